Background: an optimization exercise with open tools, aiming at small area, a short achievable clock period and few clock cycles per item. Do not read the settings as production practice. RTL that was checked went through simulation tests only; none was proved equivalent to the original. Runs are listed by start time; runs that overlapped did not see each other's results, and the first one shown may already differ from the original design. Some runs may be left out. An edit can pass the tests and still lose a function that they never use. Only the layout flow was run in runs 2 to 4, 13, 14, 23, 24 and 30; the RTL was not checked for function there. The flow treats the clock pin as an ideal source. Dropping or thinning the clock tree relies on that and would not hold on a real chip. No activity file was given, so power comes from the tool's default toggle rates.

File: flow/config.mk
export PLATFORM = sky130hd
export DESIGN_NAME = fuzzy_signature_scanner
export DESIGN_NICKNAME = fuzzy_signature_scanner
export VERILOG_FILES = /design/flow/design.v
export SDC_FILE = /design/flow/constraint.sdc
export NUM_CORES = 4
export LEC_CHECK = 0
export CAP_MARGIN = 20
export CORE_MARGIN = 2
export CORE_UTILIZATION = 40
export SLEW_MARGIN = 20
File: flow/constraint.sdc
create_clock -name core_clock -period 7.5 [get_ports {clock}]
set_input_delay 1.5000 -clock core_clock [delete_from_list [all_inputs] [get_ports {clock}]]
set_output_delay 1.5000 -clock core_clock [all_outputs]
set_load 0.01 [all_outputs]
File: flow/design.v
package fss_pkg;
   localparam int BYTE_BITS         = 8;
   localparam int CSR_INDEX_BITS    = 3;
   localparam int CSR_DATA_BITS     = 64;
   localparam int MATCH_BITS        = 6;
   localparam int OFFSET_OUT_BITS   = 32;
   localparam int REG_PATTERN_BYTES = 31;
   localparam int PATTERN_REG_BITS  = 4 * CSR_DATA_BITS;
   localparam logic [MATCH_BITS-1:0] MIN_MATCHES_RESET = 6'd31;
   typedef enum logic [CSR_INDEX_BITS-1:0] {
      CSR_PATTERN_LO    = 3'd0,
      CSR_PATTERN_MID   = 3'd1,
      CSR_PATTERN_UPPER = 3'd2,
      CSR_PATTERN_TOP   = 3'd3,
      CSR_FINAL_BYTE    = 3'd4,
      CSR_MIN_MATCHES   = 3'd5
   } csr_index_type;
   typedef struct packed {
      logic [CSR_DATA_BITS-1:0] pattern_top;
      logic [CSR_DATA_BITS-1:0] pattern_upper;
      logic [CSR_DATA_BITS-1:0] pattern_mid;
      logic [CSR_DATA_BITS-1:0] pattern_lo;
      logic [BYTE_BITS-1:0]     final_byte;
      logic [MATCH_BITS-1:0]    min_matches;
   } cfg_type;
endpackage
import fss_pkg::*;
module fss_match #(
   parameter int PATTERN_LEN = 32
) (
   input  logic [PATTERN_LEN-1:0][fss_pkg::BYTE_BITS-1:0] window,
   input  fss_pkg::cfg_type                               cfg,
   output logic                                           hit
);
   localparam int CNT_BITS = $clog2(PATTERN_LEN + 1);
   localparam int CMP_BITS = (CNT_BITS > MATCH_BITS) ? CNT_BITS : MATCH_BITS;
   logic [PATTERN_REG_BITS-1:0]           pattern_flat;
   logic [PATTERN_LEN-1:0][BYTE_BITS-1:0] pattern;
   logic [PATTERN_LEN-1:0]                equal;
   logic [CNT_BITS-1:0]                   count;
   assign pattern_flat = {cfg.pattern_top, cfg.pattern_upper, cfg.pattern_mid, cfg.pattern_lo};
   for (genvar j = 0; j < PATTERN_LEN; j++) begin : g_pos
      if (j == PATTERN_LEN - 1) begin : g_final
         assign pattern[j] = cfg.final_byte;
      end else if (j < REG_PATTERN_BYTES) begin : g_reg
         assign pattern[j] = pattern_flat[BYTE_BITS*j +: BYTE_BITS];
      end else begin : g_zero
         assign pattern[j] = '0;
      end
      assign equal[j] = (window[j] == pattern[j]);
   end
   assign count = CNT_BITS'($countones(equal));
   assign hit   = (CMP_BITS'(count) >= CMP_BITS'(cfg.min_matches));
endmodule
import fss_pkg::*;
module fuzzy_signature_scanner #(
   parameter int PATTERN_LEN = 32,
   parameter int OFFSET_BITS = 32
) (
   input  logic                      clock,
   input  logic                      reset,
   input  logic                      req_valid,
   output logic                      req_ready,
   input  logic [7:0]                req_data_byte,
   input  logic                      req_end_of_region,
   output logic                      rsp_valid,
   input  logic                      rsp_ready,
   output logic                      rsp_found,
   output logic [31:0]               rsp_hit_offset,
   input  logic                      csr_wr_en,
   input  logic [2:0]                csr_index,
   input  logic [63:0]               csr_wdata
);
   localparam int WIDE_BITS = (OFFSET_BITS > OFFSET_OUT_BITS) ? OFFSET_BITS : OFFSET_OUT_BITS;
   fss_pkg::cfg_type cfg_ff;
   logic [PATTERN_LEN-1:0][BYTE_BITS-1:0] win_ff, win_in;
   logic [OFFSET_BITS-1:0]                seen_ff, seen_in, seen_base;
   logic                                  stage_valid_ff, stage_valid_in;
   logic                                  region_end_ff, region_end_in;
   logic                                  hit_ff, hit_in;
   logic                                  rsp_valid_ff, rsp_valid_in;
   logic                                  rsp_found_ff, rsp_found_in;
   logic [OFFSET_OUT_BITS-1:0]            rsp_offset_ff, rsp_offset_in;
   logic                   accept, out_free, advance, full, window_hit, hit_now, emit;
   logic [OFFSET_BITS-1:0] offset_diff;
   logic [WIDE_BITS-1:0]   offset_wide;
   always_ff @(posedge clock) begin
      if (reset) begin
         cfg_ff.pattern_lo    <= '0;
         cfg_ff.pattern_mid   <= '0;
         cfg_ff.pattern_upper <= '0;
         cfg_ff.pattern_top   <= '0;
         cfg_ff.final_byte    <= '0;
         cfg_ff.min_matches   <= MIN_MATCHES_RESET;
      end else if (csr_wr_en) begin
         unique case (csr_index)
            CSR_PATTERN_LO:    cfg_ff.pattern_lo    <= csr_wdata;
            CSR_PATTERN_MID:   cfg_ff.pattern_mid   <= csr_wdata;
            CSR_PATTERN_UPPER: cfg_ff.pattern_upper <= csr_wdata;
            CSR_PATTERN_TOP:   cfg_ff.pattern_top   <= csr_wdata;
            CSR_FINAL_BYTE:    cfg_ff.final_byte    <= csr_wdata[BYTE_BITS-1:0];
            CSR_MIN_MATCHES:   cfg_ff.min_matches   <= csr_wdata[MATCH_BITS-1:0];
            default: ;
         endcase
      end
   end
   fss_match #(
      .PATTERN_LEN(PATTERN_LEN)
   ) u_match (
      .window(win_ff),
      .cfg   (cfg_ff),
      .hit   (window_hit)
   );
   assign out_free        = !rsp_valid_ff || rsp_ready;
   assign advance         = stage_valid_ff && out_free;
   assign req_ready       = !stage_valid_ff || out_free;
   assign accept          = req_valid && req_ready;
   always_comb begin
      seen_base      = region_end_ff ? '0 : seen_ff;
      seen_in        = (&seen_base) ? seen_base : seen_base + 1'b1;
      win_in         = {req_data_byte, win_ff[PATTERN_LEN-1:1]};
      region_end_in  = accept ? req_end_of_region : region_end_ff;
      stage_valid_in = accept ? 1'b1 : (advance ? 1'b0 : stage_valid_ff);
      full        = (seen_ff >= OFFSET_BITS'(PATTERN_LEN));
      hit_now     = full && window_hit && !hit_ff;
      emit        = advance && !hit_ff && (hit_now || region_end_ff);
      hit_in      = advance ? (!region_end_ff && (hit_ff || hit_now)) : hit_ff;
      offset_diff = seen_ff - OFFSET_BITS'(PATTERN_LEN);
      offset_wide = WIDE_BITS'(offset_diff);
      rsp_valid_in  = emit ? 1'b1 : (rsp_ready ? 1'b0 : rsp_valid_ff);
      rsp_found_in  = emit ? hit_now : rsp_found_ff;
      rsp_offset_in = emit ? (hit_now ? offset_wide[OFFSET_OUT_BITS-1:0] : '0) : rsp_offset_ff;
   end
   always_ff @(posedge clock) begin
      if (reset) begin
         stage_valid_ff <= 1'b0;
         region_end_ff  <= 1'b1;
         hit_ff         <= 1'b0;
         rsp_valid_ff   <= 1'b0;
      end else begin
         stage_valid_ff <= stage_valid_in;
         region_end_ff  <= region_end_in;
         hit_ff         <= hit_in;
         rsp_valid_ff   <= rsp_valid_in;
      end
   end
   always_ff @(posedge clock) begin
      if (accept) begin
         win_ff  <= win_in;
         seen_ff <= seen_in;
      end
      rsp_found_ff  <= rsp_found_in;
      rsp_offset_ff <= rsp_offset_in;
   end
   assign rsp_valid      = rsp_valid_ff;
   assign rsp_found      = rsp_found_ff;
   assign rsp_hit_offset = rsp_offset_ff;
endmodule
File: flow/run.sh
#!/bin/bash
# synth_recipe.tcl (not shown) runs the flow's synth.tcl, then flattens the netlist and writes it again
# the make line also repeats each setting of config.mk as NAME=value (left out here)
make -C /OpenROAD-flow-scripts/flow DESIGN_CONFIG=/design/flow/config.mk WORK_HOME=/design/flow/orfs CLKGATE_MAP_FILE= SYNTH_SCRIPT=/design/flow/synth_recipe.tcl finish
==> summary.md, run 1 <==
| Metric | Value |
|---|---|
| Detailed-route vias per instance | around 5.2 |
| First-pass GRT wire length | between 90 and 100 mm |
| Max VDD drop | between 0.2 and 0.25 mV |
| Synth-to-Final Area Change | 16.26% |
| Clock power share | 43.3% |
| Slew headroom | 23.39% |
| Hold WC Path Type | flip-flop to flip-flop |
| Initial antenna violation count | 2 |
| Worst path cell trace | xor2_1 -> nor4_1 -> nand2_1 -> fa_1 -> fa_1 -> fa_1 -> fa_1 -> fa_1 -> fa_1 -> inv_1 -> ha_1 -> inv_1 -> fa_1 -> inv_1 -> a21o_1 -> a21oi_1 -> xnor2_1 -> ha_1 -> nand3_1 -> o31ai_2 -> nand2_1 -> a211oi_4 -> buf_12 |
| Crit end category | flip-flop |
| Startpoint of the worst register-to-register path | win_ff[113] |
| IO buf count | 115 |
| Reg2reg end | rsp_offset_ff[25] |
| Post-synthesis compound-gate area fraction | between 6 and 7% |
| Share of cells above drive strength 1 | 6.393% |
| Area fraction of the dominant cell type after synthesis | 39.77% |
| Max incr delay on CP | about 640 ps |
| Drt total wl | between 60 and 70 mm |
| Post-synthesis xor/xnor area fraction | 10.55% |
| Simple-gate share of the synthesized area | 15.12% |
| DRT Pass-1 Iters | 5 |
| Diodes inserted | 0 |
| Cell Pwr Density | 253.9 mW/mm2 |
| ANT nets after route | 0 |
| Max-cap viol count | 0 |
| Setup TNS Final | 0 ps |
| Post-synthesis adder-cell area fraction | ~2.8% |
| GPL Wtd Cong | 0.8593 |
| Post-CTS Repair Setup Buffers | 0 |
| Reg-to-reg slack, setup | 470 ps |
| Cts bufs inserted | 61 |
| Crit path required time | 7840 ps |
| CTS tree | built |
| Largest family of logic cells by synthesized area | simple AND/OR/NAND/NOR gates |
| Core area | 0.06013 mm2 |
| Global route overflow | 0 |
| Part of the Yosys area used for sequential elements | 61.74% |
| Hold path cells | 0 |
| R2R depth | 23 |
| Clock slew at reported path FFs | roughly 60 ps |
| CP max-delay cell | fa_1 |
| Initial Utilization | 40.31% |
| Num Clock Sinks | between 500 and 600 |
| Switching fraction of total power | about a quarter |
| Synth Warn # | 1 |
| Clock root cell | clkbuf_16 |
| WL per Instance | 20.32 um |
| Cell family with most CP delay | adder cells |
| Synth Area per Inst | about 11 um2 |
| Yosys top cell by area | edfxtp_1 |
| Worst slew pin tran | around 1100 ps |
| # nets final | 2431 |
| # setup viols final | 0 |
| Post-synth top flop | edfxtp_1 |
| Synthesized area | 0.02424 mm2 |
| Startpoint types | flip-flop |
| Most numerous cell on the critical path | fa_1 |
| Clock Skew | 52.04 ps |
| Final Hold Fails | 0 |
| Register share of total power | 51.3% |
| Clock latency on the worst-skew pair | around 660 ps |
| Netlist cell types | 48 |
| Synthesized Nets | 2350 |
| Worst Path Max Fanout | 33 |
| Synth async-reset ratio | 0% |
| Psw | 1.681 mW |
| Die Span Y | 250.2 um |
| # rows | 90 |
| Routed via count | roughly 16000 |
| FMAX | 142.2 MHz |
| Hold endpoint | win_ff[165] |
| Combinational power share | 5.4% |
| Unrepaired setup endpoints after global routing | false |
| Final Critical Period | about 7000 ps |
| Internal Power | around 5.5 mW |
| H-tree levels | 2 |
| Die X | between 200 and 300 um |
| Worst Path Buf+Inv | 4 |
| Most common cell in the netlist | nand2_1 |
| Slew Limit Fails | 0 |
| Vias in the first global route | 15882 |
| EDFF count, synth | 321 |
| Flops & latches, synth | ~590 |
| Worst-case clock buffer depth | 3 |
| Post-Route Utilization | around 47% |
| All-layer global routing usage | 20.23% |
| Crit Path Class | flip-flop to flip-flop |
| I/O pin cnt | approximately 120 |
| Arr. time, crit path | 7380 ps |
| Synth Instances | 2229 |
| Period utilisation layout | 93.79% |
| Status | timing/DRC/antenna clean |
| Hold wc startpoint | win_ff[173] |
| Static Leak | ~10 nW |
| Synth top area cells | edfxtp_1, dfxtp_1, nand2_1, xor2_1, a21oi_1 |
| Post-DP HPWL | 44.41 mm |
| DRC viols | 0 |
| Pin count of the biggest net entering global routing | 169 |
| Most common library cells after synthesis | nand2_1, edfxtp_1, a21oi_1 |
| Mux contribution to synthesized area | 0.2736% |
| Die area | between 0.06 and 0.07 mm2 |
| Drt first-iter violations | 1545 |
## state kept, by name (all words and copies together), names as in the netlist
name and count:
hit_ff 1, rsp_offset_ff 32, cfg_ff 262, stage_valid_ff 1, seen_ff 32, rsp_found_ff 1, win_ff 256, rsp_valid_ff 1
region_end_ff 1
## worst register-to-register path: cells and delay by family (launching register included)
kind | cells | cell delay, ps
AOI/OAI and AO/OA | 4 | 770
xor gates and xnor gates | 2 | 290
adders and majority gates | 9 | 3970
buffers and inverters | 4 | 440
DFF | 1 | 410
and+or+nand+nor | 4 | 810
## worst max path at each step
stage	depth (start not counted)	from	slack (ps)	to
final	23	win_ff[113]	470	rsp_offset_ff[25]
after global routing	23	win_ff[195]	30	rsp_offset_ff[31]
after CTS	23	win_ff[76]	310	rsp_offset_ff[31]
after detailed placement	23	win_ff[76]	320	rsp_offset_ff[25]
after global placement	23	win_ff[76]	400	rsp_offset_ff[22]
after floorplan	22	win_ff[4]	440	rsp_found_ff
## timing repair
item,in CTS,in global routing
setup endpoints to repair,0,33
gates resized for setup,0,2
hold buffers,0,0
## cell families (layout without fill, tap and decap cells)
kind of cell             after synthesis  in the layout
AO/OA/AOI/OAI                        311            311
XOR/XNOR                             292            292
adder cells (fa/ha/maj)               40             40
buffers and inverters                163            296
flip-flops                           587            587
multiplexers                           6              6
AND/OR/NAND/NOR                      830            830
## power by group through the flow
stage | Sequential, mW | Combinational (mW) | Clock [mW]
detailed placement | 3.74 | 0.387 | 0
global placement | 3.73 | 0.382 | 0
floorplan | 3.69 | 0.226 | 0
global route | 3.68 | 0.420 | 3.27
CTS | 3.67 | 0.389 | 3.14
finish | 3.67 | 0.386 | 3.10
## routing by layer
metal,track usage (%),routed length (um),vias to the layer above
met4,5.920,1825,2
li1,-,-,7748
met1,27.76,28280,8034
met5,0,11,-
met3,3.689,3949,115
met2,32.78,29810,459
## cells in the final DEF, fill, tap and decap left out, types with 4 or more instances in the layout
| cell | synthesis | layout |
|---|---|---|
| clkbuf_16 | 0 | 63 |
| buf_4 | 3 | 13 |
| or4_1 | 10 | 10 |
| clkbuf_8 | 0 | 4 |
| clkdlybuf4s50_1 | 0 | 114 |
| clkinv_2 | 0 | 20 |
| nand2_1 | 578 | 576 |
| dfxtp_1 | 266 | 266 |
| nor4_1 | 64 | 63 |
| nand3b_1 | 5 | 5 |
| or3_1 | 10 | 10 |
| edfxtp_1 | 321 | 321 |
| inv_1 | 50 | 50 |
| nor4_2 | 5 | 6 |
| nor3_1 | 12 | 11 |
| nor3_2 | 4 | 5 |
| nand3_1 | 15 | 14 |
| o211ai_1 | 5 | 5 |
| fa_1 | 24 | 24 |
| nand2b_1 | 7 | 7 |
| nand4b_1 | 5 | 5 |
| bufinv_16 | 0 | 6 |
| ha_1 | 16 | 16 |
| clkinv_1 | 0 | 7 |
| clkbuf_1 | 86 | 9 |
| o21ai_0 | 6 | 6 |
| mux2_2 | 5 | 5 |
| o31ai_1 | 8 | 7 |
| a21oi_1 | 277 | 277 |
| xnor2_1 | 65 | 65 |
| nor2b_1 | 10 | 10 |
| nand4_1 | 22 | 22 |
| nor2_1 | 66 | 65 |
| xor2_1 | 227 | 227 |
## through the flow
step | cell area (um2) | setup WS (ps) | cells | total power [mW] | hold WS [ps]
floorplan | 24250 | 437.9 | 2229 | 3.912 | 436.3
global placement | 26090 | 395.8 | 3029 | 4.114 | 447.6
detailed placement | 26090 | 323.0 | 3029 | 4.123 | 456.8
CTS | 28160 | 309.2 | 3144 | 7.202 | 443.1
global route | 28180 | 27.82 | 3144 | 7.378 | 460.6
finish | 28180 | 465.7 | 3144 | 7.156 | 440.3
## cell type report
| class | count | area (um2) |
|---|---|---|
| Clock buffer | 75 | 1652 |
| Clock inverter | 40 | 417.9 |
| Fill cell | 5538 | 31950 |
| Inverter | 50 | 187.7 |
| Multi-Input combinational cell | 1479 | 8666 |
| Sequential cell | 587 | 14960 |
| Tap cell | 782 | 978.4 |
| Timing Repair Buffer | 131 | 1313 |
Testbench counts, summed over its fixed seeds: cycles 35,186, bytes 35,180.
==> inputs of run 2 (changes only) <==
==> flow/design.v (replaced) <==
package fss_pkg;
   localparam int BYTE_BITS         = 8;
   localparam int CSR_INDEX_BITS    = 3;
   localparam int CSR_DATA_BITS     = 64;
   localparam int MATCH_BITS        = 6;
   localparam int OFFSET_OUT_BITS   = 32;
   localparam int REG_PATTERN_BYTES = 31;
   localparam int PATTERN_REG_BITS  = 4 * CSR_DATA_BITS;
   localparam logic [MATCH_BITS-1:0] MIN_MATCHES_RESET = 6'd31;
   typedef enum logic [CSR_INDEX_BITS-1:0] {
      CSR_PATTERN_LO    = 3'd0,
      CSR_PATTERN_MID   = 3'd1,
      CSR_PATTERN_UPPER = 3'd2,
      CSR_PATTERN_TOP   = 3'd3,
      CSR_FINAL_BYTE    = 3'd4,
      CSR_MIN_MATCHES   = 3'd5
   } csr_index_type;
   typedef struct packed {
      logic [CSR_DATA_BITS-1:0] pattern_top;
      logic [CSR_DATA_BITS-1:0] pattern_upper;
      logic [CSR_DATA_BITS-1:0] pattern_mid;
      logic [CSR_DATA_BITS-1:0] pattern_lo;
      logic [BYTE_BITS-1:0]     final_byte;
      logic [MATCH_BITS-1:0]    min_matches;
   } cfg_type;
endpackage
import fss_pkg::*;
module fss_match #(
   parameter int PATTERN_LEN = 32
) (
   input  logic [BYTE_BITS-1:0]                           data_byte,
   input  logic [PATTERN_LEN-1:0][BYTE_BITS-1:0]          pattern,
   output logic [PATTERN_LEN-1:0]                         equal
);
   for (genvar j = 0; j < PATTERN_LEN; j++) begin : g_pos
      assign equal[j] = (data_byte == pattern[j]);
   end
endmodule
import fss_pkg::*;
module fuzzy_signature_scanner #(
   parameter int PATTERN_LEN = 32,
   parameter int OFFSET_BITS = 32
) (
   input  logic                      clock,
   input  logic                      reset,
   input  logic                      req_valid,
   output logic                      req_ready,
   input  logic [7:0]                req_data_byte,
   input  logic                      req_end_of_region,
   output logic                      rsp_valid,
   input  logic                      rsp_ready,
   output logic                      rsp_found,
   output logic [31:0]               rsp_hit_offset,
   input  logic                      csr_wr_en,
   input  logic [2:0]                csr_index,
   input  logic [63:0]               csr_wdata
);
   localparam int N = PATTERN_LEN;
   logic [REG_PATTERN_BYTES-1:0][BYTE_BITS-1:0] pat_ff;    
   logic [BYTE_BITS-1:0]                        final_ff;  
   logic [MATCH_BITS-1:0]                       min_ff;
   logic [CSR_DATA_BITS-1:0] wdata;
   logic [5:0]               wr;
   assign wdata = reset ? {{(CSR_DATA_BITS-MATCH_BITS){1'b0}}, MIN_MATCHES_RESET} : csr_wdata;
   for (genvar r = 0; r < 6; r++) begin : g_wr
      assign wr[r] = reset || (csr_wr_en && csr_index == 3'(r));
   end
   always_ff @(posedge clock) begin
      if (wr[CSR_PATTERN_LO])    pat_ff[7:0]   <= reset ? '0 : wdata;
      if (wr[CSR_PATTERN_MID])   pat_ff[15:8]  <= reset ? '0 : wdata;
      if (wr[CSR_PATTERN_UPPER]) pat_ff[23:16] <= reset ? '0 : wdata;
      if (wr[CSR_PATTERN_TOP])   pat_ff[30:24] <= reset ? '0 : wdata[55:0];
      if (wr[CSR_FINAL_BYTE])    final_ff      <= reset ? '0 : wdata[BYTE_BITS-1:0];
      if (wr[CSR_MIN_MATCHES])   min_ff        <= wdata[MATCH_BITS-1:0];
   end
   logic                 in_valid_ff;
   logic [BYTE_BITS-1:0] in_byte_ff;
   logic                 in_eor_ff;
   logic                 ready_ff;
   logic                   first_ff;      
   logic [4:0]             seen_ff;       
   logic                   past_ff;       
   logic                   hit_done_ff;   
   logic [OFFSET_BITS-1:0] off_ff;        
   logic                   rsp_valid_ff, rsp_found_ff;
   logic [N-1:1][5:0] part;
   logic [N-1:0][BYTE_BITS-1:0] pattern;
   logic [N-1:0]                equal;
   assign pattern = {final_ff, pat_ff};
   fss_match #(
      .PATTERN_LEN(N)
   ) u_match (
      .data_byte(in_byte_ff),
      .pattern  (pattern),
      .equal    (equal)
   );
   logic hd, live, risky, stall, go;
   logic hit_if_eq, hit_if_ne, hit_now, miss_now, report;
   assign hd    = hit_done_ff && !first_ff;
   assign live  = !first_ff && (&seen_ff) && !hd;
   assign risky = live || (in_eor_ff && !hd);
   assign stall = rsp_valid_ff && risky;
   assign go    = in_valid_ff && !stall;
   assign hit_if_eq = (part[1] + 6'd1) >= min_ff;
   assign hit_if_ne = part[1] >= min_ff;
   assign hit_now   = live && (equal[N-1] ? hit_if_eq : hit_if_ne);
   assign miss_now  = in_eor_ff && !hd && !hit_now;
   assign report    = go && (hit_now || miss_now);
   logic                   in_valid_d, in_eor_d, first_d, hit_done_d, rsp_valid_d;
   logic [4:0]             seen_d;
   logic                   hd_d, live_d, risky_d, stall_d;
   logic [OFFSET_BITS-1:0] off_inc;
   always_comb begin
      in_valid_d  = (req_valid && ready_ff) || (in_valid_ff && !go);
      in_eor_d    = ready_ff ? req_end_of_region : in_eor_ff;
      first_d     = go ? in_eor_ff : first_ff;
      seen_d      = go ? (first_ff ? 5'd1 : ((&seen_ff) ? seen_ff : seen_ff + 5'd1)) : seen_ff;
      hit_done_d  = go ? (hd || hit_now) : hit_done_ff;
      rsp_valid_d = report || (rsp_valid_ff && !rsp_ready);
      hd_d    = hit_done_d && !first_d;
      live_d  = !first_d && (&seen_d) && !hd_d;
      risky_d = live_d || (in_eor_d && !hd_d);
      stall_d = rsp_valid_d && risky_d;
      off_inc = (off_ff == {{(OFFSET_BITS-6){1'b1}}, 6'b011111}) ? off_ff : off_ff + 1'b1;
   end
   always_ff @(posedge clock) begin
      if (reset) begin
         in_valid_ff  <= 1'b0;
         ready_ff     <= 1'b1;
         first_ff     <= 1'b1;
         rsp_valid_ff <= 1'b0;
      end else begin
         in_valid_ff  <= in_valid_d;
         ready_ff     <= !(in_valid_d && stall_d);
         first_ff     <= first_d;
         rsp_valid_ff <= rsp_valid_d;
      end
   end
   always_ff @(posedge clock) begin
      if (ready_ff) begin
         in_byte_ff <= req_data_byte;
         in_eor_ff  <= req_end_of_region;
      end
      seen_ff     <= seen_d;
      hit_done_ff <= hit_done_d;
      if (go) begin
         past_ff <= !first_ff && (&seen_ff);
         if (miss_now)
            off_ff <= '0;
         else if (live)
            off_ff <= past_ff ? off_inc : '0;
      end
      if (report)
         rsp_found_ff <= hit_now;
   end
   for (genvar k = 1; k < N; k++) begin : g_part
      localparam int W = $clog2(N - k + 1);
      logic [W-1:0] part_ff;
      if (k == N - 1) begin : g_last
         always_ff @(posedge clock)
            if (go) part_ff <= equal[0];
      end else begin : g_mid
         always_ff @(posedge clock)
            if (go) part_ff <= W'(part[k+1]) + W'(equal[N-1-k]);
      end
      assign part[k] = 6'(part_ff);
   end
   assign req_ready      = ready_ff;
   assign rsp_valid      = rsp_valid_ff;
   assign rsp_found      = rsp_found_ff;
   assign rsp_hit_offset = off_ff;
endmodule
==> run 2 against run 1 <==
Largest power group unchanged. Combinational power is about 30% higher. Cell area fell by 17%. Synthesized area fell by 17%. Wire length down 36%. Clock power shrank about 30%. Setup slack gained 3100 ps. Largest cell class unchanged. Power shrank 20%. Sequential power fell by 18%. Still clean. Critical path type unchanged. Register-to-register slack better by 3100 ps.
==> summary.md, run 2 <==
| Metric | Value |
|---|---|
| Startpoint of the worst register-to-register path | g_part[1].part_ff[0] |
| Dpl cell area | 0.02190 mm2 |
| Largest register FFs | 248 |
| Max-cap viol count | 0 |
| All-layer global routing usage | 16.18% |
| Crit end category | flip-flop |
| Part of the Yosys area used for sequential elements | 66.08% |
| Unrepaired setup endpoints after global routing | false |
| Synth Warn # | 1 |
| Netlist cell types | 48 |
| I/O pin cnt | 116 |
| WL per Instance | 18.36 um |
| Setup WS pre-CTS | roughly 3500 ps |
| Post-synth top flop | edfxtp_1 |
| Synthesized Nets | 1533 |
| # setup viols final | 0 |
| Final Instance Area | 0.02335 mm2 |
| Global route overflow | 0 |
| Initial antenna violation count | 2 |
| Worst-case clock buffer depth | 3 |
| H-tree levels | 2 |
| Number of hold buffers added after CTS | 0 |
| Post-CTS Repair Setup Buffers | 0 |
| Synth-to-Final Area Change | 16.68% |
| Drt first-iter violations | between 800 and 900 |
| Most common cell in the netlist | edfxtp_1 |
| Yosys top cell by area | edfxtp_1 |
| Most flops, register | pat_ff |
| Reg-to-reg slack, setup | ~3500 ps |
| Clock Skew | between 20 and 25 ps |
| Fin cells | between 2000 and 2500 |
| Detailed-route vias per instance | ~5 |
| Static Leak | 7.757 nW |
| Post-cts sizing count | 0 |
| Vias in the first global route | 11041 |
| Post-DP HPWL | 26.65 mm |
| Arr. time, crit path | 4150 ps |
| Reg2reg end | off_ff[10] |
| Synth Instances | 1380 |
| Synth async-reset ratio | 0% |
| ANT nets after route | 0 |
| Slew headroom | 31.67% |
| Die X | 227.7 um |
| Cell family with most CP delay | compound AO/OA/AOI/OAI gates |
| Status | timing/DRC/antenna clean |
| Slew Limit Fails | 0 |
| Final Critical Period | 3954 ps |
| CP max-delay cell | o211a_2 |
| Cts bufs inserted | 48 |
| Most numerous cell on the critical path | ha_1 |
| Clock latency on the worst-skew pair | ~580 ps |
| Cell Pwr Density | about 240 mW/mm2 |
| Setup TNS Final | 0 ps |
| CTS tree | built |
| IO buf count | 115 |
| Share of cells above drive strength 1 | 6.137% |
| Hold path cells | 1 |
| Initial Utilization | roughly two fifths |
| Max incr delay on CP | 870 ps |
| Worst path cell trace | ha_1 -> xor2_1 -> ha_1 -> a21o_1 -> a31oi_1 -> o21ai_0 -> mux2_4 -> a31oi_4 -> o211a_2 |
| Post-Place Cells | 2123 |
| # nets final | 1662 |
| # rows | about 80 |
| Period utilisation layout | 52.72% |
| Synth Area per Inst | 14.50 um2 |
| Die Span Y | 227.7 um |
| Flops & latches, synth | roughly 440 |
| Routed via count | 10798 |
| Final Hold Fails | 0 |
| Most frequent cells in the layout | edfxtp_1, xnor2_1, nor2b_1 |
| Diodes inserted | 0 |
| Hold WC Path Type | flip-flop to flip-flop |
| Biggest regs | pat_ff: 248 flops, g_part.part_ff: 129 flops, off_ff: 32 flops |
| Core area | about 0.049 mm2 |
| Startpoint types | flip-flop |
| Worst Path Max Fanout | 33 |
| Commonest non-fill, non-tap cell in the layout | edfxtp_1 |
| Crit path required time | 7690 ps |
| Num Clock Sinks | 444 |
| Hold wc startpoint | g_part[5].part_ff[0] |
| Clock root cell | clkbuf_16 |
| DRT Pass-1 Iters | 5 |
| FMAX | 252.9 MHz |
| Die area | 0.05183 mm2 |
| GPL Wtd Cong | slightly above 0.8 |
| Synth top area cells | edfxtp_1, xnor2_1, ha_1, nor2b_1, xor2_1 |
| Worst slew pin tran | 1025 ps |
| Synthesized area | 0.02001 mm2 |
| Worst Path Buf+Inv | 0 |
| Area fraction of the dominant cell type after synthesis | 64.98% |
| R2R depth | 9 |
| DRC viols | 0 |
| Hold endpoint | g_part[4].part_ff[0] |
| Max VDD drop | 0.1669 mV |
| Crit Path Class | flip-flop to flip-flop |
| Final worst slack | 3546 ps |
| Pin count of the biggest net entering global routing | 82 |
| First-pass GRT wire length | around 63 mm |
| Drt total wl | 40.62 mm |
| Most common library cells after synthesis | edfxtp_1, xnor2_1, nor2b_1 |
| Power consumption | 5.700 mW |
| EDFF count, synth | 433 |
| Clock slew at reported path FFs | 60 ps |
## run 2: changes by cell type in the layout (fill, tap and decap cells not counted), moves of 47 or more
cell,before,now
a21oi_1,277,10
nand4_1,22,71
xor2_1,227,54
nor2b_1,10,126
dfxtp_1,266,11
nor4_1,63,3
nand3_1,14,61
ha_1,16,72
nand2_1,576,23
edfxtp_1,321,433
xnor2_1,65,301
## run 2: worst max path at each step
| stage | depth (start not counted) | endpoint | slack, ps | from |
|---|---|---|---|---|
| final | 9 | off_ff[10] | 3550 | g_part[1].part_ff[0] |
| after global routing | 9 | off_ff[17] | 3270 | g_part[1].part_ff[0] |
| after CTS | 9 | off_ff[22] | 3520 | g_part[1].part_ff[0] |
| after detailed placement | 4 | pat_ff[122] | 3530 | reset |
| after global placement | 10 | off_ff[22] | 3340 | g_part[1].part_ff[0] |
| after floorplan | 4 | off_ff[0] | 1460 | hit_done_ff |
## run 2: cell type report
class	count	area [um2]
Tap cell	664	830.8
Sequential cell	444	13220
Clock inverter	23	145.1
Timing Repair Buffer	130	1261
Clock buffer	66	1300
Multi-Input combinational cell	872	6538
Fill cell	4267	25810
Inverter	13	48.80
## run 2: routing by layer
layer | part of all wire [%] | vias up | wire length (um) | global-route usage (%)
li1 | - | 5210 | - | -
met1 | 46 | 5326 | 18720 | 21.61
met2 | 48 | 200 | 19480 | 27.00
met3 | 3.6 | 60 | 1453 | 2.571
met4 | 2.3 | 2 | 948 | 5.397
met5 | 0.044 | - | 18 | 0
## run 2: kinds of logic after synthesis
group	after synthesis	synth area share, %
xor+xnor	355	15.54
fa+ha+maj	72	4.502
buf+inv	64	1.332
mux	1	0.07502
compound gates	40	1.507
flops	444	66.08
simple gates	404	10.96
## run 2: per-stage QoR
stage                     util [%]  hold WS (ps)
after floorplan                  -         506.1
after global placement       44.56         529.4
after detailed placement     44.56         535.6
after CTS                    47.50         534.1
after global routing         47.50         562.4
final                        47.50         538.7
## run 2: power by group
group / switching [mW] / leakage (nW) / internal (mW)
sequential: 0.0871 / 4.26 / 2.93
combinational: 0.263 / 2.80 / 0.238
clock: 0.937 / 0.698 / 1.25
==> inputs of run 3 (changes only) <==
--- a/flow/design.v
+++ b/flow/design.v
@@ -102,7 +102,12 @@
    assign stall = rsp_valid_ff && risky;
    assign go    = in_valid_ff && !stall;
-   assign hit_if_eq = (part[1] + 6'd1) >= min_ff;
-   assign hit_if_ne = part[1] >= min_ff;
-   assign hit_now   = live && (equal[N-1] ? hit_if_eq : hit_if_ne);
+   logic hit_if_eq_ff, hit_if_ne_ff;
+   logic ge0, ge1, ge2;
+   assign ge0 = {1'b0, part[2]} >= {1'b0, min_ff};
+   assign ge1 = {1'b0, part[2]} + 7'd1 >= {1'b0, min_ff};
+   assign ge2 = {1'b0, part[2]} + 7'd2 >= {1'b0, min_ff};
+   assign hit_if_eq = equal[N-2] ? ge2 : ge1;
+   assign hit_if_ne = equal[N-2] ? ge1 : ge0;
+   assign hit_now   = live && (equal[N-1] ? hit_if_eq_ff : hit_if_ne_ff);
    assign miss_now  = in_eor_ff && !hd && !hit_now;
    assign report    = go && (hit_now || miss_now);
@@ -146,8 +151,8 @@
       if (go) begin
          past_ff <= !first_ff && (&seen_ff);
-         if (miss_now)
-            off_ff <= '0;
-         else if (live)
-            off_ff <= past_ff ? off_inc : '0;
+         hit_if_eq_ff <= hit_if_eq;
+         hit_if_ne_ff <= hit_if_ne;
+         if (live || (in_eor_ff && !hd))
+            off_ff <= (past_ff && live && !miss_now) ? off_inc : '0;
       end
       if (report)
--- a/flow/config.mk
+++ b/flow/config.mk
@@ -6,6 +6,8 @@
 export NUM_CORES = 4
 export LEC_CHECK = 0
+export ABC_CLOCK_PERIOD_IN_PS = 3000
 export CAP_MARGIN = 20
 export CORE_MARGIN = 2
-export CORE_UTILIZATION = 40
+export CORE_UTILIZATION = 55
+export SETUP_SLACK_MARGIN = 4.5
 export SLEW_MARGIN = 20
==> run 3 against run 2 <==
Die area fell by 27%. First-iteration DRC count fell by 13%. Sequential share of layout area fell by 0.53 points. Via count rose by 1.8%. Sequential power barely moved. Register-to-register slack improved by 1100 ps. Synthesized cell count rose by 0.51%. Power fell by 0.97%.
==> summary.md, run 3 <==
| Metric | Value |
|---|---|
| Core area | 0.03626 mm2 |
| Synth Warn # | 1 |
| Clock latency on the worst-skew pair | around 570 ps |
| Die Span Y | 195.2 um |
| Synth Instances | between 1000 and 1500 |
| Hold WS | 539.1 ps |
| Final Critical Period | between 2000 and 3000 ps |
| Startpoint types | flip-flop |
| Clock slew at reported path FFs | 60 ps |
| Number of hold buffers added after CTS | 0 |
| Clock Skew | 15.91 ps |
| Detailed-route vias per instance | 5.396 |
| Synthesized Nets | 1544 |
| Cts bufs inserted | 47 |
| Most common library cells after synthesis | edfxtp_1, xnor2_1, nor2b_1 |
| Setup WS pre-CTS | 3889 ps |
| Hold WC Path Type | flip-flop to flip-flop |
| Biggest regs | pat_ff: 248 flops, g_part.part_ff: 124 flops, off_ff: 32 flops |
| Global route overflow | 0 |
| # setup viols final | 0 |
| Dpl cell area | 0.02175 mm2 |
| Final Instance Area | 0.02343 mm2 |
| Synth top area cells | edfxtp_1, xnor2_1, ha_1, nor2b_1, nand4_1 |
| I/O pin cnt | 116 |
| Initial Utilization | 55.43% |
| Slew Limit Fails | 0 |
| Max incr delay on CP | 530 ps |
| FMAX | 338.7 MHz |
| Commonest non-fill, non-tap cell in the layout | edfxtp_1 |
| CTS tree | built |
| DRT Pass-1 Iters | 5 |
| EDFF count, synth | 430 |
| Area fraction of the dominant cell type after synthesis | 64.24% |
| Largest register FFs | 248 |
| Arr. time, crit path | 1450 ps |
| Internal Power | around 4.4 mW |
| Routed via count | about 11000 |
| Drt total wl | 42.05 mm |
| DRC viols | 0 |
| Cell Pwr Density | approximately 240 mW/mm2 |
| Psw | approximately 1.3 mW |
| IO buf count | between 100 and 150 |
| Register share of total power | 53.0% |
| Die area | between 0.03 and 0.04 mm2 |
| Status | timing/DRC/antenna clean |
| # nets final | 1691 |
| Setup TNS Final | 0 ps |
| First-pass GRT wire length | 62.87 mm |
| # rows | 70 |
| Synth async-reset ratio | 0% |
| Pin count of the biggest net entering global routing | 90 |
| Final Hold Fails | 0 |
| Worst path cell trace | clkdlybuf4s50_1 |
| Synth-to-Final Area Change | 16.58% |
| Synth Area per Inst | 14.49 um2 |
| Static Leak | 8.057 nW |
| Switching fraction of total power | 22.64% |
| GPL Wtd Cong | 0.7732 |
| Clock power share | 38.0% |
| Most common cell in the netlist | edfxtp_1 |
| Max-cap viol count | 0 |
| Post-DP HPWL | between 20 and 30 mm |
| H-tree levels | 2 |
| Synthesized area | 0.02010 mm2 |
| Netlist cell types | 57 |
| Final worst slack | ~4500 ps |
| Clock root cell | clkbuf_16 |
| Worst slew pin tran | 965.0 ps |
| Die X | 195.2 um |
| Period utilisation layout | 39.36% |
| Initial antenna violation count | 2 |
| Part of the Yosys area used for sequential elements | 65.34% |
| Yosys top cell by area | edfxtp_1 |
| Most frequent cells in the layout | edfxtp_1, xnor2_1, nor2b_1 |
| Num Clock Sinks | 441 |
| WL per Instance | about 21 um |
| ANT nets after route | 0 |
| CP max-delay cell | clkdlybuf4s50_1 |
| Flops & latches, synth | 441 |
| All-layer global routing usage | 21.83% |
| Unrepaired setup endpoints after global routing | true |
| Post-synth top flop | edfxtp_1 |
| Worst Path Max Fanout | 2 |
| Crit end category | output pin |
| Crit path required time | roughly 6000 ps |
| Drt first-iter violations | around 700 |
| Max VDD drop | 0.1941 mV |
| Crit Path Class | flip-flop to output pin |
| Cell family with most CP delay | buffers and inverters |
| Power consumption | around 5.6 mW |
| Vias in the first global route | 11011 |
| Worst-case clock buffer depth | 3 |
| Worst Path Buf+Inv | 1 |
| Share of cells above drive strength 1 | 9.120% |
| Most flops, register | pat_ff |
| Fillcell total | 2709 |
| Combinational power share | 9.1% |
| Slew headroom | 35.67% |
## run 3: stage by stage
step / std cells / utilization [%]
global route: 2036 / 64.62
floorplan: 1387 / -
CTS: 2030 / 64.27
finish: 2037 / 64.62
detailed placement: 1926 / 59.97
global placement: 1926 / 59.97
## run 3: cell families (layout without fill, tap and decap cells)
family                     count (synthesis)  in the layout  synth area share, %
AOI/OAI and AO/OA                         50             55                1.917
xor gates and xnor gates                 354            354                15.43
buffers and inverters                     72            248                1.463
and+or+nand+nor                          391            391                10.95
other                                      0              1                    0
DFF                                      441            441                65.34
muxes                                      3              3               0.1743
adders and majority gates                 76             76                4.731
## run 3: path summary, 6_finish.rpt
path              slack [ps]  cells past startpoint       start                     to
hold reg to reg          540                      1  seen_ff[1]             seen_ff[1]
hold / removal           540                      1  seen_ff[1]             seen_ff[1]
setup / recovery        4550                      1    ready_ff              req_ready
setup reg to reg        4620                      6    first_ff  g_part[20].part_ff[2]
## run 3: power by group through the flow
stage          sequential, mW  clock, mW  combinational, mW
2_1_floorplan            3.02          0              0.348
3_3_place_gp             3.05          0              0.494
3_5_place_dp             3.05          0              0.500
4_1_cts                  2.99       2.19              0.509
5_1_grt                  3.01       2.29              0.561
6_report                 2.99       2.14              0.512
## run 3: timing repair
item,CTS,global route
gates resized for setup,29,19
endpoints found under the setup margin,234,225
gates cloned,0,5
pin swaps,0,4
setup buffers,21,1
## run 3: layout make-up
cell class                      count  area (um2)  share of cell area [%]
Multi-Input combinational cell    879        6829                   29.14
Timing Repair Buffer              149        1409                   6.012
Inverter                           16       60.06                  0.2563
Clock buffer                       61        1271                   5.425
Sequential cell                   441       13150                   56.10
Tap cell                          468       585.6                   2.499
Clock inverter                     22       128.9                  0.5500
Antenna cell                        1       2.502                 0.01068
## run 3: per-layer routing
| layer | GRT usage (%) | wire (um) | share of wire, % | vias to the layer above |
|---|---|---|---|---|
| li1 | - | - | - | 5285 |
| met1 | 30.69 | 19230 | 46 | 5417 |
| met2 | 34.62 | 19460 | 46 | 235 |
| met3 | 4.542 | 2326 | 5.5 | 55 |
| met4 | 6.446 | 1032 | 2.5 | 0 |
| met5 | 0 | 0 | 0 | - |
==> inputs of run 4 (changes only) <==
--- a/flow/config.mk
+++ b/flow/config.mk
@@ -6,8 +6,8 @@
 export NUM_CORES = 4
 export LEC_CHECK = 0
-export ABC_CLOCK_PERIOD_IN_PS = 3000
+export ABC_CLOCK_PERIOD_IN_PS = 2500
 export CAP_MARGIN = 20
 export CORE_MARGIN = 2
 export CORE_UTILIZATION = 55
-export SETUP_SLACK_MARGIN = 4.5
+export SETUP_SLACK_MARGIN = 5
 export SLEW_MARGIN = 20
==> run 4 against run 3 <==
Still clean on timing, DRC and antenna. Sequential power hardly changed. Hold slack got worse by 2.2 ps. Wire length grew 7.2%. Clock skew fell by 0.76 ps. Synthesized area stayed put. Power is 2.6% higher. Cell area grew 3.4%. Non-clock buffer count is 42 higher. Global-route usage up 1.8 points. Cell count rose by 2.9%. Synthesized cell count is the same. Critical path type unchanged.
==> summary.md, run 4 <==
| Metric | Value |
|---|---|
| CP max-delay cell | edfxtp_1 |
| Startpoint types | flip-flop |
| Crit path required time | 6000 ps |
| Most flops, register | pat_ff |
| Biggest regs | pat_ff: 248 flops, g_part.part_ff: 124 flops, off_ff: 32 flops |
| Dpl cell area | 0.02175 mm2 |
| Max-cap viol count | 0 |
| Register share of total power | 51.6% |
| Final Critical Period | approximately 2700 ps |
| Clock root cell | clkbuf_16 |
| FMAX | 375.6 MHz |
| Number of hold buffers added after CTS | 0 |
| Cell Pwr Density | between 200 and 250 mW/mm2 |
| Critical path depth in cells | 1 |
| Worst-case clock buffer depth | 3 |
| Synthesized area | ~0.020 mm2 |
| Die X | 195.2 um |
| First-pass GRT wire length | 67.19 mm |
| Max VDD drop | 0.1822 mV |
| Synth top area cells | edfxtp_1, xnor2_1, ha_1, nor2b_1, nand4_1 |
| Psw | 1.332 mW |
| Synth Warn # | 1 |
| Synth Instances | between 1000 and 1500 |
| Worst Path Max Fanout | 2 |
| Combinational power share | about a tenth |
| Slew Limit Fails | 0 |
| Post-Route Utilization | 66.79% |
| GPL Wtd Cong | a little under 0.8 |
| R2R depth | 6 |
| Area fraction of the dominant cell type after synthesis | 64.24% |
| Initial Utilization | 55.43% |
| Synth async-reset ratio | 0% |
| Largest register FFs | around 250 |
| Final Hold Fails | 0 |
| Crit end category | output pin |
| # nets final | 1747 |
| Share of cells above drive strength 1 | 15.60% |
| Slew headroom | 50.12% |
| Most common library cells after synthesis | edfxtp_1, xnor2_1, nor2b_1 |
| Worst slew pin tran | roughly 750 ps |
| ANT nets after route | 0 |
| Max incr delay on CP | 410 ps |
| Most frequent cells in the layout | edfxtp_1, xnor2_1, nor2b_1 |
| Hold path cells | 1 |
| Netlist cell types | 57 |
| Die area | 0.03809 mm2 |
| Detailed-route vias per instance | roughly 5.5 |
| Period utilisation layout | 35.50% |
| Post-DP HPWL | 26.05 mm |
| Global route overflow | 0 |
| Core area | roughly 0.036 mm2 |
| Post-synth top flop | edfxtp_1 |
| Initial antenna violation count | 2 |
| Part of the Yosys area used for sequential elements | 65.34% |
| Synthesized Nets | around 1500 |
| Crit Path Class | flip-flop to output pin |
| Arr. time, crit path | roughly 1200 ps |
| # rows | 70 |
| Unrepaired setup endpoints after global routing | true |
| Status | timing/DRC/antenna clean |
| Most common cell in the netlist | edfxtp_1 |
| Internal Power | 4.459 mW |
| Clock Skew | 15.16 ps |
| Drt first-iter violations | 889 |
| H-tree levels | 2 |
| WL per Instance | 21.49 um |
| Setup TNS Final | 0 ps |
| Pin count of the biggest net entering global routing | 82 |
| Synth Area per Inst | 14.49 um2 |
| Cell family with most CP delay | flip-flops |
| Hold WS | around 540 ps |
| Flops & latches, synth | 441 |
| All-layer global routing usage | about a quarter |
| Synth-to-Final Area Change | 20.50% |
| Worst Path Buf+Inv | 1 |
| I/O pin cnt | 116 |
| Die Span Y | 195.2 um |
| Commonest non-fill, non-tap cell in the layout | edfxtp_1 |
| Final Instance Area | 0.02422 mm2 |
| Routed via count | ~12000 |
| Worst path cell trace | buf_2 |
| Vias in the first global route | 11464 |
| IO buf count | 115 |
| Cts bufs inserted | 47 |
| Yosys top cell by area | edfxtp_1 |
| Hold WC Path Type | flip-flop to flip-flop |
| Clock latency on the worst-skew pair | 580 ps |
| Static Leak | 8.410 nW |
| # setup viols final | 0 |
| Switching fraction of total power | 23.00% |
| Clock slew at reported path FFs | 60 ps |
| CTS tree | built |
| Clock power share | 38.5% |
| DRC viols | 0 |
| DRT Pass-1 Iters | 6 |
| EDFF count, synth | 430 |
| Drt total wl | 45.07 mm |
| Num Clock Sinks | 441 |
-- run 4: power by group through the flow --
stage | Sequential [mW] | Clock [mW] | Combinational (mW)
2_1_floorplan | 3.02 | 0 | 0.349
3_3_place_gp | 3.04 | 0 | 0.496
3_5_place_dp | 3.05 | 0 | 0.501
4_1_cts | 2.99 | 2.27 | 0.559
5_1_grt | 3.01 | 2.36 | 0.625
6_report | 2.99 | 2.23 | 0.572
-- run 4: worst reg2reg max path: stages (launching register included) --
cell and delay [ps]:
dfxtp_2 400, nand2b_4 190, and2_4 220, a21o_4 240, a31oi_4 330, clkbuf_16 310, o221a_2 410
-- run 4: worst paths after layout --
kind	from	to	slack (ps)
worst min register to register	seen_ff[1]	seen_ff[1]	540
worst max register to register	first_ff	off_ff[9]	5080
worst max-delay path	off_ff[18]	rsp_hit_offset[18]	4840
worst min-delay path	seen_ff[1]	seen_ff[1]	540
-- run 4: timing repair --
action / 4_1_cts / 5_1_grt
pin swaps: 9 / 5
gates resized for setup: 196 / 22
setup buffers: 49 / 13
setup endpoints to repair: 472 / 311
cloned: 15 / 7
-- run 4: cell type report --
type / instances / area (um2)
Tap cell: 468 / 585.6
Sequential cell: 441 / 13150
Clock inverter: 31 / 241.5
Clock buffer: 56 / 1231
Antenna cell: 1 / 2.502
Timing Repair Buffer: 191 / 1887
Inverter: 16 / 60.06
Fill cell: 2699 / 12040
Multi-Input combinational cell: 893 / 7064
-- run 4: routing by layer --
layer / global-route usage [%] / share of wire [%] / up-vias
met4: 6.814 / 2.0 / 0
met1: 33.35 / 45 / 5686
met2: 37.84 / 47 / 298
met5: 0 / 0 / -
li1: - / - / 5465
met3: 4.473 / 6.6 / 58
-- run 4: kinds of logic after synthesis --
family	count (synthesis)	synth area share, %
buf+inv	72	1.463
mux	3	0.1743
compound gates	50	1.917
simple gates	391	10.95
xor+xnor	354	15.43
fa+ha+maj	76	4.731
flops	441	65.34
-- run 4: metrics by stage --
stage                     cells  total power [mW]  setup WS (ps)
after floorplan            1387             3.373           3080
after global placement     1925             3.540           3847
after detailed placement   1925             3.548           3791
after CTS                  2076             5.822           4812
after global routing       2096             5.996           4809
final                      2097             5.791           4838
==> inputs of run 5 (changes only) <==
--- a/flow/design.v
+++ b/flow/design.v
@@ -115,5 +115,6 @@
    logic [4:0]             seen_d;
    logic                   hd_d, live_d, risky_d, stall_d;
-   logic [OFFSET_BITS-1:0] off_inc;
+   logic [OFFSET_BITS-1:0] off_inc, off_d;
+   logic                   off_upd, off_sel;
    always_comb begin
       in_valid_d  = (req_valid && ready_ff) || (in_valid_ff && !go);
@@ -128,4 +129,7 @@
       stall_d = rsp_valid_d && risky_d;
       off_inc = (off_ff == {{(OFFSET_BITS-6){1'b1}}, 6'b011111}) ? off_ff : off_ff + 1'b1;
+      off_upd = go && (live || (in_eor_ff && !hd));
+      off_sel = off_upd && past_ff && live && !miss_now;
+      off_d   = ({OFFSET_BITS{!off_upd}} & off_ff) | ({OFFSET_BITS{off_sel}} & off_inc);
    end
    always_ff @(posedge clock) begin
@@ -153,9 +157,7 @@
          hit_if_eq_ff <= hit_if_eq;
          hit_if_ne_ff <= hit_if_ne;
-         if (live || (in_eor_ff && !hd))
-            off_ff <= (past_ff && live && !miss_now) ? off_inc : '0;
       end
-      if (report)
-         rsp_found_ff <= hit_now;
+      off_ff       <= off_d;
+      rsp_found_ff <= (report && hit_now) || (!report && rsp_found_ff);
    end
    for (genvar k = 1; k < N; k++) begin : g_part
==> run 5 against run 4 <==
Hold slack gained 0.83 ps. Core utilization grew 0.80 points. Wire length decreased by 2.4%. Global-route usage shrank 0.62 points. Die area is 0.53% lower. Fmax rose by 2.2%. Sequential power down 1%. Cell count up 1.3%. Setup slack gained 58 ps. First-iteration DRC count down 22%. Register-to-register slack improved by 40 ps. Sequential cell count did not move. Critical path type unchanged. Critical endpoint is now rsp_found. Largest power group unchanged. Highest routed layer is now met5.
==> summary.md, run 5 <==
| Metric | Value |
|---|---|
| Global route overflow | 0 |
| WL per Instance | 20.71 um |
| Synthesized area | 0.01999 mm2 |
| Post-synth top flop | edfxtp_1 |
| First-pass GRT wire length | 65.93 mm |
| Synthesized Nets | around 1600 |
| Crit Path Class | flip-flop to output pin |
| Synth Area per Inst | 13.79 um2 |
| # rows | 69 |
| Yosys top cell by area | edfxtp_1 |
| Worst Path Buf+Inv | 1 |
| Crit end category | output pin |
| Final Critical Period | 2604 ps |
| Part of the Yosys area used for sequential elements | between 60 and 70% |
| Fillcell total | 2569 |
| Routed via count | approximately 12000 |
| CTS tree | built |
| Drt first-iter violations | 689 |
| Cell family with most CP delay | flip-flops |
| Period utilisation layout | 34.72% |
| Crit path required time | 6000 ps |
| Core area | 0.03566 mm2 |
| All-layer global routing usage | roughly 23% |
| Synth-to-Final Area Change | 20.57% |
| Clock power share | roughly two fifths |
| Worst Path Max Fanout | 1 |
| Most flops, register | pat_ff |
| Slew headroom | ~56% |
| Switching fraction of total power | 22.52% |
| FMAX | slightly below 400 MHz |
| Arr. time, crit path | roughly 1100 ps |
| Clock slew at reported path FFs | 60 ps |
| Worst slew pin tran | 650.8 ps |
| Commonest non-fill, non-tap cell in the layout | edfxtp_1 |
| Final Hold Fails | 0 |
| Slew Limit Fails | 0 |
| Flops & latches, synth | approximately 440 |
| Most common cell in the netlist | edfxtp_1 |
| Max VDD drop | 0.1804 mV |
| Area fraction of the dominant cell type after synthesis | 59.79% |
| H-tree levels | 2 |
| # nets final | roughly 1800 |
| Initial antenna violation count | 1 |
| Diodes inserted | 0 |
| Vias in the first global route | between 10000 and 15000 |
| Worst-case clock buffer depth | 3 |
| Final Instance Area | around 0.024 mm2 |
| Max-cap viol count | 0 |
| I/O pin cnt | 116 |
| EDFF count, synth | ~400 |
| Dpl cell area | 0.02163 mm2 |
| Worst path cell trace | buf_2 |
| Detailed-route vias per instance | approximately 5.6 |
| Netlist cell types | 57 |
| Initial Utilization | 56.07% |
| Unrepaired setup endpoints after global routing | true |
| Number of hold buffers added after CTS | 0 |
| Biggest regs | pat_ff: 248 flops, g_part.part_ff: 124 flops, off_ff: 32 flops |
| Pin count of the biggest net entering global routing | 88 |
| Setup WS pre-CTS | 3865 ps |
| ANT nets after route | 0 |
| Clock latency on the worst-skew pair | 590 ps |
| Most frequent cells in the layout | edfxtp_1, xnor2_1, nor2b_1 |
| Die area | around 0.038 mm2 |
| Static Leak | 8.368 nW |
| # setup viols final | 0 |
| IO buf count | 115 |
| Synth Warn # | 1 |
| Max incr delay on CP | between 300 and 400 ps |
| Setup TNS Final | 0 ps |
| Clock root cell | clkbuf_16 |
| Startpoint types | flip-flop |
| Register share of total power | 51.5% |
| Cts bufs inserted | 47 |
| Most common library cells after synthesis | edfxtp_1, xnor2_1, nor2b_1 |
| Cell Pwr Density | approximately 240 mW/mm2 |
| Drt total wl | approximately 44 mm |
| Num Clock Sinks | approximately 440 |
| Largest register FFs | 248 |
| Die X | between 150 and 200 um |
| CP max-delay cell | edfxtp_1 |
| Hold WC Path Type | flip-flop to flip-flop |
| Synth Instances | 1450 |
| GPL Wtd Cong | 0.7750 |
| Post-DP HPWL | 25.17 mm |
| DRT Pass-1 Iters | 4 |
| DRC viols | 0 |
| Synth top area cells | edfxtp_1, xnor2_1, ha_1, dfxtp_1, nor2b_1 |
| Die Span Y | approximately 200 um |
| Final worst slack | around 4900 ps |
| Combinational power share | 9.1% |
| Status | timing/DRC/antenna clean |
| Psw | between 1 and 1.5 mW |
| Synth async-reset ratio | 0% |
| Internal Power | 4.433 mW |
| Share of cells above drive strength 1 | 14.66% |
| Clock Skew | between 20 and 25 ps |
==> run 5: kinds of logic after synthesis <==
| logic type | synth area share [%] |
|---|---|
| AOI/OAI and AO/OA | 3.637 |
| muxes | 0.05633 |
| xor gates and xnor gates | 14.28 |
| adders and majority gates | 4.757 |
| buffers and inverters | 1.602 |
| and+or+nand+nor | 11.57 |
| DFF | 64.09 |
==> run 5: timing repair <==
| action | in CTS | in global routing |
|---|---|---|
| gates cloned | 13 | 5 |
| gates resized for setup | 273 | 39 |
| setup buffers | 41 | 3 |
| pin swaps | 8 | 2 |
| setup endpoints to repair | 643 | 216 |
==> run 5: final cells by class <==
type / instances / area, um2 / share of cell area, %
clock buffers: 66 / 1267 / 5.259
clock inverters: 19 / 230.2 / 0.9552
inverters: 21 / 105.1 / 0.4361
multi-input cells: 944 / 7239 / 30.04
flip-flops and latches: 441 / 12910 / 53.57
well taps: 461 / 576.8 / 2.393
repair buffers: 172 / 1762 / 7.309
repair inverters: 1 / 8.758 / 0.03634
==> run 5: per-layer routing <==
metal | part of all wire, % | GRT usage (%) | wire length [um]
met2 | 50 | 40.02 | 21860
met4 | 2.1 | 6.410 | 910
met1 | 43 | 30.04 | 18970
met3 | 5.1 | 3.800 | 2245
met5 | 0.025 | 0 | 11
==> run 5: final timing paths <==
path | start | end | slack [ps] | cells past startpoint
worst max register to register | seen_ff[0] | ready_ff | 5120 | 7
worst max-delay path | flip-flop | rsp_found | 4900 | 1
worst min-delay path | g_part[19].part_ff[0] | g_part[18].part_ff[0] | 540 | 1
worst min register to register | g_part[19].part_ff[0] | g_part[18].part_ff[0] | 540 | 1
==> run 5: power by group through the flow <==
stage	registers [mW]	logic, mW	clock network (mW)
floorplan	2.98	0.343	0
global placement	3.00	0.476	0
detailed placement	3.01	0.481	0
CTS	2.95	0.515	2.30
global route	2.96	0.566	2.40
finish	2.95	0.520	2.26
==> run 5: metrics by stage <==
step	hold slack, ps	power (mW)	cells	utilization (%)
global placement	480.6	3.479	1978	60.68
CTS	538.0	5.764	2117	66.99
global route	558.7	5.931	2125	67.60
detailed placement	488.7	3.486	1978	60.68
floorplan	488.7	3.326	1450	-
finish	537.7	5.722	2125	67.60
Testbench counts for the RTL of run 5, summed over its fixed seeds: cycles 35,186, bytes 35,180.
==> inputs of run 6 (changes only) <==
--- a/flow/config.mk
+++ b/flow/config.mk
@@ -10,4 +10,6 @@
 export CORE_MARGIN = 2
 export CORE_UTILIZATION = 55
+export CTS_CLUSTER_DIAMETER = 60
+export CTS_CLUSTER_SIZE = 25
 export SETUP_SLACK_MARGIN = 5
 export SLEW_MARGIN = 20
==> run 6 against run 5 <==
Highest routed layer unchanged. Synthesized cell count is the same. Critical endpoint unchanged. Hold slack worse by 0.72 ps. First-iteration DRC count rose by 1.6%.
==> summary.md, run 6 <==
| Metric | Value |
|---|---|
| Worst path cell trace | buf_2 |
| Static Leak | 8.342 nW |
| Synth Warn # | 1 |
| Synth top area cells | edfxtp_1, xnor2_1, ha_1, dfxtp_1, nor2b_1 |
| IO buf count | 115 |
| Max VDD drop | between 0.2 and 0.25 mV |
| Hold WS | between 500 and 600 ps |
| Cell family with most CP delay | flip-flops |
| Area fraction of the dominant cell type after synthesis | between 50 and 60% |
| Combinational power share | between 10% and 20% |
| Cts bufs inserted | 36 |
| Startpoint types | flip-flop |
| WL per Instance | 20.87 um |
| Synth-to-Final Area Change | 20.27% |
| Slew Limit Fails | 0 |
| Crit end category | output pin |
| Flops & latches, synth | 441 |
| Worst Path Max Fanout | 1 |
| Setup TNS Final | 0 ps |
| Yosys top cell by area | edfxtp_1 |
| # rows | a little under 70 |
| Die X | 194.6 um |
| Switching fraction of total power | 23.53% |
| Vias in the first global route | 11736 |
| Pin count of the biggest net entering global routing | 88 |
| CP max-delay cell | edfxtp_1 |
| Slew headroom | 56.98% |
| Clock Skew | 28.75 ps |
| Status | timing/DRC/antenna clean |
| Commonest non-fill, non-tap cell in the layout | edfxtp_1 |
| Cell Pwr Density | about 220 mW/mm2 |
| # setup viols final | 0 |
| Global route overflow | 0 |
| CTS tree | built |
| Power consumption | 5.381 mW |
| Part of the Yosys area used for sequential elements | 64.09% |
| Most flops, register | pat_ff |
| Drt first-iter violations | 700 |
| Drt total wl | 44.22 mm |
| FMAX | about 390 MHz |
| EDFF count, synth | ~400 |
| DRC viols | 0 |
| Number of hold buffers added after CTS | 0 |
| Worst slew pin tran | 639.9 ps |
| First-pass GRT wire length | ~66 mm |
| GPL Wtd Cong | 0.7750 |
| Die Span Y | 194.6 um |
| # nets final | 1787 |
| Die area | 0.03789 mm2 |
| I/O pin cnt | 116 |
| Most common library cells after synthesis | edfxtp_1, xnor2_1, nor2b_1 |
| Synth Area per Inst | 13.79 um2 |
| Setup WS pre-CTS | 3865 ps |
| Post-Route Utilization | a little under 70% |
| Clock slew at reported path FFs | 60 ps |
| Clock power share | around a third |
| Synth async-reset ratio | 0% |
| Most frequent cells in the layout | edfxtp_1, xnor2_1, nor2b_1 |
| Final Critical Period | 2566 ps |
| Sequential cell area | about 0.013 mm2 |
| Num Clock Sinks | between 400 and 500 |
| Post-DP HPWL | approximately 25 mm |
| Fillcell total | 2567 |
| Detailed-route vias per instance | between 5 and 6 |
| Initial antenna violation count | 2 |
| Routed via count | 11861 |
| Max incr delay on CP | 380 ps |
| Final Hold Fails | 0 |
| Clock root cell | clkbuf_16 |
| Clock latency on the worst-skew pair | 550 ps |
| Synth Instances | 1450 |
| Share of cells above drive strength 1 | 15.28% |
| Synthesized area | 0.01999 mm2 |
| Initial Utilization | about 56% |
| Final worst slack | 4934 ps |
| Largest register FFs | 248 |
| ANT nets after route | 0 |
| Biggest regs | pat_ff: 248 flops, g_part.part_ff: 124 flops, off_ff: 32 flops |
| Arr. time, crit path | between 1000 and 1500 ps |
| Unrepaired setup endpoints after global routing | true |
| Post-synth top flop | edfxtp_1 |
| Multi-input gate area | 0.007236 mm2 |
| Max-cap viol count | 0 |
| Internal Power | 4.114 mW |
| DRT Pass-1 Iters | 5 |
| Core area | 0.03566 mm2 |
| Synthesized Nets | 1607 |
| Worst-case clock buffer depth | 3 |
| Psw | ~1.3 mW |
| Worst Path Buf+Inv | 1 |
| All-layer global routing usage | 23.03% |
| Register share of total power | 54.7% |
| H-tree levels | 2 |
| Most common cell in the netlist | edfxtp_1 |
| Hold WC Path Type | flip-flop to flip-flop |
| Crit Path Class | flip-flop to output pin |
| Period utilisation layout | 34.21% |
| Crit path required time | ~6000 ps |
| Netlist cell types | 57 |
run 6: cell counts after synthesis:
No cell type changed its count.
run 6: routing by layer:
| metal | vias to the layer above | track usage [%] | share of wire, % |
|---|---|---|---|
| met3 | 62 | 3.765 | 5.5 |
| met2 | 279 | 40.05 | 50 |
| met1 | 5849 | 29.85 | 42 |
| met5 | - | 0 | 0.023 |
| li1 | 5669 | - | - |
| met4 | 2 | 6.781 | 2.4 |
run 6: kinds of logic after synthesis:
logic type | count (synthesis) | share of synthesized area (%)
AO/OA/AOI/OAI | 111 | 3.637
XOR/XNOR | 326 | 14.28
adder cells (fa/ha/maj) | 76 | 4.757
buffers and inverters | 81 | 1.602
flip-flops | 441 | 64.09
multiplexers | 1 | 0.05633
AND/OR/NAND/NOR | 414 | 11.57
run 6: what timing repair did:
action                                  4_1_cts  5_1_grt
hold endpoints to repair                      0        0
gates resized for setup                     263       50
endpoints found under the setup margin      643      275
pin swaps                                     9        3
cloned                                       14        4
setup buffers                                47       10
run 6: final cells by class:
| type | instances | share of cell area, % |
|---|---|---|
| inverter | 21 | 0.4371 |
| sequential | 441 | 53.71 |
| clock inverter | 24 | 0.8899 |
| clock buffer | 40 | 3.986 |
| timing repair buffer | 185 | 8.430 |
| timing repair inverter | 1 | 0.03643 |
| multi-input combinational | 944 | 30.09 |
| antenna | 2 | 0.02082 |
| tap | 461 | 2.399 |
run 6: power groups by stage:
| stage | logic [mW] | clock network [mW] | registers, mW |
|---|---|---|---|
| after floorplan | 0.343 | 0 | 2.98 |
| after global placement | 0.476 | 0 | 3.00 |
| after detailed placement | 0.481 | 0 | 3.01 |
| after CTS | 0.527 | 1.94 | 2.94 |
| after global routing | 0.590 | 2.03 | 2.96 |
| final | 0.544 | 1.89 | 2.94 |
run 6: worst paths after layout:
check	from	to	slack [ps]	depth (start not counted)
setup / recovery	flip-flop	rsp_found	4930	1
hold / removal	seen_ff[1]	seen_ff[1]	540	2
setup reg to reg	seen_ff[0]	ready_ff	5130	7
hold reg to reg	seen_ff[1]	seen_ff[1]	540	2
run 6: metrics by stage:
stage / std cells / area (um2)
2_1_floorplan: 1450 / 20100
3_3_place_gp: 1978 / 21630
3_5_place_dp: 1978 / 21630
4_1_cts: 2103 / 23650
5_1_grt: 2117 / 24040
6_report: 2119 / 24040
==> inputs of run 7 (changes only) <==
--- a/flow/config.mk
+++ b/flow/config.mk
@@ -10,6 +10,6 @@
 export CORE_MARGIN = 2
 export CORE_UTILIZATION = 55
-export CTS_CLUSTER_DIAMETER = 60
-export CTS_CLUSTER_SIZE = 25
+export CTS_CLUSTER_DIAMETER = 80
+export CTS_CLUSTER_SIZE = 30
 export SETUP_SLACK_MARGIN = 5
 export SLEW_MARGIN = 20
==> run 7 against run 6 <==
Critical endpoint unchanged. Still clean on timing, DRC and antenna. Clock power down 23%. Register-to-register slack got worse by 20 ps. Wire length is 0.59% lower. Highest routed layer is now met4.
==> summary.md, run 7 <==
| Metric | Value |
|---|---|
| H-tree levels | 1 |
| Worst-case clock buffer depth | 3 |
| DRC viols | 0 |
| Die X | slightly below 200 um |
| Netlist cell types | 57 |
| Max incr delay on CP | ~400 ps |
| Setup TNS Final | 0 ps |
| Initial Utilization | 56.07% |
| Clock slew at reported path FFs | 110 ps |
| Slew headroom | 54.08% |
| Mux contribution to synthesized area | less than 1% |
| # rows | 69 |
| Clock Skew | between 20 and 25 ps |
| Hold WS | 542.2 ps |
| Post-synthesis compound-gate area fraction | 3.636% |
| Critical path depth in cells | 1 |
| Post-synthesis xor/xnor area fraction | 14.28% |
| Hold WC Path Type | flip-flop to flip-flop |
| Reg2reg end | ready_ff |
| Final Hold Fails | 0 |
| Crit path required time | about 6000 ps |
| Synth Area per Inst | ~14 um2 |
| Power consumption | about 4.9 mW |
| EDFF count, synth | 398 |
| Most flops, register | pat_ff |
| CP max-delay cell | edfxtp_1 |
| Synth top area cells | edfxtp_1, xnor2_1, ha_1, dfxtp_1, nor2b_1 |
| Most frequent cells in the layout | edfxtp_1, xnor2_1, nor2b_1 |
| GPL Wtd Cong | roughly 0.78 |
| Most common library cells after synthesis | edfxtp_1, xnor2_1, nor2b_1 |
| All-layer global routing usage | a little under a quarter |
| Startpoint of the worst register-to-register path | in_byte_ff[5] |
| First-pass GRT wire length | around 65 mm |
| Crit end category | output pin |
| I/O pin cnt | between 100 and 150 |
| Largest register FFs | 248 |
| Biggest regs | pat_ff: 248 flops, g_part.part_ff: 124 flops, off_ff: 32 flops |
| IO buf count | 115 |
| Cts bufs inserted | 23 |
| Yosys top cell by area | edfxtp_1 |
| Die area | ~0.038 mm2 |
| Vias in the first global route | 11548 |
| Synthesized area | 0.01999 mm2 |
| DRT Pass-1 Iters | 7 |
| Commonest non-fill, non-tap cell in the layout | edfxtp_1 |
| Final Critical Period | between 2000 and 3000 ps |
| Synth-to-Final Area Change | 18.15% |
| ANT nets after route | 0 |
| Drt first-iter violations | 690 |
| Part of the Yosys area used for sequential elements | 64.09% |
| Post-Place Cells | 1978 |
| # setup viols final | 0 |
| FMAX | 383.9 MHz |
| Flops & latches, synth | around 440 |
| Detailed-route vias per instance | 5.588 |
| Static Leak | ~8.1 nW |
| Cell Pwr Density | 209.2 mW/mm2 |
| WL per Instance | 20.99 um |
| R2R depth | 7 |
| Synth Instances | 1450 |
| Worst path cell trace | buf_2 |
| Critical Path Sink | rsp_found |
| Clock latency on the worst-skew pair | about 570 ps |
| Share of cells above drive strength 1 | 14.34% |
| # nets final | 1775 |
| Number of hold buffers added after CTS | 0 |
| Worst Path Buf+Inv | 1 |
| Global route overflow | 0 |
| Synth Warn # | 1 |
| Crit Path Class | flip-flop to output pin |
| Reg-to-reg slack, setup | 5110 ps |
| Synth async-reset ratio | 0% |
| Area fraction of the dominant cell type after synthesis | 59.79% |
| Die Span Y | 194.6 um |
| Routed via count | 11701 |
| Unrepaired setup endpoints after global routing | true |
| Arr. time, crit path | 1100 ps |
| Core area | 0.03566 mm2 |
| Worst Path Max Fanout | 1 |
| Status | timing/DRC/antenna clean |
| Period utilisation layout | between 30% and 40% |
| Cell family with most CP delay | flip-flops |
| Worst slew pin tran | 683.1 ps |
| Simple-gate share of the synthesized area | a little under an eighth |
| Post-synth top flop | edfxtp_1 |
| Synthesized Nets | 1607 |
| Num Clock Sinks | 441 |
| Clock root cell | clkbuf_16 |
| Slew Limit Fails | 0 |
| Max-cap viol count | 0 |
| Drt total wl | about 44 mm |
| Fin cells | between 2000 and 2500 |
| Max VDD drop | 0.2544 mV |
| Largest family of logic cells by synthesized area | XOR/XNOR gates |
| Pin count of the biggest net entering global routing | a little under 90 |
| Initial antenna violation count | 1 |
| Post-synthesis adder-cell area fraction | 4.757% |
| Startpoint types | flip-flop |
| Most common cell in the netlist | edfxtp_1 |
| CTS tree | built |
| Post-DP HPWL | between 20 and 30 mm |
-- run 7: cell count changes in the layout (fill, tap and decap cells not counted), sizes merged, moves of 2 or more --
cell      before  now
inv           28   30
clkbuf        41   25
clkinvlp       4    0
clkinv        12    5
-- run 7: cells by family (layout without fill, tap and decap cells) --
| logic type | after synthesis | count (layout) |
|---|---|---|
| flip-flops | 441 | 441 |
| AND/OR/NAND/NOR | 414 | 414 |
| XOR/XNOR | 326 | 326 |
| AO/OA/AOI/OAI | 111 | 128 |
| buffers and inverters | 81 | 246 |
| adder cells (fa/ha/maj) | 76 | 76 |
| multiplexers | 1 | 1 |
| other | 0 | 1 |
-- run 7: how the worst min path moves through the flow --
stage,endpoint,from,cells after the start
2_1_floorplan,off_ff[18],off_ff[18],1
3_3_place_gp,off_ff[14],off_ff[14],1
3_5_place_dp,off_ff[18],off_ff[18],1
4_1_cts,seen_ff[1],seen_ff[1],2
5_1_grt,g_part[2].part_ff[0],g_part[3].part_ff[0],1
6_report,seen_ff[1],seen_ff[1],2
-- run 7: what timing repair did --
item	CTS	global route
setup endpoints to repair	644	212
gates resized for setup	277	33
gates cloned	13	6
setup buffers	42	15
pin swaps	8	4
-- run 7: through the flow --
stage	utilization, %	cell area [um2]	setup slack (ps)
after detailed placement	60.68	21630	3865
after floorplan	-	20100	4678
after CTS	65.10	23210	4856
final	66.24	23620	4895
after global placement	60.68	21630	3907
after global routing	66.24	23620	4831
-- run 7: area by class of cell --
cell class                 count  area, um2
fill                        2623      12040
timing repair inverter         1      8.758
timing repair buffer         185       1994
clock buffer                  25      583.1
inverter                      21      105.1
antenna                        1      2.502
multi-input combinational    945       7248
tap                          461      576.8
sequential                   441      12910
clock inverter                14      187.7
-- run 7: metal layers --
layer / up-vias / track usage [%] / share of wire (%)
met5: - / 0 / 0
met4: 0 / 4.786 / 2.0
met2: 242 / 40.91 / 51
met1: 5784 / 29.73 / 43
met3: 54 / 2.412 / 4.4
li1: 5621 / - / -
-- run 7: where the power goes --
group,internal (mW),switching (mW)
Combinational,0.261,0.279
Clock,0.615,0.845
Sequential,2.86,0.0800
==> inputs of run 8 (changes only) <==
==> flow/flow/run.sh (new file) <==
#!/bin/bash
set -euo pipefail
bash standard.sh \
  "BUFFER_PORTS_ARGS=-buffer_cell sky130_fd_sc_hd__buf_1" \
  "CTS_ARGS=-sink_clustering_enable -repair_clock_nets -sink_clustering_size 30 -sink_clustering_max_diameter 80 -dont_use_dummy_load" \
  finish > flow.log 2>&1
==> flow/standard.sh (new file) <==
#!/bin/bash
# synth_recipe.tcl (not shown) runs the flow's synth.tcl, then flattens the netlist and writes it again
# the make line also repeats each setting of config.mk as NAME=value (left out here)
make -C /OpenROAD-flow-scripts/flow DESIGN_CONFIG=/design/flow/config.mk WORK_HOME=/design/flow/orfs CLKGATE_MAP_FILE= SYNTH_SCRIPT=/design/flow/synth_recipe.tcl "${@:-finish}"
--- a/flow/config.mk
+++ b/flow/config.mk
@@ -9,7 +9,7 @@
 export CAP_MARGIN = 20
 export CORE_MARGIN = 2
-export CORE_UTILIZATION = 55
+export CORE_UTILIZATION = 60
 export CTS_CLUSTER_DIAMETER = 80
 export CTS_CLUSTER_SIZE = 30
-export SETUP_SLACK_MARGIN = 5
+export SETUP_SLACK_MARGIN = 4.9
 export SLEW_MARGIN = 20
removed: flow/run.sh
==> run 8 against run 7 <==
Still clean. Combinational power fell by 11%. Via count fell by 3.0%. Sequential cell count did not move. Die area fell by 8.2%. Critical endpoint is now pat_ff[58]. Largest power group unchanged. Highest routed layer is now met5.
==> summary.md, run 8 <==
| Metric | Value |
|---|---|
| Synth-to-Final Area Change | 9.821% |
| Synthesized Nets | 1607 |
| Static Leak | 7.356 nW |
| First-pass GRT wire length | about 61 mm |
| Pin count of the biggest net entering global routing | 72 |
| Synth top area cells | edfxtp_1, xnor2_1, ha_1, dfxtp_1, nor2b_1 |
| DRC viols | 0 |
| Drt first-iter violations | 708 |
| Most common library cells after synthesis | edfxtp_1, xnor2_1, nor2b_1 |
| Initial Utilization | 61.13% |
| Core area | 0.03270 mm2 |
| Clock Skew | 43.54 ps |
| Worst-case clock buffer depth | 3 |
| Die area | between 0.03 and 0.04 mm2 |
| Crit path required time | 7670 ps |
| Routed via count | 11348 |
| Num Clock Sinks | 441 |
| IO buf count | 115 |
| Vias in the first global route | between 10000 and 15000 |
| Post-DP HPWL | 25.25 mm |
| Slew headroom | 56.96% |
| Worst Path Max Fanout | 16 |
| Worst path cell trace | buf_1 -> nor2b_4 -> a21o_2 |
| Yosys top cell by area | edfxtp_1 |
| Biggest regs | pat_ff: 248 flops, g_part.part_ff: 124 flops, off_ff: 32 flops |
| Fillcell total | 2444 |
| Fin cells | 2000 |
| H-tree levels | 1 |
| Synth async-reset ratio | 0% |
| Drt total wl | 40.81 mm |
| Clock slew at reported path FFs | approximately 100 ps |
| Number of hold buffers added after CTS | 0 |
| Netlist cell types | 57 |
| Die Span Y | 186.5 um |
| Combinational power share | a little over a tenth |
| EDFF count, synth | 398 |
| Synthesized area | ~0.020 mm2 |
| Slew Limit Fails | 0 |
| # rows | 66 |
| FMAX | 366.4 MHz |
| Die X | 186.5 um |
| Final Critical Period | about 2700 ps |
| Post-Place Cells | 1960 |
| ANT nets after route | 0 |
| Register share of total power | 63.5% |
| Max incr delay on CP | 530 ps |
| Final Hold Fails | 0 |
| Global route overflow | 0 |
| Status | timing/DRC/antenna clean |
| Post-synth top flop | edfxtp_1 |
| Initial antenna violation count | 3 |
| Part of the Yosys area used for sequential elements | 64.09% |
| Final worst slack | approximately 4800 ps |
| Crit Path Class | input pin to flip-flop |
| Max-cap viol count | 0 |
| Detailed-route vias per instance | 5.674 |
| Flops & latches, synth | 441 |
| Internal Power | approximately 3.6 mW |
| Unrepaired setup endpoints after global routing | true |
| Hold WC Path Type | flip-flop to flip-flop |
| Share of cells above drive strength 1 | under 10% |
| Switching fraction of total power | 22.70% |
| Commonest non-fill, non-tap cell in the layout | edfxtp_1 |
| Clock power share | 26.0% |
| Synth Area per Inst | 13.79 um2 |
| WL per Instance | 20.41 um |
| Startpoint types | input pin |
| Worst slew pin tran | approximately 640 ps |
| Clock root cell | clkbuf_16 |
| # nets final | 1716 |
| Max VDD drop | approximately 0.20 mV |
| Most flops, register | pat_ff |
| Setup TNS Final | 0 ps |
| I/O pin cnt | 116 |
| # setup viols final | 0 |
| Clock latency on the worst-skew pair | 560 ps |
| Period utilisation layout | 36.39% |
| Synth Warn # | 1 |
| Most frequent cells in the layout | edfxtp_1, xnor2_1, nor2b_1 |
| Cts bufs inserted | 21 |
| CTS tree | built |
| Cell Pwr Density | 210.9 mW/mm2 |
| Area fraction of the dominant cell type after synthesis | 59.79% |
| Arr. time, crit path | 2900 ps |
| All-layer global routing usage | a little under a quarter |
| Synth Instances | 1450 |
| Most common cell in the netlist | edfxtp_1 |
| Crit end category | flip-flop |
| CP max-delay cell | a21o_2 |
| GPL Wtd Cong | 0.8007 |
| Largest register FFs | 248 |
| Setup WS pre-CTS | roughly 4100 ps |
| DRT Pass-1 Iters | 5 |
| Psw | 1.051 mW |
==> run 8: area by class of cell <==
| class | count | area (um2) | share of cell area [%] |
|---|---|---|---|
| clock buffers | 21 | 525.5 | 2.394 |
| repair inverters | 1 | 8.758 | 0.03990 |
| flip-flops and latches | 441 | 12910 | 58.79 |
| repair buffers | 140 | 797.0 | 3.630 |
| inverters | 21 | 105.1 | 0.4787 |
| well taps | 442 | 553.0 | 2.519 |
| diodes | 1 | 2.502 | 0.01140 |
| multi-input cells | 933 | 7056 | 32.14 |
==> run 8: kinds of logic (layout without fill, tap and decap cells) <==
kind of cell	Yosys count	count (layout)	share of synthesized area (%)
buffers and inverters	81	183	1.602
AND/OR/NAND/NOR	414	414	11.57
multiplexers	1	1	0.05633
flip-flops	441	441	64.09
XOR/XNOR	326	326	14.28
other	0	1	0
AO/OA/AOI/OAI	111	116	3.637
adder cells (fa/ha/maj)	76	76	4.757
==> run 8: worst max-delay path: cells and delay by family <==
family	cells	cell delay, ps
buffers and inverters	1	400
and+or+nand+nor	1	460
AOI/OAI and AO/OA	1	530
==> run 8: worst paths after layout <==
| check | start | endpoint | slack [ps] | depth (start not counted) |
|---|---|---|---|---|
| worst max-delay path | csr_wr_en | pat_ff[58] | 4770 | 3 |
| worst min-delay path | off_ff[18] | off_ff[18] | 460 | 1 |
| worst max register to register | in_byte_ff[3] | off_ff[27] | 5040 | 8 |
| worst min register to register | off_ff[18] | off_ff[18] | 460 | 1 |
==> run 8: timing repair <==
action,CTS,global route
gates cloned,0,6
gates resized for setup,59,77
pin swaps,0,4
setup buffers,1,10
endpoints found under the setup margin,362,406
==> run 8: metrics by stage <==
stage	util (%)	instance area [um2]	total power, mW	hold WS, ps
finish	67.13	21950	4.630	464.3
global route	67.13	21950	4.800	488.1
CTS	65.92	21560	4.640	478.6
detailed placement	63.89	20890	3.462	482.9
global placement	63.87	20890	3.452	477.8
floorplan	-	20080	3.325	488.7
==> run 8: layer usage <==
layer  global-route usage [%]  wire (um)
met1                    30.74      17850
met4                    6.410       1107
met3                    3.367       2397
met5                        0         11
met2                    38.45      19450
==> run 8: power groups by stage <==
stage          combinational [mW]  clock, mW  sequential, mW
2_1_floorplan               0.341          0            2.98
3_3_place_gp                0.450          0            3.00
3_5_place_dp                0.457          0            3.00
4_1_cts                     0.464       1.23            2.95
5_1_grt                     0.532       1.31            2.96
6_report                    0.484       1.20            2.94
==> inputs of run 9 (changes only) <==
==> flow/flow/run.sh (replaced) <==
#!/bin/bash
set -euo pipefail
bash standard.sh \
  "CTS_ARGS=-sink_clustering_enable -repair_clock_nets -sink_clustering_size 30 -sink_clustering_max_diameter 80 -dont_use_dummy_load" \
  finish > flow.log 2>&1
==> run 9 against run 8 <==
Sequential power about the same. Sequential share of layout area decreased by 2.4 points. Cell area grew 4.4%. Wire length is 5.1% higher. Via count grew 3.1%. First-iteration DRC count is 17% higher. Power grew 0.49%. Synthesized cell count stayed put. Critical endpoint is now rsp_hit_offset[17]. Largest cell class unchanged.
==> summary.md, run 9 <==
| Metric | Value |
|---|---|
| GPL Wtd Cong | 0.8204 |
| Most frequent cells in the layout | edfxtp_1, xnor2_1, nor2b_1 |
| # setup viols final | 0 |
| Diodes inserted | 0 |
| Startpoint of the worst register-to-register path | in_byte_ff[7] |
| Max VDD drop | 0.1744 mV |
| Setup TNS Final | 0 ps |
| GRT busiest layer | met2 |
| Worst Path Buf+Inv | 1 |
| Cell Pwr Density | just over 200 mW/mm2 |
| Status | timing/DRC/antenna clean |
| Static Leak | between 7 and 8 nW |
| Arr. time, crit path | 1070 ps |
| Clock Skew | 41.71 ps |
| Num Clock Sinks | 441 |
| Synth top area cells | edfxtp_1, xnor2_1, ha_1, dfxtp_1, nor2b_1 |
| Reg2reg end | g_part[4].part_ff[4] |
| Post-DP HPWL | 25.45 mm |
| H-tree levels | 1 |
| Final Hold Fails | 0 |
| I/O pin cnt | 116 |
| Startpoint types | flip-flop |
| Slew headroom | 55.42% |
| Critical path depth in cells | 1 |
| Crit path required time | about 6000 ps |
| Share of cells above drive strength 1 | around 13% |
| Yosys top cell by area | edfxtp_1 |
| Core area | 0.03270 mm2 |
| Met1 usage | 32.44% |
| Drt total wl | 42.91 mm |
| Synth Instances | 1450 |
| Number of hold buffers added after CTS | 0 |
| Most flops, register | pat_ff |
| Die area | 0.03479 mm2 |
| Post-synth top flop | edfxtp_1 |
| # rows | 66 |
| Routing usage on met3 | 3.254% |
| Worst-case clock buffer depth | 3 |
| CTS tree | built |
| Largest register FFs | 248 |
| Biggest regs | pat_ff: 248 flops, g_part.part_ff: 124 flops, off_ff: 32 flops |
| Die Span Y | 186.5 um |
| Slew Limit Fails | 0 |
| FMAX | 389.4 MHz |
| All-layer global routing usage | between 20% and 30% |
| # nets final | 1755 |
| Synthesized area | 0.01999 mm2 |
| Synth async-reset ratio | 0% |
| Drt first-iter violations | a little over 800 |
| Reg-to-reg slack, setup | 4980 ps |
| Pin count of the biggest net entering global routing | slightly below 80 |
| Fillcell total | 2321 |
| Part of the Yosys area used for sequential elements | between 60% and 70% |
| Most common library cells after synthesis | edfxtp_1, xnor2_1, nor2b_1 |
| Max incr delay on CP | ~340 ps |
| Clock slew at reported path FFs | 100 ps |
| Worst Path Max Fanout | 2 |
| Initial Utilization | between 60 and 70% |
| Unrepaired setup endpoints after global routing | true |
| DRT Pass-1 Iters | 7 |
| Die X | 186.5 um |
| Max-cap viol count | 0 |
| Period utilisation layout | 34.24% |
| Worst path cell trace | clkdlybuf4s15_2 |
| Cell family with most CP delay | flip-flops |
| Most common cell in the netlist | edfxtp_1 |
| Multi-input gate area | 0.007203 mm2 |
| Area fraction of the dominant cell type after synthesis | 59.79% |
| R2R depth | 8 |
| Clock latency on the worst-skew pair | 550 ps |
| Routed via count | 11703 |
| Flops & latches, synth | 441 |
| Crit end category | output pin |
| Sequential cell area | 0.01291 mm2 |
| Netlist cell types | 57 |
| Synth Warn # | 1 |
| Final worst slack | slightly below 5000 ps |
| Synthesized Nets | 1607 |
| Commonest non-fill, non-tap cell in the layout | edfxtp_1 |
| Critical Path Sink | rsp_hit_offset[17] |
| Synth Area per Inst | 13.79 um2 |
| Clock root cell | clkbuf_16 |
| ANT nets after route | 0 |
| Cts bufs inserted | 20 |
| WL per Instance | between 20 and 25 um |
| First-pass GRT wire length | roughly 65 mm |
| Setup WS pre-CTS | 3733 ps |
| M2 GR Usage | 42.31% |
| IO buf count | 115 |
| EDFF count, synth | 398 |
| Initial antenna violation count | 1 |
| Final Critical Period | 2568 ps |
| CP max-delay cell | dfxtp_2 |
| Crit Path Class | flip-flop to output pin |
| Hold WC Path Type | flip-flop to flip-flop |
| Global route overflow | 0 |
| Detailed-route vias per instance | 5.742 |
| DRC viols | 0 |
| Vias in the first global route | 11583 |
| Worst slew pin tran | 668.7 ps |
| Crit path from | off_ff[17] |
| Synth-to-Final Area Change | 14.65% |
==> run 9: worst min-delay path by stage <==
| stage | startpoint | endpoint | slack [ps] | cells past startpoint |
|---|---|---|---|---|
| global placement | off_ff[18] | off_ff[18] | 480 | 1 |
| global route | g_part[18].part_ff[3] | g_part[17].part_ff[3] | 530 | 1 |
| CTS | g_part[18].part_ff[3] | g_part[17].part_ff[3] | 510 | 1 |
| finish | g_part[18].part_ff[3] | g_part[17].part_ff[3] | 500 | 1 |
| floorplan | off_ff[18] | off_ff[18] | 490 | 1 |
| detailed placement | off_ff[18] | off_ff[18] | 480 | 1 |
==> run 9: logic make-up (layout without fill, tap and decap cells) <==
| kind of cell | Yosys count | after routing | synth area share, % |
|---|---|---|---|
| compound gates | 111 | 123 | 3.637 |
| xor+xnor | 326 | 326 | 14.28 |
| mux | 1 | 1 | 0.05633 |
| buf+inv | 81 | 215 | 1.602 |
| fa+ha+maj | 76 | 76 | 4.757 |
| flops | 441 | 441 | 64.09 |
| simple gates | 414 | 414 | 11.57 |
==> run 9: timing repair <==
action | CTS | global route
gates cloned | 13 | 1
gates resized for setup | 218 | 50
pin swaps | 6 | 2
setup endpoints to repair | 524 | 315
setup buffers | 38 | 6
==> run 9: cell type report <==
type / count / area share [%]
inverters: 21 / 0.4586
multi-input cells: 940 / 31.43
repair inverters: 1 / 0.02730
well taps: 442 / 2.413
clock buffers: 20 / 2.184
flip-flops and latches: 441 / 56.35
repair buffers: 173 / 7.141
==> run 9: report_power, final <==
part	internal [mW]	leakage, nW	switching, mW
registers	2.86	4.21	0.0812
logic	0.251	3.41	0.275
clock network	0.481	0.246	0.705
total	3.59	7.87	1.06
==> run 9: stage by stage <==
| step | util, % | hold WS [ps] | total power [mW] | instances | cell area, um2 |
|---|---|---|---|---|---|
| after global routing | 70.08 | 525.6 | 4.824 | 2038 | 22920 |
| final | 70.08 | 501.2 | 4.653 | 2038 | 22920 |
| after CTS | 69.65 | 509.3 | 4.662 | 2031 | 22780 |
| after floorplan | - | 488.7 | 3.325 | 1450 | 20080 |
| after global placement | 66.05 | 480.4 | 3.474 | 1960 | 21600 |
| after detailed placement | 66.07 | 478.6 | 3.487 | 1960 | 21610 |
==> run 9: layer usage <==
| layer | routed length [um] | vias to the layer above | share of wire (%) |
|---|---|---|---|
| li1 | - | 5554 | - |
| met3 | 2313 | 51 | 5.4 |
| met5 | 18 | - | 0.042 |
| met2 | 21460 | 312 | 50 |
| met4 | 1126 | 2 | 2.6 |
| met1 | 17990 | 5784 | 42 |
==> inputs of run 10 (changes only) <==
==> flow/flow/run.sh (replaced) <==
#!/bin/bash
set -euo pipefail
bash standard.sh \
  "BUFFER_PORTS_ARGS=-buffer_cell sky130_fd_sc_hd__buf_2" \
  "CTS_ARGS=-sink_clustering_enable -repair_clock_nets -sink_clustering_size 30 -sink_clustering_max_diameter 80 -dont_use_dummy_load" \
  finish > flow.log 2>&1
==> run 10 against run 9 <==
Combinational power decreased by 7.2%. Cell count decreased by 2.0%. Fmax decreased by 4.2%. Non-clock buffer count down 34. Via count decreased by 2.6%. Critical path type is now input pin to flip-flop.
==> summary.md, run 10 <==
| Metric | Value |
|---|---|
| Reg2reg end | off_ff[27] |
| Crit end category | flip-flop |
| All-layer global routing usage | 23.22% |
| GPL Wtd Cong | 0.7903 |
| Drt first-iter violations | 742 |
| Clock latency on the worst-skew pair | 550 ps |
| Status | timing/DRC/antenna clean |
| Part of the Yosys area used for sequential elements | 64.09% |
| Cts bufs inserted | 20 |
| Diodes inserted | 0 |
| FMAX | 373.1 MHz |
| Detailed-route vias per instance | 5.708 |
| Multi-input gate area | 0.007043 mm2 |
| Final Hold Fails | 0 |
| Synth async-reset ratio | 0% |
| Synth Instances | 1450 |
| Crit path from | csr_index[1] |
| Die area | 0.03479 mm2 |
| Number of hold buffers added after CTS | 0 |
| Share of cells above drive strength 1 | roughly 15% |
| Clock Skew | a little over 50 ps |
| Num Clock Sinks | 441 |
| # nets final | 1714 |
| Power consumption | 4.616 mW |
| CTS tree | built |
| Initial Utilization | between 60 and 70% |
| Drt total wl | 41.71 mm |
| Post-DP HPWL | approximately 26 mm |
| Hold wc startpoint | off_ff[14] |
| Unrepaired setup endpoints after global routing | true |
| Die X | about 190 um |
| WL per Instance | 20.89 um |
| Crit path required time | 7640 ps |
| Worst slew pin tran | around 700 ps |
| # rows | 66 |
| Area fraction of the dominant cell type after synthesis | about 60% |
| Netlist cell types | 57 |
| Synth Warn # | 1 |
| EDFF count, synth | 398 |
| Global route overflow | 0 |
| R2R depth | 8 |
| Pin count of the biggest net entering global routing | 74 |
| Worst Path Max Fanout | 32 |
| Most frequent cells in the layout | edfxtp_1, xnor2_1, nor2b_1 |
| Routed via count | about 11000 |
| Vias in the first global route | 11124 |
| Worst-case clock buffer depth | 3 |
| Slew Limit Fails | 0 |
| Setup TNS Final | 0 ps |
| Flops & latches, synth | 441 |
| Die Span Y | 186.5 um |
| Max-cap viol count | 0 |
| Reg-to-reg slack, setup | 5000 ps |
| Period utilisation layout | about 36% |
| Synth-to-Final Area Change | 9.777% |
| I/O pin cnt | 116 |
| ANT nets after route | 0 |
| Most common library cells after synthesis | edfxtp_1, xnor2_1, nor2b_1 |
| Arr. time, crit path | 2820 ps |
| Clock slew at reported path FFs | about 80 ps |
| Critical Path Sink | pat_ff[71] |
| DRT Pass-1 Iters | 7 |
| Final Critical Period | 2681 ps |
| Startpoint types | input pin |
| First-pass GRT wire length | 62.55 mm |
| # setup viols final | 0 |
| Slew headroom | around 54% |
| Most flops, register | pat_ff |
| Crit Path Class | input pin to flip-flop |
| Synthesized area | about 0.02 mm2 |
| Largest register FFs | 248 |
| H-tree levels | 1 |
| Initial antenna violation count | 0 |
| Cell Pwr Density | 210.3 mW/mm2 |
| Yosys top cell by area | edfxtp_1 |
| Post-synth top flop | edfxtp_1 |
| Hold WC Path Type | flip-flop to flip-flop |
| Static Leak | roughly 7.6 nW |
| Commonest non-fill, non-tap cell in the layout | edfxtp_1 |
| Startpoint of the worst register-to-register path | in_byte_ff[7] |
| Synth Area per Inst | 13.79 um2 |
| Core area | 0.03270 mm2 |
| Biggest regs | pat_ff: 248 flops, g_part.part_ff: 124 flops, off_ff: 32 flops |
| IO buf count | approximately 120 |
| Synthesized Nets | 1607 |
| Synth top area cells | edfxtp_1, xnor2_1, ha_1, dfxtp_1, nor2b_1 |
| Most common cell in the netlist | edfxtp_1 |
| Max VDD drop | 0.1859 mV |
| Sequential cell area | roughly 0.013 mm2 |
| Fillcell total | 2373 |
| DRC viols | 0 |
| Clock root cell | clkbuf_16 |
## run 10: cell counts after synthesis
No cell type changed its count.
## run 10: timing repair
| action | in CTS | in global routing |
|---|---|---|
| pin swaps | 0 | 7 |
| resized for setup | 49 | 41 |
| setup endpoints to repair | 373 | 466 |
| setup buffers | 3 | 8 |
| gates cloned | 1 | 5 |
## run 10: power by group
| group | switching (mW) | total [mW] | internal [mW] |
|---|---|---|---|
| clock network | 0.702 | 1.18 | 0.481 |
| logic | 0.271 | 0.488 | 0.217 |
| registers | 0.0809 | 2.94 | 2.86 |
## run 10: cell families after synthesis
kind of cell	count (synthesis)	synth area share, %
DFF	441	64.09
and+or+nand+nor	414	11.57
xor gates and xnor gates	326	14.28
AOI/OAI and AO/OA	111	3.637
buffers and inverters	81	1.602
adders and majority gates	76	4.757
muxes	1	0.05633
## run 10: cell type report
type | instances | share of cell area, %
Sequential cell | 441 | 58.69
Multi-Input combinational cell | 933 | 32.09
Timing Repair Buffer | 139 | 3.963
Tap cell | 442 | 2.520
Clock buffer | 20 | 2.281
Inverter | 21 | 0.4219
Timing Repair inverter | 1 | 0.02851
## run 10: through the flow
step / worst slack [ps] / util [%] / std cells / cell area [um2] / hold slack [ps]
6_report: 4819 / 67.11 / 1997 / 21940 / 470.9
3_5_place_dp: 3920 / 64.33 / 1960 / 21040 / 489.4
2_1_floorplan: 4678 / - / 1450 / 20080 / 488.7
4_1_cts: 4773 / 66.38 / 1984 / 21710 / 487.9
3_3_place_gp: 3994 / 64.31 / 1960 / 21030 / 477.4
5_1_grt: 4738 / 67.11 / 1997 / 21940 / 492.2
## run 10: how the worst min path moves through the flow
stage	end	slack, ps	depth (start not counted)
after global routing	off_ff[14]	490	1
final	off_ff[14]	470	1
after CTS	off_ff[19]	490	1
after global placement	off_ff[14]	480	1
after floorplan	off_ff[18]	490	1
after detailed placement	off_ff[18]	490	1
## run 10: routing by layer
metal  global-route usage, %  vias up  routed length (um)
met5                       0        -                   0
met4                   4.976        0                 800
met3                   2.840       37                2211
met2                   39.47      271               20280
met1                   32.51     5641               18410
li1                        -     5449                   -
## run 10: worst max-delay path: stages
cell	delay, ps
buf_2	110
nor2_1	540
a31o_4	640
==> inputs of run 11 (changes only) <==
==> flow/flow/run.sh (replaced) <==
#!/bin/bash
set -euo pipefail
bash standard.sh \
  "CTS_ARGS=-sink_clustering_enable -repair_clock_nets -sink_clustering_size 30 -sink_clustering_max_diameter 80 -dont_use_dummy_load" \
  SETUP_SLACK_MARGIN=5.2 \
  finish > flow.log 2>&1
--- a/flow/config.mk
+++ b/flow/config.mk
@@ -12,4 +12,3 @@
 export CTS_CLUSTER_DIAMETER = 80
 export CTS_CLUSTER_SIZE = 30
-export SETUP_SLACK_MARGIN = 4.9
 export SLEW_MARGIN = 20
==> run 11 against run 10 <==
Largest power group unchanged. Still clean. Setup slack improved by 100 ps. Power increased by 3.3%. Die area unchanged.
==> summary.md, run 11 <==
| Metric | Value |
|---|---|
| Slew Limit Fails | 0 |
| Static Leak | 8.617 nW |
| Most common library cells after synthesis | edfxtp_1, xnor2_1, nor2b_1 |
| Multi-input gate area | 0.007900 mm2 |
| Hold WC Path Type | flip-flop to flip-flop |
| Clock slew at reported path FFs | 110 ps |
| Power consumption | around 4.8 mW |
| Commonest non-fill, non-tap cell in the layout | edfxtp_1 |
| Fin cells | around 2100 |
| Die area | 0.03479 mm2 |
| Post-DP HPWL | 25.16 mm |
| Final Hold Fails | 0 |
| Vias in the first global route | 12189 |
| # nets final | 1825 |
| Initial Utilization | 61.13% |
| Netlist cell types | 57 |
| Worst-case clock buffer depth | 3 |
| Routed via count | between 10000 and 15000 |
| Cell family with most CP delay | flip-flops |
| Die Span Y | 186.5 um |
| CTS tree | built |
| Synth Warn # | 1 |
| Crit end category | output pin |
| Clock latency on the worst-skew pair | 550 ps |
| Startpoint types | flip-flop |
| All-layer global routing usage | about 28% |
| Worst path cell trace | buf_2 |
| H-tree levels | 1 |
| First-pass GRT wire length | 71.87 mm |
| Most flops, register | pat_ff |
| Worst Path Buf+Inv | 1 |
| Core area | 0.03270 mm2 |
| Final Instance Area | 0.02477 mm2 |
| Synth Instances | 1450 |
| Synth async-reset ratio | 0% |
| Synthesized Nets | 1607 |
| Worst Path Max Fanout | 1 |
| Drt first-iter violations | 1160 |
| Global route overflow | 0 |
| Yosys top cell by area | edfxtp_1 |
| Detailed-route vias per instance | 5.952 |
| Post-Route Utilization | 75.76% |
| Initial antenna violation count | 0 |
| Final Critical Period | 2578 ps |
| Synthesized area | 0.01999 mm2 |
| Setup WS pre-CTS | ~3900 ps |
| Switching fraction of total power | 23.44% |
| Clock Skew | between 30 and 40 ps |
| Worst slew pin tran | 653.5 ps |
| Area fraction of the dominant cell type after synthesis | about three fifths |
| Largest register FFs | 248 |
| Clock root cell | clkbuf_16 |
| Register share of total power | 61.8% |
| Fillcell total | 2009 |
| DRT Pass-1 Iters | 6 |
| FMAX | between 300 and 400 MHz |
| Die X | 186.5 um |
| Synth Area per Inst | 13.79 um2 |
| Crit path required time | 6000 ps |
| Most common cell in the netlist | edfxtp_1 |
| IO buf count | 115 |
| Dpl cell area | 0.02163 mm2 |
| Psw | 1.117 mW |
| Post-synth top flop | edfxtp_1 |
| Most frequent cells in the layout | edfxtp_1, xnor2_1, nor2b_1 |
| Slew headroom | 56.43% |
| Internal Power | ~3.6 mW |
| Setup TNS Final | 0 ps |
| Unrepaired setup endpoints after global routing | true |
| GPL Wtd Cong | approximately 0.78 |
| Num Clock Sinks | 441 |
| Synth-to-Final Area Change | 23.93% |
| Share of cells above drive strength 1 | 22.15% |
| EDFF count, synth | 398 |
| Period utilisation layout | 34.38% |
| I/O pin cnt | around 120 |
| Max VDD drop | 0.1920 mV |
| Combinational power share | 13.1% |
| CP max-delay cell | edfxtp_1 |
| Sequential cell area | 0.01293 mm2 |
| Cts bufs inserted | 20 |
| Status | timing/DRC/antenna clean |
| Drt total wl | 49.87 mm |
| Final worst slack | ~4900 ps |
| Cell Pwr Density | 192.4 mW/mm2 |
| ANT nets after route | 0 |
| Clock power share | 25.1% |
| Max-cap viol count | 0 |
| Hold WS | 533.0 ps |
| Part of the Yosys area used for sequential elements | 64.09% |
| Diodes inserted | 0 |
| Biggest regs | pat_ff: 248 flops, g_part.part_ff: 124 flops, off_ff: 32 flops |
| Synth top area cells | edfxtp_1, xnor2_1, ha_1, dfxtp_1, nor2b_1 |
| # rows | 66 |
| Flops & latches, synth | roughly 440 |
| DRC viols | 0 |
| # setup viols final | 0 |
| Crit Path Class | flip-flop to output pin |
| WL per Instance | 23.66 um |
| Arr. time, crit path | roughly 1100 ps |
| Max incr delay on CP | approximately 400 ps |
| Pin count of the biggest net entering global routing | 81 |
| Post-Place Cells | approximately 2000 |
==> run 11: timing repair <==
item / 4_1_cts / 5_1_grt
hold endpoints to repair: 0 / 0
gates resized for setup: 339 / 123
setup buffers: 72 / 29
endpoints found under the setup margin: 696 / 228
hold buffers: 0 / 0
cloned: 25 / 4
pin swaps: 18 / 65
==> run 11: path summary, 6_finish.rpt <==
check             slack [ps]                  start  cells after the start                     to
setup / recovery        4920              flip-flop                      1              rsp_found
setup reg to reg        5150             seen_ff[0]                     10             off_ff[23]
hold reg to reg          530  g_part[16].part_ff[4]                      1  g_part[15].part_ff[4]
hold / removal           530  g_part[16].part_ff[4]                      1  g_part[15].part_ff[4]
==> run 11: power by group through the flow <==
stage	Sequential [mW]	Combinational, mW	Clock [mW]
2_1_floorplan	2.98	0.346	0
3_5_place_dp	3.01	0.480	0
6_report	2.95	0.624	1.19
3_3_place_gp	3.00	0.474	0
4_1_cts	2.94	0.588	1.21
5_1_grt	2.97	0.668	1.28
==> run 11: layer usage <==
metal / track usage [%] / vias to the layer above / wire (um)
met3: 4.232 / 87 / 3157
met1: 35.92 / 6274 / 19860
met4: 9.554 / 0 / 1684
li1: - / 5703 / -
met5: 0 / - / 0
met2: 47.30 / 482 / 25170
==> run 11: final cells by class <==
cell class              instances  share of cell area [%]
multi-input cells             940                   31.89
well taps                     442                   2.232
flip-flops and latches        441                   52.19
repair buffers                242                   11.17
clock buffers                  20                   2.020
inverters                      21                  0.4242
repair inverters                2                 0.07071
==> run 11: kinds of logic (layout without fill, tap and decap cells) <==
| group | Yosys count | count (layout) | synth area share (%) |
|---|---|---|---|
| flip-flops | 441 | 441 | 64.09 |
| AND/OR/NAND/NOR | 414 | 414 | 11.57 |
| AO/OA/AOI/OAI | 111 | 123 | 3.637 |
| buffers and inverters | 81 | 285 | 1.602 |
| XOR/XNOR | 326 | 326 | 14.28 |
| multiplexers | 1 | 1 | 0.05633 |
| adder cells (fa/ha/maj) | 76 | 76 | 4.757 |
==> inputs of run 12 (changes only) <==
==> flow/flow/run.sh (replaced) <==
#!/bin/bash
set -euo pipefail
bash standard.sh \
  "CTS_ARGS=-sink_clustering_enable -repair_clock_nets -sink_clustering_size 30 -sink_clustering_max_diameter 80 -dont_use_dummy_load" \
  finish > flow.log 2>&1
--- a/flow/config.mk
+++ b/flow/config.mk
@@ -12,3 +12,4 @@
 export CTS_CLUSTER_DIAMETER = 80
 export CTS_CLUSTER_SIZE = 30
+export SETUP_SLACK_MARGIN = 5
 export SLEW_MARGIN = 20
==> run 12 against run 11 <==
Core utilization decreased by 4.1 points. Clock-buffer cell count increased by 3. Cell area decreased by 5.3%. Synthesized area unchanged. Power decreased by 0.22%. Critical path type unchanged. Setup slack improved by 22 ps. Fmax increased by 0.84%. Non-clock buffer count decreased by 56. Die area unchanged. Still clean. Critical path depth unchanged.
==> summary.md, run 12 <==
| Metric | Value |
|---|---|
| Synth async-reset ratio | 0% |
| Die X | 186.5 um |
| Fillcell total | ~2200 |
| Pin count of the biggest net entering global routing | 78 |
| Final Hold Fails | 0 |
| Synthesized area | 0.01999 mm2 |
| Most frequent cells in the layout | edfxtp_1, xnor2_1, nor2b_1 |
| I/O pin cnt | 116 |
| Period utilisation layout | 34.09% |
| ANT nets after route | 0 |
| Worst Path Max Fanout | 1 |
| Drt first-iter violations | between 900 and 1000 |
| Dpl cell area | about 0.022 mm2 |
| Worst Path Buf+Inv | 1 |
| Max-cap viol count | 0 |
| Post-DP HPWL | 25.21 mm |
| First-pass GRT wire length | 66.61 mm |
| Vias in the first global route | 11811 |
| Final worst slack | 4943 ps |
| Flops & latches, synth | 441 |
| Most flops, register | pat_ff |
| # setup viols final | 0 |
| Cell Pwr Density | roughly 200 mW/mm2 |
| Static Leak | 8.072 nW |
| Yosys top cell by area | edfxtp_1 |
| Status | timing/DRC/antenna clean |
| CTS tree | built |
| Drt total wl | 43.79 mm |
| Crit path required time | approximately 6000 ps |
| Setup WS pre-CTS | between 3000 and 4000 ps |
| Num Clock Sinks | 441 |
| Arr. time, crit path | about 1100 ps |
| Post-Route Utilization | between 70% and 80% |
| Slew Limit Fails | 0 |
| Unrepaired setup endpoints after global routing | true |
| Cts bufs inserted | 23 |
| Max incr delay on CP | 380 ps |
| Largest register FFs | 248 |
| FMAX | 391.1 MHz |
| Synth Area per Inst | 13.79 um2 |
| Final Critical Period | 2557 ps |
| CP max-delay cell | edfxtp_1 |
| Commonest non-fill, non-tap cell in the layout | edfxtp_1 |
| Clock slew at reported path FFs | roughly 110 ps |
| Synth Instances | 1450 |
| Hold WC Path Type | flip-flop to flip-flop |
| Initial antenna violation count | 0 |
| Crit Path Class | flip-flop to output pin |
| DRT Pass-1 Iters | 5 |
| WL per Instance | between 20 and 25 um |
| # nets final | 1773 |
| Detailed-route vias per instance | 5.767 |
| Synthesized Nets | 1607 |
| Number of hold buffers added after CTS | 0 |
| Global route overflow | 0 |
| Cell family with most CP delay | flip-flops |
| Clock root cell | clkbuf_16 |
| Clock Skew | 53.95 ps |
| Diodes inserted | 0 |
| Core area | 0.03270 mm2 |
| Slew headroom | a little under three fifths |
| Most common cell in the netlist | edfxtp_1 |
| Startpoint types | flip-flop |
| Worst-case clock buffer depth | 3 |
| Crit end category | output pin |
| GPL Wtd Cong | 0.7703 |
| Share of cells above drive strength 1 | 14.00% |
| DRC viols | 0 |
| Post-synth top flop | edfxtp_1 |
| # rows | 66 |
| EDFF count, synth | 398 |
| Synth-to-Final Area Change | 17.30% |
| Clock latency on the worst-skew pair | 570 ps |
| Worst path cell trace | buf_2 |
| Final Instance Area | 0.02345 mm2 |
| Initial Utilization | 61.13% |
| Synth top area cells | edfxtp_1, xnor2_1, ha_1, dfxtp_1, nor2b_1 |
| Netlist cell types | 57 |
| Worst slew pin tran | 662.6 ps |
| Synth Warn # | 1 |
| Routed via count | 11856 |
| Area fraction of the dominant cell type after synthesis | 59.79% |
| Die area | roughly 0.035 mm2 |
| H-tree levels | 1 |
| Biggest regs | pat_ff: 248 flops, g_part.part_ff: 124 flops, off_ff: 32 flops |
| Setup TNS Final | 0 ps |
| Most common library cells after synthesis | edfxtp_1, xnor2_1, nor2b_1 |
| Die Span Y | 186.5 um |
| Hold WS | 530.2 ps |
| IO buf count | approximately 120 |
| Max VDD drop | between 0.15 and 0.2 mV |
| All-layer global routing usage | 24.90% |
| Part of the Yosys area used for sequential elements | ~64% |
run 12: changes by cell type in the layout (fill, tap and decap cells not counted), sizes merged:
cell	delta
dlymetal6s2s	+1
clkdlybuf4s50	+1
buf	-50
clkdlybuf4s15	+1
dlygate4sd2	-2
bufbuf	-4
a21o	+1
run 12: layer usage:
metal	track usage [%]	routed length (um)	share of wire, %
met1	34.14	18750	43
met3	3.461	2653	6.1
met5	0	0	0
met2	43.28	21680	50
met4	4.304	706	1.6
run 12: through the flow:
stage	instances	power, mW
final	2056	4.756
after global routing	2056	4.923
after CTS	2050	4.772
after detailed placement	1959	3.487
after global placement	1959	3.474
after floorplan	1450	3.326
run 12: path summary, 6_finish.rpt:
| kind | startpoint | endpoint | cells after the start | slack, ps |
|---|---|---|---|---|
| worst max-delay path | flip-flop | rsp_found | 1 | 4940 |
| worst min-delay path | g_part[31].part_ff | g_part[30].part_ff[0] | 1 | 530 |
| worst max register to register | in_byte_ff[4] | ready_ff | 7 | 5020 |
| worst min register to register | g_part[31].part_ff | g_part[30].part_ff[0] | 1 | 530 |
run 12: power by group:
part | switching [mW] | total, mW | leakage, nW | internal (mW)
clock network | 0.720 | 1.27 | 0.283 | 0.548
registers | 0.0810 | 2.94 | 4.21 | 2.86
logic | 0.285 | 0.548 | 3.58 | 0.263
run 12: cells by family after synthesis:
kind of cell	share of synthesized area, %
AND/OR/NAND/NOR	11.57
adder cells (fa/ha/maj)	4.757
AO/OA/AOI/OAI	3.637
flip-flops	64.09
XOR/XNOR	14.28
buffers and inverters	1.602
multiplexers	0.05633
run 12: final cells by class:
type | count | area (um2) | share of cell area, %
Inverter | 21 | 105.1 | 0.4482
Clock buffer | 23 | 575.6 | 2.455
Timing Repair inverter | 2 | 17.52 | 0.07470
Sequential cell | 441 | 12920 | 55.09
Multi-Input combinational cell | 941 | 7262 | 30.97
Timing Repair Buffer | 186 | 2018 | 8.607
Tap cell | 442 | 553.0 | 2.358
run 12: repair_timing:
action	in CTS	in global routing
gates cloned	14	2
gates resized for setup	278	37
setup endpoints to repair	619	263
pin swaps	8	3
setup buffers	54	4
==> inputs of run 13 (changes only) <==
--- a/flow/design.v
+++ b/flow/design.v
@@ -115,5 +115,5 @@
    logic [4:0]             seen_d;
    logic                   hd_d, live_d, risky_d, stall_d;
-   logic [OFFSET_BITS-1:0] off_inc, off_d;
+   logic [OFFSET_BITS-1:0] off_inc, off_d, off_carry;
    logic                   off_upd, off_sel;
    always_comb begin
@@ -128,5 +128,8 @@
       risky_d = live_d || (in_eor_d && !hd_d);
       stall_d = rsp_valid_d && risky_d;
-      off_inc = (off_ff == {{(OFFSET_BITS-6){1'b1}}, 6'b011111}) ? off_ff : off_ff + 1'b1;
+      off_carry[0] = !(off_ff == {{(OFFSET_BITS-6){1'b1}}, 6'b011111});
+      for (int i = 1; i < OFFSET_BITS; i++)
+         off_carry[i] = off_carry[i-1] && off_ff[i-1];
+      off_inc = off_ff ^ off_carry;
       off_upd = go && (live || (in_eor_ff && !hd));
       off_sel = off_upd && past_ff && live && !miss_now;
@@ -168,6 +171,14 @@
             if (go) part_ff <= equal[0];
       end else begin : g_mid
+         logic [W-1:0] part_src, part_inc, part_cy;
+         assign part_src = W'(part[k+1]);
+         always_comb begin
+            part_cy[0] = equal[N-1-k];
+            for (int i = 1; i < W; i++)
+               part_cy[i] = part_cy[i-1] && part_src[i-1];
+            part_inc = part_src ^ part_cy;
+         end
          always_ff @(posedge clock)
-            if (go) part_ff <= W'(part[k+1]) + W'(equal[N-1-k]);
+            if (go) part_ff <= part_inc;
       end
       assign part[k] = 6'(part_ff);
--- a/flow/config.mk
+++ b/flow/config.mk
@@ -12,4 +12,4 @@
 export CTS_CLUSTER_DIAMETER = 80
 export CTS_CLUSTER_SIZE = 30
-export SETUP_SLACK_MARGIN = 5
+export SETUP_SLACK_MARGIN = 4.9
 export SLEW_MARGIN = 20
==> run 13 against run 12 <==
Still clean on timing, DRC and antenna. Combinational power fell by 5.3%. Sequential share of layout area rose by 0.52 points. Hold slack got worse by 24 ps. Cell count fell by 7.0%. Global-route usage fell by 0.66 points. Register-to-register slack got worse by 3800 ps. Synthesized area fell by 1.2%. Sequential power barely moved. Clock skew fell by 6.9 ps. Core utilization barely moved. Non-clock buffer count fell by 6.
==> summary.md, run 13 <==
| Metric | Value |
|---|---|
| Crit path required time | between 7000 and 8000 ps |
| WL per Instance | 21.75 um |
| Max incr delay on CP | 350 ps |
| Power consumption | 4.656 mW |
| Share of cells above drive strength 1 | 16.34% |
| # nets final | 1696 |
| GRT busiest layer | met2 |
| Arr. time, crit path | around 6700 ps |
| Slew headroom | 43.34% |
| Netlist cell types | 55 |
| Initial antenna violation count | 1 |
| Cell Pwr Density | 200.1 mW/mm2 |
| Detailed-route vias per instance | 5.698 |
| Initial Utilization | around three fifths |
| Clock slew at reported path FFs | 80 ps |
| Max VDD drop | roughly 0.18 mV |
| Combinational power share | between 10% and 20% |
| Area fraction of the dominant cell type after synthesis | 60.53% |
| Synth-to-Final Area Change | 17.88% |
| Synthesized Nets | between 1500 and 2000 |
| # setup viols final | 0 |
| Flops & latches, synth | 441 |
| Final worst slack | 1251 ps |
| Yosys top cell by area | edfxtp_1 |
| # rows | 66 |
| Most frequent cells in the layout | edfxtp_1, xnor2_1, nor2b_1 |
| All-layer global routing usage | 24.24% |
| Global route overflow | 0 |
| Status | timing/DRC/antenna clean |
| Drt total wl | between 40 and 50 mm |
| Pin count of the biggest net entering global routing | 86 |
| H-tree levels | 1 |
| Unrepaired setup endpoints after global routing | true |
| Switching fraction of total power | 22.61% |
| Final Instance Area | 0.02327 mm2 |
| Final Critical Period | 6249 ps |
| Synth Instances | 1311 |
| Post-DP HPWL | 23.70 mm |
| Die Span Y | 185.4 um |
| CTS tree | built |
| Synth Warn # | 1 |
| DRT Pass-1 Iters | 5 |
| Clock power share | 25.9% |
| DRC viols | 0 |
| FMAX | 160.0 MHz |
| Biggest regs | pat_ff: 248 flops, g_part.part_ff: 124 flops, off_ff: 32 flops |
| Worst-case clock buffer depth | 3 |
| First-pass GRT wire length | 61.87 mm |
| Crit end category | flip-flop |
| Drt first-iter violations | between 600 and 700 |
| ANT nets after route | 0 |
| Most common cell in the netlist | edfxtp_1 |
| Routed via count | 10894 |
| Synth top area cells | edfxtp_1, xnor2_1, ha_1, dfxtp_1, nor2b_1 |
| EDFF count, synth | 398 |
| Largest register FFs | 248 |
| Clock latency on the worst-skew pair | 550 ps |
| Register share of total power | 62.9% |
| Core area | 0.03245 mm2 |
| Cts bufs inserted | 21 |
| Commonest non-fill, non-tap cell in the layout | edfxtp_1 |
| Die area | ~0.034 mm2 |
| Hold WC Path Type | flip-flop to flip-flop |
| Vias in the first global route | 10884 |
| Final Hold Fails | 0 |
| I/O pin cnt | 116 |
| Slew Limit Fails | 0 |
| Crit Path Class | flip-flop to flip-flop |
| M2 GR Usage | 42.73% |
| Static Leak | 8.226 nW |
| GPL Wtd Cong | roughly 0.81 |
| Worst Path Max Fanout | 2 |
| Met1 usage | 32.20% |
| Startpoint types | flip-flop |
| Synth Area per Inst | approximately 15 um2 |
| Period utilisation layout | 83.32% |
| Setup WS pre-CTS | 1185 ps |
| Most numerous cell on the critical path | ha_4 |
| Dpl cell area | 0.02184 mm2 |
| Post-synth top flop | edfxtp_1 |
| Clock Skew | 47.09 ps |
| Max-cap viol count | 0 |
| CP max-delay cell | dfxtp_4 |
| Internal Power | roughly 3.6 mW |
| Synthesized area | approximately 0.020 mm2 |
| Hold WS | 506.0 ps |
| Most common library cells after synthesis | edfxtp_1, xnor2_1, ha_1 |
| Num Clock Sinks | 441 |
| Setup TNS Final | 0 ps |
| Most flops, register | pat_ff |
| Psw | 1.053 mW |
| Routing usage on met3 | 3.107% |
| Synth async-reset ratio | 0% |
| Die X | around 190 um |
| IO buf count | 115 |
| Part of the Yosys area used for sequential elements | 64.89% |
| Worst slew pin tran | roughly 850 ps |
| Clock root cell | clkbuf_16 |
-- run 13: cell count changes after synthesis, sizes merged, moves of 12 or more --
cell   before  now
xnor2     289  251
nand2      45   14
nor2       52   40
a21oi      32   11
ha         76  144
a22o        3   32
a31oi      27    5
nand3      67    3
-- run 13: per-layer routing --
metal | vias up | share of wire, %
li1 | 5106 | -
met1 | 5468 | 43
met2 | 267 | 50
met3 | 53 | 4.9
met4 | 0 | 2.1
met5 | - | 0
-- run 13: path summary, 6_finish.rpt --
kind              start         end  slack, ps  depth (start not counted)
max          off_ff[19]  off_ff[31]       1250                         37
min          off_ff[31]  off_ff[31]        510                          1
min reg2reg  off_ff[31]  off_ff[31]        510                          1
max reg2reg  off_ff[19]  off_ff[31]       1250                         37
-- run 13: logic make-up after synthesis --
family,after synthesis,share of synthesized area (%)
adder cells (fa/ha/maj),144,9.125
flip-flops,441,64.89
buffers and inverters,71,1.496
AO/OA/AOI/OAI,86,3.390
AND/OR/NAND/NOR,283,8.409
XOR/XNOR,286,12.69
-- run 13: layout make-up --
| cell class | count | area [um2] |
|---|---|---|
| Timing Repair Buffer | 180 | 1829 |
| Multi-Input combinational cell | 812 | 7365 |
| Inverter | 15 | 56.30 |
| Clock buffer | 21 | 525.5 |
| Antenna cell | 1 | 2.502 |
| Tap cell | 442 | 553.0 |
| Sequential cell | 441 | 12940 |
| Fill cell | 2147 | 9179 |
-- run 13: timing repair --
| action | CTS | global route |
|---|---|---|
| hold buffers | 0 | 0 |
| setup buffers | 42 | 11 |
| pin swaps | 18 | 6 |
| setup endpoints to repair | 568 | 284 |
| gates resized for setup | 260 | 16 |
| gates cloned | 13 | 0 |
-- run 13: stage by stage --
step | utilization, % | std cells
detailed placement | 67.31 | 1824
global placement | 67.28 | 1824
finish | 71.72 | 1912
CTS | 71.41 | 1900
global route | 71.72 | 1912
floorplan | - | 1311
-- run 13: worst max-delay path, delay by kind of cell (launching register included) --
kind | cells | cell delay [ps]
AOI/OAI and AO/OA | 2 | 310
DFF | 1 | 350
adders and majority gates | 31 | 4850
and+or+nand+nor | 4 | 670
-- run 13: power by group through the flow --
stage	clock network, mW	registers (mW)	logic, mW
2_1_floorplan	0	2.98	0.340
3_3_place_gp	0	2.99	0.464
3_5_place_dp	0	3.00	0.476
4_1_cts	1.24	2.93	0.523
5_1_grt	1.32	2.95	0.568
6_report	1.21	2.93	0.519
==> inputs of run 14 (changes only) <==
--- a/flow/design.v
+++ b/flow/design.v
@@ -171,11 +171,11 @@
             if (go) part_ff <= equal[0];
       end else begin : g_mid
-         logic [W-1:0] part_src, part_inc, part_cy;
+         logic [W-1:0] part_src, part_inc, part_ones;
          assign part_src = W'(part[k+1]);
          always_comb begin
-            part_cy[0] = equal[N-1-k];
+            part_ones[0] = 1'b1;
             for (int i = 1; i < W; i++)
-               part_cy[i] = part_cy[i-1] && part_src[i-1];
-            part_inc = part_src ^ part_cy;
+               part_ones[i] = part_ones[i-1] && part_src[i-1];
+            part_inc = part_src ^ (part_ones & {W{equal[N-1-k]}});
          end
          always_ff @(posedge clock)
==> run 14 against run 13 <==
Cell count is 3.2% higher. Clock power about the same. Core utilization decreased by 0.39 points. Wire length increased by 0.32%. Synthesized cell count increased by 5.0%. Cell area decreased by 0.29%. Setup slack improved by 85 ps. Die area is 0.54% higher. Register-to-register slack improved by 80 ps.
==> summary.md, run 14 <==
| Metric | Value |
|---|---|
| Status | timing/DRC/antenna clean |
| Clock latency on the worst-skew pair | about 550 ps |
| Reg2reg end | off_ff[30] |
| WL per Instance | 21.13 um |
| Clock slew at reported path FFs | about 80 ps |
| Worst Path Buf+Inv | 0 |
| Arr. time, crit path | 6590 ps |
| Startpoint of the worst register-to-register path | off_ff[29] |
| Dpl cell area | 0.02190 mm2 |
| Final Critical Period | slightly above 6000 ps |
| Crit Path Class | flip-flop to flip-flop |
| Drt total wl | 41.71 mm |
| Worst Path Max Fanout | 4 |
| Synth Warn # | 1 |
| Initial Utilization | 61.02% |
| Worst slew pin tran | 810.3 ps |
| Flops & latches, synth | 441 |
| Sequential cell area | 0.01291 mm2 |
| Most common library cells after synthesis | edfxtp_1, xnor2_1, nor2b_1 |
| Crit end category | flip-flop |
| Cell family with most CP delay | adder cells |
| Synth Instances | 1376 |
| Period utilisation layout | 82.19% |
| Commonest non-fill, non-tap cell in the layout | edfxtp_1 |
| DRT Pass-1 Iters | 5 |
| Cell Pwr Density | around 200 mW/mm2 |
| Diodes inserted | 0 |
| Met1 usage | 34.05% |
| H-tree levels | 1 |
| Synth Area per Inst | 14.43 um2 |
| # nets final | 1694 |
| FMAX | about 160 MHz |
| R2R depth | 35 |
| Largest register FFs | 248 |
| Multi-input gate area | between 0.007 and 0.008 mm2 |
| Share of cells above drive strength 1 | 14.82% |
| Final worst slack | 1336 ps |
| Post-Place Cells | around 1900 |
| Detailed-route vias per instance | roughly 5.7 |
| Hold WS | between 500 and 600 ps |
| Synthesized area | 0.01985 mm2 |
| Hold WC Path Type | flip-flop to flip-flop |
| Crit path from | off_ff[29] |
| Area fraction of the dominant cell type after synthesis | 60.20% |
| Worst-case clock buffer depth | 3 |
| Cts bufs inserted | 22 |
| Number of hold buffers added after CTS | 0 |
| Max VDD drop | ~0.18 mV |
| Routed via count | 11199 |
| # setup viols final | 0 |
| Post-DP HPWL | 24.52 mm |
| Pin count of the biggest net entering global routing | 98 |
| Synthesized Nets | 1536 |
| Global route overflow | 0 |
| Most numerous cell on the critical path | ha_4 |
| M2 GR Usage | 40.03% |
| All-layer global routing usage | 24.31% |
| Vias in the first global route | between 10000 and 15000 |
| Die Span Y | ~190 um |
| Netlist cell types | 50 |
| Die X | approximately 190 um |
| Most common cell in the netlist | edfxtp_1 |
| IO buf count | 115 |
| CTS tree | built |
| Crit path required time | 7920 ps |
| Final Instance Area | about 0.023 mm2 |
| Most flops, register | pat_ff |
| Biggest regs | pat_ff: 248 flops, g_part.part_ff: 124 flops, off_ff: 32 flops |
| Critical Path Sink | off_ff[30] |
| # rows | 66 |
| Synth-to-Final Area Change | 16.90% |
| Core area | between 0.03 and 0.04 mm2 |
| Fin cells | 1974 |
| Setup WS pre-CTS | approximately 1200 ps |
| Startpoint types | flip-flop |
| GRT busiest layer | met2 |
| CP max-delay cell | dfxtp_4 |
| Slew Limit Fails | 0 |
| Max-cap viol count | 0 |
| Post-synth top flop | edfxtp_1 |
| Max incr delay on CP | 380 ps |
| ANT nets after route | 0 |
| Static Leak | 7.948 nW |
| GPL Wtd Cong | a little over 0.8 |
| Clock root cell | clkbuf_16 |
| EDFF count, synth | around 400 |
| Clock Skew | approximately 53 ps |
| First-pass GRT wire length | 62.61 mm |
| I/O pin cnt | 116 |
| Routing usage on met3 | 3.091% |
| Reg-to-reg slack, setup | around 1300 ps |
| DRC viols | 0 |
| Fillcell total | 2233 |
| Slew headroom | 45.98% |
| Critical path depth in cells | 35 |
| Drt first-iter violations | 741 |
| Setup TNS Final | 0 ps |
| Part of the Yosys area used for sequential elements | 64.54% |
| Num Clock Sinks | 441 |
| Synth async-reset ratio | 0% |
| Initial antenna violation count | 1 |
| Die area | approximately 0.035 mm2 |
| Final Hold Fails | 0 |
| Synth top area cells | edfxtp_1, xnor2_1, ha_1, dfxtp_1, nor2b_1 |
| Yosys top cell by area | edfxtp_1 |
| Unrepaired setup endpoints after global routing | true |
| Most frequent cells in the layout | edfxtp_1, xnor2_1, nor2b_1 |
run 14: final cells by class:
type | instances | area share [%]
Sequential cell | 441 | 55.64
Multi-Input combinational cell | 885 | 32.01
Timing Repair Buffer | 173 | 7.408
Tap cell | 442 | 2.383
Clock buffer | 22 | 2.372
Inverter | 11 | 0.1779
run 14: power by group:
| group | switching [mW] | internal (mW) |
|---|---|---|
| clock | 0.709 | 0.525 |
| sequential | 0.0802 | 2.86 |
| combinational | 0.269 | 0.244 |
| total | 1.06 | 3.63 |
run 14: timing repair:
item                       CTS  global route
setup endpoints to repair  568           342
pin swaps                    8            32
setup buffers               31            14
resized for setup          184            28
cloned                      13             2
run 14: through the flow:
stage,utilization (%),power (mW)
2_1_floorplan,-,3.322
3_3_place_gp,67.31,3.460
3_5_place_dp,67.31,3.472
4_1_cts,70.84,4.714
5_1_grt,71.33,4.858
6_report,71.33,4.686
run 14: worst min path at each step:
stage,start,to,slack (ps),cells past startpoint
2_1_floorplan,off_ff[31],off_ff[31],460,1
3_3_place_gp,off_ff[31],off_ff[31],430,1
3_5_place_dp,off_ff[31],off_ff[31],460,1
4_1_cts,off_ff[7],off_ff[7],520,1
5_1_grt,off_ff[9],off_ff[9],520,1
6_report,off_ff[9],off_ff[9],510,1
run 14: kinds of logic (layout without fill, tap and decap cells):
group,after synthesis,in the layout,synth area share [%]
flops,441,441,64.54
simple gates,358,358,10.34
xor+xnor,351,351,15.48
compound gates,80,95,3.013
fa+ha+maj,79,79,4.979
buf+inv,65,206,1.544
mux,2,2,0.1008
run 14: layer usage:
layer,wire (um),up-vias
met5,13,-
met4,1378,2
met3,2060,69
met2,19870,293
met1,18390,5564
li1,-,5271
run 14: worst register-to-register path, delay by kind of cell, from the launching register on:
kind / cells / cell delay (ps)
AOI/OAI and AO/OA: 1 / 190
DFF: 1 / 380
adders and majority gates: 31 / 4970
and+or+nand+nor: 3 / 550
==> inputs of run 15 (changes only) <==
--- a/flow/design.v
+++ b/flow/design.v
@@ -115,5 +115,5 @@
    logic [4:0]             seen_d;
    logic                   hd_d, live_d, risky_d, stall_d;
-   logic [OFFSET_BITS-1:0] off_inc, off_d, off_carry;
+   logic [OFFSET_BITS-1:0] off_inc, off_d;
    logic                   off_upd, off_sel;
    always_comb begin
@@ -128,8 +128,5 @@
       risky_d = live_d || (in_eor_d && !hd_d);
       stall_d = rsp_valid_d && risky_d;
-      off_carry[0] = !(off_ff == {{(OFFSET_BITS-6){1'b1}}, 6'b011111});
-      for (int i = 1; i < OFFSET_BITS; i++)
-         off_carry[i] = off_carry[i-1] && off_ff[i-1];
-      off_inc = off_ff ^ off_carry;
+      off_inc = (off_ff == {{(OFFSET_BITS-6){1'b1}}, 6'b011111}) ? off_ff : off_ff + 1'b1;
       off_upd = go && (live || (in_eor_ff && !hd));
       off_sel = off_upd && past_ff && live && !miss_now;
==> flow/flow/run.sh (replaced) <==
#!/bin/bash
set -euo pipefail
bash standard.sh \
  "BUFFER_PORTS_ARGS=-buffer_cell sky130_fd_sc_hd__buf_1" \
  "PRE_RESIZE_TCL=$PWD/flow/ports.tcl" \
  "CTS_ARGS=-sink_clustering_enable -repair_clock_nets -sink_clustering_size 30 -sink_clustering_max_diameter 80 -dont_use_dummy_load" \
  finish > flow.log 2>&1
==> flow/flow/ports.tcl (new file) <==
# PRE_RESIZE hook: the port buffers start as buf_1; the inputs that fan out to many
# enables or feed long control paths get a stronger buffer.
foreach port {csr_wr_en csr_index[0] csr_index[1] csr_index[2] reset req_valid rsp_ready req_end_of_region} {
  foreach pin [get_pins -of_objects [get_nets $port]] {
    set inst [get_cells -of_objects $pin]
    set master [get_property [get_lib_cells -of_objects $inst] name]
    if {[string match "sky130_fd_sc_hd__buf_*" $master]} {
      puts "ports.tcl: [get_full_name $inst] ($master) -> sky130_fd_sc_hd__buf_4 for $port"
      replace_cell $inst sky130_fd_sc_hd__buf_4
    }
  }
}
==> run 15 against run 14 <==
Critical path depth decreased by 33. Via count is 0.69% higher. Synthesized cell count rose by 6.5%. Sequential cell count did not move. Non-clock buffer count fell by 33. Global-route usage is 0.86 points lower. Critical endpoint is now pat_ff[30]. Largest power group unchanged.
==> summary.md, run 15 <==
| Metric | Value |
|---|---|
| Netlist cell types | 58 |
| All-layer global routing usage | 23.45% |
| Core area | 0.03328 mm2 |
| Startpoint of the worst register-to-register path | in_byte_ff[5] |
| Synthesized area | between 0.02 and 0.025 mm2 |
| Reg-to-reg slack, setup | about 5000 ps |
| WL per Instance | roughly 20 um |
| Area fraction of the dominant cell type after synthesis | 59.50% |
| Clock root cell | clkbuf_16 |
| Max VDD drop | 0.2131 mV |
| Most common library cells after synthesis | edfxtp_1, xnor2_1, nor2b_1 |
| Crit path required time | 7640 ps |
| Synthesized Nets | 1595 |
| Part of the Yosys area used for sequential elements | 63.79% |
| Number of hold buffers added after CTS | 0 |
| Die X | 187.0 um |
| Post-synth top flop | edfxtp_1 |
| Biggest regs | pat_ff: 248 flops, g_part.part_ff: 124 flops, off_ff: 32 flops |
| Hold endpoint | off_ff[31] |
| Most flops, register | pat_ff |
| Crit Path Class | input pin to flip-flop |
| Slew headroom | 35.59% |
| Vias in the first global route | 10954 |
| Static Leak | about 7.4 nW |
| Synth Instances | ~1500 |
| Setup TNS Final | 0 ps |
| Final Critical Period | 2612 ps |
| First-pass GRT wire length | 62.89 mm |
| Crit end category | flip-flop |
| Worst Path Max Fanout | 68 |
| Synth-to-Final Area Change | 9.076% |
| Hold wc startpoint | off_ff[31] |
| # setup viols final | 0 |
| DRC viols | 0 |
| Cell Pwr Density | 211.7 mW/mm2 |
| Diodes inserted | 0 |
| Num Clock Sinks | between 400 and 500 |
| ANT nets after route | 0 |
| Power consumption | 4.639 mW |
| Reg2reg end | off_ff[16] |
| Startpoint types | input pin |
| Worst-case clock buffer depth | 3 |
| H-tree levels | 1 |
| Hold path cells | 1 |
| Final Hold Fails | 0 |
| DRT Pass-1 Iters | 5 |
| Die Span Y | 187.0 um |
| Synth Warn # | 1 |
| Pin count of the biggest net entering global routing | 85 |
| Status | timing/DRC/antenna clean |
| Clock latency on the worst-skew pair | 560 ps |
| R2R depth | 8 |
| Initial antenna violation count | 0 |
| Detailed-route vias per instance | roughly 5.6 |
| Most common cell in the netlist | edfxtp_1 |
| Hold WS | 456.7 ps |
| Cell family with most CP delay | compound AO/OA/AOI/OAI gates |
| Largest register FFs | 248 |
| Hold WC Path Type | flip-flop to flip-flop |
| FMAX | 382.9 MHz |
| Initial Utilization | between 60% and 70% |
| Arr. time, crit path | 2760 ps |
| Routed via count | 11276 |
| Share of cells above drive strength 1 | under 10% |
| IO buf count | 115 |
| Worst path cell trace | clkbuf_8 -> a21o_4 |
| # nets final | 1700 |
| Unrepaired setup endpoints after global routing | true |
| Synth top area cells | edfxtp_1, xnor2_1, dfxtp_1, nor2b_1, ha_1 |
| CP max-delay cell | a21o_4 |
| Final worst slack | 4888 ps |
| Worst slew pin tran | 966.1 ps |
| Setup WS pre-CTS | 3853 ps |
| Yosys top cell by area | edfxtp_1 |
| Die area | roughly 0.035 mm2 |
| Most frequent cells in the layout | edfxtp_1, xnor2_1, nor2b_1 |
| Worst Path Buf+Inv | 1 |
| I/O pin cnt | 116 |
| Synth async-reset ratio | 0% |
| GPL Wtd Cong | 0.7999 |
| Commonest non-fill, non-tap cell in the layout | edfxtp_1 |
| Cts bufs inserted | 22 |
| Flops & latches, synth | about 440 |
| EDFF count, synth | around 400 |
| Slew Limit Fails | 0 |
| Clock Skew | 42.57 ps |
| Max incr delay on CP | between 700 and 800 ps |
| # rows | 67 |
| CTS tree | built |
| Period utilisation layout | 34.82% |
| Drt total wl | 40.99 mm |
| Synth Area per Inst | 13.71 um2 |
| Global route overflow | 0 |
| Clock slew at reported path FFs | 90 ps |
| Max-cap viol count | 0 |
| Drt first-iter violations | between 800 and 900 |
| Post-DP HPWL | 26.67 mm |
==> run 15: cell types whose count changed after synthesis, sizes merged, moves of 6 or more <==
cell / before / now
ha: 79 / 49
a22o: 32 / 3
nand2: 36 / 58
a31oi: 2 / 22
nand3: 19 / 35
a21o: 3 / 14
a21oi: 18 / 29
inv: 11 / 21
clkbuf: 17 / 26
a41oi: 0 / 7
o21ai: 7 / 14
nor3: 6 / 12
==> run 15: kinds of logic (layout without fill, tap and decap cells) <==
group	Yosys count	after routing	share of synthesized area, %
adders and majority gates	49	49	3.052
muxes	3	3	0.1682
buffers and inverters	80	183	1.775
AOI/OAI and AO/OA	113	113	3.763
DFF	441	441	63.79
and+or+nand+nor	428	428	12.15
xor gates and xnor gates	351	351	15.31
==> run 15: per-stage QoR <==
stage	util (%)	area [um2]	cells
floorplan	-	20220	1465
global placement	63.01	20970	1982
detailed placement	63.09	21000	1982
CTS	65.43	21780	2008
global route	65.83	21910	2016
finish	65.83	21910	2016
==> run 15: worst max-delay path by stage <==
| stage | startpoint | end | slack [ps] | cells past startpoint |
|---|---|---|---|---|
| finish | reset | pat_ff[30] | 4890 | 2 |
| global route | reset | pat_ff[219] | 4820 | 2 |
| CTS | flip-flop | rsp_found | 4880 | 1 |
| detailed placement | first_ff | g_part[14].part_ff[2] | 3850 | 5 |
| global placement | first_ff | g_part[14].part_ff[2] | 3970 | 5 |
| floorplan | seen_ff[0] | off_ff[11] | 3280 | 7 |
==> run 15: per-layer routing <==
layer	track usage, %	wire length, um
met1	34.84	19140
met2	37.33	19120
met3	2.946	1834
met4	5.464	891
met5	0	0
==> run 15: where the power goes <==
group	total, mW	leakage (nW)	switching (mW)	internal (mW)
logic	0.467	2.93	0.257	0.209
registers	2.94	4.22	0.0830	2.86
clock network	1.23	0.271	0.703	0.525
total	4.64	7.41	1.04	3.60
==> run 15: cell type report <==
class | instances | area [um2]
Timing Repair Buffer | 140 | 780.7
Tap cell | 448 | 560.5
Clock buffer | 22 | 550.5
Fill cell | 2506 | 11370
Sequential cell | 441 | 12920
Multi-Input combinational cell | 944 | 7020
Inverter | 21 | 78.83
==> run 15: timing repair <==
item	4_1_cts	5_1_grt
setup buffers	4	8
gates resized for setup	86	31
setup endpoints to repair	594	306
pin swaps	0	2
Testbench counts for the RTL of run 15, summed over its fixed seeds: cycles 35,186, bytes 35,180.
==> inputs of run 16 (changes only) <==
--- a/flow/config.mk
+++ b/flow/config.mk
@@ -12,4 +12,4 @@
 export CTS_CLUSTER_DIAMETER = 80
 export CTS_CLUSTER_SIZE = 30
-export SETUP_SLACK_MARGIN = 4.9
+export SETUP_SLACK_MARGIN = 4.8
 export SLEW_MARGIN = 20
==> run 16 against run 15 <==
Sequential power about the same. Critical path depth down 1. Synthesized area unchanged. Register-to-register slack lost 40 ps. Clock skew fell by 2.7 ps. Setup slack got worse by 34 ps. Sequential cell count unchanged. Still clean. Sequential share of layout area up 0.21 points. Die area unchanged. Clock-buffer cell count stayed put. Largest power group unchanged.
==> summary.md, run 16 <==
| Metric | Value |
|---|---|
| Yosys top cell by area | edfxtp_1 |
| Netlist cell types | 58 |
| Worst Path Buf+Inv | 1 |
| Part of the Yosys area used for sequential elements | 63.79% |
| Most common library cells after synthesis | edfxtp_1, xnor2_1, nor2b_1 |
| Num Clock Sinks | 441 |
| DRC viols | 0 |
| Synth top area cells | edfxtp_1, xnor2_1, dfxtp_1, nor2b_1, ha_1 |
| Crit Path Class | flip-flop to output pin |
| Most common cell in the netlist | edfxtp_1 |
| Post-synth top flop | edfxtp_1 |
| All-layer global routing usage | roughly a quarter |
| Internal Power | 3.601 mW |
| Crit path required time | 6000 ps |
| Status | timing/DRC/antenna clean |
| Most frequent cells in the layout | edfxtp_1, xnor2_1, nor2b_1 |
| Worst slew pin tran | 950.7 ps |
| Synth-to-Final Area Change | 8.123% |
| Clock power share | between 20% and 30% |
| # rows | 67 |
| Global route overflow | 0 |
| Die Span Y | 187.0 um |
| Vias in the first global route | 10916 |
| CP max-delay cell | dfxtp_1 |
| Detailed-route vias per instance | 5.615 |
| Cell Pwr Density | ~210 mW/mm2 |
| Synth async-reset ratio | 0% |
| Crit end category | output pin |
| Max VDD drop | 0.2143 mV |
| Slew headroom | 36.62% |
| IO buf count | 115 |
| Biggest regs | pat_ff: 248 flops, g_part.part_ff: 124 flops, off_ff: 32 flops |
| Synthesized area | 0.02009 mm2 |
| Initial Utilization | 60.35% |
| Core area | about 0.033 mm2 |
| Final Critical Period | 2646 ps |
| Arr. time, crit path | 1150 ps |
| Reg-to-reg slack, setup | around 4900 ps |
| Largest register FFs | 248 |
| Setup WS pre-CTS | 3853 ps |
| Clock latency on the worst-skew pair | 560 ps |
| Commonest non-fill, non-tap cell in the layout | edfxtp_1 |
| CTS tree | built |
| Area fraction of the dominant cell type after synthesis | 59.50% |
| Combinational power share | approximately a tenth |
| Unrepaired setup endpoints after global routing | false |
| Worst-case clock buffer depth | 3 |
| Fin cells | around 2000 |
| Worst path cell trace | buf_1 |
| WL per Instance | 20.39 um |
| Startpoint types | flip-flop |
| Initial antenna violation count | 1 |
| H-tree levels | 1 |
| Die X | 187.0 um |
| Drt total wl | a little over 40 mm |
| Clock slew at reported path FFs | 90 ps |
| Switching fraction of total power | around 23% |
| Share of cells above drive strength 1 | 6.226% |
| Fillcell total | around 2500 |
| GPL Wtd Cong | between 0.7 and 0.8 |
| Max-cap viol count | 0 |
| Multi-input gate area | 0.007018 mm2 |
| Psw | 1.045 mW |
| Flops & latches, synth | approximately 440 |
| Drt first-iter violations | 797 |
| Period utilisation layout | 35.27% |
| Clock root cell | clkbuf_16 |
| Clock Skew | 39.84 ps |
| Pin count of the biggest net entering global routing | 85 |
| Hold WC Path Type | flip-flop to flip-flop |
| Static Leak | ~7.2 nW |
| Post-Place Cells | a little under 2000 |
| ANT nets after route | 0 |
| Slew Limit Fails | 0 |
| Die area | 0.03496 mm2 |
| I/O pin cnt | 116 |
| Synth Instances | roughly 1500 |
| Sequential cell area | roughly 0.013 mm2 |
| Cell family with most CP delay | flip-flops |
| # setup viols final | 0 |
| Hold WS | 486.6 ps |
| Setup TNS Final | 0 ps |
| Max incr delay on CP | 410 ps |
| DRT Pass-1 Iters | 5 |
| Most flops, register | pat_ff |
| Cts bufs inserted | 22 |
| Routed via count | 11263 |
| Diodes inserted | 0 |
| Final Hold Fails | 0 |
| Synth Warn # | 1 |
| Synthesized Nets | about 1600 |
| Power consumption | between 4 and 5 mW |
| Worst Path Max Fanout | 5 |
| Register share of total power | 63.5% |
| Post-DP HPWL | 26.67 mm |
| # nets final | 1690 |
| First-pass GRT wire length | between 60 and 70 mm |
| Number of hold buffers added after CTS | 0 |
| Synth Area per Inst | roughly 14 um2 |
| FMAX | 378.0 MHz |
| EDFF count, synth | ~400 |
| Final worst slack | 4854 ps |
==> run 16: cells by family (layout without fill, tap and decap cells) <==
| family | Yosys count | count (layout) | share of synthesized area (%) |
|---|---|---|---|
| AO/OA/AOI/OAI | 113 | 113 | 3.763 |
| XOR/XNOR | 351 | 351 | 15.31 |
| adder cells (fa/ha/maj) | 49 | 49 | 3.052 |
| flip-flops | 441 | 441 | 63.79 |
| AND/OR/NAND/NOR | 428 | 428 | 12.15 |
| multiplexers | 3 | 3 | 0.1682 |
| buffers and inverters | 80 | 173 | 1.775 |
==> run 16: area by class of cell <==
| type | instances | share of cell area (%) |
|---|---|---|
| sequential | 441 | 59.18 |
| multi-input combinational | 944 | 32.32 |
| timing repair buffer | 130 | 3.030 |
| tap | 448 | 2.581 |
| clock buffer | 22 | 2.535 |
| inverter | 21 | 0.3630 |
==> run 16: worst register-to-register path, stage by stage (launching register included) <==
cell and delay, ps:
dfxtp_1 490, nand2b_1 300, a31oi_4 390, a21boi_4 290
buf_12 290, buf_16 380
==> run 16: path summary, 6_finish.rpt <==
path / from / to / depth (start not counted)
worst max register to register: first_ff / g_part[7].part_ff[0] / 5
worst min-delay path: off_ff[18] / off_ff[18] / 1
worst min register to register: off_ff[18] / off_ff[18] / 1
worst max-delay path: off_ff[21] / rsp_hit_offset[21] / 1
==> run 16: power by group through the flow <==
stage | registers [mW] | clock network (mW) | logic (mW)
6_report | 2.95 | 1.23 | 0.464
5_1_grt | 2.97 | 1.34 | 0.511
4_1_cts | 2.95 | 1.26 | 0.466
3_5_place_dp | 3.01 | 0 | 0.460
3_3_place_gp | 3.01 | 0 | 0.453
2_1_floorplan | 2.99 | 0 | 0.347
==> run 16: repair_timing <==
item                       CTS  global route
setup buffers                1             1
resized for setup           25            25
pin swaps                    0             0
setup endpoints to repair  550           120
==> run 16: metal layers <==
layer	global-route usage (%)	vias up	part of all wire (%)
met1	34.70	5543	47
met4	5.617	0	2.2
li1	-	5440	-
met2	37.16	230	46
met3	2.983	50	4.1
met5	0	-	0
==> run 16: stage by stage <==
step	util [%]	cell area, um2
after floorplan	-	20220
after global placement	63.01	20970
after detailed placement	63.09	21000
after CTS	65.01	21640
after global routing	65.25	21720
final	65.25	21720
==> inputs of run 17 (changes only) <==
--- a/flow/config.mk
+++ b/flow/config.mk
@@ -12,4 +12,4 @@
 export CTS_CLUSTER_DIAMETER = 80
 export CTS_CLUSTER_SIZE = 30
-export SETUP_SLACK_MARGIN = 4.8
+export SETUP_SLACK_MARGIN = 4.7
 export SLEW_MARGIN = 20
==> run 17 against run 16 <==
Largest power group unchanged. Clock-buffer cell count unchanged. Cell count is essentially flat. First-iteration DRC count up 0.38%. Fmax fell by 7.5%. Wire length rose by 0.72%. Highest routed layer is now met5. Register-to-register slack about the same. Largest cell class unchanged. Setup slack got worse by 210 ps. Via count up 1.1%. Critical path type is now input pin to flip-flop. Global-route usage grew 0.15 points. Synthesized cell count did not move. Core utilization fell by 0.19 points. Die area unchanged.
==> summary.md, run 17 <==
| Metric | Value |
|---|---|
| Reg2reg end | ready_ff |
| Synthesized area | around 0.020 mm2 |
| Commonest non-fill, non-tap cell in the layout | edfxtp_1 |
| Drt first-iter violations | 800 |
| Netlist cell types | 58 |
| Largest register FFs | 248 |
| Final Hold Fails | 0 |
| Synth async-reset ratio | 0% |
| Core area | approximately 0.033 mm2 |
| Pin count of the biggest net entering global routing | 75 |
| Number of hold buffers added after CTS | 0 |
| Die area | about 0.035 mm2 |
| DRC viols | 0 |
| DRT Pass-1 Iters | 5 |
| Hold wc startpoint | off_ff[28] |
| Post-CTS Repair Setup Buffers | 0 |
| Hold endpoint | off_ff[28] |
| Worst-case clock buffer depth | 3 |
| Most common cell in the netlist | edfxtp_1 |
| Yosys top cell by area | edfxtp_1 |
| Period utilisation layout | 38.12% |
| IO buf count | ~120 |
| Slew Limit Fails | 0 |
| H-tree levels | 1 |
| Synth Instances | 1465 |
| Crit Path Class | input pin to flip-flop |
| First-pass GRT wire length | 62.99 mm |
| GPL Wtd Cong | 0.7797 |
| Die X | ~190 um |
| Status | timing/DRC/antenna clean |
| Num Clock Sinks | 441 |
| All-layer global routing usage | 23.53% |
| Detailed-route vias per instance | 5.678 |
| Clock latency on the worst-skew pair | about 560 ps |
| Hold WC Path Type | flip-flop to flip-flop |
| Flops & latches, synth | 441 |
| Most common library cells after synthesis | edfxtp_1, xnor2_1, nor2b_1 |
| Most frequent cells in the layout | edfxtp_1, xnor2_1, nor2b_1 |
| Worst Path Max Fanout | 64 |
| Synth Area per Inst | 13.71 um2 |
| Setup TNS Final | 0 ps |
| Biggest regs | pat_ff: 248 flops, g_part.part_ff: 124 flops, off_ff: 32 flops |
| I/O pin cnt | about 120 |
| ANT nets after route | 0 |
| Max VDD drop | 0.2073 mV |
| Area fraction of the dominant cell type after synthesis | 59.50% |
| Drt total wl | about 40 mm |
| Cell Pwr Density | 214.9 mW/mm2 |
| Most flops, register | pat_ff |
| R2R depth | 7 |
| # rows | 67 |
| Static Leak | 7.192 nW |
| Synth Warn # | 1 |
| FMAX | 349.8 MHz |
| Cts bufs inserted | 22 |
| Clock slew at reported path FFs | 70 ps |
| # nets final | 1688 |
| # setup viols final | 0 |
| Final Critical Period | about 2900 ps |
| Part of the Yosys area used for sequential elements | 63.79% |
| Post-synth top flop | edfxtp_1 |
| EDFF count, synth | about 400 |
| Dpl cell area | 0.02099 mm2 |
| WL per Instance | 20.54 um |
| Post-DP HPWL | 26.65 mm |
| Crit path required time | about 7700 ps |
| Vias in the first global route | about 11000 |
| Initial Utilization | 60.35% |
| Synth top area cells | edfxtp_1, xnor2_1, dfxtp_1, nor2b_1, ha_1 |
| Die Span Y | between 150 and 200 um |
| Share of cells above drive strength 1 | under 10% |
| Clock Skew | 42.24 ps |
| Final Instance Area | around 0.022 mm2 |
| Startpoint types | input pin |
| Synth-to-Final Area Change | 7.812% |
| Fillcell total | 2541 |
| Crit end category | flip-flop |
| Arr. time, crit path | 3010 ps |
| Max-cap viol count | 0 |
| Startpoint of the worst register-to-register path | first_ff |
| Reg-to-reg slack, setup | 4900 ps |
| Routed via count | 11385 |
| Slew headroom | a little over a third |
| Synthesized Nets | 1595 |
| Global route overflow | 0 |
| Initial antenna violation count | 4 |
| Worst slew pin tran | between 900 and 1000 ps |
| CTS tree | built |
| Unrepaired setup endpoints after global routing | true |
| Clock root cell | clkbuf_16 |
| Hold path cells | 1 |
run 17: how the worst max path moves through the flow:
stage / from / endpoint / slack, ps / cells past startpoint
3_5_place_dp: first_ff / g_part[17].part_ff[3] / 3870 / 5
2_1_floorplan: seen_ff[0] / off_ff[11] / 3280 / 7
6_report: csr_index[1] / pat_ff[24] / 4640 / 3
4_1_cts: first_ff / off_ff[11] / 4610 / 7
3_3_place_gp: first_ff / g_part[19].part_ff[3] / 3970 / 5
5_1_grt: reset / pat_ff[19] / 4610 / 2
run 17: cell type report:
cell class	count	area, um2	share of cell area, %
Clock buffer	22	550.5	2.542
Timing Repair Buffer	127	610.6	2.820
Antenna cell	1	2.502	0.01156
Sequential cell	441	12820	59.22
Inverter	21	78.83	0.3640
Tap cell	448	560.5	2.589
Multi-Input combinational cell	945	7027	32.45
run 17: power breakdown:
group | internal [mW] | switching (mW) | total [mW]
Clock | 0.525 | 0.715 | 1.24
Sequential | 2.87 | 0.0841 | 2.95
Combinational | 0.206 | 0.254 | 0.460
run 17: per-layer routing:
layer / share of wire (%) / up-vias / track usage (%)
li1: - / 5428 / -
met1: 46 / 5619 / 34.71
met2: 46 / 282 / 36.67
met3: 6.4 / 52 / 4.353
met4: 2.1 / 4 / 5.525
met5: 0.066 / - / 0
run 17: critical path, stage by stage:
cell and delay (ps):
buf_4 120, nor2_1 490, a21o_4 800
run 17: cells by family (layout without fill, tap and decap cells):
group	Yosys count	count (layout)	synth area share [%]
AO/OA/AOI/OAI	113	114	3.763
adder cells (fa/ha/maj)	49	49	3.052
flip-flops	441	441	63.79
multiplexers	3	3	0.1682
other	0	1	0
buffers and inverters	80	170	1.775
AND/OR/NAND/NOR	428	428	12.15
XOR/XNOR	351	351	15.31
run 17: through the flow:
step	power (mW)	instances	hold WS [ps]	util (%)	setup slack, ps
finish	4.654	2005	497.7	65.07	4641
global route	4.834	2005	517.9	65.07	4610
CTS	4.688	2004	500.1	64.86	4607
detailed placement	3.467	1981	474.2	63.07	3867
global placement	3.457	1981	466.0	62.99	3974
floorplan	3.336	1465	492.5	-	3281
run 17: what timing repair did:
action,in CTS,in global routing
pin swaps,0,1
resized for setup,10,17
endpoints found under the setup margin,251,267
cloned,1,0
==> inputs of run 18 (changes only) <==
--- a/flow/config.mk
+++ b/flow/config.mk
@@ -9,7 +9,7 @@
 export CAP_MARGIN = 20
 export CORE_MARGIN = 2
-export CORE_UTILIZATION = 60
+export CORE_UTILIZATION = 70
 export CTS_CLUSTER_DIAMETER = 80
 export CTS_CLUSTER_SIZE = 30
-export SETUP_SLACK_MARGIN = 4.7
+export SETUP_SLACK_MARGIN = 4.8
 export SLEW_MARGIN = 20
==> run 18 against run 17 <==
Combinational power about the same. Clock power decreased by 9%. Clock-buffer cell count decreased by 3. Register-to-register slack about the same. Hold slack about the same. Fmax increased by 0.78%. Sequential share of layout area increased by 0.40 points. Largest power group unchanged. Highest routed layer is now met4.
==> summary.md, run 18 <==
| Metric | Value |
|---|---|
| GRT busiest layer | met2 |
| Startpoint of the worst register-to-register path | in_byte_ff[2] |
| Synth Instances | 1465 |
| Synthesized Nets | roughly 1600 |
| CTS tree | built |
| Fin cells | 1938 |
| Synthesized area | 0.02009 mm2 |
| I/O pin cnt | ~120 |
| Arr. time, crit path | 2950 ps |
| Unrepaired setup endpoints after global routing | true |
| Clock slew at reported path FFs | 110 ps |
| Die Span Y | between 150 and 200 um |
| FMAX | roughly 350 MHz |
| Hold WC Path Type | flip-flop to flip-flop |
| # setup viols final | 0 |
| Clock latency on the worst-skew pair | 540 ps |
| Core area | 0.02847 mm2 |
| Netlist cell types | 58 |
| DRC viols | 0 |
| Internal Power | 3.534 mW |
| Post-DP HPWL | 25.92 mm |
| Clock root cell | clkbuf_16 |
| Drt total wl | 39.88 mm |
| Crit path from | reset |
| Initial antenna violation count | 1 |
| Diodes inserted | 0 |
| Vias in the first global route | 11231 |
| Area fraction of the dominant cell type after synthesis | 59.50% |
| Yosys top cell by area | edfxtp_1 |
| DRT Pass-1 Iters | 5 |
| EDFF count, synth | between 300 and 400 |
| Worst slew pin tran | a little under 1000 ps |
| Reg-to-reg slack, setup | 4900 ps |
| Synth-to-Final Area Change | 7.176% |
| Setup TNS Final | 0 ps |
| GPL Wtd Cong | 0.8231 |
| Most common cell in the netlist | edfxtp_1 |
| Routing usage on met3 | around 3% |
| All-layer global routing usage | 26.37% |
| # nets final | about 1700 |
| Status | timing/DRC/antenna clean |
| Post-CTS Repair Setup Buffers | 0 |
| # rows | 62 |
| Die X | roughly 170 um |
| Synth Warn # | 1 |
| Max incr delay on CP | 770 ps |
| Final Critical Period | 2837 ps |
| Post-synth top flop | edfxtp_1 |
| Combinational power share | 10.2% |
| Synth async-reset ratio | 0% |
| First-pass GRT wire length | 61.22 mm |
| Synth Area per Inst | about 14 um2 |
| Routed via count | 11455 |
| ANT nets after route | 0 |
| Met1 usage | 37.49% |
| Psw | 1.018 mW |
| Final Hold Fails | 0 |
| Cell Pwr Density | 211.5 mW/mm2 |
| Post-Place Cells | 1917 |
| Worst path cell trace | buf_4 -> a21o_4 |
| Fillcell total | 1856 |
| Cell family with most CP delay | compound AO/OA/AOI/OAI gates |
| Synth top area cells | edfxtp_1, xnor2_1, dfxtp_1, nor2b_1, ha_1 |
| Startpoint types | input pin |
| Most flops, register | pat_ff |
| H-tree levels | 1 |
| Largest register FFs | 248 |
| Clock power share | 24.9% |
| Detailed-route vias per instance | just under 6 |
| Cts bufs inserted | 19 |
| Pin count of the biggest net entering global routing | 77 |
| Num Clock Sinks | 441 |
| Switching fraction of total power | 22.36% |
| Worst-case clock buffer depth | 3 |
| Part of the Yosys area used for sequential elements | 63.79% |
| Slew Limit Fails | 0 |
| M2 GR Usage | between 40 and 50% |
| Die area | between 0.03 and 0.04 mm2 |
| Initial Utilization | 70.55% |
| Commonest non-fill, non-tap cell in the layout | edfxtp_1 |
| Register share of total power | 64.9% |
| Slew headroom | 35.91% |
| Worst Path Max Fanout | 75 |
| Static Leak | 7.173 nW |
| Share of cells above drive strength 1 | around 5.5% |
| Worst Path Buf+Inv | 1 |
| Global route overflow | 0 |
| Biggest regs | pat_ff: 248 flops, g_part.part_ff: 124 flops, off_ff: 32 flops |
| Clock Skew | 57.00 ps |
| CP max-delay cell | a21o_4 |
| Power consumption | approximately 4.6 mW |
| Max-cap viol count | 0 |
| Drt first-iter violations | 1076 |
| Period utilisation layout | 37.82% |
| IO buf count | 115 |
| Flops & latches, synth | 441 |
| Crit end category | flip-flop |
| Max VDD drop | 0.1982 mV |
| Crit Path Class | input pin to flip-flop |
| Hold wc startpoint | off_ff[25] |
| Most frequent cells in the layout | edfxtp_1, xnor2_1, nor2b_1 |
| Most common library cells after synthesis | edfxtp_1, xnor2_1, nor2b_1 |
| WL per Instance | just over 20 um |
| Crit path required time | 7620 ps |
-- run 18: changes by cell type in the layout (fill, tap and decap cells not counted), moves of 2 or more --
cell and delta:
dfxtp_1 -5, clkbuf_16 -3, dfxtp_2 +3, a31o_2 +2, dfxtp_4 +2
-- run 18: final timing paths --
path | to | depth (start not counted)
max | pat_ff[187] | 2
min | off_ff[25] | 2
max reg2reg | off_ff[16] | 8
min reg2reg | off_ff[25] | 2
-- run 18: worst reg2reg max path, delay by kind of cell, from the launching register on --
family          cells  cell delay, ps
simple gates        4             960
xor+xnor            1             290
buf+inv             2             580
compound gates      1             250
flops               1             410
-- run 18: stage by stage --
stage          cell area, um2  utilization [%]  worst slack [ps]  hold WS [ps]
3_5_place_dp            20910            73.45              3860         482.3
3_3_place_gp            20880            73.35              3960         465.7
2_1_floorplan           20220                -              3281         492.5
4_1_cts                 21450            75.36              4611         500.3
5_1_grt                 21530            75.61              4582         519.5
6_report                21530            75.61              4663         497.5
-- run 18: layer usage --
layer	up-vias	share of wire, %
li1	5422	-
met2	341	49
met4	0	2.0
met5	-	0
met3	56	5.2
met1	5636	44
-- run 18: area by class of cell --
| cell class | count | area [um2] | share of cell area (%) |
|---|---|---|---|
| multi-input cells | 946 | 7043 | 32.72 |
| well taps | 384 | 480.5 | 2.232 |
| repair buffers | 127 | 613.1 | 2.848 |
| flip-flops and latches | 441 | 12840 | 59.63 |
| clock buffers | 19 | 475.5 | 2.209 |
| inverters | 21 | 78.83 | 0.3662 |
-- run 18: cell families (layout without fill, tap and decap cells) --
logic type | count (synthesis) | after routing | synth area share, %
and+or+nand+nor | 428 | 428 | 12.15
muxes | 3 | 3 | 0.1682
adders and majority gates | 49 | 49 | 3.052
buffers and inverters | 80 | 167 | 1.775
AOI/OAI and AO/OA | 113 | 115 | 3.763
xor gates and xnor gates | 351 | 351 | 15.31
DFF | 441 | 441 | 63.79
-- run 18: power groups by stage --
stage	clock network [mW]	logic [mW]	registers [mW]
after detailed placement	0	0.452	3.01
after floorplan	0	0.347	2.99
after CTS	1.15	0.461	2.96
final	1.13	0.463	2.96
after global placement	0	0.441	3.01
after global routing	1.22	0.507	2.97
-- run 18: what timing repair did --
action                                  CTS  global route
hold buffers                              0             0
gates cloned                              1             1
endpoints found under the setup margin  524           456
resized for setup                        17            20
==> inputs of run 19 (changes only) <==
--- a/flow/flow/ports.tcl
+++ b/flow/flow/ports.tcl
@@ -11,2 +11,5 @@
   }
 }
+# A fanout limit, so that the resizer builds buffer trees for the wide enables (CSR writes,
+# the match counters' step) before timing repair.
+set_max_fanout 16 [current_design]
--- a/flow/config.mk
+++ b/flow/config.mk
@@ -9,5 +9,5 @@
 export CAP_MARGIN = 20
 export CORE_MARGIN = 2
-export CORE_UTILIZATION = 70
+export CORE_UTILIZATION = 60
 export CTS_CLUSTER_DIAMETER = 80
 export CTS_CLUSTER_SIZE = 30
==> run 19 against run 18 <==
Clock skew is 11 ps higher. Core utilization decreased by 8.9 points. Die area is 16% higher. Combinational power grew 9.5%. Largest cell class unchanged. Non-clock buffer count rose by 63. Critical path type is now flip-flop to output pin. Hold slack got worse by 8.6 ps. Setup slack improved by 170 ps. Still clean. Via count up 1.5%. Clock-buffer cell count increased by 2. Synthesized cell count is the same.
==> summary.md, run 19 <==
| Metric | Value |
|---|---|
| Synth Instances | about 1500 |
| Psw | 1.067 mW |
| Pin count of the biggest net entering global routing | 31 |
| Core area | 0.03328 mm2 |
| WL per Instance | 21.48 um |
| I/O pin cnt | approximately 120 |
| Setup TNS Final | 0 ps |
| Drt first-iter violations | 851 |
| Synth top area cells | edfxtp_1, xnor2_1, dfxtp_1, nor2b_1, ha_1 |
| Synth async-reset ratio | 0% |
| Clock root cell | clkbuf_16 |
| Flops & latches, synth | 441 |
| Post-Place Cells | around 2000 |
| # rows | 67 |
| Static Leak | 7.531 nW |
| Setup WS pre-CTS | 1497 ps |
| Yosys top cell by area | edfxtp_1 |
| Cell family with most CP delay | flip-flops |
| Vias in the first global route | 11328 |
| Power consumption | ~4.7 mW |
| Cell Pwr Density | roughly 210 mW/mm2 |
| Combinational power share | 10.9% |
| Synth Area per Inst | 13.71 um2 |
| GPL Wtd Cong | 0.7999 |
| Largest register FFs | 248 |
| Share of cells above drive strength 1 | 10.33% |
| Clock power share | 25.9% |
| Worst path cell trace | buf_1 |
| DRC viols | 0 |
| Register share of total power | 63.2% |
| FMAX | 374.6 MHz |
| Synth Warn # | 1 |
| Hold WC Path Type | flip-flop to flip-flop |
| Arr. time, crit path | 1170 ps |
| Most common cell in the netlist | edfxtp_1 |
| Final Instance Area | 0.02221 mm2 |
| Startpoint types | flip-flop |
| Initial antenna violation count | 2 |
| Die area | between 0.03 and 0.04 mm2 |
| Max-cap viol count | 0 |
| Most flops, register | pat_ff |
| Commonest non-fill, non-tap cell in the layout | edfxtp_1 |
| All-layer global routing usage | 25.38% |
| Worst Path Max Fanout | 12 |
| ANT nets after route | 0 |
| Fin cells | 2065 |
| CP max-delay cell | dfxtp_2 |
| Sequential cell area | 0.01284 mm2 |
| First-pass GRT wire length | 67.11 mm |
| EDFF count, synth | approximately 400 |
| Detailed-route vias per instance | 5.629 |
| Max VDD drop | 0.1980 mV |
| Worst Path Buf+Inv | 1 |
| Synthesized Nets | 1595 |
| Status | timing/DRC/antenna clean |
| Synth-to-Final Area Change | 10.56% |
| Switching fraction of total power | a little under a quarter |
| Worst slew pin tran | 642.6 ps |
| Crit path required time | 6000 ps |
| Slew Limit Fails | 0 |
| Most common library cells after synthesis | edfxtp_1, xnor2_1, nor2b_1 |
| Netlist cell types | 58 |
| Initial Utilization | 60.35% |
| Unrepaired setup endpoints after global routing | true |
| CTS tree | built |
| Drt total wl | 44.35 mm |
| Period utilisation layout | 35.60% |
| Post-synth top flop | edfxtp_1 |
| Clock latency on the worst-skew pair | around 560 ps |
| H-tree levels | 1 |
| Crit end category | output pin |
| Multi-input gate area | 0.007099 mm2 |
| DRT Pass-1 Iters | 5 |
| Routed via count | 11624 |
| Part of the Yosys area used for sequential elements | 63.79% |
| Post-DP HPWL | 32.18 mm |
| Fillcell total | 2525 |
| Crit Path Class | flip-flop to output pin |
| Final Hold Fails | 0 |
| # nets final | 1749 |
| Clock slew at reported path FFs | 110 ps |
| Biggest regs | pat_ff: 248 flops, g_part.part_ff: 124 flops, off_ff: 32 flops |
| Slew headroom | between 50% and 60% |
| Final worst slack | 4830 ps |
| Worst-case clock buffer depth | 3 |
| Max incr delay on CP | 460 ps |
| Dpl cell area | 0.02153 mm2 |
| # setup viols final | 0 |
| Most frequent cells in the layout | edfxtp_1, xnor2_1, nor2b_1 |
| Cts bufs inserted | 21 |
| Area fraction of the dominant cell type after synthesis | between 50% and 60% |
| Final Critical Period | 2670 ps |
| Die Span Y | about 190 um |
| Post-Route Utilization | 66.73% |
| Global route overflow | 0 |
| Hold WS | a little under 500 ps |
| Internal Power | around 3.6 mW |
| Clock Skew | slightly below 70 ps |
| Diodes inserted | 0 |
| Synthesized area | 0.02009 mm2 |
| Num Clock Sinks | 441 |
| Die X | 187.0 um |
| IO buf count | 115 |
==> run 19: cell types whose count changed in the layout (fill, tap and decap cells not counted), sizes merged <==
cell,change
clkdlybuf4s15,+8
buf,+51
a31o,-2
dlygate4sd2,+1
clkbuf,+5
==> run 19: routing by layer <==
metal | wire [um] | vias to the layer above | track usage, %
li1 | - | 5551 | -
met1 | 19930 | 5715 | 36.26
met2 | 21080 | 307 | 41.91
met3 | 2471 | 51 | 3.452
met4 | 866 | 0 | 5.647
met5 | 0 | - | 0
==> run 19: layout make-up <==
type	count	share of cell area, %
flip-flops and latches	441	57.83
clock buffers	21	2.366
repair buffers	190	4.952
multi-input cells	944	31.97
inverters	21	0.3550
well taps	448	2.524
==> run 19: path summary, 6_finish.rpt <==
path	start	endpoint	slack (ps)	depth (start not counted)
max	off_ff[12]	rsp_hit_offset[12]	4830	1
min	off_ff[18]	off_ff[18]	490	1
max reg2reg	in_byte_ff[2]	off_ff[24]	4910	11
min reg2reg	off_ff[18]	off_ff[18]	490	1
==> run 19: logic make-up after synthesis <==
kind of cell	after synthesis	synth area share (%)
DFF	441	63.79
and+or+nand+nor	428	12.15
xor gates and xnor gates	351	15.31
AOI/OAI and AO/OA	113	3.763
buffers and inverters	80	1.775
adders and majority gates	49	3.052
muxes	3	0.1682
==> run 19: power by group through the flow <==
stage | Sequential (mW) | Clock (mW) | Combinational (mW)
after detailed placement | 3.01 | 0 | 0.502
after global routing | 2.97 | 1.31 | 0.552
final | 2.95 | 1.21 | 0.507
after CTS | 2.95 | 1.23 | 0.504
after floorplan | 2.99 | 0 | 0.347
after global placement | 3.01 | 0 | 0.453
==> run 19: repair_timing <==
item                                    4_1_cts  5_1_grt
setup buffers                                 0        6
gates resized for setup                     282       40
endpoints found under the setup margin      786      175
hold buffers                                  0        0
pin swaps                                     1        4
==> inputs of run 20 (changes only) <==
--- a/flow/flow/ports.tcl
+++ b/flow/flow/ports.tcl
@@ -13,3 +13,3 @@
 # A fanout limit, so that the resizer builds buffer trees for the wide enables (CSR writes,
 # the match counters' step) before timing repair.
-set_max_fanout 16 [current_design]
+set_max_fanout 24 [current_design]
==> run 20 against run 19 <==
Still clean on timing, DRC and antenna. First-iteration DRC count increased by 15%. Clock skew shrank 7.0 ps. Cell count is 1.1% lower. Setup slack worse by 58 ps. Non-clock buffer count is 22 lower. Via count is 0.52% higher. Clock power is essentially flat. Cell area about the same. Critical path depth is 10 higher. Largest cell class unchanged. Largest power group unchanged.
==> summary.md, run 20 <==
| Metric | Value |
|---|---|
| Crit path required time | 7930 ps |
| Yosys top cell by area | edfxtp_1 |
| Dpl cell area | 0.02124 mm2 |
| Diodes inserted | 0 |
| Die X | between 150 and 200 um |
| Cell Pwr Density | roughly 210 mW/mm2 |
| Final Hold Fails | 0 |
| Core area | 0.03328 mm2 |
| CTS tree | built |
| Setup TNS Final | 0 ps |
| WL per Instance | 22.07 um |
| Synth Warn # | 1 |
| # nets final | approximately 1700 |
| Post-synth top flop | edfxtp_1 |
| EDFF count, synth | ~400 |
| Final Critical Period | 2728 ps |
| Commonest non-fill, non-tap cell in the layout | edfxtp_1 |
| DRT Pass-1 Iters | 5 |
| Hold wc startpoint | off_ff[18] |
| Hold WS | 494.5 ps |
| Clock Skew | 61.01 ps |
| Post-DP HPWL | 31.16 mm |
| H-tree levels | 1 |
| Area fraction of the dominant cell type after synthesis | 59.50% |
| R2R depth | 11 |
| Netlist cell types | 58 |
| Initial Utilization | roughly 60% |
| ANT nets after route | 0 |
| Vias in the first global route | 11319 |
| Synth Area per Inst | 13.71 um2 |
| Synth Instances | around 1500 |
| Worst-case clock buffer depth | 3 |
| Power consumption | 4.676 mW |
| Synth top area cells | edfxtp_1, xnor2_1, dfxtp_1, nor2b_1, ha_1 |
| Die Span Y | 187.0 um |
| Most frequent cells in the layout | edfxtp_1, xnor2_1, nor2b_1 |
| Max-cap viol count | 0 |
| Unrepaired setup endpoints after global routing | true |
| Hold path cells | 1 |
| Num Clock Sinks | 441 |
| FMAX | around 370 MHz |
| Synth async-reset ratio | 0% |
| Pin count of the biggest net entering global routing | 31 |
| Share of cells above drive strength 1 | 8.777% |
| Period utilisation layout | 36.37% |
| Startpoint of the worst register-to-register path | in_byte_ff[4] |
| Reg-to-reg slack, setup | 4770 ps |
| Worst slew pin tran | 843.7 ps |
| Clock root cell | clkbuf_16 |
| Flops & latches, synth | 441 |
| Slew headroom | 43.76% |
| First-pass GRT wire length | between 60 and 70 mm |
| DRC viols | 0 |
| IO buf count | 115 |
| I/O pin cnt | roughly 120 |
| Detailed-route vias per instance | 5.720 |
| Drt first-iter violations | 977 |
| Synthesized area | 0.02009 mm2 |
| Part of the Yosys area used for sequential elements | 63.79% |
| Clock slew at reported path FFs | 110 ps |
| Startpoint types | flip-flop |
| Static Leak | 7.503 nW |
| Most flops, register | pat_ff |
| GPL Wtd Cong | 0.7999 |
| Largest register FFs | 248 |
| # setup viols final | 0 |
| Arr. time, crit path | 3160 ps |
| Hold endpoint | off_ff[18] |
| Die area | ~0.035 mm2 |
| Post-Route Utilization | around 67% |
| All-layer global routing usage | 25.65% |
| Biggest regs | pat_ff: 248 flops, g_part.part_ff: 124 flops, off_ff: 32 flops |
| Synthesized Nets | 1595 |
| Global route overflow | 0 |
| Crit Path Class | flip-flop to flip-flop |
| Routed via count | 11685 |
| Slew Limit Fails | 0 |
| Number of hold buffers added after CTS | 0 |
| Max VDD drop | between 0.15 and 0.2 mV |
| Clock latency on the worst-skew pair | 560 ps |
| # rows | 67 |
| Final Instance Area | 0.02220 mm2 |
| Most common cell in the netlist | edfxtp_1 |
| Crit end category | flip-flop |
| Drt total wl | about 45 mm |
| Most common library cells after synthesis | edfxtp_1, xnor2_1, nor2b_1 |
| Hold WC Path Type | flip-flop to flip-flop |
| Status | timing/DRC/antenna clean |
| Initial antenna violation count | 4 |
| Worst Path Max Fanout | 24 |
| Reg2reg end | off_ff[16] |
| Cts bufs inserted | 21 |
| Synth-to-Final Area Change | 10.51% |
## run 20: worst max-delay path by stage
stage                              from                    end  slack [ps]  depth (start not counted)
final                     in_byte_ff[4]             off_ff[16]        4770                         11
after global routing      in_byte_ff[3]             off_ff[16]        4690                         11
after CTS                 in_byte_ff[4]             off_ff[16]        4720                         11
after detailed placement          reset              pat_ff[0]        1440                          6
after global placement         first_ff  g_part[14].part_ff[2]        3970                          5
after floorplan              seen_ff[0]             off_ff[11]        3280                          7
## run 20: cell families (layout without fill, tap and decap cells)
| kind of cell | after synthesis | count (layout) | synth area share, % |
|---|---|---|---|
| AO/OA/AOI/OAI | 113 | 113 | 3.763 |
| XOR/XNOR | 351 | 351 | 15.31 |
| adder cells (fa/ha/maj) | 49 | 49 | 3.052 |
| buffers and inverters | 80 | 210 | 1.775 |
| flip-flops | 441 | 441 | 63.79 |
| multiplexers | 3 | 3 | 0.1682 |
| AND/OR/NAND/NOR | 428 | 428 | 12.15 |
## run 20: power breakdown
part / internal [mW] / leakage, nW / switching (mW)
registers: 2.87 / 4.20 / 0.0844
clock network: 0.503 / 0.259 / 0.706
logic: 0.233 / 3.04 / 0.281
## run 20: critical path, stage by stage (launching register included)
cell,delay [ps]
edfxtp_1,380
buf_6,190
buf_16,210
xnor2_2,220
nand4_1,210
nor4b_4,370
nor3_4,70
buf_4,160
buf_6,170
buf_8,180
and3_1,170
a221o_1,250
## run 20: layer usage
metal,track usage (%),share of wire [%],routed length [um],vias up
met2,41.99,48,21540,289
met3,2.589,5.1,2280,49
met5,0,0.029,13,-
li1,-,-,-,5523
met1,37.28,45,20390,5822
met4,6.471,1.9,866,2
## run 20: timing repair
| action | 4_1_cts | 5_1_grt |
|---|---|---|
| setup buffers | 3 | 2 |
| resized for setup | 146 | 34 |
| gates cloned | 0 | 2 |
| setup endpoints to repair | 539 | 186 |
| endpoints found under the hold margin | 0 | 0 |
| pin swaps | 1 | 4 |
## run 20: stage by stage
| stage | setup slack (ps) | std cells |
|---|---|---|
| finish | 4772 | 2043 |
| global route | 4691 | 2043 |
| CTS | 4716 | 2039 |
| detailed placement | 1444 | 2015 |
| global placement | 3967 | 1982 |
| floorplan | 3281 | 1465 |
## run 20: area by class of cell
type                            count  area (um2)
Sequential cell                   441       12850
Fill cell                        2478       11080
Multi-Input combinational cell    944        7077
Timing Repair Buffer              168        1106
Tap cell                          448       560.5
Inverter                           21       78.83
Clock buffer                       21       525.5
==> inputs of run 21 (changes only) <==
--- a/flow/flow/ports.tcl
+++ b/flow/flow/ports.tcl
@@ -11,5 +11,2 @@
   }
 }
-# A fanout limit, so that the resizer builds buffer trees for the wide enables (CSR writes,
-# the match counters' step) before timing repair.
-set_max_fanout 24 [current_design]
--- a/flow/config.mk
+++ b/flow/config.mk
@@ -9,5 +9,5 @@
 export CAP_MARGIN = 20
 export CORE_MARGIN = 2
-export CORE_UTILIZATION = 60
+export CORE_UTILIZATION = 65
 export CTS_CLUSTER_DIAMETER = 80
 export CTS_CLUSTER_SIZE = 30
==> run 21 against run 20 <==
Critical path type is now input pin to flip-flop. Global-route usage fell by 1.1 points. Wire length fell by 11%. Largest cell class unchanged. Clock-buffer cell count did not move. Clock skew fell by 5.5 ps. Power fell by 1.5%. Largest power group unchanged. Still clean.
==> summary.md, run 21 <==
| Metric | Value |
|---|---|
| Fillcell total | 2074 |
| Startpoint types | input pin |
| # nets final | around 1700 |
| Slew Limit Fails | 0 |
| Unrepaired setup endpoints after global routing | true |
| Flops & latches, synth | 441 |
| Setup TNS Final | 0 ps |
| Sequential cell area | roughly 0.013 mm2 |
| Most common cell in the netlist | edfxtp_1 |
| Synth Warn # | 1 |
| Drt first-iter violations | 936 |
| Slew headroom | between 30 and 40% |
| Final Instance Area | between 0.02 and 0.025 mm2 |
| Cts bufs inserted | 21 |
| Most flops, register | pat_ff |
| Largest register FFs | 248 |
| Synth Area per Inst | 13.71 um2 |
| Crit end category | flip-flop |
| Hold path cells | 1 |
| Startpoint of the worst register-to-register path | in_byte_ff[4] |
| DRT Pass-1 Iters | 5 |
| Final worst slack | 4764 ps |
| H-tree levels | 1 |
| Synth top area cells | edfxtp_1, xnor2_1, dfxtp_1, nor2b_1, ha_1 |
| Max VDD drop | 0.1852 mV |
| All-layer global routing usage | 24.52% |
| Synthesized Nets | roughly 1600 |
| R2R depth | 8 |
| Arr. time, crit path | about 2900 ps |
| Dpl cell area | 0.02093 mm2 |
| CTS tree | built |
| IO buf count | ~120 |
| Vias in the first global route | 11175 |
| Pin count of the biggest net entering global routing | 95 |
| Final Critical Period | between 2000 and 3000 ps |
| Cell Pwr Density | 212.4 mW/mm2 |
| # rows | between 60 and 70 |
| Crit path required time | approximately 7600 ps |
| Reg-to-reg slack, setup | 5000 ps |
| Global route overflow | 0 |
| Status | timing/DRC/antenna clean |
| Die X | approximately 180 um |
| Area fraction of the dominant cell type after synthesis | 59.50% |
| Post-Place Cells | 1929 |
| # setup viols final | 0 |
| First-pass GRT wire length | 61.69 mm |
| Worst Path Max Fanout | 64 |
| Final Hold Fails | 0 |
| Drt total wl | 40.07 mm |
| Die Span Y | 179.8 um |
| FMAX | 365.5 MHz |
| WL per Instance | 20.42 um |
| Setup WS pre-CTS | 3910 ps |
| Initial Utilization | 65.83% |
| Clock latency on the worst-skew pair | 550 ps |
| Synth-to-Final Area Change | 7.930% |
| Fin cells | slightly below 2000 |
| Share of cells above drive strength 1 | 6.960% |
| DRC viols | 0 |
| Hold wc startpoint | off_ff[18] |
| Initial antenna violation count | 3 |
| Clock Skew | 55.52 ps |
| Diodes inserted | 0 |
| I/O pin cnt | 116 |
| Netlist cell types | 58 |
| Reg2reg end | off_ff[16] |
| Yosys top cell by area | edfxtp_1 |
| Synth Instances | 1465 |
| Synth async-reset ratio | 0% |
| Multi-input gate area | roughly 0.007 mm2 |
| Period utilisation layout | between 30% and 40% |
| Routed via count | 11478 |
| Worst-case clock buffer depth | 3 |
| Synthesized area | 0.02009 mm2 |
| Most common library cells after synthesis | edfxtp_1, xnor2_1, nor2b_1 |
| Die area | 0.03232 mm2 |
| Worst slew pin tran | roughly 950 ps |
| GPL Wtd Cong | approximately 0.84 |
| Post-DP HPWL | 26.37 mm |
| Biggest regs | pat_ff: 248 flops, g_part.part_ff: 124 flops, off_ff: 32 flops |
| Clock root cell | clkbuf_16 |
| Part of the Yosys area used for sequential elements | 63.79% |
| Most frequent cells in the layout | edfxtp_1, xnor2_1, nor2b_1 |
| Hold WC Path Type | flip-flop to flip-flop |
| Hold endpoint | off_ff[18] |
| Post-synth top flop | edfxtp_1 |
| EDFF count, synth | 398 |
| Commonest non-fill, non-tap cell in the layout | edfxtp_1 |
| Clock slew at reported path FFs | roughly 100 ps |
| Crit Path Class | input pin to flip-flop |
| ANT nets after route | 0 |
| Static Leak | 7.256 nW |
| Core area | between 0.03 and 0.04 mm2 |
| Max-cap viol count | 0 |
| Num Clock Sinks | 441 |
| Detailed-route vias per instance | about 6 |
==> run 21: cell counts after synthesis <==
Identical to the previous run, type by type.
==> run 21: report_power, final <==
group | total [mW] | switching (mW) | internal (mW) | leakage [nW]
logic | 0.462 | 0.253 | 0.208 | 2.80
registers | 2.95 | 0.0853 | 2.87 | 4.20
clock network | 1.19 | 0.686 | 0.503 | 0.259
==> run 21: timing repair <==
action                                  CTS  global route
endpoints found under the hold margin     0             0
resized for setup                        33            16
pin swaps                                 0             2
endpoints found under the setup margin  316           177
gates cloned                              0             1
hold buffers                              0             0
setup buffers                             0            11
==> run 21: logic make-up after synthesis <==
kind of cell	Yosys count	share of synthesized area, %
flip-flops	441	63.79
AND/OR/NAND/NOR	428	12.15
XOR/XNOR	351	15.31
AO/OA/AOI/OAI	113	3.763
buffers and inverters	80	1.775
adder cells (fa/ha/maj)	49	3.052
multiplexers	3	0.1682
==> run 21: routing by layer <==
layer  GRT usage (%)  vias up  routed length, um
li1                -     5453                  -
met1           35.70     5672              18070
met2           39.98      308              19150
met3           3.485       43               2187
met4           5.106        2                653
met5               0        -                  9
==> run 21: critical path: stages <==
cell and delay [ps]:
buf_4 110, nor2_1 390, a21o_4 800
==> run 21: worst max path at each step <==
stage                 start                    end  slack, ps  cells after the start
2_1_floorplan    seen_ff[0]             off_ff[11]       3280                      7
3_3_place_gp       first_ff  g_part[22].part_ff[3]       4000                      5
3_5_place_dp       first_ff  g_part[22].part_ff[3]       3910                      5
4_1_cts               reset             pat_ff[89]       4790                      2
5_1_grt        csr_index[1]            pat_ff[110]       4710                      3
6_report       csr_index[1]             pat_ff[25]       4760                      3
==> run 21: per-stage QoR <==
step                      hold WS [ps]  util (%)  power [mW]
after floorplan                  492.5         -       3.336
after global placement           464.3     68.50       3.451
after detailed placement         484.3     68.59       3.465
after CTS                        498.0     70.63       4.638
after global routing             508.7     71.05       4.783
final                            479.6     71.05       4.605
==> run 21: area by class of cell <==
class                      instances  share of cell area [%]
sequential                       441                   59.28
clock buffer                      21                   2.424
timing repair buffer             138                   3.232
inverter                          21                  0.3636
tap                              396                   2.286
multi-input combinational        945                   32.41
==> inputs of run 22 (changes only) <==
--- a/flow/config.mk
+++ b/flow/config.mk
@@ -9,7 +9,7 @@
 export CAP_MARGIN = 20
 export CORE_MARGIN = 2
-export CORE_UTILIZATION = 65
+export CORE_UTILIZATION = 60
 export CTS_CLUSTER_DIAMETER = 80
 export CTS_CLUSTER_SIZE = 30
-export SETUP_SLACK_MARGIN = 4.8
+export SETUP_SLACK_MARGIN = 4.85
 export SLEW_MARGIN = 20
==> run 22 against run 21 <==
Still clean. Register-to-register slack lost 80 ps. Power grew 0.87%. Via count shrank 1.8%. Setup slack gained 120 ps.
==> summary.md, run 22 <==
| Metric | Value |
|---|---|
| Status | timing/DRC/antenna clean |
| Synth-to-Final Area Change | 8.510% |
| Worst slew pin tran | 955.5 ps |
| Most frequent cells in the layout | edfxtp_1, xnor2_1, nor2b_1 |
| Post-synth top flop | edfxtp_1 |
| Cell family with most CP delay | flip-flops |
| Vias in the first global route | 10924 |
| ANT nets after route | 0 |
| Commonest non-fill, non-tap cell in the layout | edfxtp_1 |
| Most common library cells after synthesis | edfxtp_1, xnor2_1, nor2b_1 |
| # nets final | 1694 |
| Largest register FFs | 248 |
| Synth Warn # | 1 |
| Number of hold buffers added after CTS | 0 |
| Max incr delay on CP | around 400 ps |
| Setup TNS Final | 0 ps |
| I/O pin cnt | 116 |
| Cts bufs inserted | 22 |
| Crit end category | output pin |
| Share of cells above drive strength 1 | about 7.4% |
| Crit Path Class | flip-flop to output pin |
| Biggest regs | pat_ff: 248 flops, g_part.part_ff: 124 flops, off_ff: 32 flops |
| Flops & latches, synth | 441 |
| Hold WC Path Type | flip-flop to flip-flop |
| Unrepaired setup endpoints after global routing | true |
| Post-Place Cells | 1982 |
| Worst-case clock buffer depth | 3 |
| Core area | ~0.033 mm2 |
| Most flops, register | pat_ff |
| Max VDD drop | 0.2129 mV |
| Clock slew at reported path FFs | 90 ps |
| Worst path cell trace | buf_1 |
| Synthesized area | approximately 0.020 mm2 |
| WL per Instance | 20.34 um |
| Routed via count | 11268 |
| Final Hold Fails | 0 |
| Crit path required time | around 6000 ps |
| DRC viols | 0 |
| Synthesized Nets | around 1600 |
| FMAX | 383.0 MHz |
| Global route overflow | 0 |
| Max-cap viol count | 0 |
| Die X | 187.0 um |
| Startpoint types | flip-flop |
| GPL Wtd Cong | 0.7999 |
| Arr. time, crit path | ~1100 ps |
| Worst Path Buf+Inv | 1 |
| Post-DP HPWL | 26.67 mm |
| Setup WS pre-CTS | 3853 ps |
| H-tree levels | 1 |
| Cell Pwr Density | roughly 210 mW/mm2 |
| Synth async-reset ratio | 0% |
| Initial antenna violation count | 0 |
| Num Clock Sinks | between 400 and 500 |
| # rows | 67 |
| Drt first-iter violations | 813 |
| Initial Utilization | 60.35% |
| Die area | 0.03496 mm2 |
| Final Critical Period | about 2600 ps |
| Pin count of the biggest net entering global routing | 85 |
| CTS tree | built |
| Detailed-route vias per instance | around 5.6 |
| EDFF count, synth | 398 |
| Area fraction of the dominant cell type after synthesis | 59.50% |
| Clock Skew | 41.06 ps |
| Slew Limit Fails | 0 |
| Most common cell in the netlist | edfxtp_1 |
| First-pass GRT wire length | 62.78 mm |
| Worst Path Max Fanout | 7 |
| Final worst slack | 4889 ps |
| # setup viols final | 0 |
| IO buf count | 115 |
| Clock root cell | clkbuf_16 |
| Netlist cell types | 58 |
| Synth Area per Inst | 13.71 um2 |
| Diodes inserted | 0 |
| Part of the Yosys area used for sequential elements | 63.79% |
| CP max-delay cell | dfxtp_2 |
| Yosys top cell by area | edfxtp_1 |
| Slew headroom | 36.30% |
| Die Span Y | 187.0 um |
| Synth Instances | between 1000 and 1500 |
| Clock latency on the worst-skew pair | 560 ps |
| Period utilisation layout | a little over a third |
| All-layer global routing usage | 23.40% |
| DRT Pass-1 Iters | 5 |
| Synth top area cells | edfxtp_1, xnor2_1, dfxtp_1, nor2b_1, ha_1 |
| Drt total wl | 40.88 mm |
| Fin cells | around 2000 |
| Static Leak | slightly above 7 nW |
[run 22: cell counts after synthesis]
Identical to the previous run, type by type.
[run 22: what timing repair did]
item | CTS | global route
endpoints found under the setup margin | 577 | 181
hold endpoints to repair | 0 | 0
gates resized for setup | 44 | 29
pin swaps | 0 | 2
setup buffers | 2 | 4
[run 22: cell families after synthesis]
logic type | count (synthesis) | share of synthesized area (%)
flops | 441 | 63.79
simple gates | 428 | 12.15
xor+xnor | 351 | 15.31
compound gates | 113 | 3.763
buf+inv | 80 | 1.775
fa+ha+maj | 49 | 3.052
mux | 3 | 0.1682
[run 22: final timing paths]
path / slack, ps / end / startpoint / cells past startpoint
setup reg to reg: 4920 / off_ff[16] / in_byte_ff[2] / 8
hold / removal: 470 / off_ff[30] / off_ff[30] / 1
setup / recovery: 4890 / rsp_hit_offset[29] / off_ff[29] / 1
hold reg to reg: 470 / off_ff[30] / off_ff[30] / 1
[run 22: layer usage]
| metal | wire length, um | part of all wire [%] | global-route usage (%) | vias to the layer above |
|---|---|---|---|---|
| met5 | 0 | 0 | 0 | - |
| met4 | 914 | 2.2 | 5.617 | 0 |
| met3 | 1647 | 4.0 | 2.983 | 50 |
| met2 | 18980 | 46 | 37.12 | 231 |
| met1 | 19350 | 47 | 34.78 | 5543 |
| li1 | - | - | - | 5444 |
[run 22: final cells by class]
class	instances	area [um2]
tap	448	560.5
multi-input combinational	944	7020
fill	2523	11490
clock buffer	22	550.5
timing repair buffer	134	709.4
inverter	21	78.83
sequential	441	12870
[run 22: metrics by stage]
stage | area, um2 | hold slack (ps) | util, % | power (mW)
floorplan | 20220 | 492.5 | - | 3.336
global route | 21790 | 491.2 | 65.49 | 4.826
global placement | 20970 | 467.0 | 63.01 | 3.459
detailed placement | 21000 | 477.4 | 63.09 | 3.469
finish | 21790 | 474.2 | 65.49 | 4.645
CTS | 21680 | 487.5 | 65.14 | 4.684
[run 22: where the power goes]
group          internal, mW  switching [mW]
Combinational         0.210           0.257
Sequential             2.87          0.0831
Clock                 0.525           0.704
==> inputs of run 23 (changes only) <==
--- a/flow/design.v
+++ b/flow/design.v
@@ -74,8 +74,5 @@
       if (wr[CSR_MIN_MATCHES])   min_ff        <= wdata[MATCH_BITS-1:0];
    end
-   logic                 in_valid_ff;
-   logic [BYTE_BITS-1:0] in_byte_ff;
-   logic                 in_eor_ff;
-   logic                 ready_ff;
+   logic                   ready_ff;
    logic                   first_ff;      
    logic [4:0]             seen_ff;       
@@ -84,4 +81,5 @@
    logic [OFFSET_BITS-1:0] off_ff;        
    logic                   rsp_valid_ff, rsp_found_ff;
+   logic                   pend_ff;       
    logic [N-1:1][5:0] part;
    logic [N-1:0][BYTE_BITS-1:0] pattern;
@@ -91,15 +89,13 @@
       .PATTERN_LEN(N)
    ) u_match (
-      .data_byte(in_byte_ff),
+      .data_byte(req_data_byte),
       .pattern  (pattern),
       .equal    (equal)
    );
-   logic hd, live, risky, stall, go;
-   logic hit_if_eq, hit_if_ne, hit_now, miss_now, report;
-   assign hd    = hit_done_ff && !first_ff;
-   assign live  = !first_ff && (&seen_ff) && !hd;
-   assign risky = live || (in_eor_ff && !hd);
-   assign stall = rsp_valid_ff && risky;
-   assign go    = in_valid_ff && !stall;
+   logic hd, live, go;
+   logic hit_if_eq, hit_if_ne, hit_now, hit_rep, miss_rep, move;
+   assign hd   = hit_done_ff && !first_ff;
+   assign live = !first_ff && (&seen_ff) && !hd;    
+   assign go   = req_valid && ready_ff;
    logic hit_if_eq_ff, hit_if_ne_ff;
    logic ge0, ge1, ge2;
@@ -110,45 +106,40 @@
    assign hit_if_ne = equal[N-2] ? ge1 : ge0;
    assign hit_now   = live && (equal[N-1] ? hit_if_eq_ff : hit_if_ne_ff);
-   assign miss_now  = in_eor_ff && !hd && !hit_now;
-   assign report    = go && (hit_now || miss_now);
-   logic                   in_valid_d, in_eor_d, first_d, hit_done_d, rsp_valid_d;
+   assign hit_rep  = go && hit_now;
+   assign miss_rep = go && req_end_of_region && !hd && !hit_now;
+   assign move     = pend_ff && (!rsp_valid_ff || rsp_ready);
+   logic                   first_d, hit_done_d, rsp_valid_d, pend_d;
    logic [4:0]             seen_d;
-   logic                   hd_d, live_d, risky_d, stall_d;
+   logic                   hd_d, live_d;
    logic [OFFSET_BITS-1:0] off_inc, off_d;
-   logic                   off_upd, off_sel;
+   logic                   off_chk, off_clr;
    always_comb begin
-      in_valid_d  = (req_valid && ready_ff) || (in_valid_ff && !go);
-      in_eor_d    = ready_ff ? req_end_of_region : in_eor_ff;
-      first_d     = go ? in_eor_ff : first_ff;
+      first_d     = go ? req_end_of_region : first_ff;
       seen_d      = go ? (first_ff ? 5'd1 : ((&seen_ff) ? seen_ff : seen_ff + 5'd1)) : seen_ff;
       hit_done_d  = go ? (hd || hit_now) : hit_done_ff;
-      rsp_valid_d = report || (rsp_valid_ff && !rsp_ready);
-      hd_d    = hit_done_d && !first_d;
-      live_d  = !first_d && (&seen_d) && !hd_d;
-      risky_d = live_d || (in_eor_d && !hd_d);
-      stall_d = rsp_valid_d && risky_d;
+      rsp_valid_d = hit_rep || move || (rsp_valid_ff && !rsp_ready);
+      pend_d      = miss_rep || (pend_ff && !move);
+      hd_d   = hit_done_d && !first_d;
+      live_d = !first_d && (&seen_d) && !hd_d;
       off_inc = (off_ff == {{(OFFSET_BITS-6){1'b1}}, 6'b011111}) ? off_ff : off_ff + 1'b1;
-      off_upd = go && (live || (in_eor_ff && !hd));
-      off_sel = off_upd && past_ff && live && !miss_now;
-      off_d   = ({OFFSET_BITS{!off_upd}} & off_ff) | ({OFFSET_BITS{off_sel}} & off_inc);
+      off_chk = go && live;
+      off_clr = move || (off_chk && !past_ff);
+      off_d   = ({OFFSET_BITS{!off_chk && !off_clr}} & off_ff)
+              | ({OFFSET_BITS{off_chk && past_ff}} & off_inc);
    end
    always_ff @(posedge clock) begin
       if (reset) begin
-         in_valid_ff  <= 1'b0;
          ready_ff     <= 1'b1;
          first_ff     <= 1'b1;
          rsp_valid_ff <= 1'b0;
+         pend_ff      <= 1'b0;
       end else begin
-         in_valid_ff  <= in_valid_d;
-         ready_ff     <= !(in_valid_d && stall_d);
+         ready_ff     <= !((live_d && (rsp_valid_d || pend_d)) || (!hd_d && rsp_valid_d && pend_d));
          first_ff     <= first_d;
          rsp_valid_ff <= rsp_valid_d;
+         pend_ff      <= pend_d;
       end
    end
    always_ff @(posedge clock) begin
-      if (ready_ff) begin
-         in_byte_ff <= req_data_byte;
-         in_eor_ff  <= req_end_of_region;
-      end
       seen_ff     <= seen_d;
       hit_done_ff <= hit_done_d;
@@ -159,5 +150,5 @@
       end
       off_ff       <= off_d;
-      rsp_found_ff <= (report && hit_now) || (!report && rsp_found_ff);
+      rsp_found_ff <= hit_rep || (!move && rsp_found_ff);
    end
    for (genvar k = 1; k < N; k++) begin : g_part
--- a/flow/config.mk
+++ b/flow/config.mk
@@ -12,4 +12,4 @@
 export CTS_CLUSTER_DIAMETER = 80
 export CTS_CLUSTER_SIZE = 30
-export SETUP_SLACK_MARGIN = 4.85
+export SETUP_SLACK_MARGIN = 4.8
 export SLEW_MARGIN = 20
==> run 23 against run 22 <==
Cell count rose by 1.7%. Setup slack got worse by 84 ps. Wire length rose by 10%. Still clean. Critical path type is now input pin to flip-flop. Synthesized cell count fell by 0.48%. Synthesized area fell by 1.9%. Largest power group unchanged. Critical endpoint is now g_part[21].part_ff[3]. Non-clock buffer count rose by 42. Sequential power barely moved. Power rose by 3.8%. Sequential share of layout area fell by 5.7 points. First-iteration DRC count rose by 11%. Core utilization rose by 7.0 points.
==> summary.md, run 23 <==
| Metric | Value |
|---|---|
| Slew Limit Fails | 0 |
| # nets final | 1734 |
| ANT nets after route | 0 |
| Netlist cell types | 58 |
| Crit path required time | slightly below 8000 ps |
| Synth-to-Final Area Change | 19.37% |
| Post-DP HPWL | 27.07 mm |
| Period utilisation layout | 35.94% |
| Most common cell in the netlist | edfxtp_1 |
| Core area | between 0.03 and 0.04 mm2 |
| Synth async-reset ratio | 0% |
| First-pass GRT wire length | between 60 and 70 mm |
| H-tree levels | 1 |
| Drt total wl | 45.01 mm |
| Part of the Yosys area used for sequential elements | 63.67% |
| Status | timing/DRC/antenna clean |
| Die X | ~190 um |
| I/O pin cnt | 116 |
| Most flops, register | pat_ff |
| Synthesized Nets | 1588 |
| Synth Warn # | 1 |
| Most common library cells after synthesis | edfxtp_1, xnor2_1, nor2b_1 |
| Yosys top cell by area | edfxtp_1 |
| Crit path from | req_data_byte[3] |
| Setup TNS Final | 0 ps |
| EDFF count, synth | 389 |
| DRT Pass-1 Iters | 5 |
| Crit end category | flip-flop |
| Biggest regs | pat_ff: 248 flops, g_part.part_ff: 124 flops, off_ff: 32 flops |
| Synth top area cells | edfxtp_1, xnor2_1, dfxtp_1, nor2b_1, ha_1 |
| Max VDD drop | 0.2219 mV |
| Cell Pwr Density | 205.1 mW/mm2 |
| Reg-to-reg slack, setup | 5010 ps |
| Reg2reg end | off_ff[23] |
| WL per Instance | 22.02 um |
| Synth Area per Inst | 13.51 um2 |
| Commonest non-fill, non-tap cell in the layout | edfxtp_1 |
| # setup viols final | 0 |
| Worst slew pin tran | 737.6 ps |
| Diodes inserted | 0 |
| Clock root cell | clkbuf_16 |
| Most frequent cells in the layout | edfxtp_1, xnor2_2, xnor2_1 |
| DRC viols | 0 |
| Initial Utilization | 60.69% |
| Max-cap viol count | 0 |
| # rows | 66 |
| Die area | 0.03430 mm2 |
| Drt first-iter violations | 902 |
| Synthesized area | 0.01970 mm2 |
| Die Span Y | 185.2 um |
| Synth Instances | 1458 |
| FMAX | 371.0 MHz |
| IO buf count | 115 |
| Unrepaired setup endpoints after global routing | false |
| Routed via count | 11668 |
| Post-synth top flop | edfxtp_1 |
| CTS tree | built |
| Power consumption | 4.822 mW |
| Final Critical Period | between 2000 and 3000 ps |
| Fillcell total | 2198 |
| Worst Path Max Fanout | 12 |
| Pin count of the biggest net entering global routing | 82 |
| Static Leak | ~8.5 nW |
| Worst-case clock buffer depth | 3 |
| Slew headroom | 50.83% |
| Global route overflow | 0 |
| Share of cells above drive strength 1 | approximately a fifth |
| Startpoint of the worst register-to-register path | seen_ff[0] |
| GPL Wtd Cong | 0.7894 |
| Vias in the first global route | around 11000 |
| Detailed-route vias per instance | 5.708 |
| Initial antenna violation count | 0 |
| Critical Path Sink | g_part[21].part_ff[3] |
| Num Clock Sinks | 432 |
| Clock Skew | roughly 66 ps |
| Startpoint types | input pin |
| Area fraction of the dominant cell type after synthesis | 59.30% |
| Crit Path Class | input pin to flip-flop |
| Arr. time, crit path | around 3000 ps |
| Cts bufs inserted | 23 |
| Largest register FFs | 248 |
| Final Hold Fails | 0 |
| Flops & latches, synth | 432 |
| All-layer global routing usage | 26.52% |
| Number of hold buffers added after CTS | 0 |
| Clock slew at reported path FFs | 100 ps |
| R2R depth | 7 |
| Hold WC Path Type | flip-flop to flip-flop |
| Post-Route Utilization | 72.45% |
| Clock latency on the worst-skew pair | 580 ps |
==> run 23: cell count changes in the layout (fill, tap and decap cells not counted), moves of 20 or more <==
cell	previous run	this run
o21ai_0	9	40
xnor2_2	0	152
dfxtp_1	11	34
nor2_1	49	29
buf_4	13	39
xnor2_1	290	137
==> run 23: cell families after synthesis <==
kind of cell	share of synthesized area, %
and+or+nand+nor	12.22
DFF	63.67
xor gates and xnor gates	15.61
AOI/OAI and AO/OA	3.437
buffers and inverters	1.734
adders and majority gates	3.170
muxes	0.1588
==> run 23: worst min path at each step <==
stage / end / slack, ps / cells past startpoint / startpoint
after floorplan: hit_done_ff / 470 / 1 / hit_done_ff
after global placement: rsp_found_ff / 440 / 1 / rsp_found_ff
after detailed placement: rsp_found_ff / 440 / 1 / rsp_found_ff
after CTS: rsp_found_ff / 460 / 1 / rsp_found_ff
after global routing: rsp_found_ff / 500 / 1 / rsp_found_ff
final: rsp_found_ff / 460 / 1 / rsp_found_ff
==> run 23: final cells by class <==
cell class,count,area (um2),share of cell area (%)
repair buffers,176,1495,6.359
multi-input cells,954,8262,35.14
clock buffers,23,575.6,2.448
well taps,442,553.0,2.352
flip-flops and latches,432,12550,53.39
inverters,17,75.07,0.3193
==> run 23: critical path: stages <==
cell	delay [ps]
buf_12	150
bufbuf_16	360
xnor2_2	130
nand4_1	150
nor2_1	220
and3_1	260
nand2_1	80
xnor2_1	120
==> run 23: repair_timing <==
item / in CTS / in global routing
setup buffers: 22 / 18
pin swaps: 10 / 16
gates resized for setup: 85 / 38
gates cloned: 11 / 2
endpoints found under the setup margin: 576 / 116
==> run 23: per-layer routing <==
metal,part of all wire [%],track usage (%)
met1,43,36.42
met2,49,45.53
met3,6.1,3.795
met4,2.1,5.619
met5,0,0
==> run 23: through the flow <==
step	instance area, um2	std cells	setup slack, ps	hold slack, ps
final	23510	2044	4804	458.5
after global routing	23510	2044	4734	502.1
after CTS	23190	2024	4751	462.8
after detailed placement	21760	1968	3317	439.5
after global placement	21730	1968	3370	439.3
after floorplan	21410	1458	4649	473.2
==> run 23: power by group <==
part | leakage (nW) | internal [mW] | switching [mW]
registers | 4.16 | 2.83 | 0.117
clock network | 0.283 | 0.547 | 0.710
logic | 4.03 | 0.317 | 0.302
==> inputs of run 24 (changes only) <==
--- a/flow/config.mk
+++ b/flow/config.mk
@@ -12,4 +12,4 @@
 export CTS_CLUSTER_DIAMETER = 80
 export CTS_CLUSTER_SIZE = 30
-export SETUP_SLACK_MARGIN = 4.8
+export SETUP_SLACK_MARGIN = 4.85
 export SLEW_MARGIN = 20
==> run 24 against run 23 <==
Still clean on timing, DRC and antenna. Via count shrank 0.93%. Die area is the same. Power shrank 0.71%. Wire length shrank 3.4%. First-iteration DRC count grew 21%. Critical path depth shrank 4. Sequential share of layout area grew 0.57 points. Hold slack gained 3.9 ps. Clock-buffer cell count shrank 1. Fmax grew 1.8%. Cell area shrank 0.79%.
==> summary.md, run 24 <==
| Metric | Value |
|---|---|
| DRC viols | 0 |
| Clock slew at reported path FFs | roughly 90 ps |
| Worst path cell trace | clkbuf_8 -> clkinvlp_4 -> buf_4 -> nand2_8 |
| GRT busiest layer | met2 |
| Number of hold buffers added after CTS | 0 |
| # rows | 66 |
| Met1 usage | between 30% and 40% |
| Cell Pwr Density | 205.2 mW/mm2 |
| Power consumption | between 4 and 5 mW |
| Cts bufs inserted | 22 |
| Status | timing/DRC/antenna clean |
| All-layer global routing usage | 25.62% |
| Final Critical Period | 2647 ps |
| Netlist cell types | 58 |
| Post-synthesis adder-cell area fraction | ~3.2% |
| First-pass GRT wire length | 65.37 mm |
| Crit Path Class | input pin to flip-flop |
| Clock Skew | roughly 55 ps |
| FMAX | approximately 380 MHz |
| Largest register FFs | 248 |
| Initial antenna violation count | 1 |
| Fin cells | 2018 |
| Clock latency on the worst-skew pair | ~550 ps |
| Area fraction of the dominant cell type after synthesis | approximately three fifths |
| Max VDD drop | 0.2089 mV |
| Drt first-iter violations | 1094 |
| Detailed-route vias per instance | 5.728 |
| Synth-to-Final Area Change | 18.43% |
| Most common cell in the netlist | edfxtp_1 |
| Period utilisation layout | around a third |
| Setup TNS Final | 0 ps |
| Static Leak | approximately 8.3 nW |
| CTS tree | built |
| Post-Route Utilization | between 70% and 80% |
| Initial Utilization | 60.69% |
| Final Hold Fails | 0 |
| Setup WS pre-CTS | 3326 ps |
| Post-synthesis xor/xnor area fraction | 15.61% |
| Global route overflow | 0 |
| Crit path required time | about 7600 ps |
| Simple-gate share of the synthesized area | 12.22% |
| Most flops, register | pat_ff |
| Synthesized Nets | 1588 |
| Post-DP HPWL | 27.46 mm |
| Num Clock Sinks | between 400 and 500 |
| Die Span Y | 185.2 um |
| Worst Path Buf+Inv | 3 |
| Biggest regs | pat_ff: 248 flops, g_part.part_ff: 124 flops, off_ff: 32 flops |
| Final worst slack | 4853 ps |
| Unrepaired setup endpoints after global routing | true |
| Synth async-reset ratio | 0% |
| Cell family with most CP delay | buffers and inverters |
| Flops & latches, synth | around 430 |
| Commonest non-fill, non-tap cell in the layout | edfxtp_1 |
| Startpoint types | input pin |
| I/O pin cnt | 116 |
| Pin count of the biggest net entering global routing | 80 |
| Worst slew pin tran | 711.3 ps |
| IO buf count | 115 |
| Drt total wl | 43.46 mm |
| Synth top area cells | edfxtp_1, xnor2_1, dfxtp_1, nor2b_1, ha_1 |
| Synth Warn # | 1 |
| Yosys top cell by area | edfxtp_1 |
| Clock root cell | clkbuf_16 |
| # nets final | 1707 |
| Die area | ~0.034 mm2 |
| Max incr delay on CP | 440 ps |
| Crit end category | flip-flop |
| H-tree levels | 1 |
| Largest family of logic cells by synthesized area | XOR/XNOR gates |
| Post-synth top flop | edfxtp_1 |
| Max-cap viol count | 0 |
| Slew headroom | 52.58% |
| Worst-case clock buffer depth | 3 |
| Synth Area per Inst | 13.51 um2 |
| Synthesized area | a little under 0.02 mm2 |
| CP max-delay cell | nand2_8 |
| Hold WC Path Type | flip-flop to flip-flop |
| Worst Path Max Fanout | 64 |
| ANT nets after route | 0 |
| WL per Instance | 21.54 um |
| DRT Pass-1 Iters | 5 |
| Post-synthesis compound-gate area fraction | 3.436% |
| Synth Instances | 1458 |
| Arr. time, crit path | 2790 ps |
| Most frequent cells in the layout | edfxtp_1, xnor2_2, xnor2_1 |
| Routing usage on met3 | 3.264% |
| Post-Place Cells | just under 2000 |
| Vias in the first global route | 11455 |
| # setup viols final | 0 |
| Routed via count | 11559 |
| Slew Limit Fails | 0 |
| GPL Wtd Cong | about 0.82 |
| M2 GR Usage | a little over two fifths |
| Fillcell total | 2140 |
| Mux contribution to synthesized area | less than 1% |
| Share of cells above drive strength 1 | 20.95% |
| Most common library cells after synthesis | edfxtp_1, xnor2_1, nor2b_1 |
| Core area | about 0.032 mm2 |
| Die X | approximately 190 um |
| Part of the Yosys area used for sequential elements | 63.67% |
| EDFF count, synth | roughly 400 |
[run 24: cell types whose count changed in the layout (fill, tap and decap cells not counted), moves of 4 or more]
| cell | before | now |
|---|---|---|
| dfxtp_1 | 34 | 17 |
| dfxtp_4 | 0 | 5 |
| buf_16 | 11 | 15 |
| buf_1 | 99 | 89 |
| nor2_2 | 11 | 15 |
| and3_1 | 28 | 23 |
| clkbuf_2 | 0 | 9 |
| dfxtp_2 | 9 | 21 |
| nor2_1 | 29 | 23 |
| buf_4 | 39 | 23 |
| buf_12 | 14 | 4 |
| and3_4 | 6 | 10 |
[run 24: worst register-to-register path, delay by kind of cell (launching register included)]
family / cells / cell delay, ps
fa+ha+maj: 1 / 270
mux: 1 / 300
simple gates: 2 / 680
compound gates: 2 / 710
flops: 1 / 450
[run 24: final timing paths]
| kind | start | endpoint | slack, ps | cells past startpoint |
|---|---|---|---|---|
| setup reg to reg | seen_ff[0] | off_ff[0] | 5010 | 6 |
| setup / recovery | reset | pat_ff[76] | 4850 | 4 |
| hold / removal | rsp_found_ff | rsp_found_ff | 460 | 1 |
| hold reg to reg | rsp_found_ff | rsp_found_ff | 460 | 1 |
[run 24: cell families (layout without fill, tap and decap cells)]
family,after synthesis,in the layout
xor+xnor,351,351
buf+inv,76,191
mux,3,3
fa+ha+maj,50,50
simple gates,433,435
compound gates,113,113
other cells,0,1
flops,432,432
[run 24: cell type report]
type,count,area [um2],area share [%]
Antenna cell,1,2.502,0.01073
Clock buffer,22,550.5,2.360
Inverter,17,80.08,0.3433
Multi-Input combinational cell,952,8270,35.45
Sequential cell,432,12590,53.96
Tap cell,442,553.0,2.371
Timing Repair Buffer,152,1284,5.503
[run 24: per-layer routing]
layer / routed length [um] / up-vias
met5: 0 / -
met1: 18660 / 5697
li1: - / 5465
met2: 21260 / 345
met4: 904 / 0
met3: 2639 / 52
[run 24: per-stage QoR]
stage / hold WS [ps] / cell area, um2
floorplan: 473.2 / 21420
global placement: 435.2 / 21730
detailed placement: 443.0 / 21750
CTS: 465.9 / 23040
global route: 484.7 / 23320
finish: 462.4 / 23330
[run 24: power by group]
group          switching, mW  leakage (nW)  internal, mW
clock                  0.715         0.271         0.526
sequential             0.117          4.17          2.83
combinational          0.297          3.91         0.306
total                   1.13          8.35          3.66
[run 24: timing repair]
| item | in CTS | in global routing |
|---|---|---|
| setup buffers | 14 | 3 |
| hold endpoints to repair | 0 | 0 |
| cloned | 7 | 4 |
| gates resized for setup | 109 | 58 |
| pin swaps | 8 | 14 |
| setup endpoints to repair | 654 | 119 |
==> inputs of run 25 (changes only) <==
==> flow/design.v: back to that of run 15 <==
--- a/flow/config.mk
+++ b/flow/config.mk
@@ -9,7 +9,7 @@
 export CAP_MARGIN = 20
 export CORE_MARGIN = 2
-export CORE_UTILIZATION = 60
+export CORE_UTILIZATION = 55
 export CTS_CLUSTER_DIAMETER = 80
 export CTS_CLUSTER_SIZE = 30
-export SETUP_SLACK_MARGIN = 4.85
+export SETUP_SLACK_MARGIN = 4.8
 export SLEW_MARGIN = 20
==> run 25 against run 24 <==
Non-clock buffer count down 20. Sequential cell count rose by 9. Fmax down 4.4%. Die area up 11%. Core utilization decreased by 11 points. Synthesized area is 2.0% higher. Critical endpoint is now pat_ff[60].
==> summary.md, run 25 <==
| Metric | Value |
|---|---|
| Synthesized Nets | 1595 |
| Worst-case clock buffer depth | 3 |
| Most frequent cells in the layout | edfxtp_1, xnor2_1, nor2b_1 |
| Synth top area cells | edfxtp_1, xnor2_1, dfxtp_1, nor2b_1, ha_1 |
| Area fraction of the dominant cell type after synthesis | 59.50% |
| FMAX | 361.2 MHz |
| Synth async-reset ratio | 0% |
| Slew headroom | 33.55% |
| # rows | 69 |
| Cts bufs inserted | 23 |
| Dpl cell area | 0.02101 mm2 |
| Static Leak | 7.291 nW |
| Number of hold buffers added after CTS | 0 |
| Final worst slack | 4732 ps |
| Post-Route Utilization | roughly three fifths |
| Cell family with most CP delay | compound AO/OA/AOI/OAI gates |
| CTS tree | built |
| Clock Skew | about 53 ps |
| # setup viols final | 0 |
| Fin cells | between 2000 and 2500 |
| Crit Path Class | input pin to flip-flop |
| Crit end category | flip-flop |
| First-pass GRT wire length | 64.73 mm |
| Arr. time, crit path | 2910 ps |
| Share of cells above drive strength 1 | 6.919% |
| Drt first-iter violations | 740 |
| Post-synth top flop | edfxtp_1 |
| ANT nets after route | 0 |
| Hold WS | 487.9 ps |
| Yosys top cell by area | edfxtp_1 |
| Worst Path Max Fanout | 64 |
| Most flops, register | pat_ff |
| WL per Instance | 20.63 um |
| GPL Wtd Cong | around 0.76 |
| IO buf count | 115 |
| Clock latency on the worst-skew pair | 560 ps |
| Slew Limit Fails | 0 |
| Final Critical Period | ~2800 ps |
| Biggest regs | pat_ff: 248 flops, g_part.part_ff: 124 flops, off_ff: 32 flops |
| Drt total wl | roughly 42 mm |
| All-layer global routing usage | 22.15% |
| Clock root cell | clkbuf_16 |
| Netlist cell types | 58 |
| Detailed-route vias per instance | 5.560 |
| CP max-delay cell | a21o_4 |
| Diodes inserted | 0 |
| Part of the Yosys area used for sequential elements | 63.79% |
| Cell Pwr Density | 215.1 mW/mm2 |
| EDFF count, synth | 398 |
| Final Instance Area | 0.02181 mm2 |
| H-tree levels | 1 |
| DRC viols | 0 |
| Worst slew pin tran | 996.8 ps |
| Startpoint types | input pin |
| Vias in the first global route | 11095 |
| Synth Area per Inst | 13.71 um2 |
| Synth-to-Final Area Change | 8.565% |
| Post-Place Cells | about 2000 |
| Status | timing/DRC/antenna clean |
| Clock slew at reported path FFs | 120 ps |
| Synthesized area | 0.02009 mm2 |
| Initial antenna violation count | 2 |
| Routed via count | 11242 |
| Die X | 195.1 um |
| # nets final | 1693 |
| Most common cell in the netlist | edfxtp_1 |
| Setup TNS Final | 0 ps |
| Crit path required time | 7640 ps |
| Most common library cells after synthesis | edfxtp_1, xnor2_1, nor2b_1 |
| Commonest non-fill, non-tap cell in the layout | edfxtp_1 |
| Pin count of the biggest net entering global routing | 87 |
| Setup WS pre-CTS | roughly 3900 ps |
| Power consumption | between 4 and 5 mW |
| Max incr delay on CP | 810 ps |
| Hold WC Path Type | flip-flop to flip-flop |
| I/O pin cnt | 116 |
| Largest register FFs | between 200 and 250 |
| DRT Pass-1 Iters | 5 |
| Num Clock Sinks | roughly 440 |
| Synth Instances | 1465 |
| Synth Warn # | 1 |
| Worst Path Buf+Inv | 1 |
| Flops & latches, synth | between 400 and 500 |
| Worst path cell trace | clkbuf_4 -> a21o_4 |
| Unrepaired setup endpoints after global routing | true |
| Period utilisation layout | between 30% and 40% |
| Initial Utilization | 56.20% |
| Die area | 0.03806 mm2 |
| Post-DP HPWL | 27.51 mm |
| Global route overflow | 0 |
| Final Hold Fails | 0 |
| Core area | 0.03574 mm2 |
| Max VDD drop | 0.2063 mV |
| Die Span Y | 195.1 um |
| Max-cap viol count | 0 |
run 25: final cells by class:
class                      count  area, um2
clock buffer                  23      575.6
fill                        2821      13940
inverter                      21      78.83
multi-input combinational    944       7041
sequential                   441      12850
tap                          461      576.8
timing repair buffer         132      680.7
run 25: final timing paths:
path | start | endpoint | slack [ps] | cells past startpoint
max | reset | pat_ff[60] | 4730 | 2
min | off_ff[28] | off_ff[28] | 490 | 1
max reg2reg | first_ff | ready_ff | 4950 | 7
min reg2reg | off_ff[28] | off_ff[28] | 490 | 1
run 25: power by group:
| group | switching, mW | internal, mW |
|---|---|---|
| sequential | 0.0833 | 2.87 |
| clock | 0.724 | 0.548 |
| combinational | 0.258 | 0.209 |
| total | 1.07 | 3.62 |
run 25: kinds of logic (layout without fill, tap and decap cells):
kind of cell | Yosys count | after routing | share of synthesized area [%]
compound gates | 113 | 113 | 3.763
xor+xnor | 351 | 351 | 15.31
fa+ha+maj | 49 | 49 | 3.052
buf+inv | 80 | 176 | 1.775
flops | 441 | 441 | 63.79
mux | 3 | 3 | 0.1682
simple gates | 428 | 428 | 12.15
run 25: what timing repair did:
item / 4_1_cts / 5_1_grt
setup buffers: 0 / 4
pin swaps: 0 / 1
gates resized for setup: 36 / 22
setup endpoints to repair: 485 / 485
run 25: metal layers:
layer	GRT usage, %	up-vias	wire length, um
met5	0	-	0
li1	-	5434	-
met4	4.100	0	737
met3	2.055	35	1583
met2	35.85	226	19460
met1	33.20	5547	19940
Testbench counts for the RTL of run 25, summed over its fixed seeds: cycles 35,186, bytes 35,180.
==> inputs of run 26 (changes only) <==
==> flow/flow/run.sh (replaced) <==
#!/bin/bash
set -euo pipefail
bash standard.sh \
  "BUFFER_PORTS_ARGS=-buffer_cell sky130_fd_sc_hd__buf_1" \
  "PRE_RESIZE_TCL=$PWD/flow/ports.tcl" \
  "CTS_ARGS=-sink_clustering_enable -repair_clock_nets -sink_clustering_size 36 -sink_clustering_max_diameter 70 -dont_use_dummy_load" \
  finish > flow.log 2>&1
--- a/flow/config.mk
+++ b/flow/config.mk
@@ -9,7 +9,7 @@
 export CAP_MARGIN = 20
 export CORE_MARGIN = 2
-export CORE_UTILIZATION = 55
-export CTS_CLUSTER_DIAMETER = 80
-export CTS_CLUSTER_SIZE = 30
+export CORE_UTILIZATION = 60
+export CTS_CLUSTER_DIAMETER = 70
+export CTS_CLUSTER_SIZE = 36
 export SETUP_SLACK_MARGIN = 4.8
 export SLEW_MARGIN = 20
==> run 26 against run 25 <==
Largest cell class unchanged. Largest power group unchanged. Global-route usage grew 1.3 points. Wire length shrank 1.6%. Critical endpoint is now rsp_hit_offset[21]. Cell area grew 0.26%.
==> summary.md, run 26 <==
| Metric | Value |
|---|---|
| Status | timing/DRC/antenna clean |
| Synth async-reset ratio | 0% |
| CTS tree | built |
| Startpoint types | flip-flop |
| Power consumption | roughly 4.8 mW |
| Worst path cell trace | buf_1 |
| GPL Wtd Cong | roughly 0.8 |
| Die area | approximately 0.035 mm2 |
| Worst-case clock buffer depth | 3 |
| Post-Place Cells | approximately 2000 |
| Switching fraction of total power | ~22% |
| Crit end category | output pin |
| Synth Area per Inst | 13.71 um2 |
| Initial antenna violation count | 0 |
| Psw | 1.078 mW |
| Slew headroom | 36.06% |
| Most frequent cells in the layout | edfxtp_1, xnor2_1, nor2b_1 |
| CP max-delay cell | dfxtp_1 |
| Largest register FFs | 248 |
| Crit path required time | 6000 ps |
| Detailed-route vias per instance | 5.621 |
| Routed via count | 11310 |
| Synth Instances | 1465 |
| Die X | 187.0 um |
| Drt first-iter violations | 841 |
| Arr. time, crit path | 1130 ps |
| Cell family with most CP delay | flip-flops |
| Reg-to-reg slack, setup | between 4000 and 5000 ps |
| Clock latency on the worst-skew pair | about 600 ps |
| Diodes inserted | 0 |
| # rows | 67 |
| # setup viols final | 0 |
| Flops & latches, synth | 441 |
| WL per Instance | around 20 um |
| Biggest regs | pat_ff: 248 flops, g_part.part_ff: 124 flops, off_ff: 32 flops |
| Part of the Yosys area used for sequential elements | 63.79% |
| EDFF count, synth | 398 |
| Vias in the first global route | 10963 |
| IO buf count | 115 |
| Synthesized area | between 0.02 and 0.025 mm2 |
| H-tree levels | 1 |
| Max-cap viol count | 0 |
| Most flops, register | pat_ff |
| Static Leak | 7.302 nW |
| Worst Path Buf+Inv | 1 |
| Max incr delay on CP | 410 ps |
| Clock Skew | 106.3 ps |
| Final Hold Fails | 0 |
| Commonest non-fill, non-tap cell in the layout | edfxtp_1 |
| Die Span Y | 187.0 um |
| Worst Path Max Fanout | 5 |
| Number of hold buffers added after CTS | 0 |
| DRC viols | 0 |
| Area fraction of the dominant cell type after synthesis | about three fifths |
| Slew Limit Fails | 0 |
| Share of cells above drive strength 1 | under 10% |
| Clock root cell | clkbuf_16 |
| ANT nets after route | 0 |
| First-pass GRT wire length | 62.90 mm |
| Num Clock Sinks | roughly 440 |
| Clock power share | ~29% |
| Register share of total power | 61.4% |
| Worst slew pin tran | between 900 and 1000 ps |
| Netlist cell types | 58 |
| Yosys top cell by area | edfxtp_1 |
| Setup TNS Final | 0 ps |
| Unrepaired setup endpoints after global routing | false |
| Pin count of the biggest net entering global routing | 85 |
| Most common library cells after synthesis | edfxtp_1, xnor2_1, nor2b_1 |
| Cts bufs inserted | 28 |
| Fin cells | 2012 |
| Clock slew at reported path FFs | 90 ps |
| Synth Warn # | 1 |
| Synth-to-Final Area Change | 8.852% |
| All-layer global routing usage | about a quarter |
| Initial Utilization | 60.35% |
| Drt total wl | a little over 40 mm |
| FMAX | 379.8 MHz |
| Hold WC Path Type | flip-flop to flip-flop |
| DRT Pass-1 Iters | 5 |
| Post-DP HPWL | 26.67 mm |
| Most common cell in the netlist | edfxtp_1 |
| Global route overflow | 0 |
| Combinational power share | 9.6% |
| I/O pin cnt | between 100 and 150 |
| Synth top area cells | edfxtp_1, xnor2_1, dfxtp_1, nor2b_1, ha_1 |
| Period utilisation layout | 35.11% |
| Core area | 0.03328 mm2 |
| Internal Power | between 3 and 4 mW |
| Post-synth top flop | edfxtp_1 |
| Cell Pwr Density | 220.2 mW/mm2 |
| Max VDD drop | approximately 0.21 mV |
| # nets final | approximately 1700 |
| Fillcell total | approximately 2500 |
| Synthesized Nets | 1595 |
| Crit Path Class | flip-flop to output pin |
| Final Critical Period | roughly 2600 ps |
-- run 26: cell counts after synthesis --
No cell type changed its count.
-- run 26: layer usage --
layer | global-route usage (%) | vias up | part of all wire [%]
met3 | 3.283 | 48 | 4.9
met4 | 5.159 | 0 | 2.0
met2 | 37.37 | 266 | 46
li1 | - | 5445 | -
met1 | 34.72 | 5551 | 47
met5 | 0 | - | 0
-- run 26: cell type report --
class | instances | area (um2) | share of cell area [%]
sequential | 441 | 12850 | 58.77
timing repair buffer | 130 | 655.6 | 2.999
inverter | 21 | 78.83 | 0.3605
clock buffer | 28 | 700.7 | 3.205
multi-input combinational | 944 | 7018 | 32.10
tap | 448 | 560.5 | 2.564
-- run 26: worst paths after layout --
check | from | end | cells after the start
worst max-delay path | off_ff[21] | rsp_hit_offset[21] | 1
worst min-delay path | off_ff[18] | off_ff[18] | 1
worst max register to register | first_ff | g_part[13].part_ff[3] | 5
worst min register to register | off_ff[18] | off_ff[18] | 1
-- run 26: timing repair --
item,CTS,global route
setup buffers,1,1
endpoints found under the setup margin,528,121
gates resized for setup,24,26
gates cloned,0,0
-- run 26: logic make-up (layout without fill, tap and decap cells) --
family                   count (synthesis)  after routing  synth area share (%)
AO/OA/AOI/OAI                          113            113                 3.763
XOR/XNOR                               351            351                 15.31
adder cells (fa/ha/maj)                 49             49                 3.052
buffers and inverters                   80            179                 1.775
flip-flops                             441            441                 63.79
multiplexers                             3              3                0.1682
AND/OR/NAND/NOR                        428            428                 12.15
-- run 26: power groups by stage --
| stage | combinational (mW) | clock (mW) | sequential [mW] |
|---|---|---|---|
| 6_report | 0.464 | 1.40 | 2.95 |
| 5_1_grt | 0.511 | 1.51 | 2.97 |
| 4_1_cts | 0.466 | 1.42 | 2.95 |
| 3_5_place_dp | 0.460 | 0 | 3.01 |
| 3_3_place_gp | 0.453 | 0 | 3.01 |
| 2_1_floorplan | 0.347 | 0 | 2.99 |
-- run 26: through the flow --
stage / area [um2] / setup slack, ps / utilization (%) / hold slack [ps]
after floorplan: 20220 / 3281 / - / 492.5
after global placement: 20970 / 3967 / 63.01 / 467.0
after detailed placement: 21000 / 3853 / 63.09 / 477.4
after CTS: 21780 / 4801 / 65.45 / 494.5
after global routing: 21860 / 4801 / 65.69 / 515.3
final: 21860 / 4867 / 65.69 / 487.8
==> inputs of run 27 (changes only) <==
==> flow/flow/run.sh (replaced) <==
#!/bin/bash
set -euo pipefail
bash standard.sh \
  "BUFFER_PORTS_ARGS=-buffer_cell sky130_fd_sc_hd__buf_1" \
  "PRE_RESIZE_TCL=$PWD/flow/ports.tcl" \
  "PRE_CTS_TCL=$PWD/flow/ctsroot.tcl" \
  "CTS_ARGS=-sink_clustering_enable -repair_clock_nets -sink_clustering_size 30 -sink_clustering_max_diameter 80 -dont_use_dummy_load" \
  SETUP_SLACK_MARGIN=5.1 \
  finish > flow.log 2>&1
==> flow/flow/ctsroot.tcl (new file) <==
rename clock_tree_synthesis my_orig_clock_tree_synthesis
proc clock_tree_synthesis {args} {
  my_orig_clock_tree_synthesis {*}$args
  set block [ord::get_db_block]
  set root [$block findInst clkbuf_0_clock]
  if {$root eq "NULL"} {
    puts "ctsroot.tcl: no root buffer clkbuf_0_clock, tree left as built"
    return
  }
  set in [[$root findITerm A] getNet]
  set out [[$root findITerm X] getNet]
  set loads {}
  foreach it [$out getITerms] { if {[$it isInputSignal]} { lappend loads $it } }
  if {[llength $loads] > 4} {
    puts "ctsroot.tcl: root buffer drives [llength $loads] pins, tree left as built"
    return
  }
  foreach it $loads { $it disconnect; $it connect $in }
  odb::dbInst_destroy $root
  odb::dbNet_destroy $out
  $in setSigType CLOCK
  puts "ctsroot.tcl: removed clkbuf_0_clock; the clock port drives [llength $loads] buffers"
}
--- a/flow/config.mk
+++ b/flow/config.mk
@@ -10,6 +10,5 @@
 export CORE_MARGIN = 2
 export CORE_UTILIZATION = 60
-export CTS_CLUSTER_DIAMETER = 70
-export CTS_CLUSTER_SIZE = 36
-export SETUP_SLACK_MARGIN = 4.8
+export CTS_CLUSTER_DIAMETER = 80
+export CTS_CLUSTER_SIZE = 30
 export SLEW_MARGIN = 20
==> run 27 against run 26 <==
Still clean on timing, DRC and antenna. First-iteration DRC count increased by 27%. Clock power fell by 9%. Sequential power barely moved. Fmax increased by 3.9%. Critical path depth is 2 higher. Wire length grew 11%. Critical path type is now input pin to flip-flop.
==> summary.md, run 27 <==
| Metric | Value |
|---|---|
| Slew headroom | 56.03% |
| Final Critical Period | 2535 ps |
| FMAX | 394.5 MHz |
| Worst slew pin tran | 657.1 ps |
| Commonest non-fill, non-tap cell in the layout | edfxtp_1 |
| Diodes inserted | 0 |
| Netlist cell types | 58 |
| Startpoint of the worst register-to-register path | in_byte_ff[6] |
| Clock slew at reported path FFs | 110 ps |
| Clock power share | around 27% |
| Crit path from | csr_wr_en |
| Detailed-route vias per instance | 5.773 |
| Clock Skew | 47.77 ps |
| Biggest regs | pat_ff: 248 flops, g_part.part_ff: 124 flops, off_ff: 32 flops |
| Num Clock Sinks | roughly 440 |
| R2R depth | 7 |
| Post-DP HPWL | roughly 27 mm |
| WL per Instance | 22.12 um |
| Area fraction of the dominant cell type after synthesis | 59.50% |
| Fillcell total | 2390 |
| Setup TNS Final | 0 ps |
| IO buf count | 115 |
| # setup viols final | 0 |
| Drt first-iter violations | 1069 |
| Hold wc startpoint | g_part[9].part_ff[0] |
| Yosys top cell by area | edfxtp_1 |
| Most common cell in the netlist | edfxtp_1 |
| Drt total wl | 45.54 mm |
| Multi-input gate area | approximately 0.0073 mm2 |
| Routed via count | 11887 |
| Switching fraction of total power | 23.05% |
| Initial Utilization | about three fifths |
| Largest register FFs | 248 |
| Combinational power share | 10.7% |
| All-layer global routing usage | 25.97% |
| Post-Place Cells | 1982 |
| Die area | 0.03496 mm2 |
| Vias in the first global route | roughly 12000 |
| EDFF count, synth | 398 |
| Synth Area per Inst | 13.71 um2 |
| First-pass GRT wire length | 68.79 mm |
| Synth-to-Final Area Change | 13.53% |
| Crit Path Class | input pin to flip-flop |
| # rows | 67 |
| DRC viols | 0 |
| Post-synth top flop | edfxtp_1 |
| Static Leak | 7.836 nW |
| Clock latency on the worst-skew pair | 440 ps |
| Final Hold Fails | 0 |
| Most common library cells after synthesis | edfxtp_1, xnor2_1, nor2b_1 |
| Pin count of the biggest net entering global routing | 75 |
| # nets final | approximately 1700 |
| Hold path cells | 1 |
| Hold WC Path Type | flip-flop to flip-flop |
| Met2 Wirelength | 21.82 mm |
| Synthesized Nets | 1595 |
| Uppermost layer routed | met4 |
| Number of hold buffers added after CTS | 0 |
| Crit end category | flip-flop |
| Fin cells | 2059 |
| Slew Limit Fails | 0 |
| Synth Instances | 1465 |
| GPL Wtd Cong | 0.7892 |
| Sequential cell area | 0.01292 mm2 |
| Register share of total power | 62.3% |
| Share of cells above drive strength 1 | between 10% and 20% |
| Period utilisation layout | around 34% |
| Part of the Yosys area used for sequential elements | between 60% and 70% |
| Synth top area cells | edfxtp_1, xnor2_1, dfxtp_1, nor2b_1, ha_1 |
| Die X | 187.0 um |
| Startpoint types | input pin |
| Unrepaired setup endpoints after global routing | true |
| Global route overflow | 0 |
| Status | timing/DRC/antenna clean |
| Arr. time, crit path | between 2000 and 3000 ps |
| Wl on met1 | 20.20 mm |
| Synthesized area | 0.02009 mm2 |
| Most frequent cells in the layout | edfxtp_1, xnor2_1, nor2b_1 |
| Core area | ~0.033 mm2 |
| Synth async-reset ratio | 0% |
| DRT Pass-1 Iters | 5 |
| DR WL met3 | approximately 2.3 mm |
| Psw | 1.090 mW |
| Max-cap viol count | 0 |
| ANT nets after route | 0 |
| Flops & latches, synth | 441 |
| I/O pin cnt | 116 |
| Max VDD drop | around 0.2 mV |
| Worst Path Max Fanout | 32 |
| Synth Warn # | 1 |
| Most flops, register | pat_ff |
| Cell Pwr Density | 207.4 mW/mm2 |
| Die Span Y | 187.0 um |
| Internal Power | 3.639 mW |
| Initial antenna violation count | 0 |
| Crit path required time | 7580 ps |
-- run 27: cell counts after synthesis --
No cell type changed its count.
-- run 27: per-layer routing --
layer	up-vias	track usage, %
li1	5581	-
met3	58	2.946
met4	0	6.990
met1	5923	36.72
met5	-	0
met2	325	43.21
-- run 27: path summary, 6_finish.rpt --
check             slack [ps]                    end
setup / recovery        4970            pat_ff[161]
hold / removal           550   g_part[8].part_ff[0]
setup reg to reg        5170  g_part[14].part_ff[4]
hold reg to reg          550   g_part[8].part_ff[0]
-- run 27: cell families (layout without fill, tap and decap cells) --
logic type	Yosys count	after routing	share of synthesized area, %
compound gates	113	123	3.763
xor+xnor	351	351	15.31
fa+ha+maj	49	49	3.052
buf+inv	80	216	1.775
flops	441	441	63.79
mux	3	3	0.1682
simple gates	428	428	12.15
-- run 27: critical path: stages --
cell and delay, ps:
buf_4 210, nor2b_4 370, a21o_4 500
-- run 27: final cells by class --
cell class | count | area share (%)
timing repair buffer | 172 | 6.080
sequential | 441 | 56.65
clock buffer | 23 | 2.524
inverter | 21 | 0.3457
multi-input combinational | 954 | 31.94
tap | 448 | 2.458
-- run 27: through the flow --
stage / cell area [um2] / hold WS (ps) / power (mW) / utilization (%) / setup WS [ps]
after floorplan: 20270 / 492.5 / 3.339 / - / 3281
after global placement: 21000 / 466.0 / 3.461 / 63.10 / 3956
after detailed placement: 21030 / 475.0 / 3.473 / 63.18 / 3892
after CTS: 22570 / 529.6 / 4.735 / 67.83 / 4942
after global routing: 22800 / 575.7 / 4.891 / 68.52 / 4932
final: 22800 / 546.7 / 4.729 / 68.52 / 4965
-- run 27: power by group through the flow --
stage | sequential, mW | combinational (mW) | clock (mW)
detailed placement | 3.01 | 0.461 | 0
global route | 2.97 | 0.552 | 1.37
finish | 2.95 | 0.506 | 1.28
CTS | 2.95 | 0.500 | 1.29
global placement | 3.01 | 0.452 | 0
floorplan | 2.99 | 0.350 | 0
-- run 27: what timing repair did --
| item | CTS | global route |
|---|---|---|
| setup endpoints to repair | 625 | 384 |
| gates cloned | 11 | 2 |
| resized for setup | 170 | 32 |
| setup buffers | 37 | 4 |
| pin swaps | 6 | 4 |
==> inputs of run 28 (changes only) <==
--- a/flow/flow/run.sh
+++ b/flow/flow/run.sh
@@ -6,4 +6,3 @@
   "PRE_CTS_TCL=$PWD/flow/ctsroot.tcl" \
   "CTS_ARGS=-sink_clustering_enable -repair_clock_nets -sink_clustering_size 30 -sink_clustering_max_diameter 80 -dont_use_dummy_load" \
-  SETUP_SLACK_MARGIN=5.1 \
   finish > flow.log 2>&1
--- a/flow/config.mk
+++ b/flow/config.mk
@@ -12,3 +12,4 @@
 export CTS_CLUSTER_DIAMETER = 80
 export CTS_CLUSTER_SIZE = 30
+export SETUP_SLACK_MARGIN = 4.95
 export SLEW_MARGIN = 20
==> run 28 against run 27 <==
Global-route usage down 1.6 points. Critical path depth unchanged. Clock power down 6%. Register-to-register slack worse by 70 ps. Setup slack worse by 9.8 ps.
==> summary.md, run 28 <==
| Metric | Value |
|---|---|
| EDFF count, synth | 398 |
| Synth-to-Final Area Change | 9.363% |
| Synth Warn # | 1 |
| ANT nets after route | 0 |
| Max-cap viol count | 0 |
| Most common library cells after synthesis | edfxtp_1, xnor2_1, nor2b_1 |
| Status | timing/DRC/antenna clean |
| Setup WS pre-CTS | 3853 ps |
| Die X | roughly 190 um |
| Largest register FFs | 248 |
| Clock Skew | 39.70 ps |
| Worst Path Buf+Inv | 1 |
| Drt total wl | 42.75 mm |
| DRT Pass-1 Iters | 5 |
| Most frequent cells in the layout | edfxtp_1, xnor2_1, nor2b_1 |
| Max incr delay on CP | 500 ps |
| Biggest regs | pat_ff: 248 flops, g_part.part_ff: 124 flops, off_ff: 32 flops |
| # rows | 67 |
| Crit Path Class | input pin to flip-flop |
| Most common cell in the netlist | edfxtp_1 |
| Post-DP HPWL | 26.67 mm |
| Dpl cell area | 0.02100 mm2 |
| Synthesized area | 0.02009 mm2 |
| Final Critical Period | 2545 ps |
| Initial antenna violation count | 0 |
| IO buf count | 115 |
| # nets final | 1701 |
| # setup viols final | 0 |
| All-layer global routing usage | 24.34% |
| Max VDD drop | 0.2140 mV |
| I/O pin cnt | 116 |
| Slew Limit Fails | 0 |
| Global route overflow | 0 |
| Share of cells above drive strength 1 | 7.521% |
| Commonest non-fill, non-tap cell in the layout | edfxtp_1 |
| Synth Instances | 1465 |
| Flops & latches, synth | 441 |
| Hold WC Path Type | flip-flop to flip-flop |
| Startpoint types | input pin |
| Hold WS | 489.4 ps |
| Static Leak | 7.344 nW |
| Clock latency on the worst-skew pair | roughly 430 ps |
| Cell Pwr Density | 211.2 mW/mm2 |
| Final Hold Fails | 0 |
| Area fraction of the dominant cell type after synthesis | 59.50% |
| Cell family with most CP delay | compound AO/OA/AOI/OAI gates |
| Worst Path Max Fanout | 32 |
| Routed via count | roughly 11000 |
| Post-Place Cells | 1982 |
| Final Instance Area | 0.02197 mm2 |
| Detailed-route vias per instance | around 5.7 |
| Num Clock Sinks | 441 |
| Synth top area cells | edfxtp_1, xnor2_1, dfxtp_1, nor2b_1, ha_1 |
| Die area | 0.03496 mm2 |
| WL per Instance | 21.19 um |
| Unrepaired setup endpoints after global routing | true |
| Synth async-reset ratio | 0% |
| Synthesized Nets | 1595 |
| Post-Route Utilization | 66.00% |
| FMAX | 393.0 MHz |
| Setup TNS Final | 0 ps |
| Fin cells | 2017 |
| Vias in the first global route | 11057 |
| Die Span Y | ~190 um |
| Netlist cell types | 58 |
| First-pass GRT wire length | 64.71 mm |
| Final worst slack | 4955 ps |
| Slew headroom | 51.42% |
| Most flops, register | pat_ff |
| Diodes inserted | 0 |
| Post-synth top flop | edfxtp_1 |
| Worst path cell trace | buf_4 -> nor2b_4 -> a21o_4 |
| Crit path required time | 7570 ps |
| Drt first-iter violations | 821 |
| Period utilisation layout | about a third |
| Power consumption | around 4.6 mW |
| Arr. time, crit path | roughly 2600 ps |
| Pin count of the biggest net entering global routing | 75 |
| Synth Area per Inst | 13.71 um2 |
| CP max-delay cell | a21o_4 |
| Fillcell total | 2492 |
| Core area | approximately 0.033 mm2 |
| Crit end category | flip-flop |
| Part of the Yosys area used for sequential elements | 63.79% |
| GPL Wtd Cong | ~0.8 |
| Clock slew at reported path FFs | 100 ps |
| DRC viols | 0 |
| Worst slew pin tran | 726.0 ps |
| Initial Utilization | 60.35% |
| Yosys top cell by area | edfxtp_1 |
==> run 28: cell counts after synthesis <==
Identical to the previous run, type by type.
==> run 28: worst reg2reg max path: stages (launching register included) <==
cell and delay (ps):
dfxtp_2 420, nand2b_1 250, a31oi_4 330, a21boi_4 350
buf_12 240, mux2_2 220, a31oi_1 100, a2111o_1 380
==> run 28: per-layer routing <==
layer	global-route usage (%)	wire, um
met5	0	0
met4	7.112	1232
met3	3.302	2234
met2	38.63	19840
met1	35.48	19450
==> run 28: path summary, 6_finish.rpt <==
path	cells past startpoint	end	startpoint	slack (ps)
setup / recovery	3	pat_ff[6]	csr_wr_en	4960
hold / removal	1	off_ff[21]	off_ff[21]	490
setup reg to reg	7	ready_ff	first_ff	5100
hold reg to reg	1	off_ff[21]	off_ff[21]	490
==> run 28: final cells by class <==
cell class              count  area (um2)  area share (%)
clock buffers              21       525.5           2.392
inverters                  21       78.83          0.3589
multi-input cells         950        7133           32.47
flip-flops and latches    441       12860           58.53
well taps                 448       560.5           2.552
repair buffers            136       810.8           3.691
==> run 28: what timing repair did <==
item	4_1_cts	5_1_grt
hold buffers	0	0
pin swaps	3	4
endpoints found under the setup margin	581	321
setup buffers	2	4
cloned	7	1
gates resized for setup	54	33
==> run 28: where the power goes <==
group	internal, mW	switching [mW]
clock network	0.502	0.696
registers	2.87	0.0837
logic	0.222	0.268
total	3.59	1.05
==> run 28: cell families after synthesis <==
logic type | after synthesis | synth area share, %
flops | 441 | 63.79
simple gates | 428 | 12.15
xor+xnor | 351 | 15.31
compound gates | 113 | 3.763
buf+inv | 80 | 1.775
fa+ha+maj | 49 | 3.052
mux | 3 | 0.1682
==> inputs of run 29 (changes only) <==
--- a/flow/config.mk
+++ b/flow/config.mk
@@ -12,4 +12,4 @@
 export CTS_CLUSTER_DIAMETER = 80
 export CTS_CLUSTER_SIZE = 30
-export SETUP_SLACK_MARGIN = 4.95
+export SETUP_SLACK_MARGIN = 4.9
 export SLEW_MARGIN = 20
==> run 29 against run 28 <==
Register-to-register slack worse by 160 ps. Critical endpoint is now pat_ff[92]. Non-clock buffer count decreased by 6. Synthesized cell count unchanged. Wire length is 2.3% lower. Largest power group unchanged.
==> summary.md, run 29 <==
| Metric | Value |
|---|---|
| Status | timing/DRC/antenna clean |
| Die X | between 150 and 200 um |
| DRC viols | 0 |
| Arr. time, crit path | 2680 ps |
| Reg2reg end | g_part[13].part_ff[4] |
| Startpoint types | input pin |
| Area fraction of the dominant cell type after synthesis | 59.50% |
| Post-synth top flop | edfxtp_1 |
| Fin cells | 2009 |
| Clock Skew | a little under 40 ps |
| Netlist cell types | 58 |
| Post-Place Cells | 1982 |
| Final Hold Fails | 0 |
| Largest family of logic cells by synthesized area | XOR/XNOR gates |
| Yosys top cell by area | edfxtp_1 |
| Hold path cells | 1 |
| Most common cell in the netlist | edfxtp_1 |
| First-pass GRT wire length | 63.58 mm |
| Post-synthesis compound-gate area fraction | approximately 3.8% |
| Crit end category | flip-flop |
| Number of hold buffers added after CTS | 0 |
| Drt first-iter violations | roughly 860 |
| Register share of total power | between 60% and 70% |
| Startpoint of the worst register-to-register path | first_ff |
| Simple-gate share of the synthesized area | 12.15% |
| Dpl cell area | 0.02100 mm2 |
| Setup TNS Final | 0 ps |
| Synth Warn # | 1 |
| Multi-input gate area | 0.007089 mm2 |
| Vias in the first global route | 10967 |
| Initial Utilization | 60.35% |
| Crit Path Class | input pin to flip-flop |
| Clock power share | 25.9% |
| I/O pin cnt | 116 |
| R2R depth | 5 |
| Global route overflow | 0 |
| Num Clock Sinks | 441 |
| Diodes inserted | 0 |
| Power consumption | 4.620 mW |
| Commonest non-fill, non-tap cell in the layout | edfxtp_1 |
| Period utilisation layout | a little over a third |
| Psw | 1.040 mW |
| Most frequent cells in the layout | edfxtp_1, xnor2_1, nor2b_1 |
| Clock latency on the worst-skew pair | 430 ps |
| # nets final | 1693 |
| Hold endpoint | off_ff[31] |
| Sequential cell area | 0.01284 mm2 |
| GPL Wtd Cong | 0.7999 |
| Drt total wl | around 42 mm |
| Initial antenna violation count | 0 |
| Worst Path Max Fanout | 64 |
| # rows | 67 |
| Switching fraction of total power | 22.51% |
| Largest register FFs | roughly 250 |
| Synth top area cells | edfxtp_1, xnor2_1, dfxtp_1, nor2b_1, ha_1 |
| All-layer global routing usage | about a quarter |
| # setup viols final | 0 |
| Worst slew pin tran | slightly below 700 ps |
| Synthesized Nets | 1595 |
| EDFF count, synth | 398 |
| Routed via count | 11346 |
| Slew Limit Fails | 0 |
| Synthesized area | 0.02009 mm2 |
| Core area | 0.03328 mm2 |
| ANT nets after route | 0 |
| Max-cap viol count | 0 |
| Synth-to-Final Area Change | 8.366% |
| Static Leak | around 7.2 nW |
| Combinational power share | 10.2% |
| Hold WS | a little under 500 ps |
| Die Span Y | about 190 um |
| Slew headroom | around 54% |
| Hold WC Path Type | flip-flop to flip-flop |
| Biggest regs | pat_ff: 248 flops, g_part.part_ff: 124 flops, off_ff: 32 flops |
| Synth async-reset ratio | 0% |
| Clock slew at reported path FFs | 90 ps |
| Part of the Yosys area used for sequential elements | 63.79% |
| WL per Instance | 20.79 um |
| Internal Power | 3.580 mW |
| Post-synthesis adder-cell area fraction | slightly above 3% |
| Die area | between 0.03 and 0.04 mm2 |
| Unrepaired setup endpoints after global routing | true |
| Mux contribution to synthesized area | 0.1682% |
| Pin count of the biggest net entering global routing | 85 |
| IO buf count | around 120 |
| Cell Pwr Density | about 210 mW/mm2 |
| Post-synthesis xor/xnor area fraction | 15.31% |
| Post-DP HPWL | 26.67 mm |
| Hold wc startpoint | off_ff[31] |
| Max VDD drop | 0.2138 mV |
| Most flops, register | pat_ff |
| Final Instance Area | 0.02177 mm2 |
| Fillcell total | 2509 |
| Flops & latches, synth | about 440 |
| Share of cells above drive strength 1 | 6.086% |
| FMAX | roughly 380 MHz |
| Reg-to-reg slack, setup | 4940 ps |
| DRT Pass-1 Iters | 5 |
| Synth Area per Inst | 13.71 um2 |
| Crit path required time | 7540 ps |
| Synth Instances | 1465 |
| Detailed-route vias per instance | 5.648 |
| Most common library cells after synthesis | edfxtp_1, xnor2_1, nor2b_1 |
| Final Critical Period | ~2600 ps |
-- run 29: cell counts after synthesis --
No cell type changed its count.
-- run 29: metrics by stage --
| step | util [%] | setup slack, ps |
|---|---|---|
| 2_1_floorplan | - | 3281 |
| 3_3_place_gp | 63.01 | 3967 |
| 3_5_place_dp | 63.09 | 3853 |
| 4_1_cts | 65.21 | 4900 |
| 5_1_grt | 65.40 | 4804 |
| 6_report | 65.40 | 4863 |
-- run 29: how the worst max path moves through the flow --
stage | from | to | slack (ps)
after CTS | csr_wr_en | pat_ff[29] | 4900
after floorplan | seen_ff[0] | off_ff[11] | 3280
after global routing | first_ff | ready_ff | 4800
after global placement | first_ff | g_part[14].part_ff[2] | 3970
after detailed placement | first_ff | g_part[14].part_ff[2] | 3850
final | csr_index[1] | pat_ff[92] | 4860
-- run 29: layout make-up --
cell class	instances	area share [%]
Multi-Input combinational cell	948	32.57
Timing Repair Buffer	130	3.098
Sequential cell	441	58.98
Clock buffer	21	2.414
Tap cell	448	2.575
Inverter	21	0.3622
-- run 29: power groups by stage --
| stage | Combinational [mW] | Clock (mW) | Sequential [mW] |
|---|---|---|---|
| 6_report | 0.472 | 1.20 | 2.95 |
| 5_1_grt | 0.518 | 1.31 | 2.97 |
| 4_1_cts | 0.475 | 1.23 | 2.95 |
| 3_5_place_dp | 0.460 | 0 | 3.01 |
| 3_3_place_gp | 0.453 | 0 | 3.01 |
| 2_1_floorplan | 0.347 | 0 | 2.99 |
-- run 29: cells by family after synthesis --
| group | after synthesis |
|---|---|
| DFF | 441 |
| and+or+nand+nor | 428 |
| xor gates and xnor gates | 351 |
| AOI/OAI and AO/OA | 113 |
| buffers and inverters | 80 |
| adders and majority gates | 49 |
| muxes | 3 |
-- run 29: timing repair --
action,CTS,global route
gates cloned,3,1
pin swaps,2,4
setup buffers,0,2
resized for setup,39,14
endpoints found under the setup margin,566,232
-- run 29: layer usage --
layer | part of all wire (%) | GRT usage [%] | wire length, um
met1 | 46 | 34.91 | 19410
met2 | 47 | 37.95 | 19440
met3 | 4.4 | 3.114 | 1843
met4 | 2.6 | 6.319 | 1074
met5 | 0 | 0 | 0
-- run 29: worst max-delay path, cell delays in order --
cell	delay, ps
buf_4	120
nor2_2	430
a31o_4	240
buf_12	300
==> inputs of run 30 (changes only) <==
--- a/flow/design.v
+++ b/flow/design.v
@@ -60,18 +60,22 @@
    logic [BYTE_BITS-1:0]                        final_ff;  
    logic [MATCH_BITS-1:0]                       min_ff;
-   logic [CSR_DATA_BITS-1:0] wdata;
-   logic [5:0]               wr;
-   assign wdata = reset ? {{(CSR_DATA_BITS-MATCH_BITS){1'b0}}, MIN_MATCHES_RESET} : csr_wdata;
+   logic [5:0] wr, zero_ff;
    for (genvar r = 0; r < 6; r++) begin : g_wr
-      assign wr[r] = reset || (csr_wr_en && csr_index == 3'(r));
+      assign wr[r] = csr_wr_en && csr_index == 3'(r);
    end
    always_ff @(posedge clock) begin
-      if (wr[CSR_PATTERN_LO])    pat_ff[7:0]   <= reset ? '0 : wdata;
-      if (wr[CSR_PATTERN_MID])   pat_ff[15:8]  <= reset ? '0 : wdata;
-      if (wr[CSR_PATTERN_UPPER]) pat_ff[23:16] <= reset ? '0 : wdata;
-      if (wr[CSR_PATTERN_TOP])   pat_ff[30:24] <= reset ? '0 : wdata[55:0];
-      if (wr[CSR_FINAL_BYTE])    final_ff      <= reset ? '0 : wdata[BYTE_BITS-1:0];
-      if (wr[CSR_MIN_MATCHES])   min_ff        <= wdata[MATCH_BITS-1:0];
+      if (reset) zero_ff <= '1;
+      else       zero_ff <= zero_ff & ~wr;
    end
+   always_ff @(posedge clock) begin
+      if (wr[CSR_PATTERN_LO])    pat_ff[7:0]   <= csr_wdata;
+      if (wr[CSR_PATTERN_MID])   pat_ff[15:8]  <= csr_wdata;
+      if (wr[CSR_PATTERN_UPPER]) pat_ff[23:16] <= csr_wdata;
+      if (wr[CSR_PATTERN_TOP])   pat_ff[30:24] <= csr_wdata[55:0];
+      if (wr[CSR_FINAL_BYTE])    final_ff      <= csr_wdata[BYTE_BITS-1:0];
+      if (wr[CSR_MIN_MATCHES])   min_ff        <= csr_wdata[MATCH_BITS-1:0];
+   end
+   logic [MATCH_BITS-1:0] min_eff;
+   assign min_eff = zero_ff[CSR_MIN_MATCHES] ? MIN_MATCHES_RESET : min_ff;
    logic                 in_valid_ff;
    logic [BYTE_BITS-1:0] in_byte_ff;
@@ -88,4 +92,6 @@
    logic [N-1:0]                equal;
    assign pattern = {final_ff, pat_ff};
+   logic [N-1:0] equal_raw;
+   logic         zero_byte;
    fss_match #(
       .PATTERN_LEN(N)
@@ -93,6 +99,11 @@
       .data_byte(in_byte_ff),
       .pattern  (pattern),
-      .equal    (equal)
+      .equal    (equal_raw)
    );
+   assign zero_byte = (in_byte_ff == '0);
+   for (genvar p = 0; p < N; p++) begin : g_eq
+      localparam int R = (p == N - 1) ? CSR_FINAL_BYTE : p / 8;
+      assign equal[p] = zero_ff[R] ? zero_byte : equal_raw[p];
+   end
    logic hd, live, risky, stall, go;
    logic hit_if_eq, hit_if_ne, hit_now, miss_now, report;
@@ -104,7 +115,7 @@
    logic hit_if_eq_ff, hit_if_ne_ff;
    logic ge0, ge1, ge2;
-   assign ge0 = {1'b0, part[2]} >= {1'b0, min_ff};
-   assign ge1 = {1'b0, part[2]} + 7'd1 >= {1'b0, min_ff};
-   assign ge2 = {1'b0, part[2]} + 7'd2 >= {1'b0, min_ff};
+   assign ge0 = {1'b0, part[2]} >= {1'b0, min_eff};
+   assign ge1 = {1'b0, part[2]} + 7'd1 >= {1'b0, min_eff};
+   assign ge2 = {1'b0, part[2]} + 7'd2 >= {1'b0, min_eff};
    assign hit_if_eq = equal[N-2] ? ge2 : ge1;
    assign hit_if_ne = equal[N-2] ? ge1 : ge0;
--- a/flow/config.mk
+++ b/flow/config.mk
@@ -12,4 +12,4 @@
 export CTS_CLUSTER_DIAMETER = 80
 export CTS_CLUSTER_SIZE = 30
-export SETUP_SLACK_MARGIN = 4.9
+export SETUP_SLACK_MARGIN = 4.95
 export SLEW_MARGIN = 20
==> run 30 against run 29 <==
Largest cell class unchanged. Sequential cell count increased by 6. Die area down 2.3%. Highest routed layer is now met5. Global-route usage increased by 1.3 points. Sequential share of layout area fell by 2.0 points. Clock-buffer cell count did not move. Synthesized area down 2.3%. Via count grew 1.5%. Synthesized cell count shrank 6.8%. Largest power group unchanged. Wire length rose by 7.8%. Core utilization grew 4.9 points. Clock skew grew 23 ps.
==> summary.md, run 30 <==
| Metric | Value |
|---|---|
| Synth Instances | 1366 |
| Routed via count | roughly 12000 |
| Crit path from | in_byte_ff[1] |
| Synth top area cells | edfxtp_1, xnor2_1, dfxtp_1, xor2_1, ha_1 |
| Crit end category | flip-flop |
| CP max-delay cell | edfxtp_1 |
| Most flops, register | pat_ff |
| Critical path depth in cells | 12 |
| First-pass GRT wire length | 63.93 mm |
| Synth async-reset ratio | 0% |
| # setup viols final | 0 |
| Static Leak | 7.835 nW |
| Share of cells above drive strength 1 | 15.04% |
| Largest register FFs | 248 |
| Internal Power | 3.475 mW |
| Register share of total power | a little under two thirds |
| Pin count of the biggest net entering global routing | 67 |
| Startpoint of the worst register-to-register path | in_byte_ff[1] |
| Cell Pwr Density | 196.9 mW/mm2 |
| Die Span Y | 184.8 um |
| Yosys top cell by area | edfxtp_1 |
| Hold WS | about 490 ps |
| Max VDD drop | about 0.20 mV |
| Most common cell in the netlist | edfxtp_1 |
| FMAX | 362.4 MHz |
| # rows | 66 |
| Hold path cells | 2 |
| Most common library cells after synthesis | edfxtp_1, xnor2_1, xor2_1 |
| Worst Path Buf+Inv | 5 |
| Commonest non-fill, non-tap cell in the layout | edfxtp_1 |
| Final Critical Period | 2759 ps |
| Vias in the first global route | 11040 |
| Status | timing/DRC/antenna clean |
| Area fraction of the dominant cell type after synthesis | 60.92% |
| Biggest regs | pat_ff: 248 flops, g_part.part_ff: 124 flops, off_ff: 32 flops |
| Flops & latches, synth | between 400 and 500 |
| Fillcell total | 2290 |
| All-layer global routing usage | 25.10% |
| Crit Path Class | flip-flop to flip-flop |
| Synth Area per Inst | 14.36 um2 |
| Unrepaired setup endpoints after global routing | true |
| Number of hold buffers added after CTS | 0 |
| Period utilisation layout | 36.79% |
| Post-DP HPWL | 26.46 mm |
| Initial Utilization | a little over 60% |
| Final Hold Fails | 0 |
| DRC viols | 0 |
| Startpoint types | flip-flop |
| Hold wc startpoint | off_ff[11] |
| Initial antenna violation count | 1 |
| Synthesized area | 0.01962 mm2 |
| Clock power share | about 27% |
| Detailed-route vias per instance | 5.800 |
| WL per Instance | 22.68 um |
| Most frequent cells in the layout | edfxtp_1, xnor2_1, buf_1 |
| Part of the Yosys area used for sequential elements | 65.92% |
| # nets final | 1675 |
| Synth Warn # | 1 |
| I/O pin cnt | 116 |
| Global route overflow | 0 |
| IO buf count | 115 |
| Hold WC Path Type | flip-flop to flip-flop |
| Clock Skew | 62.70 ps |
| Drt total wl | ~45 mm |
| Num Clock Sinks | ~450 |
| Die X | 184.8 um |
| Slew headroom | roughly a fifth |
| Slew Limit Fails | 0 |
| Netlist cell types | 63 |
| Synthesized Nets | 1496 |
| Core area | 0.03237 mm2 |
| Drt first-iter violations | 928 |
| Clock latency on the worst-skew pair | 440 ps |
| Die area | 0.03416 mm2 |
| Worst slew pin tran | between 1000 and 1500 ps |
| Psw | 1.006 mW |
| Max-cap viol count | 0 |
| Setup TNS Final | 0 ps |
| Arr. time, crit path | 3070 ps |
| Synth-to-Final Area Change | 15.99% |
| DRT Pass-1 Iters | 5 |
| Clock slew at reported path FFs | 110 ps |
| R2R depth | 12 |
| ANT nets after route | 0 |
| GPL Wtd Cong | 0.8132 |
| Post-synth top flop | edfxtp_1 |
| Max incr delay on CP | 460 ps |
| Switching fraction of total power | between 20 and 25% |
| Worst path cell trace | buf_12 -> xor2_1 -> nor4_2 -> a41oi_2 -> buf_4 -> mux2i_4 -> buf_6 -> nor3_4 -> buf_6 -> buf_12 -> a41oi_1 -> a31oi_1 |
| Combinational power share | under 10% |
| Worst Path Max Fanout | 6 |
| Cell family with most CP delay | buffers and inverters |
| Crit path required time | 7810 ps |
| EDFF count, synth | 398 |
[run 30: changes by cell type in the layout (fill, tap and decap cells not counted), sizes merged, moves of 19 or more]
cell,previous run,this run
xor2,61,96
xnor2,290,258
nand3,35,75
nor2b,125,5
buf,128,196
nand4,72,41
o21ai,14,33
nor2,50,27
o41ai,0,33
[run 30: through the flow]
stage,std cells,util [%],setup slack (ps),area (um2),power (mW)
after floorplan,1366,-,4488,19680,3.124
after global placement,1890,63.52,3673,20560,3.225
after detailed placement,1890,63.62,3556,20590,3.234
after CTS,1944,67.54,4806,21860,4.456
after global routing,1985,70.28,4660,22750,4.617
final,1986,70.29,4741,22750,4.481
[run 30: worst paths after layout]
check,end,slack (ps)
worst max-delay path,off_ff[22],4740
worst min-delay path,off_ff[11],490
worst max register to register,off_ff[22],4740
worst min register to register,off_ff[11],490
[run 30: final cells by class]
cell class                      instances  area, um2  area share [%]
Sequential cell                       447      12970           56.99
Multi-Input combinational cell        850       7089           31.16
Timing Repair Buffer                  203       1493           6.560
Tap cell                              442      553.0           2.430
Clock buffer                           21      525.5           2.309
Inverter                               21      112.6          0.4949
Timing Repair inverter                  1      11.26         0.04949
Antenna cell                            1      2.502         0.01100
[run 30: cells by family after synthesis]
kind of cell	synth area share (%)
flops	65.92
xor+xnor	15.80
simple gates	8.126
compound gates	5.039
buf+inv	1.728
fa+ha+maj	3.125
mux	0.2551
[run 30: worst register-to-register path: cells and delay by family (launching register included)]
kind | cells | cell delay [ps]
buffers and inverters | 5 | 800
AO/OA/AOI/OAI | 3 | 510
AND/OR/NAND/NOR | 2 | 490
flip-flops | 1 | 460
multiplexers | 1 | 200
XOR/XNOR | 1 | 170
[run 30: layer usage]
layer / part of all wire, % / global-route usage, %
met1: 42 / 34.95
met2: 48 / 42.13
met3: 6.5 / 3.126
met4: 3.1 / 6.762
met5: 0.024 / 0
[run 30: power groups by stage]
stage / Combinational (mW) / Clock [mW] / Sequential (mW)
after CTS: 0.357 / 1.24 / 2.86
after global routing: 0.428 / 1.32 / 2.87
after detailed placement: 0.314 / 0 / 2.92
after floorplan: 0.228 / 0 / 2.90
final: 0.396 / 1.22 / 2.86
after global placement: 0.307 / 0 / 2.92
[run 30: timing repair]
action,CTS,global route
setup endpoints to repair,499,220
setup buffers,29,32
gates cloned,4,9
pin swaps,27,45
endpoints found under the hold margin,0,0
resized for setup,86,100
==> inputs of run 31 (changes only) <==
==> flow/design.v: back to that of run 15 <==
==> flow/flow/run.sh (replaced) <==
#!/bin/bash
set -euo pipefail
bash standard.sh \
  "BUFFER_PORTS_ARGS=-buffer_cell sky130_fd_sc_hd__buf_1" \
  "PRE_RESIZE_TCL=$PWD/flow/ports.tcl" \
  "PRE_CTS_TCL=$PWD/flow/ctsroot.tcl" \
  "CTS_ARGS=-sink_clustering_enable -repair_clock_nets -sink_clustering_size 36 -sink_clustering_max_diameter 70 -dont_use_dummy_load" \
  finish > flow.log 2>&1
--- a/flow/config.mk
+++ b/flow/config.mk
@@ -10,6 +10,6 @@
 export CORE_MARGIN = 2
 export CORE_UTILIZATION = 60
-export CTS_CLUSTER_DIAMETER = 80
-export CTS_CLUSTER_SIZE = 30
+export CTS_CLUSTER_DIAMETER = 70
+export CTS_CLUSTER_SIZE = 36
 export SETUP_SLACK_MARGIN = 4.95
 export SLEW_MARGIN = 20
==> run 31 against run 30 <==
Fmax up 8.1%. Synthesized area rose by 2.4%. Non-clock buffer count decreased by 67. Critical path depth shrank 9. Clock skew grew 43 ps. Sequential cell count shrank 6. Clock-buffer cell count rose by 6. Clock power increased by 11%. Highest routed layer is now met4.
==> summary.md, run 31 <==
| Metric | Value |
|---|---|
| Status | timing/DRC/antenna clean |
| Biggest regs | pat_ff: 248 flops, g_part.part_ff: 124 flops, off_ff: 32 flops |
| Detailed-route vias per instance | 5.668 |
| Cell family with most CP delay | compound AO/OA/AOI/OAI gates |
| Synth Warn # | 1 |
| Post-DP HPWL | 26.67 mm |
| Crit Path Class | input pin to flip-flop |
| Synthesized area | 0.02009 mm2 |
| FMAX | 391.6 MHz |
| Routing usage on met3 | between 2 and 3% |
| Crit path required time | 7580 ps |
| Pin count of the biggest net entering global routing | 74 |
| Max VDD drop | 0.2112 mV |
| ANT nets after route | 0 |
| Worst slew pin tran | 660.2 ps |
| DRT Pass-1 Iters | 5 |
| Setup WS pre-CTS | ~3900 ps |
| Setup TNS Final | 0 ps |
| Area fraction of the dominant cell type after synthesis | 59.50% |
| Final Critical Period | 2554 ps |
| Synth top area cells | edfxtp_1, xnor2_1, dfxtp_1, nor2b_1, ha_1 |
| # setup viols final | 0 |
| Worst Path Buf+Inv | 1 |
| Die area | between 0.03 and 0.04 mm2 |
| Static Leak | 7.397 nW |
| Fillcell total | 2484 |
| Routed via count | 11472 |
| Num Clock Sinks | approximately 440 |
| DRC viols | 0 |
| Initial antenna violation count | 0 |
| Max incr delay on CP | 530 ps |
| GPL Wtd Cong | ~0.80 |
| Core area | 0.03328 mm2 |
| Vias in the first global route | 11102 |
| Unrepaired setup endpoints after global routing | true |
| CP max-delay cell | a21o_4 |
| Cell Pwr Density | 217.5 mW/mm2 |
| Largest register FFs | 248 |
| Most flops, register | pat_ff |
| Global route overflow | 0 |
| Crit end category | flip-flop |
| Slew Limit Fails | 0 |
| All-layer global routing usage | 24.31% |
| Commonest non-fill, non-tap cell in the layout | edfxtp_1 |
| Die X | roughly 190 um |
| Part of the Yosys area used for sequential elements | a little under two thirds |
| Clock slew at reported path FFs | 110 ps |
| Flops & latches, synth | 441 |
| EDFF count, synth | 398 |
| Clock latency on the worst-skew pair | 480 ps |
| Worst Path Max Fanout | 32 |
| Period utilisation layout | around 34% |
| Clock Skew | 105.8 ps |
| Max-cap viol count | 0 |
| Sequential cell area | 0.01286 mm2 |
| Final worst slack | 4946 ps |
| Multi-input gate area | 0.007123 mm2 |
| Post-synth top flop | edfxtp_1 |
| Synth Instances | 1465 |
| Most common cell in the netlist | edfxtp_1 |
| M2 GR Usage | 39.92% |
| Drt first-iter violations | approximately 830 |
| Hold WC Path Type | flip-flop to flip-flop |
| Most common library cells after synthesis | edfxtp_1, xnor2_1, nor2b_1 |
| I/O pin cnt | 116 |
| WL per Instance | 21.30 um |
| Share of cells above drive strength 1 | around 7.7% |
| Synthesized Nets | 1595 |
| Netlist cell types | 58 |
| Drt total wl | 43.11 mm |
| # nets final | 1707 |
| Initial Utilization | 60.35% |
| # rows | 67 |
| Arr. time, crit path | 2630 ps |
| Most frequent cells in the layout | edfxtp_1, xnor2_1, nor2b_1 |
| Die Span Y | 187.0 um |
| Synth Area per Inst | 13.71 um2 |
| Synth-to-Final Area Change | 9.892% |
| Worst path cell trace | buf_4 -> nor2b_4 -> a21o_4 |
| GRT busiest layer | met2 |
| Slew headroom | a little under three fifths |
| Startpoint types | input pin |
| Synth async-reset ratio | 0% |
| Met1 usage | 36.08% |
| IO buf count | between 100 and 150 |
| First-pass GRT wire length | 64.89 mm |
| Yosys top cell by area | edfxtp_1 |
| Final Hold Fails | 0 |
-- run 31: cell types whose count changed in the layout (fill, tap and decap cells not counted), sizes merged, moves of 31 or more --
cell	delta
nor2b	+120
buf	-63
nand3	-40
xor2	-35
o41ai	-33
xnor2	+32
nand4	+31
-- run 31: through the flow --
step                      area (um2)  hold WS (ps)  power (mW)  std cells  util, %
after floorplan                20220         492.5       3.336       1465        -
after global placement         20970         467.0       3.459       1982    63.01
final                          22070         480.7       4.801       2024    66.32
after CTS                      21960         494.5       4.826       2017    65.99
after global routing           22070         506.5       4.979       2023    66.31
after detailed placement       21000         477.4       3.469       1982    63.09
-- run 31: layout make-up --
class | count | share of cell area, %
tap | 448 | 2.540
multi-input combinational | 950 | 32.27
timing repair buffer | 136 | 3.515
clock buffer | 27 | 3.061
antenna | 1 | 0.01134
sequential | 441 | 58.25
inverter | 21 | 0.3571
-- run 31: worst paths after layout --
path | start | to | slack (ps) | cells after the start
setup / recovery | csr_wr_en | pat_ff[167] | 4950 | 3
hold / removal | off_ff[21] | off_ff[21] | 480 | 1
hold reg to reg | off_ff[21] | off_ff[21] | 480 | 1
setup reg to reg | in_byte_ff[5] | off_ff[16] | 5040 | 8
-- run 31: timing repair --
action,4_1_cts,5_1_grt
gates cloned,6,2
resized for setup,54,19
pin swaps,3,2
hold buffers,0,0
setup buffers,2,4
endpoints found under the setup margin,580,217
-- run 31: cell families after synthesis --
| group | Yosys count | synth area share [%] |
|---|---|---|
| simple gates | 428 | 12.15 |
| flops | 441 | 63.79 |
| compound gates | 113 | 3.763 |
| xor+xnor | 351 | 15.31 |
| mux | 3 | 0.1682 |
| buf+inv | 80 | 1.775 |
| fa+ha+maj | 49 | 3.052 |
-- run 31: routing by layer --
metal / vias up / routed length [um]
li1: 5490 / -
met1: 5675 / 19880
met2: 268 / 20660
met3: 39 / 1900
met4: 0 / 673
met5: - / 0
-- run 31: worst register-to-register path, delay by kind of cell (launching register included) --
kind	cells	cell delay, ps
AND/OR/NAND/NOR	4	930
buffers and inverters	2	560
XOR/XNOR	1	220
flip-flops	1	360
AO/OA/AOI/OAI	1	250
-- run 31: report_power, final --
group | switching (mW) | internal (mW) | total (mW) | leakage, nW
logic | 0.269 | 0.219 | 0.488 | 2.86
clock network | 0.726 | 0.635 | 1.36 | 0.333
registers | 0.0836 | 2.87 | 2.95 | 4.20
Testbench counts for the RTL of run 31, summed over its fixed seeds: cycles 35,186, bytes 35,180.
==> inputs of run 32 (changes only) <==
==> flow/flow/run.sh (replaced) <==
#!/bin/bash
set -euo pipefail
bash standard.sh \
  "BUFFER_PORTS_ARGS=-buffer_cell sky130_fd_sc_hd__buf_1" \
  "PRE_RESIZE_TCL=$PWD/flow/ports.tcl" \
  "PRE_CTS_TCL=$PWD/flow/ctsroot.tcl" \
  "CTS_ARGS=-sink_clustering_enable -repair_clock_nets -sink_clustering_size 30 -sink_clustering_max_diameter 80 -dont_use_dummy_load" \
  finish > flow.log 2>&1
--- a/flow/config.mk
+++ b/flow/config.mk
@@ -10,6 +10,6 @@
 export CORE_MARGIN = 2
 export CORE_UTILIZATION = 60
-export CTS_CLUSTER_DIAMETER = 70
-export CTS_CLUSTER_SIZE = 36
-export SETUP_SLACK_MARGIN = 4.95
+export CTS_CLUSTER_DIAMETER = 80
+export CTS_CLUSTER_SIZE = 30
+export SETUP_SLACK_MARGIN = 5
 export SLEW_MARGIN = 20
==> run 32 against run 31 <==
Still clean on timing, DRC and antenna. Sequential share of layout area about the same. Clock power decreased by 12%. Global-route usage grew 0.29 points. Clock skew fell by 65 ps. Cell count is essentially flat. Largest cell class unchanged.
==> summary.md, run 32 <==
| Metric | Value |
|---|---|
| Fin cells | 2026 |
| Netlist cell types | 58 |
| Static Leak | 7.454 nW |
| Synthesized area | between 0.02 and 0.025 mm2 |
| Synth Instances | 1465 |
| Post-synth top flop | edfxtp_1 |
| I/O pin cnt | 116 |
| Psw | about 1.1 mW |
| Internal Power | approximately 3.6 mW |
| Status | timing/DRC/antenna clean |
| Most frequent cells in the layout | edfxtp_1, xnor2_1, nor2b_1 |
| Cell Pwr Density | 209.6 mW/mm2 |
| Post-Place Cells | 1982 |
| Max VDD drop | 0.2127 mV |
| Flops & latches, synth | 441 |
| Slew headroom | between 50 and 60% |
| Unrepaired setup endpoints after global routing | true |
| Hold WS | 468.1 ps |
| Combinational power share | 10.7% |
| ANT nets after route | 0 |
| Synthesized Nets | 1595 |
| Yosys top cell by area | edfxtp_1 |
| Die X | 187.0 um |
| Synth Area per Inst | 13.71 um2 |
| Fillcell total | 2470 |
| Clock Skew | 40.28 ps |
| Diodes inserted | 0 |
| Post-Route Utilization | 66.57% |
| Most flops, register | pat_ff |
| Number of hold buffers added after CTS | 0 |
| Global route overflow | 0 |
| Crit Path Class | input pin to flip-flop |
| Core area | 0.03328 mm2 |
| # setup viols final | 0 |
| Routed via count | between 10000 and 15000 |
| Register share of total power | 63.5% |
| Initial Utilization | 60.35% |
| Pin count of the biggest net entering global routing | 76 |
| Die Span Y | 187.0 um |
| Die area | 0.03496 mm2 |
| Drt total wl | 43.09 mm |
| # rows | 67 |
| Most common cell in the netlist | edfxtp_1 |
| Clock latency on the worst-skew pair | ~430 ps |
| Largest register FFs | 248 |
| Period utilisation layout | 33.34% |
| Synth-to-Final Area Change | 10.30% |
| IO buf count | 115 |
| Share of cells above drive strength 1 | 9.252% |
| Setup WS pre-CTS | between 3000 and 4000 ps |
| Clock power share | roughly 26% |
| Drt first-iter violations | 800 |
| DRC viols | 0 |
| FMAX | about 400 MHz |
| Final Critical Period | between 2000 and 3000 ps |
| Detailed-route vias per instance | 5.691 |
| Reg-to-reg slack, setup | 5090 ps |
| Area fraction of the dominant cell type after synthesis | 59.50% |
| DRT Pass-1 Iters | 5 |
| Arr. time, crit path | 2550 ps |
| Synth Warn # | 1 |
| GPL Wtd Cong | 0.7999 |
| Most common library cells after synthesis | edfxtp_1, xnor2_1, nor2b_1 |
| Slew Limit Fails | 0 |
| Startpoint types | input pin |
| Vias in the first global route | 11177 |
| Final Hold Fails | 0 |
| Biggest regs | pat_ff: 248 flops, g_part.part_ff: 124 flops, off_ff: 32 flops |
| Part of the Yosys area used for sequential elements | 63.79% |
| Synth top area cells | edfxtp_1, xnor2_1, dfxtp_1, nor2b_1, ha_1 |
| Startpoint of the worst register-to-register path | first_ff |
| # nets final | 1710 |
| Commonest non-fill, non-tap cell in the layout | edfxtp_1 |
| WL per Instance | 21.27 um |
| Hold wc startpoint | off_ff[28] |
| EDFF count, synth | 398 |
| Worst slew pin tran | 724.6 ps |
| Switching fraction of total power | 22.62% |
| Synth async-reset ratio | 0% |
| Crit end category | flip-flop |
| First-pass GRT wire length | around 65 mm |
| Initial antenna violation count | 0 |
| Max-cap viol count | 0 |
| Crit path required time | around 7600 ps |
| Crit path from | csr_index[1] |
| Setup TNS Final | 0 ps |
| Num Clock Sinks | 441 |
| Hold WC Path Type | flip-flop to flip-flop |
| Post-DP HPWL | 26.67 mm |
| Clock slew at reported path FFs | 90 ps |
| All-layer global routing usage | 24.60% |
| Final worst slack | 4999 ps |
| Worst Path Max Fanout | between 60 and 70 |
==> run 32: cell types whose count changed in the layout (fill, tap and decap cells not counted), sizes merged <==
cell / delta
diode: -1
a21o: +2
bufbuf: +1
clkbuf: -1
buf: +1
==> run 32: path summary, 6_finish.rpt <==
path	endpoint	cells after the start
min	off_ff[28]	1
max	pat_ff[92]	4
min reg2reg	off_ff[28]	1
max reg2reg	ready_ff	7
==> run 32: cell families after synthesis <==
| logic type | Yosys count | synth area share (%) |
|---|---|---|
| fa+ha+maj | 49 | 3.052 |
| buf+inv | 80 | 1.775 |
| mux | 3 | 0.1682 |
| flops | 441 | 63.79 |
| compound gates | 113 | 3.763 |
| xor+xnor | 351 | 15.31 |
| simple gates | 428 | 12.15 |
==> run 32: layout make-up <==
| class | instances | area [um2] | share of cell area [%] |
|---|---|---|---|
| flip-flops and latches | 441 | 12890 | 58.20 |
| multi-input cells | 952 | 7178 | 32.40 |
| repair buffers | 143 | 917.1 | 4.140 |
| well taps | 448 | 560.5 | 2.530 |
| clock buffers | 21 | 525.5 | 2.372 |
| inverters | 21 | 78.83 | 0.3558 |
==> run 32: power groups by stage <==
stage	logic (mW)	registers (mW)	clock network, mW
after global placement	0.453	3.01	0
after detailed placement	0.460	3.01	0
after CTS	0.494	2.95	1.23
after global routing	0.544	2.97	1.31
after floorplan	0.347	2.99	0
final	0.498	2.95	1.20
==> run 32: timing repair <==
action                                  in CTS  in global routing
endpoints found under the setup margin     598                332
pin swaps                                    5                  5
cloned                                       9                  1
resized for setup                           81                 44
setup buffers                                2                 11
==> run 32: per-layer routing <==
metal | routed length, um | up-vias | global-route usage [%]
li1 | - | 5504 | -
met1 | 19350 | 5666 | 35.21
met2 | 20180 | 291 | 39.51
met3 | 2226 | 68 | 3.396
met4 | 1333 | 0 | 7.662
met5 | 0 | - | 0
==> run 32: per-stage QoR <==
stage	area, um2	total power, mW
after floorplan	20220	3.336
after global placement	20970	3.459
after detailed placement	21000	3.469
after CTS	21940	4.673
after global routing	22150	4.820
final	22150	4.643
==> run 32: worst max-delay path, stage by stage <==
cell and delay, ps:
buf_4 130, nor2_4 320, a31o_4 230, buf_16 290
==> inputs of run 33 (changes only) <==
--- a/flow/flow/run.sh
+++ b/flow/flow/run.sh
@@ -6,3 +6,4 @@
   "PRE_CTS_TCL=$PWD/flow/ctsroot.tcl" \
   "CTS_ARGS=-sink_clustering_enable -repair_clock_nets -sink_clustering_size 30 -sink_clustering_max_diameter 80 -dont_use_dummy_load" \
+  SETUP_SLACK_MARGIN=5.1 \
   finish > flow.log 2>&1
==> flow/flow/ports.tcl (replaced) <==
# PRE_RESIZE hook: the port buffers start as buf_1; the inputs that fan out to many
# enables or feed long control paths get a stronger buffer.
foreach {port cell} {csr_wr_en buf_8 csr_index[0] buf_8 csr_index[1] buf_8 csr_index[2] buf_8 reset buf_4 req_valid buf_4 rsp_ready buf_4 req_end_of_region buf_4} {
  foreach pin [get_pins -of_objects [get_nets $port]] {
    set inst [get_cells -of_objects $pin]
    set master [get_property [get_lib_cells -of_objects $inst] name]
    if {[string match "sky130_fd_sc_hd__buf_*" $master]} {
      puts "ports.tcl: [get_full_name $inst] ($master) -> sky130_fd_sc_hd__$cell for $port"
      replace_cell $inst sky130_fd_sc_hd__$cell
    }
  }
}
--- a/flow/config.mk
+++ b/flow/config.mk
@@ -12,4 +12,3 @@
 export CTS_CLUSTER_DIAMETER = 80
 export CTS_CLUSTER_SIZE = 30
-export SETUP_SLACK_MARGIN = 5
 export SLEW_MARGIN = 20
==> run 33 against run 32 <==
Still clean on timing, DRC and antenna. First-iteration DRC count up 33%. Sequential share of layout area is 1.8 points lower. Critical path depth decreased by 3. Die area unchanged. Register-to-register slack improved by 80 ps. Sequential cell count stayed put. Hold slack improved by 5.1 ps. Core utilization grew 2.2 points. Non-clock buffer count is 31 higher. Clock power increased by 6%. Sequential power is essentially flat. Largest power group unchanged.
==> summary.md, run 33 <==
| Metric | Value |
|---|---|
| Drt first-iter violations | around 1100 |
| Final worst slack | 4970 ps |
| Yosys top cell by area | edfxtp_1 |
| Share of cells above drive strength 1 | about an eighth |
| Die area | 0.03496 mm2 |
| Cell family with most CP delay | flip-flops |
| R2R depth | 7 |
| Vias in the first global route | 11725 |
| FMAX | 395.2 MHz |
| Final Hold Fails | 0 |
| Detailed-route vias per instance | 5.762 |
| Setup TNS Final | 0 ps |
| Die Span Y | 187.0 um |
| Num Clock Sinks | 441 |
| Part of the Yosys area used for sequential elements | 63.79% |
| Fillcell total | 2375 |
| DRC viols | 0 |
| Most flops, register | pat_ff |
| Reg-to-reg slack, setup | roughly 5200 ps |
| Static Leak | slightly below 8 nW |
| Max VDD drop | 0.1961 mV |
| All-layer global routing usage | 26.09% |
| Worst Path Max Fanout | 1 |
| Crit path required time | 6000 ps |
| # nets final | 1747 |
| Post-Route Utilization | 68.77% |
| Hold path cells | 1 |
| Reg2reg end | off_ff[31] |
| Netlist cell types | between 50 and 60 |
| CP max-delay cell | edfxtp_1 |
| Period utilisation layout | approximately 34% |
| Worst path cell trace | clkbuf_2 |
| ANT nets after route | 0 |
| # rows | 67 |
| WL per Instance | 22.64 um |
| Status | timing/DRC/antenna clean |
| Final Instance Area | around 0.023 mm2 |
| Setup WS pre-CTS | 3896 ps |
| Final Critical Period | roughly 2500 ps |
| Area fraction of the dominant cell type after synthesis | 59.50% |
| Hold WC Path Type | flip-flop to flip-flop |
| IO buf count | around 120 |
| Initial antenna violation count | 0 |
| First-pass GRT wire length | roughly 69 mm |
| Post-synth top flop | edfxtp_1 |
| Crit end category | output pin |
| Drt total wl | 46.71 mm |
| Max incr delay on CP | about 450 ps |
| Largest register FFs | around 250 |
| Slew headroom | a little over half |
| Clock latency on the worst-skew pair | roughly 440 ps |
| Unrepaired setup endpoints after global routing | true |
| Dpl cell area | 0.02106 mm2 |
| Pin count of the biggest net entering global routing | 75 |
| Core area | 0.03328 mm2 |
| Synthesized Nets | around 1600 |
| Most common cell in the netlist | edfxtp_1 |
| I/O pin cnt | 116 |
| Synth-to-Final Area Change | 13.95% |
| Biggest regs | pat_ff: 248 flops, g_part.part_ff: 124 flops, off_ff: 32 flops |
| Synth Warn # | 1 |
| Most frequent cells in the layout | edfxtp_1, xnor2_1, nor2b_1 |
| Clock Skew | 53.84 ps |
| Arr. time, crit path | approximately 1000 ps |
| Hold wc startpoint | off_ff[31] |
| Synthesized area | 0.02009 mm2 |
| Synth Area per Inst | roughly 14 um2 |
| Commonest non-fill, non-tap cell in the layout | edfxtp_1 |
| Most common library cells after synthesis | edfxtp_1, xnor2_1, nor2b_1 |
| Post-DP HPWL | 27.44 mm |
| Worst slew pin tran | 679.5 ps |
| Slew Limit Fails | 0 |
| Diodes inserted | 0 |
| Clock slew at reported path FFs | 110 ps |
| # setup viols final | 0 |
| Synth async-reset ratio | 0% |
| Global route overflow | 0 |
| Startpoint of the worst register-to-register path | off_ff[9] |
| Hold endpoint | off_ff[31] |
| DRT Pass-1 Iters | 5 |
| Routed via count | 11886 |
| Max-cap viol count | 0 |
| Die X | 187.0 um |
| Hold WS | around 470 ps |
| Cell Pwr Density | slightly above 200 mW/mm2 |
| EDFF count, synth | 398 |
| Synth top area cells | edfxtp_1, xnor2_1, dfxtp_1, nor2b_1, ha_1 |
| GPL Wtd Cong | roughly 0.8 |
| Flops & latches, synth | 441 |
| Worst Path Buf+Inv | 1 |
| Startpoint types | flip-flop |
| Crit Path Class | flip-flop to output pin |
| Initial Utilization | 60.35% |
| Synth Instances | between 1000 and 1500 |
## run 33: cell counts after synthesis
No cell type changed its count.
## run 33: metal layers
| layer | vias to the layer above | wire, um | global-route usage, % |
|---|---|---|---|
| met1 | 5913 | 20620 | 36.99 |
| met5 | - | 0 | 0 |
| met4 | 0 | 1157 | 6.960 |
| met2 | 330 | 22550 | 43.37 |
| met3 | 57 | 2377 | 2.927 |
| li1 | 5586 | - | - |
## run 33: repair_timing
action                     4_1_cts  5_1_grt
hold buffers                     0        0
setup endpoints to repair      627      203
gates cloned                    11        6
setup buffers                   35        6
gates resized for setup        170       29
pin swaps                        7        8
## run 33: through the flow
stage	total power [mW]	std cells
finish	4.736	2063
global route	4.903	2063
CTS	4.737	2051
detailed placement	3.474	1982
global placement	3.461	1982
floorplan	3.339	1465
## run 33: how the worst max path moves through the flow
stage                            start               endpoint  depth (start not counted)
final                        flip-flop              rsp_found                          1
after global placement        first_ff  g_part[13].part_ff[3]                          5
after floorplan             seen_ff[0]             off_ff[11]                          7
after detailed placement      first_ff  g_part[20].part_ff[3]                          5
after global routing         flip-flop              rsp_found                          1
after CTS                 csr_index[1]            pat_ff[113]                          3
## run 33: area by class of cell
type	instances	area, um2	area share (%)
repair buffers	174	1446	6.320
clock buffers	23	575.6	2.515
multi-input cells	956	7307	31.93
flip-flops and latches	441	12920	56.45
inverters	21	78.83	0.3444
well taps	448	560.5	2.449
## run 33: kinds of logic after synthesis
group | share of synthesized area (%)
xor+xnor | 15.31
compound gates | 3.763
flops | 63.79
buf+inv | 1.775
mux | 0.1682
fa+ha+maj | 3.052
simple gates | 12.15
## run 33: power breakdown
| group | switching [mW] | total (mW) | internal (mW) |
|---|---|---|---|
| sequential | 0.0876 | 2.95 | 2.86 |
| clock | 0.721 | 1.27 | 0.547 |
| combinational | 0.282 | 0.520 | 0.238 |
==> inputs of run 34 (changes only) <==
--- a/flow/flow/run.sh
+++ b/flow/flow/run.sh
@@ -6,4 +6,3 @@
   "PRE_CTS_TCL=$PWD/flow/ctsroot.tcl" \
   "CTS_ARGS=-sink_clustering_enable -repair_clock_nets -sink_clustering_size 30 -sink_clustering_max_diameter 80 -dont_use_dummy_load" \
-  SETUP_SLACK_MARGIN=5.1 \
   finish > flow.log 2>&1
--- a/flow/config.mk
+++ b/flow/config.mk
@@ -12,3 +12,4 @@
 export CTS_CLUSTER_DIAMETER = 80
 export CTS_CLUSTER_SIZE = 30
+export SETUP_SLACK_MARGIN = 5
 export SLEW_MARGIN = 20
==> run 34 against run 33 <==
Largest cell class unchanged. Synthesized area unchanged. Still clean. Non-clock buffer count decreased by 35. Die area unchanged. Cell area decreased by 3.4%. Hold slack improved by 3.7 ps.
==> summary.md, run 34 <==
| Metric | Value |
|---|---|
| Setup TNS Final | 0 ps |
| First-pass GRT wire length | approximately 65 mm |
| Crit Path Class | input pin to flip-flop |
| Clock latency on the worst-skew pair | 430 ps |
| # setup viols final | 0 |
| Post-synth top flop | edfxtp_1 |
| Cell family with most CP delay | compound AO/OA/AOI/OAI gates |
| Final Critical Period | 2502 ps |
| Power consumption | about 4.6 mW |
| WL per Instance | around 22 um |
| Largest register FFs | around 250 |
| Worst path cell trace | buf_8 -> nor2b_4 -> a21o_4 |
| Drt total wl | 43.62 mm |
| Synthesized Nets | 1595 |
| Synth top area cells | edfxtp_1, xnor2_1, dfxtp_1, nor2b_1, ha_1 |
| Crit end category | flip-flop |
| Synth async-reset ratio | 0% |
| DRC viols | 0 |
| Arr. time, crit path | 2570 ps |
| Most common cell in the netlist | edfxtp_1 |
| Unrepaired setup endpoints after global routing | true |
| Startpoint types | input pin |
| Clock Skew | 51.64 ps |
| Synth-to-Final Area Change | 10.05% |
| ANT nets after route | 0 |
| EDFF count, synth | 398 |
| Die area | 0.03496 mm2 |
| Worst Path Max Fanout | 32 |
| Hold WC Path Type | flip-flop to flip-flop |
| Core area | approximately 0.033 mm2 |
| Share of cells above drive strength 1 | 9.218% |
| Worst Path Buf+Inv | 1 |
| Yosys top cell by area | edfxtp_1 |
| All-layer global routing usage | 24.62% |
| Routed via count | 11552 |
| Max incr delay on CP | 510 ps |
| Initial antenna violation count | 1 |
| Detailed-route vias per instance | 5.713 |
| Slew Limit Fails | 0 |
| Area fraction of the dominant cell type after synthesis | 59.50% |
| Die X | approximately 190 um |
| Part of the Yosys area used for sequential elements | between 60% and 70% |
| Max VDD drop | 0.1814 mV |
| Die Span Y | 187.0 um |
| # rows | 67 |
| Crit path required time | 7570 ps |
| Global route overflow | 0 |
| CP max-delay cell | a21o_4 |
| Flops & latches, synth | 441 |
| Static Leak | 7.436 nW |
| Cell Pwr Density | 210.0 mW/mm2 |
| # nets final | about 1700 |
| Netlist cell types | between 50 and 60 |
| Biggest regs | pat_ff: 248 flops, g_part.part_ff: 124 flops, off_ff: 32 flops |
| Synth Warn # | 1 |
| Num Clock Sinks | 441 |
| Drt first-iter violations | approximately 800 |
| Synthesized area | 0.02009 mm2 |
| DRT Pass-1 Iters | 5 |
| Most frequent cells in the layout | edfxtp_1, xnor2_1, nor2b_1 |
| Final Hold Fails | 0 |
| Period utilisation layout | 33.35% |
| Synth Area per Inst | 13.71 um2 |
| Status | timing/DRC/antenna clean |
| Synth Instances | 1465 |
| GPL Wtd Cong | 0.7999 |
| I/O pin cnt | 116 |
| FMAX | 399.7 MHz |
| Vias in the first global route | 11034 |
| Pin count of the biggest net entering global routing | 76 |
| IO buf count | ~120 |
| Most flops, register | pat_ff |
| Initial Utilization | 60.35% |
| Slew headroom | 59.21% |
| Worst slew pin tran | 609.6 ps |
| Most common library cells after synthesis | edfxtp_1, xnor2_1, nor2b_1 |
| Post-DP HPWL | 26.75 mm |
| Max-cap viol count | 0 |
| Commonest non-fill, non-tap cell in the layout | edfxtp_1 |
| Clock slew at reported path FFs | roughly 100 ps |
==> run 34: cell counts after synthesis <==
No cell type changed its count.
==> run 34: logic make-up (layout without fill, tap and decap cells) <==
group / after synthesis / after routing / share of synthesized area [%]
XOR/XNOR: 351 / 351 / 15.31
multiplexers: 3 / 3 / 0.1682
AND/OR/NAND/NOR: 428 / 428 / 12.15
other: 0 / 1 / 0
AO/OA/AOI/OAI: 113 / 120 / 3.763
flip-flops: 441 / 441 / 63.79
adder cells (fa/ha/maj): 49 / 49 / 3.052
buffers and inverters: 80 / 181 / 1.775
==> run 34: layer usage <==
layer / track usage [%] / vias up / part of all wire, %
li1: - / 5489 / -
met1: 35.04 / 5708 / 45
met2: 40.33 / 309 / 48
met3: 3.583 / 46 / 5.4
met4: 6.166 / 0 / 2.2
met5: 0 / - / 0
==> run 34: cell type report <==
cell class                      count  area [um2]
Inverter                           21       78.83
Multi-Input combinational cell    951        7176
Timing Repair Buffer              139       869.6
Clock buffer                       21       525.5
Antenna cell                        1       2.502
Fill cell                        2458       11180
Tap cell                          448       560.5
Sequential cell                   441       12890
==> run 34: path summary, 6_finish.rpt <==
check | from | endpoint | slack (ps) | cells past startpoint
worst min register to register | off_ff[28] | off_ff[28] | 480 | 1
worst min-delay path | off_ff[28] | off_ff[28] | 480 | 1
worst max-delay path | csr_wr_en | pat_ff[132] | 5000 | 3
worst max register to register | in_byte_ff[1] | off_ff[16] | 5090 | 8
==> run 34: repair_timing <==
item	in CTS	in global routing
setup buffers	3	6
gates cloned	8	1
setup endpoints to repair	604	257
endpoints found under the hold margin	0	0
gates resized for setup	84	37
pin swaps	5	3
hold buffers	0	0
==> run 34: through the flow <==
stage	worst slack, ps	instances	hold WS [ps]	instance area (um2)	util [%]
6_report	4998	2022	477.0	22100	66.42
5_1_grt	4977	2021	478.8	22100	66.41
4_1_cts	4999	2014	481.9	21950	65.95
3_5_place_dp	3864	1982	477.4	21030	63.18
3_3_place_gp	3967	1982	467.0	20970	63.01
2_1_floorplan	3281	1465	492.5	20220	-
==> run 34: report_power, final <==
part / internal [mW] / switching, mW
Combinational: 0.224 / 0.274
Sequential: 2.86 / 0.0838
Clock: 0.502 / 0.694
Total: 3.59 / 1.05
==> inputs of run 35 (changes only) <==
--- a/flow/config.mk
+++ b/flow/config.mk
@@ -9,5 +9,5 @@
 export CAP_MARGIN = 20
 export CORE_MARGIN = 2
-export CORE_UTILIZATION = 60
+export CORE_UTILIZATION = 63
 export CTS_CLUSTER_DIAMETER = 80
 export CTS_CLUSTER_SIZE = 30
==> run 35 against run 34 <==
Still clean on timing, DRC and antenna. Power is 1.0% lower. Die area down 4.7%. Register-to-register slack got worse by 30 ps. Largest cell class unchanged. Largest power group unchanged. Highest routed layer is now met5.
==> summary.md, run 35 <==
| Metric | Value |
|---|---|
| Unrepaired setup endpoints after global routing | true |
| Psw | 1.046 mW |
| Synth Warn # | 1 |
| Fin cells | between 1500 and 2000 |
| Clock power share | around 25% |
| Number of hold buffers added after CTS | 0 |
| Hold WS | about 470 ps |
| Max VDD drop | 0.2251 mV |
| Netlist cell types | 58 |
| Drt total wl | 43.11 mm |
| Worst path cell trace | buf_1 |
| Synth Instances | 1465 |
| # setup viols final | 0 |
| Worst slew pin tran | 697.6 ps |
| Pin count of the biggest net entering global routing | 97 |
| Most common library cells after synthesis | edfxtp_1, xnor2_1, nor2b_1 |
| Cell Pwr Density | 208.6 mW/mm2 |
| Fillcell total | 2205 |
| Global route overflow | 0 |
| Synthesized area | 0.02009 mm2 |
| Max-cap viol count | 0 |
| Synthesized Nets | 1595 |
| Setup WS pre-CTS | 3895 ps |
| Core area | 0.03147 mm2 |
| Arr. time, crit path | about 970 ps |
| Largest register FFs | ~250 |
| Max incr delay on CP | 420 ps |
| Startpoint types | flip-flop |
| Most frequent cells in the layout | edfxtp_1, xnor2_1, nor2b_1 |
| Worst Path Max Fanout | 7 |
| Slew headroom | between 50 and 60% |
| Crit end category | output pin |
| Combinational power share | 10.9% |
| Worst Path Buf+Inv | 1 |
| Crit Path Class | flip-flop to output pin |
| EDFF count, synth | 398 |
| R2R depth | 7 |
| Most flops, register | pat_ff |
| Final worst slack | 5031 ps |
| WL per Instance | 21.82 um |
| Switching fraction of total power | 22.77% |
| Synth Area per Inst | 13.71 um2 |
| Share of cells above drive strength 1 | between 8 and 9% |
| Crit path required time | 6000 ps |
| Num Clock Sinks | 441 |
| DRT Pass-1 Iters | 5 |
| Power consumption | 4.594 mW |
| GPL Wtd Cong | 0.8214 |
| Synth top area cells | edfxtp_1, xnor2_1, dfxtp_1, nor2b_1, ha_1 |
| All-layer global routing usage | a little over a quarter |
| # nets final | between 1500 and 2000 |
| Sequential cell area | 0.01288 mm2 |
| Status | timing/DRC/antenna clean |
| Slew Limit Fails | 0 |
| Dpl cell area | 0.02096 mm2 |
| Final Instance Area | 0.02203 mm2 |
| Internal Power | about 3.5 mW |
| Die X | 182.6 um |
| Die area | 0.03333 mm2 |
| Synth-to-Final Area Change | 9.668% |
| First-pass GRT wire length | 65.53 mm |
| Routed via count | 11604 |
| Multi-input gate area | 0.007258 mm2 |
| Final Critical Period | between 2000 and 2500 ps |
| Setup TNS Final | 0 ps |
| Hold WC Path Type | flip-flop to flip-flop |
| Yosys top cell by area | edfxtp_1 |
| Critical path depth in cells | 1 |
| I/O pin cnt | about 120 |
| ANT nets after route | 0 |
| IO buf count | 115 |
| Clock slew at reported path FFs | around 90 ps |
| Biggest regs | pat_ff: 248 flops, g_part.part_ff: 124 flops, off_ff: 32 flops |
| Part of the Yosys area used for sequential elements | 63.79% |
| Vias in the first global route | 11310 |
| DRC viols | 0 |
| Hold path cells | 1 |
| Synth async-reset ratio | 0% |
| Die Span Y | 182.6 um |
| Clock latency on the worst-skew pair | between 400 and 500 ps |
| # rows | 65 |
| Post-DP HPWL | around 26 mm |
| Period utilisation layout | 32.92% |
| Drt first-iter violations | 996 |
| Cell family with most CP delay | flip-flops |
| Initial Utilization | 63.82% |
| Static Leak | 7.402 nW |
| Register share of total power | between 60% and 70% |
| Area fraction of the dominant cell type after synthesis | about three fifths |
| Flops & latches, synth | 441 |
| Detailed-route vias per instance | 5.872 |
| Clock Skew | 37.47 ps |
| CP max-delay cell | dfxtp_2 |
| FMAX | 405.0 MHz |
| Final Hold Fails | 0 |
| Post-synth top flop | edfxtp_1 |
| Post-Place Cells | between 1500 and 2000 |
| Most common cell in the netlist | edfxtp_1 |
| Initial antenna violation count | 3 |
| Post-Route Utilization | about 70% |
| Commonest non-fill, non-tap cell in the layout | edfxtp_1 |
==> run 35: cell counts after synthesis <==
No cell type changed its count.
==> run 35: power groups by stage <==
stage	combinational [mW]	sequential [mW]	clock [mW]
floorplan	0.347	2.99	0
global placement	0.449	3.01	0
detailed placement	0.458	3.01	0
CTS	0.498	2.95	1.17
global route	0.546	2.97	1.24
finish	0.500	2.95	1.15
==> run 35: logic make-up (layout without fill, tap and decap cells) <==
family / count (synthesis) / in the layout / share of synthesized area [%]
AO/OA/AOI/OAI: 113 / 125 / 3.763
flip-flops: 441 / 441 / 63.79
other: 0 / 1 / 0
adder cells (fa/ha/maj): 49 / 49 / 3.052
AND/OR/NAND/NOR: 428 / 428 / 12.15
buffers and inverters: 80 / 176 / 1.775
multiplexers: 3 / 3 / 0.1682
XOR/XNOR: 351 / 351 / 15.31
==> run 35: path summary, 6_finish.rpt <==
path / slack [ps] / from / to
setup / recovery: 5030 / off_ff[3] / rsp_hit_offset[3]
setup reg to reg: 5060 / in_byte_ff[7] / g_part[5].part_ff[4]
hold reg to reg: 470 / off_ff[14] / off_ff[14]
hold / removal: 470 / off_ff[14] / off_ff[14]
==> run 35: timing repair <==
item,4_1_cts,5_1_grt
pin swaps,10,2
gates resized for setup,81,23
setup buffers,3,4
gates cloned,14,0
endpoints found under the setup margin,639,180
==> run 35: cell type report <==
type / count / area share (%)
Clock buffer: 19 / 2.158
Timing Repair Buffer: 136 / 3.760
Antenna cell: 1 / 0.01136
Multi-Input combinational cell: 956 / 32.95
Sequential cell: 441 / 58.48
Inverter: 21 / 0.3579
Tap cell: 402 / 2.283
==> run 35: layer usage <==
metal / vias up / global-route usage, % / routed length (um)
met1: 5736 / 37.63 / 19490
met3: 62 / 3.193 / 2155
li1: 5494 / - / -
met5: - / 0 / 27
met4: 4 / 5.774 / 935
met2: 308 / 42.87 / 20510
==> run 35: worst reg2reg max path, delay by kind of cell, from the launching register on <==
kind,cells,cell delay (ps)
buffers and inverters,1,380
and+or+nand+nor,4,1080
xor gates and xnor gates,2,380
DFF,1,350
==> inputs of run 36 (changes only) <==
--- a/flow/config.mk
+++ b/flow/config.mk
@@ -9,5 +9,5 @@
 export CAP_MARGIN = 20
 export CORE_MARGIN = 2
-export CORE_UTILIZATION = 63
+export CORE_UTILIZATION = 57
 export CTS_CLUSTER_DIAMETER = 80
 export CTS_CLUSTER_SIZE = 30
==> run 36 against run 35 <==
Wire length increased by 0.27%. Non-clock buffer count unchanged. Register-to-register slack better by 90 ps. Clock-buffer cell count is 1 higher. Hold slack improved by 14 ps. Core utilization is 6.2 points lower. Combinational power decreased by 1%. First-iteration DRC count fell by 16%. Critical path depth increased by 2. Synthesized cell count unchanged. Global-route usage fell by 2.3 points.
==> summary.md, run 36 <==
| Metric | Value |
|---|---|
| Synth top area cells | edfxtp_1, xnor2_1, dfxtp_1, nor2b_1, ha_1 |
| WL per Instance | around 21 um |
| Final Hold Fails | 0 |
| DRT Pass-1 Iters | 8 |
| Worst Path Max Fanout | 32 |
| Slew headroom | 56.88% |
| # rows | 68 |
| Die X | 191.7 um |
| Cell Pwr Density | roughly 210 mW/mm2 |
| Critical path depth in cells | 3 |
| Synth Area per Inst | 13.71 um2 |
| R2R depth | 8 |
| Area fraction of the dominant cell type after synthesis | 59.50% |
| Clock latency on the worst-skew pair | 430 ps |
| Unrepaired setup endpoints after global routing | true |
| Final Critical Period | 2622 ps |
| Pin count of the biggest net entering global routing | 74 |
| Vias in the first global route | 11173 |
| # nets final | 1702 |
| Routed via count | 11474 |
| Hold WS | 479.9 ps |
| Reg2reg end | off_ff[16] |
| Synth Instances | 1465 |
| Synthesized area | 0.02009 mm2 |
| Max incr delay on CP | 520 ps |
| FMAX | 381.3 MHz |
| Cell family with most CP delay | compound AO/OA/AOI/OAI gates |
| Startpoint types | input pin |
| Most frequent cells in the layout | edfxtp_1, xnor2_1, nor2b_1 |
| Initial antenna violation count | 2 |
| Static Leak | around 7.4 nW |
| Post-DP HPWL | 26.87 mm |
| Mux contribution to synthesized area | 0.1682% |
| Drt total wl | 43.23 mm |
| Die area | 0.03675 mm2 |
| Post-synth top flop | edfxtp_1 |
| Most flops, register | pat_ff |
| Largest family of logic cells by synthesized area | XOR/XNOR gates |
| Clock Skew | between 70 and 80 ps |
| EDFF count, synth | slightly below 400 |
| Setup TNS Final | 0 ps |
| Max-cap viol count | 0 |
| DRC viols | 0 |
| Reg-to-reg slack, setup | 5150 ps |
| Final Instance Area | 0.02207 mm2 |
| Most common cell in the netlist | edfxtp_1 |
| Synth Warn # | 1 |
| Max VDD drop | about 0.2 mV |
| Initial Utilization | 58.00% |
| Post-synthesis adder-cell area fraction | ~3.1% |
| First-pass GRT wire length | 65.25 mm |
| Slew Limit Fails | 0 |
| GPL Wtd Cong | 0.8140 |
| Clock slew at reported path FFs | 110 ps |
| Post-synthesis compound-gate area fraction | 3.763% |
| I/O pin cnt | approximately 120 |
| Global route overflow | 0 |
| Period utilisation layout | 34.96% |
| Commonest non-fill, non-tap cell in the layout | edfxtp_1 |
| ANT nets after route | 0 |
| Fin cells | 2026 |
| Most common library cells after synthesis | edfxtp_1, xnor2_1, nor2b_1 |
| Worst slew pin tran | approximately 640 ps |
| Crit Path Class | input pin to flip-flop |
| Crit end category | flip-flop |
| # setup viols final | 0 |
| Critical Path Sink | pat_ff[167] |
| Synthesized Nets | 1595 |
| Num Clock Sinks | 441 |
| Netlist cell types | 58 |
| Worst path cell trace | buf_8 -> nor2b_2 -> a21o_4 |
| Detailed-route vias per instance | 5.663 |
| Crit path from | csr_index[1] |
| Synth-to-Final Area Change | 9.899% |
| IO buf count | around 120 |
| Flops & latches, synth | ~440 |
| Synth async-reset ratio | 0% |
| CP max-delay cell | a21o_4 |
| Post-Place Cells | ~2000 |
| Die Span Y | 191.7 um |
| Hold WC Path Type | flip-flop to flip-flop |
| Drt first-iter violations | 836 |
| All-layer global routing usage | 23.77% |
| Yosys top cell by area | edfxtp_1 |
| Startpoint of the worst register-to-register path | in_byte_ff[6] |
| Post-synthesis xor/xnor area fraction | 15.31% |
| Worst Path Buf+Inv | 1 |
| Fillcell total | 2631 |
| Post-Route Utilization | a little under two thirds |
| Part of the Yosys area used for sequential elements | 63.79% |
| Simple-gate share of the synthesized area | 12.15% |
| Arr. time, crit path | 2620 ps |
| Dpl cell area | 0.02103 mm2 |
| Biggest regs | pat_ff: 248 flops, g_part.part_ff: 124 flops, off_ff: 32 flops |
| Status | timing/DRC/antenna clean |
| Crit path required time | 7500 ps |
| Share of cells above drive strength 1 | between 8 and 9% |
| Core area | 0.03463 mm2 |
| Largest register FFs | 248 |
[run 36: repair_timing]
action                     4_1_cts  5_1_grt
resized for setup               81       26
pin swaps                        8        3
setup endpoints to repair      593      310
hold buffers                     0        0
setup buffers                    4        3
cloned                          10        0
[run 36: how the worst min path moves through the flow]
stage | cells after the start | from | end
CTS | 1 | off_ff[28] | off_ff[28]
global route | 1 | off_ff[21] | off_ff[21]
detailed placement | 1 | off_ff[31] | off_ff[31]
finish | 1 | off_ff[21] | off_ff[21]
floorplan | 1 | off_ff[31] | off_ff[31]
global placement | 1 | off_ff[28] | off_ff[28]
[run 36: area by class of cell]
class / count / area (um2) / area share, %
inverters: 21 / 78.83 / 0.3571
well taps: 455 / 569.3 / 2.579
flip-flops and latches: 441 / 12870 / 58.31
repair buffers: 136 / 873.3 / 3.956
multi-input cells: 952 / 7178 / 32.52
diodes: 1 / 2.502 / 0.01134
clock buffers: 20 / 500.5 / 2.267
[run 36: metal layers]
metal	global-route usage [%]	routed length, um
met1	34.48	20040
met2	39.17	20490
met3	2.814	1876
met4	4.467	813
met5	0	8
[run 36: power by group]
part	switching, mW	leakage (nW)	total [mW]	internal, mW
Sequential	0.0858	4.21	2.95	2.87
Combinational	0.268	2.95	0.494	0.226
Clock	0.700	0.246	1.18	0.481
Total	1.05	7.41	4.63	3.57
[run 36: logic make-up (layout without fill, tap and decap cells)]
group | Yosys count | in the layout
flops | 441 | 441
simple gates | 428 | 428
xor+xnor | 351 | 351
compound gates | 113 | 121
buf+inv | 80 | 177
fa+ha+maj | 49 | 49
mux | 3 | 3
other cells | 0 | 1
[run 36: per-stage QoR]
step	total power, mW	worst slack (ps)
floorplan	3.336	3281
global placement	3.459	3955
detailed placement	3.471	3833
CTS	4.655	4880
global route	4.793	4878
finish	4.625	4878

[port drivers added, routing unchanged]
The flow's constraints put no driver on any port. The routed layouts listed below were extracted and timed again, unchanged, in two steps.
Step 1, drivers: a clkbuf_16 drives clock and a buf_2 each remaining input, both assumed.
Step 2 adds t to the input delays and takes it off the output delays; t is the mean of the earliest and latest rising clock arrival at the registers after step 1. Input paths then give back, and output paths get back, about the clock's delay inside the block.
a / b / c = ideal ports / drivers / drivers and shift; a / b = the first two.
| run | t, ns | setup slack, ns | worst setup path after step 2 | clock arrival spread, ns |
|---|---|---|---|---|
| run 1 | 0.704 | 0.466 / 0.466 / 0.466 | register to register | 0.056 / 0.057 |
| run 2 | 0.617 | 3.546 / 3.546 / 3.511 | input to register | 0.025 / 0.026 |
| run 3 | 0.619 | 4.548 / 4.494 / 3.966 | input to register | 0.020 / 0.019 |
| run 4 | 0.632 | 4.838 / 4.779 / 4.370 | input to register | 0.016 / 0.016 |
| run 5 | 0.630 | 4.896 / 4.841 / 4.296 | input to register | 0.024 / 0.024 |
| run 6 | 0.590 | 4.934 / 4.881 / 4.414 | input to register | 0.031 / 0.030 |
| run 7 | 0.613 | 4.895 / 4.843 / 4.337 | input to register | 0.022 / 0.022 |
| run 8 | 0.593 | 4.770 / 4.775 / 4.182 | input to register | 0.048 / 0.048 |
| run 9 | 0.584 | 4.932 / 4.875 / 4.381 | input to register | 0.043 / 0.043 |
| run 10 | 0.580 | 4.819 / 4.832 / 4.252 | input to register | 0.052 / 0.053 |
| run 11 | 0.587 | 4.922 / 4.868 / 4.598 | input to register | 0.037 / 0.037 |
| run 12 | 0.593 | 4.943 / 4.891 / 4.499 | input to register | 0.056 / 0.057 |
| run 13 | 0.583 | 1.251 / 1.251 / 1.251 | register to register | 0.055 / 0.055 |
| run 14 | 0.571 | 1.336 / 1.336 / 1.336 | register to register | 0.078 / 0.078 |
| run 15 | 0.594 | 4.888 / 4.852 / 4.315 | input to register | 0.045 / 0.044 |
| run 16 | 0.594 | 4.854 / 4.799 / 4.328 | input to register | 0.044 / 0.044 |
| run 17 | 0.591 | 4.641 / 4.673 / 4.082 | input to register | 0.046 / 0.046 |
| run 18 | 0.572 | 4.663 / 4.690 / 4.118 | input to register | 0.064 / 0.064 |
| run 19 | 0.581 | 4.830 / 4.776 / 4.315 | input to register | 0.074 / 0.074 |
| run 20 | 0.590 | 4.772 / 4.772 / 4.289 | input to register | 0.064 / 0.064 |
| run 21 | 0.576 | 4.764 / 4.791 / 4.221 | input to register | 0.059 / 0.059 |
| run 22 | 0.594 | 4.889 / 4.834 / 4.325 | input to register | 0.042 / 0.042 |
| run 23 | 0.586 | 4.804 / 4.766 / 4.180 | input to register | 0.090 / 0.090 |
| run 24 | 0.585 | 4.853 / 4.850 / 4.267 | input to register | 0.067 / 0.067 |
| run 25 | 0.585 | 4.732 / 4.760 / 4.175 | input to register | 0.067 / 0.066 |
| run 26 | 0.612 | 4.867 / 4.812 / 4.312 | input to register | 0.107 / 0.107 |
| run 27 | 0.480 | 4.965 / 4.925 / 4.511 | input to register | 0.048 / 0.048 |
| run 28 | 0.476 | 4.955 / 4.935 / 4.522 | input to register | 0.040 / 0.040 |
| run 29 | 0.475 | 4.863 / 4.871 / 4.433 | input to register | 0.041 / 0.041 |
| run 30 | 0.475 | 4.741 / 4.740 / 4.567 | input to register | 0.063 / 0.063 |
| run 31 | 0.499 | 4.946 / 4.932 / 4.494 | input to register | 0.106 / 0.106 |
| run 32 | 0.476 | 4.999 / 4.963 / 4.568 | input to register | 0.043 / 0.042 |
| run 33 | 0.482 | 4.970 / 4.900 / 4.646 | input to register | 0.054 / 0.054 |
| run 34 | 0.469 | 4.998 / 4.941 / 4.548 | input to register | 0.052 / 0.052 |
| run 35 | 0.462 | 5.031 / 4.963 / 4.594 | input to register | 0.043 / 0.043 |
| run 36 | 0.457 | 4.878 / 4.873 / 4.416 | input to register | 0.072 / 0.072 |
After both steps setup and hold are still met in every run listed. For run 23, which loses most, drivers alone change the setup slack by -0.038 ns; drivers and shift together by -0.624 ns.
